This is an optimization exercise on Yosys and OpenROAD, whose aim is small area, not a production implementation. At most, simulation tests tie the RTL to the original design; equivalence was not proved. Runs are listed by start time; runs that overlapped did not see each other's results, and the first one shown may already differ from the original design. Some runs may be left out. An edit can pass the tests and still lose a function that they never use. The RTL of runs 1 and 6 was laid out without a check of its function.

<file path="flow/design.v">
package snakeArenaPkg;
	typedef logic [9:0] coordT;
	typedef logic [1:0] healthT;
	typedef union packed {
		struct packed {
			logic [3:0] red;
			logic [3:0] green;
			logic [3:0] blue;
		} ch;
		logic [11:0] raw;
	} pixelColor;
	localparam int SPRITE_HALF = 12;
	localparam logic [11:0] TRANSPARENT_KEY = 12'hF0F;
	localparam int HEART_HALF = 8;
	localparam coordT HEART_ROW_Y = 10'd470;
	localparam int NUM_HEARTS = 3;
	localparam logic [29:0] HEART1_X = {10'd43, 10'd28, 10'd13};
	localparam logic [29:0] HEART2_X = {10'd627, 10'd612, 10'd597};
	localparam logic [11:0] HEART_COLOR = 12'hF00;
	localparam logic [11:0] VENOM_COLOR = 12'h000;
endpackage
`timescale 1ns/1ps
import snakeArenaPkg::*;
module spriteHitTest #(
	parameter int NUM_VENOMS = 3
) (
	input  snakeArenaPkg::coordT     drawX,
	input  snakeArenaPkg::coordT     drawY,
	input  snakeArenaPkg::coordT     snake1X,
	input  snakeArenaPkg::coordT     snake1Y,
	input  snakeArenaPkg::coordT     snake2X,
	input  snakeArenaPkg::coordT     snake2Y,
	input  logic [NUM_VENOMS*10-1:0]     venomX,
	input  logic [NUM_VENOMS*10-1:0]     venomY,
	input  logic [NUM_VENOMS*10-1:0]     venomR,
	input  logic [NUM_VENOMS-1:0] venomActive,
	input  snakeArenaPkg::pixelColor snake1Pixel,
	input  snakeArenaPkg::pixelColor snake2Pixel,
	output logic      snake1On,
	output logic      snake2On,
	output logic [NUM_VENOMS-1:0] venomOn
);
	function automatic logic headHit(snakeArenaPkg::coordT px, snakeArenaPkg::coordT py, snakeArenaPkg::coordT cx, snakeArenaPkg::coordT cy,
		snakeArenaPkg::pixelColor pix);
		logic signed [10:0] dx;
		logic signed [10:0] dy;
		dx = $signed({1'b0, px}) - $signed({1'b0, cx});
		dy = $signed({1'b0, py}) - $signed({1'b0, cy});
		headHit = (dx >= -SPRITE_HALF) && (dx < SPRITE_HALF) &&
			(dy >= -SPRITE_HALF) && (dy < SPRITE_HALF) &&
			(pix.raw != TRANSPARENT_KEY);
	endfunction
	assign snake1On = headHit(drawX, drawY, snake1X, snake1Y, snake1Pixel);
	assign snake2On = headHit(drawX, drawY, snake2X, snake2Y, snake2Pixel);
	for (genvar i = 0; i < NUM_VENOMS; i++) begin : gVenom
		logic signed [21:0] dx;
		logic signed [21:0] dy;
		logic [21:0] distSq;
		logic [21:0] radSq;
		assign dx = $signed({12'b0, drawX}) - $signed({12'b0, venomX[10*i +: 10]});
		assign dy = $signed({12'b0, drawY}) - $signed({12'b0, venomY[10*i +: 10]});
		assign distSq = dx * dx + dy * dy;
		assign radSq = {12'b0, venomR[10*i +: 10]} * {12'b0, venomR[10*i +: 10]};
		assign venomOn[i] = venomActive[i] && (distSq <= radSq);
	end
endmodule
`timescale 1ns/1ps
import snakeArenaPkg::*;
module healthTracker #(
	parameter int MAX_HEALTH = 3
) (
	input  logic   vga_clk,
	input  logic   rstN,
	input  snakeArenaPkg::coordT  drawX,
	input  snakeArenaPkg::coordT  drawY,
	input  logic   snake2On,
	input  logic   venomOn,
	output snakeArenaPkg::healthT snake2Health,
	output logic   snake1Won
);
	logic hitLatch;
	logic hitNow;
	logic frameStart;
	assign hitNow = snake2On && venomOn;
	assign frameStart = (drawX == '0) && (drawY == '0);
	always_ff @(posedge vga_clk or negedge rstN) begin
		if (!rstN) begin
			hitLatch <= 1'b0;
		end else if (frameStart) begin
			hitLatch <= hitNow;
		end else if (hitNow) begin
			hitLatch <= 1'b1;
		end
	end
	always_ff @(posedge vga_clk or negedge rstN) begin
		if (!rstN) begin
			snake2Health <= snakeArenaPkg::healthT'(MAX_HEALTH);
		end else if (frameStart && hitLatch && (snake2Health != '0)) begin
			snake2Health <= snake2Health - 1'b1;
		end
	end
	always_ff @(posedge vga_clk or negedge rstN) begin
		if (!rstN) begin
			snake1Won <= 1'b0;
		end else if (frameStart && hitLatch && (snake2Health == snakeArenaPkg::healthT'(1))) begin
			snake1Won <= 1'b1;
		end
	end
endmodule
`timescale 1ns/1ps
import snakeArenaPkg::*;
module heartOverlay #(
	parameter int MAX_HEALTH = 3
) (
	input  snakeArenaPkg::coordT  drawX,
	input  snakeArenaPkg::coordT  drawY,
	input  snakeArenaPkg::healthT snake2Health,
	output logic   heartOn
);
	logic [NUM_HEARTS-1:0] p1Heart;
	logic [NUM_HEARTS-1:0] p2Heart;
	function automatic logic inHeart(snakeArenaPkg::coordT px, snakeArenaPkg::coordT py, snakeArenaPkg::coordT cx);
		inHeart = (px + HEART_HALF >= cx) && (px <= cx + HEART_HALF) &&
			(py + HEART_HALF >= HEART_ROW_Y) && (py <= HEART_ROW_Y + HEART_HALF);
	endfunction
	for (genvar j = 0; j < NUM_HEARTS; j++) begin : gHeart
		assign p1Heart[j] = inHeart(drawX, drawY, HEART1_X[10*j +: 10]);
		assign p2Heart[j] = inHeart(drawX, drawY, HEART2_X[10*j +: 10]) &&
			(int'(snake2Health) >= MAX_HEALTH - j);
	end
	assign heartOn = (|p1Heart) || (|p2Heart);
endmodule
`timescale 1ns/1ps
import snakeArenaPkg::*;
module pixelCompositor (
	input  logic       vga_clk,
	input  logic       rstN,
	input  logic       blank,
	input  snakeArenaPkg::pixelColor  bgPixel,
	input  snakeArenaPkg::pixelColor  snake1Pixel,
	input  snakeArenaPkg::pixelColor  snake2Pixel,
	input  logic       snake1On,
	input  logic       snake2On,
	input  logic       venomOn,
	input  logic       heartOn,
	output logic [3:0] red,
	output logic [3:0] green,
	output logic [3:0] blue
);
	snakeArenaPkg::pixelColor nextPix;
	snakeArenaPkg::pixelColor outPix;
	always_comb begin
		if (!blank) begin
			nextPix.raw = '0;
		end else if (heartOn) begin
			nextPix.raw = HEART_COLOR;
		end else if (venomOn) begin
			nextPix.raw = VENOM_COLOR;
		end else if (snake1On) begin
			nextPix = snake1Pixel;
		end else if (snake2On) begin
			nextPix = snake2Pixel;
		end else begin
			nextPix = bgPixel;
		end
	end
	always_ff @(posedge vga_clk or negedge rstN) begin
		if (!rstN) begin
			outPix.raw <= '0;
		end else begin
			outPix <= nextPix;
		end
	end
	assign red = outPix.ch.red;
	assign green = outPix.ch.green;
	assign blue = outPix.ch.blue;
endmodule
`timescale 1ns/1ps
import snakeArenaPkg::*;
module snakeArenaTop #(
	parameter int NUM_VENOMS = 3,
	parameter int MAX_HEALTH = 3
) (
	input  logic       vga_clk,
	input  logic       rstN,
	input  snakeArenaPkg::coordT      drawX,
	input  snakeArenaPkg::coordT      drawY,
	input  logic       blank,
	input  snakeArenaPkg::coordT      snake1X,
	input  snakeArenaPkg::coordT      snake1Y,
	input  snakeArenaPkg::coordT      snake2X,
	input  snakeArenaPkg::coordT      snake2Y,
	input  logic [NUM_VENOMS*10-1:0]      venomX,
	input  logic [NUM_VENOMS*10-1:0]      venomY,
	input  logic [NUM_VENOMS*10-1:0]      venomR,
	input  logic [NUM_VENOMS-1:0] venomActive,
	input  snakeArenaPkg::pixelColor  bgPixel,
	input  snakeArenaPkg::pixelColor  snake1Pixel,
	input  snakeArenaPkg::pixelColor  snake2Pixel,
	output logic [3:0] red,
	output logic [3:0] green,
	output logic [3:0] blue,
	output snakeArenaPkg::healthT     snake2Health,
	output logic       snake1Won
);
	logic snake1On;
	logic snake2On;
	logic [NUM_VENOMS-1:0] venomOn;
	logic heartOn;
	spriteHitTest #(
		.NUM_VENOMS(NUM_VENOMS)
	) i_spriteHitTest (
		.drawX(drawX), .drawY(drawY),
		.snake1X(snake1X), .snake1Y(snake1Y),
		.snake2X(snake2X), .snake2Y(snake2Y),
		.venomX(venomX), .venomY(venomY), .venomR(venomR),
		.venomActive(venomActive),
		.snake1Pixel(snake1Pixel), .snake2Pixel(snake2Pixel),
		.snake1On(snake1On), .snake2On(snake2On), .venomOn(venomOn)
	);
	healthTracker #(
		.MAX_HEALTH(MAX_HEALTH)
	) i_healthTracker (
		.vga_clk(vga_clk), .rstN(rstN),
		.drawX(drawX), .drawY(drawY),
		.snake2On(snake2On), .venomOn(|venomOn),
		.snake2Health(snake2Health), .snake1Won(snake1Won)
	);
	heartOverlay #(
		.MAX_HEALTH(MAX_HEALTH)
	) i_heartOverlay (
		.drawX(drawX), .drawY(drawY),
		.snake2Health(snake2Health), .heartOn(heartOn)
	);
	pixelCompositor i_pixelCompositor (
		.vga_clk(vga_clk), .rstN(rstN), .blank(blank),
		.bgPixel(bgPixel), .snake1Pixel(snake1Pixel), .snake2Pixel(snake2Pixel),
		.snake1On(snake1On), .snake2On(snake2On), .venomOn(|venomOn), .heartOn(heartOn),
		.red(red), .green(green), .blue(blue)
	);
endmodule
</file>
<file path="flow/config.mk">
export PLATFORM = sky130hd
export DESIGN_NAME = snakeArenaTop
export DESIGN_NICKNAME = snakeArenaTop
export VERILOG_FILES = /design/flow/design.v
export SDC_FILE = /design/flow/constraint.sdc
export NUM_CORES = 4
export LEC_CHECK = 0
export CAP_MARGIN = 20
export CORE_MARGIN = 2
export CORE_UTILIZATION = 40
export SLEW_MARGIN = 20
</file>
<file path="flow/run.sh">
#!/bin/bash
# synth_recipe.tcl (not shown) runs the flow's synth.tcl, then flattens the netlist and writes it again
# the make line also repeats each setting of config.mk as NAME=value (left out here)
make -C /OpenROAD-flow-scripts/flow DESIGN_CONFIG=/design/flow/config.mk WORK_HOME=/design/flow/orfs CLKGATE_MAP_FILE= SYNTH_SCRIPT=/design/flow/synth_recipe.tcl finish
</file>
<file path="flow/constraint.sdc">
create_clock -name core_clock -period 14.0 [get_ports {vga_clk}]
set_input_delay 2.8000 -clock core_clock [delete_from_list [all_inputs] [get_ports {vga_clk}]]
set_output_delay 2.8000 -clock core_clock [all_outputs]
set_load 0.01 [all_outputs]
</file>
==> flow_summary.yaml, run 1 <==
global_route:
  grt_pass1_vias: 32445
  antenna_found_initial: 4
  overflow: 0
  grt_pass1_wl_mm: 167
  track_usage_pct: 20.4
  grt_start_max_net_pins: 20
logic_synthesis:
  ys_types: 92
  synth_largest_area_cell: "fa_1"
  async_flop_share_pct: 100
  synth_cells: 4552
  ys_ff_latch: 16
  ys_seq_area_share_pct: 1.01
  avgSynthCellArea_um2: 8.80
  synth_warnings: 4
  synth_flop_cell: "dfrtp_1"
  synth_edf_count: 0
  netlist_area_um2: 40100
  synth_nets: 6153
  netlist_top_cells_area: "fa_1, ha_1, inv_1"
  yosysTopAreaCellShare_pct: 43.0
critical_path:
  reg2reg_slack_ns: 11.73
  cp-start-kind: "primary input"
  slowest_delay_ns: 0.66
  crit_top_cell: "fa_1"
  rr_startpoint: "i_healthTracker.snake2Health[0]$_DFFE_PN1P_"
  crit_type: "primary input to flop"
  crit_slowest_cell: "clkdlybuf4s50_1"
  r2r_end: "i_pixelCompositor.outPix[10]$_DFF_PN0_"
  worstPathArrival_ns: 13.58
  reg2regPathDepth: 8
  cp.required_ns: 14.16
  end_kind: "flop"
  cp_max_fo: 8
worst_hold_path:
  whs_path_depth: 1
  min_to: "i_healthTracker.snake1Won$_DFFE_PN0P_"
  hp-start: "i_healthTracker.snake1Won$_DFFE_PN0P_"
  worstHoldPathType: "flop to flop"
outcome:
  status: "timing/DRC/antenna clean"
clock_tree:
  cts_root_buffer: "clkbuf_16"
  cts_tree: "built"
  cts.sink_count: 16
  cts-htree-levels: 1
  numCtsBuffers: 3
  clk_path_buf_depth: 2
  ctsHoldBuffers: 0
  clk_latency_ns: 0.25
  clkSlewWorstSetupHoldPaths_ns: 0.06
route:
  antenna_left: 0
  drt_iter0_markers: 1518
  drtPass1Iterations: 6
  viasPerCell: 4.95
  drc_errors: 0
  routed_wl_mm: 99.9
  vias: 30133
  avgRoutedWirePerCell_um: 16.4
timing:
  finalClockSkew_ns: 0.00495
  timing.fmax_mhz: 74.6
  rsz0062_at_grt: "no"
  post-route-period-util_pct: 95.8
  max_slew_margin_pct: 36.8
  tightest_slew_ns: 0.948
  hold_viol_final: 0
  finalSetupViolations: 0
  slew_violations: 0
  period_minus_slack_ns: 13.41
layout:
  synthToLayoutAreaGrowth_pct: 10.7
  fin_nets: 6387
  drive_above_1_share_pct: 4.14
  fin_area_um2: 44400
floorplan:
  die_area_um2: 103000
  num_rows: 116
  start_util_pct: 40.2
  die_w_um: 320
  core_um2: 99700
  die_y_um: 320
  pin_count: 207
place:
  hpwl_mm: 90.7
  postPlaceCellArea_um2: 44100
  place.gp.congestion: 0.897
  portBuffers: 206
job:
  cap_violations: 0
cell type report:
type / instances / area (um^2)
Sequential cell: 16 / 403
Fill cell: 9871 / 55400
Antenna cell: 1 / 2.50
Clock buffer: 4 / 88.8
Multi-Input combinational cell: 3235 / 34800
Tap cell: 1298 / 1620
Inverter: 1225 / 4620
Timing Repair Buffer: 305 / 2810
stage by stage:
stage               setup slack (ns)  util [%]  TNS, ns  std cells  hold WS [ns]
floorplan                       1.22         -        0       4552         0.483
global placement              0.0299      44.3        0       6071         0.471
detailed placement           -0.0478      44.3   -0.217       6071         0.477
CTS                            0.187      44.3        0       6075         0.488
global route                0.000285      44.5        0       6084         0.500
finish                         0.588      44.5        0       6084         0.475
how the worst max path moves through the flow:
| stage | start | endpoint | slack, ns | cells after the start |
|---|---|---|---|---|
| floorplan | drawY[0] | i_pixelCompositor.outPix[0]$_DFF_PN0_ | 1.22 | 46 |
| finish | venomX[1] | i_pixelCompositor.outPix[4]$_DFF_PN0_ | 0.59 | 40 |
| global route | venomX[1] | i_pixelCompositor.outPix[0]$_DFF_PN0_ | 0.0003 | 39 |
| detailed placement | drawY[1] | i_pixelCompositor.outPix[4]$_DFF_PN0_ | -0.05 | 45 |
| CTS | drawY[1] | i_pixelCompositor.outPix[4]$_DFF_PN0_ | 0.19 | 45 |
| global placement | venomX[1] | i_pixelCompositor.outPix[6]$_DFF_PN0_ | 0.03 | 40 |
layout by cell type (no fill, tap or decap), drive strengths merged, types with 26 or more instances in the layout:
| cell | count |
|---|---|
| xor2 | 62 |
| a211oi | 26 |
| nor2b | 53 |
| and2 | 118 |
| nor3 | 48 |
| fa | 860 |
| buf | 99 |
| clkdlybuf4s50 | 205 |
| o21a | 34 |
| nand2 | 297 |
| nor2 | 368 |
| o21ai | 107 |
| nand2b | 44 |
| ha | 549 |
| a21oi | 109 |
| or2 | 28 |
| a21o | 43 |
| xnor2 | 167 |
| inv | 1207 |
| nand3 | 42 |
synth_stat cells, types with 42 or more instances:
cell type  count
a21o_1        43
a21oi_1      109
and2_1       118
clkbuf_1      67
fa_1         860
ha_1         549
inv_1       1206
nand2_1      297
nand2b_1      43
nand3_1       42
nor2_1       367
nor2b_1       52
nor3_1        46
o21ai_0       99
xnor2_1      167
xor2_1        62
routing by layer:
layer,track usage (%),routed length [um],vias up
li1,-,-,14395
met1,27.8,43900,14981
met2,35.3,48100,647
met3,1.94,5250,110
met4,4.60,2660,0
met5,0,0,-
logic make-up (layout without fill, tap and decap cells):
kind of cell,Yosys count,after routing,share of synthesized area [%]
and+or+nand+nor,1105,1105,13.1
other,0,1,0
xor gates and xnor gates,229,229,5.01
DFF,16,16,1.01
AOI/OAI and AO/OA,473,473,7.97
muxes,19,19,0.509
buffers and inverters,1301,1534,12.2
adders and majority gates,1409,1409,60.1
worst max-delay path, delay by kind of cell:
family                   cells  cell delay [ns]
XOR/XNOR                     1             0.09
AO/OA/AOI/OAI               15             3.32
buffers and inverters        7             1.20
AND/OR/NAND/NOR              7             1.71
adder cells (fa/ha/maj)     10             4.43
registers in the layout, indices dropped and copies added, names as in the netlist:
| register | count |
|---|---|
| i_healthTracker.hitLatch | 1 |
| i_healthTracker.snake1Won | 1 |
| i_healthTracker.snake2Health | 2 |
| i_pixelCompositor.outPix | 12 |
timing repair:
item / CTS / global route
endpoints found under the hold margin: 0 / 0
gates resized for setup: 0 / 24
setup buffers: 0 / 8
endpoints found under the setup margin: 0 / 13
Power of run 1 is not shown: default switching activity piles up to over one toggle a cycle in this logic, so the estimate is an artifact.
==> run 2: changes to the inputs <==
--- a/flow/design.v
+++ b/flow/design.v
@@ -42,26 +42,826 @@
 );
-	function automatic logic headHit(snakeArenaPkg::coordT px, snakeArenaPkg::coordT py, snakeArenaPkg::coordT cx, snakeArenaPkg::coordT cy,
-		snakeArenaPkg::pixelColor pix);
-		logic signed [10:0] dx;
-		logic signed [10:0] dy;
-		dx = $signed({1'b0, px}) - $signed({1'b0, cx});
-		dy = $signed({1'b0, py}) - $signed({1'b0, cy});
-		headHit = (dx >= -SPRITE_HALF) && (dx < SPRITE_HALF) &&
-			(dy >= -SPRITE_HALF) && (dy < SPRITE_HALF) &&
-			(pix.raw != TRANSPARENT_KEY);
-	endfunction
-	assign snake1On = headHit(drawX, drawY, snake1X, snake1Y, snake1Pixel);
-	assign snake2On = headHit(drawX, drawY, snake2X, snake2Y, snake2Pixel);
+	snakeArenaPkg::coordT nx;
+	snakeArenaPkg::coordT ny;
+	assign nx = ~drawX;
+	assign ny = ~drawY;
+	logic s1x, s1y, s2x, s2y;
+	headAxis i_s1x (.np(nx), .c(snake1X), .near(s1x));
+	headAxis i_s1y (.np(ny), .c(snake1Y), .near(s1y));
+	headAxis i_s2x (.np(nx), .c(snake2X), .near(s2x));
+	headAxis i_s2y (.np(ny), .c(snake2Y), .near(s2y));
+	assign snake1On = s1x && s1y && (snake1Pixel.raw != TRANSPARENT_KEY);
+	assign snake2On = s2x && s2y && (snake2Pixel.raw != TRANSPARENT_KEY);
 	for (genvar i = 0; i < NUM_VENOMS; i++) begin : gVenom
-		logic signed [21:0] dx;
-		logic signed [21:0] dy;
-		logic [21:0] distSq;
-		logic [21:0] radSq;
-		assign dx = $signed({12'b0, drawX}) - $signed({12'b0, venomX[10*i +: 10]});
-		assign dy = $signed({12'b0, drawY}) - $signed({12'b0, venomY[10*i +: 10]});
-		assign distSq = dx * dx + dy * dy;
-		assign radSq = {12'b0, venomR[10*i +: 10]} * {12'b0, venomR[10*i +: 10]};
-		assign venomOn[i] = venomActive[i] && (distSq <= radSq);
+		logic hit;
+		venomCircle i_circle (
+			.nx(nx), .ny(ny),
+			.cx(venomX[10*i +: 10]), .cy(venomY[10*i +: 10]), .r(venomR[10*i +: 10]),
+			.hit(hit)
+		);
+		assign venomOn[i] = venomActive[i] && hit;
 	end
 endmodule
+module headAxis (
+	input  logic [9:0] np,
+	input  logic [9:0] c,
+	output logic       near
+);
+	logic [10:0] k;
+	logic [9:0] d;
+	logic neg;
+	assign k[0] = 1'b1;
+	for (genvar i = 0; i < 10; i++) begin : gBit
+		assign d[i] = c[i] ^ np[i] ^ k[i];
+		assign k[i+1] = (c[i] & np[i]) | (c[i] & k[i]) | (np[i] & k[i]);
+	end
+	assign neg = ~k[10];
+	assign near = neg ? ((&d[9:4]) && (d[3:0] >= 4'd5)) :
+		(~(|d[9:4]) && (d[3:0] <= 4'd12));
+endmodule
+module venomCircle (
+	input  logic [9:0] nx,
+	input  logic [9:0] ny,
+	input  logic [9:0] cx,
+	input  logic [9:0] cy,
+	input  logic [9:0] r,
+	output logic       hit
+);
+	logic tx_1;
+	logic kx_2;
+	logic tx_3;
+	logic kx_4;
+	logic tx_5;
+	logic kx_6;
+	logic tx_7;
+	logic kx_8;
+	logic tx_9;
+	logic kx_10;
+	logic tx_11;
+	logic kx_12;
+	logic tx_13;
+	logic kx_14;
+	logic tx_15;
+	logic kx_16;
+	logic tx_17;
+	logic kx_18;
+	logic tx_19;
+	logic kx_20;
+	logic ty_21;
+	logic ky_22;
+	logic ty_23;
+	logic ky_24;
+	logic ty_25;
+	logic ky_26;
+	logic ty_27;
+	logic ky_28;
+	logic ty_29;
+	logic ky_30;
+	logic ty_31;
+	logic ky_32;
+	logic ty_33;
+	logic ky_34;
+	logic ty_35;
+	logic ky_36;
+	logic ty_37;
+	logic ky_38;
+	logic ty_39;
+	logic ky_40;
+	logic mc41;
+	logic ac42;
+	logic fs43;
+	logic fc44;
+	logic fs45;
+	logic fc46;
+	logic fs47;
+	logic fc48;
+	logic ac49;
+	logic fs50;
+	logic fc51;
+	logic fs52;
+	logic fc53;
+	logic fs54;
+	logic fc55;
+	logic ac56;
+	logic fs57;
+	logic fc58;
+	logic fs59;
+	logic fc60;
+	logic fs61;
+	logic fc62;
+	logic fs63;
+	logic fc64;
+	logic fs65;
+	logic fc66;
+	logic fs67;
+	logic fc68;
+	logic ac69;
+	logic fs70;
+	logic fc71;
+	logic fs72;
+	logic fc73;
+	logic fs74;
+	logic fc75;
+	logic fs76;
+	logic fc77;
+	logic fs78;
+	logic fc79;
+	logic fs80;
+	logic fc81;
+	logic ac82;
+	logic fs83;
+	logic fc84;
+	logic fs85;
+	logic fc86;
+	logic fs87;
+	logic fc88;
+	logic fs89;
+	logic fc90;
+	logic fs91;
+	logic fc92;
+	logic fs93;
+	logic fc94;
+	logic fs95;
+	logic fc96;
+	logic fs97;
+	logic fc98;
+	logic fs99;
+	logic fc100;
+	logic ac101;
+	logic fs102;
+	logic fc103;
+	logic fs104;
+	logic fc105;
+	logic fs106;
+	logic fc107;
+	logic fs108;
+	logic fc109;
+	logic fs110;
+	logic fc111;
+	logic fs112;
+	logic fc113;
+	logic fs114;
+	logic fc115;
+	logic fs116;
+	logic fc117;
+	logic fs118;
+	logic fc119;
+	logic ac120;
+	logic fs121;
+	logic fc122;
+	logic fs123;
+	logic fc124;
+	logic fs125;
+	logic fc126;
+	logic fs127;
+	logic fc128;
+	logic fs129;
+	logic fc130;
+	logic fs131;
+	logic fc132;
+	logic fs133;
+	logic fc134;
+	logic fs135;
+	logic fc136;
+	logic fs137;
+	logic fc138;
+	logic fs139;
+	logic fc140;
+	logic fs141;
+	logic fc142;
+	logic fs143;
+	logic fc144;
+	logic ac145;
+	logic fs146;
+	logic fc147;
+	logic fs148;
+	logic fc149;
+	logic fs150;
+	logic fc151;
+	logic fs152;
+	logic fc153;
+	logic fs154;
+	logic fc155;
+	logic fs156;
+	logic fc157;
+	logic fs158;
+	logic fc159;
+	logic fs160;
+	logic fc161;
+	logic fs162;
+	logic fc163;
+	logic fs164;
+	logic fc165;
+	logic fs166;
+	logic fc167;
+	logic fs168;
+	logic fc169;
+	logic ac170;
+	logic fs171;
+	logic fc172;
+	logic fs173;
+	logic fc174;
+	logic fs175;
+	logic fc176;
+	logic fs177;
+	logic fc178;
+	logic fs179;
+	logic fc180;
+	logic fs181;
+	logic fc182;
+	logic fs183;
+	logic fc184;
+	logic fs185;
+	logic fc186;
+	logic fs187;
+	logic fc188;
+	logic fs189;
+	logic fc190;
+	logic fs191;
+	logic fc192;
+	logic fs193;
+	logic fc194;
+	logic fs195;
+	logic fc196;
+	logic fs197;
+	logic fc198;
+	logic fs199;
+	logic fc200;
+	logic ac201;
+	logic fs202;
+	logic fc203;
+	logic fs204;
+	logic fc205;
+	logic fs206;
+	logic fc207;
+	logic fs208;
+	logic fc209;
+	logic fs210;
+	logic fc211;
+	logic fs212;
+	logic fc213;
+	logic fs214;
+	logic fc215;
+	logic fs216;
+	logic fc217;
+	logic fs218;
+	logic fc219;
+	logic fs220;
+	logic fc221;
+	logic fs222;
+	logic fc223;
+	logic fs224;
+	logic fc225;
+	logic fs226;
+	logic fc227;
+	logic fs228;
+	logic fc229;
+	logic mc230;
+	logic fs231;
+	logic fc232;
+	logic fs233;
+	logic fc234;
+	logic fs235;
+	logic fc236;
+	logic fs237;
+	logic fc238;
+	logic fs239;
+	logic fc240;
+	logic fs241;
+	logic fc242;
+	logic fs243;
+	logic fc244;
+	logic fs245;
+	logic fc246;
+	logic fs247;
+	logic fc248;
+	logic fs249;
+	logic fc250;
+	logic fs251;
+	logic fc252;
+	logic fs253;
+	logic fc254;
+	logic fs255;
+	logic fc256;
+	logic fs257;
+	logic fc258;
+	logic fs259;
+	logic fc260;
+	logic ac261;
+	logic fs262;
+	logic fc263;
+	logic fs264;
+	logic fc265;
+	logic fs266;
+	logic fc267;
+	logic fs268;
+	logic fc269;
+	logic fs270;
+	logic fc271;
+	logic fs272;
+	logic fc273;
+	logic fs274;
+	logic fc275;
+	logic fs276;
+	logic fc277;
+	logic fs278;
+	logic fc279;
+	logic fs280;
+	logic fc281;
+	logic fs282;
+	logic fc283;
+	logic fs284;
+	logic fc285;
+	logic mc286;
+	logic fs287;
+	logic fc288;
+	logic fs289;
+	logic fc290;
+	logic fs291;
+	logic fc292;
+	logic fs293;
+	logic fc294;
+	logic fs295;
+	logic fc296;
+	logic fs297;
+	logic fc298;
+	logic fs299;
+	logic fc300;
+	logic fs301;
+	logic fc302;
+	logic fs303;
+	logic fc304;
+	logic fs305;
+	logic fc306;
+	logic fs307;
+	logic fc308;
+	logic fs309;
+	logic fc310;
+	logic mc311;
+	logic fs312;
+	logic fc313;
+	logic fs314;
+	logic fc315;
+	logic fs316;
+	logic fc317;
+	logic fs318;
+	logic fc319;
+	logic fs320;
+	logic fc321;
+	logic fs322;
+	logic fc323;
+	logic fs324;
+	logic fc325;
+	logic fs326;
+	logic fc327;
+	logic fs328;
+	logic fc329;
+	logic mc330;
+	logic fs331;
+	logic fc332;
+	logic fs333;
+	logic fc334;
+	logic fs335;
+	logic fc336;
+	logic fs337;
+	logic fc338;
+	logic fs339;
+	logic fc340;
+	logic fs341;
+	logic fc342;
+	logic fs343;
+	logic fc344;
+	logic fs345;
+	logic fc346;
+	logic fs347;
+	logic fc348;
+	logic mc349;
+	logic fs350;
+	logic fc351;
+	logic fs352;
+	logic fc353;
+	logic fs354;
+	logic fc355;
+	logic fs356;
+	logic fc357;
+	logic fs358;
+	logic fc359;
+	logic fs360;
+	logic fc361;
+	logic mc362;
+	logic fs363;
+	logic fc364;
+	logic fs365;
+	logic fc366;
+	logic fs367;
+	logic fc368;
+	logic fs369;
+	logic fc370;
+	logic fs371;
+	logic fc372;
+	logic fs373;
+	logic fc374;
+	logic mc375;
+	logic fs376;
+	logic fc377;
+	logic fs378;
+	logic fc379;
+	logic fs380;
+	logic fc381;
+	logic mc382;
+	logic fs383;
+	logic fc384;
+	logic fs385;
+	logic fc386;
+	logic ac387;
+	logic s388;
+	assign tx_1 = ~(cx[0] ^ nx[0]);
+	assign kx_2 = cx[0] | nx[0];
+	assign tx_3 = cx[1] ^ nx[1] ^ kx_2;
+	assign kx_4 = (cx[1] & nx[1]) | (cx[1] & kx_2) | (nx[1] & kx_2);
+	assign tx_5 = cx[2] ^ nx[2] ^ kx_4;
+	assign kx_6 = (cx[2] & nx[2]) | (cx[2] & kx_4) | (nx[2] & kx_4);
+	assign tx_7 = cx[3] ^ nx[3] ^ kx_6;
+	assign kx_8 = (cx[3] & nx[3]) | (cx[3] & kx_6) | (nx[3] & kx_6);
+	assign tx_9 = cx[4] ^ nx[4] ^ kx_8;
+	assign kx_10 = (cx[4] & nx[4]) | (cx[4] & kx_8) | (nx[4] & kx_8);
+	assign tx_11 = cx[5] ^ nx[5] ^ kx_10;
+	assign kx_12 = (cx[5] & nx[5]) | (cx[5] & kx_10) | (nx[5] & kx_10);
+	assign tx_13 = cx[6] ^ nx[6] ^ kx_12;
+	assign kx_14 = (cx[6] & nx[6]) | (cx[6] & kx_12) | (nx[6] & kx_12);
+	assign tx_15 = cx[7] ^ nx[7] ^ kx_14;
+	assign kx_16 = (cx[7] & nx[7]) | (cx[7] & kx_14) | (nx[7] & kx_14);
+	assign tx_17 = cx[8] ^ nx[8] ^ kx_16;
+	assign kx_18 = (cx[8] & nx[8]) | (cx[8] & kx_16) | (nx[8] & kx_16);
+	assign tx_19 = cx[9] ^ nx[9] ^ kx_18;
+	assign kx_20 = (cx[9] & nx[9]) | (cx[9] & kx_18) | (nx[9] & kx_18);
+	assign ty_21 = ~(cy[0] ^ ny[0]);
+	assign ky_22 = cy[0] | ny[0];
+	assign ty_23 = cy[1] ^ ny[1] ^ ky_22;
+	assign ky_24 = (cy[1] & ny[1]) | (cy[1] & ky_22) | (ny[1] & ky_22);
+	assign ty_25 = cy[2] ^ ny[2] ^ ky_24;
+	assign ky_26 = (cy[2] & ny[2]) | (cy[2] & ky_24) | (ny[2] & ky_24);
+	assign ty_27 = cy[3] ^ ny[3] ^ ky_26;
+	assign ky_28 = (cy[3] & ny[3]) | (cy[3] & ky_26) | (ny[3] & ky_26);
+	assign ty_29 = cy[4] ^ ny[4] ^ ky_28;
+	assign ky_30 = (cy[4] & ny[4]) | (cy[4] & ky_28) | (ny[4] & ky_28);
+	assign ty_31 = cy[5] ^ ny[5] ^ ky_30;
+	assign ky_32 = (cy[5] & ny[5]) | (cy[5] & ky_30) | (ny[5] & ky_30);
+	assign ty_33 = cy[6] ^ ny[6] ^ ky_32;
+	assign ky_34 = (cy[6] & ny[6]) | (cy[6] & ky_32) | (ny[6] & ky_32);
+	assign ty_35 = cy[7] ^ ny[7] ^ ky_34;
+	assign ky_36 = (cy[7] & ny[7]) | (cy[7] & ky_34) | (ny[7] & ky_34);
+	assign ty_37 = cy[8] ^ ny[8] ^ ky_36;
+	assign ky_38 = (cy[8] & ny[8]) | (cy[8] & ky_36) | (ny[8] & ky_36);
+	assign ty_39 = cy[9] ^ ny[9] ^ ky_38;
+	assign ky_40 = (cy[9] & ny[9]) | (cy[9] & ky_38) | (ny[9] & ky_38);
+	assign mc41 = (r[0] & ~(tx_1)) | (r[0] & ~(ty_21)) | (~(tx_1) & ~(ty_21));
+	assign ac42 = 1'b1 & mc41;
+	assign fs43 = r[1] ^ 1'b1 ^ (r[0] & r[1]);
+	assign fc44 = (r[1] & 1'b1) | (r[1] & (r[0] & r[1])) | (1'b1 & (r[0] & r[1]));
+	assign fs45 = fs43 ^ ~(tx_3) ^ ~(ty_23);
+	assign fc46 = (fs43 & ~(tx_3)) | (fs43 & ~(ty_23)) | (~(tx_3) & ~(ty_23));
+	assign fs47 = ac42 ^ ~((tx_1 & tx_3)) ^ ~((ty_21 & ty_23));
+	assign fc48 = (ac42 & ~((tx_1 & tx_3))) | (ac42 & ~((ty_21 & ty_23))) | (~((tx_1 & tx_3)) & ~((ty_21 & ty_23)));
+	assign ac49 = fs45 & fs47;
+	assign fs50 = 1'b1 ^ (r[0] & r[2]) ^ fc44;
+	assign fc51 = (1'b1 & (r[0] & r[2])) | (1'b1 & fc44) | ((r[0] & r[2]) & fc44);
+	assign fs52 = fs50 ^ fc46 ^ ~((tx_1 & tx_5));
+	assign fc53 = (fs50 & fc46) | (fs50 & ~((tx_1 & tx_5))) | (fc46 & ~((tx_1 & tx_5)));
+	assign fs54 = ~((ty_21 & ty_25)) ^ fc48 ^ ac49;
+	assign fc55 = (~((ty_21 & ty_25)) & fc48) | (~((ty_21 & ty_25)) & ac49) | (fc48 & ac49);
+	assign ac56 = fs52 & fs54;
+	assign fs57 = r[2] ^ 1'b1 ^ (r[0] & r[3]);
+	assign fc58 = (r[2] & 1'b1) | (r[2] & (r[0] & r[3])) | (1'b1 & (r[0] & r[3]));
+	assign fs59 = (r[1] & r[2]) ^ fs57 ^ fc51;
+	assign fc60 = ((r[1] & r[2]) & fs57) | ((r[1] & r[2]) & fc51) | (fs57 & fc51);
+	assign fs61 = ~(tx_5) ^ ~(ty_25) ^ ~((tx_3 & tx_5));
+	assign fc62 = (~(tx_5) & ~(ty_25)) | (~(tx_5) & ~((tx_3 & tx_5))) | (~(ty_25) & ~((tx_3 & tx_5)));
+	assign fs63 = ~((ty_23 & ty_25)) ^ fs59 ^ ~((tx_1 & tx_7));
+	assign fc64 = (~((ty_23 & ty_25)) & fs59) | (~((ty_23 & ty_25)) & ~((tx_1 & tx_7))) | (fs59 & ~((tx_1 & tx_7)));
+	assign fs65 = ~((ty_21 & ty_27)) ^ fc53 ^ fs61;
+	assign fc66 = (~((ty_21 & ty_27)) & fc53) | (~((ty_21 & ty_27)) & fs61) | (fc53 & fs61);
+	assign fs67 = fc55 ^ ac56 ^ fs63;
+	assign fc68 = (fc55 & ac56) | (fc55 & fs63) | (ac56 & fs63);
+	assign ac69 = fs65 & fs67;
+	assign fs70 = 1'b1 ^ (r[0] & r[4]) ^ (r[1] & r[3]);
+	assign fc71 = (1'b1 & (r[0] & r[4])) | (1'b1 & (r[1] & r[3])) | ((r[0] & r[4]) & (r[1] & r[3]));
+	assign fs72 = fc58 ^ fs70 ^ fc60;
+	assign fc73 = (fc58 & fs70) | (fc58 & fc60) | (fs70 & fc60);
+	assign fs74 = ~((tx_3 & tx_7)) ^ ~((ty_23 & ty_27)) ^ fc62;
+	assign fc75 = (~((tx_3 & tx_7)) & ~((ty_23 & ty_27))) | (~((tx_3 & tx_7)) & fc62) | (~((ty_23 & ty_27)) & fc62);
+	assign fs76 = fs72 ^ ~((tx_1 & tx_9)) ^ ~((ty_21 & ty_29));
+	assign fc77 = (fs72 & ~((tx_1 & tx_9))) | (fs72 & ~((ty_21 & ty_29))) | (~((tx_1 & tx_9)) & ~((ty_21 & ty_29)));
+	assign fs78 = fc64 ^ fc66 ^ fs74;
+	assign fc79 = (fc64 & fc66) | (fc64 & fs74) | (fc66 & fs74);
+	assign fs80 = fc68 ^ fs76 ^ fs78;
+	assign fc81 = (fc68 & fs76) | (fc68 & fs78) | (fs76 & fs78);
+	assign ac82 = ac69 & fs80;
+	assign fs83 = r[3] ^ 1'b1 ^ (r[0] & r[5]);
+	assign fc84 = (r[3] & 1'b1) | (r[3] & (r[0] & r[5])) | (1'b1 & (r[0] & r[5]));
+	assign fs85 = (r[1] & r[4]) ^ (r[2] & r[3]) ^ fc71;
+	assign fc86 = ((r[1] & r[4]) & (r[2] & r[3])) | ((r[1] & r[4]) & fc71) | ((r[2] & r[3]) & fc71);
+	assign fs87 = fs83 ^ fs85 ^ ~(tx_7);
+	assign fc88 = (fs83 & fs85) | (fs83 & ~(tx_7)) | (fs85 & ~(tx_7));
+	assign fs89 = ~(ty_27) ^ ~((tx_5 & tx_7)) ^ ~((ty_25 & ty_27));
+	assign fc90 = (~(ty_27) & ~((tx_5 & tx_7))) | (~(ty_27) & ~((ty_25 & ty_27))) | (~((tx_5 & tx_7)) & ~((ty_25 & ty_27)));
+	assign fs91 = fc73 ^ fs87 ^ ~((tx_3 & tx_9));
+	assign fc92 = (fc73 & fs87) | (fc73 & ~((tx_3 & tx_9))) | (fs87 & ~((tx_3 & tx_9)));
+	assign fs93 = ~((ty_23 & ty_29)) ^ fc75 ^ fs89;
+	assign fc94 = (~((ty_23 & ty_29)) & fc75) | (~((ty_23 & ty_29)) & fs89) | (fc75 & fs89);
+	assign fs95 = ~((tx_1 & tx_11)) ^ ~((ty_21 & ty_31)) ^ fc77;
+	assign fc96 = (~((tx_1 & tx_11)) & ~((ty_21 & ty_31))) | (~((tx_1 & tx_11)) & fc77) | (~((ty_21 & ty_31)) & fc77);
+	assign fs97 = fc79 ^ fs91 ^ fs93;
+	assign fc98 = (fc79 & fs91) | (fc79 & fs93) | (fs91 & fs93);
+	assign fs99 = fc81 ^ fs95 ^ fs97;
+	assign fc100 = (fc81 & fs95) | (fc81 & fs97) | (fs95 & fs97);
+	assign ac101 = ac82 & fs99;
+	assign fs102 = 1'b1 ^ (r[0] & r[6]) ^ (r[1] & r[5]);
+	assign fc103 = (1'b1 & (r[0] & r[6])) | (1'b1 & (r[1] & r[5])) | ((r[0] & r[6]) & (r[1] & r[5]));
+	assign fs104 = (r[2] & r[4]) ^ fc84 ^ fs102;
+	assign fc105 = ((r[2] & r[4]) & fc84) | ((r[2] & r[4]) & fs102) | (fc84 & fs102);
+	assign fs106 = fc86 ^ fs104 ^ fc88;
+	assign fc107 = (fc86 & fs104) | (fc86 & fc88) | (fs104 & fc88);
+	assign fs108 = ~((tx_5 & tx_9)) ^ ~((ty_25 & ty_29)) ^ fc90;
+	assign fc109 = (~((tx_5 & tx_9)) & ~((ty_25 & ty_29))) | (~((tx_5 & tx_9)) & fc90) | (~((ty_25 & ty_29)) & fc90);
+	assign fs110 = fs106 ^ ~((tx_3 & tx_11)) ^ ~((ty_23 & ty_31));
+	assign fc111 = (fs106 & ~((tx_3 & tx_11))) | (fs106 & ~((ty_23 & ty_31))) | (~((tx_3 & tx_11)) & ~((ty_23 & ty_31)));
+	assign fs112 = fc92 ^ fc94 ^ fs108;
+	assign fc113 = (fc92 & fc94) | (fc92 & fs108) | (fc94 & fs108);
+	assign fs114 = ~((tx_1 & tx_13)) ^ ~((ty_21 & ty_33)) ^ fc96;
+	assign fc115 = (~((tx_1 & tx_13)) & ~((ty_21 & ty_33))) | (~((tx_1 & tx_13)) & fc96) | (~((ty_21 & ty_33)) & fc96);
+	assign fs116 = fc98 ^ fs110 ^ fs112;
+	assign fc117 = (fc98 & fs110) | (fc98 & fs112) | (fs110 & fs112);
+	assign fs118 = fc100 ^ fs114 ^ fs116;
+	assign fc119 = (fc100 & fs114) | (fc100 & fs116) | (fs114 & fs116);
+	assign ac120 = ac101 & fs118;
+	assign fs121 = r[4] ^ 1'b1 ^ (r[0] & r[7]);
+	assign fc122 = (r[4] & 1'b1) | (r[4] & (r[0] & r[7])) | (1'b1 & (r[0] & r[7]));
+	assign fs123 = (r[1] & r[6]) ^ (r[2] & r[5]) ^ (r[3] & r[4]);
+	assign fc124 = ((r[1] & r[6]) & (r[2] & r[5])) | ((r[1] & r[6]) & (r[3] & r[4])) | ((r[2] & r[5]) & (r[3] & r[4]));
+	assign fs125 = fc103 ^ fs121 ^ fs123;
+	assign fc126 = (fc103 & fs121) | (fc103 & fs123) | (fs121 & fs123);
+	assign fs127 = fc105 ^ fs125 ^ ~(tx_9);
+	assign fc128 = (fc105 & fs125) | (fc105 & ~(tx_9)) | (fs125 & ~(tx_9));
+	assign fs129 = ~(ty_29) ^ ~((tx_7 & tx_9)) ^ ~((ty_27 & ty_29));
+	assign fc130 = (~(ty_29) & ~((tx_7 & tx_9))) | (~(ty_29) & ~((ty_27 & ty_29))) | (~((tx_7 & tx_9)) & ~((ty_27 & ty_29)));
+	assign fs131 = fc107 ^ fs127 ^ ~((tx_5 & tx_11));
+	assign fc132 = (fc107 & fs127) | (fc107 & ~((tx_5 & tx_11))) | (fs127 & ~((tx_5 & tx_11)));
+	assign fs133 = ~((ty_25 & ty_31)) ^ fc109 ^ fs129;
+	assign fc134 = (~((ty_25 & ty_31)) & fc109) | (~((ty_25 & ty_31)) & fs129) | (fc109 & fs129);
+	assign fs135 = ~((tx_3 & tx_13)) ^ ~((ty_23 & ty_33)) ^ fc111;
+	assign fc136 = (~((tx_3 & tx_13)) & ~((ty_23 & ty_33))) | (~((tx_3 & tx_13)) & fc111) | (~((ty_23 & ty_33)) & fc111);
+	assign fs137 = fc113 ^ fs131 ^ fs133;
+	assign fc138 = (fc113 & fs131) | (fc113 & fs133) | (fs131 & fs133);
+	assign fs139 = ~((tx_1 & tx_15)) ^ ~((ty_21 & ty_35)) ^ fc115;
+	assign fc140 = (~((tx_1 & tx_15)) & ~((ty_21 & ty_35))) | (~((tx_1 & tx_15)) & fc115) | (~((ty_21 & ty_35)) & fc115);
+	assign fs141 = fc117 ^ fs135 ^ fs137;
+	assign fc142 = (fc117 & fs135) | (fc117 & fs137) | (fs135 & fs137);
+	assign fs143 = fc119 ^ fs139 ^ fs141;
+	assign fc144 = (fc119 & fs139) | (fc119 & fs141) | (fs139 & fs141);
+	assign ac145 = ac120 & fs143;
+	assign fs146 = 1'b1 ^ (r[0] & r[8]) ^ (r[1] & r[7]);
+	assign fc147 = (1'b1 & (r[0] & r[8])) | (1'b1 & (r[1] & r[7])) | ((r[0] & r[8]) & (r[1] & r[7]));
+	assign fs148 = (r[2] & r[6]) ^ (r[3] & r[5]) ^ fc122;
+	assign fc149 = ((r[2] & r[6]) & (r[3] & r[5])) | ((r[2] & r[6]) & fc122) | ((r[3] & r[5]) & fc122);
+	assign fs150 = fc124 ^ fs146 ^ fc126;
+	assign fc151 = (fc124 & fs146) | (fc124 & fc126) | (fs146 & fc126);
+	assign fs152 = fs148 ^ fs150 ^ fc128;
+	assign fc153 = (fs148 & fs150) | (fs148 & fc128) | (fs150 & fc128);
+	assign fs154 = ~((tx_7 & tx_11)) ^ ~((ty_27 & ty_31)) ^ fc130;
+	assign fc155 = (~((tx_7 & tx_11)) & ~((ty_27 & ty_31))) | (~((tx_7 & tx_11)) & fc130) | (~((ty_27 & ty_31)) & fc130);
+	assign fs156 = fs152 ^ ~((tx_5 & tx_13)) ^ ~((ty_25 & ty_33));
+	assign fc157 = (fs152 & ~((tx_5 & tx_13))) | (fs152 & ~((ty_25 & ty_33))) | (~((tx_5 & tx_13)) & ~((ty_25 & ty_33)));
+	assign fs158 = fc132 ^ fc134 ^ fs154;
+	assign fc159 = (fc132 & fc134) | (fc132 & fs154) | (fc134 & fs154);
+	assign fs160 = ~((tx_3 & tx_15)) ^ ~((ty_23 & ty_35)) ^ fc136;
+	assign fc161 = (~((tx_3 & tx_15)) & ~((ty_23 & ty_35))) | (~((tx_3 & tx_15)) & fc136) | (~((ty_23 & ty_35)) & fc136);
+	assign fs162 = fc138 ^ fs156 ^ fs158;
+	assign fc163 = (fc138 & fs156) | (fc138 & fs158) | (fs156 & fs158);
+	assign fs164 = ~((tx_1 & tx_17)) ^ ~((ty_21 & ty_37)) ^ fc140;
+	assign fc165 = (~((tx_1 & tx_17)) & ~((ty_21 & ty_37))) | (~((tx_1 & tx_17)) & fc140) | (~((ty_21 & ty_37)) & fc140);
+	assign fs166 = fc142 ^ fs160 ^ fs162;
+	assign fc167 = (fc142 & fs160) | (fc142 & fs162) | (fs160 & fs162);
+	assign fs168 = fc144 ^ fs164 ^ fs166;
+	assign fc169 = (fc144 & fs164) | (fc144 & fs166) | (fs164 & fs166);
+	assign ac170 = ac145 & fs168;
+	assign fs171 = r[5] ^ 1'b1 ^ (r[0] & r[9]);
+	assign fc172 = (r[5] & 1'b1) | (r[5] & (r[0] & r[9])) | (1'b1 & (r[0] & r[9]));
+	assign fs173 = (r[1] & r[8]) ^ (r[2] & r[7]) ^ (r[3] & r[6]);
+	assign fc174 = ((r[1] & r[8]) & (r[2] & r[7])) | ((r[1] & r[8]) & (r[3] & r[6])) | ((r[2] & r[7]) & (r[3] & r[6]));
+	assign fs175 = (r[4] & r[5]) ^ fc147 ^ fs171;
+	assign fc176 = ((r[4] & r[5]) & fc147) | ((r[4] & r[5]) & fs171) | (fc147 & fs171);
+	assign fs177 = fs173 ^ fc149 ^ fs175;
+	assign fc178 = (fs173 & fc149) | (fs173 & fs175) | (fc149 & fs175);
+	assign fs179 = fc151 ^ fs177 ^ ~(tx_11);
+	assign fc180 = (fc151 & fs177) | (fc151 & ~(tx_11)) | (fs177 & ~(tx_11));
+	assign fs181 = ~(ty_31) ^ ~((tx_9 & tx_11)) ^ ~((ty_29 & ty_31));
+	assign fc182 = (~(ty_31) & ~((tx_9 & tx_11))) | (~(ty_31) & ~((ty_29 & ty_31))) | (~((tx_9 & tx_11)) & ~((ty_29 & ty_31)));
+	assign fs183 = fc153 ^ fs179 ^ ~((tx_7 & tx_13));
+	assign fc184 = (fc153 & fs179) | (fc153 & ~((tx_7 & tx_13))) | (fs179 & ~((tx_7 & tx_13)));
+	assign fs185 = ~((ty_27 & ty_33)) ^ fc155 ^ fs181;
+	assign fc186 = (~((ty_27 & ty_33)) & fc155) | (~((ty_27 & ty_33)) & fs181) | (fc155 & fs181);
+	assign fs187 = ~((tx_5 & tx_15)) ^ ~((ty_25 & ty_35)) ^ fc157;
+	assign fc188 = (~((tx_5 & tx_15)) & ~((ty_25 & ty_35))) | (~((tx_5 & tx_15)) & fc157) | (~((ty_25 & ty_35)) & fc157);
+	assign fs189 = fc159 ^ fs183 ^ fs185;
+	assign fc190 = (fc159 & fs183) | (fc159 & fs185) | (fs183 & fs185);
+	assign fs191 = ~((tx_3 & tx_17)) ^ ~((ty_23 & ty_37)) ^ fc161;
+	assign fc192 = (~((tx_3 & tx_17)) & ~((ty_23 & ty_37))) | (~((tx_3 & tx_17)) & fc161) | (~((ty_23 & ty_37)) & fc161);
+	assign fs193 = fc163 ^ fs187 ^ fs189;
+	assign fc194 = (fc163 & fs187) | (fc163 & fs189) | (fs187 & fs189);
+	assign fs195 = ~((tx_1 & tx_19)) ^ ~((ty_21 & ty_39)) ^ fc165;
+	assign fc196 = (~((tx_1 & tx_19)) & ~((ty_21 & ty_39))) | (~((tx_1 & tx_19)) & fc165) | (~((ty_21 & ty_39)) & fc165);
+	assign fs197 = fc167 ^ fs191 ^ fs193;
+	assign fc198 = (fc167 & fs191) | (fc167 & fs193) | (fs191 & fs193);
+	assign fs199 = fc169 ^ fs195 ^ fs197;
+	assign fc200 = (fc169 & fs195) | (fc169 & fs197) | (fs195 & fs197);
+	assign ac201 = ac170 & fs199;
+	assign fs202 = 1'b1 ^ (r[1] & r[9]) ^ (r[2] & r[8]);
+	assign fc203 = (1'b1 & (r[1] & r[9])) | (1'b1 & (r[2] & r[8])) | ((r[1] & r[9]) & (r[2] & r[8]));
+	assign fs204 = (r[3] & r[7]) ^ (r[4] & r[6]) ^ fc172;
+	assign fc205 = ((r[3] & r[7]) & (r[4] & r[6])) | ((r[3] & r[7]) & fc172) | ((r[4] & r[6]) & fc172);
+	assign fs206 = fc174 ^ fs202 ^ fc176;
+	assign fc207 = (fc174 & fs202) | (fc174 & fc176) | (fs202 & fc176);
+	assign fs208 = fs204 ^ fc178 ^ fs206;
+	assign fc209 = (fs204 & fc178) | (fs204 & fs206) | (fc178 & fs206);
+	assign fs210 = fs208 ^ fc180 ^ ~((tx_9 & tx_13));
+	assign fc211 = (fs208 & fc180) | (fs208 & ~((tx_9 & tx_13))) | (fc180 & ~((tx_9 & tx_13)));
+	assign fs212 = ~((ty_29 & ty_33)) ^ fc182 ^ ~((tx_7 & tx_15));
+	assign fc213 = (~((ty_29 & ty_33)) & fc182) | (~((ty_29 & ty_33)) & ~((tx_7 & tx_15))) | (fc182 & ~((tx_7 & tx_15)));
+	assign fs214 = ~((ty_27 & ty_35)) ^ fc184 ^ fc186;
+	assign fc215 = (~((ty_27 & ty_35)) & fc184) | (~((ty_27 & ty_35)) & fc186) | (fc184 & fc186);
+	assign fs216 = fs210 ^ ~((tx_5 & tx_17)) ^ ~((ty_25 & ty_37));
+	assign fc217 = (fs210 & ~((tx_5 & tx_17))) | (fs210 & ~((ty_25 & ty_37))) | (~((tx_5 & tx_17)) & ~((ty_25 & ty_37)));
+	assign fs218 = fc188 ^ fc190 ^ fs212;
+	assign fc219 = (fc188 & fc190) | (fc188 & fs212) | (fc190 & fs212);
+	assign fs220 = fs214 ^ ~((tx_3 & tx_19)) ^ (~kx_20 & tx_1);
+	assign fc221 = (fs214 & ~((tx_3 & tx_19))) | (fs214 & (~kx_20 & tx_1)) | (~((tx_3 & tx_19)) & (~kx_20 & tx_1));
+	assign fs222 = ~((ty_23 & ty_39)) ^ (~ky_40 & ty_21) ^ fc192;
+	assign fc223 = (~((ty_23 & ty_39)) & (~ky_40 & ty_21)) | (~((ty_23 & ty_39)) & fc192) | ((~ky_40 & ty_21) & fc192);
+	assign fs224 = fc194 ^ fs216 ^ fs218;
+	assign fc225 = (fc194 & fs216) | (fc194 & fs218) | (fs216 & fs218);
+	assign fs226 = fc196 ^ fc198 ^ fs220;
+	assign fc227 = (fc196 & fc198) | (fc196 & fs220) | (fc198 & fs220);
+	assign fs228 = fs222 ^ fs224 ^ fc200;
+	assign fc229 = (fs222 & fs224) | (fs222 & fc200) | (fs224 & fc200);
+	assign mc230 = (fs226 & ac201) | (fs226 & fs228) | (ac201 & fs228);
+	assign fs231 = r[6] ^ (r[2] & r[9]) ^ (r[3] & r[8]);
+	assign fc232 = (r[6] & (r[2] & r[9])) | (r[6] & (r[3] & r[8])) | ((r[2] & r[9]) & (r[3] & r[8]));
+	assign fs233 = (r[4] & r[7]) ^ (r[5] & r[6]) ^ fc203;
+	assign fc234 = ((r[4] & r[7]) & (r[5] & r[6])) | ((r[4] & r[7]) & fc203) | ((r[5] & r[6]) & fc203);
+	assign fs235 = fs231 ^ fc205 ^ fs233;
+	assign fc236 = (fs231 & fc205) | (fs231 & fs233) | (fc205 & fs233);
+	assign fs237 = fc207 ^ fs235 ^ fc209;
+	assign fc238 = (fc207 & fs235) | (fc207 & fc209) | (fs235 & fc209);
+	assign fs239 = fs237 ^ ~(tx_13) ^ ~(ty_33);
+	assign fc240 = (fs237 & ~(tx_13)) | (fs237 & ~(ty_33)) | (~(tx_13) & ~(ty_33));
+	assign fs241 = ~((tx_11 & tx_13)) ^ ~((ty_31 & ty_33)) ^ fs239;
+	assign fc242 = (~((tx_11 & tx_13)) & ~((ty_31 & ty_33))) | (~((tx_11 & tx_13)) & fs239) | (~((ty_31 & ty_33)) & fs239);
+	assign fs243 = ~((tx_9 & tx_15)) ^ ~((ty_29 & ty_35)) ^ fc211;
+	assign fc244 = (~((tx_9 & tx_15)) & ~((ty_29 & ty_35))) | (~((tx_9 & tx_15)) & fc211) | (~((ty_29 & ty_35)) & fc211);
+	assign fs245 = fs241 ^ ~((tx_7 & tx_17)) ^ ~((ty_27 & ty_37));
+	assign fc246 = (fs241 & ~((tx_7 & tx_17))) | (fs241 & ~((ty_27 & ty_37))) | (~((tx_7 & tx_17)) & ~((ty_27 & ty_37)));
+	assign fs247 = fc213 ^ fc215 ^ fs243;
+	assign fc248 = (fc213 & fc215) | (fc213 & fs243) | (fc215 & fs243);
+	assign fs249 = ~((tx_5 & tx_19)) ^ (~kx_20 & tx_3) ^ ~((ty_25 & ty_39));
+	assign fc250 = (~((tx_5 & tx_19)) & (~kx_20 & tx_3)) | (~((tx_5 & tx_19)) & ~((ty_25 & ty_39))) | ((~kx_20 & tx_3) & ~((ty_25 & ty_39)));
+	assign fs251 = (~ky_40 & ty_23) ^ fc217 ^ fc219;
+	assign fc252 = ((~ky_40 & ty_23) & fc217) | ((~ky_40 & ty_23) & fc219) | (fc217 & fc219);
+	assign fs253 = fs245 ^ fs247 ^ fc221;
+	assign fc254 = (fs245 & fs247) | (fs245 & fc221) | (fs247 & fc221);
+	assign fs255 = fc223 ^ fc225 ^ fs249;
+	assign fc256 = (fc223 & fc225) | (fc223 & fs249) | (fc225 & fs249);
+	assign fs257 = fs251 ^ fc227 ^ fs253;
+	assign fc258 = (fs251 & fc227) | (fs251 & fs253) | (fc227 & fs253);
+	assign fs259 = fs255 ^ fc229 ^ fs257;
+	assign fc260 = (fs255 & fc229) | (fs255 & fs257) | (fc229 & fs257);
+	assign ac261 = mc230 & fs259;
+	assign fs262 = (r[3] & r[9]) ^ (r[4] & r[8]) ^ (r[5] & r[7]);
+	assign fc263 = ((r[3] & r[9]) & (r[4] & r[8])) | ((r[3] & r[9]) & (r[5] & r[7])) | ((r[4] & r[8]) & (r[5] & r[7]));
+	assign fs264 = fc232 ^ fs262 ^ fc234;
+	assign fc265 = (fc232 & fs262) | (fc232 & fc234) | (fs262 & fc234);
+	assign fs266 = fc236 ^ fs264 ^ fc238;
+	assign fc267 = (fc236 & fs264) | (fc236 & fc238) | (fs264 & fc238);
+	assign fs268 = fs266 ^ fc240 ^ ~((tx_11 & tx_15));
+	assign fc269 = (fs266 & fc240) | (fs266 & ~((tx_11 & tx_15))) | (fc240 & ~((tx_11 & tx_15)));
+	assign fs270 = ~((ty_31 & ty_35)) ^ fc242 ^ ~((tx_9 & tx_17));
+	assign fc271 = (~((ty_31 & ty_35)) & fc242) | (~((ty_31 & ty_35)) & ~((tx_9 & tx_17))) | (fc242 & ~((tx_9 & tx_17)));
+	assign fs272 = ~((ty_29 & ty_37)) ^ fc244 ^ fs268;
+	assign fc273 = (~((ty_29 & ty_37)) & fc244) | (~((ty_29 & ty_37)) & fs268) | (fc244 & fs268);
+	assign fs274 = ~((tx_7 & tx_19)) ^ (~kx_20 & tx_5) ^ ~((ty_27 & ty_39));
+	assign fc275 = (~((tx_7 & tx_19)) & (~kx_20 & tx_5)) | (~((tx_7 & tx_19)) & ~((ty_27 & ty_39))) | ((~kx_20 & tx_5) & ~((ty_27 & ty_39)));
+	assign fs276 = (~ky_40 & ty_25) ^ fc246 ^ fc248;
+	assign fc277 = ((~ky_40 & ty_25) & fc246) | ((~ky_40 & ty_25) & fc248) | (fc246 & fc248);
+	assign fs278 = fs270 ^ fs272 ^ fc250;
+	assign fc279 = (fs270 & fs272) | (fs270 & fc250) | (fs272 & fc250);
+	assign fs280 = fc252 ^ fs274 ^ fs276;
+	assign fc281 = (fc252 & fs274) | (fc252 & fs276) | (fs274 & fs276);
+	assign fs282 = fc254 ^ fc256 ^ fs278;
+	assign fc283 = (fc254 & fc256) | (fc254 & fs278) | (fc256 & fs278);
+	assign fs284 = fs280 ^ fc258 ^ fs282;
+	assign fc285 = (fs280 & fc258) | (fs280 & fs282) | (fc258 & fs282);
+	assign mc286 = (fc260 & ac261) | (fc260 & fs284) | (ac261 & fs284);
+	assign fs287 = r[7] ^ (r[4] & r[9]) ^ (r[5] & r[8]);
+	assign fc288 = (r[7] & (r[4] & r[9])) | (r[7] & (r[5] & r[8])) | ((r[4] & r[9]) & (r[5] & r[8]));
+	assign fs289 = (r[6] & r[7]) ^ fc263 ^ fs287;
+	assign fc290 = ((r[6] & r[7]) & fc263) | ((r[6] & r[7]) & fs287) | (fc263 & fs287);
+	assign fs291 = fs289 ^ fc265 ^ fc267;
+	assign fc292 = (fs289 & fc265) | (fs289 & fc267) | (fc265 & fc267);
+	assign fs293 = fs291 ^ ~(tx_15) ^ ~(ty_35);
+	assign fc294 = (fs291 & ~(tx_15)) | (fs291 & ~(ty_35)) | (~(tx_15) & ~(ty_35));
+	assign fs295 = ~((tx_13 & tx_15)) ^ ~((ty_33 & ty_35)) ^ fs293;
+	assign fc296 = (~((tx_13 & tx_15)) & ~((ty_33 & ty_35))) | (~((tx_13 & tx_15)) & fs293) | (~((ty_33 & ty_35)) & fs293);
+	assign fs297 = ~((tx_11 & tx_17)) ^ ~((ty_31 & ty_37)) ^ fc269;
+	assign fc298 = (~((tx_11 & tx_17)) & ~((ty_31 & ty_37))) | (~((tx_11 & tx_17)) & fc269) | (~((ty_31 & ty_37)) & fc269);
+	assign fs299 = fs295 ^ ~((tx_9 & tx_19)) ^ (~kx_20 & tx_7);
+	assign fc300 = (fs295 & ~((tx_9 & tx_19))) | (fs295 & (~kx_20 & tx_7)) | (~((tx_9 & tx_19)) & (~kx_20 & tx_7));
+	assign fs301 = ~((ty_29 & ty_39)) ^ (~ky_40 & ty_27) ^ fc271;
+	assign fc302 = (~((ty_29 & ty_39)) & (~ky_40 & ty_27)) | (~((ty_29 & ty_39)) & fc271) | ((~ky_40 & ty_27) & fc271);
+	assign fs303 = fc273 ^ fs297 ^ fc275;
+	assign fc304 = (fc273 & fs297) | (fc273 & fc275) | (fs297 & fc275);
+	assign fs305 = fc277 ^ fs299 ^ fs301;
+	assign fc306 = (fc277 & fs299) | (fc277 & fs301) | (fs299 & fs301);
+	assign fs307 = fc279 ^ fc281 ^ fs303;
+	assign fc308 = (fc279 & fc281) | (fc279 & fs303) | (fc281 & fs303);
+	assign fs309 = fs305 ^ fc283 ^ fs307;
+	assign fc310 = (fs305 & fc283) | (fs305 & fs307) | (fc283 & fs307);
+	assign mc311 = (fc285 & mc286) | (fc285 & fs309) | (mc286 & fs309);
+	assign fs312 = (r[5] & r[9]) ^ (r[6] & r[8]) ^ fc288;
+	assign fc313 = ((r[5] & r[9]) & (r[6] & r[8])) | ((r[5] & r[9]) & fc288) | ((r[6] & r[8]) & fc288);
+	assign fs314 = fc290 ^ fs312 ^ fc292;
+	assign fc315 = (fc290 & fs312) | (fc290 & fc292) | (fs312 & fc292);
+	assign fs316 = fs314 ^ fc294 ^ ~((tx_13 & tx_17));
+	assign fc317 = (fs314 & fc294) | (fs314 & ~((tx_13 & tx_17))) | (fc294 & ~((tx_13 & tx_17)));
+	assign fs318 = ~((ty_33 & ty_37)) ^ fc296 ^ ~((tx_11 & tx_19));
+	assign fc319 = (~((ty_33 & ty_37)) & fc296) | (~((ty_33 & ty_37)) & ~((tx_11 & tx_19))) | (fc296 & ~((tx_11 & tx_19)));
+	assign fs320 = (~kx_20 & tx_9) ^ ~((ty_31 & ty_39)) ^ (~ky_40 & ty_29);
+	assign fc321 = ((~kx_20 & tx_9) & ~((ty_31 & ty_39))) | ((~kx_20 & tx_9) & (~ky_40 & ty_29)) | (~((ty_31 & ty_39)) & (~ky_40 & ty_29));
+	assign fs322 = fc298 ^ fs316 ^ fc300;
+	assign fc323 = (fc298 & fs316) | (fc298 & fc300) | (fs316 & fc300);
+	assign fs324 = fc302 ^ fs318 ^ fs320;
+	assign fc325 = (fc302 & fs318) | (fc302 & fs320) | (fs318 & fs320);
+	assign fs326 = fc304 ^ fc306 ^ fs322;
+	assign fc327 = (fc304 & fc306) | (fc304 & fs322) | (fc306 & fs322);
+	assign fs328 = fs324 ^ fc308 ^ fs326;
+	assign fc329 = (fs324 & fc308) | (fs324 & fs326) | (fc308 & fs326);
+	assign mc330 = (fc310 & mc311) | (fc310 & fs328) | (mc311 & fs328);
+	assign fs331 = r[8] ^ (r[6] & r[9]) ^ (r[7] & r[8]);
+	assign fc332 = (r[8] & (r[6] & r[9])) | (r[8] & (r[7] & r[8])) | ((r[6] & r[9]) & (r[7] & r[8]));
+	assign fs333 = fs331 ^ fc313 ^ fc315;
+	assign fc334 = (fs331 & fc313) | (fs331 & fc315) | (fc313 & fc315);
+	assign fs335 = ~(tx_17) ^ ~(ty_37) ^ ~((tx_15 & tx_17));
+	assign fc336 = (~(tx_17) & ~(ty_37)) | (~(tx_17) & ~((tx_15 & tx_17))) | (~(ty_37) & ~((tx_15 & tx_17)));
+	assign fs337 = ~((ty_35 & ty_37)) ^ fs333 ^ ~((tx_13 & tx_19));
+	assign fc338 = (~((ty_35 & ty_37)) & fs333) | (~((ty_35 & ty_37)) & ~((tx_13 & tx_19))) | (fs333 & ~((tx_13 & tx_19)));
+	assign fs339 = (~kx_20 & tx_11) ^ ~((ty_33 & ty_39)) ^ (~ky_40 & ty_31);
+	assign fc340 = ((~kx_20 & tx_11) & ~((ty_33 & ty_39))) | ((~kx_20 & tx_11) & (~ky_40 & ty_31)) | (~((ty_33 & ty_39)) & (~ky_40 & ty_31));
+	assign fs341 = fc317 ^ fs335 ^ fc319;
+	assign fc342 = (fc317 & fs335) | (fc317 & fc319) | (fs335 & fc319);
+	assign fs343 = fc321 ^ fs337 ^ fs339;
+	assign fc344 = (fc321 & fs337) | (fc321 & fs339) | (fs337 & fs339);
+	assign fs345 = fc323 ^ fc325 ^ fs341;
+	assign fc346 = (fc323 & fc325) | (fc323 & fs341) | (fc325 & fs341);
+	assign fs347 = fs343 ^ fc327 ^ fs345;
+	assign fc348 = (fs343 & fc327) | (fs343 & fs345) | (fc327 & fs345);
+	assign mc349 = (fc329 & mc330) | (fc329 & fs347) | (mc330 & fs347);
+	assign fs350 = (r[7] & r[9]) ^ fc332 ^ fc334;
+	assign fc351 = ((r[7] & r[9]) & fc332) | ((r[7] & r[9]) & fc334) | (fc332 & fc334);
+	assign fs352 = ~((tx_15 & tx_19)) ^ (~kx_20 & tx_13) ^ ~((ty_35 & ty_39));
+	assign fc353 = (~((tx_15 & tx_19)) & (~kx_20 & tx_13)) | (~((tx_15 & tx_19)) & ~((ty_35 & ty_39))) | ((~kx_20 & tx_13) & ~((ty_35 & ty_39)));
+	assign fs354 = (~ky_40 & ty_33) ^ fc336 ^ fs350;
+	assign fc355 = ((~ky_40 & ty_33) & fc336) | ((~ky_40 & ty_33) & fs350) | (fc336 & fs350);
+	assign fs356 = fc338 ^ fc340 ^ fs352;
+	assign fc357 = (fc338 & fc340) | (fc338 & fs352) | (fc340 & fs352);
+	assign fs358 = fs354 ^ fc342 ^ fc344;
+	assign fc359 = (fs354 & fc342) | (fs354 & fc344) | (fc342 & fc344);
+	assign fs360 = fs356 ^ fc346 ^ fs358;
+	assign fc361 = (fs356 & fc346) | (fs356 & fs358) | (fc346 & fs358);
+	assign mc362 = (fc348 & mc349) | (fc348 & fs360) | (mc349 & fs360);
+	assign fs363 = r[9] ^ (r[8] & r[9]) ^ ~(tx_19);
+	assign fc364 = (r[9] & (r[8] & r[9])) | (r[9] & ~(tx_19)) | ((r[8] & r[9]) & ~(tx_19));
+	assign fs365 = ~(ty_39) ^ ~((tx_17 & tx_19)) ^ (~kx_20 & tx_15);
+	assign fc366 = (~(ty_39) & ~((tx_17 & tx_19))) | (~(ty_39) & (~kx_20 & tx_15)) | (~((tx_17 & tx_19)) & (~kx_20 & tx_15));
+	assign fs367 = ~((ty_37 & ty_39)) ^ (~ky_40 & ty_35) ^ fc351;
+	assign fc368 = (~((ty_37 & ty_39)) & (~ky_40 & ty_35)) | (~((ty_37 & ty_39)) & fc351) | ((~ky_40 & ty_35) & fc351);
+	assign fs369 = fs363 ^ fc353 ^ fs365;
+	assign fc370 = (fs363 & fc353) | (fs363 & fs365) | (fc353 & fs365);
+	assign fs371 = fc355 ^ fs367 ^ fc357;
+	assign fc372 = (fc355 & fs367) | (fc355 & fc357) | (fs367 & fc357);
+	assign fs373 = fs369 ^ fc359 ^ fs371;
+	assign fc374 = (fs369 & fc359) | (fs369 & fs371) | (fc359 & fs371);
+	assign mc375 = (fc361 & mc362) | (fc361 & fs373) | (mc362 & fs373);
+	assign fs376 = (~kx_20 & tx_17) ^ (~ky_40 & ty_37) ^ fc364;
+	assign fc377 = ((~kx_20 & tx_17) & (~ky_40 & ty_37)) | ((~kx_20 & tx_17) & fc364) | ((~ky_40 & ty_37) & fc364);
+	assign fs378 = fc366 ^ fc368 ^ fs376;
+	assign fc379 = (fc366 & fc368) | (fc366 & fs376) | (fc368 & fs376);
+	assign fs380 = fc370 ^ fs378 ^ fc372;
+	assign fc381 = (fc370 & fs378) | (fc370 & fc372) | (fs378 & fc372);
+	assign mc382 = (fc374 & mc375) | (fc374 & fs380) | (mc375 & fs380);
+	assign fs383 = ~((~kx_20 & ~tx_19)) ^ ~((~ky_40 & ~ty_39)) ^ fc377;
+	assign fc384 = (~((~kx_20 & ~tx_19)) & ~((~ky_40 & ~ty_39))) | (~((~kx_20 & ~tx_19)) & fc377) | (~((~ky_40 & ~ty_39)) & fc377);
+	assign fs385 = fc379 ^ fs383 ^ fc381;
+	assign fc386 = (fc379 & fs383) | (fc379 & fc381) | (fs383 & fc381);
+	assign ac387 = mc382 & fs385;
+	assign s388 = 1'b1 ^ fc384 ^ fc386 ^ ac387;
+	assign hit = s388;
+endmodule
 `timescale 1ns/1ps
@@ -119,14 +919,12 @@
 );
-	logic [NUM_HEARTS-1:0] p1Heart;
-	logic [NUM_HEARTS-1:0] p2Heart;
-	function automatic logic inHeart(snakeArenaPkg::coordT px, snakeArenaPkg::coordT py, snakeArenaPkg::coordT cx);
-		inHeart = (px + HEART_HALF >= cx) && (px <= cx + HEART_HALF) &&
-			(py + HEART_HALF >= HEART_ROW_Y) && (py <= HEART_ROW_Y + HEART_HALF);
-	endfunction
-	for (genvar j = 0; j < NUM_HEARTS; j++) begin : gHeart
-		assign p1Heart[j] = inHeart(drawX, drawY, HEART1_X[10*j +: 10]);
-		assign p2Heart[j] = inHeart(drawX, drawY, HEART2_X[10*j +: 10]) &&
-			(int'(snake2Health) >= MAX_HEALTH - j);
-	end
-	assign heartOn = (|p1Heart) || (|p2Heart);
+	logic rowOn;
+	logic p1On;
+	logic p2On;
+	assign rowOn = (drawY >= 10'd462) && (drawY <= 10'd478);
+	assign p1On = (drawX >= 10'd5) && (drawX <= 10'd51);
+	assign p2On = (drawX >= 10'd589) && (drawX <= 10'd635) && (
+		(snake2Health == 2'd3) ||
+		(snake2Health[1] && (drawX >= 10'd604)) ||
+		((snake2Health != 2'd0) && (drawX >= 10'd619)));
+	assign heartOn = rowOn && (p1On || p2On);
 endmodule
==> run 2 against run 1 <==
  * Largest cell class unchanged
  * First-iteration DRC count down 55%
  * Synthesized area down 55%
  * Fmax up 12%
  * Global-route usage up 2.4 points
  * Highest routed layer is now met5
  * Core utilization up 2.0 points
  * Clock skew down 0.0038 ns
  * Die area down 55%
  * Cell area down 54%
  * Final cell count down 56%
  * Register-to-register slack worse by 0.06 ns
  * Worst setup slack better by 1.5 ns
  * Still clean
  * Worst hold slack better by 0.059 ns
==> flow_summary.yaml, run 2 <==
layout:
  multi_input_area_um2: 15200
  largest_reg_flops: 12
  final_common_cell: "inv_1"
  seqCellArea_um2: 403
  fin_nets: 2822
  synthToLayoutAreaGrowth_pct: 14.9
  diodes: 0
  n_fill_cell: 4283
  mostFrequentLayoutCells: "inv_1, fa_1, clkdlybuf4s50_1"
  regMostFlops: "i_pixelCompositor.outPix"
  drive_above_1_share_pct: 2.67
  largestRegisters: "i_pixelCompositor.outPix (12), i_healthTracker.snake2Health (2)"
timing:
  finalSetupViolations: 0
  period_minus_slack_ns: 11.94
  slew_violations: 0
  setup_tns_ns: 0
  finalClockSkew_ns: 0.00113
  rsz0062_at_grt: "no"
  tightest_slew_ns: 0.787
  hold_viol_final: 0
  timing.fmax_mhz: 83.8
  post-route-period-util_pct: 85.3
  max_slew_margin_pct: 47.5
critical_path:
  slowest_delay_ns: 0.86
  cp.required_ns: 14.10
  worstPathArrival_ns: 12.03
  crit_type: "primary input to flop"
  end_kind: "flop"
  cp_max_fo: 10
  crit_slowest_cell: "clkdlybuf4s50_1"
  cp-start-kind: "primary input"
  crit_top_cell: "fa_1"
global_route:
  track_usage_pct: 22.9
  use_met2_pct: 40.4
  grt_start_max_net_pins: 17
  antenna_found_initial: 3
  grt-busiest-layer: "met2"
  grtUsageMet3_pct: 4.26
  grt_pass1_wl_mm: 81.9
  overflow: 0
  grt_pass1_vias: 14719
  met1_usage_pct: 29.8
floorplan:
  pin_count: 207
  core_um2: 44200
  die_area_um2: 46400
  start_util_pct: 40.4
  die_y_um: 215
  num_rows: 77
  die_w_um: 215
route:
  drtPass1Iterations: 5
  drt_iter0_markers: 686
  viasPerCell: 4.86
  drc_errors: 0
  antenna_left: 0
  avgRoutedWirePerCell_um: 19.2
  vias: 12905
  routed_wl_mm: 51.0
clock_tree:
  cts_resized: 0
  clk_path_buf_depth: 2
  cts_setup_buffers: 0
  cts-htree-levels: 1
  clk_latency_ns: 0.24
  ctsHoldBuffers: 0
  cts_root_buffer: "clkbuf_16"
  clkSlewWorstSetupHoldPaths_ns: 0.05
  cts_tree: "built"
  numCtsBuffers: 3
  cts.sink_count: 16
logic_synthesis:
  avgSynthCellArea_um2: 9.35
  async_flop_share_pct: 100
  synth_edf_count: 0
  yosys.cell_count.top_type: "inv_1"
  netlist_top_cells_area: "fa_1, inv_1, nand2_1"
  synth_nets: 2674
  ys_ff_latch: 16
  yosys-top-cells-count: "inv_1, fa_1, nand2_1"
  synth_largest_area_cell: "fa_1"
  synth_flop_cell: "dfrtp_1"
  synth_cells: 1914
  yosysTopAreaCellShare_pct: 58.8
  netlist_area_um2: 17900
  synth_warnings: 2
  ys_seq_area_share_pct: 2.25
  ys_types: 57
job:
  cap_violations: 0
place:
  place.gp.congestion: 0.864
  portBuffers: 206
  hpwl_mm: 44.6
worst_hold_path:
  worstHoldPathType: "flop to flop"
outcome:
  status: "timing/DRC/antenna clean"
==> run 2: changes by cell type in the layout (fill, tap and decap cells not counted), moves of 91 or more <==
cell / previous run / this run
inv_1: 1203 / 546
nor2_1: 367 / 102
nand2_1: 297 / 167
ha_1: 549 / 43
fa_1: 858 / 525
buf_4: 99 / 1
a21oi_1: 108 / 17
xnor2_1: 167 / 28
==> run 2: final timing paths <==
kind | from | to | slack, ns | cells after the start
setup / recovery | drawX[0] | i_healthTracker.hitLatch$_DFFE_PN0P_ | 2.06 | 29
hold / removal | i_healthTracker.snake1Won$_DFFE_PN0P_ | i_healthTracker.snake1Won$_DFFE_PN0P_ | 0.53 | 1
setup reg to reg | i_healthTracker.snake2Health[0]$_DFFE_PN1P_ | i_pixelCompositor.outPix[3]$_DFF_PN0_ | 11.67 | 8
hold reg to reg | i_healthTracker.snake1Won$_DFFE_PN0P_ | i_healthTracker.snake1Won$_DFFE_PN0P_ | 0.53 | 1
max in group asynchronous | rstN | i_pixelCompositor.outPix[8]$_DFF_PN0_ | 10.54 | 1
min in group asynchronous | rstN | i_pixelCompositor.outPix[4]$_DFF_PN0_ | 3.00 | 1
==> run 2: area by class of cell <==
cell class	count	share of cell area (%)
Clock buffer	4	0.432
Timing Repair Buffer	207	10.1
Inverter	547	9.99
Multi-Input combinational cell	1287	73.9
Sequential cell	16	1.96
Tap cell	592	3.61
==> run 2: per-stage QoR <==
step / instances / utilization (%) / worst slack, ns / hold slack [ns] / area (um^2)
floorplan: 1914 / - / 3.35 / 0.499 / 17900
global placement: 2649 / 46.3 / 1.86 / 0.508 / 20500
detailed placement: 2649 / 46.3 / 1.73 / 0.512 / 20500
CTS: 2653 / 46.5 / 1.98 / 0.528 / 20500
global route: 2653 / 46.5 / 1.64 / 0.549 / 20500
finish: 2653 / 46.5 / 2.06 / 0.534 / 20500
==> run 2: metal layers <==
layer | share of wire [%] | up-vias
li1 | - | 5754
met1 | 41 | 6738
met2 | 51 | 352
met3 | 6.7 | 57
met4 | 1.7 | 4
met5 | 0.051 | -
==> run 2: kinds of logic (layout without fill, tap and decap cells) <==
family | count (synthesis) | count (layout) | share of synthesized area (%)
DFF | 16 | 16 | 2.25
AOI/OAI and AO/OA | 85 | 85 | 3.39
adders and majority gates | 574 | 574 | 62.1
and+or+nand+nor | 569 | 569 | 16.2
muxes | 27 | 27 | 1.62
buffers and inverters | 611 | 758 | 12.8
xor gates and xnor gates | 32 | 32 | 1.57
==> run 2: worst max-delay path, delay by kind of cell <==
family,cells,cell delay (ns)
buf+inv,8,1.37
fa+ha+maj,14,5.92
mux,1,0.15
compound gates,6,1.76
Power of run 2 is left out for the same reason.
==> run 3: changes to the inputs <==
==> flow/design.v (replaced) <==
package snakeArenaPkg;
	typedef logic [9:0] coordT;
	typedef logic [1:0] healthT;
	typedef union packed {
		struct packed {
			logic [3:0] red;
			logic [3:0] green;
			logic [3:0] blue;
		} ch;
		logic [11:0] raw;
	} pixelColor;
	localparam int SPRITE_HALF = 12;
	localparam logic [11:0] TRANSPARENT_KEY = 12'hF0F;
	localparam int HEART_HALF = 8;
	localparam coordT HEART_ROW_Y = 10'd470;
	localparam int NUM_HEARTS = 3;
	localparam logic [29:0] HEART1_X = {10'd43, 10'd28, 10'd13};
	localparam logic [29:0] HEART2_X = {10'd627, 10'd612, 10'd597};
	localparam logic [11:0] HEART_COLOR = 12'hF00;
	localparam logic [11:0] VENOM_COLOR = 12'h000;
endpackage
`timescale 1ns/1ps
import snakeArenaPkg::*;
module spriteHitTest #(
	parameter int NUM_VENOMS = 3
) (
	input  snakeArenaPkg::coordT     drawX,
	input  snakeArenaPkg::coordT     drawY,
	input  snakeArenaPkg::coordT     snake1X,
	input  snakeArenaPkg::coordT     snake1Y,
	input  snakeArenaPkg::coordT     snake2X,
	input  snakeArenaPkg::coordT     snake2Y,
	input  logic [NUM_VENOMS*10-1:0]     venomX,
	input  logic [NUM_VENOMS*10-1:0]     venomY,
	input  logic [NUM_VENOMS*10-1:0]     venomR,
	input  logic [NUM_VENOMS-1:0] venomActive,
	input  snakeArenaPkg::pixelColor snake1Pixel,
	input  snakeArenaPkg::pixelColor snake2Pixel,
	output logic      snake1On,
	output logic      snake2On,
	output logic [NUM_VENOMS-1:0] venomOn
);
	snakeArenaPkg::coordT nx;
	snakeArenaPkg::coordT ny;
	assign nx = ~drawX;
	assign ny = ~drawY;
	logic s1x, s1y, s2x, s2y;
	headAxis i_s1x (.np(nx), .c(snake1X), .near(s1x));
	headAxis i_s1y (.np(ny), .c(snake1Y), .near(s1y));
	headAxis i_s2x (.np(nx), .c(snake2X), .near(s2x));
	headAxis i_s2y (.np(ny), .c(snake2Y), .near(s2y));
	assign snake1On = s1x && s1y && (snake1Pixel.raw != TRANSPARENT_KEY);
	assign snake2On = s2x && s2y && (snake2Pixel.raw != TRANSPARENT_KEY);
	for (genvar i = 0; i < NUM_VENOMS; i++) begin : gVenom
		logic hit;
		venomCircle i_circle (
			.nx(nx), .ny(ny),
			.cx(venomX[10*i +: 10]), .cy(venomY[10*i +: 10]), .r(venomR[10*i +: 10]),
			.hit(hit)
		);
		assign venomOn[i] = venomActive[i] && hit;
	end
endmodule
module headAxis (
	input  logic [9:0] np,
	input  logic [9:0] c,
	output logic       near
);
	logic [10:1] k;
	logic [9:0] d;
	logic neg;
	assign d[0] = ~(c[0] ^ np[0]);
	assign k[1] = c[0] | np[0];
	for (genvar i = 1; i < 10; i++) begin : gBit
		fullAdd u_fa (.a(c[i]), .b(np[i]), .c(k[i]), .s(d[i]), .co(k[i+1]));
	end
	assign neg = ~k[10];
	assign near = neg ? ((&d[9:4]) && (d[3:0] >= 4'd5)) :
		(~(|d[9:4]) && (d[3:0] <= 4'd12));
endmodule
module fullAdd (
	input  logic a,
	input  logic b,
	input  logic c,
	output logic s,
	output logic co
);
	assign s = a ^ b ^ c;
	assign co = (a & b) | (a & c) | (b & c);
endmodule
module venomCircle (
	input  logic [9:0] nx,
	input  logic [9:0] ny,
	input  logic [9:0] cx,
	input  logic [9:0] cy,
	input  logic [9:0] r,
	output logic       hit
);
	logic tx_1;
	logic kx_2;
	logic fs3;
	logic fc4;
	logic fs5;
	logic fc6;
	logic fs7;
	logic fc8;
	logic fs9;
	logic fc10;
	logic fs11;
	logic fc12;
	logic fs13;
	logic fc14;
	logic fs15;
	logic fc16;
	logic fs17;
	logic fc18;
	logic fs19;
	logic fc20;
	logic ty_21;
	logic ky_22;
	logic fs23;
	logic fc24;
	logic fs25;
	logic fc26;
	logic fs27;
	logic fc28;
	logic fs29;
	logic fc30;
	logic fs31;
	logic fc32;
	logic fs33;
	logic fc34;
	logic fs35;
	logic fc36;
	logic fs37;
	logic fc38;
	logic fs39;
	logic fc40;
	logic mc41;
	logic fs42;
	logic fc43;
	logic fs44;
	logic fc45;
	logic fs46;
	logic fc47;
	logic fs48;
	logic fc49;
	logic fs50;
	logic fc51;
	logic fs52;
	logic fc53;
	logic fs54;
	logic fc55;
	logic fs56;
	logic fc57;
	logic fs58;
	logic fc59;
	logic fs60;
	logic fc61;
	logic fs62;
	logic fc63;
	logic fs64;
	logic fc65;
	logic fs66;
	logic fc67;
	logic fs68;
	logic fc69;
	logic fs70;
	logic fc71;
	logic fs72;
	logic fc73;
	logic fs74;
	logic fc75;
	logic fs76;
	logic fc77;
	logic fs78;
	logic fc79;
	logic fs80;
	logic fc81;
	logic fs82;
	logic fc83;
	logic fs84;
	logic fc85;
	logic fs86;
	logic fc87;
	logic fs88;
	logic fc89;
	logic fs90;
	logic fc91;
	logic fs92;
	logic fc93;
	logic fs94;
	logic fc95;
	logic fs96;
	logic fc97;
	logic fs98;
	logic fc99;
	logic fs100;
	logic fc101;
	logic fs102;
	logic fc103;
	logic fs104;
	logic fc105;
	logic fs106;
	logic fc107;
	logic fs108;
	logic fc109;
	logic fs110;
	logic fc111;
	logic fs112;
	logic fc113;
	logic fs114;
	logic fc115;
	logic fs116;
	logic fc117;
	logic fs118;
	logic fc119;
	logic fs120;
	logic fc121;
	logic fs122;
	logic fc123;
	logic fs124;
	logic fc125;
	logic fs126;
	logic fc127;
	logic fs128;
	logic fc129;
	logic fs130;
	logic fc131;
	logic fs132;
	logic fc133;
	logic fs134;
	logic fc135;
	logic fs136;
	logic fc137;
	logic fs138;
	logic fc139;
	logic fs140;
	logic fc141;
	logic fs142;
	logic fc143;
	logic fs144;
	logic fc145;
	logic fs146;
	logic fc147;
	logic fs148;
	logic fc149;
	logic fs150;
	logic fc151;
	logic fs152;
	logic fc153;
	logic fs154;
	logic fc155;
	logic fs156;
	logic fc157;
	logic fs158;
	logic fc159;
	logic fs160;
	logic fc161;
	logic fs162;
	logic fc163;
	logic fs164;
	logic fc165;
	logic fs166;
	logic fc167;
	logic fs168;
	logic fc169;
	logic fs170;
	logic fc171;
	logic fs172;
	logic fc173;
	logic fs174;
	logic fc175;
	logic fs176;
	logic fc177;
	logic fs178;
	logic fc179;
	logic fs180;
	logic fc181;
	logic fs182;
	logic fc183;
	logic fs184;
	logic fc185;
	logic fs186;
	logic fc187;
	logic fs188;
	logic fc189;
	logic fs190;
	logic fc191;
	logic fs192;
	logic fc193;
	logic fs194;
	logic fc195;
	logic fs196;
	logic fc197;
	logic fs198;
	logic fc199;
	logic fs200;
	logic fc201;
	logic fs202;
	logic fc203;
	logic fs204;
	logic fc205;
	logic fs206;
	logic fc207;
	logic fs208;
	logic fc209;
	logic fs210;
	logic fc211;
	logic fs212;
	logic fc213;
	logic fs214;
	logic fc215;
	logic fs216;
	logic fc217;
	logic fs218;
	logic fc219;
	logic mc220;
	logic fs221;
	logic fc222;
	logic fs223;
	logic fc224;
	logic fs225;
	logic fc226;
	logic fs227;
	logic fc228;
	logic fs229;
	logic fc230;
	logic fs231;
	logic fc232;
	logic fs233;
	logic fc234;
	logic fs235;
	logic fc236;
	logic fs237;
	logic fc238;
	logic fs239;
	logic fc240;
	logic fs241;
	logic fc242;
	logic fs243;
	logic fc244;
	logic fs245;
	logic fc246;
	logic fs247;
	logic fc248;
	logic fs249;
	logic fc250;
	logic ac251;
	logic fs252;
	logic fc253;
	logic fs254;
	logic fc255;
	logic fs256;
	logic fc257;
	logic fs258;
	logic fc259;
	logic fs260;
	logic fc261;
	logic fs262;
	logic fc263;
	logic fs264;
	logic fc265;
	logic fs266;
	logic fc267;
	logic fs268;
	logic fc269;
	logic fs270;
	logic fc271;
	logic fs272;
	logic fc273;
	logic fs274;
	logic fc275;
	logic mc276;
	logic fs277;
	logic fc278;
	logic fs279;
	logic fc280;
	logic fs281;
	logic fc282;
	logic fs283;
	logic fc284;
	logic fs285;
	logic fc286;
	logic fs287;
	logic fc288;
	logic fs289;
	logic fc290;
	logic fs291;
	logic fc292;
	logic fs293;
	logic fc294;
	logic fs295;
	logic fc296;
	logic fs297;
	logic fc298;
	logic fs299;
	logic fc300;
	logic mc301;
	logic fs302;
	logic fc303;
	logic fs304;
	logic fc305;
	logic fs306;
	logic fc307;
	logic fs308;
	logic fc309;
	logic fs310;
	logic fc311;
	logic fs312;
	logic fc313;
	logic fs314;
	logic fc315;
	logic fs316;
	logic fc317;
	logic fs318;
	logic fc319;
	logic mc320;
	logic fs321;
	logic fc322;
	logic fs323;
	logic fc324;
	logic fs325;
	logic fc326;
	logic fs327;
	logic fc328;
	logic fs329;
	logic fc330;
	logic fs331;
	logic fc332;
	logic fs333;
	logic fc334;
	logic fs335;
	logic fc336;
	logic fs337;
	logic fc338;
	logic mc339;
	logic fs340;
	logic fc341;
	logic fs342;
	logic fc343;
	logic fs344;
	logic fc345;
	logic fs346;
	logic fc347;
	logic fs348;
	logic fc349;
	logic fs350;
	logic fc351;
	logic mc352;
	logic fs353;
	logic fc354;
	logic fs355;
	logic fc356;
	logic fs357;
	logic fc358;
	logic fs359;
	logic fc360;
	logic fs361;
	logic fc362;
	logic fs363;
	logic fc364;
	logic mc365;
	logic fs366;
	logic fc367;
	logic fs368;
	logic fc369;
	logic fs370;
	logic fc371;
	logic mc372;
	logic fs373;
	logic fc374;
	logic fs375;
	logic fc376;
	logic ac377;
	logic s378;
	assign tx_1 = ~(cx[0] ^ nx[0]);
	assign kx_2 = cx[0] | nx[0];
	fullAdd u4 (.a(cx[1]), .b(nx[1]), .c(kx_2), .s(fs3), .co(fc4));
	fullAdd u6 (.a(cx[2]), .b(nx[2]), .c(fc4), .s(fs5), .co(fc6));
	fullAdd u8 (.a(cx[3]), .b(nx[3]), .c(fc6), .s(fs7), .co(fc8));
	fullAdd u10 (.a(cx[4]), .b(nx[4]), .c(fc8), .s(fs9), .co(fc10));
	fullAdd u12 (.a(cx[5]), .b(nx[5]), .c(fc10), .s(fs11), .co(fc12));
	fullAdd u14 (.a(cx[6]), .b(nx[6]), .c(fc12), .s(fs13), .co(fc14));
	fullAdd u16 (.a(cx[7]), .b(nx[7]), .c(fc14), .s(fs15), .co(fc16));
	fullAdd u18 (.a(cx[8]), .b(nx[8]), .c(fc16), .s(fs17), .co(fc18));
	fullAdd u20 (.a(cx[9]), .b(nx[9]), .c(fc18), .s(fs19), .co(fc20));
	assign ty_21 = ~(cy[0] ^ ny[0]);
	assign ky_22 = cy[0] | ny[0];
	fullAdd u24 (.a(cy[1]), .b(ny[1]), .c(ky_22), .s(fs23), .co(fc24));
	fullAdd u26 (.a(cy[2]), .b(ny[2]), .c(fc24), .s(fs25), .co(fc26));
	fullAdd u28 (.a(cy[3]), .b(ny[3]), .c(fc26), .s(fs27), .co(fc28));
	fullAdd u30 (.a(cy[4]), .b(ny[4]), .c(fc28), .s(fs29), .co(fc30));
	fullAdd u32 (.a(cy[5]), .b(ny[5]), .c(fc30), .s(fs31), .co(fc32));
	fullAdd u34 (.a(cy[6]), .b(ny[6]), .c(fc32), .s(fs33), .co(fc34));
	fullAdd u36 (.a(cy[7]), .b(ny[7]), .c(fc34), .s(fs35), .co(fc36));
	fullAdd u38 (.a(cy[8]), .b(ny[8]), .c(fc36), .s(fs37), .co(fc38));
	fullAdd u40 (.a(cy[9]), .b(ny[9]), .c(fc38), .s(fs39), .co(fc40));
	assign mc41 = (r[0] & ~(tx_1)) | (r[0] & ~(ty_21)) | (~(tx_1) & ~(ty_21));
	fullAdd u43 (.a(r[1]), .b((r[0] & r[1])), .c(mc41), .s(fs42), .co(fc43));
	fullAdd u45 (.a(~(fs3)), .b(~(fs23)), .c(~((tx_1 & fs3))), .s(fs44), .co(fc45));
	fullAdd u47 (.a(~((ty_21 & fs23))), .b(fs42), .c(fs44), .s(fs46), .co(fc47));
	fullAdd u49 (.a((r[0] & r[2])), .b(fc43), .c(~((tx_1 & fs5))), .s(fs48), .co(fc49));
	fullAdd u51 (.a(~((ty_21 & fs25))), .b(fc45), .c(fc47), .s(fs50), .co(fc51));
	fullAdd u53 (.a(fs46), .b(fs48), .c(fs50), .s(fs52), .co(fc53));
	fullAdd u55 (.a(r[2]), .b((r[0] & r[3])), .c((r[1] & r[2])), .s(fs54), .co(fc55));
	fullAdd u57 (.a(fs54), .b(~(fs5)), .c(~(fs25)), .s(fs56), .co(fc57));
	fullAdd u59 (.a(~((fs3 & fs5))), .b(~((fs23 & fs25))), .c(fs56), .s(fs58), .co(fc59));
	fullAdd u61 (.a(~((tx_1 & fs7))), .b(~((ty_21 & fs27))), .c(fc49), .s(fs60), .co(fc61));
	fullAdd u63 (.a(fs58), .b(fc51), .c(fs60), .s(fs62), .co(fc63));
	fullAdd u65 (.a(fc53), .b(fs52), .c(fs62), .s(fs64), .co(fc65));
	fullAdd u67 (.a((r[0] & r[4])), .b((r[1] & r[3])), .c(fc55), .s(fs66), .co(fc67));
	fullAdd u69 (.a(fs66), .b(fc57), .c(~((fs3 & fs7))), .s(fs68), .co(fc69));
	fullAdd u71 (.a(~((fs23 & fs27))), .b(fc59), .c(~((tx_1 & fs9))), .s(fs70), .co(fc71));
	fullAdd u73 (.a(~((ty_21 & fs29))), .b(fc61), .c(fs68), .s(fs72), .co(fc73));
	fullAdd u75 (.a(fc63), .b(fs70), .c(fs72), .s(fs74), .co(fc75));
	fullAdd u77 (.a(fc65), .b(fs64), .c(fs74), .s(fs76), .co(fc77));
	fullAdd u79 (.a(r[3]), .b((r[0] & r[5])), .c((r[1] & r[4])), .s(fs78), .co(fc79));
	fullAdd u81 (.a((r[2] & r[3])), .b(fs78), .c(fc67), .s(fs80), .co(fc81));
	fullAdd u83 (.a(fs80), .b(~(fs7)), .c(~(fs27)), .s(fs82), .co(fc83));
	fullAdd u85 (.a(~((fs5 & fs7))), .b(~((fs25 & fs27))), .c(fs82), .s(fs84), .co(fc85));
	fullAdd u87 (.a(~((fs3 & fs9))), .b(~((fs23 & fs29))), .c(fc69), .s(fs86), .co(fc87));
	fullAdd u89 (.a(fs84), .b(~((tx_1 & fs11))), .c(~((ty_21 & fs31))), .s(fs88), .co(fc89));
	fullAdd u91 (.a(fc71), .b(fc73), .c(fs86), .s(fs90), .co(fc91));
	fullAdd u93 (.a(fc75), .b(fs88), .c(fs90), .s(fs92), .co(fc93));
	fullAdd u95 (.a(fc77), .b(fs76), .c(fs92), .s(fs94), .co(fc95));
	fullAdd u97 (.a((r[0] & r[6])), .b((r[1] & r[5])), .c((r[2] & r[4])), .s(fs96), .co(fc97));
	fullAdd u99 (.a(fc79), .b(fs96), .c(fc81), .s(fs98), .co(fc99));
	fullAdd u101 (.a(fs98), .b(fc83), .c(~((fs5 & fs9))), .s(fs100), .co(fc101));
	fullAdd u103 (.a(~((fs25 & fs29))), .b(fc85), .c(~((fs3 & fs11))), .s(fs102), .co(fc103));
	fullAdd u105 (.a(~((fs23 & fs31))), .b(fc87), .c(fs100), .s(fs104), .co(fc105));
	fullAdd u107 (.a(~((tx_1 & fs13))), .b(~((ty_21 & fs33))), .c(fc89), .s(fs106), .co(fc107));
	fullAdd u109 (.a(fc91), .b(fs102), .c(fs104), .s(fs108), .co(fc109));
	fullAdd u111 (.a(fc93), .b(fs106), .c(fs108), .s(fs110), .co(fc111));
	fullAdd u113 (.a(fc95), .b(fs94), .c(fs110), .s(fs112), .co(fc113));
	fullAdd u115 (.a(r[4]), .b((r[0] & r[7])), .c((r[1] & r[6])), .s(fs114), .co(fc115));
	fullAdd u117 (.a((r[2] & r[5])), .b((r[3] & r[4])), .c(fc97), .s(fs116), .co(fc117));
	fullAdd u119 (.a(fs114), .b(fs116), .c(fc99), .s(fs118), .co(fc119));
	fullAdd u121 (.a(~(fs9)), .b(~(fs29)), .c(~((fs7 & fs9))), .s(fs120), .co(fc121));
	fullAdd u123 (.a(~((fs27 & fs29))), .b(fs118), .c(~((fs5 & fs11))), .s(fs122), .co(fc123));
	fullAdd u125 (.a(~((fs25 & fs31))), .b(fc101), .c(fs120), .s(fs124), .co(fc125));
	fullAdd u127 (.a(~((fs3 & fs13))), .b(~((fs23 & fs33))), .c(fc103), .s(fs126), .co(fc127));
	fullAdd u129 (.a(fc105), .b(fs122), .c(fs124), .s(fs128), .co(fc129));
	fullAdd u131 (.a(~((tx_1 & fs15))), .b(~((ty_21 & fs35))), .c(fc107), .s(fs130), .co(fc131));
	fullAdd u133 (.a(fc109), .b(fs126), .c(fs128), .s(fs132), .co(fc133));
	fullAdd u135 (.a(fc111), .b(fs130), .c(fs132), .s(fs134), .co(fc135));
	fullAdd u137 (.a(fc113), .b(fs112), .c(fs134), .s(fs136), .co(fc137));
	fullAdd u139 (.a((r[0] & r[8])), .b((r[1] & r[7])), .c((r[2] & r[6])), .s(fs138), .co(fc139));
	fullAdd u141 (.a((r[3] & r[5])), .b(fc115), .c(fs138), .s(fs140), .co(fc141));
	fullAdd u143 (.a(fc117), .b(fs140), .c(fc119), .s(fs142), .co(fc143));
	fullAdd u145 (.a(~((fs7 & fs11))), .b(~((fs27 & fs31))), .c(fc121), .s(fs144), .co(fc145));
	fullAdd u147 (.a(fs142), .b(~((fs5 & fs13))), .c(~((fs25 & fs33))), .s(fs146), .co(fc147));
	fullAdd u149 (.a(fc123), .b(fc125), .c(fs144), .s(fs148), .co(fc149));
	fullAdd u151 (.a(~((fs3 & fs15))), .b(~((fs23 & fs35))), .c(fc127), .s(fs150), .co(fc151));
	fullAdd u153 (.a(fc129), .b(fs146), .c(fs148), .s(fs152), .co(fc153));
	fullAdd u155 (.a(~((tx_1 & fs17))), .b(~((ty_21 & fs37))), .c(fc131), .s(fs154), .co(fc155));
	fullAdd u157 (.a(fc133), .b(fs150), .c(fs152), .s(fs156), .co(fc157));
	fullAdd u159 (.a(fc135), .b(fs154), .c(fs156), .s(fs158), .co(fc159));
	fullAdd u161 (.a(fc137), .b(fs136), .c(fs158), .s(fs160), .co(fc161));
	fullAdd u163 (.a(r[5]), .b((r[0] & r[9])), .c((r[1] & r[8])), .s(fs162), .co(fc163));
	fullAdd u165 (.a((r[2] & r[7])), .b((r[3] & r[6])), .c((r[4] & r[5])), .s(fs164), .co(fc165));
	fullAdd u167 (.a(fc139), .b(fs162), .c(fs164), .s(fs166), .co(fc167));
	fullAdd u169 (.a(fc141), .b(fs166), .c(~(fs11)), .s(fs168), .co(fc169));
	fullAdd u171 (.a(~(fs31)), .b(~((fs9 & fs11))), .c(~((fs29 & fs31))), .s(fs170), .co(fc171));
	fullAdd u173 (.a(fc143), .b(fs168), .c(~((fs7 & fs13))), .s(fs172), .co(fc173));
	fullAdd u175 (.a(~((fs27 & fs33))), .b(fc145), .c(fs170), .s(fs174), .co(fc175));
	fullAdd u177 (.a(~((fs5 & fs15))), .b(~((fs25 & fs35))), .c(fc147), .s(fs176), .co(fc177));
	fullAdd u179 (.a(fc149), .b(fs172), .c(fs174), .s(fs178), .co(fc179));
	fullAdd u181 (.a(~((fs3 & fs17))), .b(~((fs23 & fs37))), .c(fc151), .s(fs180), .co(fc181));
	fullAdd u183 (.a(fc153), .b(fs176), .c(fs178), .s(fs182), .co(fc183));
	fullAdd u185 (.a(~((tx_1 & fs19))), .b(~((ty_21 & fs39))), .c(fc155), .s(fs184), .co(fc185));
	fullAdd u187 (.a(fc157), .b(fs180), .c(fs182), .s(fs186), .co(fc187));
	fullAdd u189 (.a(fc159), .b(fs184), .c(fs186), .s(fs188), .co(fc189));
	fullAdd u191 (.a(fc161), .b(fs160), .c(fs188), .s(fs190), .co(fc191));
	fullAdd u193 (.a((r[1] & r[9])), .b((r[2] & r[8])), .c((r[3] & r[7])), .s(fs192), .co(fc193));
	fullAdd u195 (.a((r[4] & r[6])), .b(fc163), .c(fc165), .s(fs194), .co(fc195));
	fullAdd u197 (.a(fs192), .b(fc167), .c(fs194), .s(fs196), .co(fc197));
	fullAdd u199 (.a(fs196), .b(fc169), .c(~((fs9 & fs13))), .s(fs198), .co(fc199));
	fullAdd u201 (.a(~((fs29 & fs33))), .b(fc171), .c(~((fs7 & fs15))), .s(fs200), .co(fc201));
	fullAdd u203 (.a(~((fs27 & fs35))), .b(fc173), .c(fc175), .s(fs202), .co(fc203));
	fullAdd u205 (.a(fs198), .b(~((fs5 & fs17))), .c(~((fs25 & fs37))), .s(fs204), .co(fc205));
	fullAdd u207 (.a(fc177), .b(fc179), .c(fs200), .s(fs206), .co(fc207));
	fullAdd u209 (.a(fs202), .b(~((fs3 & fs19))), .c((~fc20 & tx_1)), .s(fs208), .co(fc209));
	fullAdd u211 (.a(~((fs23 & fs39))), .b((~fc40 & ty_21)), .c(fc181), .s(fs210), .co(fc211));
	fullAdd u213 (.a(fc183), .b(fs204), .c(fs206), .s(fs212), .co(fc213));
	fullAdd u215 (.a(fc185), .b(fc187), .c(fs208), .s(fs214), .co(fc215));
	fullAdd u217 (.a(fs210), .b(fs212), .c(fc189), .s(fs216), .co(fc217));
	fullAdd u219 (.a(fs214), .b(fc191), .c(fs190), .s(fs218), .co(fc219));
	assign mc220 = fs216 | fs218;
	fullAdd u222 (.a(r[6]), .b((r[2] & r[9])), .c((r[3] & r[8])), .s(fs221), .co(fc222));
	fullAdd u224 (.a((r[4] & r[7])), .b((r[5] & r[6])), .c(fc193), .s(fs223), .co(fc224));
	fullAdd u226 (.a(fs221), .b(fc195), .c(fs223), .s(fs225), .co(fc226));
	fullAdd u228 (.a(fc197), .b(fs225), .c(~(fs13)), .s(fs227), .co(fc228));
	fullAdd u230 (.a(~(fs33)), .b(~((fs11 & fs13))), .c(~((fs31 & fs33))), .s(fs229), .co(fc230));
	fullAdd u232 (.a(fs227), .b(~((fs9 & fs15))), .c(~((fs29 & fs35))), .s(fs231), .co(fc232));
	fullAdd u234 (.a(fc199), .b(fs229), .c(~((fs7 & fs17))), .s(fs233), .co(fc234));
	fullAdd u236 (.a(~((fs27 & fs37))), .b(fc201), .c(fc203), .s(fs235), .co(fc236));
	fullAdd u238 (.a(fs231), .b(~((fs5 & fs19))), .c((~fc20 & fs3)), .s(fs237), .co(fc238));
	fullAdd u240 (.a(~((fs25 & fs39))), .b((~fc40 & fs23)), .c(fc205), .s(fs239), .co(fc240));
	fullAdd u242 (.a(fc207), .b(fs233), .c(fs235), .s(fs241), .co(fc242));
	fullAdd u244 (.a(fc209), .b(fc211), .c(fc213), .s(fs243), .co(fc244));
	fullAdd u246 (.a(fs237), .b(fs239), .c(fs241), .s(fs245), .co(fc246));
	fullAdd u248 (.a(fc215), .b(fs243), .c(fs245), .s(fs247), .co(fc248));
	fullAdd u250 (.a(fc217), .b(fs247), .c(fc219), .s(fs249), .co(fc250));
	assign ac251 = mc220 & fs249;
	fullAdd u253 (.a((r[3] & r[9])), .b((r[4] & r[8])), .c((r[5] & r[7])), .s(fs252), .co(fc253));
	fullAdd u255 (.a(fc222), .b(fs252), .c(fc224), .s(fs254), .co(fc255));
	fullAdd u257 (.a(fc226), .b(fs254), .c(fc228), .s(fs256), .co(fc257));
	fullAdd u259 (.a(~((fs11 & fs15))), .b(~((fs31 & fs35))), .c(fc230), .s(fs258), .co(fc259));
	fullAdd u261 (.a(fs256), .b(~((fs9 & fs17))), .c(~((fs29 & fs37))), .s(fs260), .co(fc261));
	fullAdd u263 (.a(fc232), .b(fs258), .c(~((fs7 & fs19))), .s(fs262), .co(fc263));
	fullAdd u265 (.a((~fc20 & fs5)), .b(~((fs27 & fs39))), .c((~fc40 & fs25)), .s(fs264), .co(fc265));
	fullAdd u267 (.a(fc234), .b(fc236), .c(fs260), .s(fs266), .co(fc267));
	fullAdd u269 (.a(fc238), .b(fc240), .c(fc242), .s(fs268), .co(fc269));
	fullAdd u271 (.a(fs262), .b(fs264), .c(fs266), .s(fs270), .co(fc271));
	fullAdd u273 (.a(fc244), .b(fc246), .c(fs268), .s(fs272), .co(fc273));
	fullAdd u275 (.a(fs270), .b(fc248), .c(fs272), .s(fs274), .co(fc275));
	assign mc276 = (fs274 & fc250) | (fs274 & ac251) | (fc250 & ac251);
	fullAdd u278 (.a(r[7]), .b((r[4] & r[9])), .c((r[5] & r[8])), .s(fs277), .co(fc278));
	fullAdd u280 (.a((r[6] & r[7])), .b(fc253), .c(fs277), .s(fs279), .co(fc280));
	fullAdd u282 (.a(fs279), .b(fc255), .c(~(fs15)), .s(fs281), .co(fc282));
	fullAdd u284 (.a(~(fs35)), .b(~((fs13 & fs15))), .c(~((fs33 & fs35))), .s(fs283), .co(fc284));
	fullAdd u286 (.a(fc257), .b(fs281), .c(~((fs11 & fs17))), .s(fs285), .co(fc286));
	fullAdd u288 (.a(~((fs31 & fs37))), .b(fc259), .c(fs283), .s(fs287), .co(fc288));
	fullAdd u290 (.a(~((fs9 & fs19))), .b((~fc20 & fs7)), .c(~((fs29 & fs39))), .s(fs289), .co(fc290));
	fullAdd u292 (.a((~fc40 & fs27)), .b(fc261), .c(fs285), .s(fs291), .co(fc292));
	fullAdd u294 (.a(fs287), .b(fc263), .c(fc265), .s(fs293), .co(fc294));
	fullAdd u296 (.a(fc267), .b(fs289), .c(fs291), .s(fs295), .co(fc296));
	fullAdd u298 (.a(fc269), .b(fc271), .c(fs293), .s(fs297), .co(fc298));
	fullAdd u300 (.a(fs295), .b(fc273), .c(fs297), .s(fs299), .co(fc300));
	assign mc301 = (fc275 & fs299) | (fc275 & mc276) | (fs299 & mc276);
	fullAdd u303 (.a((r[5] & r[9])), .b((r[6] & r[8])), .c(fc278), .s(fs302), .co(fc303));
	fullAdd u305 (.a(fc280), .b(fs302), .c(fc282), .s(fs304), .co(fc305));
	fullAdd u307 (.a(~((fs13 & fs17))), .b(~((fs33 & fs37))), .c(fc284), .s(fs306), .co(fc307));
	fullAdd u309 (.a(fs304), .b(~((fs11 & fs19))), .c((~fc20 & fs9)), .s(fs308), .co(fc309));
	fullAdd u311 (.a(~((fs31 & fs39))), .b((~fc40 & fs29)), .c(fc286), .s(fs310), .co(fc311));
	fullAdd u313 (.a(fc288), .b(fs306), .c(fc290), .s(fs312), .co(fc313));
	fullAdd u315 (.a(fc292), .b(fs308), .c(fs310), .s(fs314), .co(fc315));
	fullAdd u317 (.a(fc294), .b(fc296), .c(fs312), .s(fs316), .co(fc317));
	fullAdd u319 (.a(fs314), .b(fc298), .c(fs316), .s(fs318), .co(fc319));
	assign mc320 = (fc300 & fs318) | (fc300 & mc301) | (fs318 & mc301);
	fullAdd u322 (.a(r[8]), .b((r[6] & r[9])), .c((r[7] & r[8])), .s(fs321), .co(fc322));
	fullAdd u324 (.a(fs321), .b(fc303), .c(~(fs17)), .s(fs323), .co(fc324));
	fullAdd u326 (.a(~(fs37)), .b(~((fs15 & fs17))), .c(~((fs35 & fs37))), .s(fs325), .co(fc326));
	fullAdd u328 (.a(fc305), .b(fs323), .c(~((fs13 & fs19))), .s(fs327), .co(fc328));
	fullAdd u330 (.a((~fc20 & fs11)), .b(~((fs33 & fs39))), .c((~fc40 & fs31)), .s(fs329), .co(fc330));
	fullAdd u332 (.a(fc307), .b(fs325), .c(fc309), .s(fs331), .co(fc332));
	fullAdd u334 (.a(fc311), .b(fs327), .c(fs329), .s(fs333), .co(fc334));
	fullAdd u336 (.a(fc313), .b(fc315), .c(fs331), .s(fs335), .co(fc336));
	fullAdd u338 (.a(fs333), .b(fc317), .c(fs335), .s(fs337), .co(fc338));
	assign mc339 = (fc319 & fs337) | (fc319 & mc320) | (fs337 & mc320);
	fullAdd u341 (.a((r[7] & r[9])), .b(fc322), .c(fc324), .s(fs340), .co(fc341));
	fullAdd u343 (.a(~((fs15 & fs19))), .b((~fc20 & fs13)), .c(~((fs35 & fs39))), .s(fs342), .co(fc343));
	fullAdd u345 (.a((~fc40 & fs33)), .b(fc326), .c(fs340), .s(fs344), .co(fc345));
	fullAdd u347 (.a(fc328), .b(fc330), .c(fs342), .s(fs346), .co(fc347));
	fullAdd u349 (.a(fs344), .b(fc332), .c(fc334), .s(fs348), .co(fc349));
	fullAdd u351 (.a(fs346), .b(fc336), .c(fs348), .s(fs350), .co(fc351));
	assign mc352 = (fc338 & fs350) | (fc338 & mc339) | (fs350 & mc339);
	fullAdd u354 (.a(r[9]), .b((r[8] & r[9])), .c(~(fs19)), .s(fs353), .co(fc354));
	fullAdd u356 (.a(~(fs39)), .b(~((fs17 & fs19))), .c((~fc20 & fs15)), .s(fs355), .co(fc356));
	fullAdd u358 (.a(~((fs37 & fs39))), .b((~fc40 & fs35)), .c(fc341), .s(fs357), .co(fc358));
	fullAdd u360 (.a(fs353), .b(fc343), .c(fs355), .s(fs359), .co(fc360));
	fullAdd u362 (.a(fc345), .b(fs357), .c(fc347), .s(fs361), .co(fc362));
	fullAdd u364 (.a(fs359), .b(fc349), .c(fs361), .s(fs363), .co(fc364));
	assign mc365 = (fc351 & fs363) | (fc351 & mc352) | (fs363 & mc352);
	fullAdd u367 (.a((~fc20 & fs17)), .b((~fc40 & fs37)), .c(fc354), .s(fs366), .co(fc367));
	fullAdd u369 (.a(fc356), .b(fc358), .c(fs366), .s(fs368), .co(fc369));
	fullAdd u371 (.a(fc360), .b(fs368), .c(fc362), .s(fs370), .co(fc371));
	assign mc372 = (fc364 & fs370) | (fc364 & mc365) | (fs370 & mc365);
	fullAdd u374 (.a(~((~fc20 & ~fs19))), .b(~((~fc40 & ~fs39))), .c(fc367), .s(fs373), .co(fc374));
	fullAdd u376 (.a(fc369), .b(fs373), .c(fc371), .s(fs375), .co(fc376));
	assign ac377 = fs375 & mc372;
	assign s378 = 1'b1 ^ fc374 ^ fc376 ^ ac377;
	assign hit = s378;
endmodule
`timescale 1ns/1ps
import snakeArenaPkg::*;
module healthTracker #(
	parameter int MAX_HEALTH = 3
) (
	input  snakeArenaPkg::coordT  drawX,
	input  snakeArenaPkg::coordT  drawY,
	input  logic   snake2On,
	input  logic   venomOn,
	input  logic   hitLatch,
	input  snakeArenaPkg::healthT snake2Health,
	input  logic   snake1Won,
	output logic   hitLatchNext,
	output snakeArenaPkg::healthT snake2HealthNext,
	output logic   snake1WonNext
);
	logic hitNow;
	logic frameStart;
	logic lose;
	assign hitNow = snake2On && venomOn;
	assign frameStart = (drawX == '0) && (drawY == '0);
	assign hitLatchNext = frameStart ? hitNow : (hitLatch || hitNow);
	assign lose = frameStart && hitLatch && (snake2Health != '0);
	assign snake2HealthNext = lose ? snake2Health - 1'b1 : snake2Health;
	assign snake1WonNext = snake1Won || (lose && (snake2Health == snakeArenaPkg::healthT'(1)));
endmodule
`timescale 1ns/1ps
import snakeArenaPkg::*;
module heartOverlay #(
	parameter int MAX_HEALTH = 3
) (
	input  snakeArenaPkg::coordT  drawX,
	input  snakeArenaPkg::coordT  drawY,
	input  snakeArenaPkg::healthT snake2Health,
	output logic   heartOn
);
	logic rowOn;
	logic p1On;
	logic p2On;
	assign rowOn = (drawY >= 10'd462) && (drawY <= 10'd478);
	assign p1On = (drawX >= 10'd5) && (drawX <= 10'd51);
	assign p2On = (drawX >= 10'd589) && (drawX <= 10'd635) && (
		(snake2Health == 2'd3) ||
		(snake2Health[1] && (drawX >= 10'd604)) ||
		((snake2Health != 2'd0) && (drawX >= 10'd619)));
	assign heartOn = rowOn && (p1On || p2On);
endmodule
`timescale 1ns/1ps
import snakeArenaPkg::*;
module pixelCompositor (
	input  logic       blank,
	input  snakeArenaPkg::pixelColor  bgPixel,
	input  snakeArenaPkg::pixelColor  snake1Pixel,
	input  snakeArenaPkg::pixelColor  snake2Pixel,
	input  logic       snake1On,
	input  logic       snake2On,
	input  logic       venomOn,
	input  logic       heartOn,
	output snakeArenaPkg::pixelColor  nextPix
);
	always_comb begin
		if (!blank) begin
			nextPix.raw = '0;
		end else if (heartOn) begin
			nextPix.raw = HEART_COLOR;
		end else if (venomOn) begin
			nextPix.raw = VENOM_COLOR;
		end else if (snake1On) begin
			nextPix = snake1Pixel;
		end else if (snake2On) begin
			nextPix = snake2Pixel;
		end else begin
			nextPix = bgPixel;
		end
	end
endmodule
`timescale 1ns/1ps
import snakeArenaPkg::*;
module snakeArenaTop #(
	parameter int NUM_VENOMS = 3,
	parameter int MAX_HEALTH = 3
) (
	input  logic       vga_clk,
	input  logic       rstN,
	input  snakeArenaPkg::coordT      drawX,
	input  snakeArenaPkg::coordT      drawY,
	input  logic       blank,
	input  snakeArenaPkg::coordT      snake1X,
	input  snakeArenaPkg::coordT      snake1Y,
	input  snakeArenaPkg::coordT      snake2X,
	input  snakeArenaPkg::coordT      snake2Y,
	input  logic [NUM_VENOMS*10-1:0]      venomX,
	input  logic [NUM_VENOMS*10-1:0]      venomY,
	input  logic [NUM_VENOMS*10-1:0]      venomR,
	input  logic [NUM_VENOMS-1:0] venomActive,
	input  snakeArenaPkg::pixelColor  bgPixel,
	input  snakeArenaPkg::pixelColor  snake1Pixel,
	input  snakeArenaPkg::pixelColor  snake2Pixel,
	output logic [3:0] red,
	output logic [3:0] green,
	output logic [3:0] blue,
	output snakeArenaPkg::healthT     snake2Health,
	output logic       snake1Won
);
	logic snake1On;
	logic snake2On;
	logic [NUM_VENOMS-1:0] venomOn;
	logic heartOn;
	spriteHitTest #(
		.NUM_VENOMS(NUM_VENOMS)
	) i_spriteHitTest (
		.drawX(drawX), .drawY(drawY),
		.snake1X(snake1X), .snake1Y(snake1Y),
		.snake2X(snake2X), .snake2Y(snake2Y),
		.venomX(venomX), .venomY(venomY), .venomR(venomR),
		.venomActive(venomActive),
		.snake1Pixel(snake1Pixel), .snake2Pixel(snake2Pixel),
		.snake1On(snake1On), .snake2On(snake2On), .venomOn(venomOn)
	);
	logic anyVenom;
	assign anyVenom = |venomOn;
	logic hitLatch;
	logic hitLatchNext;
	snakeArenaPkg::healthT snake2HealthNext;
	logic snake1WonNext;
	healthTracker #(
		.MAX_HEALTH(MAX_HEALTH)
	) i_healthTracker (
		.drawX(drawX), .drawY(drawY),
		.snake2On(snake2On), .venomOn(anyVenom),
		.hitLatch(hitLatch), .snake2Health(snake2Health), .snake1Won(snake1Won),
		.hitLatchNext(hitLatchNext), .snake2HealthNext(snake2HealthNext),
		.snake1WonNext(snake1WonNext)
	);
	always_ff @(posedge vga_clk or negedge rstN) begin
		if (!rstN) begin
			hitLatch <= 1'b0;
			snake2Health <= snakeArenaPkg::healthT'(MAX_HEALTH);
			snake1Won <= 1'b0;
		end else begin
			hitLatch <= hitLatchNext;
			snake2Health <= snake2HealthNext;
			snake1Won <= snake1WonNext;
		end
	end
	heartOverlay #(
		.MAX_HEALTH(MAX_HEALTH)
	) i_heartOverlay (
		.drawX(drawX), .drawY(drawY),
		.snake2Health(snake2Health), .heartOn(heartOn)
	);
	snakeArenaPkg::pixelColor nextPix;
	snakeArenaPkg::pixelColor outPix;
	pixelCompositor i_pixelCompositor (
		.blank(blank),
		.bgPixel(bgPixel), .snake1Pixel(snake1Pixel), .snake2Pixel(snake2Pixel),
		.snake1On(snake1On), .snake2On(snake2On), .venomOn(anyVenom), .heartOn(heartOn),
		.nextPix(nextPix)
	);
	always_ff @(posedge vga_clk or negedge rstN) begin
		if (!rstN) begin
			outPix.raw <= '0;
		end else begin
			outPix <= nextPix;
		end
	end
	assign red = outPix.ch.red;
	assign green = outPix.ch.green;
	assign blue = outPix.ch.blue;
endmodule
--- a/flow/config.mk
+++ b/flow/config.mk
@@ -11 +11,2 @@
 export SLEW_MARGIN = 20
+export SYNTH_HIERARCHICAL = 1
==> run 3 against run 2 <==
  * Global-route usage fell by 0.16 points
  * Clock skew rose by 0.0033 ns
  * Via count is 13% lower
  * Cell area decreased by 7.0%
  * First-iteration DRC count is 17% lower
  * Core utilization grew 0.44 points
  * Sequential share of layout area is 0.15 points higher
  * Register-to-register slack gained 0.50 ns
  * Worst hold slack got worse by 0.074 ns
  * Synthesized area shrank 7.9%
  * Critical endpoint is now outPix[2]$_DFF_PN0_
==> flow_summary.yaml, run 3 <==
clock_tree:
  cts_root_buffer: "clkbuf_16"
  clkSlewWorstSetupHoldPaths_ns: 0.05
  cts_tree: "built"
  cts_resized: 0
  cts.sink_count: 16
  numCtsBuffers: 3
  clk_latency_ns: 0.24
  clk_path_buf_depth: 2
  cts_setup_buffers: 0
  cts-htree-levels: 1
  ctsHoldBuffers: 0
global_route:
  track_usage_pct: 22.7
  grt_pass1_vias: 13156
  antenna_found_initial: 6
  grt_start_max_net_pins: 20
  grt_pass1_wl_mm: 72.7
  overflow: 0
floorplan:
  die_w_um: 207
  pin_count: 207
  start_util_pct: 40.4
  die_y_um: 207
  die_area_um2: 42800
  core_um2: 40700
  num_rows: 74
timing:
  slew_violations: 0
  timing.fmax_mhz: 76.2
  rsz0062_at_grt: "no"
  post-route-period-util_pct: 93.7
  finalSetupViolations: 0
  hold_viol_final: 0
  max_slew_margin_pct: 51.5
  tightest_slew_ns: 0.728
  period_minus_slack_ns: 13.12
  setup_tns_ns: 0
  finalClockSkew_ns: 0.00440
critical_path:
  cp_max_fo: 10
  cp-start-kind: "primary input"
  cp_num_buf_inv: 5
  crit_type: "primary input to flop"
  reg2regPathDepth: 6
  r2r_end: "outPix[2]$_DFF_PN0_"
  path_delay_family: "adder cells"
  rr_startpoint: "snake2Health[0]$_DFF_PN1_"
  crit_top_cell: "fa_1"
  worstPathArrival_ns: 13.30
  reg2reg_slack_ns: 12.17
  worstSetupStartpoint: "drawX[0]"
  slowest_delay_ns: 0.77
  end_kind: "flop"
  cp.required_ns: 14.18
  crit_slowest_cell: "fa_1"
logic_synthesis:
  synth_cells: 1443
  synth_edf_count: 0
  netlist_area_um2: 16500
  synth_nets: 2226
  yosys.cell_count.top_type: "fa_1"
  yosys-top-cells-count: "fa_1, nand2_1, and2_1"
  ys_seq_area_share_pct: 2.45
  ys_types: 58
  netlist_top_cells_area: "fa_1, nand2_1, and2_1"
  synth_warnings: 8
  yosysTopAreaCellShare_pct: 70.4
  synth_flop_cell: "dfrtp_1"
  ys_ff_latch: 16
  synth_largest_area_cell: "fa_1"
  avgSynthCellArea_um2: 11.4
  async_flop_share_pct: 100
place:
  portBuffers: 206
  hpwl_mm: 39.5
  place.gp.congestion: 0.880
route:
  viasPerCell: 5.26
  vias: 11188
  antenna_left: 0
  routed_wl_mm: 45.3
  avgRoutedWirePerCell_um: 21.3
  drc_errors: 0
  drtPass1Iterations: 5
  drt_iter0_markers: 571
layout:
  mostFrequentLayoutCells: "fa_1, nand2_1, clkdlybuf4s50_1"
  regMostFlops: "outPix"
  final_common_cell: "fa_1"
  largestRegisters: "outPix (12), snake2Health (2)"
  largest_reg_flops: 12
  fin_nets: 2379
  drive_above_1_share_pct: 2.70
  final_util_pct: 46.9
  synthToLayoutAreaGrowth_pct: 16.0
job:
  cap_violations: 0
worst_hold_path:
  whs_path_depth: 1
  worstHoldPathType: "flop to flop"
  hp-start: "snake1Won$_DFF_PN0_"
  min_to: "snake1Won$_DFF_PN0_"
outcome:
  status: "timing/DRC/antenna clean"
==> run 3: cell types whose count changed after synthesis, sizes merged, moves of 42 or more <==
| cell | change |
|---|---|
| nand2 | +67 |
| nor2b | -47 |
| fa | +54 |
| and2 | +63 |
| inv | -439 |
| nor2 | -42 |
==> run 3: routing by layer <==
metal  part of all wire [%]  track usage [%]  routed length, um
met3                    6.1             3.72               2780
met2                     51             39.0              23000
met4                    3.5             6.64               1570
met1                     40             29.8              17900
met5                   0.13                0                 57
==> run 3: worst register-to-register path: stages, from the launching register on <==
cell      delay [ns]
dfstp_2         0.39
o211ai_1        0.09
a21boi_0        0.10
o32a_1          0.18
o2111a_1        0.28
nor3b_2         0.49
o211a_1         0.24
==> run 3: per-module statistics from Yosys, one instance, submodules excluded, excerpt <==
module	flops+latches	times used	cells
pixelCompositor	0	1	42
fullAdd	0	579	1
headAxis	0	4	13
venomCircle	0	3	228
snakeArenaTop	16	1	17
==> run 3: final cells by class <==
type	count	area, um^2
antenna	2	5.00
clock buffer	4	88.8
fill	3797	21600
inverter	107	402
multi-input combinational	1252	15400
sequential	16	403
tap	532	666
timing repair buffer	216	2140
==> run 3: worst max path at each step <==
| stage | slack (ns) | end | cells past startpoint |
|---|---|---|---|
| 2_1_floorplan | 2.08 | outPix[11]$_DFF_PN0_ | 28 |
| 3_3_place_gp | 0.70 | outPix[6]$_DFF_PN0_ | 28 |
| 3_5_place_dp | 0.57 | outPix[1]$_DFF_PN0_ | 28 |
| 4_1_cts | 0.80 | outPix[1]$_DFF_PN0_ | 28 |
| 5_1_grt | 0.35 | outPix[2]$_DFF_PN0_ | 28 |
| 6_report | 0.88 | outPix[2]$_DFF_PN0_ | 28 |
==> run 3: stage by stage <==
step	setup slack (ns)	instances	cell area (um^2)	hold WS [ns]
CTS	0.796	2127	19100	0.468
global route	0.351	2127	19100	0.484
floorplan	2.08	1443	16500	0.458
detailed placement	0.570	2123	19000	0.457
finish	0.885	2129	19100	0.460
global placement	0.700	2123	19000	0.454
==> run 3: kinds of logic after synthesis <==
logic type | share of synthesized area [%]
compound gates | 3.62
xor+xnor | 0.213
fa+ha+maj | 71.7
buf+inv | 4.04
flops | 2.45
mux | 0.851
simple gates | 17.1
Power of run 3 is left out for the same reason.
==> run 4: changes to the inputs <==
==> flow/flow/run.sh (new file) <==
#!/bin/bash
# The standard layout, with each port buffered by the smallest buffer
# (buf_1) instead of the one buffer_ports picks by default.
set -euo pipefail
export BUFFER_PORTS_ARGS="-buffer_cell sky130_fd_sc_hd__buf_1"
bash standard.sh > standard.log 2>&1
==> flow/standard.sh (new file) <==
#!/bin/bash
# synth_recipe.tcl (not shown) runs the flow's synth.tcl, then flattens the netlist and writes it again
# the make line also repeats each setting of config.mk as NAME=value (left out here)
make -C /OpenROAD-flow-scripts/flow DESIGN_CONFIG=/design/flow/config.mk WORK_HOME=/design/flow/orfs CLKGATE_MAP_FILE= SYNTH_SCRIPT=/design/flow/synth_recipe.tcl "${@:-finish}"
removed: flow/run.sh
==> run 4 against run 3 <==
  * Clock skew grew 0.0011 ns
  * Register-to-register slack got worse by 0.03 ns
  * Synthesized area unchanged
  * Largest cell class unchanged
  * Clock-buffer cell count unchanged
  * Still clean
  * Synthesized cell count unchanged
  * Critical path depth stayed put
==> flow_summary.yaml, run 4 <==
layout:
  fin_area_um2: 17700
  instances_no_fill: 2119
  largestRegisters: "outPix (12), snake2Health (2)"
  diodes: 0
  n_fill_cell: 3927
  largest_reg_flops: 12
  fin_nets: 2371
  mostFrequentLayoutCells: "fa_1, nand2_1, buf_1"
  drive_above_1_share_pct: 2.14
  final_common_cell: "fa_1"
  regMostFlops: "outPix"
  synthToLayoutAreaGrowth_pct: 7.70
logic_synthesis:
  ys_types: 58
  async_flop_share_pct: 100
  ys_seq_area_share_pct: 2.45
  ys_ff_latch: 16
  yosys-top-cells-count: "fa_1, nand2_1, and2_1"
  avgSynthCellArea_um2: 11.4
  synth_cells: 1443
  synth_flop_cell: "dfrtp_1"
  synth_warnings: 8
  yosys.cell_count.top_type: "fa_1"
  yosysTopAreaCellShare_pct: 70.4
  netlist_top_cells_area: "fa_1, nand2_1, and2_1"
  netlist_area_um2: 16500
  synth_edf_count: 0
  synth_largest_area_cell: "fa_1"
  synth_nets: 2226
route:
  viasPerCell: 5.28
  vias: 11183
  avgRoutedWirePerCell_um: 21.6
  drtPass1Iterations: 5
  routed_wl_mm: 45.8
  drc_errors: 0
  antenna_left: 0
  drt_iter0_markers: 507
outcome:
  status: "timing/DRC/antenna clean"
floorplan:
  pin_count: 207
  die_area_um2: 42800
  die_y_um: 207
  die_w_um: 207
  core_um2: 40700
  num_rows: 74
  start_util_pct: 40.4
place:
  dp.cells: 2115
  portBuffers: 206
  hpwl_mm: 40.2
  postPlaceCellArea_um2: 17700
  place.gp.congestion: 0.907
global_route:
  antenna_found_initial: 4
  track_usage_pct: 23.0
  grt_pass1_wl_mm: 73.4
  overflow: 0
  grt_pass1_vias: 13152
  grt_start_max_net_pins: 20
clock_tree:
  cts_resized: 0
  ctsHoldBuffers: 0
  cts.sink_count: 16
  clkSlewWorstSetupHoldPaths_ns: 0.05
  numCtsBuffers: 3
  cts_tree: "built"
  cts_root_buffer: "clkbuf_16"
  clk_latency_ns: 0.25
  cts-htree-levels: 1
  clk_path_buf_depth: 2
  cts_setup_buffers: 0
critical_path:
  end_kind: "flop"
  cp_num_buf_inv: 5
  cp.required_ns: 14.18
  slowest_delay_ns: 0.76
  worstSetupStartpoint: "drawX[0]"
  worstPathArrival_ns: 13.03
  crit_type: "primary input to flop"
  cp-start-kind: "primary input"
  rr_startpoint: "snake2Health[0]$_DFF_PN1_"
  crit_slowest_cell: "fa_1"
  reg2reg_slack_ns: 12.14
  path_delay_family: "adder cells"
  cp_max_fo: 10
  crit_top_cell: "fa_1"
timing:
  timing.fmax_mhz: 77.9
  max_slew_margin_pct: 35.0
  slew_violations: 0
  setup_tns_ns: 0
  hold_viol_final: 0
  finalSetupViolations: 0
  period_minus_slack_ns: 12.84
  rsz0062_at_grt: "no"
  tightest_slew_ns: 0.975
  finalClockSkew_ns: 0.00553
  post-route-period-util_pct: 91.7
worst_hold_path:
  hp-start: "snake1Won$_DFF_PN0_"
  worstHoldPathType: "flop to flop"
job:
  cap_violations: 0
-- run 4: modules after synthesis, one instance, submodules excluded, excerpt --
module,area (um^2),cells inside,flops+latches
snakeArenaTop,409,17,16
headAxis,81.3,13,0
fullAdd,20.0,1,0
pixelCompositor,365,42,0
venomCircle,1100,228,0
-- run 4: final cells by class --
class                   count  area, um^2  area share, %
clock buffers               4        78.8          0.444
inverters                 107         402           2.26
multi-input cells        1252       15400           86.8
flip-flops and latches     16         403           2.27
well taps                 532         666           3.75
repair buffers            208         788           4.44
-- run 4: stage by stage --
step | hold WS, ns | setup WS, ns | util (%)
after floorplan | 0.458 | 2.08 | -
after global placement | 0.452 | 1.04 | 43.4
after detailed placement | 0.463 | 0.845 | 43.4
after CTS | 0.474 | 1.08 | 43.5
after global routing | 0.493 | 0.637 | 43.5
final | 0.465 | 1.16 | 43.5
-- run 4: layer usage --
layer | global-route usage (%) | vias to the layer above | wire [um]
met1 | 30.0 | 6058 | 17900
met3 | 3.59 | 55 | 2700
met5 | 0 | - | 53
li1 | - | 4707 | -
met4 | 4.51 | 8 | 1070
met2 | 41.0 | 355 | 24100
-- run 4: cell families (layout without fill, tap and decap cells) --
| group | after synthesis | in the layout | share of synthesized area [%] |
|---|---|---|---|
| adders and majority gates | 598 | 598 | 71.7 |
| and+or+nand+nor | 558 | 558 | 17.1 |
| buffers and inverters | 175 | 319 | 4.04 |
| AOI/OAI and AO/OA | 79 | 79 | 3.62 |
| DFF | 16 | 16 | 2.45 |
| muxes | 13 | 13 | 0.851 |
| xor gates and xnor gates | 4 | 4 | 0.213 |
-- run 4: worst paths after layout --
kind | end | depth (start not counted)
setup / recovery | outPix[7]$_DFF_PN0_ | 28
max in group asynchronous | hitLatch$_DFF_PN0_ | 1
min in group asynchronous | outPix[5]$_DFF_PN0_ | 1
hold / removal | snake1Won$_DFF_PN0_ | 1
setup reg to reg | outPix[7]$_DFF_PN0_ | 6
hold reg to reg | snake1Won$_DFF_PN0_ | 1
Power of run 4 is left out for the same reason.
==> run 5: changes to the inputs <==
==> flow/design.v (replaced) <==
package snakeArenaPkg;
	typedef logic [9:0] coordT;
	typedef logic [1:0] healthT;
	typedef union packed {
		struct packed {
			logic [3:0] red;
			logic [3:0] green;
			logic [3:0] blue;
		} ch;
		logic [11:0] raw;
	} pixelColor;
	localparam int SPRITE_HALF = 12;
	localparam logic [11:0] TRANSPARENT_KEY = 12'hF0F;
	localparam int HEART_HALF = 8;
	localparam coordT HEART_ROW_Y = 10'd470;
	localparam int NUM_HEARTS = 3;
	localparam logic [29:0] HEART1_X = {10'd43, 10'd28, 10'd13};
	localparam logic [29:0] HEART2_X = {10'd627, 10'd612, 10'd597};
	localparam logic [11:0] HEART_COLOR = 12'hF00;
	localparam logic [11:0] VENOM_COLOR = 12'h000;
endpackage
`timescale 1ns/1ps
import snakeArenaPkg::*;
module spriteHitTest #(
	parameter int NUM_VENOMS = 3
) (
	input  snakeArenaPkg::coordT     drawX,
	input  snakeArenaPkg::coordT     drawY,
	input  snakeArenaPkg::coordT     snake1X,
	input  snakeArenaPkg::coordT     snake1Y,
	input  snakeArenaPkg::coordT     snake2X,
	input  snakeArenaPkg::coordT     snake2Y,
	input  logic [NUM_VENOMS*10-1:0]     venomX,
	input  logic [NUM_VENOMS*10-1:0]     venomY,
	input  logic [NUM_VENOMS*10-1:0]     venomR,
	input  logic [NUM_VENOMS-1:0] venomActive,
	input  snakeArenaPkg::pixelColor snake1Pixel,
	input  snakeArenaPkg::pixelColor snake2Pixel,
	output logic      snake1On,
	output logic      snake2On,
	output logic [NUM_VENOMS-1:0] venomOn
);
	snakeArenaPkg::coordT nx;
	snakeArenaPkg::coordT ny;
	assign nx = ~drawX;
	assign ny = ~drawY;
	logic s1x, s1y, s2x, s2y;
	headAxis i_s1x (.np(nx), .c(snake1X), .near(s1x));
	headAxis i_s1y (.np(ny), .c(snake1Y), .near(s1y));
	headAxis i_s2x (.np(nx), .c(snake2X), .near(s2x));
	headAxis i_s2y (.np(ny), .c(snake2Y), .near(s2y));
	assign snake1On = s1x && s1y && (snake1Pixel.raw != TRANSPARENT_KEY);
	assign snake2On = s2x && s2y && (snake2Pixel.raw != TRANSPARENT_KEY);
	for (genvar i = 0; i < NUM_VENOMS; i++) begin : gVenom
		logic hit;
		venomCircle i_circle (
			.nx(nx), .ny(ny),
			.cx(venomX[10*i +: 10]), .cy(venomY[10*i +: 10]), .r(venomR[10*i +: 10]),
			.hit(hit)
		);
		assign venomOn[i] = venomActive[i] && hit;
	end
endmodule
module headAxis (
	input  logic [9:0] np,
	input  logic [9:0] c,
	output logic       near
);
	logic [10:1] k;
	logic [9:0] d;
	logic neg;
	assign d[0] = ~(c[0] ^ np[0]);
	assign k[1] = c[0] | np[0];
	for (genvar i = 1; i < 10; i++) begin : gBit
		fullAdd u_fa (.a(c[i]), .b(np[i]), .c(k[i]), .s(d[i]), .co(k[i+1]));
	end
	assign neg = ~k[10];
	assign near = neg ? ((&d[9:4]) && (d[3:0] >= 4'd5)) :
		(~(|d[9:4]) && (d[3:0] <= 4'd12));
endmodule
module fullAdd (
	input  logic a,
	input  logic b,
	input  logic c,
	output logic s,
	output logic co
);
	assign s = a ^ b ^ c;
	assign co = (a & b) | (a & c) | (b & c);
endmodule
module norCell (
	input  logic a,
	input  logic b,
	output logic y
);
	assign y = ~(a | b);
endmodule
module venomCircle (
	input  logic [9:0] nx,
	input  logic [9:0] ny,
	input  logic [9:0] cx,
	input  logic [9:0] cy,
	input  logic [9:0] r,
	output logic       hit
);
	logic [9:0] rn;
	assign rn = ~r;
	logic tx_1;
	logic kx_2;
	logic fs3;
	logic fc4;
	logic fs5;
	logic fc6;
	logic fs7;
	logic fc8;
	logic fs9;
	logic fc10;
	logic fs11;
	logic fc12;
	logic fs13;
	logic fc14;
	logic fs15;
	logic fc16;
	logic fs17;
	logic fc18;
	logic fs19;
	logic fc20;
	logic ty_21;
	logic ky_22;
	logic fs23;
	logic fc24;
	logic fs25;
	logic fc26;
	logic fs27;
	logic fc28;
	logic fs29;
	logic fc30;
	logic fs31;
	logic fc32;
	logic fs33;
	logic fc34;
	logic fs35;
	logic fc36;
	logic fs37;
	logic fc38;
	logic fs39;
	logic fc40;
	logic rp41;
	logic rp42;
	logic rp43;
	logic rp44;
	logic rp45;
	logic rp46;
	logic rp47;
	logic rp48;
	logic rp49;
	logic rp50;
	logic rp51;
	logic rp52;
	logic rp53;
	logic rp54;
	logic rp55;
	logic rp56;
	logic rp57;
	logic rp58;
	logic rp59;
	logic rp60;
	logic rp61;
	logic rp62;
	logic rp63;
	logic rp64;
	logic rp65;
	logic rp66;
	logic rp67;
	logic rp68;
	logic rp69;
	logic rp70;
	logic rp71;
	logic rp72;
	logic rp73;
	logic rp74;
	logic rp75;
	logic rp76;
	logic rp77;
	logic rp78;
	logic rp79;
	logic rp80;
	logic rp81;
	logic rp82;
	logic rp83;
	logic rp84;
	logic rp85;
	logic mc86;
	logic fs87;
	logic fc88;
	logic fs89;
	logic fc90;
	logic fs91;
	logic fc92;
	logic fs93;
	logic fc94;
	logic fs95;
	logic fc96;
	logic fs97;
	logic fc98;
	logic fs99;
	logic fc100;
	logic fs101;
	logic fc102;
	logic fs103;
	logic fc104;
	logic fs105;
	logic fc106;
	logic fs107;
	logic fc108;
	logic fs109;
	logic fc110;
	logic fs111;
	logic fc112;
	logic fs113;
	logic fc114;
	logic fs115;
	logic fc116;
	logic fs117;
	logic fc118;
	logic fs119;
	logic fc120;
	logic fs121;
	logic fc122;
	logic fs123;
	logic fc124;
	logic fs125;
	logic fc126;
	logic fs127;
	logic fc128;
	logic fs129;
	logic fc130;
	logic fs131;
	logic fc132;
	logic fs133;
	logic fc134;
	logic fs135;
	logic fc136;
	logic fs137;
	logic fc138;
	logic fs139;
	logic fc140;
	logic fs141;
	logic fc142;
	logic fs143;
	logic fc144;
	logic fs145;
	logic fc146;
	logic fs147;
	logic fc148;
	logic fs149;
	logic fc150;
	logic fs151;
	logic fc152;
	logic fs153;
	logic fc154;
	logic fs155;
	logic fc156;
	logic fs157;
	logic fc158;
	logic fs159;
	logic fc160;
	logic fs161;
	logic fc162;
	logic fs163;
	logic fc164;
	logic fs165;
	logic fc166;
	logic fs167;
	logic fc168;
	logic fs169;
	logic fc170;
	logic fs171;
	logic fc172;
	logic fs173;
	logic fc174;
	logic fs175;
	logic fc176;
	logic fs177;
	logic fc178;
	logic fs179;
	logic fc180;
	logic fs181;
	logic fc182;
	logic fs183;
	logic fc184;
	logic fs185;
	logic fc186;
	logic fs187;
	logic fc188;
	logic fs189;
	logic fc190;
	logic fs191;
	logic fc192;
	logic fs193;
	logic fc194;
	logic fs195;
	logic fc196;
	logic fs197;
	logic fc198;
	logic fs199;
	logic fc200;
	logic fs201;
	logic fc202;
	logic fs203;
	logic fc204;
	logic fs205;
	logic fc206;
	logic fs207;
	logic fc208;
	logic fs209;
	logic fc210;
	logic fs211;
	logic fc212;
	logic fs213;
	logic fc214;
	logic fs215;
	logic fc216;
	logic fs217;
	logic fc218;
	logic fs219;
	logic fc220;
	logic fs221;
	logic fc222;
	logic fs223;
	logic fc224;
	logic fs225;
	logic fc226;
	logic fs227;
	logic fc228;
	logic fs229;
	logic fc230;
	logic fs231;
	logic fc232;
	logic fs233;
	logic fc234;
	logic fs235;
	logic fc236;
	logic fs237;
	logic fc238;
	logic fs239;
	logic fc240;
	logic fs241;
	logic fc242;
	logic fs243;
	logic fc244;
	logic fs245;
	logic fc246;
	logic fs247;
	logic fc248;
	logic fs249;
	logic fc250;
	logic fs251;
	logic fc252;
	logic fs253;
	logic fc254;
	logic fs255;
	logic fc256;
	logic fs257;
	logic fc258;
	logic fs259;
	logic fc260;
	logic fs261;
	logic fc262;
	logic fs263;
	logic fc264;
	logic mc265;
	logic fs266;
	logic fc267;
	logic fs268;
	logic fc269;
	logic fs270;
	logic fc271;
	logic fs272;
	logic fc273;
	logic fs274;
	logic fc275;
	logic fs276;
	logic fc277;
	logic fs278;
	logic fc279;
	logic fs280;
	logic fc281;
	logic fs282;
	logic fc283;
	logic fs284;
	logic fc285;
	logic fs286;
	logic fc287;
	logic fs288;
	logic fc289;
	logic fs290;
	logic fc291;
	logic fs292;
	logic fc293;
	logic fs294;
	logic fc295;
	logic ac296;
	logic fs297;
	logic fc298;
	logic fs299;
	logic fc300;
	logic fs301;
	logic fc302;
	logic fs303;
	logic fc304;
	logic fs305;
	logic fc306;
	logic fs307;
	logic fc308;
	logic fs309;
	logic fc310;
	logic fs311;
	logic fc312;
	logic fs313;
	logic fc314;
	logic fs315;
	logic fc316;
	logic fs317;
	logic fc318;
	logic fs319;
	logic fc320;
	logic mc321;
	logic fs322;
	logic fc323;
	logic fs324;
	logic fc325;
	logic fs326;
	logic fc327;
	logic fs328;
	logic fc329;
	logic fs330;
	logic fc331;
	logic fs332;
	logic fc333;
	logic fs334;
	logic fc335;
	logic fs336;
	logic fc337;
	logic fs338;
	logic fc339;
	logic fs340;
	logic fc341;
	logic fs342;
	logic fc343;
	logic fs344;
	logic fc345;
	logic mc346;
	logic fs347;
	logic fc348;
	logic fs349;
	logic fc350;
	logic fs351;
	logic fc352;
	logic fs353;
	logic fc354;
	logic fs355;
	logic fc356;
	logic fs357;
	logic fc358;
	logic fs359;
	logic fc360;
	logic fs361;
	logic fc362;
	logic fs363;
	logic fc364;
	logic mc365;
	logic fs366;
	logic fc367;
	logic fs368;
	logic fc369;
	logic fs370;
	logic fc371;
	logic fs372;
	logic fc373;
	logic fs374;
	logic fc375;
	logic fs376;
	logic fc377;
	logic fs378;
	logic fc379;
	logic fs380;
	logic fc381;
	logic fs382;
	logic fc383;
	logic mc384;
	logic fs385;
	logic fc386;
	logic fs387;
	logic fc388;
	logic fs389;
	logic fc390;
	logic fs391;
	logic fc392;
	logic fs393;
	logic fc394;
	logic fs395;
	logic fc396;
	logic mc397;
	logic fs398;
	logic fc399;
	logic fs400;
	logic fc401;
	logic fs402;
	logic fc403;
	logic fs404;
	logic fc405;
	logic fs406;
	logic fc407;
	logic fs408;
	logic fc409;
	logic mc410;
	logic fs411;
	logic fc412;
	logic fs413;
	logic fc414;
	logic fs415;
	logic fc416;
	logic mc417;
	logic fs418;
	logic fc419;
	logic fs420;
	logic fc421;
	logic ac422;
	logic s423;
	assign tx_1 = ~(cx[0] ^ nx[0]);
	assign kx_2 = cx[0] | nx[0];
	fullAdd u4 (.a(cx[1]), .b(nx[1]), .c(kx_2), .s(fs3), .co(fc4));
	fullAdd u6 (.a(cx[2]), .b(nx[2]), .c(fc4), .s(fs5), .co(fc6));
	fullAdd u8 (.a(cx[3]), .b(nx[3]), .c(fc6), .s(fs7), .co(fc8));
	fullAdd u10 (.a(cx[4]), .b(nx[4]), .c(fc8), .s(fs9), .co(fc10));
	fullAdd u12 (.a(cx[5]), .b(nx[5]), .c(fc10), .s(fs11), .co(fc12));
	fullAdd u14 (.a(cx[6]), .b(nx[6]), .c(fc12), .s(fs13), .co(fc14));
	fullAdd u16 (.a(cx[7]), .b(nx[7]), .c(fc14), .s(fs15), .co(fc16));
	fullAdd u18 (.a(cx[8]), .b(nx[8]), .c(fc16), .s(fs17), .co(fc18));
	fullAdd u20 (.a(cx[9]), .b(nx[9]), .c(fc18), .s(fs19), .co(fc20));
	assign ty_21 = ~(cy[0] ^ ny[0]);
	assign ky_22 = cy[0] | ny[0];
	fullAdd u24 (.a(cy[1]), .b(ny[1]), .c(ky_22), .s(fs23), .co(fc24));
	fullAdd u26 (.a(cy[2]), .b(ny[2]), .c(fc24), .s(fs25), .co(fc26));
	fullAdd u28 (.a(cy[3]), .b(ny[3]), .c(fc26), .s(fs27), .co(fc28));
	fullAdd u30 (.a(cy[4]), .b(ny[4]), .c(fc28), .s(fs29), .co(fc30));
	fullAdd u32 (.a(cy[5]), .b(ny[5]), .c(fc30), .s(fs31), .co(fc32));
	fullAdd u34 (.a(cy[6]), .b(ny[6]), .c(fc32), .s(fs33), .co(fc34));
	fullAdd u36 (.a(cy[7]), .b(ny[7]), .c(fc34), .s(fs35), .co(fc36));
	fullAdd u38 (.a(cy[8]), .b(ny[8]), .c(fc36), .s(fs37), .co(fc38));
	fullAdd u40 (.a(cy[9]), .b(ny[9]), .c(fc38), .s(fs39), .co(fc40));
	norCell u41 (.a(rn[0]), .b(rn[1]), .y(rp41));
	norCell u42 (.a(rn[0]), .b(rn[2]), .y(rp42));
	norCell u43 (.a(rn[0]), .b(rn[3]), .y(rp43));
	norCell u44 (.a(rn[0]), .b(rn[4]), .y(rp44));
	norCell u45 (.a(rn[0]), .b(rn[5]), .y(rp45));
	norCell u46 (.a(rn[0]), .b(rn[6]), .y(rp46));
	norCell u47 (.a(rn[0]), .b(rn[7]), .y(rp47));
	norCell u48 (.a(rn[0]), .b(rn[8]), .y(rp48));
	norCell u49 (.a(rn[0]), .b(rn[9]), .y(rp49));
	norCell u50 (.a(rn[1]), .b(rn[2]), .y(rp50));
	norCell u51 (.a(rn[1]), .b(rn[3]), .y(rp51));
	norCell u52 (.a(rn[1]), .b(rn[4]), .y(rp52));
	norCell u53 (.a(rn[1]), .b(rn[5]), .y(rp53));
	norCell u54 (.a(rn[1]), .b(rn[6]), .y(rp54));
	norCell u55 (.a(rn[1]), .b(rn[7]), .y(rp55));
	norCell u56 (.a(rn[1]), .b(rn[8]), .y(rp56));
	norCell u57 (.a(rn[1]), .b(rn[9]), .y(rp57));
	norCell u58 (.a(rn[2]), .b(rn[3]), .y(rp58));
	norCell u59 (.a(rn[2]), .b(rn[4]), .y(rp59));
	norCell u60 (.a(rn[2]), .b(rn[5]), .y(rp60));
	norCell u61 (.a(rn[2]), .b(rn[6]), .y(rp61));
	norCell u62 (.a(rn[2]), .b(rn[7]), .y(rp62));
	norCell u63 (.a(rn[2]), .b(rn[8]), .y(rp63));
	norCell u64 (.a(rn[2]), .b(rn[9]), .y(rp64));
	norCell u65 (.a(rn[3]), .b(rn[4]), .y(rp65));
	norCell u66 (.a(rn[3]), .b(rn[5]), .y(rp66));
	norCell u67 (.a(rn[3]), .b(rn[6]), .y(rp67));
	norCell u68 (.a(rn[3]), .b(rn[7]), .y(rp68));
	norCell u69 (.a(rn[3]), .b(rn[8]), .y(rp69));
	norCell u70 (.a(rn[3]), .b(rn[9]), .y(rp70));
	norCell u71 (.a(rn[4]), .b(rn[5]), .y(rp71));
	norCell u72 (.a(rn[4]), .b(rn[6]), .y(rp72));
	norCell u73 (.a(rn[4]), .b(rn[7]), .y(rp73));
	norCell u74 (.a(rn[4]), .b(rn[8]), .y(rp74));
	norCell u75 (.a(rn[4]), .b(rn[9]), .y(rp75));
	norCell u76 (.a(rn[5]), .b(rn[6]), .y(rp76));
	norCell u77 (.a(rn[5]), .b(rn[7]), .y(rp77));
	norCell u78 (.a(rn[5]), .b(rn[8]), .y(rp78));
	norCell u79 (.a(rn[5]), .b(rn[9]), .y(rp79));
	norCell u80 (.a(rn[6]), .b(rn[7]), .y(rp80));
	norCell u81 (.a(rn[6]), .b(rn[8]), .y(rp81));
	norCell u82 (.a(rn[6]), .b(rn[9]), .y(rp82));
	norCell u83 (.a(rn[7]), .b(rn[8]), .y(rp83));
	norCell u84 (.a(rn[7]), .b(rn[9]), .y(rp84));
	norCell u85 (.a(rn[8]), .b(rn[9]), .y(rp85));
	assign mc86 = (r[0] & ~(tx_1)) | (r[0] & ~(ty_21)) | (~(tx_1) & ~(ty_21));
	fullAdd u88 (.a(r[1]), .b(rp41), .c(mc86), .s(fs87), .co(fc88));
	fullAdd u90 (.a(~(fs3)), .b(~(fs23)), .c(~((tx_1 & fs3))), .s(fs89), .co(fc90));
	fullAdd u92 (.a(~((ty_21 & fs23))), .b(fs87), .c(fs89), .s(fs91), .co(fc92));
	fullAdd u94 (.a(rp42), .b(fc88), .c(~((tx_1 & fs5))), .s(fs93), .co(fc94));
	fullAdd u96 (.a(~((ty_21 & fs25))), .b(fc90), .c(fc92), .s(fs95), .co(fc96));
	fullAdd u98 (.a(fs91), .b(fs93), .c(fs95), .s(fs97), .co(fc98));
	fullAdd u100 (.a(r[2]), .b(rp43), .c(rp50), .s(fs99), .co(fc100));
	fullAdd u102 (.a(fs99), .b(~(fs5)), .c(~(fs25)), .s(fs101), .co(fc102));
	fullAdd u104 (.a(~((fs3 & fs5))), .b(~((fs23 & fs25))), .c(fs101), .s(fs103), .co(fc104));
	fullAdd u106 (.a(~((tx_1 & fs7))), .b(~((ty_21 & fs27))), .c(fc94), .s(fs105), .co(fc106));
	fullAdd u108 (.a(fs103), .b(fc96), .c(fs105), .s(fs107), .co(fc108));
	fullAdd u110 (.a(fc98), .b(fs97), .c(fs107), .s(fs109), .co(fc110));
	fullAdd u112 (.a(rp44), .b(rp51), .c(fc100), .s(fs111), .co(fc112));
	fullAdd u114 (.a(fs111), .b(fc102), .c(~((fs3 & fs7))), .s(fs113), .co(fc114));
	fullAdd u116 (.a(~((fs23 & fs27))), .b(fc104), .c(~((tx_1 & fs9))), .s(fs115), .co(fc116));
	fullAdd u118 (.a(~((ty_21 & fs29))), .b(fc106), .c(fs113), .s(fs117), .co(fc118));
	fullAdd u120 (.a(fc108), .b(fs115), .c(fs117), .s(fs119), .co(fc120));
	fullAdd u122 (.a(fc110), .b(fs109), .c(fs119), .s(fs121), .co(fc122));
	fullAdd u124 (.a(r[3]), .b(rp45), .c(rp52), .s(fs123), .co(fc124));
	fullAdd u126 (.a(rp58), .b(fs123), .c(fc112), .s(fs125), .co(fc126));
	fullAdd u128 (.a(fs125), .b(~(fs7)), .c(~(fs27)), .s(fs127), .co(fc128));
	fullAdd u130 (.a(~((fs5 & fs7))), .b(~((fs25 & fs27))), .c(fs127), .s(fs129), .co(fc130));
	fullAdd u132 (.a(~((fs3 & fs9))), .b(~((fs23 & fs29))), .c(fc114), .s(fs131), .co(fc132));
	fullAdd u134 (.a(fs129), .b(~((tx_1 & fs11))), .c(~((ty_21 & fs31))), .s(fs133), .co(fc134));
	fullAdd u136 (.a(fc116), .b(fc118), .c(fs131), .s(fs135), .co(fc136));
	fullAdd u138 (.a(fc120), .b(fs133), .c(fs135), .s(fs137), .co(fc138));
	fullAdd u140 (.a(fc122), .b(fs121), .c(fs137), .s(fs139), .co(fc140));
	fullAdd u142 (.a(rp46), .b(rp53), .c(rp59), .s(fs141), .co(fc142));
	fullAdd u144 (.a(fc124), .b(fs141), .c(fc126), .s(fs143), .co(fc144));
	fullAdd u146 (.a(fs143), .b(fc128), .c(~((fs5 & fs9))), .s(fs145), .co(fc146));
	fullAdd u148 (.a(~((fs25 & fs29))), .b(fc130), .c(~((fs3 & fs11))), .s(fs147), .co(fc148));
	fullAdd u150 (.a(~((fs23 & fs31))), .b(fc132), .c(fs145), .s(fs149), .co(fc150));
	fullAdd u152 (.a(~((tx_1 & fs13))), .b(~((ty_21 & fs33))), .c(fc134), .s(fs151), .co(fc152));
	fullAdd u154 (.a(fc136), .b(fs147), .c(fs149), .s(fs153), .co(fc154));
	fullAdd u156 (.a(fc138), .b(fs151), .c(fs153), .s(fs155), .co(fc156));
	fullAdd u158 (.a(fc140), .b(fs139), .c(fs155), .s(fs157), .co(fc158));
	fullAdd u160 (.a(r[4]), .b(rp47), .c(rp54), .s(fs159), .co(fc160));
	fullAdd u162 (.a(rp60), .b(rp65), .c(fc142), .s(fs161), .co(fc162));
	fullAdd u164 (.a(fs159), .b(fs161), .c(fc144), .s(fs163), .co(fc164));
	fullAdd u166 (.a(~(fs9)), .b(~(fs29)), .c(~((fs7 & fs9))), .s(fs165), .co(fc166));
	fullAdd u168 (.a(~((fs27 & fs29))), .b(fs163), .c(~((fs5 & fs11))), .s(fs167), .co(fc168));
	fullAdd u170 (.a(~((fs25 & fs31))), .b(fc146), .c(fs165), .s(fs169), .co(fc170));
	fullAdd u172 (.a(~((fs3 & fs13))), .b(~((fs23 & fs33))), .c(fc148), .s(fs171), .co(fc172));
	fullAdd u174 (.a(fc150), .b(fs167), .c(fs169), .s(fs173), .co(fc174));
	fullAdd u176 (.a(~((tx_1 & fs15))), .b(~((ty_21 & fs35))), .c(fc152), .s(fs175), .co(fc176));
	fullAdd u178 (.a(fc154), .b(fs171), .c(fs173), .s(fs177), .co(fc178));
	fullAdd u180 (.a(fc156), .b(fs175), .c(fs177), .s(fs179), .co(fc180));
	fullAdd u182 (.a(fc158), .b(fs157), .c(fs179), .s(fs181), .co(fc182));
	fullAdd u184 (.a(rp48), .b(rp55), .c(rp61), .s(fs183), .co(fc184));
	fullAdd u186 (.a(rp66), .b(fc160), .c(fs183), .s(fs185), .co(fc186));
	fullAdd u188 (.a(fc162), .b(fs185), .c(fc164), .s(fs187), .co(fc188));
	fullAdd u190 (.a(~((fs7 & fs11))), .b(~((fs27 & fs31))), .c(fc166), .s(fs189), .co(fc190));
	fullAdd u192 (.a(fs187), .b(~((fs5 & fs13))), .c(~((fs25 & fs33))), .s(fs191), .co(fc192));
	fullAdd u194 (.a(fc168), .b(fc170), .c(fs189), .s(fs193), .co(fc194));
	fullAdd u196 (.a(~((fs3 & fs15))), .b(~((fs23 & fs35))), .c(fc172), .s(fs195), .co(fc196));
	fullAdd u198 (.a(fc174), .b(fs191), .c(fs193), .s(fs197), .co(fc198));
	fullAdd u200 (.a(~((tx_1 & fs17))), .b(~((ty_21 & fs37))), .c(fc176), .s(fs199), .co(fc200));
	fullAdd u202 (.a(fc178), .b(fs195), .c(fs197), .s(fs201), .co(fc202));
	fullAdd u204 (.a(fc180), .b(fs199), .c(fs201), .s(fs203), .co(fc204));
	fullAdd u206 (.a(fc182), .b(fs181), .c(fs203), .s(fs205), .co(fc206));
	fullAdd u208 (.a(r[5]), .b(rp49), .c(rp56), .s(fs207), .co(fc208));
	fullAdd u210 (.a(rp62), .b(rp67), .c(rp71), .s(fs209), .co(fc210));
	fullAdd u212 (.a(fc184), .b(fs207), .c(fs209), .s(fs211), .co(fc212));
	fullAdd u214 (.a(fc186), .b(fs211), .c(~(fs11)), .s(fs213), .co(fc214));
	fullAdd u216 (.a(~(fs31)), .b(~((fs9 & fs11))), .c(~((fs29 & fs31))), .s(fs215), .co(fc216));
	fullAdd u218 (.a(fc188), .b(fs213), .c(~((fs7 & fs13))), .s(fs217), .co(fc218));
	fullAdd u220 (.a(~((fs27 & fs33))), .b(fc190), .c(fs215), .s(fs219), .co(fc220));
	fullAdd u222 (.a(~((fs5 & fs15))), .b(~((fs25 & fs35))), .c(fc192), .s(fs221), .co(fc222));
	fullAdd u224 (.a(fc194), .b(fs217), .c(fs219), .s(fs223), .co(fc224));
	fullAdd u226 (.a(~((fs3 & fs17))), .b(~((fs23 & fs37))), .c(fc196), .s(fs225), .co(fc226));
	fullAdd u228 (.a(fc198), .b(fs221), .c(fs223), .s(fs227), .co(fc228));
	fullAdd u230 (.a(~((tx_1 & fs19))), .b(~((ty_21 & fs39))), .c(fc200), .s(fs229), .co(fc230));
	fullAdd u232 (.a(fc202), .b(fs225), .c(fs227), .s(fs231), .co(fc232));
	fullAdd u234 (.a(fc204), .b(fs229), .c(fs231), .s(fs233), .co(fc234));
	fullAdd u236 (.a(fc206), .b(fs205), .c(fs233), .s(fs235), .co(fc236));
	fullAdd u238 (.a(rp57), .b(rp63), .c(rp68), .s(fs237), .co(fc238));
	fullAdd u240 (.a(rp72), .b(fc208), .c(fc210), .s(fs239), .co(fc240));
	fullAdd u242 (.a(fs237), .b(fc212), .c(fs239), .s(fs241), .co(fc242));
	fullAdd u244 (.a(fs241), .b(fc214), .c(~((fs9 & fs13))), .s(fs243), .co(fc244));
	fullAdd u246 (.a(~((fs29 & fs33))), .b(fc216), .c(~((fs7 & fs15))), .s(fs245), .co(fc246));
	fullAdd u248 (.a(~((fs27 & fs35))), .b(fc218), .c(fc220), .s(fs247), .co(fc248));
	fullAdd u250 (.a(fs243), .b(~((fs5 & fs17))), .c(~((fs25 & fs37))), .s(fs249), .co(fc250));
	fullAdd u252 (.a(fc222), .b(fc224), .c(fs245), .s(fs251), .co(fc252));
	fullAdd u254 (.a(fs247), .b(~((fs3 & fs19))), .c((~fc20 & tx_1)), .s(fs253), .co(fc254));
	fullAdd u256 (.a(~((fs23 & fs39))), .b((~fc40 & ty_21)), .c(fc226), .s(fs255), .co(fc256));
	fullAdd u258 (.a(fc228), .b(fs249), .c(fs251), .s(fs257), .co(fc258));
	fullAdd u260 (.a(fc230), .b(fc232), .c(fs253), .s(fs259), .co(fc260));
	fullAdd u262 (.a(fs255), .b(fs257), .c(fc234), .s(fs261), .co(fc262));
	fullAdd u264 (.a(fs259), .b(fc236), .c(fs235), .s(fs263), .co(fc264));
	assign mc265 = fs261 | fs263;
	fullAdd u267 (.a(r[6]), .b(rp64), .c(rp69), .s(fs266), .co(fc267));
	fullAdd u269 (.a(rp73), .b(rp76), .c(fc238), .s(fs268), .co(fc269));
	fullAdd u271 (.a(fs266), .b(fc240), .c(fs268), .s(fs270), .co(fc271));
	fullAdd u273 (.a(fc242), .b(fs270), .c(~(fs13)), .s(fs272), .co(fc273));
	fullAdd u275 (.a(~(fs33)), .b(~((fs11 & fs13))), .c(~((fs31 & fs33))), .s(fs274), .co(fc275));
	fullAdd u277 (.a(fs272), .b(~((fs9 & fs15))), .c(~((fs29 & fs35))), .s(fs276), .co(fc277));
	fullAdd u279 (.a(fc244), .b(fs274), .c(~((fs7 & fs17))), .s(fs278), .co(fc279));
	fullAdd u281 (.a(~((fs27 & fs37))), .b(fc246), .c(fc248), .s(fs280), .co(fc281));
	fullAdd u283 (.a(fs276), .b(~((fs5 & fs19))), .c((~fc20 & fs3)), .s(fs282), .co(fc283));
	fullAdd u285 (.a(~((fs25 & fs39))), .b((~fc40 & fs23)), .c(fc250), .s(fs284), .co(fc285));
	fullAdd u287 (.a(fc252), .b(fs278), .c(fs280), .s(fs286), .co(fc287));
	fullAdd u289 (.a(fc254), .b(fc256), .c(fc258), .s(fs288), .co(fc289));
	fullAdd u291 (.a(fs282), .b(fs284), .c(fs286), .s(fs290), .co(fc291));
	fullAdd u293 (.a(fc260), .b(fs288), .c(fs290), .s(fs292), .co(fc293));
	fullAdd u295 (.a(fc262), .b(fs292), .c(fc264), .s(fs294), .co(fc295));
	assign ac296 = mc265 & fs294;
	fullAdd u298 (.a(rp70), .b(rp74), .c(rp77), .s(fs297), .co(fc298));
	fullAdd u300 (.a(fc267), .b(fs297), .c(fc269), .s(fs299), .co(fc300));
	fullAdd u302 (.a(fc271), .b(fs299), .c(fc273), .s(fs301), .co(fc302));
	fullAdd u304 (.a(~((fs11 & fs15))), .b(~((fs31 & fs35))), .c(fc275), .s(fs303), .co(fc304));
	fullAdd u306 (.a(fs301), .b(~((fs9 & fs17))), .c(~((fs29 & fs37))), .s(fs305), .co(fc306));
	fullAdd u308 (.a(fc277), .b(fs303), .c(~((fs7 & fs19))), .s(fs307), .co(fc308));
	fullAdd u310 (.a((~fc20 & fs5)), .b(~((fs27 & fs39))), .c((~fc40 & fs25)), .s(fs309), .co(fc310));
	fullAdd u312 (.a(fc279), .b(fc281), .c(fs305), .s(fs311), .co(fc312));
	fullAdd u314 (.a(fc283), .b(fc285), .c(fc287), .s(fs313), .co(fc314));
	fullAdd u316 (.a(fs307), .b(fs309), .c(fs311), .s(fs315), .co(fc316));
	fullAdd u318 (.a(fc289), .b(fc291), .c(fs313), .s(fs317), .co(fc318));
	fullAdd u320 (.a(fs315), .b(fc293), .c(fs317), .s(fs319), .co(fc320));
	assign mc321 = (fs319 & fc295) | (fs319 & ac296) | (fc295 & ac296);
	fullAdd u323 (.a(r[7]), .b(rp75), .c(rp78), .s(fs322), .co(fc323));
	fullAdd u325 (.a(rp80), .b(fc298), .c(fs322), .s(fs324), .co(fc325));
	fullAdd u327 (.a(fs324), .b(fc300), .c(~(fs15)), .s(fs326), .co(fc327));
	fullAdd u329 (.a(~(fs35)), .b(~((fs13 & fs15))), .c(~((fs33 & fs35))), .s(fs328), .co(fc329));
	fullAdd u331 (.a(fc302), .b(fs326), .c(~((fs11 & fs17))), .s(fs330), .co(fc331));
	fullAdd u333 (.a(~((fs31 & fs37))), .b(fc304), .c(fs328), .s(fs332), .co(fc333));
	fullAdd u335 (.a(~((fs9 & fs19))), .b((~fc20 & fs7)), .c(~((fs29 & fs39))), .s(fs334), .co(fc335));
	fullAdd u337 (.a((~fc40 & fs27)), .b(fc306), .c(fs330), .s(fs336), .co(fc337));
	fullAdd u339 (.a(fs332), .b(fc308), .c(fc310), .s(fs338), .co(fc339));
	fullAdd u341 (.a(fc312), .b(fs334), .c(fs336), .s(fs340), .co(fc341));
	fullAdd u343 (.a(fc314), .b(fc316), .c(fs338), .s(fs342), .co(fc343));
	fullAdd u345 (.a(fs340), .b(fc318), .c(fs342), .s(fs344), .co(fc345));
	assign mc346 = (fc320 & fs344) | (fc320 & mc321) | (fs344 & mc321);
	fullAdd u348 (.a(rp79), .b(rp81), .c(fc323), .s(fs347), .co(fc348));
	fullAdd u350 (.a(fc325), .b(fs347), .c(fc327), .s(fs349), .co(fc350));
	fullAdd u352 (.a(~((fs13 & fs17))), .b(~((fs33 & fs37))), .c(fc329), .s(fs351), .co(fc352));
	fullAdd u354 (.a(fs349), .b(~((fs11 & fs19))), .c((~fc20 & fs9)), .s(fs353), .co(fc354));
	fullAdd u356 (.a(~((fs31 & fs39))), .b((~fc40 & fs29)), .c(fc331), .s(fs355), .co(fc356));
	fullAdd u358 (.a(fc333), .b(fs351), .c(fc335), .s(fs357), .co(fc358));
	fullAdd u360 (.a(fc337), .b(fs353), .c(fs355), .s(fs359), .co(fc360));
	fullAdd u362 (.a(fc339), .b(fc341), .c(fs357), .s(fs361), .co(fc362));
	fullAdd u364 (.a(fs359), .b(fc343), .c(fs361), .s(fs363), .co(fc364));
	assign mc365 = (fc345 & fs363) | (fc345 & mc346) | (fs363 & mc346);
	fullAdd u367 (.a(r[8]), .b(rp82), .c(rp83), .s(fs366), .co(fc367));
	fullAdd u369 (.a(fs366), .b(fc348), .c(~(fs17)), .s(fs368), .co(fc369));
	fullAdd u371 (.a(~(fs37)), .b(~((fs15 & fs17))), .c(~((fs35 & fs37))), .s(fs370), .co(fc371));
	fullAdd u373 (.a(fc350), .b(fs368), .c(~((fs13 & fs19))), .s(fs372), .co(fc373));
	fullAdd u375 (.a((~fc20 & fs11)), .b(~((fs33 & fs39))), .c((~fc40 & fs31)), .s(fs374), .co(fc375));
	fullAdd u377 (.a(fc352), .b(fs370), .c(fc354), .s(fs376), .co(fc377));
	fullAdd u379 (.a(fc356), .b(fs372), .c(fs374), .s(fs378), .co(fc379));
	fullAdd u381 (.a(fc358), .b(fc360), .c(fs376), .s(fs380), .co(fc381));
	fullAdd u383 (.a(fs378), .b(fc362), .c(fs380), .s(fs382), .co(fc383));
	assign mc384 = (fc364 & fs382) | (fc364 & mc365) | (fs382 & mc365);
	fullAdd u386 (.a(rp84), .b(fc367), .c(fc369), .s(fs385), .co(fc386));
	fullAdd u388 (.a(~((fs15 & fs19))), .b((~fc20 & fs13)), .c(~((fs35 & fs39))), .s(fs387), .co(fc388));
	fullAdd u390 (.a((~fc40 & fs33)), .b(fc371), .c(fs385), .s(fs389), .co(fc390));
	fullAdd u392 (.a(fc373), .b(fc375), .c(fs387), .s(fs391), .co(fc392));
	fullAdd u394 (.a(fs389), .b(fc377), .c(fc379), .s(fs393), .co(fc394));
	fullAdd u396 (.a(fs391), .b(fc381), .c(fs393), .s(fs395), .co(fc396));
	assign mc397 = (fc383 & fs395) | (fc383 & mc384) | (fs395 & mc384);
	fullAdd u399 (.a(r[9]), .b(rp85), .c(~(fs19)), .s(fs398), .co(fc399));
	fullAdd u401 (.a(~(fs39)), .b(~((fs17 & fs19))), .c((~fc20 & fs15)), .s(fs400), .co(fc401));
	fullAdd u403 (.a(~((fs37 & fs39))), .b((~fc40 & fs35)), .c(fc386), .s(fs402), .co(fc403));
	fullAdd u405 (.a(fs398), .b(fc388), .c(fs400), .s(fs404), .co(fc405));
	fullAdd u407 (.a(fc390), .b(fs402), .c(fc392), .s(fs406), .co(fc407));
	fullAdd u409 (.a(fs404), .b(fc394), .c(fs406), .s(fs408), .co(fc409));
	assign mc410 = (fc396 & fs408) | (fc396 & mc397) | (fs408 & mc397);
	fullAdd u412 (.a((~fc20 & fs17)), .b((~fc40 & fs37)), .c(fc399), .s(fs411), .co(fc412));
	fullAdd u414 (.a(fc401), .b(fc403), .c(fs411), .s(fs413), .co(fc414));
	fullAdd u416 (.a(fc405), .b(fs413), .c(fc407), .s(fs415), .co(fc416));
	assign mc417 = (fc409 & fs415) | (fc409 & mc410) | (fs415 & mc410);
	fullAdd u419 (.a(~((~fc20 & ~fs19))), .b(~((~fc40 & ~fs39))), .c(fc412), .s(fs418), .co(fc419));
	fullAdd u421 (.a(fc414), .b(fs418), .c(fc416), .s(fs420), .co(fc421));
	assign ac422 = fs420 & mc417;
	assign s423 = 1'b1 ^ fc419 ^ fc421 ^ ac422;
	assign hit = s423;
endmodule
`timescale 1ns/1ps
import snakeArenaPkg::*;
module healthTracker #(
	parameter int MAX_HEALTH = 3
) (
	input  snakeArenaPkg::coordT  drawX,
	input  snakeArenaPkg::coordT  drawY,
	input  logic   snake2On,
	input  logic   venomOn,
	input  logic   hitLatch,
	input  snakeArenaPkg::healthT snake2Health,
	input  logic   snake1Won,
	output logic   hitLatchNext,
	output snakeArenaPkg::healthT snake2HealthNext,
	output logic   snake1WonNext
);
	logic hitNow;
	logic frameStart;
	logic lose;
	assign hitNow = snake2On && venomOn;
	assign frameStart = (drawX == '0) && (drawY == '0);
	assign hitLatchNext = frameStart ? hitNow : (hitLatch || hitNow);
	assign lose = frameStart && hitLatch && (snake2Health != '0);
	assign snake2HealthNext = lose ? snake2Health - 1'b1 : snake2Health;
	assign snake1WonNext = snake1Won || (lose && (snake2Health == snakeArenaPkg::healthT'(1)));
endmodule
`timescale 1ns/1ps
import snakeArenaPkg::*;
module heartOverlay #(
	parameter int MAX_HEALTH = 3
) (
	input  snakeArenaPkg::coordT  drawX,
	input  snakeArenaPkg::coordT  drawY,
	input  snakeArenaPkg::healthT snake2Health,
	output logic   heartOn
);
	logic rowOn;
	logic p1On;
	logic p2On;
	logic [5:0] xl;
	assign rowOn = (drawY[9:5] == 5'b01110) && (drawY[4:0] >= 5'd14) && (drawY[4:0] != 5'd31);
	assign xl = drawX[5:0];
	assign p1On = (drawX[9:6] == 4'd0) && (xl >= 6'd5) && (xl <= 6'd51);
	assign p2On = (drawX[9:6] == 4'd9) && (xl <= 6'd59) && (
		(snake2Health == 2'd3) ? (xl >= 6'd13) :
		(snake2Health == 2'd2) ? (xl >= 6'd28) :
		(snake2Health == 2'd1) ? (xl >= 6'd43) : 1'b0);
	assign heartOn = rowOn && (p1On || p2On);
endmodule
`timescale 1ns/1ps
import snakeArenaPkg::*;
module pixelCompositor (
	input  logic       blank,
	input  snakeArenaPkg::pixelColor  bgPixel,
	input  snakeArenaPkg::pixelColor  snake1Pixel,
	input  snakeArenaPkg::pixelColor  snake2Pixel,
	input  logic       snake1On,
	input  logic       snake2On,
	input  logic       venomOn,
	input  logic       heartOn,
	output snakeArenaPkg::pixelColor  nextPix
);
	logic use1, use2, useBg;
	logic passN;
	logic heartN;
	logic [11:0] selN;
	assign use1 = snake1On;
	assign use2 = ~snake1On & snake2On;
	assign useBg = ~snake1On & ~snake2On;
	assign passN = ~blank | heartOn | venomOn;
	assign heartN = ~(blank & heartOn);
	for (genvar b = 0; b < 12; b++) begin : gBit
		pixSel i_sel (
			.e1(use1), .e2(use2), .e3(useBg),
			.a(snake1Pixel.raw[b]), .b(snake2Pixel.raw[b]), .c(bgPixel.raw[b]),
			.yN(selN[b])
		);
		if (HEART_COLOR[b]) begin : gRed
			assign nextPix.raw[b] = ~((selN[b] | passN) & heartN);
		end else begin : gOther
			assign nextPix.raw[b] = ~(selN[b] | passN);
		end
	end
endmodule
module pixSel (
	input  logic e1,
	input  logic e2,
	input  logic e3,
	input  logic a,
	input  logic b,
	input  logic c,
	output logic yN
);
	assign yN = ~((e1 & a) | (e2 & b) | (e3 & c));
endmodule
`timescale 1ns/1ps
import snakeArenaPkg::*;
module snakeArenaTop #(
	parameter int NUM_VENOMS = 3,
	parameter int MAX_HEALTH = 3
) (
	input  logic       vga_clk,
	input  logic       rstN,
	input  snakeArenaPkg::coordT      drawX,
	input  snakeArenaPkg::coordT      drawY,
	input  logic       blank,
	input  snakeArenaPkg::coordT      snake1X,
	input  snakeArenaPkg::coordT      snake1Y,
	input  snakeArenaPkg::coordT      snake2X,
	input  snakeArenaPkg::coordT      snake2Y,
	input  logic [NUM_VENOMS*10-1:0]      venomX,
	input  logic [NUM_VENOMS*10-1:0]      venomY,
	input  logic [NUM_VENOMS*10-1:0]      venomR,
	input  logic [NUM_VENOMS-1:0] venomActive,
	input  snakeArenaPkg::pixelColor  bgPixel,
	input  snakeArenaPkg::pixelColor  snake1Pixel,
	input  snakeArenaPkg::pixelColor  snake2Pixel,
	output logic [3:0] red,
	output logic [3:0] green,
	output logic [3:0] blue,
	output snakeArenaPkg::healthT     snake2Health,
	output logic       snake1Won
);
	logic snake1On;
	logic snake2On;
	logic [NUM_VENOMS-1:0] venomOn;
	logic heartOn;
	spriteHitTest #(
		.NUM_VENOMS(NUM_VENOMS)
	) i_spriteHitTest (
		.drawX(drawX), .drawY(drawY),
		.snake1X(snake1X), .snake1Y(snake1Y),
		.snake2X(snake2X), .snake2Y(snake2Y),
		.venomX(venomX), .venomY(venomY), .venomR(venomR),
		.venomActive(venomActive),
		.snake1Pixel(snake1Pixel), .snake2Pixel(snake2Pixel),
		.snake1On(snake1On), .snake2On(snake2On), .venomOn(venomOn)
	);
	logic anyVenom;
	assign anyVenom = |venomOn;
	logic hitLatch;
	logic hitLatchNext;
	snakeArenaPkg::healthT snake2HealthNext;
	logic snake1WonNext;
	healthTracker #(
		.MAX_HEALTH(MAX_HEALTH)
	) i_healthTracker (
		.drawX(drawX), .drawY(drawY),
		.snake2On(snake2On), .venomOn(anyVenom),
		.hitLatch(hitLatch), .snake2Health(snake2Health), .snake1Won(snake1Won),
		.hitLatchNext(hitLatchNext), .snake2HealthNext(snake2HealthNext),
		.snake1WonNext(snake1WonNext)
	);
	always_ff @(posedge vga_clk or negedge rstN) begin
		if (!rstN) begin
			hitLatch <= 1'b0;
			snake2Health <= snakeArenaPkg::healthT'(MAX_HEALTH);
			snake1Won <= 1'b0;
		end else begin
			hitLatch <= hitLatchNext;
			snake2Health <= snake2HealthNext;
			snake1Won <= snake1WonNext;
		end
	end
	heartOverlay #(
		.MAX_HEALTH(MAX_HEALTH)
	) i_heartOverlay (
		.drawX(drawX), .drawY(drawY),
		.snake2Health(snake2Health), .heartOn(heartOn)
	);
	snakeArenaPkg::pixelColor nextPix;
	snakeArenaPkg::pixelColor outPix;
	pixelCompositor i_pixelCompositor (
		.blank(blank),
		.bgPixel(bgPixel), .snake1Pixel(snake1Pixel), .snake2Pixel(snake2Pixel),
		.snake1On(snake1On), .snake2On(snake2On), .venomOn(anyVenom), .heartOn(heartOn),
		.nextPix(nextPix)
	);
	always_ff @(posedge vga_clk or negedge rstN) begin
		if (!rstN) begin
			outPix.raw <= '0;
		end else begin
			outPix <= nextPix;
		end
	end
	assign red = outPix.ch.red;
	assign green = outPix.ch.green;
	assign blue = outPix.ch.blue;
endmodule
--- a/flow/config.mk
+++ b/flow/config.mk
@@ -10,2 +10,3 @@
 export CORE_UTILIZATION = 40
+export CTS_BUF_LIST = sky130_fd_sc_hd__clkbuf_4
 export SLEW_MARGIN = 20
==> run 5 against run 4 <==
  * Synthesized cell count is 1.6% higher
  * Global-route usage is 0.076 points lower
  * Final cell count grew 0.71%
  * Via count increased by 0.96%
  * Sequential share of layout area up 0.056 points
  * Critical endpoint is now outPix[1]$_DFF_PN0_
  * Synthesized area is 2.1% lower
  * Wire length shrank 1.8%
  * Non-clock buffer count shrank 2
  * Worst setup slack better by 0.14 ns
  * Core utilization about the same
  * Cell area fell by 2.4%
  * Sequential cell count did not move
==> flow_summary.yaml, run 5 <==
floorplan:
  die_w_um: 205
  die_area_um2: 41900
  die_y_um: 205
  pin_count: 207
  start_util_pct: 40.6
  core_um2: 39700
  num_rows: 73
timing:
  max_slew_margin_pct: 40.1
  slew_violations: 0
  rsz0062_at_grt: "no"
  post-route-period-util_pct: 90.8
  finalSetupViolations: 0
  setup_tns_ns: 0
  hold_viol_final: 0
  finalClockSkew_ns: 0.00969
  tightest_slew_ns: 0.899
  period_minus_slack_ns: 12.71
  timing.fmax_mhz: 78.7
place:
  portBuffers: 206
  place.gp.congestion: 0.915
  dp.cells: 2130
  hpwl_mm: 39.9
  postPlaceCellArea_um2: 17300
logic_synthesis:
  netlist_top_cells_area: "fa_1, nand2_1, nor2_1"
  synth_edf_count: 0
  ys_seq_area_share_pct: 2.50
  yosys.cell_count.top_type: "fa_1"
  synth_nets: 2249
  yosysTopAreaCellShare_pct: 71.9
  synth_largest_area_cell: "fa_1"
  avgSynthCellArea_um2: 11.0
  synth_flop_cell: "dfrtp_1"
  synth_cells: 1466
  ys_ff_latch: 16
  ys_types: 54
  yosys-top-cells-count: "fa_1, nand2_1, nor2_1"
  netlist_area_um2: 16100
  async_flop_share_pct: 100
  synth_warnings: 7
route:
  drtPass1Iterations: 7
  avgRoutedWirePerCell_um: 21.1
  vias: 11290
  viasPerCell: 5.29
  antenna_left: 0
  routed_wl_mm: 45.0
  drc_errors: 0
  drt_iter0_markers: 606
clock_tree:
  cts_setup_buffers: 0
  cts_tree: "built"
  cts_resized: 0
  clk_latency_ns: 0.28
  clk_path_buf_depth: 2
  clkSlewWorstSetupHoldPaths_ns: 0.10
  cts.sink_count: 16
  cts_root_buffer: "clkbuf_4"
  ctsHoldBuffers: 0
  numCtsBuffers: 3
  cts-htree-levels: 1
global_route:
  grt_start_max_net_pins: 17
  antenna_found_initial: 1
  overflow: 0
  grt_pass1_vias: 13227
  grt_pass1_wl_mm: 72.4
  track_usage_pct: 22.9
layout:
  synthToLayoutAreaGrowth_pct: 7.43
  regMostFlops: "outPix"
  instances_no_fill: 2134
  drive_above_1_share_pct: 1.86
  fin_nets: 2393
  largestRegisters: "outPix (12), snake2Health (2)"
  mostFrequentLayoutCells: "fa_1, nand2_1, buf_1"
  largest_reg_flops: 12
  fin_area_um2: 17300
  diodes: 0
  final_util_pct: 43.6
  final_common_cell: "fa_1"
critical_path:
  crit_slowest_cell: "fa_1"
  crit_type: "primary input to flop"
  end_kind: "flop"
  slowest_delay_ns: 0.78
  worstPathArrival_ns: 12.92
  cp-start-kind: "primary input"
  path_delay_family: "adder cells"
  worstSetupStartpoint: "drawX[0]"
  crit_top_cell: "fa_1"
  cp_max_fo: 10
  cp.required_ns: 14.21
  rr_startpoint: "snake2Health[0]$_DFF_PN1_"
  cp_num_buf_inv: 5
worst_hold_path:
  worstHoldPathType: "flop to flop"
  hp-start: "snake1Won$_DFF_PN0_"
outcome:
  status: "timing/DRC/antenna clean"
job:
  cap_violations: 0
-- run 5: changes by cell type after synthesis, sizes merged, moves of 5 or more --
cell,previous run,this run
nor2,60,211
and2,138,3
inv,107,136
a222oi,0,12
mux2,8,0
o211a,8,0
nand2b,66,59
o21a,3,8
-- run 5: final timing paths --
check	endpoint	slack (ns)	depth (start not counted)
max	outPix[1]$_DFF_PN0_	1.29	28
min	snake1Won$_DFF_PN0_	0.49	1
min reg2reg	snake1Won$_DFF_PN0_	0.49	1
max in group asynchronous	outPix[7]$_DFF_PN0_	10.84	1
max reg2reg	outPix[1]$_DFF_PN0_	12.02	6
min in group asynchronous	outPix[6]$_DFF_PN0_	2.61	1
-- run 5: Yosys stat by module (local to each module, per instance), excerpt --
module	cells	times used	cell area, um^2
pixSel	1	12	10.0
fullAdd	1	579	20.0
venomCircle	193	3	858
headAxis	13	4	81.3
pixelCompositor	20	1	130
snakeArenaTop	17	1	409
norCell	1	135	3.75
-- run 5: cell type report --
class | count | area, um^2
clock inverter | 1 | 3.75
clock buffer | 3 | 22.5
sequential | 16 | 403
timing repair buffer | 206 | 773
tap | 525 | 657
fill | 3874 | 22400
inverter | 136 | 510
multi-input combinational | 1247 | 14900
-- run 5: per-stage QoR --
step                      hold WS (ns)  setup WS (ns)
after floorplan                  0.458           2.08
after global placement           0.467           1.10
after detailed placement         0.467          0.976
after CTS                        0.496           1.25
after global routing             0.513          0.824
final                            0.493           1.29
-- run 5: cell families after synthesis --
| family | after synthesis | share of synthesized area [%] |
|---|---|---|
| flip-flops | 16 | 2.50 |
| AO/OA/AOI/OAI | 80 | 3.63 |
| adder cells (fa/ha/maj) | 597 | 73.2 |
| AND/OR/NAND/NOR | 564 | 15.5 |
| XOR/XNOR | 4 | 0.217 |
| buffers and inverters | 203 | 4.77 |
| multiplexers | 2 | 0.124 |
-- run 5: metal layers --
metal / wire, um / share of wire [%] / GRT usage (%) / vias to the layer above
met5: 13 / 0.029 / 0 / -
met4: 1340 / 3.0 / 6.00 / 2
met3: 3860 / 8.6 / 6.33 / 69
met2: 22900 / 51 / 39.1 / 418
met1: 16900 / 38 / 28.9 / 6051
li1: - / - / - / 4750
Power of run 5 is left out for the same reason.
==> run 6: changes to the inputs <==
==> flow/design.v (replaced) <==
package snakeArenaPkg;
	typedef logic [9:0] coordT;
	typedef logic [1:0] healthT;
	typedef union packed {
		struct packed {
			logic [3:0] red;
			logic [3:0] green;
			logic [3:0] blue;
		} ch;
		logic [11:0] raw;
	} pixelColor;
	localparam int SPRITE_HALF = 12;
	localparam logic [11:0] TRANSPARENT_KEY = 12'hF0F;
	localparam int HEART_HALF = 8;
	localparam coordT HEART_ROW_Y = 10'd470;
	localparam int NUM_HEARTS = 3;
	localparam logic [29:0] HEART1_X = {10'd43, 10'd28, 10'd13};
	localparam logic [29:0] HEART2_X = {10'd627, 10'd612, 10'd597};
	localparam logic [11:0] HEART_COLOR = 12'hF00;
	localparam logic [11:0] VENOM_COLOR = 12'h000;
endpackage
`timescale 1ns/1ps
import snakeArenaPkg::*;
module spriteHitTest #(
	parameter int NUM_VENOMS = 3
) (
	input  snakeArenaPkg::coordT     drawX,
	input  snakeArenaPkg::coordT     drawY,
	input  snakeArenaPkg::coordT     snake1X,
	input  snakeArenaPkg::coordT     snake1Y,
	input  snakeArenaPkg::coordT     snake2X,
	input  snakeArenaPkg::coordT     snake2Y,
	input  logic [NUM_VENOMS*10-1:0]     venomX,
	input  logic [NUM_VENOMS*10-1:0]     venomY,
	input  logic [NUM_VENOMS*10-1:0]     venomR,
	input  logic [NUM_VENOMS-1:0] venomActive,
	input  snakeArenaPkg::pixelColor snake1Pixel,
	input  snakeArenaPkg::pixelColor snake2Pixel,
	output logic      snake1On,
	output logic      snake2On,
	output logic [NUM_VENOMS-1:0] venomOn
);
	snakeArenaPkg::coordT nx;
	snakeArenaPkg::coordT ny;
	assign nx = ~drawX;
	assign ny = ~drawY;
	logic s1x, s1y, s2x, s2y;
	headAxis i_s1x (.np(nx), .c(snake1X), .near(s1x));
	headAxis i_s1y (.np(ny), .c(snake1Y), .near(s1y));
	headAxis i_s2x (.np(nx), .c(snake2X), .near(s2x));
	headAxis i_s2y (.np(ny), .c(snake2Y), .near(s2y));
	assign snake1On = s1x && s1y && (snake1Pixel.raw != TRANSPARENT_KEY);
	assign snake2On = s2x && s2y && (snake2Pixel.raw != TRANSPARENT_KEY);
	for (genvar i = 0; i < NUM_VENOMS; i++) begin : gVenom
		logic hit;
		venomCircle i_circle (
			.nx(nx), .ny(ny),
			.cx(venomX[10*i +: 10]), .cy(venomY[10*i +: 10]), .r(venomR[10*i +: 10]),
			.hit(hit)
		);
		assign venomOn[i] = venomActive[i] && hit;
	end
endmodule
module headAxis (
	input  logic [9:0] np,
	input  logic [9:0] c,
	output logic       near
);
	logic [10:1] k;
	logic [9:0] d;
	logic neg;
	assign d[0] = ~(c[0] ^ np[0]);
	assign k[1] = c[0] | np[0];
	for (genvar i = 1; i < 10; i++) begin : gBit
		fullAdd u_fa (.a(c[i]), .b(np[i]), .c(k[i]), .s(d[i]), .co(k[i+1]));
	end
	assign neg = ~k[10];
	assign near = neg ? ((&d[9:4]) && (d[3:0] >= 4'd5)) :
		(~(|d[9:4]) && (d[3:0] <= 4'd12));
endmodule
module fullAdd (
	input  logic a,
	input  logic b,
	input  logic c,
	output logic s,
	output logic co
);
	assign s = a ^ b ^ c;
	assign co = (a & b) | (a & c) | (b & c);
endmodule
module norCell (
	input  logic a,
	input  logic b,
	output logic y
);
	assign y = ~(a | b);
endmodule
module venomCircle (
	input  logic [9:0] nx,
	input  logic [9:0] ny,
	input  logic [9:0] cx,
	input  logic [9:0] cy,
	input  logic [9:0] r,
	output logic       hit
);
	logic [9:0] rn;
	assign rn = ~r;
	logic tx_1;
	logic kx_2;
	logic fs3;
	logic fc4;
	logic fs5;
	logic fc6;
	logic fs7;
	logic fc8;
	logic fs9;
	logic fc10;
	logic fs11;
	logic fc12;
	logic fs13;
	logic fc14;
	logic fs15;
	logic fc16;
	logic fs17;
	logic fc18;
	logic fs19;
	logic fc20;
	logic mx_21;
	logic xx_22;
	logic ix_23;
	logic mx_24;
	logic xx_25;
	logic ix_26;
	logic mx_27;
	logic xx_28;
	logic ix_29;
	logic mx_30;
	logic xx_31;
	logic ix_32;
	logic mx_33;
	logic xx_34;
	logic ix_35;
	logic mx_36;
	logic xx_37;
	logic ix_38;
	logic mx_39;
	logic xx_40;
	logic ix_41;
	logic mx_42;
	logic xx_43;
	logic ix_44;
	logic mx_45;
	logic xx_46;
	logic ix_47;
	logic mx_48;
	logic xx_49;
	logic ty_50;
	logic ky_51;
	logic fs52;
	logic fc53;
	logic fs54;
	logic fc55;
	logic fs56;
	logic fc57;
	logic fs58;
	logic fc59;
	logic fs60;
	logic fc61;
	logic fs62;
	logic fc63;
	logic fs64;
	logic fc65;
	logic fs66;
	logic fc67;
	logic fs68;
	logic fc69;
	logic my_70;
	logic xy_71;
	logic iy_72;
	logic my_73;
	logic xy_74;
	logic iy_75;
	logic my_76;
	logic xy_77;
	logic iy_78;
	logic my_79;
	logic xy_80;
	logic iy_81;
	logic my_82;
	logic xy_83;
	logic iy_84;
	logic my_85;
	logic xy_86;
	logic iy_87;
	logic my_88;
	logic xy_89;
	logic iy_90;
	logic my_91;
	logic xy_92;
	logic iy_93;
	logic my_94;
	logic xy_95;
	logic iy_96;
	logic my_97;
	logic xy_98;
	logic rp99;
	logic rp100;
	logic rp101;
	logic rp102;
	logic rp103;
	logic rp104;
	logic rp105;
	logic rp106;
	logic rp107;
	logic rp108;
	logic rp109;
	logic rp110;
	logic rp111;
	logic rp112;
	logic rp113;
	logic rp114;
	logic rp115;
	logic rp116;
	logic rp117;
	logic rp118;
	logic rp119;
	logic rp120;
	logic rp121;
	logic rp122;
	logic rp123;
	logic rp124;
	logic rp125;
	logic rp126;
	logic rp127;
	logic rp128;
	logic rp129;
	logic rp130;
	logic rp131;
	logic rp132;
	logic rp133;
	logic rp134;
	logic rp135;
	logic rp136;
	logic rp137;
	logic rp138;
	logic rp139;
	logic rp140;
	logic rp141;
	logic rp142;
	logic rp143;
	logic mc144;
	logic fs145;
	logic fc146;
	logic fs147;
	logic fc148;
	logic fs149;
	logic fc150;
	logic fs151;
	logic fc152;
	logic fs153;
	logic fc154;
	logic fs155;
	logic fc156;
	logic fs157;
	logic fc158;
	logic fs159;
	logic fc160;
	logic fs161;
	logic fc162;
	logic fs163;
	logic fc164;
	logic fs165;
	logic fc166;
	logic fs167;
	logic fc168;
	logic fs169;
	logic fc170;
	logic fs171;
	logic fc172;
	logic fs173;
	logic fc174;
	logic fs175;
	logic fc176;
	logic fs177;
	logic fc178;
	logic fs179;
	logic fc180;
	logic fs181;
	logic fc182;
	logic fs183;
	logic fc184;
	logic fs185;
	logic fc186;
	logic fs187;
	logic fc188;
	logic fs189;
	logic fc190;
	logic fs191;
	logic fc192;
	logic fs193;
	logic fc194;
	logic fs195;
	logic fc196;
	logic fs197;
	logic fc198;
	logic fs199;
	logic fc200;
	logic fs201;
	logic fc202;
	logic fs203;
	logic fc204;
	logic fs205;
	logic fc206;
	logic fs207;
	logic fc208;
	logic fs209;
	logic fc210;
	logic fs211;
	logic fc212;
	logic fs213;
	logic fc214;
	logic fs215;
	logic fc216;
	logic fs217;
	logic fc218;
	logic fs219;
	logic fc220;
	logic fs221;
	logic fc222;
	logic fs223;
	logic fc224;
	logic fs225;
	logic fc226;
	logic fs227;
	logic fc228;
	logic fs229;
	logic fc230;
	logic fs231;
	logic fc232;
	logic fs233;
	logic fc234;
	logic fs235;
	logic fc236;
	logic fs237;
	logic fc238;
	logic fs239;
	logic fc240;
	logic fs241;
	logic fc242;
	logic fs243;
	logic fc244;
	logic fs245;
	logic fc246;
	logic fs247;
	logic fc248;
	logic fs249;
	logic fc250;
	logic fs251;
	logic fc252;
	logic fs253;
	logic fc254;
	logic fs255;
	logic fc256;
	logic fs257;
	logic fc258;
	logic fs259;
	logic fc260;
	logic fs261;
	logic fc262;
	logic fs263;
	logic fc264;
	logic fs265;
	logic fc266;
	logic fs267;
	logic fc268;
	logic fs269;
	logic fc270;
	logic fs271;
	logic fc272;
	logic fs273;
	logic fc274;
	logic fs275;
	logic fc276;
	logic fs277;
	logic fc278;
	logic fs279;
	logic fc280;
	logic fs281;
	logic fc282;
	logic fs283;
	logic fc284;
	logic fs285;
	logic fc286;
	logic fs287;
	logic fc288;
	logic fs289;
	logic fc290;
	logic fs291;
	logic fc292;
	logic fs293;
	logic fc294;
	logic fs295;
	logic fc296;
	logic fs297;
	logic fc298;
	logic fs299;
	logic fc300;
	logic fs301;
	logic fc302;
	logic fs303;
	logic fc304;
	logic fs305;
	logic fc306;
	logic fs307;
	logic fc308;
	logic fs309;
	logic fc310;
	logic fs311;
	logic fc312;
	logic fs313;
	logic fc314;
	logic fs315;
	logic fc316;
	logic fs317;
	logic fc318;
	logic fs319;
	logic fc320;
	logic mc321;
	logic fs322;
	logic fc323;
	logic fs324;
	logic fc325;
	logic fs326;
	logic fc327;
	logic fs328;
	logic fc329;
	logic fs330;
	logic fc331;
	logic fs332;
	logic fc333;
	logic fs334;
	logic fc335;
	logic fs336;
	logic fc337;
	logic fs338;
	logic fc339;
	logic fs340;
	logic fc341;
	logic fs342;
	logic fc343;
	logic fs344;
	logic fc345;
	logic fs346;
	logic fc347;
	logic mc348;
	logic fs349;
	logic fc350;
	logic fs351;
	logic fc352;
	logic fs353;
	logic fc354;
	logic fs355;
	logic fc356;
	logic fs357;
	logic fc358;
	logic fs359;
	logic fc360;
	logic fs361;
	logic fc362;
	logic fs363;
	logic fc364;
	logic fs365;
	logic fc366;
	logic fs367;
	logic fc368;
	logic mc369;
	logic fs370;
	logic fc371;
	logic fs372;
	logic fc373;
	logic fs374;
	logic fc375;
	logic fs376;
	logic fc377;
	logic fs378;
	logic fc379;
	logic fs380;
	logic fc381;
	logic fs382;
	logic fc383;
	logic fs384;
	logic fc385;
	logic fs386;
	logic fc387;
	logic fs388;
	logic fc389;
	logic mc390;
	logic fs391;
	logic fc392;
	logic fs393;
	logic fc394;
	logic fs395;
	logic fc396;
	logic fs397;
	logic fc398;
	logic fs399;
	logic fc400;
	logic fs401;
	logic fc402;
	logic fs403;
	logic fc404;
	logic mc405;
	logic fs406;
	logic fc407;
	logic fs408;
	logic fc409;
	logic fs410;
	logic fc411;
	logic fs412;
	logic fc413;
	logic fs414;
	logic fc415;
	logic fs416;
	logic fc417;
	logic fs418;
	logic fc419;
	logic mc420;
	logic fs421;
	logic fc422;
	logic fs423;
	logic fc424;
	logic fs425;
	logic fc426;
	logic fs427;
	logic fc428;
	logic mc429;
	logic fs430;
	logic fc431;
	logic fs432;
	logic fc433;
	logic fs434;
	logic fc435;
	logic fs436;
	logic fc437;
	logic mc438;
	logic fs439;
	logic fc440;
	logic mc441;
	logic ac442;
	logic s443;
	assign tx_1 = ~(cx[0] ^ nx[0]);
	assign kx_2 = cx[0] | nx[0];
	fullAdd u4 (.a(cx[1]), .b(nx[1]), .c(kx_2), .s(fs3), .co(fc4));
	fullAdd u6 (.a(cx[2]), .b(nx[2]), .c(fc4), .s(fs5), .co(fc6));
	fullAdd u8 (.a(cx[3]), .b(nx[3]), .c(fc6), .s(fs7), .co(fc8));
	fullAdd u10 (.a(cx[4]), .b(nx[4]), .c(fc8), .s(fs9), .co(fc10));
	fullAdd u12 (.a(cx[5]), .b(nx[5]), .c(fc10), .s(fs11), .co(fc12));
	fullAdd u14 (.a(cx[6]), .b(nx[6]), .c(fc12), .s(fs13), .co(fc14));
	fullAdd u16 (.a(cx[7]), .b(nx[7]), .c(fc14), .s(fs15), .co(fc16));
	fullAdd u18 (.a(cx[8]), .b(nx[8]), .c(fc16), .s(fs17), .co(fc18));
	fullAdd u20 (.a(cx[9]), .b(nx[9]), .c(fc18), .s(fs19), .co(fc20));
	assign mx_21 = ~(tx_1 ^ fc20);
	assign xx_22 = mx_21 ^ ~fc20;
	assign ix_23 = mx_21 & ~fc20;
	assign mx_24 = ~(fs3 ^ fc20);
	assign xx_25 = mx_24 ^ ix_23;
	assign ix_26 = mx_24 & ix_23;
	assign mx_27 = ~(fs5 ^ fc20);
	assign xx_28 = mx_27 ^ ix_26;
	assign ix_29 = mx_27 & ix_26;
	assign mx_30 = ~(fs7 ^ fc20);
	assign xx_31 = mx_30 ^ ix_29;
	assign ix_32 = mx_30 & ix_29;
	assign mx_33 = ~(fs9 ^ fc20);
	assign xx_34 = mx_33 ^ ix_32;
	assign ix_35 = mx_33 & ix_32;
	assign mx_36 = ~(fs11 ^ fc20);
	assign xx_37 = mx_36 ^ ix_35;
	assign ix_38 = mx_36 & ix_35;
	assign mx_39 = ~(fs13 ^ fc20);
	assign xx_40 = mx_39 ^ ix_38;
	assign ix_41 = mx_39 & ix_38;
	assign mx_42 = ~(fs15 ^ fc20);
	assign xx_43 = mx_42 ^ ix_41;
	assign ix_44 = mx_42 & ix_41;
	assign mx_45 = ~(fs17 ^ fc20);
	assign xx_46 = mx_45 ^ ix_44;
	assign ix_47 = mx_45 & ix_44;
	assign mx_48 = ~(fs19 ^ fc20);
	assign xx_49 = mx_48 ^ ix_47;
	assign ty_50 = ~(cy[0] ^ ny[0]);
	assign ky_51 = cy[0] | ny[0];
	fullAdd u53 (.a(cy[1]), .b(ny[1]), .c(ky_51), .s(fs52), .co(fc53));
	fullAdd u55 (.a(cy[2]), .b(ny[2]), .c(fc53), .s(fs54), .co(fc55));
	fullAdd u57 (.a(cy[3]), .b(ny[3]), .c(fc55), .s(fs56), .co(fc57));
	fullAdd u59 (.a(cy[4]), .b(ny[4]), .c(fc57), .s(fs58), .co(fc59));
	fullAdd u61 (.a(cy[5]), .b(ny[5]), .c(fc59), .s(fs60), .co(fc61));
	fullAdd u63 (.a(cy[6]), .b(ny[6]), .c(fc61), .s(fs62), .co(fc63));
	fullAdd u65 (.a(cy[7]), .b(ny[7]), .c(fc63), .s(fs64), .co(fc65));
	fullAdd u67 (.a(cy[8]), .b(ny[8]), .c(fc65), .s(fs66), .co(fc67));
	fullAdd u69 (.a(cy[9]), .b(ny[9]), .c(fc67), .s(fs68), .co(fc69));
	assign my_70 = ~(ty_50 ^ fc69);
	assign xy_71 = my_70 ^ ~fc69;
	assign iy_72 = my_70 & ~fc69;
	assign my_73 = ~(fs52 ^ fc69);
	assign xy_74 = my_73 ^ iy_72;
	assign iy_75 = my_73 & iy_72;
	assign my_76 = ~(fs54 ^ fc69);
	assign xy_77 = my_76 ^ iy_75;
	assign iy_78 = my_76 & iy_75;
	assign my_79 = ~(fs56 ^ fc69);
	assign xy_80 = my_79 ^ iy_78;
	assign iy_81 = my_79 & iy_78;
	assign my_82 = ~(fs58 ^ fc69);
	assign xy_83 = my_82 ^ iy_81;
	assign iy_84 = my_82 & iy_81;
	assign my_85 = ~(fs60 ^ fc69);
	assign xy_86 = my_85 ^ iy_84;
	assign iy_87 = my_85 & iy_84;
	assign my_88 = ~(fs62 ^ fc69);
	assign xy_89 = my_88 ^ iy_87;
	assign iy_90 = my_88 & iy_87;
	assign my_91 = ~(fs64 ^ fc69);
	assign xy_92 = my_91 ^ iy_90;
	assign iy_93 = my_91 & iy_90;
	assign my_94 = ~(fs66 ^ fc69);
	assign xy_95 = my_94 ^ iy_93;
	assign iy_96 = my_94 & iy_93;
	assign my_97 = ~(fs68 ^ fc69);
	assign xy_98 = my_97 ^ iy_96;
	norCell u99 (.a(rn[0]), .b(rn[1]), .y(rp99));
	norCell u100 (.a(rn[0]), .b(rn[2]), .y(rp100));
	norCell u101 (.a(rn[0]), .b(rn[3]), .y(rp101));
	norCell u102 (.a(rn[0]), .b(rn[4]), .y(rp102));
	norCell u103 (.a(rn[0]), .b(rn[5]), .y(rp103));
	norCell u104 (.a(rn[0]), .b(rn[6]), .y(rp104));
	norCell u105 (.a(rn[0]), .b(rn[7]), .y(rp105));
	norCell u106 (.a(rn[0]), .b(rn[8]), .y(rp106));
	norCell u107 (.a(rn[0]), .b(rn[9]), .y(rp107));
	norCell u108 (.a(rn[1]), .b(rn[2]), .y(rp108));
	norCell u109 (.a(rn[1]), .b(rn[3]), .y(rp109));
	norCell u110 (.a(rn[1]), .b(rn[4]), .y(rp110));
	norCell u111 (.a(rn[1]), .b(rn[5]), .y(rp111));
	norCell u112 (.a(rn[1]), .b(rn[6]), .y(rp112));
	norCell u113 (.a(rn[1]), .b(rn[7]), .y(rp113));
	norCell u114 (.a(rn[1]), .b(rn[8]), .y(rp114));
	norCell u115 (.a(rn[1]), .b(rn[9]), .y(rp115));
	norCell u116 (.a(rn[2]), .b(rn[3]), .y(rp116));
	norCell u117 (.a(rn[2]), .b(rn[4]), .y(rp117));
	norCell u118 (.a(rn[2]), .b(rn[5]), .y(rp118));
	norCell u119 (.a(rn[2]), .b(rn[6]), .y(rp119));
	norCell u120 (.a(rn[2]), .b(rn[7]), .y(rp120));
	norCell u121 (.a(rn[2]), .b(rn[8]), .y(rp121));
	norCell u122 (.a(rn[2]), .b(rn[9]), .y(rp122));
	norCell u123 (.a(rn[3]), .b(rn[4]), .y(rp123));
	norCell u124 (.a(rn[3]), .b(rn[5]), .y(rp124));
	norCell u125 (.a(rn[3]), .b(rn[6]), .y(rp125));
	norCell u126 (.a(rn[3]), .b(rn[7]), .y(rp126));
	norCell u127 (.a(rn[3]), .b(rn[8]), .y(rp127));
	norCell u128 (.a(rn[3]), .b(rn[9]), .y(rp128));
	norCell u129 (.a(rn[4]), .b(rn[5]), .y(rp129));
	norCell u130 (.a(rn[4]), .b(rn[6]), .y(rp130));
	norCell u131 (.a(rn[4]), .b(rn[7]), .y(rp131));
	norCell u132 (.a(rn[4]), .b(rn[8]), .y(rp132));
	norCell u133 (.a(rn[4]), .b(rn[9]), .y(rp133));
	norCell u134 (.a(rn[5]), .b(rn[6]), .y(rp134));
	norCell u135 (.a(rn[5]), .b(rn[7]), .y(rp135));
	norCell u136 (.a(rn[5]), .b(rn[8]), .y(rp136));
	norCell u137 (.a(rn[5]), .b(rn[9]), .y(rp137));
	norCell u138 (.a(rn[6]), .b(rn[7]), .y(rp138));
	norCell u139 (.a(rn[6]), .b(rn[8]), .y(rp139));
	norCell u140 (.a(rn[6]), .b(rn[9]), .y(rp140));
	norCell u141 (.a(rn[7]), .b(rn[8]), .y(rp141));
	norCell u142 (.a(rn[7]), .b(rn[9]), .y(rp142));
	norCell u143 (.a(rn[8]), .b(rn[9]), .y(rp143));
	assign mc144 = (r[0] & ~(xx_22)) | (r[0] & ~(xy_71)) | (~(xx_22) & ~(xy_71));
	fullAdd u146 (.a(r[1]), .b(rp99), .c(~(xx_25)), .s(fs145), .co(fc146));
	fullAdd u148 (.a(~(xy_74)), .b(mc144), .c(~((xx_22 & xx_25))), .s(fs147), .co(fc148));
	fullAdd u150 (.a(~((xy_71 & xy_74))), .b(fs145), .c(fs147), .s(fs149), .co(fc150));
	fullAdd u152 (.a(rp100), .b(~((xx_22 & xx_28))), .c(~((xy_71 & xy_77))), .s(fs151), .co(fc152));
	fullAdd u154 (.a(fc146), .b(fc148), .c(fs151), .s(fs153), .co(fc154));
	fullAdd u156 (.a(fc150), .b(fs149), .c(fs153), .s(fs155), .co(fc156));
	fullAdd u158 (.a(r[2]), .b(rp101), .c(rp108), .s(fs157), .co(fc158));
	fullAdd u160 (.a(fs157), .b(~(xx_28)), .c(~(xy_77)), .s(fs159), .co(fc160));
	fullAdd u162 (.a(~((xx_25 & xx_28))), .b(~((xy_74 & xy_77))), .c(~((xx_22 & xx_31))), .s(fs161), .co(fc162));
	fullAdd u164 (.a(~((xy_71 & xy_80))), .b(fs159), .c(fc152), .s(fs163), .co(fc164));
	fullAdd u166 (.a(fs161), .b(fc154), .c(fs163), .s(fs165), .co(fc166));
	fullAdd u168 (.a(fc156), .b(fs155), .c(fs165), .s(fs167), .co(fc168));
	fullAdd u170 (.a(rp102), .b(rp109), .c(fc158), .s(fs169), .co(fc170));
	fullAdd u172 (.a(fs169), .b(~((xx_25 & xx_31))), .c(~((xy_74 & xy_80))), .s(fs171), .co(fc172));
	fullAdd u174 (.a(fc160), .b(~((xx_22 & xx_34))), .c(~((xy_71 & xy_83))), .s(fs173), .co(fc174));
	fullAdd u176 (.a(fc162), .b(fs171), .c(fs173), .s(fs175), .co(fc176));
	fullAdd u178 (.a(fc164), .b(fs175), .c(fc166), .s(fs177), .co(fc178));
	fullAdd u180 (.a(fc168), .b(fs167), .c(fs177), .s(fs179), .co(fc180));
	fullAdd u182 (.a(r[3]), .b(rp103), .c(rp110), .s(fs181), .co(fc182));
	fullAdd u184 (.a(rp116), .b(fs181), .c(fc170), .s(fs183), .co(fc184));
	fullAdd u186 (.a(fs183), .b(~(xx_31)), .c(~(xy_80)), .s(fs185), .co(fc186));
	fullAdd u188 (.a(~((xx_28 & xx_31))), .b(~((xy_77 & xy_80))), .c(~((xx_25 & xx_34))), .s(fs187), .co(fc188));
	fullAdd u190 (.a(~((xy_74 & xy_83))), .b(fs185), .c(~((xx_22 & xx_37))), .s(fs189), .co(fc190));
	fullAdd u192 (.a(~((xy_71 & xy_86))), .b(fc172), .c(fc174), .s(fs191), .co(fc192));
	fullAdd u194 (.a(fs187), .b(fs189), .c(fc176), .s(fs193), .co(fc194));
	fullAdd u196 (.a(fs191), .b(fs193), .c(fc178), .s(fs195), .co(fc196));
	fullAdd u198 (.a(fc180), .b(fs179), .c(fs195), .s(fs197), .co(fc198));
	fullAdd u200 (.a(rp104), .b(rp111), .c(rp117), .s(fs199), .co(fc200));
	fullAdd u202 (.a(fc182), .b(fs199), .c(fc184), .s(fs201), .co(fc202));
	fullAdd u204 (.a(fs201), .b(~((xx_28 & xx_34))), .c(~((xy_77 & xy_83))), .s(fs203), .co(fc204));
	fullAdd u206 (.a(fc186), .b(~((xx_25 & xx_37))), .c(~((xy_74 & xy_86))), .s(fs205), .co(fc206));
	fullAdd u208 (.a(~((xx_22 & xx_40))), .b(~((xy_71 & xy_89))), .c(fc188), .s(fs207), .co(fc208));
	fullAdd u210 (.a(fs203), .b(fc190), .c(fs205), .s(fs209), .co(fc210));
	fullAdd u212 (.a(fc192), .b(fs207), .c(fs209), .s(fs211), .co(fc212));
	fullAdd u214 (.a(fc194), .b(fs211), .c(fc196), .s(fs213), .co(fc214));
	fullAdd u216 (.a(fc198), .b(fs197), .c(fs213), .s(fs215), .co(fc216));
	fullAdd u218 (.a(r[4]), .b(rp105), .c(rp112), .s(fs217), .co(fc218));
	fullAdd u220 (.a(rp118), .b(rp123), .c(fc200), .s(fs219), .co(fc220));
	fullAdd u222 (.a(fs217), .b(fs219), .c(fc202), .s(fs221), .co(fc222));
	fullAdd u224 (.a(fs221), .b(~(xx_34)), .c(~(xy_83)), .s(fs223), .co(fc224));
	fullAdd u226 (.a(~((xx_31 & xx_34))), .b(~((xy_80 & xy_83))), .c(~((xx_28 & xx_37))), .s(fs225), .co(fc226));
	fullAdd u228 (.a(~((xy_77 & xy_86))), .b(fs223), .c(~((xx_25 & xx_40))), .s(fs227), .co(fc228));
	fullAdd u230 (.a(~((xy_74 & xy_89))), .b(~((xx_22 & xx_43))), .c(~((xy_71 & xy_92))), .s(fs229), .co(fc230));
	fullAdd u232 (.a(fc204), .b(fc206), .c(fs225), .s(fs231), .co(fc232));
	fullAdd u234 (.a(fs227), .b(fs229), .c(fc208), .s(fs233), .co(fc234));
	fullAdd u236 (.a(fc210), .b(fs231), .c(fs233), .s(fs235), .co(fc236));
	fullAdd u238 (.a(fc212), .b(fs235), .c(fc214), .s(fs237), .co(fc238));
	fullAdd u240 (.a(fc216), .b(fs215), .c(fs237), .s(fs239), .co(fc240));
	fullAdd u242 (.a(rp106), .b(rp113), .c(rp119), .s(fs241), .co(fc242));
	fullAdd u244 (.a(rp124), .b(fc218), .c(fs241), .s(fs243), .co(fc244));
	fullAdd u246 (.a(fc220), .b(fs243), .c(fc222), .s(fs245), .co(fc246));
	fullAdd u248 (.a(fs245), .b(~((xx_31 & xx_37))), .c(~((xy_80 & xy_86))), .s(fs247), .co(fc248));
	fullAdd u250 (.a(fc224), .b(~((xx_28 & xx_40))), .c(~((xy_77 & xy_89))), .s(fs249), .co(fc250));
	fullAdd u252 (.a(~((xx_25 & xx_43))), .b(~((xy_74 & xy_92))), .c(~((xx_22 & xx_46))), .s(fs251), .co(fc252));
	fullAdd u254 (.a(~((xy_71 & xy_95))), .b(fc226), .c(fs247), .s(fs253), .co(fc254));
	fullAdd u256 (.a(fc228), .b(fs249), .c(fc230), .s(fs255), .co(fc256));
	fullAdd u258 (.a(fs251), .b(fc232), .c(fs253), .s(fs257), .co(fc258));
	fullAdd u260 (.a(fs255), .b(fc234), .c(fs257), .s(fs259), .co(fc260));
	fullAdd u262 (.a(fc236), .b(fs259), .c(fc238), .s(fs261), .co(fc262));
	fullAdd u264 (.a(fc240), .b(fs239), .c(fs261), .s(fs263), .co(fc264));
	fullAdd u266 (.a(r[5]), .b(rp107), .c(rp114), .s(fs265), .co(fc266));
	fullAdd u268 (.a(rp120), .b(rp125), .c(rp129), .s(fs267), .co(fc268));
	fullAdd u270 (.a(fc242), .b(fs265), .c(fs267), .s(fs269), .co(fc270));
	fullAdd u272 (.a(fc244), .b(fs269), .c(fc246), .s(fs271), .co(fc272));
	fullAdd u274 (.a(fs271), .b(~(xx_37)), .c(~(xy_86)), .s(fs273), .co(fc274));
	fullAdd u276 (.a(~((xx_34 & xx_37))), .b(~((xy_83 & xy_86))), .c(~((xx_31 & xx_40))), .s(fs275), .co(fc276));
	fullAdd u278 (.a(~((xy_80 & xy_89))), .b(fs273), .c(~((xx_28 & xx_43))), .s(fs277), .co(fc278));
	fullAdd u280 (.a(~((xy_77 & xy_92))), .b(~((xx_25 & xx_46))), .c(~((xy_74 & xy_95))), .s(fs279), .co(fc280));
	fullAdd u282 (.a(fc248), .b(~((xx_22 & xx_49))), .c(~((xy_71 & xy_98))), .s(fs281), .co(fc282));
	fullAdd u284 (.a(fc250), .b(fs275), .c(fs277), .s(fs283), .co(fc284));
	fullAdd u286 (.a(fc252), .b(fs279), .c(fc254), .s(fs285), .co(fc286));
	fullAdd u288 (.a(fs281), .b(fc256), .c(fs283), .s(fs287), .co(fc288));
	fullAdd u290 (.a(fc258), .b(fs285), .c(fs287), .s(fs289), .co(fc290));
	fullAdd u292 (.a(fc260), .b(fs289), .c(fc262), .s(fs291), .co(fc292));
	fullAdd u294 (.a(fc264), .b(fs263), .c(fs291), .s(fs293), .co(fc294));
	fullAdd u296 (.a(rp115), .b(rp121), .c(rp126), .s(fs295), .co(fc296));
	fullAdd u298 (.a(rp130), .b(fc266), .c(fc268), .s(fs297), .co(fc298));
	fullAdd u300 (.a(fs295), .b(fc270), .c(fs297), .s(fs299), .co(fc300));
	fullAdd u302 (.a(fs299), .b(fc272), .c(~((xx_34 & xx_40))), .s(fs301), .co(fc302));
	fullAdd u304 (.a(~((xy_83 & xy_89))), .b(fc274), .c(~((xx_31 & xx_43))), .s(fs303), .co(fc304));
	fullAdd u306 (.a(~((xy_80 & xy_92))), .b(~((xx_28 & xx_46))), .c(~((xy_77 & xy_95))), .s(fs305), .co(fc306));
	fullAdd u308 (.a(~((xx_25 & xx_49))), .b(~((xy_74 & xy_98))), .c(fc276), .s(fs307), .co(fc308));
	fullAdd u310 (.a(fs301), .b(fc278), .c(fs303), .s(fs309), .co(fc310));
	fullAdd u312 (.a(fc280), .b(fs305), .c(fc282), .s(fs311), .co(fc312));
	fullAdd u314 (.a(fs307), .b(fc284), .c(fs309), .s(fs313), .co(fc314));
	fullAdd u316 (.a(fc286), .b(fs311), .c(fc288), .s(fs315), .co(fc316));
	fullAdd u318 (.a(fs313), .b(fc290), .c(fs315), .s(fs317), .co(fc318));
	fullAdd u320 (.a(fs317), .b(fc292), .c(fc294), .s(fs319), .co(fc320));
	assign mc321 = fs293 | fs319;
	fullAdd u323 (.a(r[6]), .b(rp122), .c(rp127), .s(fs322), .co(fc323));
	fullAdd u325 (.a(rp131), .b(rp134), .c(fc296), .s(fs324), .co(fc325));
	fullAdd u327 (.a(fs322), .b(fc298), .c(fs324), .s(fs326), .co(fc327));
	fullAdd u329 (.a(fc300), .b(fs326), .c(~(xx_40)), .s(fs328), .co(fc329));
	fullAdd u331 (.a(~(xy_89)), .b(~((xx_37 & xx_40))), .c(~((xy_86 & xy_89))), .s(fs330), .co(fc331));
	fullAdd u333 (.a(~((xx_34 & xx_43))), .b(~((xy_83 & xy_92))), .c(fs328), .s(fs332), .co(fc333));
	fullAdd u335 (.a(~((xx_31 & xx_46))), .b(~((xy_80 & xy_95))), .c(~((xx_28 & xx_49))), .s(fs334), .co(fc335));
	fullAdd u337 (.a(~((xy_77 & xy_98))), .b(fc302), .c(fs330), .s(fs336), .co(fc337));
	fullAdd u339 (.a(fc304), .b(fs332), .c(fc306), .s(fs338), .co(fc339));
	fullAdd u341 (.a(fs334), .b(fc308), .c(fs336), .s(fs340), .co(fc341));
	fullAdd u343 (.a(fc310), .b(fs338), .c(fc312), .s(fs342), .co(fc343));
	fullAdd u345 (.a(fs340), .b(fc314), .c(fs342), .s(fs344), .co(fc345));
	fullAdd u347 (.a(fc316), .b(fs344), .c(fc318), .s(fs346), .co(fc347));
	assign mc348 = (fs346 & fc320) | (fs346 & mc321) | (fc320 & mc321);
	fullAdd u350 (.a(rp128), .b(rp132), .c(rp135), .s(fs349), .co(fc350));
	fullAdd u352 (.a(fc323), .b(fs349), .c(fc325), .s(fs351), .co(fc352));
	fullAdd u354 (.a(fc327), .b(fs351), .c(~((xx_37 & xx_43))), .s(fs353), .co(fc354));
	fullAdd u356 (.a(~((xy_86 & xy_92))), .b(fc329), .c(~((xx_34 & xx_46))), .s(fs355), .co(fc356));
	fullAdd u358 (.a(~((xy_83 & xy_95))), .b(~((xx_31 & xx_49))), .c(~((xy_80 & xy_98))), .s(fs357), .co(fc358));
	fullAdd u360 (.a(fc331), .b(fs353), .c(fc333), .s(fs359), .co(fc360));
	fullAdd u362 (.a(fs355), .b(fc335), .c(fs357), .s(fs361), .co(fc362));
	fullAdd u364 (.a(fc337), .b(fs359), .c(fc339), .s(fs363), .co(fc364));
	fullAdd u366 (.a(fs361), .b(fc341), .c(fs363), .s(fs365), .co(fc366));
	fullAdd u368 (.a(fc343), .b(fs365), .c(fc345), .s(fs367), .co(fc368));
	assign mc369 = (fs367 & fc347) | (fs367 & mc348) | (fc347 & mc348);
	fullAdd u371 (.a(r[7]), .b(rp133), .c(rp136), .s(fs370), .co(fc371));
	fullAdd u373 (.a(rp138), .b(fc350), .c(fs370), .s(fs372), .co(fc373));
	fullAdd u375 (.a(fs372), .b(fc352), .c(~(xx_43)), .s(fs374), .co(fc375));
	fullAdd u377 (.a(~(xy_92)), .b(~((xx_40 & xx_43))), .c(~((xy_89 & xy_92))), .s(fs376), .co(fc377));
	fullAdd u379 (.a(~((xx_37 & xx_46))), .b(~((xy_86 & xy_95))), .c(fs374), .s(fs378), .co(fc379));
	fullAdd u381 (.a(~((xx_34 & xx_49))), .b(~((xy_83 & xy_98))), .c(fc354), .s(fs380), .co(fc381));
	fullAdd u383 (.a(fs376), .b(fc356), .c(fs378), .s(fs382), .co(fc383));
	fullAdd u385 (.a(fc358), .b(fs380), .c(fc360), .s(fs384), .co(fc385));
	fullAdd u387 (.a(fs382), .b(fc362), .c(fs384), .s(fs386), .co(fc387));
	fullAdd u389 (.a(fc364), .b(fs386), .c(fc366), .s(fs388), .co(fc389));
	assign mc390 = (fs388 & fc368) | (fs388 & mc369) | (fc368 & mc369);
	fullAdd u392 (.a(rp137), .b(rp139), .c(fc371), .s(fs391), .co(fc392));
	fullAdd u394 (.a(fc373), .b(fs391), .c(~((xx_40 & xx_46))), .s(fs393), .co(fc394));
	fullAdd u396 (.a(~((xy_89 & xy_95))), .b(fc375), .c(~((xx_37 & xx_49))), .s(fs395), .co(fc396));
	fullAdd u398 (.a(~((xy_86 & xy_98))), .b(fc377), .c(fs393), .s(fs397), .co(fc398));
	fullAdd u400 (.a(fc379), .b(fs395), .c(fc381), .s(fs399), .co(fc400));
	fullAdd u402 (.a(fs397), .b(fc383), .c(fs399), .s(fs401), .co(fc402));
	fullAdd u404 (.a(fc385), .b(fs401), .c(fc387), .s(fs403), .co(fc404));
	assign mc405 = (fs403 & fc389) | (fs403 & mc390) | (fc389 & mc390);
	fullAdd u407 (.a(r[8]), .b(rp140), .c(rp141), .s(fs406), .co(fc407));
	fullAdd u409 (.a(fs406), .b(fc392), .c(~(xx_46)), .s(fs408), .co(fc409));
	fullAdd u411 (.a(~(xy_95)), .b(~((xx_43 & xx_46))), .c(~((xy_92 & xy_95))), .s(fs410), .co(fc411));
	fullAdd u413 (.a(~((xx_40 & xx_49))), .b(~((xy_89 & xy_98))), .c(fs408), .s(fs412), .co(fc413));
	fullAdd u415 (.a(fc394), .b(fs410), .c(fc396), .s(fs414), .co(fc415));
	fullAdd u417 (.a(fs412), .b(fc398), .c(fs414), .s(fs416), .co(fc417));
	fullAdd u419 (.a(fc400), .b(fs416), .c(fc402), .s(fs418), .co(fc419));
	assign mc420 = (fs418 & fc404) | (fs418 & mc405) | (fc404 & mc405);
	fullAdd u422 (.a(rp142), .b(fc407), .c(~((xx_43 & xx_49))), .s(fs421), .co(fc422));
	fullAdd u424 (.a(~((xy_92 & xy_98))), .b(fc409), .c(fc411), .s(fs423), .co(fc424));
	fullAdd u426 (.a(fs421), .b(fc413), .c(fs423), .s(fs425), .co(fc426));
	fullAdd u428 (.a(fc415), .b(fs425), .c(fc417), .s(fs427), .co(fc428));
	assign mc429 = (fs427 & fc419) | (fs427 & mc420) | (fc419 & mc420);
	fullAdd u431 (.a(r[9]), .b(rp143), .c(~(xx_49)), .s(fs430), .co(fc431));
	fullAdd u433 (.a(~(xy_98)), .b(~((xx_46 & xx_49))), .c(~((xy_95 & xy_98))), .s(fs432), .co(fc433));
	fullAdd u435 (.a(fs430), .b(fc422), .c(fs432), .s(fs434), .co(fc435));
	fullAdd u437 (.a(fc424), .b(fs434), .c(fc426), .s(fs436), .co(fc437));
	assign mc438 = (fs436 & fc428) | (fs436 & mc429) | (fc428 & mc429);
	fullAdd u440 (.a(fc431), .b(fc433), .c(fc435), .s(fs439), .co(fc440));
	assign mc441 = (fs439 & fc437) | (fs439 & mc438) | (fc437 & mc438);
	assign ac442 = fc440 & mc441;
	assign s443 = ac442;
	assign hit = s443;
endmodule
`timescale 1ns/1ps
import snakeArenaPkg::*;
module healthTracker #(
	parameter int MAX_HEALTH = 3
) (
	input  snakeArenaPkg::coordT  drawX,
	input  snakeArenaPkg::coordT  drawY,
	input  logic   snake2On,
	input  logic   venomOn,
	input  logic   hitLatch,
	input  snakeArenaPkg::healthT snake2Health,
	input  logic   snake1Won,
	output logic   hitLatchNext,
	output snakeArenaPkg::healthT snake2HealthNext,
	output logic   snake1WonNext
);
	logic hitNow;
	logic frameStart;
	logic lose;
	assign hitNow = snake2On && venomOn;
	assign frameStart = (drawX == '0) && (drawY == '0);
	assign hitLatchNext = frameStart ? hitNow : (hitLatch || hitNow);
	assign lose = frameStart && hitLatch && (snake2Health != '0);
	assign snake2HealthNext = lose ? snake2Health - 1'b1 : snake2Health;
	assign snake1WonNext = snake1Won || (lose && (snake2Health == snakeArenaPkg::healthT'(1)));
endmodule
`timescale 1ns/1ps
import snakeArenaPkg::*;
module heartOverlay #(
	parameter int MAX_HEALTH = 3
) (
	input  snakeArenaPkg::coordT  drawX,
	input  snakeArenaPkg::coordT  drawY,
	input  snakeArenaPkg::healthT snake2Health,
	output logic   heartOn
);
	logic rowOn;
	logic p1On;
	logic p2On;
	logic [5:0] xl;
	assign rowOn = (drawY[9:5] == 5'b01110) && (drawY[4:0] >= 5'd14) && (drawY[4:0] != 5'd31);
	assign xl = drawX[5:0];
	assign p1On = (drawX[9:6] == 4'd0) && (xl >= 6'd5) && (xl <= 6'd51);
	assign p2On = (drawX[9:6] == 4'd9) && (xl <= 6'd59) && (
		(snake2Health == 2'd3) ? (xl >= 6'd13) :
		(snake2Health == 2'd2) ? (xl >= 6'd28) :
		(snake2Health == 2'd1) ? (xl >= 6'd43) : 1'b0);
	assign heartOn = rowOn && (p1On || p2On);
endmodule
`timescale 1ns/1ps
import snakeArenaPkg::*;
module pixelCompositor (
	input  logic       blank,
	input  snakeArenaPkg::pixelColor  bgPixel,
	input  snakeArenaPkg::pixelColor  snake1Pixel,
	input  snakeArenaPkg::pixelColor  snake2Pixel,
	input  logic       snake1On,
	input  logic       snake2On,
	input  logic       venomOn,
	input  logic       heartOn,
	output snakeArenaPkg::pixelColor  nextPix
);
	logic use1, use2, useBg;
	logic passN;
	logic heartN;
	logic [11:0] selN;
	assign use1 = snake1On;
	assign use2 = ~snake1On & snake2On;
	assign useBg = ~snake1On & ~snake2On;
	assign passN = ~blank | heartOn | venomOn;
	assign heartN = ~(blank & heartOn);
	for (genvar b = 0; b < 12; b++) begin : gBit
		pixSel i_sel (
			.e1(use1), .e2(use2), .e3(useBg),
			.a(snake1Pixel.raw[b]), .b(snake2Pixel.raw[b]), .c(bgPixel.raw[b]),
			.yN(selN[b])
		);
		if (HEART_COLOR[b]) begin : gRed
			assign nextPix.raw[b] = ~((selN[b] | passN) & heartN);
		end else begin : gOther
			assign nextPix.raw[b] = ~(selN[b] | passN);
		end
	end
endmodule
module pixSel (
	input  logic e1,
	input  logic e2,
	input  logic e3,
	input  logic a,
	input  logic b,
	input  logic c,
	output logic yN
);
	assign yN = ~((e1 & a) | (e2 & b) | (e3 & c));
endmodule
`timescale 1ns/1ps
import snakeArenaPkg::*;
module snakeArenaTop #(
	parameter int NUM_VENOMS = 3,
	parameter int MAX_HEALTH = 3
) (
	input  logic       vga_clk,
	input  logic       rstN,
	input  snakeArenaPkg::coordT      drawX,
	input  snakeArenaPkg::coordT      drawY,
	input  logic       blank,
	input  snakeArenaPkg::coordT      snake1X,
	input  snakeArenaPkg::coordT      snake1Y,
	input  snakeArenaPkg::coordT      snake2X,
	input  snakeArenaPkg::coordT      snake2Y,
	input  logic [NUM_VENOMS*10-1:0]      venomX,
	input  logic [NUM_VENOMS*10-1:0]      venomY,
	input  logic [NUM_VENOMS*10-1:0]      venomR,
	input  logic [NUM_VENOMS-1:0] venomActive,
	input  snakeArenaPkg::pixelColor  bgPixel,
	input  snakeArenaPkg::pixelColor  snake1Pixel,
	input  snakeArenaPkg::pixelColor  snake2Pixel,
	output logic [3:0] red,
	output logic [3:0] green,
	output logic [3:0] blue,
	output snakeArenaPkg::healthT     snake2Health,
	output logic       snake1Won
);
	logic snake1On;
	logic snake2On;
	logic [NUM_VENOMS-1:0] venomOn;
	logic heartOn;
	spriteHitTest #(
		.NUM_VENOMS(NUM_VENOMS)
	) i_spriteHitTest (
		.drawX(drawX), .drawY(drawY),
		.snake1X(snake1X), .snake1Y(snake1Y),
		.snake2X(snake2X), .snake2Y(snake2Y),
		.venomX(venomX), .venomY(venomY), .venomR(venomR),
		.venomActive(venomActive),
		.snake1Pixel(snake1Pixel), .snake2Pixel(snake2Pixel),
		.snake1On(snake1On), .snake2On(snake2On), .venomOn(venomOn)
	);
	logic anyVenom;
	assign anyVenom = |venomOn;
	logic hitLatch;
	logic hitLatchNext;
	snakeArenaPkg::healthT snake2HealthNext;
	logic snake1WonNext;
	healthTracker #(
		.MAX_HEALTH(MAX_HEALTH)
	) i_healthTracker (
		.drawX(drawX), .drawY(drawY),
		.snake2On(snake2On), .venomOn(anyVenom),
		.hitLatch(hitLatch), .snake2Health(snake2Health), .snake1Won(snake1Won),
		.hitLatchNext(hitLatchNext), .snake2HealthNext(snake2HealthNext),
		.snake1WonNext(snake1WonNext)
	);
	always_ff @(posedge vga_clk or negedge rstN) begin
		if (!rstN) begin
			hitLatch <= 1'b0;
			snake2Health <= snakeArenaPkg::healthT'(MAX_HEALTH);
			snake1Won <= 1'b0;
		end else begin
			hitLatch <= hitLatchNext;
			snake2Health <= snake2HealthNext;
			snake1Won <= snake1WonNext;
		end
	end
	heartOverlay #(
		.MAX_HEALTH(MAX_HEALTH)
	) i_heartOverlay (
		.drawX(drawX), .drawY(drawY),
		.snake2Health(snake2Health), .heartOn(heartOn)
	);
	snakeArenaPkg::pixelColor nextPix;
	snakeArenaPkg::pixelColor outPix;
	pixelCompositor i_pixelCompositor (
		.blank(blank),
		.bgPixel(bgPixel), .snake1Pixel(snake1Pixel), .snake2Pixel(snake2Pixel),
		.snake1On(snake1On), .snake2On(snake2On), .venomOn(anyVenom), .heartOn(heartOn),
		.nextPix(nextPix)
	);
	always_ff @(posedge vga_clk or negedge rstN) begin
		if (!rstN) begin
			outPix.raw <= '0;
		end else begin
			outPix <= nextPix;
		end
	end
	assign red = outPix.ch.red;
	assign green = outPix.ch.green;
	assign blue = outPix.ch.blue;
endmodule
==> run 6 against run 5 <==
  * Register-to-register slack better by 0.25 ns
  * First-iteration DRC count shrank 1.2%
  * Sequential cell count stayed put
  * Highest routed layer unchanged
==> flow_summary.yaml, run 6 <==
outcome:
  status: "timing/DRC/antenna clean"
logic_synthesis:
  ys_types: 51
  async_flop_share_pct: 100
  synth_fa_ha_area_share_pct: 71.4
  ys_seq_area_share_pct: 2.55
  synth_flop_cell: "dfrtp_1"
  synth_cells: 1445
  synth_compound_area_share_pct: 3.56
  netlist_area_um2: 15800
  ys_ff_latch: 16
  synth_largest_area_cell: "fa_1"
  netlist_top_cells_area: "fa_1, nand2_1, ha_1"
  synth-xor-area-share_pct: 4.00
  synth_comb_area_leader: "adder cells"
  synth_nets: 2225
  synth_edf_count: 0
  synth_warnings: 7
  yosys.cell_count.top_type: "fa_1"
  yosys-top-cells-count: "fa_1, nand2_1, nor2_1"
  yosysTopAreaCellShare_pct: 66.2
  avgSynthCellArea_um2: 10.9
  synthMuxAreaShare_pct: 0.127
  synth_simple_gate_area_share_pct: 13.1
critical_path:
  worstPathArrival_ns: 14.09
  crit_slowest_cell: "fa_1"
  crit_top_cell: "fa_2"
  cp-start-kind: "primary input"
  slowest_delay_ns: 0.58
  cp_max_fo: 8
  cp.required_ns: 14.21
  crit_type: "primary input to flop"
  end_kind: "flop"
global_route:
  antenna_found_initial: 4
  track_usage_pct: 22.6
  grt_start_max_net_pins: 17
  grt_pass1_wl_mm: 71.5
  overflow: 0
  grt_pass1_vias: 13238
clock_tree:
  cts.sink_count: 16
  cts_tree: "built"
  clk_path_buf_depth: 2
  cts-htree-levels: 1
  cts_root_buffer: "clkbuf_4"
  numCtsBuffers: 3
  clkSlewWorstSetupHoldPaths_ns: 0.09
  ctsHoldBuffers: 0
  clk_latency_ns: 0.27
place:
  hpwl_mm: 39.9
  place.gp.congestion: 0.887
  portBuffers: 206
timing:
  timing.fmax_mhz: 72.1
  rsz0062_at_grt: "yes"
  finalSetupViolations: 0
  post-route-period-util_pct: 99.1
  tightest_slew_ns: 0.821
  hold_viol_final: 0
  finalClockSkew_ns: 0.00302
  period_minus_slack_ns: 13.87
  slew_violations: 0
  max_slew_margin_pct: 45.3
floorplan:
  die_area_um2: 41100
  start_util_pct: 40.7
  core_um2: 38800
  pin_count: 207
  die_w_um: 203
  die_y_um: 203
  num_rows: 72
layout:
  regMostFlops: "outPix"
  final_common_cell: "fa_1"
  drive_above_1_share_pct: 15.7
  seqCellArea_um2: 403
  synthToLayoutAreaGrowth_pct: 16.1
  n_fill_cell: 3650
  mostFrequentLayoutCells: "fa_1, nand2_1, buf_1"
  largest_reg_flops: 12
  fin_nets: 2493
  largestRegisters: "outPix (12), snake2Health (2)"
  multi_input_area_um2: 15000
  final_util_pct: 47.2
worst_hold_path:
  worstHoldPathType: "flop to flop"
job:
  cap_violations: 0
route:
  antenna_left: 0
  routed_wl_mm: 44.0
  drt_iter0_markers: 599
  drtPass1Iterations: 5
  vias: 11481
  drc_errors: 0
  avgRoutedWirePerCell_um: 19.7
  viasPerCell: 5.15
run 6: changes by cell type after synthesis, moves of 51 or more:
| cell | previous run | this run |
|---|---|---|
| nand2_1 | 230 | 281 |
| nand2b_1 | 59 | 5 |
| nor2_1 | 203 | 146 |
| xnor2_1 | 1 | 55 |
| fa_1 | 579 | 522 |
| ha_1 | 12 | 66 |
run 6: layout make-up:
| type | instances | area share [%] |
|---|---|---|
| antenna | 1 | 0.0137 |
| tap | 518 | 3.54 |
| timing repair buffer | 324 | 9.21 |
| inverter | 142 | 3.03 |
| multi-input combinational | 1226 | 81.8 |
| clock buffer | 4 | 0.164 |
| sequential | 16 | 2.20 |
run 6: critical path, delay by kind of cell:
kind / cells / cell delay (ns)
xor+xnor: 1 / 0.15
simple gates: 6 / 1.26
buf+inv: 5 / 0.39
compound gates: 3 / 0.30
fa+ha+maj: 23 / 9.20
run 6: logic make-up after synthesis:
logic type	Yosys count
buffers and inverters	203
adder cells (fa/ha/maj)	588
flip-flops	16
XOR/XNOR	67
AND/OR/NAND/NOR	492
AO/OA/AOI/OAI	77
multiplexers	2
run 6: final timing paths:
kind,cells after the start,from,slack [ns],endpoint
setup / recovery,38,drawY[0],0.13,outPix[2]$_DFF_PN0_
hold reg to reg,1,snake1Won$_DFF_PN0_,0.47,snake1Won$_DFF_PN0_
setup reg to reg,6,snake2Health[0]$_DFF_PN1_,12.27,outPix[2]$_DFF_PN0_
max in group asynchronous,1,rstN,10.91,hitLatch$_DFF_PN0_
min in group asynchronous,1,rstN,2.59,outPix[6]$_DFF_PN0_
hold / removal,1,snake1Won$_DFF_PN0_,0.47,snake1Won$_DFF_PN0_
run 6: repair_timing:
item	4_1_cts	5_1_grt
gates resized for setup	90	28
endpoints found under the setup margin	13	13
pin swaps	33	35
hold endpoints to repair	0	0
setup buffers	7	4
run 6: per-module statistics from Yosys (local to each module, per instance), a selection:
module / copies in the design / flip-flops and latches
snakeArenaTop: 1 / 16
headAxis: 4 / 0
norCell: 135 / 0
pixelCompositor: 1 / 0
pixSel: 12 / 0
fullAdd: 522 / 0
venomCircle: 3 / 0
run 6: metrics by stage:
stage	instances	hold slack [ns]	area, um^2	setup TNS, ns	worst slack, ns
after floorplan	1445	0.458	15900	0	0.000473
after global placement	2218	0.460	17800	-8.52	-0.705
after detailed placement	2218	0.458	17800	-9.69	-0.836
after CTS	2228	0.475	18200	-0.00510	-0.00447
after global routing	2230	0.498	18300	-2.34	-0.220
final	2231	0.470	18300	0	0.127
run 6: metal layers:
metal  global-route usage, %  vias to the layer above  share of wire [%]
met3                    4.09                       76                6.3
met1                    30.2                     6033                 41
met4                    5.84                        6                3.5
met5                       0                        -              0.086
li1                        -                     4983                  -
met2                    38.4                      383                 49
Power of run 6 is left out for the same reason.
--- run 7: outline of the changes from run 6 ---
flow/design.v: 1022 -> 1226 lines; modules unchanged: 9
  nandCell: new, 7 lines
  venomCircle: edited, 736 -> 933 lines, shown in part
==> module nandCell as of run 7 <==
module nandCell (
	input  logic a,
	input  logic b,
	output logic y
);
	assign y = ~(a & b);
endmodule
==> module venomCircle as of run 7, first 130 of 933 lines <==
module venomCircle (
	input  logic [9:0] nx,
	input  logic [9:0] ny,
	input  logic [9:0] cx,
	input  logic [9:0] cy,
	input  logic [9:0] r,
	output logic       hit
);
	logic [9:0] rn;
	assign rn = ~r;
	logic tx_1;
	logic kx_2;
	logic fs3;
	logic fc4;
	logic fs5;
	logic fc6;
	logic fs7;
	logic fc8;
	logic fs9;
	logic fc10;
	logic fs11;
	logic fc12;
	logic fs13;
	logic fc14;
	logic fs15;
	logic fc16;
	logic fs17;
	logic fc18;
	logic fs19;
	logic fc20;
	logic ty_21;
	logic ky_22;
	logic fs23;
	logic fc24;
	logic fs25;
	logic fc26;
	logic fs27;
	logic fc28;
	logic fs29;
	logic fc30;
	logic fs31;
	logic fc32;
	logic fs33;
	logic fc34;
	logic fs35;
	logic fc36;
	logic fs37;
	logic fc38;
	logic fs39;
	logic fc40;
	logic rp41;
	logic rp42;
	logic rp43;
	logic rp44;
	logic rp45;
	logic rp46;
	logic rp47;
	logic rp48;
	logic rp49;
	logic rp50;
	logic rp51;
	logic rp52;
	logic rp53;
	logic rp54;
	logic rp55;
	logic rp56;
	logic rp57;
	logic rp58;
	logic rp59;
	logic rp60;
	logic rp61;
	logic rp62;
	logic rp63;
	logic rp64;
	logic rp65;
	logic rp66;
	logic rp67;
	logic rp68;
	logic rp69;
	logic rp70;
	logic rp71;
	logic rp72;
	logic rp73;
	logic rp74;
	logic rp75;
	logic rp76;
	logic rp77;
	logic rp78;
	logic rp79;
	logic rp80;
	logic rp81;
	logic rp82;
	logic rp83;
	logic rp84;
	logic rp85;
	logic tnx_86;
	logic tnx_87;
	logic tnx_88;
	logic tnx_89;
	logic tnx_90;
	logic tnx_91;
	logic tnx_92;
	logic tnx_93;
	logic tnx_94;
	logic tnx_95;
	logic tp96;
	logic tp97;
	logic tp98;
	logic tp99;
	logic tp100;
	logic tp101;
	logic tp102;
	logic tp103;
	logic tp104;
	logic tp105;
	logic tp106;
	logic tp107;
	logic tp108;
	logic tp109;
	logic tp110;
	logic tp111;
	logic tp112;
	logic tp113;
	logic tp114;
	logic tp115;
	logic tp116;
	logic tp117;
	logic tp118;
	logic tp119;
	logic tp120;
==> run 7 against run 6 <==
  * Synthesized area fell by 0.17%
  * Fmax rose by 8.2%
  * Die area fell by 0.16%
  * Clock skew fell by 0.0019 ns
  * Sequential cell count did not move
  * Global-route usage rose by 1.3 points
  * Cell area fell by 6.1%
  * Register-to-register slack got worse by 0.24 ns
  * Via count fell by 0.16%
  * Critical path type unchanged
  * Critical endpoint is now outPix[0]$_DFF_PN0_
  * Largest cell class unchanged
==> flow_summary.yaml, run 7 <==
critical_path:
  crit_slowest_cell: "fa_1"
  slowest_delay_ns: 0.74
  crit_type: "primary input to flop"
  cp.required_ns: 14.21
  cp_max_fo: 10
  cp_num_buf_inv: 5
  path_delay_family: "adder cells"
  crit_top_cell: "fa_1"
  end_kind: "flop"
  cp-start-kind: "primary input"
  worstPathArrival_ns: 13.03
clock_tree:
  clkSlewWorstSetupHoldPaths_ns: 0.10
  cts_resized: 0
  cts.sink_count: 16
  ctsHoldBuffers: 0
  clk_latency_ns: 0.28
  cts_setup_buffers: 0
  cts-htree-levels: 1
  clk_path_buf_depth: 2
  cts_root_buffer: "clkbuf_4"
  numCtsBuffers: 3
  cts_tree: "built"
worst_hold_path:
  worstHoldPathType: "flop to flop"
layout:
  regMostFlops: "outPix"
  instances_no_fill: 2139
  final_common_cell: "fa_1"
  fin_area_um2: 17200
  largest_reg_flops: 12
  largestRegisters: "outPix (12), snake2Health (2)"
  mostFrequentLayoutCells: "fa_1, nand2_1, buf_1"
  drive_above_1_share_pct: 1.98
  synthToLayoutAreaGrowth_pct: 9.23
  fin_nets: 2404
global_route:
  overflow: 0
  grt_start_max_net_pins: 17
  track_usage_pct: 24.0
  grt_pass1_wl_mm: 74.3
  grt_pass1_vias: 13348
  antenna_found_initial: 2
floorplan:
  die_w_um: 202
  die_y_um: 202
  core_um2: 38700
  num_rows: 72
  pin_count: 207
  start_util_pct: 40.7
  die_area_um2: 41000
timing:
  finalClockSkew_ns: 0.00114
  setup_tns_ns: 0
  max_slew_margin_pct: 31.9
  period_minus_slack_ns: 12.82
  timing.fmax_mhz: 78.0
  hold_viol_final: 0
  rsz0062_at_grt: "no"
  finalSetupViolations: 0
  fin_ws_ns: 1.18
  post-route-period-util_pct: 91.6
  tightest_slew_ns: 1.02
  slew_violations: 0
logic_synthesis:
  ys_types: 51
  synth_warnings: 7
  netlist_area_um2: 15800
  synth_edf_count: 0
  avgSynthCellArea_um2: 11.2
  synth_largest_area_cell: "fa_1"
  ys_ff_latch: 16
  synth_cells: 1409
  synth_flop_cell: "dfrtp_1"
  async_flop_share_pct: 100
  yosys.cell_count.top_type: "fa_1"
  synth_nets: 2192
  yosys-top-cells-count: "fa_1, nand2_1, nor2_1"
  ys_seq_area_share_pct: 2.56
  yosysTopAreaCellShare_pct: 73.6
  netlist_top_cells_area: "fa_1, nand2_1, nor2_1"
route:
  avgRoutedWirePerCell_um: 21.6
  routed_wl_mm: 46.3
  antenna_left: 0
  viasPerCell: 5.36
  vias: 11463
  drt_iter0_markers: 653
  drc_errors: 0
  drtPass1Iterations: 5
place:
  hpwl_mm: 41.0
  place.gp.congestion: 0.883
  portBuffers: 206
  dp.cells: 2134
  post-place-ws_ns: 0.856
  postPlaceCellArea_um2: 17200
outcome:
  status: "timing/DRC/antenna clean"
job:
  cap_violations: 0
[run 7: routing by layer]
metal / global-route usage [%] / up-vias / share of wire (%)
li1: - / 4777 / -
met1: 31.9 / 6182 / 39
met5: 0 / - / 0.035
met4: 7.09 / 2 / 3.5
met3: 4.82 / 62 / 7.5
met2: 40.0 / 440 / 50
[run 7: final cells by class]
| class | instances | area (um^2) |
|---|---|---|
| multi-input combinational | 1250 | 14800 |
| fill | 3808 | 21500 |
| timing repair buffer | 208 | 788 |
| clock inverter | 1 | 3.75 |
| tap | 518 | 648 |
| antenna | 1 | 2.50 |
| sequential | 16 | 403 |
| inverter | 142 | 533 |
| clock buffer | 3 | 22.5 |
[run 7: kinds of logic after synthesis]
logic type                 share of synthesized area (%)
AOI/OAI and AO/OA                                   3.90
xor gates and xnor gates                           0.222
adders and majority gates                           74.7
buffers and inverters                               3.45
DFF                                                 2.56
muxes                                              0.127
and+or+nand+nor                                     15.0
[run 7: final timing paths]
kind | start | end | slack [ns] | depth (start not counted)
worst min-delay path | snake1Won$_DFF_PN0_ | snake1Won$_DFF_PN0_ | 0.48 | 1
worst max register to register | snake2Health[0]$_DFF_PN1_ | outPix[0]$_DFF_PN0_ | 12.03 | 6
worst max-delay path | drawY[0] | outPix[0]$_DFF_PN0_ | 1.18 | 28
min in group asynchronous | rstN | outPix[2]$_DFF_PN0_ | 2.62 | 1
worst min register to register | snake1Won$_DFF_PN0_ | snake1Won$_DFF_PN0_ | 0.48 | 1
max in group asynchronous | rstN | outPix[11]$_DFF_PN0_ | 10.82 | 1
[run 7: Yosys stat by module (local to each module, per instance), a selection]
module           cells inside  flip-flops and latches  cell area [um^2]  copies in the design
snakeArenaTop              17                      16               409                     1
venomCircle                66                       0               333                     3
pixelCompositor            20                       0               130                     1
headAxis                   13                       0              81.3                     4
fullAdd                     1                       0              20.0                   579
pixSel                      1                       0              10.0                    12
nandCell                    1                       0              3.75                   270
norCell                     1                       0              3.75                   189
[run 7: metrics by stage]
| stage | hold slack [ns] | util (%) |
|---|---|---|
| 2_1_floorplan | 0.458 | - |
| 3_3_place_gp | 0.449 | 44.4 |
| 3_5_place_dp | 0.459 | 44.4 |
| 4_1_cts | 0.483 | 44.4 |
| 5_1_grt | 0.505 | 44.4 |
| 6_report | 0.479 | 44.4 |
Power of run 7 is left out for the same reason.
==> run 8: changes to the inputs <==
--- a/flow/design.v
+++ b/flow/design.v
@@ -44,4 +44,4 @@
 	snakeArenaPkg::coordT ny;
-	assign nx = ~drawX;
-	assign ny = ~drawY;
+	assign nx = {~drawX[9:1], drawX[0]};
+	assign ny = {~drawY[9:1], drawY[0]};
 	logic s1x, s1y, s2x, s2y;
@@ -63,2 +63,16 @@
 endmodule
+module xorCell (
+	input  logic a,
+	input  logic b,
+	output logic y
+);
+	assign y = a ^ b;
+endmodule
+module ornCell (
+	input  logic a,
+	input  logic b,
+	output logic y
+);
+	assign y = a | ~b;
+endmodule
 module headAxis (
@@ -71,4 +85,4 @@
 	logic neg;
-	assign d[0] = ~(c[0] ^ np[0]);
-	assign k[1] = c[0] | np[0];
+	xorCell u_s0 (.a(c[0]), .b(np[0]), .y(d[0]));
+	ornCell u_k1 (.a(c[0]), .b(np[0]), .y(k[1]));
 	for (genvar i = 1; i < 10; i++) begin : gBit
@@ -665,4 +679,4 @@
 	logic s551;
-	assign tx_1 = ~(cx[0] ^ nx[0]);
-	assign kx_2 = cx[0] | nx[0];
+	xorCell u2s (.a(cx[0]), .b(nx[0]), .y(tx_1));
+	ornCell u2k (.a(cx[0]), .b(nx[0]), .y(kx_2));
 	fullAdd u4 (.a(cx[1]), .b(nx[1]), .c(kx_2), .s(fs3), .co(fc4));
@@ -676,4 +690,4 @@
 	fullAdd u20 (.a(cx[9]), .b(nx[9]), .c(fc18), .s(fs19), .co(fc20));
-	assign ty_21 = ~(cy[0] ^ ny[0]);
-	assign ky_22 = cy[0] | ny[0];
+	xorCell u22s (.a(cy[0]), .b(ny[0]), .y(ty_21));
+	ornCell u22k (.a(cy[0]), .b(ny[0]), .y(ky_22));
 	fullAdd u24 (.a(cy[1]), .b(ny[1]), .c(ky_22), .s(fs23), .co(fc24));
==> run 8 against run 7 <==
  * Die area shrank 0.46%
  * Sequential cell count is the same
  * Worst hold slack lost 0.0015 ns
  * Largest cell class unchanged
  * Critical endpoint is now outPix[2]$_DFF_PN0_
  * Clock skew shrank 0.00053 ns
==> flow_summary.yaml, run 8 <==
global_route:
  grt_pass1_vias: 13172
  track_usage_pct: 23.4
  grt_pass1_wl_mm: 72.4
  antenna_found_initial: 5
  overflow: 0
  grt_start_max_net_pins: 17
critical_path:
  path_depth: 25
  cp_num_buf_inv: 3
  crit_slowest_cell: "fa_1"
  cp.required_ns: 14.21
  end_kind: "flop"
  path_delay_family: "adder cells"
  cp_max_fo: 10
  reg2reg_slack_ns: 12.08
  crit_type: "primary input to flop"
  worstPathArrival_ns: 12.94
  reg2regPathDepth: 6
  cp-start-kind: "primary input"
  slowest_delay_ns: 0.77
  crit_top_cell: "fa_1"
floorplan:
  core_um2: 38600
  num_rows: 72
  die_y_um: 202
  start_util_pct: 40.6
  pin_count: 207
  die_w_um: 202
  die_area_um2: 40800
clock_tree:
  ctsHoldBuffers: 0
  cts_setup_buffers: 0
  cts_tree: "built"
  clk_path_buf_depth: 2
  clk_latency_ns: 0.27
  cts_root_buffer: "clkbuf_4"
  cts-htree-levels: 1
  cts.sink_count: 16
  clkSlewWorstSetupHoldPaths_ns: 0.09
  cts_resized: 0
  numCtsBuffers: 3
timing:
  period_minus_slack_ns: 12.73
  max_slew_margin_pct: 42.3
  finalClockSkew_ns: 0.000610
  slew_violations: 0
  hold_viol_final: 0
  setup_tns_ns: 0
  timing.fmax_mhz: 78.5
  finalSetupViolations: 0
  tightest_slew_ns: 0.866
  rsz0062_at_grt: "no"
  post-route-period-util_pct: 91.0
layout:
  seqCellArea_um2: 403
  multi_input_area_um2: 14900
  largestRegisters: "outPix (12), snake2Health (2)"
  fin_nets: 2373
  regMostFlops: "outPix"
  drive_above_1_share_pct: 3.06
  final_common_cell: "fa_1"
  synthToLayoutAreaGrowth_pct: 9.72
  largest_reg_flops: 12
  n_fill_cell: 3748
  mostFrequentLayoutCells: "fa_1, nand2_1, nor2_1"
logic_synthesis:
  synth_flop_cell: "dfrtp_1"
  synth_cells: 1380
  async_flop_share_pct: 100
  ys_types: 54
  avgSynthCellArea_um2: 11.4
  yosys.cell_count.top_type: "fa_1"
  netlist_area_um2: 15700
  synth_nets: 2153
  yosys-top-cells-count: "fa_1, nand2_1, nor2_1"
  ys_seq_area_share_pct: 2.57
  synth_edf_count: 0
  synth_largest_area_cell: "fa_1"
  synth_warnings: 7
  ys_ff_latch: 16
  netlist_top_cells_area: "fa_1, nand2_1, nor2_1"
  yosysTopAreaCellShare_pct: 73.9
route:
  drc_errors: 0
  viasPerCell: 5.36
  drtPass1Iterations: 5
  drt_iter0_markers: 686
  routed_wl_mm: 45.1
  antenna_left: 0
  avgRoutedWirePerCell_um: 21.2
  vias: 11366
outcome:
  status: "timing/DRC/antenna clean"
worst_hold_path:
  whs_path_depth: 1
  worstHoldPathType: "flop to flop"
job:
  cap_violations: 0
place:
  place.gp.congestion: 0.894
  portBuffers: 206
  hpwl_mm: 40.0
run 8: cells by family (layout without fill, tap and decap cells):
kind of cell    count (synthesis)  in the layout  share of synthesized area [%]
fa+ha+maj                     587            587                           74.5
simple gates                  566            566                           15.3
xor+xnor                       14             14                          0.782
compound gates                 84             84                           4.08
buf+inv                       111            330                           2.70
mux                             2              2                          0.128
other cells                     0              4                              0
flops                          16             16                           2.57
run 8: final timing paths:
check,endpoint,start
max,outPix[2]$_DFF_PN0_,drawX[1]
min,snake1Won$_DFF_PN0_,snake1Won$_DFF_PN0_
max reg2reg,outPix[6]$_DFF_PN0_,snake2Health[0]$_DFF_PN1_
min reg2reg,snake1Won$_DFF_PN0_,snake1Won$_DFF_PN0_
max in group asynchronous,snake1Won$_DFF_PN0_,rstN
min in group asynchronous,outPix[1]$_DFF_PN0_,rstN
run 8: worst reg2reg max path, stage by stage (launching register included):
cell and delay, ns:
dfstp_2 0.59, nor2_1 0.05, and3_1 0.19, nor3_2 0.15, o2111a_1 0.30, or3b_1 0.46, nor2_2 0.06
run 8: metal layers:
layer	GRT usage [%]	wire (um)
met1	30.6	17400
met2	38.9	22200
met3	4.58	3450
met4	8.48	2030
met5	0	13
run 8: per-stage QoR:
step	setup slack [ns]	instance area (um^2)	std cells	util (%)	hold WS [ns]
floorplan	2.28	15700	1380	-	0.458
global placement	1.06	17200	2113	44.4	0.450
detailed placement	0.911	17200	2113	44.4	0.466
CTS	1.20	17200	2117	44.5	0.486
global route	0.820	17200	2117	44.5	0.500
finish	1.27	17200	2121	44.5	0.478
run 8: Yosys stat by module, one instance, submodules excluded, excerpt:
module | copies in the design | area (um^2) | flops+latches | cells
snakeArenaTop | 1 | 409 | 16 | 17
pixelCompositor | 1 | 130 | 0 | 20
headAxis | 4 | 62.6 | 0 | 8
fullAdd | 579 | 20.0 | 0 | 1
pixSel | 12 | 10.0 | 0 | 1
xorCell | 10 | 8.76 | 0 | 1
run 8: area by class of cell:
cell class | instances | share of cell area, %
diodes | 4 | 0.0582
inverters | 110 | 2.40
well taps | 518 | 3.77
flip-flops and latches | 16 | 2.34
multi-input cells | 1253 | 86.3
clock buffers | 4 | 0.174
repair buffers | 216 | 4.93
Power of run 8 is left out for the same reason.
==> run 9: changes to the inputs <==
--- a/flow/design.v
+++ b/flow/design.v
@@ -1067,11 +1067,10 @@
 );
-	logic hitNow;
 	logic frameStart;
 	logic lose;
-	assign hitNow = snake2On && venomOn;
-	assign frameStart = (drawX == '0) && (drawY == '0);
-	assign hitLatchNext = frameStart ? hitNow : (hitLatch || hitNow);
-	assign lose = frameStart && hitLatch && (snake2Health != '0);
-	assign snake2HealthNext = lose ? snake2Health - 1'b1 : snake2Health;
-	assign snake1WonNext = snake1Won || (lose && (snake2Health == snakeArenaPkg::healthT'(1)));
+	assign frameStart = ~(|drawX) & ~(|drawY);
+	assign hitLatchNext = (snake2On & venomOn) | (hitLatch & ~frameStart);
+	assign lose = frameStart & hitLatch & (snake2Health[1] | snake2Health[0]);
+	assign snake2HealthNext[0] = snake2Health[0] ^ lose;
+	assign snake2HealthNext[1] = snake2Health[1] ^ (lose & ~snake2Health[0]);
+	assign snake1WonNext = snake1Won | (lose & snake2Health[0] & ~snake2Health[1]);
 endmodule
--- a/flow/config.mk
+++ b/flow/config.mk
@@ -11,2 +11,3 @@
 export CTS_BUF_LIST = sky130_fd_sc_hd__clkbuf_4
+export GPL_TIMING_DRIVEN = 0
 export SLEW_MARGIN = 20
==> run 9 against run 8 <==
  * Wire length decreased by 2.5%
  * Fmax is 2.3% lower
  * Still clean
  * Clock-buffer cell count is 1 lower
  * Non-clock buffer count decreased by 9
  * Via count fell by 0.76%
  * Register-to-register slack improved by 0.04 ns
  * First-iteration DRC count is 12% lower
  * Critical path depth up 1
==> flow_summary.yaml, run 9 <==
outcome:
  status: "timing/DRC/antenna clean"
clock_tree:
  numCtsBuffers: 3
  clk_path_buf_depth: 2
  cts_tree: "built"
  clkSlewWorstSetupHoldPaths_ns: 0.10
  cts.sink_count: 16
  ctsHoldBuffers: 0
  cts-htree-levels: 1
  clk_latency_ns: 0.28
  cts_root_buffer: "clkbuf_4"
  cts_resized: 0
  cts_setup_buffers: 0
route:
  viasPerCell: 5.35
  antenna_left: 0
  drc_errors: 0
  routed_wl_mm: 43.9
  avgRoutedWirePerCell_um: 20.8
  vias: 11280
  drtPass1Iterations: 7
  drt_iter0_markers: 607
logic_synthesis:
  synth-xor-area-share_pct: 0.782
  synthMuxAreaShare_pct: 0.0639
  synth_comb_area_leader: "adder cells"
  yosys.cell_count.top_type: "fa_1"
  synth_compound_area_share_pct: 4.14
  synth_edf_count: 0
  async_flop_share_pct: 100
  netlist_area_um2: 15700
  ys_ff_latch: 16
  synth_simple_gate_area_share_pct: 15.2
  yosysTopAreaCellShare_pct: 74.0
  synth_flop_cell: "dfrtp_1"
  ys_types: 52
  ys_seq_area_share_pct: 2.57
  yosys-top-cells-count: "fa_1, nand2_1, nor2_1"
  synth_largest_area_cell: "fa_1"
  synth_cells: 1382
  avgSynthCellArea_um2: 11.3
  synth_fa_ha_area_share_pct: 74.5
  netlist_top_cells_area: "fa_1, nand2_1, nor2_1"
  synth_warnings: 7
  synth_nets: 2155
timing:
  setup_tns_ns: 0
  post-route-period-util_pct: 93.1
  max_slew_margin_pct: 35.3
  finalSetupViolations: 0
  timing.fmax_mhz: 76.7
  finalClockSkew_ns: 0.00693
  rsz0062_at_grt: "no"
  hold_viol_final: 0
  slew_violations: 0
  tightest_slew_ns: 0.968
  period_minus_slack_ns: 13.04
layout:
  mostFrequentLayoutCells: "fa_1, nand2_1, nor2_1"
  largest_reg_flops: 12
  diodes: 0
  n_fill_cell: 3766
  fin_nets: 2366
  final_common_cell: "fa_1"
  drive_above_1_share_pct: 2.32
  regMostFlops: "outPix"
  synthToLayoutAreaGrowth_pct: 9.24
  largestRegisters: "outPix (12), snake2Health (2)"
place:
  portBuffers: 206
  place.gp.congestion: 0.875
  hpwl_mm: 38.6
critical_path:
  cp-start-kind: "primary input"
  worstPathArrival_ns: 13.25
  cp_max_fo: 12
  cp.required_ns: 14.22
  end_kind: "flop"
  crit_type: "primary input to flop"
floorplan:
  core_um2: 38600
  num_rows: 72
  die_y_um: 202
  die_w_um: 202
  die_area_um2: 40800
  pin_count: 207
  start_util_pct: 40.6
job:
  cap_violations: 0
global_route:
  track_usage_pct: 23.0
  grt-busiest-layer: "met2"
  grt_start_max_net_pins: 17
  antenna_found_initial: 2
  use_met2_pct: 40.9
  grt_pass1_vias: 13122
  grtUsageMet3_pct: 2.05
  met1_usage_pct: 31.0
  grt_pass1_wl_mm: 71.4
  overflow: 0
worst_hold_path:
  worstHoldPathType: "flop to flop"
[run 9: final timing paths]
| kind | start | endpoint | slack [ns] | depth (start not counted) |
|---|---|---|---|---|
| max reg2reg | snake2Health[0]$_DFF_PN1_ | outPix[3]$_DFF_PN0_ | 12.12 | 7 |
| max in group asynchronous | rstN | outPix[11]$_DFF_PN0_ | 10.85 | 1 |
| min in group asynchronous | rstN | outPix[2]$_DFF_PN0_ | 2.60 | 1 |
| min reg2reg | snake1Won$_DFF_PN0_ | snake1Won$_DFF_PN0_ | 0.49 | 1 |
| min | snake1Won$_DFF_PN0_ | snake1Won$_DFF_PN0_ | 0.49 | 1 |
| max | drawY[0] | outPix[3]$_DFF_PN0_ | 0.96 | 26 |
[run 9: final cells by class]
cell class	count	area [um^2]	area share, %
plain buffers	1	11.3	0.0658
clock buffers	3	22.5	0.132
clock inverters	1	3.75	0.0219
inverters	112	420	2.46
multi-input cells	1253	14800	86.7
flip-flops and latches	16	403	2.35
well taps	518	648	3.79
repair buffers	206	774	4.52
[run 9: worst max-delay path: stages]
cell and delay, ns:
buf_1 0.69, xor2_1 0.71, inv_1 0.20, maj3_1 0.46
fa_1 0.47, fa_1 0.43, fa_1 0.52, fa_1 0.45
fa_1 0.55, fa_1 0.44, fa_1 0.50, fa_1 0.56
fa_1 0.45, fa_1 0.55, fa_1 0.44, fa_1 0.39
fa_1 0.43, o21a_1 0.13, maj3_2 0.34, a211oi_1 0.27
o211ai_1 0.13, and2_1 0.17, or3_1 0.51, or3b_1 0.41
buf_6 0.16, nor2_2 0.08
[run 9: routing by layer]
layer  vias up  wire (um)
met5         -         28
met4         4        943
met3        63       2240
met2       351      23000
met1      6161      17700
li1       4701          -
[run 9: cells by family (layout without fill, tap and decap cells)]
logic type               after synthesis  count (layout)
buffers and inverters                113             323
flip-flops                            16              16
adder cells (fa/ha/maj)              587             587
multiplexers                           1               1
XOR/XNOR                              14              14
AND/OR/NAND/NOR                      565             565
AO/OA/AOI/OAI                         86              86
[run 9: per-module statistics from Yosys, one instance, submodules excluded, a selection]
module | area, um^2 | copies in the design
headAxis | 62.6 | 4
snakeArenaTop | 409 | 1
venomCircle | 285 | 3
norCell | 3.75 | 189
nandCell | 3.75 | 270
xorCell | 8.76 | 10
[run 9: stage by stage]
step	utilization (%)	instances	setup WS, ns	area [um^2]	hold WS [ns]
floorplan	-	1382	2.28	15700	0.493
global placement	44.2	2106	0.409	17100	0.469
detailed placement	44.2	2106	0.578	17100	0.472
CTS	44.3	2110	0.871	17100	0.492
global route	44.3	2110	0.438	17100	0.512
finish	44.3	2110	0.964	17100	0.489
Power of run 9 is left out for the same reason.
==> run 10: changes to the inputs <==
==> flow/run.sh (new file) <==
#!/bin/bash
# synth_recipe.tcl (not shown) runs the flow's synth.tcl, then flattens the netlist and writes it again
# the make line also repeats each setting of config.mk as NAME=value (left out here)
make -C /OpenROAD-flow-scripts/flow DESIGN_CONFIG=/design/flow/config.mk WORK_HOME=/design/flow/orfs CLKGATE_MAP_FILE= SYNTH_SCRIPT=/design/flow/synth_recipe.tcl finish
removed: flow/flow/run.sh
removed: flow/standard.sh
==> run 10 against run 9 <==
  * Still clean on timing, DRC and antenna
  * Fmax down 3.7%
  * Core utilization up 3.4 points
  * Via count fell by 0.41%
  * Cell area grew 7.6%
  * Synthesized cell count unchanged
  * Critical path depth stayed put
  * Non-clock buffer count is the same
  * Clock-buffer cell count up 1
  * Global-route usage increased by 0.16 points
  * Largest cell class unchanged
  * Highest routed layer unchanged
==> flow_summary.yaml, run 10 <==
layout:
  mostFrequentLayoutCells: "fa_1, nand2_1, nor2_1"
  fin_nets: 2366
  final_common_cell: "fa_1"
  multi_input_area_um2: 14800
  regMostFlops: "outPix"
  drive_above_1_share_pct: 2.39
  seqCellArea_um2: 403
  largestRegisters: "outPix (12), snake2Health (2)"
  fin_area_um2: 18400
  largest_reg_flops: 12
  synthToLayoutAreaGrowth_pct: 17.6
  n_fill_cell: 3593
critical_path:
  cp_max_fo: 13
  worstPathArrival_ns: 13.75
  cp.required_ns: 14.22
  end_kind: "flop"
  cp-start-kind: "primary input"
  crit_type: "primary input to flop"
clock_tree:
  cts_root_buffer: "clkbuf_4"
  cts.sink_count: 16
  clk_latency_ns: 0.28
  numCtsBuffers: 3
  cts-htree-levels: 1
  cts_setup_buffers: 0
  ctsHoldBuffers: 0
  clk_path_buf_depth: 2
  clkSlewWorstSetupHoldPaths_ns: 0.10
  cts_resized: 0
  cts_tree: "built"
route:
  routed_wl_mm: 44.6
  vias: 11234
  avgRoutedWirePerCell_um: 21.1
  drtPass1Iterations: 5
  viasPerCell: 5.32
  drc_errors: 0
  drt_iter0_markers: 582
  antenna_left: 0
logic_synthesis:
  netlist_top_cells_area: "fa_1, nand2_1, nor2_1"
  netlist_area_um2: 15700
  synth_warnings: 7
  yosys.cell_count.top_type: "fa_1"
  async_flop_share_pct: 100
  yosys-top-cells-count: "fa_1, nand2_1, nor2_1"
  synth_edf_count: 0
  yosysTopAreaCellShare_pct: 74.0
  ys_seq_area_share_pct: 2.57
  synth_nets: 2155
  synth_cells: 1382
  synth_flop_cell: "dfrtp_1"
  avgSynthCellArea_um2: 11.3
  ys_types: 52
  synth_largest_area_cell: "fa_1"
  ys_ff_latch: 16
floorplan:
  die_area_um2: 40800
  num_rows: 72
  die_y_um: 202
  start_util_pct: 40.6
  die_w_um: 202
  pin_count: 207
  core_um2: 38600
timing:
  hold_viol_final: 0
  rsz0062_at_grt: "no"
  period_minus_slack_ns: 13.53
  setup_tns_ns: 0
  finalClockSkew_ns: 0.000814
  max_slew_margin_pct: 25.4
  tightest_slew_ns: 1.12
  timing.fmax_mhz: 73.9
  post-route-period-util_pct: 96.6
  finalSetupViolations: 0
  fin_ws_ns: 0.470
  slew_violations: 0
place:
  portBuffers: 206
  post-place-ws_ns: 0.0560
  postPlaceCellArea_um2: 18400
  place.gp.congestion: 0.887
  hpwl_mm: 38.9
global_route:
  antenna_found_initial: 9
  track_usage_pct: 23.1
  overflow: 0
  grt_start_max_net_pins: 17
  grt_pass1_vias: 13184
  grt_pass1_wl_mm: 71.7
worst_hold_path:
  worstHoldPathType: "flop to flop"
outcome:
  status: "timing/DRC/antenna clean"
job:
  cap_violations: 0
[run 10: cells by family (layout without fill, tap and decap cells)]
logic type / count (synthesis) / in the layout / synth area share [%]
mux: 1 / 1 / 0.0639
fa+ha+maj: 587 / 587 / 74.5
compound gates: 86 / 86 / 4.14
buf+inv: 113 / 323 / 2.75
xor+xnor: 14 / 14 / 0.782
flops: 16 / 16 / 2.57
simple gates: 565 / 565 / 15.2
other cells: 0 / 3 / 0
[run 10: area by class of cell]
type	instances	area share [%]
Buffer	1	0.0611
Timing Repair Buffer	206	11.2
Antenna cell	3	0.0407
Tap cell	518	3.52
Sequential cell	16	2.19
Clock buffer	4	0.163
Multi-Input combinational cell	1253	80.6
Inverter	112	2.28
[run 10: modules after synthesis, one instance, submodules excluded, excerpt]
module	flip-flops and latches	cells	cell area [um^2]	copies in the design
norCell	0	1	3.75	189
ornCell	0	1	6.26	10
headAxis	0	8	62.6	4
xorCell	0	1	8.76	10
venomCircle	0	57	285	3
fullAdd	0	1	20.0	579
pixSel	0	1	10.0	12
snakeArenaTop	16	17	409	1
nandCell	0	1	3.75	270
pixelCompositor	0	20	130	1
[run 10: worst paths after layout]
check,from,endpoint,slack [ns],cells past startpoint
worst min register to register,snake1Won$_DFF_PN0_,snake1Won$_DFF_PN0_,0.47,1
worst max-delay path,drawX[0],outPix[2]$_DFF_PN0_,0.47,26
max in group asynchronous,rstN,outPix[9]$_DFF_PN0_,10.56,1
worst min-delay path,snake1Won$_DFF_PN0_,snake1Won$_DFF_PN0_,0.47,1
worst max register to register,snake2Health[0]$_DFF_PN1_,outPix[2]$_DFF_PN0_,12.13,7
min in group asynchronous,rstN,outPix[2]$_DFF_PN0_,2.96,1
[run 10: layer usage]
metal / wire length, um / track usage [%] / part of all wire [%] / up-vias
li1: - / - / - / 4718
met1: 16700 / 29.1 / 37 / 6061
met2: 23000 / 40.6 / 52 / 372
met3: 3490 / 4.95 / 7.8 / 71
met4: 1360 / 5.91 / 3.1 / 12
met5: 69 / 0 / 0.15 / -
[run 10: worst max-delay path, stage by stage]
cell and delay, ns:
clkdlybuf4s50_1 0.99, xor2_1 0.99, inv_1 0.21, maj3_1 0.42, fa_1 0.47, fa_1 0.42, fa_1 0.51, fa_1 0.44
fa_1 0.55, fa_1 0.45, fa_1 0.55, fa_1 0.45, fa_1 0.50, fa_1 0.55, fa_1 0.44, fa_1 0.39
fa_1 0.43, o21a_1 0.12, maj3_2 0.34, a211oi_1 0.26, o211ai_1 0.15, and2_1 0.16, or3_1 0.49, or3b_1 0.41
buf_6 0.16, nor2_2 0.08
[run 10: per-stage QoR]
step | hold WS, ns | utilization (%) | instances
after floorplan | 0.493 | - | 1382
after global placement | 0.449 | 47.6 | 2106
after detailed placement | 0.446 | 47.6 | 2106
after CTS | 0.468 | 47.6 | 2110
after global routing | 0.477 | 47.7 | 2110
final | 0.465 | 47.7 | 2113
Power of run 10 is left out for the same reason.
==> run 11: changes to the inputs <==
--- a/flow/design.v
+++ b/flow/design.v
@@ -1128,5 +1128,5 @@
 		if (HEART_COLOR[b]) begin : gRed
-			assign nextPix.raw[b] = ~((selN[b] | passN) & heartN);
+			pixGate #(.FORCE(1'b1)) i_gate (.selN(selN[b]), .passN(passN), .heartN(heartN), .y(nextPix.raw[b]));
 		end else begin : gOther
-			assign nextPix.raw[b] = ~(selN[b] | passN);
+			pixGate #(.FORCE(1'b0)) i_gate (.selN(selN[b]), .passN(passN), .heartN(heartN), .y(nextPix.raw[b]));
 		end
@@ -1145,2 +1145,16 @@
 endmodule
+module pixGate #(
+	parameter logic FORCE = 1'b0
+) (
+	input  logic selN,
+	input  logic passN,
+	input  logic heartN,
+	output logic y
+);
+	if (FORCE) begin : gForce
+		assign y = ~((selN | passN) & heartN);
+	end else begin : gPass
+		assign y = ~(selN | passN);
+	end
+endmodule
 `timescale 1ns/1ps
==> flow/flow/run.sh (new file) <==
#!/bin/bash
# The standard layout, with each port buffered by the smallest buffer
# (buf_1) instead of the one buffer_ports picks by default.
set -euo pipefail
export BUFFER_PORTS_ARGS="-buffer_cell sky130_fd_sc_hd__buf_1"
bash standard.sh > standard.log 2>&1
==> flow/standard.sh (new file) <==
#!/bin/bash
# synth_recipe.tcl (not shown) runs the flow's synth.tcl, then flattens the netlist and writes it again
# the make line also repeats each setting of config.mk as NAME=value (left out here)
make -C /OpenROAD-flow-scripts/flow DESIGN_CONFIG=/design/flow/config.mk WORK_HOME=/design/flow/orfs CLKGATE_MAP_FILE= SYNTH_SCRIPT=/design/flow/synth_recipe.tcl "${@:-finish}"
removed: flow/run.sh
==> run 11 against run 10 <==
  * Via count barely moved
  * Global-route usage rose by 0.27 points
  * Clock-buffer cell count fell by 1
  * Highest routed layer unchanged
  * Sequential cell count did not move
  * Clock skew rose by 0.0042 ns
  * Critical endpoint is now outPix[9]$_DFF_PN0_
  * Core utilization fell by 3.4 points
==> flow_summary.yaml, run 11 <==
route:
  drc_errors: 0
  vias: 11243
  antenna_left: 0
  drtPass1Iterations: 7
  drt_iter0_markers: 514
  avgRoutedWirePerCell_um: 21.1
  viasPerCell: 5.34
  routed_wl_mm: 44.4
critical_path:
  reg2regPathDepth: 6
  cp_max_fo: 12
  worstSetupStartpoint: "drawY[0]"
  cp-start-kind: "primary input"
  worstPathArrival_ns: 13.44
  crit_type: "primary input to flop"
  reg2reg_slack_ns: 12.08
  cp.required_ns: 14.21
  r2r_end: "outPix[9]$_DFF_PN0_"
  rr_startpoint: "snake2Health[0]$_DFF_PN1_"
  end_kind: "flop"
logic_synthesis:
  ys_types: 50
  ys_seq_area_share_pct: 2.58
  synth_edf_count: 0
  synth_nets: 2151
  yosysTopAreaCellShare_pct: 74.2
  synth_flop_cell: "dfrtp_1"
  netlist_area_um2: 15600
  synth_largest_area_cell: "fa_1"
  synth_warnings: 7
  yosys.cell_count.top_type: "fa_1"
  avgSynthCellArea_um2: 11.3
  ys_ff_latch: 16
  netlist_top_cells_area: "fa_1, nand2_1, nor2_1"
  yosys-top-cells-count: "fa_1, nand2_1, nor2_1"
  synth_cells: 1378
  async_flop_share_pct: 100
timing:
  rsz0062_at_grt: "no"
  finalSetupViolations: 0
  slew_violations: 0
  timing.fmax_mhz: 75.6
  hold_viol_final: 0
  period_minus_slack_ns: 13.23
  tightest_slew_ns: 1.08
  finalClockSkew_ns: 0.00500
  setup_tns_ns: 0
  post-route-period-util_pct: 94.5
  max_slew_margin_pct: 27.6
place:
  hpwl_mm: 38.9
  place.gp.congestion: 0.854
  portBuffers: 206
worst_hold_path:
  whs_path_depth: 1
  min_to: "snake1Won$_DFF_PN0_"
  hp-start: "snake1Won$_DFF_PN0_"
  worstHoldPathType: "flop to flop"
clock_tree:
  cts_setup_buffers: 0
  cts_tree: "built"
  cts_root_buffer: "clkbuf_4"
  ctsHoldBuffers: 0
  clk_path_buf_depth: 2
  cts-htree-levels: 1
  clk_latency_ns: 0.29
  clkSlewWorstSetupHoldPaths_ns: 0.10
  cts.sink_count: 16
  numCtsBuffers: 3
  cts_resized: 0
floorplan:
  start_util_pct: 40.5
  core_um2: 38600
  die_w_um: 202
  die_area_um2: 40600
  num_rows: 72
  pin_count: 207
  die_y_um: 202
layout:
  synthToLayoutAreaGrowth_pct: 9.29
  regMostFlops: "outPix"
  mostFrequentLayoutCells: "fa_1, nand2_1, nor2_1"
  fin_nets: 2362
  largestRegisters: "outPix (12), snake2Health (2)"
  drive_above_1_share_pct: 1.76
  n_fill_cell: 3854
  final_common_cell: "fa_1"
  largest_reg_flops: 12
global_route:
  grt_start_max_net_pins: 17
  antenna_found_initial: 4
  track_usage_pct: 23.4
  overflow: 0
  grt_pass1_vias: 13163
  grt_pass1_wl_mm: 72.1
outcome:
  status: "timing/DRC/antenna clean"
job:
  cap_violations: 0
run 11: cells by family (layout without fill, tap and decap cells):
logic type      after synthesis  count (layout)  synth area share [%]
mux                           1               1                0.0641
xor+xnor                     14              14                 0.785
compound gates               86              86                  4.09
simple gates                562             562                  15.0
buf+inv                     112             322                  2.69
fa+ha+maj                   587             587                  74.8
other cells                   0               1                     0
flops                        16              16                  2.58
run 11: critical path: stages:
cell      delay (ns)
buf_1           0.68
xor2_1          0.76
inv_1           0.21
maj3_1          0.45
fa_1            0.50
fa_1            0.43
fa_1            0.51
fa_1            0.45
fa_1            0.55
fa_1            0.44
fa_1            0.50
fa_1            0.57
fa_1            0.46
fa_1            0.54
fa_1            0.44
fa_1            0.39
fa_1            0.43
o21a_1          0.13
maj3_2          0.34
a211oi_1        0.27
o211ai_1        0.20
and2_1          0.18
or3_1           0.42
or3b_1          0.58
o21ai_1         0.21
run 11: modules after synthesis (local to each module, per instance), a selection:
module	area, um^2	cells
nandCell	3.75	1
headAxis	62.6	8
norCell	3.75	1
venomCircle	285	57
snakeArenaTop	409	17
fullAdd	20.0	1
run 11: layout make-up:
cell class / instances / area, um^2 / share of cell area [%]
sequential: 16 / 403 / 2.36
inverter: 112 / 420 / 2.46
antenna: 1 / 2.50 / 0.0147
multi-input combinational: 1250 / 14800 / 86.7
tap: 518 / 648 / 3.80
clock buffer: 3 / 22.5 / 0.132
clock inverter: 1 / 3.75 / 0.0220
timing repair buffer: 206 / 774 / 4.54
run 11: how the worst max path moves through the flow:
stage | end | slack (ns) | cells past startpoint
after detailed placement | outPix[9]$_DFF_PN0_ | 0.52 | 25
after floorplan | outPix[10]$_DFF_PN0_ | 2.28 | 24
after global routing | outPix[9]$_DFF_PN0_ | 0.38 | 25
after global placement | outPix[8]$_DFF_PN0_ | 0.25 | 25
after CTS | outPix[9]$_DFF_PN0_ | 0.79 | 25
final | outPix[9]$_DFF_PN0_ | 0.77 | 25
run 11: metrics by stage:
step / area, um^2 / utilization (%) / hold slack (ns) / instances / worst slack, ns
CTS: 17100 / 44.3 / 0.468 / 2106 / 0.792
floorplan: 15600 / - / 0.493 / 1378 / 2.28
global placement: 17000 / 44.2 / 0.449 / 2102 / 0.250
finish: 17100 / 44.3 / 0.461 / 2107 / 0.775
global route: 17100 / 44.3 / 0.478 / 2106 / 0.380
detailed placement: 17000 / 44.2 / 0.444 / 2102 / 0.521
run 11: metal layers:
layer | track usage, % | share of wire, % | routed length [um] | up-vias
met5 | 0 | 0.079 | 35 | -
met4 | 5.23 | 2.6 | 1180 | 6
met3 | 3.32 | 5.7 | 2540 | 60
met2 | 40.9 | 52 | 23000 | 375
met1 | 31.0 | 40 | 17700 | 6102
li1 | - | - | - | 4700
Power of run 11 is left out for the same reason.
==> run 12: changes to the inputs <==
--- a/flow/config.mk
+++ b/flow/config.mk
@@ -11,2 +11,3 @@
 export CTS_BUF_LIST = sky130_fd_sc_hd__clkbuf_4
+export CTS_CLUSTER_SIZE = 20
 export GPL_TIMING_DRIVEN = 0
==> run 12 against run 11 <==
  * Clock skew is the same
  * Clock-buffer cell count is the same
  * Worst setup slack is the same
  * Sequential cell count is the same
  * Global-route usage is the same
  * Synthesized area is the same
  * Wire length is the same
  * Synthesized cell count is the same
  * Fmax is the same
  * Still clean
  * Via count is the same
  * Sequential share of layout area is the same
  * Core utilization is the same
==> flow_summary.yaml, run 12 <==
timing:
  max_slew_margin_pct: 27.6
  hold_viol_final: 0
  finalSetupViolations: 0
  whs_ns: 0.461
  timing.fmax_mhz: 75.6
  finalClockSkew_ns: 0.00500
  tightest_slew_ns: 1.08
  period_minus_slack_ns: 13.23
  setup_tns_ns: 0
  rsz0062_at_grt: "no"
  slew_violations: 0
  post-route-period-util_pct: 94.5
logic_synthesis:
  synth_flop_cell: "dfrtp_1"
  yosys.cell_count.top_type: "fa_1"
  avgSynthCellArea_um2: 11.3
  synth_edf_count: 0
  yosys-top-cells-count: "fa_1, nand2_1, nor2_1"
  async_flop_share_pct: 100
  ys_seq_area_share_pct: 2.58
  yosysTopAreaCellShare_pct: 74.2
  synth_warnings: 7
  ys_ff_latch: 16
  netlist_top_cells_area: "fa_1, nand2_1, nor2_1"
  ys_types: 50
  netlist_area_um2: 15600
  synth_largest_area_cell: "fa_1"
  synth_nets: 2151
  synth_cells: 1378
route:
  drc_errors: 0
  drt_iter0_markers: 514
  antenna_left: 0
  viasPerCell: 5.34
  routed_wl_mm: 44.4
  avgRoutedWirePerCell_um: 21.1
  vias: 11243
  drtPass1Iterations: 7
global_route:
  grt_pass1_vias: 13163
  overflow: 0
  track_usage_pct: 23.4
  antenna_found_initial: 4
  grt_pass1_wl_mm: 72.1
  grt_start_max_net_pins: 17
clock_tree:
  ctsHoldBuffers: 0
  clkSlewWorstSetupHoldPaths_ns: 0.10
  cts_tree: "built"
  numCtsBuffers: 3
  cts-htree-levels: 1
  clk_path_buf_depth: 2
  cts_setup_buffers: 0
  cts.sink_count: 16
  cts_resized: 0
  clk_latency_ns: 0.29
  cts_root_buffer: "clkbuf_4"
floorplan:
  pin_count: 207
  start_util_pct: 40.5
  die_y_um: 202
  die_area_um2: 40600
  num_rows: 72
  core_um2: 38600
  die_w_um: 202
critical_path:
  crit_type: "primary input to flop"
  worstPathArrival_ns: 13.44
  crit_slowest_cell: "xor2_1"
  crit_top_cell: "fa_1"
  end_kind: "flop"
  reg2regPathDepth: 6
  slowest_delay_ns: 0.76
  rr_startpoint: "snake2Health[0]$_DFF_PN1_"
  cp-start-kind: "primary input"
  cp.required_ns: 14.21
  r2r_end: "outPix[9]$_DFF_PN0_"
  reg2reg_slack_ns: 12.08
  cp_max_fo: 12
job:
  cap_violations: 0
layout:
  regMostFlops: "outPix"
  multi_input_area_um2: 14800
  fin_nets: 2362
  n_fill_cell: 3854
  drive_above_1_share_pct: 1.76
  final_common_cell: "fa_1"
  instances_no_fill: 2107
  largest_reg_flops: 12
  mostFrequentLayoutCells: "fa_1, nand2_1, nor2_1"
  seqCellArea_um2: 403
  final_util_pct: 44.3
  synthToLayoutAreaGrowth_pct: 9.29
  largestRegisters: "outPix (12), snake2Health (2)"
worst_hold_path:
  hp-start: "snake1Won$_DFF_PN0_"
  worstHoldPathType: "flop to flop"
  whs_path_depth: 1
  min_to: "snake1Won$_DFF_PN0_"
place:
  place.gp.congestion: 0.854
  portBuffers: 206
  hpwl_mm: 38.9
  dp.cells: 2102
outcome:
  status: "timing/DRC/antenna clean"
## run 12: cells by family after synthesis
logic type / count (synthesis) / synth area share (%)
AO/OA/AOI/OAI: 86 / 4.09
XOR/XNOR: 14 / 0.785
adder cells (fa/ha/maj): 587 / 74.8
buffers and inverters: 112 / 2.69
flip-flops: 16 / 2.58
multiplexers: 1 / 0.0641
AND/OR/NAND/NOR: 562 / 15.0
## run 12: metal layers
metal	vias up	track usage [%]	share of wire, %
met5	-	0	0.079
met4	6	5.23	2.6
met3	60	3.32	5.7
met2	375	40.9	52
met1	6102	31.0	40
li1	4700	-	-
## run 12: stage by stage
| stage | setup slack (ns) | instance area (um^2) |
|---|---|---|
| floorplan | 2.28 | 15600 |
| global placement | 0.250 | 17000 |
| detailed placement | 0.521 | 17000 |
| CTS | 0.792 | 17100 |
| global route | 0.380 | 17100 |
| finish | 0.775 | 17100 |
## run 12: worst max path at each step
stage,start,end,slack [ns],depth (start not counted)
floorplan,drawX[1],outPix[10]$_DFF_PN0_,2.28,24
global placement,drawX[0],outPix[8]$_DFF_PN0_,0.25,25
detailed placement,drawY[0],outPix[9]$_DFF_PN0_,0.52,25
CTS,drawY[0],outPix[9]$_DFF_PN0_,0.79,25
global route,drawY[0],outPix[9]$_DFF_PN0_,0.38,25
finish,drawY[0],outPix[9]$_DFF_PN0_,0.77,25
## run 12: area by class of cell
| cell class | instances | share of cell area, % |
|---|---|---|
| tap | 518 | 3.80 |
| sequential | 16 | 2.36 |
| timing repair buffer | 206 | 4.54 |
| clock buffer | 3 | 0.132 |
| multi-input combinational | 1250 | 86.7 |
| clock inverter | 1 | 0.0220 |
| inverter | 112 | 2.46 |
| antenna | 1 | 0.0147 |
## run 12: critical path: cells and delay by family
| family | cells | cell delay, ns |
|---|---|---|
| buffers and inverters | 2 | 0.89 |
| adders and majority gates | 15 | 7.00 |
| AOI/OAI and AO/OA | 4 | 0.81 |
| xor gates and xnor gates | 1 | 0.76 |
| and+or+nand+nor | 3 | 1.18 |
## run 12: Yosys stat by module, one instance, submodules excluded, a selection
module	cells inside	flip-flops and latches	times used	area [um^2]
snakeArenaTop	17	16	1	409
venomCircle	57	0	3	285
headAxis	8	0	4	62.6
pixelCompositor	4	0	1	22.5
fullAdd	1	0	579	20.0
pixSel	1	0	12	10.0
xorCell	1	0	10	8.76
ornCell	1	0	10	6.26
nandCell	1	0	270	3.75
norCell	1	0	189	3.75
Power of run 12 is left out for the same reason.
==> run 13: changes to the inputs <==
--- a/flow/design.v
+++ b/flow/design.v
@@ -346,8 +346,8 @@
 	logic fc218;
-	logic fs219;
-	logic fc220;
-	logic fs221;
-	logic fc222;
-	logic fs223;
-	logic fc224;
+	logic mc219;
+	logic fs220;
+	logic fc221;
+	logic fs222;
+	logic fc223;
+	logic mc224;
 	logic fs225;
@@ -362,14 +362,14 @@
 	logic fc234;
-	logic fs235;
-	logic fc236;
-	logic fs237;
-	logic fc238;
-	logic fs239;
-	logic fc240;
-	logic fs241;
-	logic fc242;
-	logic fs243;
-	logic fc244;
-	logic fs245;
-	logic fc246;
+	logic mc235;
+	logic fs236;
+	logic fc237;
+	logic fs238;
+	logic fc239;
+	logic fs240;
+	logic fc241;
+	logic fs242;
+	logic fc243;
+	logic fs244;
+	logic fc245;
+	logic mc246;
 	logic fs247;
@@ -390,20 +390,20 @@
 	logic fc262;
-	logic fs263;
-	logic fc264;
-	logic fs265;
-	logic fc266;
-	logic fs267;
-	logic fc268;
-	logic fs269;
-	logic fc270;
-	logic fs271;
-	logic fc272;
-	logic fs273;
-	logic fc274;
-	logic fs275;
-	logic fc276;
-	logic fs277;
-	logic fc278;
-	logic fs279;
-	logic fc280;
+	logic mc263;
+	logic fs264;
+	logic fc265;
+	logic fs266;
+	logic fc267;
+	logic fs268;
+	logic fc269;
+	logic fs270;
+	logic fc271;
+	logic fs272;
+	logic fc273;
+	logic fs274;
+	logic fc275;
+	logic fs276;
+	logic fc277;
+	logic fs278;
+	logic fc279;
+	logic mc280;
 	logic fs281;
@@ -430,26 +430,26 @@
 	logic fc302;
-	logic fs303;
-	logic fc304;
-	logic fs305;
-	logic fc306;
-	logic fs307;
-	logic fc308;
-	logic fs309;
-	logic fc310;
-	logic fs311;
-	logic fc312;
-	logic fs313;
-	logic fc314;
-	logic fs315;
-	logic fc316;
-	logic fs317;
-	logic fc318;
-	logic fs319;
-	logic fc320;
-	logic fs321;
-	logic fc322;
-	logic fs323;
-	logic fc324;
-	logic fs325;
-	logic fc326;
+	logic mc303;
+	logic fs304;
+	logic fc305;
+	logic fs306;
+	logic fc307;
+	logic fs308;
+	logic fc309;
+	logic fs310;
+	logic fc311;
+	logic fs312;
+	logic fc313;
+	logic fs314;
+	logic fc315;
+	logic fs316;
+	logic fc317;
+	logic fs318;
+	logic fc319;
+	logic fs320;
+	logic fc321;
+	logic fs322;
+	logic fc323;
+	logic fs324;
+	logic fc325;
+	logic mc326;
 	logic fs327;
@@ -482,32 +482,32 @@
 	logic fc354;
-	logic fs355;
-	logic fc356;
-	logic fs357;
-	logic fc358;
-	logic fs359;
-	logic fc360;
-	logic fs361;
-	logic fc362;
-	logic fs363;
-	logic fc364;
-	logic fs365;
-	logic fc366;
-	logic fs367;
-	logic fc368;
-	logic fs369;
-	logic fc370;
-	logic fs371;
-	logic fc372;
-	logic fs373;
-	logic fc374;
-	logic fs375;
-	logic fc376;
-	logic fs377;
-	logic fc378;
-	logic fs379;
-	logic fc380;
-	logic fs381;
-	logic fc382;
-	logic fs383;
-	logic fc384;
+	logic mc355;
+	logic fs356;
+	logic fc357;
+	logic fs358;
+	logic fc359;
+	logic fs360;
+	logic fc361;
+	logic fs362;
+	logic fc363;
+	logic fs364;
+	logic fc365;
+	logic fs366;
+	logic fc367;
+	logic fs368;
+	logic fc369;
+	logic fs370;
+	logic fc371;
+	logic fs372;
+	logic fc373;
+	logic fs374;
+	logic fc375;
+	logic fs376;
+	logic fc377;
+	logic fs378;
+	logic fc379;
+	logic fs380;
+	logic fc381;
+	logic fs382;
+	logic fc383;
+	logic mc384;
 	logic fs385;
@@ -520,25 +520,25 @@
 	logic fc392;
-	logic mc393;
-	logic fs394;
-	logic fc395;
-	logic fs396;
-	logic fc397;
-	logic fs398;
-	logic fc399;
-	logic fs400;
-	logic fc401;
-	logic fs402;
-	logic fc403;
-	logic fs404;
-	logic fc405;
-	logic fs406;
-	logic fc407;
-	logic fs408;
-	logic fc409;
-	logic fs410;
-	logic fc411;
-	logic fs412;
-	logic fc413;
-	logic fs414;
-	logic fc415;
+	logic fs393;
+	logic fc394;
+	logic fs395;
+	logic fc396;
+	logic fs397;
+	logic fc398;
+	logic fs399;
+	logic fc400;
+	logic fs401;
+	logic fc402;
+	logic fs403;
+	logic fc404;
+	logic fs405;
+	logic fc406;
+	logic fs407;
+	logic fc408;
+	logic fs409;
+	logic fc410;
+	logic fs411;
+	logic fc412;
+	logic fs413;
+	logic fc414;
+	logic ac415;
 	logic fs416;
@@ -551,19 +551,19 @@
 	logic fc423;
-	logic ac424;
-	logic fs425;
-	logic fc426;
-	logic fs427;
-	logic fc428;
-	logic fs429;
-	logic fc430;
-	logic fs431;
-	logic fc432;
-	logic fs433;
-	logic fc434;
-	logic fs435;
-	logic fc436;
-	logic fs437;
-	logic fc438;
-	logic fs439;
-	logic fc440;
+	logic fs424;
+	logic fc425;
+	logic fs426;
+	logic fc427;
+	logic fs428;
+	logic fc429;
+	logic fs430;
+	logic fc431;
+	logic fs432;
+	logic fc433;
+	logic fs434;
+	logic fc435;
+	logic fs436;
+	logic fc437;
+	logic fs438;
+	logic fc439;
+	logic mc440;
 	logic fs441;
@@ -576,19 +576,19 @@
 	logic fc448;
-	logic mc449;
-	logic fs450;
-	logic fc451;
-	logic fs452;
-	logic fc453;
-	logic fs454;
-	logic fc455;
-	logic fs456;
-	logic fc457;
-	logic fs458;
-	logic fc459;
-	logic fs460;
-	logic fc461;
-	logic fs462;
-	logic fc463;
-	logic fs464;
-	logic fc465;
+	logic fs449;
+	logic fc450;
+	logic fs451;
+	logic fc452;
+	logic fs453;
+	logic fc454;
+	logic fs455;
+	logic fc456;
+	logic fs457;
+	logic fc458;
+	logic fs459;
+	logic fc460;
+	logic fs461;
+	logic fc462;
+	logic fs463;
+	logic fc464;
+	logic mc465;
 	logic fs466;
@@ -601,13 +601,13 @@
 	logic fc473;
-	logic mc474;
-	logic fs475;
-	logic fc476;
-	logic fs477;
-	logic fc478;
-	logic fs479;
-	logic fc480;
-	logic fs481;
-	logic fc482;
-	logic fs483;
-	logic fc484;
+	logic fs474;
+	logic fc475;
+	logic fs476;
+	logic fc477;
+	logic fs478;
+	logic fc479;
+	logic fs480;
+	logic fc481;
+	logic fs482;
+	logic fc483;
+	logic mc484;
 	logic fs485;
@@ -620,13 +620,13 @@
 	logic fc492;
-	logic mc493;
-	logic fs494;
-	logic fc495;
-	logic fs496;
-	logic fc497;
-	logic fs498;
-	logic fc499;
-	logic fs500;
-	logic fc501;
-	logic fs502;
-	logic fc503;
+	logic fs493;
+	logic fc494;
+	logic fs495;
+	logic fc496;
+	logic fs497;
+	logic fc498;
+	logic fs499;
+	logic fc500;
+	logic fs501;
+	logic fc502;
+	logic mc503;
 	logic fs504;
@@ -639,7 +639,7 @@
 	logic fc511;
-	logic mc512;
-	logic fs513;
-	logic fc514;
-	logic fs515;
-	logic fc516;
+	logic fs512;
+	logic fc513;
+	logic fs514;
+	logic fc515;
+	logic mc516;
 	logic fs517;
@@ -652,7 +652,7 @@
 	logic fc524;
-	logic mc525;
-	logic fs526;
-	logic fc527;
-	logic fs528;
-	logic fc529;
+	logic fs525;
+	logic fc526;
+	logic fs527;
+	logic fc528;
+	logic mc529;
 	logic fs530;
@@ -663,18 +663,9 @@
 	logic fc535;
-	logic fs536;
-	logic fc537;
-	logic mc538;
+	logic mc536;
+	logic fs537;
+	logic fc538;
 	logic fs539;
 	logic fc540;
-	logic fs541;
-	logic fc542;
-	logic fs543;
-	logic fc544;
-	logic mc545;
-	logic fs546;
-	logic fc547;
-	logic fs548;
-	logic fc549;
-	logic ac550;
-	logic s551;
+	logic ac541;
+	logic s542;
 	xorCell u2s (.a(cx[0]), .b(nx[0]), .y(tx_1));
@@ -876,176 +867,176 @@
 	fullAdd u216 (.a(r[1]), .b(rp41), .c(mc214), .s(fs215), .co(fc216));
-	fullAdd u218 (.a(tnx_87), .b(tny_151), .c(tp96), .s(fs217), .co(fc218));
-	fullAdd u220 (.a(tp160), .b(fs215), .c(fs217), .s(fs219), .co(fc220));
-	fullAdd u222 (.a(rp42), .b(fc216), .c(tp97), .s(fs221), .co(fc222));
-	fullAdd u224 (.a(tp161), .b(fc218), .c(fc220), .s(fs223), .co(fc224));
-	fullAdd u226 (.a(fs219), .b(fs221), .c(fs223), .s(fs225), .co(fc226));
-	fullAdd u228 (.a(r[2]), .b(rp43), .c(rp50), .s(fs227), .co(fc228));
-	fullAdd u230 (.a(fs227), .b(tnx_88), .c(tny_152), .s(fs229), .co(fc230));
-	fullAdd u232 (.a(tp105), .b(tp169), .c(fs229), .s(fs231), .co(fc232));
-	fullAdd u234 (.a(tp98), .b(tp162), .c(fc222), .s(fs233), .co(fc234));
-	fullAdd u236 (.a(fs231), .b(fc224), .c(fs233), .s(fs235), .co(fc236));
-	fullAdd u238 (.a(fc226), .b(fs225), .c(fs235), .s(fs237), .co(fc238));
-	fullAdd u240 (.a(rp44), .b(rp51), .c(fc228), .s(fs239), .co(fc240));
-	fullAdd u242 (.a(fs239), .b(fc230), .c(tp106), .s(fs241), .co(fc242));
-	fullAdd u244 (.a(tp170), .b(fc232), .c(tp99), .s(fs243), .co(fc244));
-	fullAdd u246 (.a(tp163), .b(fc234), .c(fs241), .s(fs245), .co(fc246));
-	fullAdd u248 (.a(fc236), .b(fs243), .c(fs245), .s(fs247), .co(fc248));
-	fullAdd u250 (.a(fc238), .b(fs237), .c(fs247), .s(fs249), .co(fc250));
-	fullAdd u252 (.a(r[3]), .b(rp45), .c(rp52), .s(fs251), .co(fc252));
-	fullAdd u254 (.a(rp58), .b(fs251), .c(fc240), .s(fs253), .co(fc254));
-	fullAdd u256 (.a(fs253), .b(tnx_89), .c(tny_153), .s(fs255), .co(fc256));
-	fullAdd u258 (.a(tp113), .b(tp177), .c(fs255), .s(fs257), .co(fc258));
-	fullAdd u260 (.a(tp107), .b(tp171), .c(fc242), .s(fs259), .co(fc260));
-	fullAdd u262 (.a(fs257), .b(tp100), .c(tp164), .s(fs261), .co(fc262));
-	fullAdd u264 (.a(fc244), .b(fc246), .c(fs259), .s(fs263), .co(fc264));
-	fullAdd u266 (.a(fc248), .b(fs261), .c(fs263), .s(fs265), .co(fc266));
-	fullAdd u268 (.a(fc250), .b(fs249), .c(fs265), .s(fs267), .co(fc268));
-	fullAdd u270 (.a(rp46), .b(rp53), .c(rp59), .s(fs269), .co(fc270));
-	fullAdd u272 (.a(fc252), .b(fs269), .c(fc254), .s(fs271), .co(fc272));
-	fullAdd u274 (.a(fs271), .b(fc256), .c(tp114), .s(fs273), .co(fc274));
-	fullAdd u276 (.a(tp178), .b(fc258), .c(tp108), .s(fs275), .co(fc276));
-	fullAdd u278 (.a(tp172), .b(fc260), .c(fs273), .s(fs277), .co(fc278));
-	fullAdd u280 (.a(tp101), .b(tp165), .c(fc262), .s(fs279), .co(fc280));
-	fullAdd u282 (.a(fc264), .b(fs275), .c(fs277), .s(fs281), .co(fc282));
-	fullAdd u284 (.a(fc266), .b(fs279), .c(fs281), .s(fs283), .co(fc284));
-	fullAdd u286 (.a(fc268), .b(fs267), .c(fs283), .s(fs285), .co(fc286));
-	fullAdd u288 (.a(r[4]), .b(rp47), .c(rp54), .s(fs287), .co(fc288));
-	fullAdd u290 (.a(rp60), .b(rp65), .c(fc270), .s(fs289), .co(fc290));
-	fullAdd u292 (.a(fs287), .b(fs289), .c(fc272), .s(fs291), .co(fc292));
-	fullAdd u294 (.a(tnx_90), .b(tny_154), .c(tp120), .s(fs293), .co(fc294));
-	fullAdd u296 (.a(tp184), .b(fs291), .c(tp115), .s(fs295), .co(fc296));
-	fullAdd u298 (.a(tp179), .b(fc274), .c(fs293), .s(fs297), .co(fc298));
-	fullAdd u300 (.a(tp109), .b(tp173), .c(fc276), .s(fs299), .co(fc300));
-	fullAdd u302 (.a(fc278), .b(fs295), .c(fs297), .s(fs301), .co(fc302));
-	fullAdd u304 (.a(tp102), .b(tp166), .c(fc280), .s(fs303), .co(fc304));
-	fullAdd u306 (.a(fc282), .b(fs299), .c(fs301), .s(fs305), .co(fc306));
-	fullAdd u308 (.a(fc284), .b(fs303), .c(fs305), .s(fs307), .co(fc308));
-	fullAdd u310 (.a(fc286), .b(fs285), .c(fs307), .s(fs309), .co(fc310));
-	fullAdd u312 (.a(rp48), .b(rp55), .c(rp61), .s(fs311), .co(fc312));
-	fullAdd u314 (.a(rp66), .b(fc288), .c(fs311), .s(fs313), .co(fc314));
-	fullAdd u316 (.a(fc290), .b(fs313), .c(fc292), .s(fs315), .co(fc316));
-	fullAdd u318 (.a(tp121), .b(tp185), .c(fc294), .s(fs317), .co(fc318));
-	fullAdd u320 (.a(fs315), .b(tp116), .c(tp180), .s(fs319), .co(fc320));
-	fullAdd u322 (.a(fc296), .b(fc298), .c(fs317), .s(fs321), .co(fc322));
-	fullAdd u324 (.a(tp110), .b(tp174), .c(fc300), .s(fs323), .co(fc324));
-	fullAdd u326 (.a(fc302), .b(fs319), .c(fs321), .s(fs325), .co(fc326));
-	fullAdd u328 (.a(tp103), .b(tp167), .c(fc304), .s(fs327), .co(fc328));
-	fullAdd u330 (.a(fc306), .b(fs323), .c(fs325), .s(fs329), .co(fc330));
-	fullAdd u332 (.a(fc308), .b(fs327), .c(fs329), .s(fs331), .co(fc332));
-	fullAdd u334 (.a(fc310), .b(fs309), .c(fs331), .s(fs333), .co(fc334));
-	fullAdd u336 (.a(r[5]), .b(rp49), .c(rp56), .s(fs335), .co(fc336));
-	fullAdd u338 (.a(rp62), .b(rp67), .c(rp71), .s(fs337), .co(fc338));
-	fullAdd u340 (.a(fc312), .b(fs335), .c(fs337), .s(fs339), .co(fc340));
-	fullAdd u342 (.a(fc314), .b(fs339), .c(tnx_91), .s(fs341), .co(fc342));
-	fullAdd u344 (.a(tny_155), .b(tp126), .c(tp190), .s(fs343), .co(fc344));
-	fullAdd u346 (.a(fc316), .b(fs341), .c(tp122), .s(fs345), .co(fc346));
-	fullAdd u348 (.a(tp186), .b(fc318), .c(fs343), .s(fs347), .co(fc348));
-	fullAdd u350 (.a(tp117), .b(tp181), .c(fc320), .s(fs349), .co(fc350));
-	fullAdd u352 (.a(fc322), .b(fs345), .c(fs347), .s(fs351), .co(fc352));
-	fullAdd u354 (.a(tp111), .b(tp175), .c(fc324), .s(fs353), .co(fc354));
-	fullAdd u356 (.a(fc326), .b(fs349), .c(fs351), .s(fs355), .co(fc356));
-	fullAdd u358 (.a(tp104), .b(tp168), .c(fc328), .s(fs357), .co(fc358));
-	fullAdd u360 (.a(fc330), .b(fs353), .c(fs355), .s(fs359), .co(fc360));
-	fullAdd u362 (.a(fc332), .b(fs357), .c(fs359), .s(fs361), .co(fc362));
-	fullAdd u364 (.a(fc334), .b(fs333), .c(fs361), .s(fs363), .co(fc364));
-	fullAdd u366 (.a(rp57), .b(rp63), .c(rp68), .s(fs365), .co(fc366));
-	fullAdd u368 (.a(rp72), .b(fc336), .c(fc338), .s(fs367), .co(fc368));
-	fullAdd u370 (.a(fs365), .b(fc340), .c(fs367), .s(fs369), .co(fc370));
-	fullAdd u372 (.a(fs369), .b(fc342), .c(tp127), .s(fs371), .co(fc372));
-	fullAdd u374 (.a(tp191), .b(fc344), .c(tp123), .s(fs373), .co(fc374));
-	fullAdd u376 (.a(tp187), .b(fc346), .c(fc348), .s(fs375), .co(fc376));
-	fullAdd u378 (.a(fs371), .b(tp118), .c(tp182), .s(fs377), .co(fc378));
-	fullAdd u380 (.a(fc350), .b(fc352), .c(fs373), .s(fs379), .co(fc380));
-	fullAdd u382 (.a(fs375), .b(tp112), .c(sp141), .s(fs381), .co(fc382));
-	fullAdd u384 (.a(tp176), .b(sp205), .c(fc354), .s(fs383), .co(fc384));
-	fullAdd u386 (.a(fc356), .b(fs377), .c(fs379), .s(fs385), .co(fc386));
-	fullAdd u388 (.a(fc358), .b(fc360), .c(fs381), .s(fs387), .co(fc388));
-	fullAdd u390 (.a(fs383), .b(fs385), .c(fc362), .s(fs389), .co(fc390));
-	fullAdd u392 (.a(fs387), .b(fc364), .c(fs363), .s(fs391), .co(fc392));
-	assign mc393 = fs389 | fs391;
-	fullAdd u395 (.a(r[6]), .b(rp64), .c(rp69), .s(fs394), .co(fc395));
-	fullAdd u397 (.a(rp73), .b(rp76), .c(fc366), .s(fs396), .co(fc397));
-	fullAdd u399 (.a(fs394), .b(fc368), .c(fs396), .s(fs398), .co(fc399));
-	fullAdd u401 (.a(fc370), .b(fs398), .c(tnx_92), .s(fs400), .co(fc401));
-	fullAdd u403 (.a(tny_156), .b(tp131), .c(tp195), .s(fs402), .co(fc403));
-	fullAdd u405 (.a(fs400), .b(tp128), .c(tp192), .s(fs404), .co(fc405));
-	fullAdd u407 (.a(fc372), .b(fs402), .c(tp124), .s(fs406), .co(fc407));
-	fullAdd u409 (.a(tp188), .b(fc374), .c(fc376), .s(fs408), .co(fc409));
-	fullAdd u411 (.a(fs404), .b(tp119), .c(sp142), .s(fs410), .co(fc411));
-	fullAdd u413 (.a(tp183), .b(sp206), .c(fc378), .s(fs412), .co(fc413));
-	fullAdd u415 (.a(fc380), .b(fs406), .c(fs408), .s(fs414), .co(fc415));
-	fullAdd u417 (.a(fc382), .b(fc384), .c(fc386), .s(fs416), .co(fc417));
-	fullAdd u419 (.a(fs410), .b(fs412), .c(fs414), .s(fs418), .co(fc419));
-	fullAdd u421 (.a(fc388), .b(fs416), .c(fs418), .s(fs420), .co(fc421));
-	fullAdd u423 (.a(fc390), .b(fs420), .c(fc392), .s(fs422), .co(fc423));
-	assign ac424 = mc393 & fs422;
-	fullAdd u426 (.a(rp70), .b(rp74), .c(rp77), .s(fs425), .co(fc426));
-	fullAdd u428 (.a(fc395), .b(fs425), .c(fc397), .s(fs427), .co(fc428));
-	fullAdd u430 (.a(fc399), .b(fs427), .c(fc401), .s(fs429), .co(fc430));
-	fullAdd u432 (.a(tp132), .b(tp196), .c(fc403), .s(fs431), .co(fc432));
-	fullAdd u434 (.a(fs429), .b(tp129), .c(tp193), .s(fs433), .co(fc434));
-	fullAdd u436 (.a(fc405), .b(fs431), .c(tp125), .s(fs435), .co(fc436));
-	fullAdd u438 (.a(sp143), .b(tp189), .c(sp207), .s(fs437), .co(fc438));
-	fullAdd u440 (.a(fc407), .b(fc409), .c(fs433), .s(fs439), .co(fc440));
-	fullAdd u442 (.a(fc411), .b(fc413), .c(fc415), .s(fs441), .co(fc442));
-	fullAdd u444 (.a(fs435), .b(fs437), .c(fs439), .s(fs443), .co(fc444));
-	fullAdd u446 (.a(fc417), .b(fc419), .c(fs441), .s(fs445), .co(fc446));
-	fullAdd u448 (.a(fs443), .b(fc421), .c(fs445), .s(fs447), .co(fc448));
-	assign mc449 = (fs447 & fc423) | (fs447 & ac424) | (fc423 & ac424);
-	fullAdd u451 (.a(r[7]), .b(rp75), .c(rp78), .s(fs450), .co(fc451));
-	fullAdd u453 (.a(rp80), .b(fc426), .c(fs450), .s(fs452), .co(fc453));
-	fullAdd u455 (.a(fs452), .b(fc428), .c(tnx_93), .s(fs454), .co(fc455));
-	fullAdd u457 (.a(tny_157), .b(tp135), .c(tp199), .s(fs456), .co(fc457));
-	fullAdd u459 (.a(fc430), .b(fs454), .c(tp133), .s(fs458), .co(fc459));
-	fullAdd u461 (.a(tp197), .b(fc432), .c(fs456), .s(fs460), .co(fc461));
-	fullAdd u463 (.a(tp130), .b(sp144), .c(tp194), .s(fs462), .co(fc463));
-	fullAdd u465 (.a(sp208), .b(fc434), .c(fs458), .s(fs464), .co(fc465));
-	fullAdd u467 (.a(fs460), .b(fc436), .c(fc438), .s(fs466), .co(fc467));
-	fullAdd u469 (.a(fc440), .b(fs462), .c(fs464), .s(fs468), .co(fc469));
-	fullAdd u471 (.a(fc442), .b(fc444), .c(fs466), .s(fs470), .co(fc471));
-	fullAdd u473 (.a(fs468), .b(fc446), .c(fs470), .s(fs472), .co(fc473));
-	assign mc474 = (fc448 & fs472) | (fc448 & mc449) | (fs472 & mc449);
-	fullAdd u476 (.a(rp79), .b(rp81), .c(fc451), .s(fs475), .co(fc476));
-	fullAdd u478 (.a(fc453), .b(fs475), .c(fc455), .s(fs477), .co(fc478));
-	fullAdd u480 (.a(tp136), .b(tp200), .c(fc457), .s(fs479), .co(fc480));
-	fullAdd u482 (.a(fs477), .b(tp134), .c(sp145), .s(fs481), .co(fc482));
-	fullAdd u484 (.a(tp198), .b(sp209), .c(fc459), .s(fs483), .co(fc484));
-	fullAdd u486 (.a(fc461), .b(fs479), .c(fc463), .s(fs485), .co(fc486));
-	fullAdd u488 (.a(fc465), .b(fs481), .c(fs483), .s(fs487), .co(fc488));
-	fullAdd u490 (.a(fc467), .b(fc469), .c(fs485), .s(fs489), .co(fc490));
-	fullAdd u492 (.a(fs487), .b(fc471), .c(fs489), .s(fs491), .co(fc492));
-	assign mc493 = (fc473 & fs491) | (fc473 & mc474) | (fs491 & mc474);
-	fullAdd u495 (.a(r[8]), .b(rp82), .c(rp83), .s(fs494), .co(fc495));
-	fullAdd u497 (.a(fs494), .b(fc476), .c(tnx_94), .s(fs496), .co(fc497));
-	fullAdd u499 (.a(tny_158), .b(tp138), .c(tp202), .s(fs498), .co(fc499));
-	fullAdd u501 (.a(fc478), .b(fs496), .c(tp137), .s(fs500), .co(fc501));
-	fullAdd u503 (.a(sp146), .b(tp201), .c(sp210), .s(fs502), .co(fc503));
-	fullAdd u505 (.a(fc480), .b(fs498), .c(fc482), .s(fs504), .co(fc505));
-	fullAdd u507 (.a(fc484), .b(fs500), .c(fs502), .s(fs506), .co(fc507));
-	fullAdd u509 (.a(fc486), .b(fc488), .c(fs504), .s(fs508), .co(fc509));
-	fullAdd u511 (.a(fs506), .b(fc490), .c(fs508), .s(fs510), .co(fc511));
-	assign mc512 = (fc492 & fs510) | (fc492 & mc493) | (fs510 & mc493);
-	fullAdd u514 (.a(rp84), .b(fc495), .c(fc497), .s(fs513), .co(fc514));
-	fullAdd u516 (.a(tp139), .b(sp147), .c(tp203), .s(fs515), .co(fc516));
-	fullAdd u518 (.a(sp211), .b(fc499), .c(fs513), .s(fs517), .co(fc518));
-	fullAdd u520 (.a(fc501), .b(fc503), .c(fs515), .s(fs519), .co(fc520));
-	fullAdd u522 (.a(fs517), .b(fc505), .c(fc507), .s(fs521), .co(fc522));
-	fullAdd u524 (.a(fs519), .b(fc509), .c(fs521), .s(fs523), .co(fc524));
-	assign mc525 = (fc511 & fs523) | (fc511 & mc512) | (fs523 & mc512);
-	fullAdd u527 (.a(r[9]), .b(rp85), .c(tnx_95), .s(fs526), .co(fc527));
-	fullAdd u529 (.a(tny_159), .b(tp140), .c(sp148), .s(fs528), .co(fc529));
-	fullAdd u531 (.a(tp204), .b(sp212), .c(fc514), .s(fs530), .co(fc531));
-	fullAdd u533 (.a(fs526), .b(fc516), .c(fs528), .s(fs532), .co(fc533));
-	fullAdd u535 (.a(fc518), .b(fs530), .c(fc520), .s(fs534), .co(fc535));
-	fullAdd u537 (.a(fs532), .b(fc522), .c(fs534), .s(fs536), .co(fc537));
-	assign mc538 = (fc524 & fs536) | (fc524 & mc525) | (fs536 & mc525);
-	fullAdd u540 (.a(sp149), .b(sp213), .c(fc527), .s(fs539), .co(fc540));
-	fullAdd u542 (.a(fc529), .b(fc531), .c(fs539), .s(fs541), .co(fc542));
-	fullAdd u544 (.a(fc533), .b(fs541), .c(fc535), .s(fs543), .co(fc544));
-	assign mc545 = (fc537 & fs543) | (fc537 & mc538) | (fs543 & mc538);
-	fullAdd u547 (.a(~((~fc20 & ~fs19))), .b(~((~fc40 & ~fs39))), .c(fc540), .s(fs546), .co(fc547));
-	fullAdd u549 (.a(fc542), .b(fs546), .c(fc544), .s(fs548), .co(fc549));
-	assign ac550 = fs548 & mc545;
-	assign s551 = 1'b1 ^ fc547 ^ fc549 ^ ac550;
-	assign hit = s551;
+	fullAdd u218 (.a(fs3), .b(tny_151), .c(tp96), .s(fs217), .co(fc218));
+	assign mc219 = (tp160 & fs215) | (tp160 & fs217) | (fs215 & fs217);
+	fullAdd u221 (.a(rp42), .b(fs3), .c(fc216), .s(fs220), .co(fc221));
+	fullAdd u223 (.a(tp97), .b(tp161), .c(fc218), .s(fs222), .co(fc223));
+	assign mc224 = (fs220 & mc219) | (fs220 & fs222) | (mc219 & fs222);
+	fullAdd u226 (.a(r[2]), .b(rp43), .c(rp50), .s(fs225), .co(fc226));
+	fullAdd u228 (.a(fs225), .b(fs3), .c(tnx_88), .s(fs227), .co(fc228));
+	fullAdd u230 (.a(tny_152), .b(tp105), .c(tp169), .s(fs229), .co(fc230));
+	fullAdd u232 (.a(fc221), .b(fs227), .c(tp98), .s(fs231), .co(fc232));
+	fullAdd u234 (.a(tp162), .b(fc223), .c(fs229), .s(fs233), .co(fc234));
+	assign mc235 = (mc224 & fs231) | (mc224 & fs233) | (fs231 & fs233);
+	fullAdd u237 (.a(rp44), .b(rp51), .c(fc226), .s(fs236), .co(fc237));
+	fullAdd u239 (.a(fs3), .b(fs236), .c(fc228), .s(fs238), .co(fc239));
+	fullAdd u241 (.a(tp106), .b(tp170), .c(fc230), .s(fs240), .co(fc241));
+	fullAdd u243 (.a(fs238), .b(tp99), .c(tp163), .s(fs242), .co(fc243));
+	fullAdd u245 (.a(fc232), .b(fc234), .c(fs240), .s(fs244), .co(fc245));
+	assign mc246 = (mc235 & fs242) | (mc235 & fs244) | (fs242 & fs244);
+	fullAdd u248 (.a(r[3]), .b(rp45), .c(rp52), .s(fs247), .co(fc248));
+	fullAdd u250 (.a(rp58), .b(fs247), .c(fs3), .s(fs249), .co(fc250));
+	fullAdd u252 (.a(fc237), .b(fs249), .c(tnx_89), .s(fs251), .co(fc252));
+	fullAdd u254 (.a(tny_153), .b(tp113), .c(tp177), .s(fs253), .co(fc254));
+	fullAdd u256 (.a(fc239), .b(fs251), .c(tp107), .s(fs255), .co(fc256));
+	fullAdd u258 (.a(tp171), .b(fc241), .c(fs253), .s(fs257), .co(fc258));
+	fullAdd u260 (.a(tp100), .b(tp164), .c(fc243), .s(fs259), .co(fc260));
+	fullAdd u262 (.a(fc245), .b(fs255), .c(fs257), .s(fs261), .co(fc262));
+	assign mc263 = (mc246 & fs259) | (mc246 & fs261) | (fs259 & fs261);
+	fullAdd u265 (.a(rp46), .b(rp53), .c(rp59), .s(fs264), .co(fc265));
+	fullAdd u267 (.a(fc248), .b(fs264), .c(fs3), .s(fs266), .co(fc267));
+	fullAdd u269 (.a(fc250), .b(fs266), .c(fc252), .s(fs268), .co(fc269));
+	fullAdd u271 (.a(tp114), .b(tp178), .c(fc254), .s(fs270), .co(fc271));
+	fullAdd u273 (.a(fs268), .b(tp108), .c(tp172), .s(fs272), .co(fc273));
+	fullAdd u275 (.a(fc256), .b(fc258), .c(fs270), .s(fs274), .co(fc275));
+	fullAdd u277 (.a(tp101), .b(tp165), .c(fc260), .s(fs276), .co(fc277));
+	fullAdd u279 (.a(fc262), .b(fs272), .c(fs274), .s(fs278), .co(fc279));
+	assign mc280 = (mc263 & fs276) | (mc263 & fs278) | (fs276 & fs278);
+	fullAdd u282 (.a(r[4]), .b(rp47), .c(rp54), .s(fs281), .co(fc282));
+	fullAdd u284 (.a(rp60), .b(rp65), .c(fc265), .s(fs283), .co(fc284));
+	fullAdd u286 (.a(fs281), .b(fs3), .c(fs283), .s(fs285), .co(fc286));
+	fullAdd u288 (.a(fc267), .b(fs285), .c(tnx_90), .s(fs287), .co(fc288));
+	fullAdd u290 (.a(tny_154), .b(tp120), .c(tp184), .s(fs289), .co(fc290));
+	fullAdd u292 (.a(fc269), .b(fs287), .c(tp115), .s(fs291), .co(fc292));
+	fullAdd u294 (.a(tp179), .b(fc271), .c(fs289), .s(fs293), .co(fc294));
+	fullAdd u296 (.a(tp109), .b(tp173), .c(fc273), .s(fs295), .co(fc296));
+	fullAdd u298 (.a(fc275), .b(fs291), .c(fs293), .s(fs297), .co(fc298));
+	fullAdd u300 (.a(tp102), .b(tp166), .c(fc277), .s(fs299), .co(fc300));
+	fullAdd u302 (.a(fc279), .b(fs295), .c(fs297), .s(fs301), .co(fc302));
+	assign mc303 = (mc280 & fs299) | (mc280 & fs301) | (fs299 & fs301);
+	fullAdd u305 (.a(rp48), .b(rp55), .c(rp61), .s(fs304), .co(fc305));
+	fullAdd u307 (.a(rp66), .b(fc282), .c(fs304), .s(fs306), .co(fc307));
+	fullAdd u309 (.a(fs3), .b(fc284), .c(fs306), .s(fs308), .co(fc309));
+	fullAdd u311 (.a(fc286), .b(fs308), .c(fc288), .s(fs310), .co(fc311));
+	fullAdd u313 (.a(tp121), .b(tp185), .c(fc290), .s(fs312), .co(fc313));
+	fullAdd u315 (.a(fs310), .b(tp116), .c(tp180), .s(fs314), .co(fc315));
+	fullAdd u317 (.a(fc292), .b(fc294), .c(fs312), .s(fs316), .co(fc317));
+	fullAdd u319 (.a(tp110), .b(tp174), .c(fc296), .s(fs318), .co(fc319));
+	fullAdd u321 (.a(fc298), .b(fs314), .c(fs316), .s(fs320), .co(fc321));
+	fullAdd u323 (.a(tp103), .b(tp167), .c(fc300), .s(fs322), .co(fc323));
+	fullAdd u325 (.a(fc302), .b(fs318), .c(fs320), .s(fs324), .co(fc325));
+	assign mc326 = (mc303 & fs322) | (mc303 & fs324) | (fs322 & fs324);
+	fullAdd u328 (.a(r[5]), .b(rp49), .c(rp56), .s(fs327), .co(fc328));
+	fullAdd u330 (.a(rp62), .b(rp67), .c(rp71), .s(fs329), .co(fc330));
+	fullAdd u332 (.a(fc305), .b(fs327), .c(fs329), .s(fs331), .co(fc332));
+	fullAdd u334 (.a(fs3), .b(fc307), .c(fs331), .s(fs333), .co(fc334));
+	fullAdd u336 (.a(fc309), .b(fs333), .c(tnx_91), .s(fs335), .co(fc336));
+	fullAdd u338 (.a(tny_155), .b(tp126), .c(tp190), .s(fs337), .co(fc338));
+	fullAdd u340 (.a(fc311), .b(fs335), .c(tp122), .s(fs339), .co(fc340));
+	fullAdd u342 (.a(tp186), .b(fc313), .c(fs337), .s(fs341), .co(fc342));
+	fullAdd u344 (.a(tp117), .b(tp181), .c(fc315), .s(fs343), .co(fc344));
+	fullAdd u346 (.a(fc317), .b(fs339), .c(fs341), .s(fs345), .co(fc346));
+	fullAdd u348 (.a(tp111), .b(tp175), .c(fc319), .s(fs347), .co(fc348));
+	fullAdd u350 (.a(fc321), .b(fs343), .c(fs345), .s(fs349), .co(fc350));
+	fullAdd u352 (.a(tp104), .b(tp168), .c(fc323), .s(fs351), .co(fc352));
+	fullAdd u354 (.a(fc325), .b(fs347), .c(fs349), .s(fs353), .co(fc354));
+	assign mc355 = (mc326 & fs351) | (mc326 & fs353) | (fs351 & fs353);
+	fullAdd u357 (.a(rp57), .b(rp63), .c(rp68), .s(fs356), .co(fc357));
+	fullAdd u359 (.a(rp72), .b(fc328), .c(fc330), .s(fs358), .co(fc359));
+	fullAdd u361 (.a(fs356), .b(tnx_87), .c(fc332), .s(fs360), .co(fc361));
+	fullAdd u363 (.a(fs358), .b(fc334), .c(fs360), .s(fs362), .co(fc363));
+	fullAdd u365 (.a(fs362), .b(fc336), .c(tp127), .s(fs364), .co(fc365));
+	fullAdd u367 (.a(tp191), .b(fc338), .c(tp123), .s(fs366), .co(fc367));
+	fullAdd u369 (.a(tp187), .b(fc340), .c(fc342), .s(fs368), .co(fc369));
+	fullAdd u371 (.a(fs364), .b(tp118), .c(tp182), .s(fs370), .co(fc371));
+	fullAdd u373 (.a(fc344), .b(fc346), .c(fs366), .s(fs372), .co(fc373));
+	fullAdd u375 (.a(fs368), .b(tp112), .c(sp141), .s(fs374), .co(fc375));
+	fullAdd u377 (.a(tp176), .b(sp205), .c(fc348), .s(fs376), .co(fc377));
+	fullAdd u379 (.a(fc350), .b(fs370), .c(fs372), .s(fs378), .co(fc379));
+	fullAdd u381 (.a(fc352), .b(fc354), .c(fs374), .s(fs380), .co(fc381));
+	fullAdd u383 (.a(fs376), .b(fs378), .c(mc355), .s(fs382), .co(fc383));
+	assign mc384 = fs380 | fs382;
+	fullAdd u386 (.a(r[6]), .b(rp64), .c(rp69), .s(fs385), .co(fc386));
+	fullAdd u388 (.a(rp73), .b(rp76), .c(fc357), .s(fs387), .co(fc388));
+	fullAdd u390 (.a(fs385), .b(fc359), .c(fs387), .s(fs389), .co(fc390));
+	fullAdd u392 (.a(fc361), .b(fs389), .c(fc363), .s(fs391), .co(fc392));
+	fullAdd u394 (.a(fs391), .b(tnx_92), .c(tny_156), .s(fs393), .co(fc394));
+	fullAdd u396 (.a(tp131), .b(tp195), .c(fs393), .s(fs395), .co(fc396));
+	fullAdd u398 (.a(tp128), .b(tp192), .c(fc365), .s(fs397), .co(fc398));
+	fullAdd u400 (.a(fs395), .b(tp124), .c(tp188), .s(fs399), .co(fc400));
+	fullAdd u402 (.a(fc367), .b(fc369), .c(fs397), .s(fs401), .co(fc402));
+	fullAdd u404 (.a(tp119), .b(sp142), .c(tp183), .s(fs403), .co(fc404));
+	fullAdd u406 (.a(sp206), .b(fc371), .c(fc373), .s(fs405), .co(fc406));
+	fullAdd u408 (.a(fs399), .b(fs401), .c(fc375), .s(fs407), .co(fc408));
+	fullAdd u410 (.a(fc377), .b(fc379), .c(fs403), .s(fs409), .co(fc410));
+	fullAdd u412 (.a(fs405), .b(fc381), .c(fs407), .s(fs411), .co(fc412));
+	fullAdd u414 (.a(fs409), .b(fc383), .c(fs411), .s(fs413), .co(fc414));
+	assign ac415 = mc384 & fs413;
+	fullAdd u417 (.a(rp70), .b(rp74), .c(rp77), .s(fs416), .co(fc417));
+	fullAdd u419 (.a(fc386), .b(fs416), .c(fc388), .s(fs418), .co(fc419));
+	fullAdd u421 (.a(fc390), .b(fs418), .c(fc392), .s(fs420), .co(fc421));
+	fullAdd u423 (.a(fs420), .b(fc394), .c(tp132), .s(fs422), .co(fc423));
+	fullAdd u425 (.a(tp196), .b(fc396), .c(tp129), .s(fs424), .co(fc425));
+	fullAdd u427 (.a(tp193), .b(fc398), .c(fs422), .s(fs426), .co(fc427));
+	fullAdd u429 (.a(tp125), .b(sp143), .c(tp189), .s(fs428), .co(fc429));
+	fullAdd u431 (.a(sp207), .b(fc400), .c(fc402), .s(fs430), .co(fc431));
+	fullAdd u433 (.a(fs424), .b(fs426), .c(fc404), .s(fs432), .co(fc433));
+	fullAdd u435 (.a(fc406), .b(fs428), .c(fs430), .s(fs434), .co(fc435));
+	fullAdd u437 (.a(fc408), .b(fc410), .c(fs432), .s(fs436), .co(fc437));
+	fullAdd u439 (.a(fs434), .b(fc412), .c(fs436), .s(fs438), .co(fc439));
+	assign mc440 = (fc414 & fs438) | (fc414 & ac415) | (fs438 & ac415);
+	fullAdd u442 (.a(r[7]), .b(rp75), .c(rp78), .s(fs441), .co(fc442));
+	fullAdd u444 (.a(rp80), .b(fc417), .c(fs441), .s(fs443), .co(fc444));
+	fullAdd u446 (.a(fs443), .b(fc419), .c(fc421), .s(fs445), .co(fc446));
+	fullAdd u448 (.a(fs445), .b(tnx_93), .c(tny_157), .s(fs447), .co(fc448));
+	fullAdd u450 (.a(tp135), .b(tp199), .c(fs447), .s(fs449), .co(fc450));
+	fullAdd u452 (.a(tp133), .b(tp197), .c(fc423), .s(fs451), .co(fc452));
+	fullAdd u454 (.a(fs449), .b(tp130), .c(sp144), .s(fs453), .co(fc454));
+	fullAdd u456 (.a(tp194), .b(sp208), .c(fc425), .s(fs455), .co(fc456));
+	fullAdd u458 (.a(fc427), .b(fs451), .c(fc429), .s(fs457), .co(fc458));
+	fullAdd u460 (.a(fc431), .b(fs453), .c(fs455), .s(fs459), .co(fc460));
+	fullAdd u462 (.a(fc433), .b(fc435), .c(fs457), .s(fs461), .co(fc462));
+	fullAdd u464 (.a(fs459), .b(fc437), .c(fs461), .s(fs463), .co(fc464));
+	assign mc465 = (fc439 & fs463) | (fc439 & mc440) | (fs463 & mc440);
+	fullAdd u467 (.a(rp79), .b(rp81), .c(fc442), .s(fs466), .co(fc467));
+	fullAdd u469 (.a(fc444), .b(fs466), .c(fc446), .s(fs468), .co(fc469));
+	fullAdd u471 (.a(fs468), .b(fc448), .c(tp136), .s(fs470), .co(fc471));
+	fullAdd u473 (.a(tp200), .b(fc450), .c(tp134), .s(fs472), .co(fc473));
+	fullAdd u475 (.a(sp145), .b(tp198), .c(sp209), .s(fs474), .co(fc475));
+	fullAdd u477 (.a(fc452), .b(fs470), .c(fc454), .s(fs476), .co(fc477));
+	fullAdd u479 (.a(fc456), .b(fs472), .c(fs474), .s(fs478), .co(fc479));
+	fullAdd u481 (.a(fc458), .b(fc460), .c(fs476), .s(fs480), .co(fc481));
+	fullAdd u483 (.a(fs478), .b(fc462), .c(fs480), .s(fs482), .co(fc483));
+	assign mc484 = (fc464 & fs482) | (fc464 & mc465) | (fs482 & mc465);
+	fullAdd u486 (.a(r[8]), .b(rp82), .c(rp83), .s(fs485), .co(fc486));
+	fullAdd u488 (.a(fs485), .b(fc467), .c(fc469), .s(fs487), .co(fc488));
+	fullAdd u490 (.a(tnx_94), .b(tny_158), .c(tp138), .s(fs489), .co(fc490));
+	fullAdd u492 (.a(tp202), .b(fs487), .c(tp137), .s(fs491), .co(fc492));
+	fullAdd u494 (.a(sp146), .b(tp201), .c(sp210), .s(fs493), .co(fc494));
+	fullAdd u496 (.a(fc471), .b(fs489), .c(fc473), .s(fs495), .co(fc496));
+	fullAdd u498 (.a(fc475), .b(fs491), .c(fs493), .s(fs497), .co(fc498));
+	fullAdd u500 (.a(fc477), .b(fc479), .c(fs495), .s(fs499), .co(fc500));
+	fullAdd u502 (.a(fs497), .b(fc481), .c(fs499), .s(fs501), .co(fc502));
+	assign mc503 = (fc483 & fs501) | (fc483 & mc484) | (fs501 & mc484);
+	fullAdd u505 (.a(rp84), .b(fc486), .c(fc488), .s(fs504), .co(fc505));
+	fullAdd u507 (.a(tp139), .b(sp147), .c(tp203), .s(fs506), .co(fc507));
+	fullAdd u509 (.a(sp211), .b(fc490), .c(fs504), .s(fs508), .co(fc509));
+	fullAdd u511 (.a(fc492), .b(fc494), .c(fs506), .s(fs510), .co(fc511));
+	fullAdd u513 (.a(fs508), .b(fc496), .c(fc498), .s(fs512), .co(fc513));
+	fullAdd u515 (.a(fs510), .b(fc500), .c(fs512), .s(fs514), .co(fc515));
+	assign mc516 = (fc502 & fs514) | (fc502 & mc503) | (fs514 & mc503);
+	fullAdd u518 (.a(r[9]), .b(rp85), .c(tnx_95), .s(fs517), .co(fc518));
+	fullAdd u520 (.a(tny_159), .b(tp140), .c(sp148), .s(fs519), .co(fc520));
+	fullAdd u522 (.a(tp204), .b(sp212), .c(fc505), .s(fs521), .co(fc522));
+	fullAdd u524 (.a(fs517), .b(fc507), .c(fs519), .s(fs523), .co(fc524));
+	fullAdd u526 (.a(fc509), .b(fs521), .c(fc511), .s(fs525), .co(fc526));
+	fullAdd u528 (.a(fs523), .b(fc513), .c(fs525), .s(fs527), .co(fc528));
+	assign mc529 = (fc515 & fs527) | (fc515 & mc516) | (fs527 & mc516);
+	fullAdd u531 (.a(sp149), .b(sp213), .c(fc518), .s(fs530), .co(fc531));
+	fullAdd u533 (.a(fc520), .b(fc522), .c(fs530), .s(fs532), .co(fc533));
+	fullAdd u535 (.a(fc524), .b(fs532), .c(fc526), .s(fs534), .co(fc535));
+	assign mc536 = (fc528 & fs534) | (fc528 & mc529) | (fs534 & mc529);
+	fullAdd u538 (.a(~((~fc20 & ~fs19))), .b(~((~fc40 & ~fs39))), .c(fc531), .s(fs537), .co(fc538));
+	fullAdd u540 (.a(fc533), .b(fs537), .c(fc535), .s(fs539), .co(fc540));
+	assign ac541 = fs539 & mc536;
+	assign s542 = 1'b1 ^ fc538 ^ fc540 ^ ac541;
+	assign hit = s542;
 endmodule
==> run 13 against run 12 <==
  * Synthesized cell count up 1.3%
  * Final cell count up 0.47%
  * Global-route usage down 0.13 points
  * Sequential cell count unchanged
  * Register-to-register slack better by 0.07 ns
  * Core utilization up 0.36 points
  * Worst hold slack better by 0.028 ns
  * Largest cell class unchanged
==> flow_summary.yaml, run 13 <==
clock_tree:
  clk_latency_ns: 0.28
  clk_path_buf_depth: 2
  cts_setup_buffers: 0
  cts_tree: "built"
  cts_root_buffer: "clkbuf_4"
  ctsHoldBuffers: 0
  cts_resized: 0
  cts.sink_count: 16
  cts-htree-levels: 1
  numCtsBuffers: 3
  clkSlewWorstSetupHoldPaths_ns: 0.09
route:
  viasPerCell: 5.40
  vias: 11424
  antenna_left: 0
  drc_errors: 0
  drtPass1Iterations: 5
  routed_wl_mm: 44.4
  drt_iter0_markers: 546
  avgRoutedWirePerCell_um: 21.0
layout:
  regMostFlops: "outPix"
  diodes: 0
  fin_nets: 2353
  synthToLayoutAreaGrowth_pct: 9.38
  instances_no_fill: 2117
  mostFrequentLayoutCells: "fa_1, nand2_1, nor2_1"
  largest_reg_flops: 12
  final_common_cell: "fa_1"
  drive_above_1_share_pct: 2.24
  largestRegisters: "outPix (12), snake2Health (2)"
outcome:
  status: "timing/DRC/antenna clean"
critical_path:
  cp_max_fo: 12
  cp.required_ns: 14.20
  cp-start-kind: "primary input"
  crit_type: "primary input to flop"
  end_kind: "flop"
  worstPathArrival_ns: 12.57
global_route:
  overflow: 0
  antenna_found_initial: 2
  grt_pass1_vias: 13188
  grt_pass1_wl_mm: 72.3
  grt_start_max_net_pins: 20
  track_usage_pct: 23.3
floorplan:
  die_area_um2: 40100
  die_y_um: 200
  num_rows: 71
  pin_count: 207
  core_um2: 37800
  die_w_um: 200
  start_util_pct: 40.8
timing:
  period_minus_slack_ns: 12.36
  rsz0062_at_grt: "no"
  whs_ns: 0.489
  finalSetupViolations: 0
  timing.fmax_mhz: 80.9
  slew_violations: 0
  hold_viol_final: 0
  max_slew_margin_pct: 30.2
  finalClockSkew_ns: 0.00347
  post-route-period-util_pct: 88.3
  tightest_slew_ns: 1.05
  setup_tns_ns: 0
logic_synthesis:
  ys_seq_area_share_pct: 2.62
  yosys.cell_count.top_type: "fa_1"
  synth_cells: 1396
  avgSynthCellArea_um2: 11.0
  netlist_top_cells_area: "fa_1, nand2_1, nor2_1"
  synth_largest_area_cell: "fa_1"
  yosysTopAreaCellShare_pct: 71.7
  ys_types: 54
  synth_flop_cell: "dfrtp_1"
  synth_edf_count: 0
  synth_warnings: 7
  ys_ff_latch: 16
  async_flop_share_pct: 100
  yosys-top-cells-count: "fa_1, nand2_1, nor2_1"
  netlist_area_um2: 15400
  synth_nets: 2142
place:
  portBuffers: 206
  dp.cells: 2113
  place.gp.congestion: 0.900
  hpwl_mm: 38.9
worst_hold_path:
  worstHoldPathType: "flop to flop"
job:
  cap_violations: 0
run 13: final timing paths:
path	start	endpoint	slack (ns)	cells after the start
setup / recovery	drawY[0]	outPix[7]$_DFF_PN0_	1.64	27
hold / removal	snake1Won$_DFF_PN0_	snake1Won$_DFF_PN0_	0.49	1
setup reg to reg	snake2Health[0]$_DFF_PN1_	outPix[7]$_DFF_PN0_	12.15	6
hold reg to reg	snake1Won$_DFF_PN0_	snake1Won$_DFF_PN0_	0.49	1
max in group asynchronous	rstN	outPix[0]$_DFF_PN0_	10.85	1
min in group asynchronous	rstN	outPix[10]$_DFF_PN0_	2.61	1
run 13: modules after synthesis, one instance, submodules excluded, a selection:
module,copies in the design,cells,flops+latches,cell area (um^2)
headAxis,4,8,0,62.6
fullAdd,552,1,0,20.0
norCell,189,1,0,3.75
pixelCompositor,1,4,0,22.5
nandCell,270,1,0,3.75
snakeArenaTop,1,17,16,409
venomCircle,3,72,0,394
xorCell,10,1,0,8.76
run 13: per-layer routing:
metal  global-route usage [%]  vias to the layer above  part of all wire (%)
met5                        0                        -                 0.061
met4                     6.72                        4                   3.4
met3                     2.26                       71                   4.8
met2                     41.2                      365                    52
met1                     30.4                     6153                    40
li1                         -                     4831                     -
run 13: worst max-delay path, stage by stage:
cell and delay (ns):
buf_1 0.67, xor2_1 0.76, inv_1 0.21, maj3_1 0.45, fa_1 0.40, fa_1 0.40, fa_1 0.47, fa_1 0.46
fa_1 0.47, fa_1 0.46, fa_1 0.46, fa_1 0.46, fa_1 0.53, a221o_1 0.33, o21ai_0 0.07, nor3_1 0.09
fa_1 0.39, fa_1 0.51, o21a_1 0.14, a21oi_1 0.05, nor4_1 0.26, o21ai_0 0.19, xnor2_1 0.19, and2_1 0.15
or3_1 0.42, or3b_1 0.57, nor2_1 0.21
run 13: logic make-up (layout without fill, tap and decap cells):
logic type | count (synthesis) | in the layout | share of synthesized area (%)
muxes | 1 | 1 | 0.0650
adders and majority gates | 557 | 557 | 72.1
and+or+nand+nor | 568 | 568 | 15.4
xor gates and xnor gates | 17 | 17 | 0.967
AOI/OAI and AO/OA | 125 | 125 | 6.09
buffers and inverters | 112 | 322 | 2.73
DFF | 16 | 16 | 2.62
run 13: through the flow:
step                      util (%)  area [um^2]  worst slack [ns]
after detailed placement      44.5        16800             0.916
after floorplan                  -        15400              2.81
after global routing          44.6        16800              1.10
after global placement        44.5        16800              1.08
final                         44.6        16800              1.64
after CTS                     44.6        16800              1.21
run 13: layout make-up:
cell class | instances | area (um^2)
clock buffer | 3 | 22.5
clock inverter | 1 | 3.75
fill | 3620 | 20900
inverter | 112 | 420
multi-input combinational | 1268 | 14600
sequential | 16 | 403
tap | 511 | 639
timing repair buffer | 206 | 774
Power of run 13 is left out for the same reason.
==> run 14: changes to the inputs <==
==> flow/run.sh (new file) <==
#!/bin/bash
# synth_recipe.tcl (not shown) runs the flow's synth.tcl, then flattens the netlist and writes it again
# the make line also repeats each setting of config.mk as NAME=value (left out here)
make -C /OpenROAD-flow-scripts/flow DESIGN_CONFIG=/design/flow/config.mk WORK_HOME=/design/flow/orfs CLKGATE_MAP_FILE= SYNTH_SCRIPT=/design/flow/synth_recipe.tcl finish
removed: flow/flow/run.sh
removed: flow/standard.sh
==> run 14 against run 13 <==
  * Still clean on timing, DRC and antenna
  * Global-route usage grew 0.30 points
  * Via count hardly changed
  * Synthesized area is the same
  * Clock skew decreased by 0.00092 ns
  * Final cell count barely moved
  * Register-to-register slack improved by 0.03 ns
  * Highest routed layer unchanged
==> flow_summary.yaml, run 14 <==
outcome:
  status: "timing/DRC/antenna clean"
job:
  cap_violations: 0
timing:
  setup_tns_ns: 0
  hold_viol_final: 0
  max_slew_margin_pct: 36.7
  finalClockSkew_ns: 0.00255
  tightest_slew_ns: 0.946
  whs_ns: 0.511
  period_minus_slack_ns: 12.84
  timing.fmax_mhz: 77.9
  slew_violations: 0
  post-route-period-util_pct: 91.7
  rsz0062_at_grt: "no"
  finalSetupViolations: 0
critical_path:
  crit_top_cell: "fa_1"
  cp_max_fo: 13
  crit_slowest_cell: "xor2_1"
  reg2reg_slack_ns: 12.18
  cp.required_ns: 14.20
  rr_startpoint: "snake2Health[0]$_DFF_PN1_"
  cp-start-kind: "primary input"
  slowest_delay_ns: 1.00
  worstPathArrival_ns: 13.04
  r2r_end: "outPix[8]$_DFF_PN0_"
  crit_type: "primary input to flop"
  reg2regPathDepth: 6
  end_kind: "flop"
route:
  vias: 11426
  antenna_left: 0
  avgRoutedWirePerCell_um: 21.2
  drt_iter0_markers: 680
  drc_errors: 0
  drtPass1Iterations: 7
  routed_wl_mm: 44.9
  viasPerCell: 5.39
place:
  portBuffers: 206
  place.gp.congestion: 0.936
  hpwl_mm: 39.6
  dp.cells: 2113
logic_synthesis:
  netlist_top_cells_area: "fa_1, nand2_1, nor2_1"
  ys_ff_latch: 16
  async_flop_share_pct: 100
  avgSynthCellArea_um2: 11.0
  yosysTopAreaCellShare_pct: 71.7
  synth_nets: 2142
  ys_types: 54
  synth_largest_area_cell: "fa_1"
  netlist_area_um2: 15400
  yosys.cell_count.top_type: "fa_1"
  synth_cells: 1396
  yosys-top-cells-count: "fa_1, nand2_1, nor2_1"
  synth_warnings: 7
  synth_flop_cell: "dfrtp_1"
  ys_seq_area_share_pct: 2.62
  synth_edf_count: 0
global_route:
  track_usage_pct: 23.6
  grt_start_max_net_pins: 20
  antenna_found_initial: 3
  grt_pass1_vias: 13316
  grt_pass1_wl_mm: 73.3
  overflow: 0
clock_tree:
  cts-htree-levels: 1
  cts_setup_buffers: 0
  cts_tree: "built"
  numCtsBuffers: 3
  clk_path_buf_depth: 2
  clk_latency_ns: 0.28
  cts_root_buffer: "clkbuf_4"
  clkSlewWorstSetupHoldPaths_ns: 0.09
  ctsHoldBuffers: 0
  cts_resized: 0
  cts.sink_count: 16
layout:
  largest_reg_flops: 12
  regMostFlops: "outPix"
  n_fill_cell: 3542
  mostFrequentLayoutCells: "fa_1, nand2_1, nor2_1"
  drive_above_1_share_pct: 2.24
  fin_nets: 2353
  final_common_cell: "fa_1"
  largestRegisters: "outPix (12), snake2Health (2)"
  instances_no_fill: 2118
  synthToLayoutAreaGrowth_pct: 17.8
floorplan:
  core_um2: 37800
  die_w_um: 200
  num_rows: 71
  die_y_um: 200
  pin_count: 207
  start_util_pct: 40.8
  die_area_um2: 40100
worst_hold_path:
  worstHoldPathType: "flop to flop"
  whs_path_depth: 1
  min_to: "snake1Won$_DFF_PN0_"
  hp-start: "snake1Won$_DFF_PN0_"
-- run 14: cell counts after synthesis --
No cell type changed its count.
-- run 14: metrics by stage --
stage / instance area (um^2) / worst slack (ns) / utilization, %
floorplan: 15400 / 2.81 / -
global placement: 18100 / 0.771 / 48.0
detailed placement: 18100 / 0.709 / 48.0
CTS: 18100 / 1.06 / 48.0
global route: 18100 / 0.724 / 48.0
finish: 18100 / 1.16 / 48.0
-- run 14: Yosys stat by module (local to each module, per instance), a selection --
module	cell area (um^2)	cells	flops+latches
snakeArenaTop	409	17	16
venomCircle	394	72	0
headAxis	62.6	8	0
pixelCompositor	22.5	4	0
fullAdd	20.0	1	0
pixSel	10.0	1	0
xorCell	8.76	1	0
ornCell	6.26	1	0
nandCell	3.75	1	0
norCell	3.75	1	0
-- run 14: final cells by class --
class,instances,area (um^2),area share [%]
antenna,1,2.50,0.0138
clock buffer,3,22.5,0.124
clock inverter,1,3.75,0.0207
inverter,112,420,2.32
multi-input combinational,1268,14600,80.4
sequential,16,403,2.22
tap,511,639,3.52
timing repair buffer,206,2060,11.4
-- run 14: logic make-up (layout without fill, tap and decap cells) --
| logic type | count (synthesis) | count (layout) | synth area share, % |
|---|---|---|---|
| adder cells (fa/ha/maj) | 557 | 557 | 72.1 |
| buffers and inverters | 112 | 322 | 2.73 |
| XOR/XNOR | 17 | 17 | 0.967 |
| other | 0 | 1 | 0 |
| AO/OA/AOI/OAI | 125 | 125 | 6.09 |
| flip-flops | 16 | 16 | 2.62 |
| multiplexers | 1 | 1 | 0.0650 |
| AND/OR/NAND/NOR | 568 | 568 | 15.4 |
-- run 14: worst max path at each step --
| stage | end | cells past startpoint | slack [ns] | startpoint |
|---|---|---|---|---|
| after CTS | outPix[5]$_DFF_PN0_ | 27 | 1.06 | drawX[0] |
| final | outPix[5]$_DFF_PN0_ | 27 | 1.16 | drawX[0] |
| after detailed placement | outPix[8]$_DFF_PN0_ | 27 | 0.71 | drawX[0] |
| after global routing | outPix[5]$_DFF_PN0_ | 27 | 0.72 | drawX[0] |
| after floorplan | outPix[10]$_DFF_PN0_ | 26 | 2.81 | drawX[1] |
| after global placement | outPix[9]$_DFF_PN0_ | 27 | 0.77 | drawX[0] |
-- run 14: layer usage --
metal	wire [um]	track usage (%)
met1	17400	30.2
met2	23400	41.8
met3	2500	3.06
met4	1600	7.09
met5	27	0
-- run 14: critical path: cells and delay by family --
kind | cells | cell delay, ns
AOI/OAI and AO/OA | 5 | 0.77
and+or+nand+nor | 6 | 1.65
adders and majority gates | 12 | 5.46
xor gates and xnor gates | 2 | 1.20
buffers and inverters | 2 | 1.13
Power of run 14 is left out for the same reason.

==> port drivers added, routing unchanged <==
How much do the figures lean on ideal ports? The routed layouts below were timed once more, with nothing changed but the port constraints.
Step 1: set_driving_cell puts a clkbuf_16 on vga_clk and a buf_2 on each other input, an assumption about the parent block.
Step 2 moves the port delays by t, midway between the first and last clock arrival at a register: inputs arrive t later, outputs are due t later. That takes back most of the time a late clock gives input paths.
Three values: ideal, step 1, step 2; two values: the first two.
run | t (ns) | setup slack, ns | hold slack, ns | worst setup path after step 2 | worst data-port slew with drivers (ns)
run 1 | 0.283 | 0.588 / 0.593 / 0.309 | 0.475 / 0.475 / 0.475 | input to register | 0.11
run 2 | 0.268 | 2.062 / 2.059 / 1.791 | 0.534 / 0.534 / 0.534 | input to register | 0.09
run 3 | 0.272 | 0.885 / 0.877 / 0.605 | 0.460 / 0.460 / 0.460 | input to register | 0.10
run 4 | 0.273 | 1.156 / 1.157 / 0.885 | 0.465 / 0.465 / 0.465 | input to register | 0.11
run 5 | 0.296 | 1.292 / 1.279 / 0.983 | 0.493 / 0.493 / 0.493 | input to register | 0.07
run 6 | 0.298 | 0.127 / 0.092 / -0.207 | 0.470 / 0.470 / 0.470 | input to register | 0.11
run 7 | 0.302 | 1.183 / 1.151 / 0.849 | 0.479 / 0.479 / 0.479 | input to register | 0.12
run 8 | 0.292 | 1.267 / 1.265 / 0.973 | 0.478 / 0.478 / 0.478 | input to register | 0.15
run 9 | 0.303 | 0.964 / 0.958 / 0.655 | 0.489 / 0.489 / 0.489 | input to register | 0.10
run 10 | 0.306 | 0.470 / 0.462 / 0.156 | 0.465 / 0.465 / 0.465 | input to register | 0.12
run 11 | 0.310 | 0.775 / 0.767 / 0.457 | 0.461 / 0.461 / 0.461 | input to register | 0.09
run 12 | 0.310 | 0.775 / 0.767 / 0.457 | 0.461 / 0.461 / 0.461 | input to register | 0.09
run 13 | 0.303 | 1.636 / 1.629 / 1.326 | 0.489 / 0.489 / 0.489 | input to register | 0.09
run 14 | 0.295 | 1.160 / 1.155 / 0.860 | 0.511 / 0.511 / 0.511 | input to register | 0.09
With both steps, setup timing fails in run 6, where it was met with ideal ports.
